Context: an optimization exercise on an open-source flow, tuned for small area, a short achievable clock period and few clock cycles. The choices shown serve that exercise and are no tape-out recipe.
Where RTL was checked, it was by simulation tests only, not by an equivalence proof against the original.
Runs are listed by start time; runs that overlapped did not see each other's results, and the first one shown may already differ from the original design.
Some runs may be left out. An edit can pass the tests and still lose a function that they never use.
For runs 1, 3 to 10, 13 to 18, 20 to 22, 29 and 30, only the layout was checked, not whether the RTL still works.

`flow/design.v`:
```
package rau_pkg;
	typedef enum logic [2:0] {
		OP_ADD  = 3'd0,
		OP_SUB  = 3'd1,
		OP_MUL  = 3'd2,
		OP_DIV  = 3'd3,
		OP_NEG  = 3'd4,
		OP_INV  = 3'd5,
		OP_NORM = 3'd6,
		OP_EQ   = 3'd7
	} op_t;
	typedef enum logic [1:0] {
		ST_OK   = 2'd0,
		ST_OVF  = 2'd1,
		ST_ZERO = 2'd2
	} status_t;
	localparam int MAG_W = 64;
	typedef enum logic [4:0] {
		S_IDLE,
		S_DEC,
		S_G1_START,
		S_G1_WAIT,
		S_ADD_SCALE,
		S_ADD_M1,
		S_ADD_M2,
		S_ADD_M3,
		S_ADD_SUM,
		S_MUL_G2_START,
		S_MUL_G2_WAIT,
		S_MUL_DIV,
		S_MUL_M1,
		S_MUL_M2,
		S_DIV_M1,
		S_DIV_M2,
		S_RED_START,
		S_RED_GCD_WAIT,
		S_RED_DIV,
		S_RED_CHECK,
		S_OUT
	} state_t;
	typedef struct packed {
		logic             start;
		logic [MAG_W-1:0] dividend;
		logic [MAG_W-1:0] divisor;
	} div_req_t;
	typedef struct packed {
		logic             done;
		logic [MAG_W-1:0] quot;
		logic [MAG_W-1:0] rem;
	} div_rsp_t;
endpackage
import rau_pkg::*;
module rau_divider
(
	input  logic     clk,
	input  logic     arst_n,
	input  rau_pkg::div_req_t req,
	output rau_pkg::div_rsp_t rsp
);
	localparam int CNT_W = $clog2(MAG_W + 1);
	logic [MAG_W-1:0] quot_q;
	logic [MAG_W:0]   rem_q;
	logic [MAG_W-1:0] dvs_q;
	logic [CNT_W-1:0] cnt_q;
	logic             busy_q;
	logic             done_q;
	logic [MAG_W:0]   shifted;
	logic [MAG_W:0]   diff;
	always_comb begin
		shifted = {rem_q[MAG_W-1:0], quot_q[MAG_W-1]};
		diff    = shifted - {1'b0, dvs_q};
	end
	always_ff @(posedge clk or negedge arst_n) begin
		if (!arst_n) begin
			busy_q <= 1'b0;
			done_q <= 1'b0;
			cnt_q  <= '0;
		end else begin
			done_q <= 1'b0;
			if (req.start) begin
				busy_q <= 1'b1;
				cnt_q  <= CNT_W'(MAG_W);
			end else if (busy_q) begin
				cnt_q <= cnt_q - 1'b1;
				if (cnt_q == CNT_W'(1)) begin
					busy_q <= 1'b0;
					done_q <= 1'b1;
				end
			end
		end
	end
	always_ff @(posedge clk) begin
		if (req.start) begin
			quot_q <= req.dividend;
			rem_q  <= '0;
			dvs_q  <= req.divisor;
		end else if (busy_q) begin
			if (!diff[MAG_W]) begin
				rem_q  <= diff;
				quot_q <= {quot_q[MAG_W-2:0], 1'b1};
			end else begin
				rem_q  <= shifted;
				quot_q <= {quot_q[MAG_W-2:0], 1'b0};
			end
		end
	end
	assign rsp.done = done_q;
	assign rsp.quot = quot_q;
	assign rsp.rem  = rem_q[MAG_W-1:0];
endmodule
import rau_pkg::*;
module rau_gcd
(
	input  logic             clk,
	input  logic             arst_n,
	input  logic             start,
	input  logic [MAG_W-1:0] x,
	input  logic [MAG_W-1:0] y,
	input  rau_pkg::div_rsp_t         div_rsp,
	output rau_pkg::div_req_t         div_req,
	output logic             done,
	output logic [MAG_W-1:0] result
);
	logic [MAG_W-1:0] x_q;
	logic [MAG_W-1:0] y_q;
	logic             run_q;
	logic             wait_q;
	logic             done_q;
	always_ff @(posedge clk or negedge arst_n) begin
		if (!arst_n) begin
			run_q  <= 1'b0;
			wait_q <= 1'b0;
			done_q <= 1'b0;
		end else begin
			done_q <= 1'b0;
			if (start) begin
				run_q  <= 1'b1;
				wait_q <= 1'b0;
			end else if (run_q && !wait_q) begin
				if (y_q == '0) begin
					run_q  <= 1'b0;
					done_q <= 1'b1;
				end else begin
					wait_q <= 1'b1;
				end
			end else if (run_q && div_rsp.done) begin
				wait_q <= 1'b0;
			end
		end
	end
	always_ff @(posedge clk) begin
		if (start) begin
			x_q <= x;
			y_q <= y;
		end else if (run_q && wait_q && div_rsp.done) begin
			x_q <= y_q;
			y_q <= div_rsp.rem;
		end
	end
	always_comb begin
		div_req.start    = run_q && !wait_q && !start && (y_q != '0);
		div_req.dividend = x_q;
		div_req.divisor  = y_q;
	end
	assign done   = done_q;
	assign result = x_q;
endmodule
import rau_pkg::*;
module rational_arithmetic_unit
#(
	parameter int OPERAND_WIDTH = 32
) (
	input  logic                            clk,
	input  logic                            arst_n,
	input  logic                            in_valid,
	output logic                            in_stall,
	input  logic [2:0]                      operation,
	input  logic signed [OPERAND_WIDTH-1:0] a_num,
	input  logic signed [OPERAND_WIDTH-1:0] a_den,
	input  logic signed [OPERAND_WIDTH-1:0] b_num,
	input  logic signed [OPERAND_WIDTH-1:0] b_den,
	output logic                            out_valid,
	input  logic                            out_stall,
	output logic signed [OPERAND_WIDTH-1:0] res_num,
	output logic signed [OPERAND_WIDTH-1:0] res_den,
	output logic                            is_equal,
	output logic [1:0]                      status
);
	localparam int W = OPERAND_WIDTH;
	localparam logic [MAG_W-1:0] HALF = MAG_W'(1) << (W - 1);
	rau_pkg::state_t state_q, state_d;
	rau_pkg::op_t          op_q;
	logic [W-1:0] an_raw_q, ad_raw_q, bn_raw_q, bd_raw_q;
	logic             an_s_q, ad_s_q, bn_s_q, bd_s_q;
	logic [MAG_W-1:0] an_m_q, ad_m_q, bn_m_q, bd_m_q;
	logic             n_s_q, d_s_q;
	logic [MAG_W-1:0] n_m_q, d_m_q;
	logic [MAG_W-1:0] g_q;
	logic             big_q;
	logic             t_s_q;
	logic [MAG_W-1:0] t_m_q;
	logic [1:0]       sub_q;
	logic [W-1:0] rn_q, rd_q;
	logic         eq_q;
	rau_pkg::status_t      st_q;
	rau_pkg::div_req_t div_req, gcd_div_req, seq_div_req;
	rau_pkg::div_rsp_t div_rsp;
	logic             gcd_start, gcd_done;
	logic [MAG_W-1:0] gcd_x, gcd_y, gcd_res;
	rau_divider u_div (
		.clk    (clk),
		.arst_n (arst_n),
		.req    (div_req),
		.rsp    (div_rsp)
	);
	rau_gcd u_gcd (
		.clk     (clk),
		.arst_n  (arst_n),
		.start   (gcd_start),
		.x       (gcd_x),
		.y       (gcd_y),
		.div_rsp (div_rsp),
		.div_req (gcd_div_req),
		.done    (gcd_done),
		.result  (gcd_res)
	);
	assign div_req = gcd_div_req.start ? gcd_div_req : seq_div_req;
	function automatic logic [MAG_W:0] dec(input logic [W-1:0] raw);
		logic [MAG_W-1:0] v;
		logic [MAG_W-1:0] m;
		logic [W-1:0]     neg_raw;
		begin
			v = MAG_W'(raw);
			if (raw[W-1]) begin
				neg_raw = -raw;
				m = MAG_W'(neg_raw);
				dec = {1'b1, m};
			end else begin
				dec = {1'b0, v};
			end
		end
	endfunction
	function automatic logic [W-1:0] enc(input logic s, input logic [MAG_W-1:0] m);
		enc = s ? W'(-m) : W'(m);
	endfunction
	function automatic logic fits(input logic s, input logic [MAG_W-1:0] m);
		fits = s ? (m <= HALF) : (m <= HALF - 1);
	endfunction
	logic [31:0]      ma_h, ma_l, mb_h, mb_l;
	logic [MAG_W:0]   acc_q;
	logic             ovf_pp;
	logic [MAG_W-1:0] mul_a, mul_b;
	logic [MAG_W-1:0] pp;
	logic [1:0]       mstep_q;
	logic             mbig_q;
	assign ma_h = mul_a[63:32];
	assign ma_l = mul_a[31:0];
	assign mb_h = mul_b[63:32];
	assign mb_l = mul_b[31:0];
	always_comb begin
		case (mstep_q)
			2'd0:    pp = ma_l * mb_l;
			2'd1:    pp = ma_l * mb_h;
			2'd2:    pp = ma_h * mb_l;
			default: pp = '0;
		endcase
		ovf_pp = (ma_h != '0) && (mb_h != '0);
	end
	always_comb begin
		mul_a = an_m_q;
		mul_b = bd_m_q;
		case (state_q)
			S_ADD_M1: begin mul_a = an_m_q; mul_b = g_q;    end
			S_ADD_M2: begin mul_a = bn_m_q; mul_b = t_m_q;  end
			S_ADD_M3: begin mul_a = ad_m_q; mul_b = g_q;    end
			S_MUL_M1: begin mul_a = an_m_q; mul_b = bn_m_q; end
			S_MUL_M2: begin mul_a = ad_m_q; mul_b = bd_m_q; end
			S_DIV_M1: begin mul_a = an_m_q; mul_b = bd_m_q; end
			S_DIV_M2: begin mul_a = ad_m_q; mul_b = bn_m_q; end
			default: ;
		endcase
	end
	logic [MAG_W:0] acc_nx;
	logic           prod_big;
	always_comb begin
		case (mstep_q)
			2'd0:    acc_nx = {1'b0, pp};
			2'd1:    acc_nx = acc_q + {1'b0, pp[31:0], 32'd0};
			2'd2:    acc_nx = acc_q + {1'b0, pp[31:0], 32'd0};
			default: acc_nx = acc_q;
		endcase
	end
	assign prod_big = mbig_q || acc_q[MAG_W];
	logic mul_busy;
	assign mul_busy = (mstep_q != 2'd3);
	logic [MAG_W:0] sum_m;
	logic           sum_s;
	logic           sum_big;
	logic           eq_hit;
	always_comb begin
		logic [MAG_W:0] a1, b1;
		a1 = {1'b0, n_m_q};
		b1 = {1'b0, t_m_q};
		sum_big = 1'b0;
		if (n_s_q == t_s_q) begin
			sum_m   = a1 + b1;
			sum_s   = n_s_q;
			sum_big = sum_m[MAG_W];
		end else if (n_m_q >= t_m_q) begin
			sum_m = a1 - b1;
			sum_s = n_s_q;
		end else begin
			sum_m = b1 - a1;
			sum_s = t_s_q;
		end
		eq_hit = (an_raw_q == bn_raw_q) && (ad_raw_q == bd_raw_q);
	end
	always_comb begin
		state_d         = state_q;
		gcd_start       = 1'b0;
		gcd_x           = ad_m_q;
		gcd_y           = bd_m_q;
		seq_div_req     = '0;
		case (state_q)
			S_IDLE:         if (in_valid) state_d = S_DEC;
			S_DEC: begin
				case (op_q)
					OP_ADD, OP_SUB: state_d = (ad_raw_q == '0 || bd_raw_q == '0) ? S_OUT :
						(ad_raw_q == bd_raw_q) ? S_ADD_SUM : S_G1_START;
					OP_MUL: state_d = (ad_raw_q == '0 || bd_raw_q == '0) ? S_OUT : S_G1_START;
					OP_DIV: state_d = (ad_raw_q == '0 || bd_raw_q == '0 || bn_raw_q == '0) ?
						S_OUT : S_DIV_M1;
					OP_NORM: state_d = (ad_raw_q == '0) ? S_OUT : S_RED_START;
					default: state_d = S_OUT;
				endcase
			end
			S_G1_START: begin
				gcd_start = 1'b1;
				if (op_q == OP_MUL) begin
					gcd_x = an_m_q;
					gcd_y = bd_m_q;
				end
				state_d = S_G1_WAIT;
			end
			S_G1_WAIT: if (gcd_done) state_d = (op_q == OP_MUL) ? S_MUL_DIV : S_ADD_SCALE;
			S_ADD_SCALE: begin
				if (sub_q == 2'd0 || (div_rsp.done && sub_q == 2'd1)) begin
					seq_div_req.start    = (g_q != '0);
					seq_div_req.dividend = (sub_q == 2'd0) ? ad_m_q : bd_m_q;
					seq_div_req.divisor  = g_q;
				end
				if (g_q == '0 || (div_rsp.done && sub_q == 2'd2)) state_d = S_ADD_M1;
			end
			S_ADD_M1: if (!mul_busy) state_d = S_ADD_M2;
			S_ADD_M2: if (!mul_busy) state_d = S_ADD_M3;
			S_ADD_M3: if (!mul_busy) state_d = S_RED_START;
			S_ADD_SUM: state_d = S_RED_START;
			S_MUL_DIV: begin
				if (g_q != '0 && (sub_q == 2'd0 || (div_rsp.done && sub_q == 2'd1))) begin
					seq_div_req.start    = 1'b1;
					seq_div_req.dividend = (sub_q == 2'd0) ? (t_s_q ? ad_m_q : an_m_q) :
						(t_s_q ? bn_m_q : bd_m_q);
					seq_div_req.divisor  = g_q;
				end
				if (g_q == '0 || (div_rsp.done && sub_q == 2'd2))
					state_d = t_s_q ? S_MUL_M1 : S_MUL_G2_START;
			end
			S_MUL_G2_START: begin
				gcd_start = 1'b1;
				gcd_x     = ad_m_q;
				gcd_y     = bn_m_q;
				state_d   = S_MUL_G2_WAIT;
			end
			S_MUL_G2_WAIT: if (gcd_done) state_d = S_MUL_DIV;
			S_MUL_M1: if (!mul_busy) state_d = S_MUL_M2;
			S_MUL_M2: if (!mul_busy) state_d = S_RED_START;
			S_DIV_M1: if (!mul_busy) state_d = S_DIV_M2;
			S_DIV_M2: if (!mul_busy) state_d = S_RED_START;
			S_RED_START: begin
				if (big_q || d_m_q == '0) state_d = S_OUT;
				else begin
					gcd_start = 1'b1;
					gcd_x     = n_m_q;
					gcd_y     = d_m_q;
					state_d   = S_RED_GCD_WAIT;
				end
			end
			S_RED_GCD_WAIT: if (gcd_done) state_d = S_RED_DIV;
			S_RED_DIV: begin
				if (sub_q == 2'd0 || (div_rsp.done && sub_q == 2'd1)) begin
					seq_div_req.start    = 1'b1;
					seq_div_req.dividend = (sub_q == 2'd0) ? n_m_q : d_m_q;
					seq_div_req.divisor  = g_q;
				end
				if (div_rsp.done && sub_q == 2'd2) state_d = S_RED_CHECK;
			end
			S_RED_CHECK: state_d = S_OUT;
			S_OUT: if (!out_stall) state_d = S_IDLE;
			default: state_d = S_IDLE;
		endcase
	end
	always_ff @(posedge clk or negedge arst_n) begin
		if (!arst_n) state_q <= S_IDLE;
		else         state_q <= state_d;
	end
	logic in_mul;
	assign in_mul = (state_q == S_ADD_M1) || (state_q == S_ADD_M2) || (state_q == S_ADD_M3) ||
		(state_q == S_MUL_M1) || (state_q == S_MUL_M2) ||
		(state_q == S_DIV_M1) || (state_q == S_DIV_M2);
	always_ff @(posedge clk or negedge arst_n) begin
		if (!arst_n) begin
			mstep_q <= '0;
		end else if (in_mul) begin
			mstep_q <= (mstep_q == 2'd3) ? 2'd0 : mstep_q + 2'd1;
		end else begin
			mstep_q <= '0;
		end
	end
	always_ff @(posedge clk or negedge arst_n) begin
		if (!arst_n) begin
			sub_q <= '0;
		end else if (state_q != state_d) begin
			sub_q <= '0;
		end else if (seq_div_req.start) begin
			sub_q <= sub_q + 2'd1;
		end
	end
	always_ff @(posedge clk) begin
		logic [MAG_W:0] d_an, d_ad, d_bn, d_bd;
		logic           prod_s;
		d_an = dec(an_raw_q);
		d_ad = dec(ad_raw_q);
		d_bn = dec(bn_raw_q);
		d_bd = dec(bd_raw_q);
		prod_s = 1'b0;
		if (state_q == S_IDLE && in_valid) begin
			op_q     <= rau_pkg::op_t'(operation);
			an_raw_q <= a_num;
			ad_raw_q <= a_den;
			bn_raw_q <= b_num;
			bd_raw_q <= b_den;
		end
		if (in_mul) begin
			if (mstep_q == 2'd0) begin
				acc_q  <= acc_nx;
				mbig_q <= ovf_pp;
			end else if (mstep_q != 2'd3) begin
				acc_q  <= acc_nx;
				mbig_q <= mbig_q | (pp[63:32] != '0) | acc_nx[MAG_W];
			end
		end
		case (state_q)
			S_DEC: begin
				an_s_q <= d_an[MAG_W] && d_an[MAG_W-1:0] != '0;
				an_m_q <= d_an[MAG_W-1:0];
				ad_s_q <= d_ad[MAG_W];
				ad_m_q <= d_ad[MAG_W-1:0];
				bn_s_q <= (d_bn[MAG_W] ^ (op_q == OP_SUB)) && d_bn[MAG_W-1:0] != '0;
				bn_m_q <= d_bn[MAG_W-1:0];
				bd_s_q <= d_bd[MAG_W];
				bd_m_q <= d_bd[MAG_W-1:0];
				big_q  <= 1'b0;
				n_s_q <= d_an[MAG_W] && d_an[MAG_W-1:0] != '0;
				n_m_q <= d_an[MAG_W-1:0];
				d_s_q <= d_ad[MAG_W];
				d_m_q <= d_ad[MAG_W-1:0];
				t_s_q <= (op_q != OP_MUL) && (d_bn[MAG_W] ^ (op_q == OP_SUB)) &&
					d_bn[MAG_W-1:0] != '0;
				t_m_q <= d_bn[MAG_W-1:0];
			end
			S_G1_WAIT: if (gcd_done) g_q <= gcd_res;
			S_ADD_SCALE: if (div_rsp.done) begin
				if (sub_q == 2'd1) t_m_q <= div_rsp.quot;
				else               g_q   <= div_rsp.quot;
			end
			S_ADD_M1: if (mstep_q == 2'd3) begin
				n_s_q <= (an_s_q ^ bd_s_q) && acc_q[MAG_W-1:0] != '0;
				n_m_q <= acc_q[MAG_W-1:0];
				big_q <= big_q | prod_big;
			end
			S_ADD_M2: if (mstep_q == 2'd3) begin
				t_s_q <= (bn_s_q ^ ad_s_q) && acc_q[MAG_W-1:0] != '0;
				t_m_q <= acc_q[MAG_W-1:0];
				big_q <= big_q | prod_big;
			end
			S_ADD_M3: if (mstep_q == 2'd3) begin
				n_s_q <= sum_s && sum_m[MAG_W-1:0] != '0;
				n_m_q <= sum_m[MAG_W-1:0];
				d_s_q <= (ad_s_q ^ bd_s_q) && acc_q[MAG_W-1:0] != '0;
				d_m_q <= acc_q[MAG_W-1:0];
				big_q <= big_q | prod_big | sum_big;
			end
			S_ADD_SUM: begin
				n_s_q <= sum_s && sum_m[MAG_W-1:0] != '0;
				n_m_q <= sum_m[MAG_W-1:0];
				big_q <= sum_big;
			end
			S_MUL_DIV: begin
				if (div_rsp.done) begin
					if (!t_s_q) begin
						if (sub_q == 2'd1) an_m_q <= div_rsp.quot;
						else               bd_m_q <= div_rsp.quot;
					end else begin
						if (sub_q == 2'd1) ad_m_q <= div_rsp.quot;
						else               bn_m_q <= div_rsp.quot;
					end
				end
				if (state_d != state_q) t_s_q <= 1'b1;
			end
			S_MUL_G2_WAIT: if (gcd_done) g_q <= gcd_res;
			S_MUL_M1, S_DIV_M1: if (mstep_q == 2'd3) begin
				prod_s = (state_q == S_MUL_M1) ? (an_s_q ^ bn_s_q) : (an_s_q ^ bd_s_q);
				n_s_q <= prod_s && acc_q[MAG_W-1:0] != '0;
				n_m_q <= acc_q[MAG_W-1:0];
				big_q <= big_q | prod_big;
			end
			S_MUL_M2, S_DIV_M2: if (mstep_q == 2'd3) begin
				prod_s = (state_q == S_MUL_M2) ? (ad_s_q ^ bd_s_q) : (ad_s_q ^ bn_s_q);
				d_s_q <= prod_s && acc_q[MAG_W-1:0] != '0;
				d_m_q <= acc_q[MAG_W-1:0];
				big_q <= big_q | prod_big;
			end
			S_RED_START: begin
				if (d_s_q) begin
					n_s_q <= !n_s_q && n_m_q != '0;
					d_s_q <= 1'b0;
				end
			end
			S_RED_GCD_WAIT: if (gcd_done) g_q <= gcd_res;
			S_RED_DIV: if (div_rsp.done) begin
				if (sub_q == 2'd1) n_m_q <= div_rsp.quot;
				else               d_m_q <= div_rsp.quot;
			end
			default: ;
		endcase
	end
	always_ff @(posedge clk) begin
		logic [MAG_W:0] d_an, d_ad;
		d_an = dec(an_raw_q);
		d_ad = dec(ad_raw_q);
		if (state_d == S_OUT && state_q != S_OUT) begin
			rn_q <= '0;
			rd_q <= '0;
			eq_q <= 1'b0;
			st_q <= ST_OK;
			case (op_q)
				OP_EQ: eq_q <= eq_hit;
				OP_NEG: begin
					if (d_ad[MAG_W-1:0] == '0) st_q <= ST_ZERO;
					else if (!fits(!d_an[MAG_W] && d_an[MAG_W-1:0] != '0, d_an[MAG_W-1:0]))
						st_q <= ST_OVF;
					else begin
						rn_q <= enc(!d_an[MAG_W], d_an[MAG_W-1:0]);
						rd_q <= ad_raw_q;
					end
				end
				OP_INV: begin
					if (d_ad[MAG_W-1:0] == '0 || d_an[MAG_W-1:0] == '0) st_q <= ST_ZERO;
					else begin
						rn_q <= ad_raw_q;
						rd_q <= an_raw_q;
					end
				end
				default: begin
					if (state_q == S_DEC || (!big_q && d_m_q == '0)) st_q <= ST_ZERO;
					else if (big_q) st_q <= ST_OVF;
					else if (!fits(n_s_q, n_m_q) || !fits(d_s_q, d_m_q)) st_q <= ST_OVF;
					else begin
						rn_q <= enc(n_s_q, n_m_q);
						rd_q <= enc(d_s_q, d_m_q);
					end
				end
			endcase
		end
	end
	assign in_stall  = (state_q != S_IDLE);
	assign out_valid = (state_q == S_OUT);
	assign res_num   = rn_q;
	assign res_den   = rd_q;
	assign is_equal  = eq_q;
	assign status    = st_q;
endmodule
```
`flow/run.sh`:
```
#!/bin/bash
# synth_recipe.tcl (not shown) runs the flow's synth.tcl, then flattens the netlist and writes it again
# the make line also repeats each setting of config.mk as NAME=value (left out here)
make -C /OpenROAD-flow-scripts/flow DESIGN_CONFIG=/design/flow/config.mk WORK_HOME=/design/flow/orfs CLKGATE_MAP_FILE= SYNTH_SCRIPT=/design/flow/synth_recipe.tcl finish
```
`flow/config.mk`:
```
export PLATFORM = sky130hd
export DESIGN_NAME = rational_arithmetic_unit
export DESIGN_NICKNAME = rational_arithmetic_unit
export VERILOG_FILES = /design/flow/design.v
export SDC_FILE = /design/flow/constraint.sdc
export NUM_CORES = 4
export LEC_CHECK = 0
export CAP_MARGIN = 20
export CORE_MARGIN = 2
export CORE_UTILIZATION = 25
export PLACE_DENSITY = 0.45
export SLEW_MARGIN = 20
```
`flow/constraint.sdc`:
```
create_clock -name core_clock -period 15.0 [get_ports {clk}]
set_input_delay 3.0000 -clock core_clock [delete_from_list [all_inputs] [get_ports {clk}]]
set_output_delay 3.0000 -clock core_clock [all_outputs]
set_load 0.01 [all_outputs]
```
==> impl_metrics.toml, run 1 <==
[global_routing]
grt_antenna_before_repair = 116
grt_pass1_vias = 157000
grt_overflow = 0
grt_pass1_wl_um = 1350000
globalRouteTotalUtil_pct = 27.5
grt_max_degree = 129

[cts]
cell_at_the_root_of_the_clock_tree = "clkbuf_16"
htree_num_levels = 4
clock_path_buffers = 4
post_cts_resize_count = 0
cts-buffers-inserted = 150
postCtsSetupRepairBufs = 0
post_cts_hold_buffer_count = 0
clk_latency_ns = 0.89
clock_sinks = 1125
clock_transition_at_the_registers_of_the_reported_paths_ns = 0.07
cts_tree = "done"

[worst_hold_path]
holdCritPathClass = "reg2reg"
hp-start = "u_div.rem_q[41]"

[die]
die_height_um = 841
chip_width_um = 841
core_region_area_mm2 = 0.698
initial_core_util_pct = 25.1
ioPinCount = 204
die_area_mm2 = 0.707
num_rows = 307

[synth]
synthCells = 19800
synth_comb_area_leader = "adder cells"
synth.avg_cell_area_um2 = 8.84
synth_xor_area_share_pct = 2.92
ys.warnings.count = 3
complex_gate_fraction_of_the_synthesized_area_pct = 12.3
postSynthNetCount = 23700
post_synth_and_or_nand_nor_area_fraction_pct = 15.8
ys_dominant_reg_cell = "edfxtp_1"
synth_seq_area_share_pct = 18.9
synth-seq-cells = 1125
netlist_area_mm2 = 0.175
synth_mux_area_share_pct = 2.40
post_synth_fa_ha_maj_area_fraction_pct = 38.6
synth_edf_count = 1040
postSynth.asyncResetShare_pct = 1.87
number_of_distinct_library_cells_after_synthesis = 95

[critical_path]
timing.critical_path.arrival_ns = 14.38
path_common_cell = "fa_1"
cp_data_required_time_ns = 15.60
critPathSlowestCell = "a222oi_1"
critPathLaunchType = "register"
startpoint = "state_q[1]"
crit_path_end_kind = "register"
regToRegStartpoint = "state_q[1]"
critPathKind = "reg2reg"
critical_path.max_fanout = 33
slowest_delay_ns = 1.05

[drt]
drc_errors = 0
detailedRoute.firstIterationViolations = 21100
route.final.wire_length_um = 995000
wl_per_cell_um = 34.4
vias = 157000
drt_pass1_iterations = 7
via_per_inst = 5.44
route.antenna.remaining_nets = 0

[timing]
timing.fmax_mhz = 72.6
fin_crit_ns = 13.78
tightestPinTransition_ns = 1.28
worst_clock_skew_ns = 0.117
drv_slew = 0
relative_slew_slack_pct = 12.2
unrepaired_setup_endpoints_after_global_routing = "false"
hold_slack_ns = 0.512
fin_tns_setup_ns = 0
finalHoldViolCount = 0
portion_of_the_clock_cycle_consumed_by_the_worst_path_in_the_final_layout_pct = 91.9
finalSetupViolations = 0

[placed_design]
place.gp.congestion = 1.03
buffer_ports.inserted = 203
detailed_place_hpwl_um = 791000

[job]
max_cap_violations = 0

[layout]
drive_gt1_share_pct = 6.46
final_util_pct = 28.0
final.fill_count = 75300
synthToLayoutAreaGrowth_pct = 11.8
final_cell_mix = "2937 x inv_1, 2830 x nand2_1, 2693 x fa_1"
mostFrequentLayoutCell = "inv_1"
final_net_count = 23400

[outcome]
run_status = "no timing/DRC/antenna violations"
final cells by class:
cell class                      count  area, µm²  share of cell area, %
Antenna cell                       37       92.6                 0.0473
Clock buffer                      187       3980                   2.03
Clock inverter                     73        781                  0.399
Inverter                         2944      11100                   5.65
Multi-Input combinational cell  14500     128000                   65.2
Sequential cell                  1125      33000                   16.9
Tap cell                         9270      11600                   5.93
Timing Repair Buffer              844       7470                   3.82
worst max-delay path: cells and delay by family (launching register included):
kind            cells  cell delay [ns]
fa+ha+maj          10             4.26
compound gates     16             4.59
simple gates        7             1.48
buf+inv             7             1.54
flops               1             0.85
xor+xnor            1             0.26
mux                 1             0.35
flip-flops by register name, summed over array words and instances, names as in the netlist, 3 cells and up:
signal,flops
n_m_q,64
u_div.rem_q,64
bd_m_q,64
rd_q,32
op_q,3
an_m_q,64
bn_raw_q,32
bn_m_q,64
bd_raw_q,32
t_m_q,64
rn_q,32
an_raw_q,32
u_div.cnt_q,7
u_div.quot_q,64
ad_raw_q,32
state_q,5
acc_q,65
g_q,64
ad_m_q,64
u_div.dvs_q,64
u_gcd.x_q,64
u_gcd.y_q,64
d_m_q,64
per-layer routing:
metal | vias up | track usage [%] | part of all wire [%]
met4 | 44 | 17.7 | 8.0
met3 | 2005 | 6.56 | 9.9
met5 | - | 0 | 0.033
met2 | 9196 | 40.9 | 42
li1 | 64500 | - | -
met1 | 81700 | 35.8 | 40
cells in the mapped netlist (27+ instances only):
| master | n | area (µm²) |
|---|---|---|
| mux2i_1 | 199 | 1990 |
| nor3_1 | 173 | 866 |
| xnor2_1 | 333 | 2920 |
| nand2b_1 | 62 | 388 |
| a21oi_1 | 934 | 4670 |
| clkbuf_1 | 1134 | 4260 |
| buf_1 | 115 | 432 |
| nand3_1 | 238 | 1190 |
| nor2_1 | 2147 | 8060 |
| o21ai_0 | 552 | 2760 |
| a221oi_1 | 99 | 867 |
| a21o_1 | 210 | 1580 |
| o21ai_1 | 58 | 290 |
| mux2_2 | 68 | 766 |
| and4_1 | 72 | 631 |
| and2_1 | 93 | 582 |
| or4_1 | 45 | 338 |
| edfxtp_1 | 1040 | 31200 |
| or3_1 | 69 | 432 |
| a31oi_1 | 223 | 1400 |
| ha_1 | 1093 | 13700 |
| xor2_1 | 250 | 2190 |
| o21bai_1 | 95 | 713 |
| nand4_1 | 224 | 1400 |
| o22ai_1 | 86 | 538 |
| a211oi_1 | 107 | 803 |
| a22oi_1 | 293 | 2200 |
| a222oi_1 | 41 | 410 |
| a221o_1 | 83 | 831 |
| nor4_1 | 154 | 963 |
| inv_1 | 2938 | 11000 |
| nor2b_1 | 89 | 557 |
| o21a_1 | 69 | 518 |
| and3_1 | 124 | 776 |
| mux4_2 | 64 | 1440 |
| dfxtp_1 | 64 | 1280 |
| nand2_1 | 2838 | 10700 |
| fa_1 | 2693 | 53900 |
| or2_2 | 27 | 169 |
| o31ai_1 | 107 | 803 |
| a22o_1 | 38 | 333 |
| o211ai_1 | 69 | 518 |
per-stage QoR:
step | instances | worst slack [ns] | instance area, µm²
after CTS | 28900 | 1.50 | 195000
after global placement | 28600 | 1.44 | 191000
after floorplan | 19800 | 3.42 | 175000
after detailed placement | 28600 | 1.56 | 191000
after global routing | 28900 | 0.919 | 196000
final | 28900 | 1.22 | 196000
final timing paths:
kind | to | slack (ns) | depth (start not counted)
max | mbig_q | 1.22 | 42
min | u_div.rem_q[42] | 0.51 | 2
max reg2reg | mbig_q | 1.22 | 42
min reg2reg | u_div.rem_q[42] | 0.51 | 2
max in group asynchronous | mstep_q[1] | 12.03 | 2
min in group asynchronous | u_div.cnt_q[0] | 2.57 | 2
cell families after synthesis:
| family | after synthesis |
|---|---|
| AND/OR/NAND/NOR | 6428 |
| buffers and inverters | 4215 |
| adder cells (fa/ha/maj) | 3786 |
| AO/OA/AOI/OAI | 3324 |
| flip-flops | 1125 |
| XOR/XNOR | 583 |
| multiplexers | 331 |
Power of run 1 is left out: the tool's default activity adds up to more than one toggle a clock period on the data nets, which glitch-free logic cannot reach.
==> inputs of run 2 (changes only) <==
==> flow/design.v (replaced) <==
package rau_pkg;
	typedef enum logic [2:0] {
		OP_ADD  = 3'd0,
		OP_SUB  = 3'd1,
		OP_MUL  = 3'd2,
		OP_DIV  = 3'd3,
		OP_NEG  = 3'd4,
		OP_INV  = 3'd5,
		OP_NORM = 3'd6,
		OP_EQ   = 3'd7
	} op_t;
	typedef enum logic [1:0] {
		ST_OK   = 2'd0,
		ST_OVF  = 2'd1,
		ST_ZERO = 2'd2
	} status_t;
endpackage
import rau_pkg::*;
module rational_arithmetic_unit
#(
	parameter int OPERAND_WIDTH = 32
) (
	input  logic                            clk,
	input  logic                            arst_n,
	input  logic                            in_valid,
	output logic                            in_stall,
	input  logic [2:0]                      operation,
	input  logic signed [OPERAND_WIDTH-1:0] a_num,
	input  logic signed [OPERAND_WIDTH-1:0] a_den,
	input  logic signed [OPERAND_WIDTH-1:0] b_num,
	input  logic signed [OPERAND_WIDTH-1:0] b_den,
	output logic                            out_valid,
	input  logic                            out_stall,
	output logic signed [OPERAND_WIDTH-1:0] res_num,
	output logic signed [OPERAND_WIDTH-1:0] res_den,
	output logic                            is_equal,
	output logic [1:0]                      status
);
	localparam logic [2:0] S_IDLE = 3'd0, S_DEC = 3'd1, S_MUL1 = 3'd2, S_COMB = 3'd3,
	                       S_MUL2 = 3'd4, S_GCD = 3'd5, S_FIN = 3'd6;
	logic [2:0]  state_q;
	logic        ov_q;                   
	logic [2:0]  op_q;
	logic [31:0] r0_q, r1_q, r2_q, r3_q;  
	logic        s_an_q, s_ad_q, s_bn_q, s_bd_q;
	logic        same_q;                 
	logic        rs_q;                   
	logic        ovf_q;                  
	logic        nz_q;                   
	logic [4:0]  cnt_q, t2_q;
	logic [63:0] u_q, v_q;
	logic        eq_q;
	logic [1:0]  st_q;
	function automatic logic [5:0] bitlen32(input logic [31:0] x);
		integer i;
		bitlen32 = 6'd0;
		for (i = 0; i < 32; i = i + 1)
			if (x[i]) bitlen32 = i + 1;
	endfunction
	function automatic logic [2:0] ctz7(input logic [6:0] x);
		integer i;
		ctz7 = 3'd7;
		for (i = 6; i >= 0; i = i - 1)
			if (x[i]) ctz7 = i;
	endfunction
	function automatic logic [2:0] booth(input logic [31:0] m, input logic [4:0] i);
		logic [34:0] e;
		logic [2:0]  b;
		e = {2'b00, m, 1'b0};
		b = e[{i, 1'b0} +: 3];
		case (b)
			3'b001, 3'b010: booth = 3'b001;
			3'b011:         booth = 3'b010;
			3'b100:         booth = 3'b110;
			3'b101, 3'b110: booth = 3'b101;
			default:        booth = 3'b000;
		endcase
	endfunction
	function automatic logic [63:0] bpp(input logic [31:0] mc, input logic [2:0] d);
		logic [63:0] p;
		p = d[1] ? {31'd0, mc, 1'b0} : d[0] ? {32'd0, mc} : 64'd0;
		bpp = d[2] ? ~p : p;
	endfunction
	logic [31:0] ng0, ng1, ng2, ng3, mg0, mg1, mg2, mg3;
	logic        z0, z1, z2, z3;
	logic        is_add, is_mul, is_div, is_norm, is_neg, is_inv, is_eq;
	logic        dec_zero, dec_triv;
	logic [31:0] triv_num, triv_den;
	logic        triv_eq;
	logic [1:0]  triv_st;
	logic [4:0]  t1, t2;
	logic [5:0]  bl1, bl2;
	always_comb begin
		ng0 = -r0_q; ng1 = -r1_q; ng2 = -r2_q; ng3 = -r3_q;
		mg0 = r0_q[31] ? ng0 : r0_q;
		mg1 = r1_q[31] ? ng1 : r1_q;
		mg2 = r2_q[31] ? ng2 : r2_q;
		mg3 = r3_q[31] ? ng3 : r3_q;
		z0 = (r0_q == 32'd0); z1 = (r1_q == 32'd0);
		z2 = (r2_q == 32'd0); z3 = (r3_q == 32'd0);
		is_add  = (op_q == OP_ADD) || (op_q == OP_SUB);
		is_mul  = (op_q == OP_MUL);
		is_div  = (op_q == OP_DIV);
		is_neg  = (op_q == OP_NEG);
		is_inv  = (op_q == OP_INV);
		is_norm = (op_q == OP_NORM);
		is_eq   = (op_q == OP_EQ);
		dec_zero = z1 || ((is_add || is_mul || is_div) && z3) || (is_div && z2) ||
			(is_inv && z0);
		if (is_eq) dec_zero = 1'b0;
		dec_triv = dec_zero || is_neg || is_inv || is_eq;
		triv_num = 32'd0;
		triv_den = 32'd0;
		triv_eq  = 1'b0;
		triv_st  = ST_OK;
		if (is_eq) begin
			triv_eq = (r0_q == r2_q) && (r1_q == r3_q);
		end else if (dec_zero) begin
			triv_st = ST_ZERO;
		end else if (is_neg) begin
			if (r0_q == 32'h8000_0000) triv_st = ST_OVF;
			else begin
				triv_num = ng0;
				triv_den = r1_q;
			end
		end else begin
			triv_num = r1_q;
			triv_den = r0_q;
		end
		bl1 = bitlen32(mg2 | mg3);
		bl2 = bitlen32(mg3);
		t1 = bl1[5:1];
		t2 = bl2[5:1];
	end
	logic [2:0]  dig_u, dig_v;
	logic [63:0] pp_u, pp_v;
	logic [64:0] su, sv;          
	logic        mult_u, mult_v;
	logic        comb_add;
	always_comb begin
		dig_u = booth(is_mul ? r2_q : r3_q, cnt_q);
		dig_v = booth((state_q == S_MUL1 && !is_mul) ? r2_q : r3_q, cnt_q);
		pp_u = bpp(r0_q, dig_u);
		pp_v = bpp(r1_q, dig_v);
		mult_u = (state_q == S_MUL1);
		mult_v = (state_q == S_MUL1) || (state_q == S_MUL2);
		comb_add = (state_q == S_COMB) && (same_q ? (s_an_q == (s_bn_q ^ (op_q == OP_SUB))) :
			((s_an_q ^ s_bd_q) == (s_bn_q ^ s_ad_q ^ (op_q == OP_SUB))));
		if (mult_u)
			su = {1'b0, u_q[61:0], 2'b00} + {1'b0, pp_u} + {64'd0, dig_u[2]};
		else if (comb_add)
			su = {1'b0, u_q} + {1'b0, v_q};
		else
			su = {1'b0, u_q} - {1'b0, v_q};
		if (mult_v)
			sv = {1'b0, v_q[61:0], 2'b00} + {1'b0, pp_v} + {64'd0, dig_v[2]};
		else
			sv = {1'b0, v_q} - {1'b0, u_q};
	end
	logic        u_odd, v_odd, uv_eq, u_zero, borrow;
	logic        both_even, u_ev, v_ev, g_sub, repl_u, repl_v;
	logic [2:0]  sh, sh_u, sh_v;
	logic [63:0] nu, nv;
	logic [31:0] x1, x2;
	logic [39:0] sh1, sh2;
	logic [32:0] sum1, sum2;
	logic        g_ovf;
	always_comb begin
		u_odd  = u_q[0];
		v_odd  = v_q[0];
		uv_eq  = (u_q == v_q);
		u_zero = (u_q == 64'd0);
		borrow = su[64];
		both_even = !u_odd && !v_odd;
		u_ev   = !u_odd && v_odd;
		v_ev   = u_odd && !v_odd;
		g_sub  = u_odd && v_odd && !uv_eq;
		repl_u = u_ev || (g_sub && !borrow);
		repl_v = v_ev || (g_sub && borrow);
		sh     = u_ev ? ctz7(u_q[6:0]) : v_ev ? ctz7(v_q[6:0]) : ctz7(su[6:0]);
		sh_u   = both_even ? 3'd1 : sh;
		sh_v   = both_even ? 3'd1 : sh;
		nu     = (g_sub ? su[63:0] : u_q) >> sh_u;
		nv     = (g_sub ? sv[63:0] : v_q) >> sh_v;
		x1     = repl_u ? r0_q : r1_q;
		x2     = repl_u ? r2_q : r3_q;
		sh1    = {8'd0, x1} << sh;
		sh2    = {8'd0, x2} << sh;
		sum1   = {1'b0, r0_q} + {1'b0, r1_q};
		sum2   = {1'b0, r2_q} + {1'b0, r3_q};
		g_ovf  = ((u_ev || v_ev || g_sub) && (sh1[39:32] != 8'd0 || sh2[39:32] != 8'd0)) ||
			(g_sub && (sum1[32] || sum2[32]));
	end
	logic        fin_ovf;
	logic [31:0] fin_num, fin_den;
	logic [1:0]  fin_st;
	always_comb begin
		fin_ovf = ovf_q || sum1[32] || sum2[32] || sum2[31] ||
			(rs_q ? (sum1[31] && sum1[30:0] != 31'd0) : sum1[31]);
		fin_num = 32'd0;
		fin_den = 32'd0;
		fin_st  = ST_OK;
		if (nz_q) begin
			fin_den = 32'd1;
		end else if (fin_ovf) begin
			fin_st = ST_OVF;
		end else begin
			fin_num = rs_q ? -sum1[31:0] : sum1[31:0];
			fin_den = sum2[31:0];
		end
	end
	logic take, eng_ok, gcd_done;
	assign in_stall = !((state_q == S_IDLE) || (state_q == S_FIN && !ov_q) ||
		(state_q == S_DEC && dec_triv && !ov_q));
	assign take   = in_valid && !in_stall;
	assign eng_ok = !(ov_q && out_stall);
	assign gcd_done = u_zero || (u_odd && v_odd && uv_eq) || g_ovf;
	logic [2:0] state_d;
	always_comb begin
		state_d = state_q;
		case (state_q)
			S_IDLE: if (in_valid) state_d = S_DEC;
			S_DEC: if (eng_ok) begin
				if (dec_triv)     state_d = take ? S_DEC : S_IDLE;
				else if (is_norm) state_d = S_GCD;
				else if (is_add && r1_q == r3_q) state_d = S_COMB;
				else              state_d = S_MUL1;
			end
			S_MUL1: if (cnt_q == 5'd0) state_d = is_add ? S_COMB : S_GCD;
			S_COMB: state_d = same_q ? S_GCD : S_MUL2;
			S_MUL2: if (cnt_q == 5'd0) state_d = S_GCD;
			S_GCD:  if (gcd_done) state_d = S_FIN;
			S_FIN:  state_d = take ? S_DEC : S_IDLE;
			default: state_d = S_IDLE;
		endcase
	end
	always_ff @(posedge clk or negedge arst_n) begin
		if (!arst_n) begin
			state_q <= S_IDLE;
			ov_q    <= 1'b0;
		end else begin
			state_q <= state_d;
			if ((state_q == S_DEC && eng_ok && dec_triv) || state_q == S_FIN)
				ov_q <= 1'b1;
			else if (!out_stall)
				ov_q <= 1'b0;
		end
	end
	logic init_cof;
	assign init_cof = (state_q == S_DEC && eng_ok && !dec_triv && is_norm) ||
		(state_q == S_MUL1 && cnt_q == 5'd0 && !is_add) ||
		(state_q == S_COMB && same_q) ||
		(state_q == S_MUL2 && cnt_q == 5'd0);
	always_ff @(posedge clk) begin
		logic sn, sd;
		if (take) begin
			op_q <= operation;
			r0_q <= a_num;
			r1_q <= a_den;
			r2_q <= b_num;
			r3_q <= b_den;
		end else if (init_cof) begin
			r0_q <= 32'd1;
			r1_q <= 32'd0;
			r2_q <= 32'd0;
			r3_q <= 32'd1;
		end else if (state_q == S_DEC && eng_ok && !dec_triv) begin
			r0_q <= mg0;
			r1_q <= mg1;
			r2_q <= mg2;
			r3_q <= mg3;
		end else if (state_q == S_GCD && !gcd_done) begin
			if (!both_even) begin
				if (repl_u) begin
					r0_q <= sh1[31:0];
					r2_q <= sh2[31:0];
					if (g_sub) begin
						r1_q <= sum1[31:0];
						r3_q <= sum2[31:0];
					end
				end else begin
					r1_q <= sh1[31:0];
					r3_q <= sh2[31:0];
					if (g_sub) begin
						r0_q <= sum1[31:0];
						r2_q <= sum2[31:0];
					end
				end
			end
		end
		case (state_q)
			S_DEC: if (eng_ok) begin
				s_an_q <= r0_q[31];
				s_ad_q <= r1_q[31];
				s_bn_q <= r2_q[31];
				s_bd_q <= r3_q[31];
				same_q <= (r1_q == r3_q);
				cnt_q  <= t1;
				t2_q   <= t2;
				rs_q   <= is_norm ? (r0_q[31] ^ r1_q[31]) :
					(r0_q[31] ^ r1_q[31] ^ r2_q[31] ^ r3_q[31]);
				ovf_q  <= 1'b0;
				nz_q   <= 1'b0;
				if (dec_triv) begin
					u_q[31:0] <= triv_num;
					v_q[31:0] <= triv_den;
					eq_q <= triv_eq;
					st_q <= triv_st;
				end else if (is_norm) begin
					u_q <= {32'd0, mg0};
					v_q <= {32'd0, mg1};
				end else if (is_add && r1_q == r3_q) begin
					u_q <= {32'd0, mg0};
					v_q <= {32'd0, mg2};
				end else begin
					u_q <= 64'd0;
					v_q <= 64'd0;
				end
			end
			S_MUL1: begin
				u_q <= su[63:0];
				v_q <= sv[63:0];
				cnt_q <= (cnt_q == 5'd0) ? t2_q : cnt_q - 5'd1;
			end
			S_COMB: begin
				if (comb_add) begin
					u_q <= su[63:0];
					sn = same_q ? s_an_q : (s_an_q ^ s_bd_q);
				end else if (!borrow) begin
					u_q <= su[63:0];
					sn = same_q ? s_an_q : (s_an_q ^ s_bd_q);
				end else begin
					u_q <= sv[63:0];
					sn = same_q ? (s_bn_q ^ (op_q == OP_SUB)) :
						(s_bn_q ^ s_ad_q ^ (op_q == OP_SUB));
				end
				sd = same_q ? s_ad_q : (s_ad_q ^ s_bd_q);
				rs_q <= sn ^ sd;
				v_q  <= same_q ? {32'd0, r1_q} : 64'd0;
			end
			S_MUL2: begin
				v_q <= sv[63:0];
				cnt_q <= cnt_q - 5'd1;
			end
			S_GCD: begin
				if (u_zero) nz_q <= 1'b1;
				else if (g_ovf) ovf_q <= 1'b1;
				else if (!gcd_done) begin
					if (both_even || repl_u) u_q <= nu;
					if (both_even || repl_v) v_q <= nv;
				end
			end
			S_FIN: begin
				u_q[31:0] <= fin_num;
				v_q[31:0] <= fin_den;
				eq_q <= 1'b0;
				st_q <= fin_st;
			end
			default: ;
		endcase
	end
	assign out_valid = ov_q;
	assign res_num   = u_q[31:0];
	assign res_den   = v_q[31:0];
	assign is_equal  = eq_q;
	assign status    = st_q;
endmodule
==> run 2 against run 1 <==
Compared with the run above:
- still clean
- wire length down 62%
- critical path depth decreased by 11
- register-to-register slack improved by 1.5 ns
- area after synthesis down 66%
- first-iteration DRC count is 58% lower
- critical endpoint is now r2_q[24]
==> impl_metrics.toml, run 2 <==
[outcome]
run_status = "no timing/DRC/antenna violations"

[timing]
post-route-worst-setup-slack_ns = 2.67
worst_clock_skew_ns = 0.0305
finalHoldViolCount = 0
relative_slew_slack_pct = 12.1
fin_tns_setup_ns = 0
drv_slew = 0
portion_of_the_clock_cycle_consumed_by_the_worst_path_in_the_final_layout_pct = 82.2
finalSetupViolations = 0
tightestPinTransition_ns = 1.31
fin_crit_ns = 12.33
timing.fmax_mhz = 81.1
unrepaired_setup_endpoints_after_global_routing = "false"

[critical_path]
path_common_cell = "buf_4"
critPathLaunchType = "register"
regToRegStartpoint = "op_q[0]"
startpoint = "op_q[0]"
rr_endpoint = "r2_q[24]"
timing.reg2reg.worst_path_depth = 31
critPathSlowestCell = "buf_4"
timing.critical_path.arrival_ns = 12.61
slowest_delay_ns = 0.76
critical_path.max_fanout = 55
r2r_setup_slack_ns = 2.67
cp_data_required_time_ns = 15.28
critPathKind = "reg2reg"
crit_path_end_kind = "register"

[synth]
synthCells = 8386
portion_of_synthesized_cell_area_occupied_by_the_leading_cell_type_pct = 14.0
post_synth_fa_ha_maj_area_fraction_pct = 8.46
ys.warnings.count = 1
yosys.cell_count.top_type = "nand2_1"
synth_edf_count = 280
synth_area_leader_cell = "edfxtp_1"
netlist_area_mm2 = 0.0599
ys_dominant_reg_cell = "edfxtp_1"
synth_area_leaders = "edfxtp_1 14%, ha_1 8.3%, mux2i_1 6.8%"
complex_gate_fraction_of_the_synthesized_area_pct = 31.2
synth_seq_area_share_pct = 14.2
synth_comb_area_leader = "compound AO/OA/AOI/OAI gates"
postSynth.asyncResetShare_pct = 1.41
synth_mux_area_share_pct = 9.72
synth_xor_area_share_pct = 8.31
synth-seq-cells = 284
post_synth_and_or_nand_nor_area_fraction_pct = 20.8
synth_common_cells = "925 x nand2_1, 795 x a21oi_1, 691 x nor2_1"
synth.avg_cell_area_um2 = 7.14
postSynthNetCount = 8923
number_of_distinct_library_cells_after_synthesis = 108

[layout]
final_net_count = 8683
drive_gt1_share_pct = 6.88
fin_cells = 11400
synthToLayoutAreaGrowth_pct = 10.8
final_cell_mix = "917 x nand2_1, 790 x a21oi_1, 680 x nor2_1"
final_util_pct = 27.9
registers_with_the_most_flip_flops = "u_q x64, v_q x64"
mostFrequentLayoutCell = "nand2_1"

[worst_hold_path]
holdCritPathClass = "reg2reg"
min_delay_path_depth = 2
hold_path_end = "cnt_q[1]"
hp-start = "t2_q[1]"

[drt]
route.final.wire_length_um = 375000
wl_per_cell_um = 33.1
drt_pass1_iterations = 8
route.antenna.remaining_nets = 0
via_per_inst = 6.18
detailedRoute.firstIterationViolations = 8902
vias = 70200
drc_errors = 0

[global_routing]
grt_max_degree = 123
grt_overflow = 0
grt_antenna_before_repair = 26
grt_pass1_vias = 66200
grt_pass1_wl_um = 518000
globalRouteTotalUtil_pct = 29.4

[cts]
cts_tree = "done"
clock_path_buffers = 3
postCtsSetupRepairBufs = 0
post_cts_hold_buffer_count = 0
cell_at_the_root_of_the_clock_tree = "clkbuf_16"
clk_latency_ns = 0.67
cts-buffers-inserted = 41
htree_num_levels = 2
clock_sinks = 284
clock_transition_at_the_registers_of_the_reported_paths_ns = 0.06
post_cts_resize_count = 0

[placed_design]
place.gp.congestion = 1.04
buffer_ports.inserted = 203
place_inst = 11300
detailed_place_hpwl_um = 298000
pre_cts_ws_ns = 3.18

[job]
max_cap_violations = 0

[die]
initial_core_util_pct = 25.1
ioPinCount = 204
core_region_area_mm2 = 0.238
chip_width_um = 493
num_rows = 179
die_height_um = 493
die_area_mm2 = 0.243
[run 2: cell count changes after synthesis, sizes merged, moves of 675 or more]
| cell | delta |
|---|---|
| fa | -2688 |
| inv | -2639 |
| nand2 | -1912 |
| nor2 | -1453 |
| edfxtp | -760 |
| ha | -696 |
| clkbuf | -675 |
[run 2: worst max path at each step]
stage                to  slack [ns]
2_1_floorplan  r0_q[10]        2.31
3_3_place_gp   r2_q[12]        3.16
3_5_place_dp   r2_q[12]        3.18
4_1_cts        r2_q[22]        3.14
5_1_grt        r2_q[22]        2.28
6_report       r2_q[24]        2.67
[run 2: cell families after synthesis]
family / count (synthesis)
mux: 530
buf+inv: 1038
simple gates: 2686
fa+ha+maj: 402
compound gates: 2881
flops: 284
xor+xnor: 565
[run 2: through the flow]
| stage | hold WS (ns) | instance area, µm² |
|---|---|---|
| after floorplan | 0.452 | 59900 |
| after global placement | 0.603 | 64900 |
| after detailed placement | 0.592 | 64900 |
| after CTS | 0.607 | 66200 |
| after global routing | 0.649 | 66300 |
| final | 0.599 | 66300 |
[run 2: critical path: cells and delay by family (launching register included)]
kind	cells	cell delay, ns
compound gates	9	3.50
simple gates	8	2.22
mux	6	2.55
fa+ha+maj	2	0.61
buf+inv	5	2.40
xor+xnor	1	0.16
flops	1	0.32
[run 2: area by class of cell]
class	count	area (µm²)
Antenna cell	13	32.5
Clock buffer	53	1100
Clock inverter	18	213
Fill cell	26200	172000
Inverter	307	1150
Multi-Input combinational cell	7064	47400
Sequential cell	284	8510
Tap cell	3167	3960
Timing Repair Buffer	448	3950
[run 2: routing by layer]
metal,part of all wire [%],GRT usage (%),wire [µm]
met4,9.3,22.7,35100
met2,43,45.1,161000
met3,8.9,6.34,33600
met5,0.061,0,230
met1,39,35.7,145000
Testbench counts for the RTL of run 2, summed over its fixed seeds: cycles 35,699.
Power of run 2 is left out for the same reason.
==> inputs of run 3 (changes only) <==
==> flow/design.v (replaced) <==
package rau_pkg;
	typedef enum logic [2:0] {
		OP_ADD  = 3'd0,
		OP_SUB  = 3'd1,
		OP_MUL  = 3'd2,
		OP_DIV  = 3'd3,
		OP_NEG  = 3'd4,
		OP_INV  = 3'd5,
		OP_NORM = 3'd6,
		OP_EQ   = 3'd7
	} op_t;
	typedef enum logic [1:0] {
		ST_OK   = 2'd0,
		ST_OVF  = 2'd1,
		ST_ZERO = 2'd2
	} status_t;
endpackage
import rau_pkg::*;
module rational_arithmetic_unit
#(
	parameter int OPERAND_WIDTH = 32
) (
	input  logic                            clk,
	input  logic                            arst_n,
	input  logic                            in_valid,
	output logic                            in_stall,
	input  logic [2:0]                      operation,
	input  logic signed [OPERAND_WIDTH-1:0] a_num,
	input  logic signed [OPERAND_WIDTH-1:0] a_den,
	input  logic signed [OPERAND_WIDTH-1:0] b_num,
	input  logic signed [OPERAND_WIDTH-1:0] b_den,
	output logic                            out_valid,
	input  logic                            out_stall,
	output logic signed [OPERAND_WIDTH-1:0] res_num,
	output logic signed [OPERAND_WIDTH-1:0] res_den,
	output logic                            is_equal,
	output logic [1:0]                      status
);
	logic st_idle, st_triv, st_mul1, st_comb, st_mul2, st_gcd, st_fin;
	logic stall_q, ov_q;
	logic [2:0]  op_q;
	logic [31:0] r0_q, r1_q, r2_q, r3_q;  
	logic        zst_q;                  
	logic [3:0]  cnt_q, t2_q;
	logic        first_q;                
	logic        sn_q, rs_q, ovf_q, fovf_q, fnz_q;
	logic [63:0] u_q, v_q;
	logic        eq_q;
	logic [1:0]  st_q;
	function automatic logic [3:0] top_digit(input logic [31:0] x);
		if (x[31:3] == {29{x[31]}})       top_digit = 4'd1;
		else if (x[31:7] == {25{x[31]}})  top_digit = 4'd3;
		else if (x[31:15] == {17{x[31]}}) top_digit = 4'd7;
		else if (x[31:23] == {9{x[31]}})  top_digit = 4'd11;
		else                              top_digit = 4'd15;
	endfunction
	function automatic logic [3:0] max4(input logic [3:0] a, input logic [3:0] b);
		max4 = (a > b) ? a : b;
	endfunction
	function automatic logic [2:0] ctz7(input logic [6:0] x);
		integer i;
		ctz7 = 3'd7;
		for (i = 6; i >= 0; i = i - 1)
			if (x[i]) ctz7 = i;
	endfunction
	function automatic logic [2:0] booth(input logic [31:0] m, input logic [3:0] i);
		logic [32:0] e;
		logic [2:0]  b;
		e = {m, 1'b0};
		b = e[{i, 1'b0} +: 3];
		case (b)
			3'b001, 3'b010: booth = 3'b001;
			3'b011:         booth = 3'b010;
			3'b100:         booth = 3'b110;
			3'b101, 3'b110: booth = 3'b101;
			default:        booth = 3'b000;
		endcase
	endfunction
	logic is_add, is_sub, is_mul, is_div, is_neg, is_inv, is_norm, is_eq;
	always_comb begin
		is_add  = (op_q == OP_ADD) || (op_q == OP_SUB);
		is_sub  = (op_q == OP_SUB);
		is_mul  = (op_q == OP_MUL);
		is_div  = (op_q == OP_DIV);
		is_neg  = (op_q == OP_NEG);
		is_inv  = (op_q == OP_INV);
		is_norm = (op_q == OP_NORM);
		is_eq   = (op_q == OP_EQ);
	end
	logic       p_add, p_mul, p_div, p_neg, p_inv, p_norm, p_eq;
	logic       p_zero, p_triv;
	logic [3:0] p_tbn, p_tbd, p_t1;
	always_comb begin
		p_add  = (operation == OP_ADD) || (operation == OP_SUB);
		p_mul  = (operation == OP_MUL);
		p_div  = (operation == OP_DIV);
		p_neg  = (operation == OP_NEG);
		p_inv  = (operation == OP_INV);
		p_norm = (operation == OP_NORM);
		p_eq   = (operation == OP_EQ);
		p_zero = !p_eq && ((a_den == 32'd0) ||
			((p_add || p_mul || p_div) && b_den == 32'd0) ||
			(p_div && b_num == 32'd0) || (p_inv && a_num == 32'd0));
		p_triv = p_zero || p_neg || p_inv || p_eq;
		p_tbn  = top_digit(b_num);
		p_tbd  = top_digit(b_den);
		p_t1   = p_norm ? 4'd0 : max4(p_tbn, p_tbd);
	end
	logic [2:0]  dig_u, dig_v;       
	logic        cor_u, cor_v;       
	logic [31:0] mpl_u, mpl_v;
	logic        triv_ovf;
	always_comb begin
		mpl_u = is_mul ? r2_q : r3_q;
		mpl_v = (st_mul1 && !is_mul) ? r2_q : r3_q;
		triv_ovf = is_neg && (r0_q == 32'h8000_0000);
		cor_u = 1'b0;
		cor_v = 1'b0;
		if (st_triv) begin
			if (zst_q || is_eq || triv_ovf) begin
				dig_u = 3'b000;
				dig_v = 3'b000;
			end else begin
				dig_u = is_neg ? 3'b101 : 3'b001;
				dig_v = 3'b001;
			end
		end else if (st_fin) begin
			dig_u = (fovf_q || fnz_q) ? 3'b000 : rs_q ? 3'b101 : 3'b001;
			dig_v = fovf_q ? 3'b000 : 3'b001;
		end else if (is_norm) begin
			dig_u = 3'b001;
			dig_v = 3'b001;
			cor_u = r0_q[31];
			cor_v = r1_q[31];
		end else begin
			dig_u = booth(mpl_u, cnt_q);
			dig_v = booth(mpl_v, cnt_q);
			cor_u = r0_q[31] ^ mpl_u[31];
			cor_v = r1_q[31] ^ mpl_v[31];
		end
	end
	logic        mm_u, mm_v, comb_add, s_un, s_vn;
	logic        neg_u, neg_v;
	logic [63:0] m_u, m_v, x_u, y_u, x_v, y_v;
	logic [64:0] su, sv;
	always_comb begin
		mm_u = st_triv || st_mul1 || st_fin;
		mm_v = st_triv || st_mul1 || st_mul2 || st_fin;
		s_un = r0_q[31] ^ r3_q[31];
		s_vn = r2_q[31] ^ r1_q[31] ^ is_sub;
		comb_add = st_comb && (s_un == s_vn);
		neg_u = dig_u[2] ^ cor_u;
		neg_v = dig_v[2] ^ cor_v;
		m_u = dig_u[1] ? {{31{r0_q[31]}}, r0_q, 1'b0} :
			dig_u[0] ? {{32{r0_q[31]}}, r0_q} : 64'd0;
		m_v = dig_v[1] ? {{31{r1_q[31]}}, r1_q, 1'b0} :
			dig_v[0] ? {{32{r1_q[31]}}, r1_q} : 64'd0;
		x_u = first_q ? 64'd0 : mm_u ? {u_q[61:0], 2'b00} : u_q;
		y_u = mm_u ? (m_u ^ {64{neg_u}}) : comb_add ? v_q : ~v_q;
		x_v = first_q ? 64'd0 : mm_v ? {v_q[61:0], 2'b00} : v_q;
		y_v = mm_v ? (m_v ^ {64{neg_v}}) : ~u_q;
		su = {1'b0, x_u} + {1'b0, y_u} + {64'd0, mm_u ? neg_u : !comb_add};
		sv = {1'b0, x_v} + {1'b0, y_v} + {64'd0, mm_v ? neg_v : 1'b1};
	end
	logic        u_odd, v_odd, uv_eq, u_zero, borrow, gcd_done;
	logic        both_even, u_ev, v_ev, g_sub, repl_u, repl_v;
	logic [2:0]  sh, sh_u, sh_v;
	logic [63:0] src_u, src_v, nu, nv;
	logic [31:0] x1, x2;
	logic [39:0] sh1, sh2;
	logic [32:0] sum1, sum2;
	logic        g_ovf, f_ovf;
	always_comb begin
		u_odd  = u_q[0];
		v_odd  = v_q[0];
		uv_eq  = (u_q == v_q);
		u_zero = (u_q == 64'd0);
		borrow = !su[64];
		gcd_done = u_zero || (u_odd && v_odd && uv_eq) || ovf_q;
		both_even = !u_odd && !v_odd;
		u_ev   = !u_odd && v_odd;
		v_ev   = u_odd && !v_odd;
		g_sub  = u_odd && v_odd && !uv_eq;
		repl_u = u_ev || (g_sub && !borrow);
		repl_v = v_ev || (g_sub && borrow);
		sh     = u_ev ? ctz7(u_q[6:0]) : v_ev ? ctz7(v_q[6:0]) : ctz7(su[6:0]);
		sh_u   = !st_gcd ? 3'd0 : both_even ? 3'd1 : sh;
		sh_v   = !st_gcd ? 3'd0 : both_even ? 3'd1 : sh;
		src_u  = (st_comb && !comb_add && borrow) ? sv[63:0] :
			(!st_gcd || g_sub) ? su[63:0] : u_q;
		src_v  = (!st_gcd || g_sub) ? sv[63:0] : v_q;
		nu     = src_u >> sh_u;
		nv     = src_v >> sh_v;
		x1     = repl_u ? r0_q : r1_q;
		x2     = repl_u ? r2_q : r3_q;
		sh1    = {8'd0, x1} << sh;
		sh2    = {8'd0, x2} << sh;
		sum1   = {1'b0, r0_q} + {1'b0, r1_q};
		sum2   = {1'b0, r2_q} + {1'b0, r3_q};
		g_ovf  = ((u_ev || v_ev || g_sub) && (sh1[39:32] != 8'd0 || sh2[39:32] != 8'd0)) ||
			(g_sub && (sum1[32] || sum2[32]));
		f_ovf  = ovf_q || sum1[32] || sum2[32] || sum2[31] ||
			(rs_q ? (sum1[31] && sum1[30:0] != 31'd0) : sum1[31]);
	end
	logic take, hold, init_cof, rs_new;
	logic n_idle, n_triv, n_mul1, n_comb, n_mul2, n_gcd, n_fin, n_ov;
	assign take = in_valid && !stall_q;
	assign hold = ov_q && out_stall;    
	always_comb begin
		n_idle = st_idle; n_triv = st_triv; n_mul1 = st_mul1; n_comb = st_comb;
		n_mul2 = st_mul2; n_gcd = st_gcd; n_fin = st_fin;
		init_cof = 1'b0;
		if (st_idle || (st_triv && !hold) || st_fin) begin
			n_triv = take && p_triv;
			n_mul1 = take && !p_triv;
			n_idle = !take;
			n_fin  = 1'b0;
		end
		if (!hold) begin
			if (st_mul1 && cnt_q == 4'd0) begin
				n_mul1 = 1'b0;
				n_comb = is_add;
				n_gcd  = !is_add;
				init_cof = !is_add;
			end
			if (st_comb) begin
				n_comb = 1'b0;
				n_mul2 = 1'b1;
			end
			if (st_mul2 && cnt_q == 4'd0) begin
				n_mul2 = 1'b0;
				n_gcd  = 1'b1;
				init_cof = 1'b1;
			end
			if (st_gcd && gcd_done) begin
				n_gcd = 1'b0;
				n_fin = 1'b1;
			end
		end
		n_ov = (st_triv && !hold) || st_fin || (ov_q && out_stall);
		rs_new = is_norm ? (r0_q[31] ^ r1_q[31]) :
			is_add ? (sn_q ^ r1_q[31] ^ r3_q[31]) :
			(r0_q[31] ^ r1_q[31] ^ r2_q[31] ^ r3_q[31]);
	end
	always_ff @(posedge clk or negedge arst_n) begin
		if (!arst_n) begin
			st_idle <= 1'b1;
			st_triv <= 1'b0;
			st_mul1 <= 1'b0;
			st_comb <= 1'b0;
			st_mul2 <= 1'b0;
			st_gcd  <= 1'b0;
			st_fin  <= 1'b0;
			ov_q    <= 1'b0;
			stall_q <= 1'b0;
		end else begin
			st_idle <= n_idle;
			st_triv <= n_triv;
			st_mul1 <= n_mul1;
			st_comb <= n_comb;
			st_mul2 <= n_mul2;
			st_gcd  <= n_gcd;
			st_fin  <= n_fin;
			ov_q    <= n_ov;
			stall_q <= !(n_idle || n_fin || (n_triv && !n_ov));
		end
	end
	always_ff @(posedge clk) begin
		if (!hold) begin
			if (init_cof) begin
				r0_q <= 32'd1;
				r1_q <= 32'd0;
				r2_q <= 32'd0;
				r3_q <= 32'd1;
				rs_q <= rs_new;
				ovf_q <= 1'b0;
			end
			if (st_triv || st_mul1 || st_mul2 || st_fin) begin
				first_q <= 1'b0;
				v_q <= nv;
			end
			if (st_triv || st_mul1 || st_fin)
				u_q <= nu;
			if (st_mul1 || st_mul2)
				cnt_q <= cnt_q - 4'd1;
			if (st_mul1 && cnt_q == 4'd0)
				cnt_q <= t2_q;
			if (st_triv) begin
				eq_q <= is_eq && (r0_q == r2_q) && (r1_q == r3_q);
				st_q <= zst_q ? ST_ZERO : triv_ovf ? ST_OVF : ST_OK;
			end
			if (st_comb) begin
				u_q <= nu;
				sn_q <= (comb_add || !borrow) ? s_un : s_vn;
				first_q <= 1'b1;
			end
			if (st_gcd) begin
				if (gcd_done) begin
					r0_q <= sum1[31:0];
					r1_q <= sum2[31:0];
					fovf_q <= f_ovf;
					fnz_q <= u_zero;
					first_q <= 1'b1;
				end else begin
					if (g_ovf) ovf_q <= 1'b1;
					if (both_even || repl_u) u_q <= nu;
					if (both_even || repl_v) v_q <= nv;
					if (!both_even) begin
						if (repl_u) begin
							r0_q <= sh1[31:0];
							r2_q <= sh2[31:0];
							if (g_sub) begin
								r1_q <= sum1[31:0];
								r3_q <= sum2[31:0];
							end
						end else begin
							r1_q <= sh1[31:0];
							r3_q <= sh2[31:0];
							if (g_sub) begin
								r0_q <= sum1[31:0];
								r2_q <= sum2[31:0];
							end
						end
					end
				end
			end
			if (st_fin) begin
				eq_q <= 1'b0;
				st_q <= fovf_q ? ST_OVF : ST_OK;
			end
		end
		if (take) begin
			op_q  <= operation;
			r0_q  <= p_inv ? a_den : a_num;
			r1_q  <= p_inv ? a_num : a_den;
			r2_q  <= b_num;
			r3_q  <= b_den;
			zst_q <= p_zero;
			cnt_q <= p_t1;
			t2_q  <= p_tbd;
			first_q <= 1'b1;
		end
	end
	assign in_stall  = stall_q;
	assign out_valid = ov_q;
	assign res_num   = u_q[31:0];
	assign res_den   = v_q[31:0];
	assign is_equal  = eq_q;
	assign status    = st_q;
endmodule
==> run 3 against run 2 <==
Compared with the run above:
- global-route usage decreased by 1.3 points
- sequential cell count increased by 1
- setup slack improved by 1.9 ns
- first-iteration DRC count decreased by 11%
- still clean on timing, DRC and antenna
- final area decreased by 17%
- utilization increased by 0.24 points
- clock skew increased by 0.064 ns
- die area decreased by 18%
- maximum frequency increased by 18%
- count of clock-buffer cells in the layout increased by 1
==> impl_metrics.toml, run 3 <==
[outcome]
run_status = "no timing/DRC/antenna violations"

[global_routing]
grt_pass1_vias = 53200
globalRouteTotalUtil_pct = 28.1
grt_max_degree = 158
grt_antenna_before_repair = 13
grt_overflow = 0
grt_pass1_wl_um = 409000

[timing]
relative_slew_slack_pct = 14.9
worst_clock_skew_ns = 0.0948
timing.fmax_mhz = 95.5
fin_crit_ns = 10.48
hold_slack_ns = 0.615
finalSetupViolations = 0
fin_tns_setup_ns = 0
finalHoldViolCount = 0
unrepaired_setup_endpoints_after_global_routing = "false"
drv_slew = 0
tightestPinTransition_ns = 1.27
portion_of_the_clock_cycle_consumed_by_the_worst_path_in_the_final_layout_pct = 69.8

[cts]
cell_at_the_root_of_the_clock_tree = "clkbuf_16"
htree_num_levels = 2
cts_tree = "done"
clock_transition_at_the_registers_of_the_reported_paths_ns = 0.06
clk_latency_ns = 0.75
post_cts_resize_count = 0
cts-buffers-inserted = 46
postCtsSetupRepairBufs = 0
post_cts_hold_buffer_count = 0
clock_path_buffers = 3
clock_sinks = 285

[synth]
synth_area_leader_cell = "edfxtp_1"
synth_seq_area_share_pct = 17.3
postSynth.asyncResetShare_pct = 3.16
portion_of_synthesized_cell_area_occupied_by_the_leading_cell_type_pct = 16.8
synthCells = 6810
synth_common_cells = "957 x nand2_1, 729 x a21oi_1, 509 x nor2_1"
ys_dominant_reg_cell = "edfxtp_1"
synth.avg_cell_area_um2 = 7.23
number_of_distinct_library_cells_after_synthesis = 118
ys.warnings.count = 1
synth_area_leaders = "edfxtp_1 17%, mux2i_1 7.6%, a21oi_1 7.4%"
synth-seq-cells = 285
yosys.cell_count.top_type = "nand2_1"
netlist_area_mm2 = 0.0492
synth_edf_count = 275
postSynthNetCount = 7151

[job]
max_cap_violations = 0

[worst_hold_path]
holdCritPathClass = "reg2reg"
hp-start = "r0_q[14]"

[drt]
drt_pass1_iterations = 7
route.antenna.remaining_nets = 0
detailedRoute.firstIterationViolations = 7917
via_per_inst = 6.23
wl_per_cell_um = 31.9
vias = 57300
drc_errors = 0
route.final.wire_length_um = 294000

[layout]
final_util_pct = 28.1
final.fill_count = 21500
seqCellArea_mm2 = 0.00851
mostFrequentLayoutCell = "nand2_1"
final_net_count = 6885
registers_with_the_most_flip_flops = "u_q x64, v_q x64"
synthToLayoutAreaGrowth_pct = 11.5
final_cell_mix = "949 x nand2_1, 726 x a21oi_1, 493 x nor2_1"
multi_input_area_mm2 = 0.0374
drive_gt1_share_pct = 8.89

[critical_path]
critical_path.max_fanout = 70
cp_data_required_time_ns = 15.55
slowest_delay_ns = 0.86
critPathKind = "reg2reg"
crit_path_end_kind = "register"
startpoint = "op_q[2]"
path_common_cell = "buf_4"
critPathLaunchType = "register"
critPathSlowestCell = "buf_4"
regToRegStartpoint = "op_q[2]"
timing.critical_path.arrival_ns = 11.02

[die]
die_height_um = 448
chip_width_um = 448
ioPinCount = 204
die_area_mm2 = 0.201
num_rows = 162
core_region_area_mm2 = 0.195
initial_core_util_pct = 25.2

[placed_design]
detailed_place_hpwl_um = 219000
buffer_ports.inserted = 203
place.gp.congestion = 0.991
[run 3: cell types whose count changed after synthesis, moves of 66 or more]
cell and change:
nor2_1 -182, ha_1 -197, a21oi_1 -66, xnor2_1 -152, a21o_1 -73, o21bai_1 -92
nand3_1 -80, a22oi_1 +67, nor3_1 -80, o21ai_0 -279, inv_1 -171
[run 3: path summary, 6_finish.rpt]
check	to	slack [ns]	depth (start not counted)
worst max-delay path	r3_q[9]	4.52	30
worst min-delay path	r0_q[14]	0.61	2
worst max register to register	r3_q[9]	4.52	30
worst min register to register	r0_q[14]	0.61	2
max in group asynchronous	st_gcd	12.01	1
min in group asynchronous	ov_q	2.61	1
[run 3: critical path, delay by kind of cell, from the launching register on]
family | cells | cell delay (ns)
AOI/OAI and AO/OA | 8 | 2.12
xor gates and xnor gates | 2 | 0.62
adders and majority gates | 2 | 0.67
buffers and inverters | 5 | 2.52
DFF | 1 | 0.51
muxes | 6 | 2.25
and+or+nand+nor | 7 | 1.43
[run 3: logic make-up (layout without fill, tap and decap cells)]
group	count (synthesis)	in the layout	synth area share, %
xor+xnor	374	374	6.73
fa+ha+maj	206	206	5.33
flops	285	285	17.3
simple gates	2264	2264	21.0
mux	491	491	10.8
other cells	0	7	0
compound gates	2331	2331	31.3
buf+inv	859	627	7.53
[run 3: cell type report]
type                    count  share of cell area [%]
clock buffers              54                    2.28
inverters                 133                   0.928
repair buffers            412                    6.65
diodes                      7                  0.0319
flip-flops and latches    285                    15.5
clock inverters            28                   0.545
well taps                2624                    5.98
multi-input cells        5666                    68.1
[run 3: routing by layer]
metal / track usage, % / share of wire [%] / wire, µm / up-vias
li1: - / - / - / 24900
met1: 36.4 / 41 / 119000 / 28100
met2: 43.6 / 44 / 128000 / 3549
met3: 5.18 / 9.2 / 27100 / 776
met4: 15.7 / 6.6 / 19500 / 4
met5: 0 / 0.0099 / 29 / -
[run 3: stage by stage]
step / cell area, µm² / std cells / worst slack, ns
CTS: 54900 / 9202 / 4.82
floorplan: 49200 / 6810 / 6.80
global placement: 53300 / 9120 / 4.86
global route: 54900 / 9202 / 4.09
detailed placement: 53300 / 9120 / 4.84
finish: 54900 / 9209 / 4.52
Power of run 3 is left out for the same reason.
==> inputs of run 4 (changes only) <==
--- a/flow/config.mk
+++ b/flow/config.mk
@@ -11,2 +11,3 @@
 export PLACE_DENSITY = 0.45
+export SETUP_SLACK_MARGIN = 5
 export SLEW_MARGIN = 20
==> run 4 against run 3 <==
Compared with the run above:
- clock skew is 0.0043 ns lower
- die area stayed put
- global-route usage hardly changed
- critical path depth did not move
- still clean
- maximum frequency is 8.9% higher
- hold slack gained 0.012 ns
- final area is 0.36% higher
- critical path type unchanged
- first-iteration DRC count shrank 1.3%
- setup slack improved by 0.85 ns
==> impl_metrics.toml, run 4 <==
[critical_path]
r2r_setup_slack_ns = 5.38
critPathKind = "reg2reg"
critical_path.max_fanout = 70
critPathSlowestCell = "mux4_2"
cp_data_required_time_ns = 15.54
regToRegStartpoint = "op_q[2]"
slowest_delay_ns = 0.56
crit_path_end_kind = "register"
rr_endpoint = "r3_q[9]"
timing.reg2reg.worst_path_depth = 30
path_common_cell = "nor2_1"
critPathLaunchType = "register"
timing.critical_path.arrival_ns = 10.17

[drt]
wl_per_cell_um = 31.9
detailedRoute.firstIterationViolations = 7813
drt_pass1_iterations = 7
route.final.wire_length_um = 294000
vias = 57300
drc_errors = 0
via_per_inst = 6.22
route.antenna.remaining_nets = 0

[worst_hold_path]
hold_path_end = "r0_q[14]"
holdCritPathClass = "reg2reg"
hp-start = "r0_q[14]"
min_delay_path_depth = 2

[global_routing]
grt_max_degree = 158
grt_overflow = 0
globalRouteTotalUtil_pct = 28.1
grt_pass1_wl_um = 409000
grt_pass1_vias = 53200
grt_antenna_before_repair = 12

[timing]
timing.fmax_mhz = 104
finalHoldViolCount = 0
tightestPinTransition_ns = 1.29
worst_clock_skew_ns = 0.0905
portion_of_the_clock_cycle_consumed_by_the_worst_path_in_the_final_layout_pct = 64.1
fin_crit_ns = 9.62
drv_slew = 0
unrepaired_setup_endpoints_after_global_routing = "true"
fin_tns_setup_ns = 0
relative_slew_slack_pct = 13.0
hold_slack_ns = 0.627
finalSetupViolations = 0

[cts]
clock_path_buffers = 3
clock_transition_at_the_registers_of_the_reported_paths_ns = 0.06
cts-buffers-inserted = 46
clk_latency_ns = 0.74
htree_num_levels = 2
cts_tree = "done"
clock_sinks = 285
cell_at_the_root_of_the_clock_tree = "clkbuf_16"

[die]
ioPinCount = 204
core_region_area_mm2 = 0.195
num_rows = 162
chip_width_um = 448
initial_core_util_pct = 25.2
die_area_mm2 = 0.201
die_height_um = 448

[synth]
netlist_area_mm2 = 0.0492
yosys.cell_count.top_type = "nand2_1"
synth_common_cells = "957 x nand2_1, 729 x a21oi_1, 509 x nor2_1"
number_of_distinct_library_cells_after_synthesis = 118
postSynthNetCount = 7151
synth_area_leaders = "edfxtp_1 17%, mux2i_1 7.6%, a21oi_1 7.4%"
ys.warnings.count = 1
synth_area_leader_cell = "edfxtp_1"
postSynth.asyncResetShare_pct = 3.16
synth-seq-cells = 285
synthCells = 6810
synth_seq_area_share_pct = 17.3
synth.avg_cell_area_um2 = 7.23
synth_edf_count = 275
ys_dominant_reg_cell = "edfxtp_1"
portion_of_synthesized_cell_area_occupied_by_the_leading_cell_type_pct = 16.8

[placed_design]
post_dp_cell_area_mm2 = 0.0533
buffer_ports.inserted = 203
detailed_place_hpwl_um = 219000
place.gp.congestion = 0.991

[outcome]
run_status = "no timing/DRC/antenna violations"

[layout]
synthToLayoutAreaGrowth_pct = 11.9
layout.cell_area.non_filler_mm2 = 0.0551
final_cell_mix = "946 x nand2_1, 726 x a21oi_1, 493 x nor2_1"
drive_gt1_share_pct = 9.16
final_net_count = 6898
final_util_pct = 28.2
mostFrequentLayoutCell = "nand2_1"
registers_with_the_most_flip_flops = "u_q x64, v_q x64"

[job]
max_cap_violations = 0
run 4: cell counts after synthesis:
No cell type changed its count.
run 4: cells by family (layout without fill, tap and decap cells):
kind of cell	after synthesis	count (layout)	share of synthesized area (%)
buffers and inverters	859	638	7.53
DFF	285	285	17.3
muxes	491	491	10.8
AOI/OAI and AO/OA	2331	2331	31.3
xor gates and xnor gates	374	374	6.73
adders and majority gates	206	206	5.33
and+or+nand+nor	2264	2266	21.0
other	0	6	0
run 4: how the worst max path moves through the flow:
stage          startpoint  cells past startpoint        to
2_1_floorplan   out_stall                     12  r2_q[17]
3_3_place_gp      op_q[2]                     30   r3_q[9]
3_5_place_dp      op_q[2]                     30   r3_q[9]
4_1_cts           op_q[2]                     30   r3_q[9]
5_1_grt           op_q[2]                     31     ovf_q
6_report          op_q[2]                     30   r3_q[9]
run 4: cell type report:
type,count,area (µm²)
Antenna cell,6,15.0
Inverter,133,509
Multi-Input combinational cell,5668,37400
Timing Repair Buffer,423,3790
Tap cell,2624,3280
Sequential cell,285,8510
Clock inverter,28,299
Fill cell,21500,140000
Clock buffer,54,1250
run 4: layer usage:
metal	global-route usage [%]	wire length, µm
met2	43.6	128000
met1	36.4	118000
met4	15.7	19700
met3	5.22	27700
met5	0	24
run 4: repair_timing:
action / 4_1_cts / 5_1_grt
pin swaps: 0 / 2
hold buffers: 0 / 0
cloned: 0 / 2
setup buffers: 0 / 11
endpoints found under the setup margin: 29 / 192
gates resized for setup: 3 / 21
run 4: worst max-delay path: cells and delay by family, from the launching register on:
kind                     cells  cell delay [ns]
AND/OR/NAND/NOR              8             1.78
AO/OA/AOI/OAI                8             1.51
multiplexers                 6             2.21
buffers and inverters        5             2.07
flip-flops                   1             0.51
XOR/XNOR                     2             0.67
adder cells (fa/ha/maj)      1             0.44
run 4: per-stage QoR:
step | cells | setup WS, ns
2_1_floorplan | 6810 | 6.80
3_3_place_gp | 9120 | 4.86
3_5_place_dp | 9120 | 4.84
4_1_cts | 9202 | 5.09
5_1_grt | 9215 | 4.99
6_report | 9221 | 5.38
Power of run 4 is left out for the same reason.
==> inputs of run 5 (changes only) <==
--- a/flow/design.v
+++ b/flow/design.v
@@ -38,3 +38,3 @@
 );
-	logic st_idle, st_triv, st_mul1, st_comb, st_mul2, st_gcd, st_fin;
+	logic st_idle, st_triv, st_mul1, st_comb, st_mul2, st_gcd, st_sum, st_fin;
 	logic stall_q, ov_q;
@@ -45,3 +45,6 @@
 	logic        first_q;                
+	logic [2:0]  du_q, dv_q;             
 	logic        sn_q, rs_q, ovf_q, fovf_q, fnz_q;
+	logic        pv_q, pru_q, pgs_q;     
+	logic [2:0]  psh_q;
 	logic [63:0] u_q, v_q;
@@ -78,3 +81,3 @@
 	endfunction
-	logic is_add, is_sub, is_mul, is_div, is_neg, is_inv, is_norm, is_eq;
+	logic is_add, is_sub, is_mul, is_neg, is_norm, is_eq;
 	always_comb begin
@@ -83,5 +86,3 @@
 		is_mul  = (op_q == OP_MUL);
-		is_div  = (op_q == OP_DIV);
 		is_neg  = (op_q == OP_NEG);
-		is_inv  = (op_q == OP_INV);
 		is_norm = (op_q == OP_NORM);
@@ -89,5 +90,7 @@
 	end
-	logic       p_add, p_mul, p_div, p_neg, p_inv, p_norm, p_eq;
-	logic       p_zero, p_triv;
-	logic [3:0] p_tbn, p_tbd, p_t1;
+	logic        p_add, p_mul, p_div, p_neg, p_inv, p_norm, p_eq;
+	logic        p_zero, p_triv, p_novf;
+	logic [3:0]  p_tbn, p_tbd, p_t1;
+	logic [31:0] p_mplu, p_mplv;
+	logic [2:0]  p_du, p_dv;
 	always_comb begin
@@ -103,2 +106,3 @@
 			(p_div && b_num == 32'd0) || (p_inv && a_num == 32'd0));
+		p_novf = p_neg && (a_num == 32'h8000_0000);
 		p_triv = p_zero || p_neg || p_inv || p_eq;
@@ -107,34 +111,21 @@
 		p_t1   = p_norm ? 4'd0 : max4(p_tbn, p_tbd);
-	end
-	logic [2:0]  dig_u, dig_v;       
-	logic        cor_u, cor_v;       
-	logic [31:0] mpl_u, mpl_v;
-	logic        triv_ovf;
-	always_comb begin
-		mpl_u = is_mul ? r2_q : r3_q;
-		mpl_v = (st_mul1 && !is_mul) ? r2_q : r3_q;
-		triv_ovf = is_neg && (r0_q == 32'h8000_0000);
-		cor_u = 1'b0;
-		cor_v = 1'b0;
-		if (st_triv) begin
-			if (zst_q || is_eq || triv_ovf) begin
-				dig_u = 3'b000;
-				dig_v = 3'b000;
-			end else begin
-				dig_u = is_neg ? 3'b101 : 3'b001;
-				dig_v = 3'b001;
-			end
-		end else if (st_fin) begin
-			dig_u = (fovf_q || fnz_q) ? 3'b000 : rs_q ? 3'b101 : 3'b001;
-			dig_v = fovf_q ? 3'b000 : 3'b001;
-		end else if (is_norm) begin
-			dig_u = 3'b001;
-			dig_v = 3'b001;
-			cor_u = r0_q[31];
-			cor_v = r1_q[31];
+		p_mplu = p_mul ? b_num : b_den;
+		p_mplv = p_mul ? b_den : b_num;
+		if (p_zero || p_eq || p_novf) begin
+			p_du = 3'b000;
+			p_dv = 3'b000;
+		end else if (p_neg) begin
+			p_du = 3'b101;
+			p_dv = 3'b001;
+		end else if (p_inv) begin
+			p_du = 3'b001;
+			p_dv = 3'b001;
+		end else if (p_norm) begin
+			p_du = {a_num[31], 2'b01};
+			p_dv = {a_den[31], 2'b01};
 		end else begin
-			dig_u = booth(mpl_u, cnt_q);
-			dig_v = booth(mpl_v, cnt_q);
-			cor_u = r0_q[31] ^ mpl_u[31];
-			cor_v = r1_q[31] ^ mpl_v[31];
+			p_du = booth(p_mplu, p_t1);
+			p_dv = booth(p_mplv, p_t1);
+			p_du[2] = p_du[2] ^ a_num[31] ^ p_mplu[31];
+			p_dv[2] = p_dv[2] ^ a_den[31] ^ p_mplv[31];
 		end
@@ -142,3 +133,2 @@
 	logic        mm_u, mm_v, comb_add, s_un, s_vn;
-	logic        neg_u, neg_v;
 	logic [63:0] m_u, m_v, x_u, y_u, x_v, y_v;
@@ -151,14 +141,12 @@
 		comb_add = st_comb && (s_un == s_vn);
-		neg_u = dig_u[2] ^ cor_u;
-		neg_v = dig_v[2] ^ cor_v;
-		m_u = dig_u[1] ? {{31{r0_q[31]}}, r0_q, 1'b0} :
-			dig_u[0] ? {{32{r0_q[31]}}, r0_q} : 64'd0;
-		m_v = dig_v[1] ? {{31{r1_q[31]}}, r1_q, 1'b0} :
-			dig_v[0] ? {{32{r1_q[31]}}, r1_q} : 64'd0;
+		m_u = du_q[1] ? {{31{r0_q[31]}}, r0_q, 1'b0} :
+			du_q[0] ? {{32{r0_q[31]}}, r0_q} : 64'd0;
+		m_v = dv_q[1] ? {{31{r1_q[31]}}, r1_q, 1'b0} :
+			dv_q[0] ? {{32{r1_q[31]}}, r1_q} : 64'd0;
 		x_u = first_q ? 64'd0 : mm_u ? {u_q[61:0], 2'b00} : u_q;
-		y_u = mm_u ? (m_u ^ {64{neg_u}}) : comb_add ? v_q : ~v_q;
+		y_u = mm_u ? (m_u ^ {64{du_q[2]}}) : comb_add ? v_q : ~v_q;
 		x_v = first_q ? 64'd0 : mm_v ? {v_q[61:0], 2'b00} : v_q;
-		y_v = mm_v ? (m_v ^ {64{neg_v}}) : ~u_q;
-		su = {1'b0, x_u} + {1'b0, y_u} + {64'd0, mm_u ? neg_u : !comb_add};
-		sv = {1'b0, x_v} + {1'b0, y_v} + {64'd0, mm_v ? neg_v : 1'b1};
+		y_v = mm_v ? (m_v ^ {64{dv_q[2]}}) : ~u_q;
+		su = {1'b0, x_u} + {1'b0, y_u} + {64'd0, mm_u ? du_q[2] : !comb_add};
+		sv = {1'b0, x_v} + {1'b0, y_v} + {64'd0, mm_v ? dv_q[2] : 1'b1};
 	end
@@ -168,6 +156,2 @@
 	logic [63:0] src_u, src_v, nu, nv;
-	logic [31:0] x1, x2;
-	logic [39:0] sh1, sh2;
-	logic [32:0] sum1, sum2;
-	logic        g_ovf, f_ovf;
 	always_comb begin
@@ -193,11 +177,17 @@
 		nv     = src_v >> sh_v;
-		x1     = repl_u ? r0_q : r1_q;
-		x2     = repl_u ? r2_q : r3_q;
-		sh1    = {8'd0, x1} << sh;
-		sh2    = {8'd0, x2} << sh;
-		sum1   = {1'b0, r0_q} + {1'b0, r1_q};
-		sum2   = {1'b0, r2_q} + {1'b0, r3_q};
-		g_ovf  = ((u_ev || v_ev || g_sub) && (sh1[39:32] != 8'd0 || sh2[39:32] != 8'd0)) ||
-			(g_sub && (sum1[32] || sum2[32]));
-		f_ovf  = ovf_q || sum1[32] || sum2[32] || sum2[31] ||
+	end
+	logic [31:0] x1, x2;
+	logic [39:0] sh1, sh2;
+	logic [32:0] sum1, sum2;
+	logic        c_ovf, f_ovf;
+	always_comb begin
+		x1    = pru_q ? r0_q : r1_q;
+		x2    = pru_q ? r2_q : r3_q;
+		sh1   = {8'd0, x1} << psh_q;
+		sh2   = {8'd0, x2} << psh_q;
+		sum1  = {1'b0, r0_q} + {1'b0, r1_q};
+		sum2  = {1'b0, r2_q} + {1'b0, r3_q};
+		c_ovf = (sh1[39:32] != 8'd0) || (sh2[39:32] != 8'd0) ||
+			(pgs_q && (sum1[32] || sum2[32]));
+		f_ovf = ovf_q || sum1[32] || sum2[32] || sum2[31] ||
 			(rs_q ? (sum1[31] && sum1[30:0] != 31'd0) : sum1[31]);
@@ -205,3 +195,5 @@
 	logic take, hold, init_cof, rs_new;
-	logic n_idle, n_triv, n_mul1, n_comb, n_mul2, n_gcd, n_fin, n_ov;
+	logic n_idle, n_triv, n_mul1, n_comb, n_mul2, n_gcd, n_sum, n_fin, n_ov;
+	logic [3:0] cnt_m1;
+	logic [2:0] dn_u, dn_v;
 	assign take = in_valid && !stall_q;
@@ -210,3 +202,3 @@
 		n_idle = st_idle; n_triv = st_triv; n_mul1 = st_mul1; n_comb = st_comb;
-		n_mul2 = st_mul2; n_gcd = st_gcd; n_fin = st_fin;
+		n_mul2 = st_mul2; n_gcd = st_gcd; n_sum = st_sum; n_fin = st_fin;
 		init_cof = 1'b0;
@@ -236,2 +228,6 @@
 				n_gcd = 1'b0;
+				n_sum = 1'b1;
+			end
+			if (st_sum) begin
+				n_sum = 1'b0;
 				n_fin = 1'b1;
@@ -244,2 +240,22 @@
 	end
+	logic [31:0] mpl_u, mpl_v;
+	always_comb begin
+		cnt_m1 = cnt_q - 4'd1;
+		mpl_u = is_mul ? r2_q : r3_q;
+		mpl_v = (st_mul1 && !is_mul) ? r2_q : r3_q;
+		dn_u = 3'b000;
+		dn_v = 3'b000;
+		if (st_mul1) begin
+			dn_u = booth(mpl_u, cnt_m1);
+			dn_v = booth(mpl_v, cnt_m1);
+			dn_u[2] = dn_u[2] ^ r0_q[31] ^ mpl_u[31];
+			dn_v[2] = dn_v[2] ^ r1_q[31] ^ mpl_v[31];
+		end else if (st_comb || st_mul2) begin
+			dn_v = booth(r3_q, st_comb ? cnt_q : cnt_m1);
+			dn_v[2] = dn_v[2] ^ r1_q[31] ^ r3_q[31];
+		end else if (st_sum) begin
+			dn_u = (f_ovf || fnz_q) ? 3'b000 : rs_q ? 3'b101 : 3'b001;
+			dn_v = f_ovf ? 3'b000 : 3'b001;
+		end
+	end
 	always_ff @(posedge clk or negedge arst_n) begin
@@ -252,2 +268,3 @@
 			st_gcd  <= 1'b0;
+			st_sum  <= 1'b0;
 			st_fin  <= 1'b0;
@@ -262,2 +279,3 @@
 			st_gcd  <= n_gcd;
+			st_sum  <= n_sum;
 			st_fin  <= n_fin;
@@ -269,10 +287,4 @@
 		if (!hold) begin
-			if (init_cof) begin
-				r0_q <= 32'd1;
-				r1_q <= 32'd0;
-				r2_q <= 32'd0;
-				r3_q <= 32'd1;
-				rs_q <= rs_new;
-				ovf_q <= 1'b0;
-			end
+			du_q <= dn_u;
+			dv_q <= dn_v;
 			if (st_triv || st_mul1 || st_mul2 || st_fin) begin
@@ -284,3 +296,3 @@
 			if (st_mul1 || st_mul2)
-				cnt_q <= cnt_q - 4'd1;
+				cnt_q <= cnt_m1;
 			if (st_mul1 && cnt_q == 4'd0)
@@ -289,3 +301,3 @@
 				eq_q <= is_eq && (r0_q == r2_q) && (r1_q == r3_q);
-				st_q <= zst_q ? ST_ZERO : triv_ovf ? ST_OVF : ST_OK;
+				st_q <= zst_q ? ST_ZERO : is_neg && r0_q == 32'h8000_0000 ? ST_OVF : ST_OK;
 			end
@@ -296,32 +308,38 @@
 			end
+			if (st_gcd && pv_q) begin
+				if (c_ovf) ovf_q <= 1'b1;
+				if (pru_q) begin
+					r0_q <= sh1[31:0];
+					r2_q <= sh2[31:0];
+					if (pgs_q) begin
+						r1_q <= sum1[31:0];
+						r3_q <= sum2[31:0];
+					end
+				end else begin
+					r1_q <= sh1[31:0];
+					r3_q <= sh2[31:0];
+					if (pgs_q) begin
+						r0_q <= sum1[31:0];
+						r2_q <= sum2[31:0];
+					end
+				end
+			end
 			if (st_gcd) begin
+				pv_q  <= !gcd_done && !both_even;
+				pru_q <= repl_u;
+				pgs_q <= g_sub;
+				psh_q <= sh;
 				if (gcd_done) begin
-					r0_q <= sum1[31:0];
-					r1_q <= sum2[31:0];
-					fovf_q <= f_ovf;
 					fnz_q <= u_zero;
-					first_q <= 1'b1;
 				end else begin
-					if (g_ovf) ovf_q <= 1'b1;
 					if (both_even || repl_u) u_q <= nu;
 					if (both_even || repl_v) v_q <= nv;
-					if (!both_even) begin
-						if (repl_u) begin
-							r0_q <= sh1[31:0];
-							r2_q <= sh2[31:0];
-							if (g_sub) begin
-								r1_q <= sum1[31:0];
-								r3_q <= sum2[31:0];
-							end
-						end else begin
-							r1_q <= sh1[31:0];
-							r3_q <= sh2[31:0];
-							if (g_sub) begin
-								r0_q <= sum1[31:0];
-								r2_q <= sum2[31:0];
-							end
-						end
-					end
 				end
 			end
+			if (st_sum) begin
+				r0_q <= sum1[31:0];
+				r1_q <= sum2[31:0];
+				fovf_q <= f_ovf;
+				first_q <= 1'b1;
+			end
 			if (st_fin) begin
@@ -330,2 +348,11 @@
 			end
+			if (init_cof) begin
+				r0_q <= 32'd1;
+				r1_q <= 32'd0;
+				r2_q <= 32'd0;
+				r3_q <= 32'd1;
+				rs_q <= rs_new;
+				ovf_q <= 1'b0;
+				pv_q <= 1'b0;
+			end
 		end
@@ -341,2 +368,4 @@
 			first_q <= 1'b1;
+			du_q  <= p_du;
+			dv_q  <= p_dv;
 		end
==> flow/flow/run.sh (new file) <==
#!/bin/bash
set -euo pipefail
MARGIN=$(cat flow/margin.txt)
printf 'export SETUP_SLACK_MARGIN = %s\n' "$MARGIN" >> config.mk
bash standard.sh > standard_flow.log 2>&1
==> flow/flow/margin.txt (new file) <==
9.5
==> flow/standard.sh (new file) <==
#!/bin/bash
# synth_recipe.tcl (not shown) runs the flow's synth.tcl, then flattens the netlist and writes it again
# the make line also repeats each setting of config.mk as NAME=value (left out here)
make -C /OpenROAD-flow-scripts/flow DESIGN_CONFIG=/design/flow/config.mk WORK_HOME=/design/flow/orfs CLKGATE_MAP_FILE= SYNTH_SCRIPT=/design/flow/synth_recipe.tcl "${@:-finish}"
--- a/flow/config.mk
+++ b/flow/config.mk
@@ -11,3 +11,3 @@
 export PLACE_DENSITY = 0.45
-export SETUP_SLACK_MARGIN = 5
 export SLEW_MARGIN = 20
+export SETUP_SLACK_MARGIN = 9.5
removed: flow/run.sh
==> run 5 against run 4 <==
Compared with the run above:
- register-to-register slack improved by 3.7 ns
- final area rose by 12%
- via count fell by 3.6%
- global-route usage rose by 0.056 points
- wire length fell by 1.7%
- count of clock-buffer cells in the layout fell by 1
- critical path type is now in2reg
- largest cell class unchanged
==> impl_metrics.toml, run 5 <==
[outcome]
run_status = "no timing/DRC/antenna violations"

[die]
die_area_mm2 = 0.191
num_rows = 159
ioPinCount = 204
die_height_um = 437
initial_core_util_pct = 25.1
chip_width_um = 437
core_region_area_mm2 = 0.187

[synth]
synth_seq_area_share_pct = 18.9
ys.warnings.count = 1
yosys.cell_count.top_type = "nand2_1"
synth_area_leaders = "edfxtp_1 18%, nand2_1 8.9%, a21oi_1 7.1%"
netlist_area_mm2 = 0.0470
postSynthNetCount = 6782
portion_of_synthesized_cell_area_occupied_by_the_leading_cell_type_pct = 18.4
synthCells = 6421
synth_common_cells = "1118 x nand2_1, 668 x a21oi_1, 469 x clkbuf_1"
postSynth.asyncResetShare_pct = 3.36
synth_edf_count = 287
synth-seq-cells = 298
ys_dominant_reg_cell = "edfxtp_1"
number_of_distinct_library_cells_after_synthesis = 101
synth_area_leader_cell = "edfxtp_1"
synth.avg_cell_area_um2 = 7.31

[timing]
fin_crit_ns = 6.87
drv_slew = 0
relative_slew_slack_pct = 25.7
finalHoldViolCount = 0
timing.fmax_mhz = 145
hold_slack_ns = 0.679
unrepaired_setup_endpoints_after_global_routing = "true"
portion_of_the_clock_cycle_consumed_by_the_worst_path_in_the_final_layout_pct = 45.8
fin_tns_setup_ns = 0
finalSetupViolations = 0
tightestPinTransition_ns = 1.11
worst_clock_skew_ns = 0.0409

[critical_path]
cp_data_required_time_ns = 15.42
critPathLaunchType = "input port"
timing.critical_path.arrival_ns = 7.30
crit_path_end_kind = "register"
timing.reg2reg.worst_path_depth = 27
r2r_setup_slack_ns = 9.06
critical_path.max_fanout = 6
rr_endpoint = "u_q[35]"
startpoint = "b_den[31]"
regToRegStartpoint = "r2_q[31]"
critPathKind = "in2reg"

[worst_hold_path]
hp-start = "fovf_q"
hold_path_end = "st_q[0]"
min_delay_path_depth = 2
holdCritPathClass = "reg2reg"

[layout]
registers_with_the_most_flip_flops = "u_q x64, v_q x64"
drive_gt1_share_pct = 21.9
fin_cells = 9110
final.fill_count = 19800
synthToLayoutAreaGrowth_pct = 31.1
layout.cell_area.non_filler_mm2 = 0.0616
mostFrequentLayoutCell = "nand2_1"
final_net_count = 6934
final_cell_mix = "1081 x nand2_1, 563 x a21oi_1, 384 x nor2_1"

[global_routing]
grt_antenna_before_repair = 6
grt_overflow = 0
grt_pass1_wl_um = 392000
grt_pass1_vias = 51500
grt_max_degree = 87
globalRouteTotalUtil_pct = 28.1

[placed_design]
place.gp.congestion = 0.963
detailed_place_hpwl_um = 193000
place_inst = 8615
buffer_ports.inserted = 203
post_dp_cell_area_mm2 = 0.0508

[drt]
detailedRoute.firstIterationViolations = 6859
route.final.wire_length_um = 289000
route.antenna.remaining_nets = 0
drc_errors = 0
vias = 55300
wl_per_cell_um = 31.7
via_per_inst = 6.07
drt_pass1_iterations = 9

[cts]
clock_sinks = 298
cts-buffers-inserted = 45
clock_transition_at_the_registers_of_the_reported_paths_ns = 0.06
cts_tree = "done"
cell_at_the_root_of_the_clock_tree = "clkbuf_16"
post_cts_hold_buffer_count = 0
htree_num_levels = 2
clk_latency_ns = 0.68
clock_path_buffers = 3

[job]
max_cap_violations = 0
==> run 5: changes by cell type in the layout (fill, tap and decap cells not counted), moves of 57 or more <==
cell	change
mux2i_1	-96
mux4_2	+65
nor2_1	-109
nand2_1	+135
a211oi_1	-62
buf_6	+78
a221oi_1	-68
buf_4	+92
buf_12	+60
a22oi_1	-87
mux2_2	-63
a21oi_1	-163
clkdlybuf4s50_1	-57
==> run 5: cell families (layout without fill, tap and decap cells) <==
kind of cell	count (synthesis)	after routing	synth area share, %
DFF	298	298	18.9
buffers and inverters	741	923	6.56
adders and majority gates	226	226	6.12
other	0	5	0
and+or+nand+nor	2246	2252	21.2
AOI/OAI and AO/OA	2058	2059	27.6
xor gates and xnor gates	409	409	7.66
muxes	443	443	11.9
==> run 5: metal layers <==
| layer | vias up | global-route usage, % | wire, µm |
|---|---|---|---|
| met5 | - | 0 | 12 |
| met3 | 935 | 5.57 | 29100 |
| met1 | 26800 | 36.3 | 113000 |
| met2 | 3562 | 43.3 | 124000 |
| li1 | 24000 | - | - |
| met4 | 2 | 16.6 | 23600 |
==> run 5: how the worst max path moves through the flow <==
stage | slack, ns | to | depth (start not counted)
3_5_place_dp | 6.08 | du_q[2] | 24
2_1_floorplan | 7.92 | du_q[2] | 22
3_3_place_gp | 6.13 | du_q[2] | 24
4_1_cts | 8.21 | du_q[2] | 26
5_1_grt | 7.92 | du_q[2] | 26
6_report | 8.13 | du_q[2] | 27
==> run 5: repair_timing <==
action | in CTS | in global routing
gates resized for setup | 933 | 412
endpoints found under the setup margin | 354 | 273
setup buffers | 238 | 94
gates cloned | 54 | 20
pin swaps | 200 | 153
==> run 5: per-stage QoR <==
stage	setup slack, ns	utilization (%)
floorplan	7.92	-
global placement	6.13	27.1
detailed placement	6.08	27.1
CTS	8.21	31.3
global route	7.92	32.9
finish	8.13	32.9
==> run 5: cell type report <==
type | instances | area (µm²) | area share, %
multi-input cells | 5389 | 39300 | 63.8
flip-flops and latches | 298 | 8900 | 14.5
repair buffers | 724 | 8370 | 13.6
well taps | 2495 | 3120 | 5.07
clock buffers | 53 | 1180 | 1.91
inverters | 115 | 460 | 0.748
clock inverters | 31 | 226 | 0.368
diodes | 5 | 12.5 | 0.0203
==> run 5: worst max-delay path, cell delays in order <==
cell and delay [ns]:
buf_12 0.08, clkinvlp_4 0.15, buf_4 0.18, ha_1 0.28, a21o_4 0.22, a21oi_4 0.14, inv_2 0.05, or2_4 0.24
ha_4 0.16, nor2b_4 0.10, o21ai_2 0.07, a32o_2 0.30, buf_6 0.14, a211oi_4 0.20, buf_6 0.16, mux2i_2 0.08
mux2_4 0.32, mux2i_4 0.19, inv_2 0.08, ha_1 0.19, nor3_2 0.15, a211o_1 0.14, mux2i_1 0.21, xor2_1 0.09
o21ai_1 0.16, o22a_1 0.15, o21ai_1 0.06
Power of run 5 is left out for the same reason.
==> inputs of run 6 (changes only) <==
==> flow/run.sh (new file) <==
#!/bin/bash
# synth_recipe.tcl (not shown) runs the flow's synth.tcl, then flattens the netlist and writes it again
# the make line also repeats each setting of config.mk as NAME=value (left out here)
make -C /OpenROAD-flow-scripts/flow DESIGN_CONFIG=/design/flow/config.mk WORK_HOME=/design/flow/orfs CLKGATE_MAP_FILE= SYNTH_SCRIPT=/design/flow/synth_recipe.tcl finish
--- a/flow/config.mk
+++ b/flow/config.mk
@@ -11,3 +11,3 @@
 export PLACE_DENSITY = 0.45
+export SETUP_SLACK_MARGIN = 5
 export SLEW_MARGIN = 20
-export SETUP_SLACK_MARGIN = 9.5
removed: flow/flow/run.sh
removed: flow/flow/margin.txt
removed: flow/standard.sh
==> run 6 against run 5 <==
Compared with the run above:
- still clean on timing, DRC and antenna
- utilization shrank 5.0 points
- clock skew is 0.0029 ns lower
- sequential cell count did not move
- register-to-register slack lost 2.4 ns
- global-route usage fell by 3.2 points
- area after synthesis is the same
- highest routed layer unchanged
==> impl_metrics.toml, run 6 <==
[synth]
synth_common_cells = "1118 x nand2_1, 668 x a21oi_1, 469 x clkbuf_1"
synth_area_leaders = "edfxtp_1 18%, nand2_1 8.9%, a21oi_1 7.1%"
postSynth.asyncResetShare_pct = 3.36
number_of_distinct_library_cells_after_synthesis = 101
synth_edf_count = 287
synth_seq_area_share_pct = 18.9
synth_area_leader_cell = "edfxtp_1"
synth-seq-cells = 298
portion_of_synthesized_cell_area_occupied_by_the_leading_cell_type_pct = 18.4
netlist_area_mm2 = 0.0470
ys.warnings.count = 1
synth.avg_cell_area_um2 = 7.31
yosys.cell_count.top_type = "nand2_1"
synthCells = 6421
postSynthNetCount = 6782
ys_dominant_reg_cell = "edfxtp_1"

[critical_path]
worst_path_dominant_cell_family = "compound AO/OA/AOI/OAI gates"
critPathKind = "in2reg"
critical_path.max_fanout = 8
worst-path-stages = 20
timing.critical_path.arrival_ns = 8.76
cp_data_required_time_ns = 15.37
critPathLaunchType = "input port"
crit_buf_inv = 3
critPathSlowestCell = "mux4_2"
slowest_delay_ns = 0.59
crit_path_end_kind = "register"
timing.reg2reg.worst_path_depth = 20
timing.critical_path.cells = "clkdlybuf4s50_1, inv_1, or3_1, a21o_1, a21oi_1, inv_1, or2_2, ha_1, nor2b_1, o21ai_0, a32o_1, a21o_1, a21oi_1, mux4_2, mux2_2, a211oi_1, or4_1, nand3_1, xor2_1, o21ai_0"

[timing]
unrepaired_setup_endpoints_after_global_routing = "false"
finalSetupViolations = 0
timing.fmax_mhz = 119
tightestPinTransition_ns = 1.22
drv_slew = 0
fin_crit_ns = 8.39
fin_tns_setup_ns = 0
worst_clock_skew_ns = 0.0380
portion_of_the_clock_cycle_consumed_by_the_worst_path_in_the_final_layout_pct = 55.9
finalHoldViolCount = 0
relative_slew_slack_pct = 18.2

[die]
ioPinCount = 204
chip_width_um = 437
core_region_area_mm2 = 0.187
num_rows = 159
die_area_mm2 = 0.191
die_height_um = 437
initial_core_util_pct = 25.1

[layout]
registers_with_the_most_flip_flops = "u_q x64, v_q x64"
mostFrequentLayoutCell = "nand2_1"
final_net_count = 6541
synthToLayoutAreaGrowth_pct = 11.3
final.fill_count = 20500
drive_gt1_share_pct = 6.87
final_cell_mix = "1113 x nand2_1, 666 x a21oi_1, 466 x o21ai_0"

[cts]
post_cts_hold_buffer_count = 0
clock_sinks = 298
cell_at_the_root_of_the_clock_tree = "clkbuf_16"
clock_transition_at_the_registers_of_the_reported_paths_ns = 0.07
clock_path_buffers = 3
cts-buffers-inserted = 45
cts_tree = "done"
clk_latency_ns = 0.67
postCtsSetupRepairBufs = 0
htree_num_levels = 2
post_cts_resize_count = 0

[global_routing]
globalRouteTotalUtil_pct = 24.9
grt_max_degree = 177
grt_pass1_vias = 47500
grt_overflow = 0
grt_pass1_wl_um = 352000
grt_antenna_before_repair = 5

[placed_design]
detailed_place_hpwl_um = 193000
buffer_ports.inserted = 203
place.gp.congestion = 0.992

[drt]
vias = 51100
wl_per_cell_um = 28.7
detailedRoute.firstIterationViolations = 6305
via_per_inst = 5.87
route.final.wire_length_um = 250000
drc_errors = 0
route.antenna.remaining_nets = 0
drt_pass1_iterations = 9

[worst_hold_path]
min_delay_path_depth = 1
holdCritPathClass = "reg2reg"

[outcome]
run_status = "no timing/DRC/antenna violations"

[job]
max_cap_violations = 0
-- run 6: cell counts after synthesis --
No cell type changed its count.
-- run 6: path summary, 6_finish.rpt --
kind	start	endpoint	slack, ns
min reg2reg	st_sum	st_fin	0.58
min	st_sum	st_fin	0.58
min in group asynchronous	arst_n	st_fin	2.68
max	b_den[31]	dv_q[2]	6.61
max in group asynchronous	arst_n	st_sum	11.95
max reg2reg	r2_q[31]	u_q[33]	6.65
-- run 6: worst register-to-register path: cells and delay by family, from the launching register on --
| family | cells | cell delay, ns |
|---|---|---|
| AO/OA/AOI/OAI | 9 | 3.05 |
| XOR/XNOR | 3 | 0.96 |
| AND/OR/NAND/NOR | 5 | 1.82 |
| flip-flops | 1 | 0.60 |
| adder cells (fa/ha/maj) | 1 | 0.44 |
| buffers and inverters | 2 | 1.21 |
-- run 6: logic make-up after synthesis --
group	Yosys count	synth area share, %
simple gates	2246	21.2
compound gates	2058	27.6
buf+inv	741	6.56
mux	443	11.9
xor+xnor	409	7.66
flops	298	18.9
fa+ha+maj	226	6.12
-- run 6: through the flow --
step	instance area [µm²]	utilization [%]	worst slack [ns]	hold WS (ns)	std cells
floorplan	47000	-	6.59	0.493	6421
global placement	50700	27.1	6.10	0.579	8628
detailed placement	50700	27.1	5.98	0.568	8628
CTS	52200	27.9	6.66	0.586	8712
global route	52200	27.9	6.26	0.596	8712
finish	52300	27.9	6.61	0.579	8713
-- run 6: area by class of cell --
cell class | instances | area [µm²] | area share [%]
Antenna cell | 1 | 2.50 | 0.00479
Clock buffer | 52 | 1150 | 2.21
Clock inverter | 32 | 343 | 0.656
Inverter | 115 | 437 | 0.836
Multi-Input combinational cell | 5382 | 35200 | 67.4
Sequential cell | 298 | 8890 | 17.0
Tap cell | 2495 | 3120 | 5.97
Timing Repair Buffer | 338 | 3070 | 5.88
-- run 6: per-layer routing --
metal  routed length [µm]  GRT usage, %  up-vias
met2               109000          38.6     2635
li1                     -             -    23100
met1               108000          34.3    24900
met5                   16             0        -
met3                20300          3.45      462
met4                12500          10.8        2
Power of run 6 is left out for the same reason.
==> inputs of run 7 (changes only) <==
--- a/flow/design.v
+++ b/flow/design.v
@@ -43,5 +43,5 @@
 	logic        zst_q;                  
-	logic [3:0]  cnt_q, t2_q;
+	logic [2:0]  cnt_q, t2_q;            
 	logic        first_q;                
-	logic [2:0]  du_q, dv_q;             
+	logic [5:0]  du_q, dv_q;             
 	logic        sn_q, rs_q, ovf_q, fovf_q, fnz_q;
@@ -52,11 +52,11 @@
 	logic [1:0]  st_q;
-	function automatic logic [3:0] top_digit(input logic [31:0] x);
-		if (x[31:3] == {29{x[31]}})       top_digit = 4'd1;
-		else if (x[31:7] == {25{x[31]}})  top_digit = 4'd3;
-		else if (x[31:15] == {17{x[31]}}) top_digit = 4'd7;
-		else if (x[31:23] == {9{x[31]}})  top_digit = 4'd11;
-		else                              top_digit = 4'd15;
+	function automatic logic [2:0] top_pair(input logic [31:0] x);
+		if (x[31:3] == {29{x[31]}})       top_pair = 3'd0;
+		else if (x[31:7] == {25{x[31]}})  top_pair = 3'd1;
+		else if (x[31:15] == {17{x[31]}}) top_pair = 3'd3;
+		else if (x[31:23] == {9{x[31]}})  top_pair = 3'd5;
+		else                              top_pair = 3'd7;
 	endfunction
-	function automatic logic [3:0] max4(input logic [3:0] a, input logic [3:0] b);
-		max4 = (a > b) ? a : b;
+	function automatic logic [2:0] max3(input logic [2:0] a, input logic [2:0] b);
+		max3 = (a > b) ? a : b;
 	endfunction
@@ -81,2 +81,9 @@
 	endfunction
+	function automatic logic [5:0] bpair(input logic [31:0] m, input logic [2:0] j,
+			input logic c);
+		logic [2:0] h, l;
+		h = booth(m, {j, 1'b1});
+		l = booth(m, {j, 1'b0});
+		bpair = {h[2] ^ c, h[1:0], l[2] ^ c, l[1:0]};
+	endfunction
 	logic is_add, is_sub, is_mul, is_neg, is_norm, is_eq;
@@ -92,5 +99,5 @@
 	logic        p_zero, p_triv, p_novf;
-	logic [3:0]  p_tbn, p_tbd, p_t1;
+	logic [2:0]  p_tbn, p_tbd, p_t1;
 	logic [31:0] p_mplu, p_mplv;
-	logic [2:0]  p_du, p_dv;
+	logic [5:0]  p_du, p_dv;
 	always_comb begin
@@ -108,5 +115,5 @@
 		p_triv = p_zero || p_neg || p_inv || p_eq;
-		p_tbn  = top_digit(b_num);
-		p_tbd  = top_digit(b_den);
-		p_t1   = p_norm ? 4'd0 : max4(p_tbn, p_tbd);
+		p_tbn  = top_pair(b_num);
+		p_tbd  = top_pair(b_den);
+		p_t1   = p_norm ? 3'd0 : max3(p_tbn, p_tbd);
 		p_mplu = p_mul ? b_num : b_den;
@@ -114,18 +121,16 @@
 		if (p_zero || p_eq || p_novf) begin
-			p_du = 3'b000;
-			p_dv = 3'b000;
+			p_du = 6'b000000;
+			p_dv = 6'b000000;
 		end else if (p_neg) begin
-			p_du = 3'b101;
-			p_dv = 3'b001;
+			p_du = 6'b000101;
+			p_dv = 6'b000001;
 		end else if (p_inv) begin
-			p_du = 3'b001;
-			p_dv = 3'b001;
+			p_du = 6'b000001;
+			p_dv = 6'b000001;
 		end else if (p_norm) begin
-			p_du = {a_num[31], 2'b01};
-			p_dv = {a_den[31], 2'b01};
+			p_du = {3'b000, a_num[31], 2'b01};
+			p_dv = {3'b000, a_den[31], 2'b01};
 		end else begin
-			p_du = booth(p_mplu, p_t1);
-			p_dv = booth(p_mplv, p_t1);
-			p_du[2] = p_du[2] ^ a_num[31] ^ p_mplu[31];
-			p_dv[2] = p_dv[2] ^ a_den[31] ^ p_mplv[31];
+			p_du = bpair(p_mplu, p_t1, a_num[31] ^ p_mplu[31]);
+			p_dv = bpair(p_mplv, p_t1, a_den[31] ^ p_mplv[31]);
 		end
@@ -133,3 +138,4 @@
 	logic        mm_u, mm_v, comb_add, s_un, s_vn;
-	logic [63:0] m_u, m_v, x_u, y_u, x_v, y_v;
+	logic [63:0] mh_u, ml_u, mh_v, ml_v, a_u, b_u, c_u, a_v, b_v, c_v;
+	logic [63:0] cs_u, cc_u, cs_v, cc_v, x_u, y_u, x_v, y_v;
 	logic [64:0] su, sv;
@@ -141,10 +147,24 @@
 		comb_add = st_comb && (s_un == s_vn);
-		m_u = du_q[1] ? {{31{r0_q[31]}}, r0_q, 1'b0} :
+		mh_u = du_q[4] ? {{31{r0_q[31]}}, r0_q, 1'b0} :
+			du_q[3] ? {{32{r0_q[31]}}, r0_q} : 64'd0;
+		ml_u = du_q[1] ? {{31{r0_q[31]}}, r0_q, 1'b0} :
 			du_q[0] ? {{32{r0_q[31]}}, r0_q} : 64'd0;
-		m_v = dv_q[1] ? {{31{r1_q[31]}}, r1_q, 1'b0} :
+		mh_v = dv_q[4] ? {{31{r1_q[31]}}, r1_q, 1'b0} :
+			dv_q[3] ? {{32{r1_q[31]}}, r1_q} : 64'd0;
+		ml_v = dv_q[1] ? {{31{r1_q[31]}}, r1_q, 1'b0} :
 			dv_q[0] ? {{32{r1_q[31]}}, r1_q} : 64'd0;
-		x_u = first_q ? 64'd0 : mm_u ? {u_q[61:0], 2'b00} : u_q;
-		y_u = mm_u ? (m_u ^ {64{du_q[2]}}) : comb_add ? v_q : ~v_q;
-		x_v = first_q ? 64'd0 : mm_v ? {v_q[61:0], 2'b00} : v_q;
-		y_v = mm_v ? (m_v ^ {64{dv_q[2]}}) : ~u_q;
+		a_u = {first_q ? 60'd0 : u_q[59:0], 1'b0, du_q[5], 2'b00};
+		b_u = {mh_u[61:0] ^ {62{du_q[5]}}, 2'b00};
+		c_u = ml_u ^ {64{du_q[2]}};
+		a_v = {first_q ? 60'd0 : v_q[59:0], 1'b0, dv_q[5], 2'b00};
+		b_v = {mh_v[61:0] ^ {62{dv_q[5]}}, 2'b00};
+		c_v = ml_v ^ {64{dv_q[2]}};
+		cs_u = a_u ^ b_u ^ c_u;
+		cc_u = {(a_u[62:0] & b_u[62:0]) | (a_u[62:0] & c_u[62:0]) | (b_u[62:0] & c_u[62:0]), 1'b0};
+		cs_v = a_v ^ b_v ^ c_v;
+		cc_v = {(a_v[62:0] & b_v[62:0]) | (a_v[62:0] & c_v[62:0]) | (b_v[62:0] & c_v[62:0]), 1'b0};
+		x_u = mm_u ? cs_u : u_q;
+		y_u = mm_u ? cc_u : comb_add ? v_q : ~v_q;
+		x_v = mm_v ? cs_v : v_q;
+		y_v = mm_v ? cc_v : ~u_q;
 		su = {1'b0, x_u} + {1'b0, y_u} + {64'd0, mm_u ? du_q[2] : !comb_add};
@@ -170,9 +190,9 @@
 		sh     = u_ev ? ctz7(u_q[6:0]) : v_ev ? ctz7(v_q[6:0]) : ctz7(su[6:0]);
-		sh_u   = !st_gcd ? 3'd0 : both_even ? 3'd1 : sh;
-		sh_v   = !st_gcd ? 3'd0 : both_even ? 3'd1 : sh;
-		src_u  = (st_comb && !comb_add && borrow) ? sv[63:0] :
-			(!st_gcd || g_sub) ? su[63:0] : u_q;
-		src_v  = (!st_gcd || g_sub) ? sv[63:0] : v_q;
-		nu     = src_u >> sh_u;
-		nv     = src_v >> sh_v;
+		sh_u   = both_even ? 3'd1 : sh;
+		sh_v   = both_even ? 3'd1 : sh;
+		src_u  = g_sub ? su[63:0] : u_q;
+		src_v  = g_sub ? sv[63:0] : v_q;
+		nu     = st_gcd ? (src_u >> sh_u) :
+			(st_comb && !comb_add && borrow) ? sv[63:0] : su[63:0];
+		nv     = st_gcd ? (src_v >> sh_v) : sv[63:0];
 	end
@@ -196,4 +216,4 @@
 	logic n_idle, n_triv, n_mul1, n_comb, n_mul2, n_gcd, n_sum, n_fin, n_ov;
-	logic [3:0] cnt_m1;
-	logic [2:0] dn_u, dn_v;
+	logic [2:0] cnt_m1;
+	logic [5:0] dn_u, dn_v;
 	assign take = in_valid && !stall_q;
@@ -211,3 +231,3 @@
 		if (!hold) begin
-			if (st_mul1 && cnt_q == 4'd0) begin
+			if (st_mul1 && cnt_q == 3'd0) begin
 				n_mul1 = 1'b0;
@@ -221,3 +241,3 @@
 			end
-			if (st_mul2 && cnt_q == 4'd0) begin
+			if (st_mul2 && cnt_q == 3'd0) begin
 				n_mul2 = 1'b0;
@@ -242,18 +262,15 @@
 	always_comb begin
-		cnt_m1 = cnt_q - 4'd1;
+		cnt_m1 = cnt_q - 3'd1;
 		mpl_u = is_mul ? r2_q : r3_q;
 		mpl_v = (st_mul1 && !is_mul) ? r2_q : r3_q;
-		dn_u = 3'b000;
-		dn_v = 3'b000;
+		dn_u = 6'b000000;
+		dn_v = 6'b000000;
 		if (st_mul1) begin
-			dn_u = booth(mpl_u, cnt_m1);
-			dn_v = booth(mpl_v, cnt_m1);
-			dn_u[2] = dn_u[2] ^ r0_q[31] ^ mpl_u[31];
-			dn_v[2] = dn_v[2] ^ r1_q[31] ^ mpl_v[31];
+			dn_u = bpair(mpl_u, cnt_m1, r0_q[31] ^ mpl_u[31]);
+			dn_v = bpair(mpl_v, cnt_m1, r1_q[31] ^ mpl_v[31]);
 		end else if (st_comb || st_mul2) begin
-			dn_v = booth(r3_q, st_comb ? cnt_q : cnt_m1);
-			dn_v[2] = dn_v[2] ^ r1_q[31] ^ r3_q[31];
+			dn_v = bpair(r3_q, st_comb ? cnt_q : cnt_m1, r1_q[31] ^ r3_q[31]);
 		end else if (st_sum) begin
-			dn_u = (f_ovf || fnz_q) ? 3'b000 : rs_q ? 3'b101 : 3'b001;
-			dn_v = f_ovf ? 3'b000 : 3'b001;
+			dn_u = (f_ovf || fnz_q) ? 6'b000000 : rs_q ? 6'b000101 : 6'b000001;
+			dn_v = f_ovf ? 6'b000000 : 6'b000001;
 		end
@@ -297,3 +314,3 @@
 				cnt_q <= cnt_m1;
-			if (st_mul1 && cnt_q == 4'd0)
+			if (st_mul1 && cnt_q == 3'd0)
 				cnt_q <= t2_q;
--- a/flow/config.mk
+++ b/flow/config.mk
@@ -13 +13,2 @@
 export SLEW_MARGIN = 20
+export TNS_END_PERCENT = 5
==> run 7 against run 6 <==
Compared with the run above:
- register-to-register slack got worse by 0.34 ns
- count of clock-buffer cells in the layout increased by 6
- largest cell class unchanged
- synthesized cell count increased by 13%
- critical path depth decreased by 1
- clock skew increased by 0.017 ns
- critical endpoint is now u_q[29]
- wire length increased by 19%
- hold slack got worse by 0.022 ns
- area after synthesis increased by 15%
==> impl_metrics.toml, run 7 <==
[cts]
postCtsSetupRepairBufs = 0
clock_transition_at_the_registers_of_the_reported_paths_ns = 0.06
cts-buffers-inserted = 45
htree_num_levels = 2
clock_sinks = 303
cell_at_the_root_of_the_clock_tree = "clkbuf_16"
clock_path_buffers = 3
clk_latency_ns = 0.69
post_cts_resize_count = 0
cts_tree = "done"
post_cts_hold_buffer_count = 0

[placed_design]
detailed_place_hpwl_um = 228000
pre_cts_ws_ns = 6.06
place.gp.congestion = 0.993
buffer_ports.inserted = 203

[synth]
netlist_area_mm2 = 0.0538
synth_area_leaders = "edfxtp_1 16%, nand2_1 9.3%, mux2i_1 6.2%"
postSynthNetCount = 7719
synth_edf_count = 292
number_of_distinct_library_cells_after_synthesis = 110
ys_dominant_reg_cell = "edfxtp_1"
portion_of_synthesized_cell_area_occupied_by_the_leading_cell_type_pct = 16.3
ys.warnings.count = 1
synth_seq_area_share_pct = 16.8
synth_common_cells = "1334 x nand2_1, 618 x o21ai_0, 602 x nor2_1"
synthCells = 7238
yosys.cell_count.top_type = "nand2_1"
postSynth.asyncResetShare_pct = 3.30
synth.avg_cell_area_um2 = 7.43
synth-seq-cells = 303
synth_area_leader_cell = "edfxtp_1"

[worst_hold_path]
holdCritPathClass = "reg2reg"
hp-start = "st_sum"
min_delay_path_depth = 2
hold_path_end = "first_q"

[critical_path]
regToRegStartpoint = "st_mul1"
timing.reg2reg.worst_path_depth = 19
critPathKind = "reg2reg"
critPathLaunchType = "register"
crit_path_end_kind = "register"
cp_data_required_time_ns = 15.38
r2r_setup_slack_ns = 6.31
timing.critical_path.arrival_ns = 9.07
critical_path.max_fanout = 114
rr_endpoint = "u_q[29]"

[drt]
drt_pass1_iterations = 7
route.antenna.remaining_nets = 0
vias = 58400
route.final.wire_length_um = 298000
wl_per_cell_um = 30.1
detailedRoute.firstIterationViolations = 6902
drc_errors = 0
via_per_inst = 5.90

[die]
initial_core_util_pct = 25.1
die_height_um = 468
core_region_area_mm2 = 0.214
chip_width_um = 468
die_area_mm2 = 0.219
num_rows = 170
ioPinCount = 204

[timing]
post-route-worst-setup-slack_ns = 6.31
finalSetupViolations = 0
worst_clock_skew_ns = 0.0546
relative_slew_slack_pct = 18.8
drv_slew = 0
fin_crit_ns = 8.69
portion_of_the_clock_cycle_consumed_by_the_worst_path_in_the_final_layout_pct = 57.9
unrepaired_setup_endpoints_after_global_routing = "false"
finalHoldViolCount = 0
tightestPinTransition_ns = 1.21
timing.fmax_mhz = 115
fin_tns_setup_ns = 0

[layout]
final_net_count = 7495
multi_input_area_mm2 = 0.0415
synthToLayoutAreaGrowth_pct = 11.0
final.fill_count = 23400
final_cell_mix = "1327 x nand2_1, 616 x o21ai_0, 595 x nor2_1"
drive_gt1_share_pct = 8.04
mostFrequentLayoutCell = "nand2_1"
seqCellArea_mm2 = 0.00905
registers_with_the_most_flip_flops = "u_q x64, v_q x64"

[global_routing]
grt_max_degree = 115
grt_antenna_before_repair = 21
globalRouteTotalUtil_pct = 26.2
grt_pass1_wl_um = 419000
grt_pass1_vias = 55800
grt_overflow = 0

[job]
max_cap_violations = 0

[outcome]
run_status = "no timing/DRC/antenna violations"
==> run 7: changes by cell type in the layout (fill, tap and decap cells not counted), sizes merged, moves of 26 or more <==
cell / delta
nand2: +218
nor2: +148
o21ai: +152
o22ai: +47
nand3: -31
xnor2: +58
a21oi: -155
buf: +74
fa: +118
mux2: +29
nor2b: +85
xor2: +30
o221ai: +26
==> run 7: area by class of cell <==
cell class | instances | area share (%)
diodes | 7 | 0.0293
flip-flops and latches | 303 | 15.2
well taps | 2838 | 5.95
multi-input cells | 6142 | 69.5
clock inverters | 26 | 0.471
repair buffers | 412 | 6.08
clock buffers | 58 | 2.11
inverters | 110 | 0.704
==> run 7: metal layers <==
layer  up-vias  routed length, µm  GRT usage (%)
li1      25800                  -              -
met1     28500             115000           31.5
met2      3250             136000           42.6
met3       902              25200           5.29
met4        26              21900           16.3
met5         -                202              0
==> run 7: stage by stage <==
stage          utilization, %  instance area, µm²  hold slack (ns)  std cells
2_1_floorplan               -               53800            0.493       7238
3_3_place_gp             27.1               58100            0.546       9804
3_5_place_dp             27.1               58200            0.548       9805
4_1_cts                  27.9               59700            0.562       9889
5_1_grt                  27.9               59700            0.599       9889
6_report                 27.9               59700            0.558       9896
==> run 7: worst max-delay path by stage <==
stage               startpoint  depth (start not counted)  endpoint
floorplan            out_stall                          5   r2_q[0]
global placement     b_den[31]                         21   du_q[5]
detailed placement   b_den[31]                         21   du_q[5]
CTS                    st_mul1                         19   u_q[29]
global route           st_mul1                         19   u_q[29]
finish                 st_mul1                         19   u_q[29]
==> run 7: logic make-up after synthesis <==
family / Yosys count / share of synthesized area, %
xor+xnor: 496 / 8.07
compound gates: 2130 / 25.1
buf+inv: 793 / 6.50
fa+ha+maj: 346 / 9.78
simple gates: 2664 / 21.7
mux: 506 / 12.0
flops: 303 / 16.8
==> run 7: critical path, cell delays in order (launching register included) <==
cell      delay (ns)
dfrtp_1         0.82
or3_4           0.27
buf_4           0.75
buf_4           0.89
o21ai_0         0.23
ha_1            0.46
a21oi_1         0.26
o21ai_0         0.21
a221oi_1        0.62
nand2_1         0.18
a21oi_1         0.19
o21ai_1         0.20
a21oi_1         0.18
buf_4           0.24
o21ai_1         0.14
a211o_2         0.68
buf_4           0.44
nand2_1         0.71
o22ai_1         0.18
or3_1           0.40
Power of run 7 is left out for the same reason.
==> inputs of run 8 (changes only) <==
==> flow/flow/run.sh (new file) <==
#!/bin/bash
set -euo pipefail
MARGIN=$(cat flow/margin.txt)
printf 'export SETUP_SLACK_MARGIN = %s\n' "$MARGIN" >> config.mk
bash standard.sh > standard_flow.log 2>&1
==> flow/flow/margin.txt (new file) <==
9.5
==> flow/standard.sh (new file) <==
#!/bin/bash
# synth_recipe.tcl (not shown) runs the flow's synth.tcl, then flattens the netlist and writes it again
# the make line also repeats each setting of config.mk as NAME=value (left out here)
make -C /OpenROAD-flow-scripts/flow DESIGN_CONFIG=/design/flow/config.mk WORK_HOME=/design/flow/orfs CLKGATE_MAP_FILE= SYNTH_SCRIPT=/design/flow/synth_recipe.tcl "${@:-finish}"
--- a/flow/config.mk
+++ b/flow/config.mk
@@ -11,4 +11,4 @@
 export PLACE_DENSITY = 0.45
-export SETUP_SLACK_MARGIN = 5
 export SLEW_MARGIN = 20
 export TNS_END_PERCENT = 5
+export SETUP_SLACK_MARGIN = 9.5
removed: flow/run.sh
==> run 8 against run 7 <==
Compared with the run above:
- critical path depth up 1
- sequential share of layout area decreased by 1.2 points
- clock skew grew 0.0048 ns
- non-clock buffer count increased by 258
- still clean
- cell count rose by 2.6%
- utilization rose by 2.5 points
- setup slack better by 2.0 ns
- count of clock-buffer cells in the layout fell by 2
- global-route usage rose by 1.4 points
==> impl_metrics.toml, run 8 <==
[drt]
drc_errors = 0
vias = 60400
route.met2.wl_um = 140000
detailedRoute.firstIterationViolations = 7701
via_per_inst = 5.95
route.final.wire_length_um = 315000
drt_pass1_iterations = 8
wl_per_cell_um = 31.0
met3WireLength_um = 28000
maxUsedRoutingLayer = "met5"
met1Wirelength_um = 120000
route.antenna.remaining_nets = 0

[worst_hold_path]
hp-start = "fovf_q"
min_delay_path_depth = 2
holdCritPathClass = "reg2reg"

[critical_path]
startpoint = "b_den[29]"
critPathSlowestCell = "or4_4"
critical_path.max_fanout = 5
regToRegStartpoint = "u_q[16]"
slowest_delay_ns = 0.57
worst-path-stages = 20
crit_buf_inv = 4
crit_path_end_kind = "register"
cp_data_required_time_ns = 15.44
worst_path_dominant_cell_family = "compound AO/OA/AOI/OAI gates"
critPathKind = "in2reg"
critPathLaunchType = "input port"
timing.critical_path.arrival_ns = 7.09
timing.reg2reg.worst_path_depth = 13
timing.critical_path.cells = "buf_4, nand3_1, or4_4, a21oi_4, inv_2, and3b_2, inv_2, ha_4, nor2b_4, o21ai_4, a32oi_4, mux2i_2, buf_4, a2111oi_2, a211o_1, a221oi_4, o21ai_0, a32oi_1, o32ai_1, a31o_1"

[synth]
number_of_distinct_library_cells_after_synthesis = 110
synth_area_leaders = "edfxtp_1 16%, nand2_1 9.3%, mux2i_1 6.2%"
post_synth_and_or_nand_nor_area_fraction_pct = 21.7
postSynthNetCount = 7719
post_synth_fa_ha_maj_area_fraction_pct = 9.78
netlist_area_mm2 = 0.0538
synthCells = 7238
synth_edf_count = 292
ys_dominant_reg_cell = "edfxtp_1"
synth_common_cells = "1334 x nand2_1, 618 x o21ai_0, 602 x nor2_1"
portion_of_synthesized_cell_area_occupied_by_the_leading_cell_type_pct = 16.3
complex_gate_fraction_of_the_synthesized_area_pct = 25.1
yosys.cell_count.top_type = "nand2_1"
synth-seq-cells = 303
synth_seq_area_share_pct = 16.8
synth_area_leader_cell = "edfxtp_1"
postSynth.asyncResetShare_pct = 3.30
synth_comb_area_leader = "compound AO/OA/AOI/OAI gates"
synth.avg_cell_area_um2 = 7.43
synth_mux_area_share_pct = 12.0
ys.warnings.count = 1
synth_xor_area_share_pct = 8.07

[layout]
final.fill_count = 23000
final_net_count = 7757
layout.cell_area.non_filler_mm2 = 0.0651
seqCellArea_mm2 = 0.00905
drive_gt1_share_pct = 15.7
final_cell_mix = "1319 x nand2_1, 577 x nor2_1, 573 x o21ai_0"
synthToLayoutAreaGrowth_pct = 21.0
registers_with_the_most_flip_flops = "u_q x64, v_q x64"
final_util_pct = 30.4
multi_input_area_mm2 = 0.0438
mostFrequentLayoutCell = "nand2_1"
fin_cells = 10200

[cts]
clock_sinks = 303
clock_path_buffers = 3
cts_tree = "done"
cts-buffers-inserted = 44
htree_num_levels = 2
clock_transition_at_the_registers_of_the_reported_paths_ns = 0.06
clk_latency_ns = 0.69
cell_at_the_root_of_the_clock_tree = "clkbuf_16"

[placed_design]
detailed_place_hpwl_um = 230000
place_inst = 9801
place.gp.congestion = 0.975
buffer_ports.inserted = 203
post_dp_cell_area_mm2 = 0.0583

[timing]
finalSetupViolations = 0
drv_slew = 0
finalHoldViolCount = 0
relative_slew_slack_pct = 12.4
portion_of_the_clock_cycle_consumed_by_the_worst_path_in_the_final_layout_pct = 44.3
tightestPinTransition_ns = 1.30
timing.fmax_mhz = 150
fin_tns_setup_ns = 0
fin_crit_ns = 6.65
unrepaired_setup_endpoints_after_global_routing = "true"
worst_clock_skew_ns = 0.0594

[global_routing]
grt_pass1_vias = 57500
grt_max_degree = 104
globalRouteTotalUtil_pct = 27.5
grt_pass1_wl_um = 438000
grt_antenna_before_repair = 28
grt_overflow = 0

[die]
ioPinCount = 204
core_region_area_mm2 = 0.214
num_rows = 170
die_height_um = 468
die_area_mm2 = 0.219
initial_core_util_pct = 25.1
chip_width_um = 468

[job]
max_cap_violations = 0

[outcome]
run_status = "no timing/DRC/antenna violations"
## run 8: changes by cell type in the layout (fill, tap and decap cells not counted), moves of 33 or more
cell / previous run / this run
buf_4: 207 / 361
clkdlybuf4s50_1: 203 / 146
ha_1: 222 / 179
o21ai_0: 616 / 573
buf_12: 1 / 42
xnor2_1: 265 / 226
buf_6: 0 / 34
xnor2_2: 3 / 36
## run 8: timing repair
item	4_1_cts	5_1_grt
gates resized for setup	593	162
hold buffers	0	0
endpoints found under the setup margin	280	364
gates cloned	28	0
setup buffers	201	38
pin swaps	132	71
## run 8: stage by stage
| stage | hold slack, ns | worst slack, ns |
|---|---|---|
| 3_3_place_gp | 0.587 | 6.62 |
| 5_1_grt | 0.679 | 8.26 |
| 2_1_floorplan | 0.493 | 8.08 |
| 3_5_place_dp | 0.589 | 6.63 |
| 4_1_cts | 0.652 | 8.50 |
| 6_report | 0.633 | 8.35 |
## run 8: worst register-to-register path, cell delays in order (launching register included)
cell and delay [ns]:
edfxtp_1 0.46, buf_4 0.37, xor2_1 0.31, nor4_1 0.84, nand4_1 0.55, o41ai_4 0.50
buf_4 0.56, buf_4 0.87, nand2_1 0.59, o2bb2ai_1 0.31, a221o_1 0.24, nand2_1 0.14
a31oi_1 0.22, o21ai_0 0.11
## run 8: cell families (layout without fill, tap and decap cells)
family,Yosys count,after routing
AOI/OAI and AO/OA,2130,2131
xor gates and xnor gates,496,496
adders and majority gates,346,346
buffers and inverters,793,860
DFF,303,303
muxes,506,506
other,0,8
and+or+nand+nor,2664,2668
## run 8: area by class of cell
cell class                      count  share of cell area [%]
Clock inverter                     24                   0.373
Antenna cell                        8                  0.0308
Clock buffer                       56                    1.76
Inverter                          110                   0.705
Sequential cell                   303                    13.9
Multi-Input combinational cell   6147                    67.3
Timing Repair Buffer              670                    10.5
Tap cell                         2838                    5.45
## run 8: layer usage
| metal | vias to the layer above | track usage, % |
|---|---|---|
| li1 | 26300 | - |
| met1 | 29400 | 33.5 |
| met2 | 3687 | 44.0 |
| met3 | 981 | 5.38 |
| met4 | 26 | 18.3 |
| met5 | - | 0 |
## run 8: final timing paths
path	endpoint	slack, ns
worst max-delay path	du_q[0]	8.35
worst min-delay path	st_q[0]	0.63
worst max register to register	u_q[3]	8.65
worst min register to register	st_q[0]	0.63
max in group asynchronous	st_gcd	12.00
min in group asynchronous	st_mul1	2.64
Power of run 8 is left out for the same reason.
==> inputs of run 9 (changes only) <==
--- a/flow/design.v
+++ b/flow/design.v
@@ -43,3 +43,3 @@
 	logic        zst_q;                  
-	logic [2:0]  cnt_q, t2_q;            
+	logic [7:0]  pos_q, t2_q;            
 	logic        first_q;                
@@ -52,11 +52,10 @@
 	logic [1:0]  st_q;
-	function automatic logic [2:0] top_pair(input logic [31:0] x);
-		if (x[31:3] == {29{x[31]}})       top_pair = 3'd0;
-		else if (x[31:7] == {25{x[31]}})  top_pair = 3'd1;
-		else if (x[31:15] == {17{x[31]}}) top_pair = 3'd3;
-		else if (x[31:23] == {9{x[31]}})  top_pair = 3'd5;
-		else                              top_pair = 3'd7;
+	function automatic logic [3:0] wide(input logic [31:0] x);
+		wide[0] = (x[31:3]  != {29{x[31]}});
+		wide[1] = (x[31:7]  != {25{x[31]}});
+		wide[2] = (x[31:15] != {17{x[31]}});
+		wide[3] = (x[31:23] != {9{x[31]}});
 	endfunction
-	function automatic logic [2:0] max3(input logic [2:0] a, input logic [2:0] b);
-		max3 = (a > b) ? a : b;
+	function automatic logic [7:0] top_pos(input logic [3:0] w);
+		top_pos = w[3] ? 8'h80 : w[2] ? 8'h20 : w[1] ? 8'h08 : w[0] ? 8'h02 : 8'h01;
 	endfunction
@@ -68,7 +67,3 @@
 	endfunction
-	function automatic logic [2:0] booth(input logic [31:0] m, input logic [3:0] i);
-		logic [32:0] e;
-		logic [2:0]  b;
-		e = {m, 1'b0};
-		b = e[{i, 1'b0} +: 3];
+	function automatic logic [2:0] booth(input logic [2:0] b);
 		case (b)
@@ -81,7 +76,14 @@
 	endfunction
-	function automatic logic [5:0] bpair(input logic [31:0] m, input logic [2:0] j,
+	function automatic logic [5:0] bpair(input logic [31:0] m, input logic [7:0] p,
 			input logic c);
-		logic [2:0] h, l;
-		h = booth(m, {j, 1'b1});
-		l = booth(m, {j, 1'b0});
+		logic [32:0] e;
+		logic [4:0]  f;
+		logic [2:0]  h, l;
+		integer j;
+		e = {m, 1'b0};
+		f = 5'd0;
+		for (j = 0; j < 8; j = j + 1)
+			f = f | (e[4*j +: 5] & {5{p[j]}});
+		h = booth(f[4:2]);
+		l = booth(f[2:0]);
 		bpair = {h[2] ^ c, h[1:0], l[2] ^ c, l[1:0]};
@@ -99,3 +101,4 @@
 	logic        p_zero, p_triv, p_novf;
-	logic [2:0]  p_tbn, p_tbd, p_t1;
+	logic [3:0]  p_wbn, p_wbd;
+	logic [7:0]  p_t1, p_t2;
 	logic [31:0] p_mplu, p_mplv;
@@ -115,5 +118,6 @@
 		p_triv = p_zero || p_neg || p_inv || p_eq;
-		p_tbn  = top_pair(b_num);
-		p_tbd  = top_pair(b_den);
-		p_t1   = p_norm ? 3'd0 : max3(p_tbn, p_tbd);
+		p_wbn  = wide(b_num);
+		p_wbd  = wide(b_den);
+		p_t1   = p_norm ? 8'h01 : top_pos(p_wbn | p_wbd);
+		p_t2   = top_pos(p_wbd);
 		p_mplu = p_mul ? b_num : b_den;
@@ -173,3 +177,3 @@
 	logic        u_odd, v_odd, uv_eq, u_zero, borrow, gcd_done;
-	logic        both_even, u_ev, v_ev, g_sub, repl_u, repl_v;
+	logic        both_even, both_odd, u_ev, v_ev, repl_u, repl_v;
 	logic [2:0]  sh, sh_u, sh_v;
@@ -186,5 +190,5 @@
 		v_ev   = u_odd && !v_odd;
-		g_sub  = u_odd && v_odd && !uv_eq;
-		repl_u = u_ev || (g_sub && !borrow);
-		repl_v = v_ev || (g_sub && borrow);
+		both_odd = u_odd && v_odd;
+		repl_u = u_ev || (both_odd && !borrow);
+		repl_v = v_ev || (both_odd && borrow);
 		sh     = u_ev ? ctz7(u_q[6:0]) : v_ev ? ctz7(v_q[6:0]) : ctz7(su[6:0]);
@@ -192,4 +196,4 @@
 		sh_v   = both_even ? 3'd1 : sh;
-		src_u  = g_sub ? su[63:0] : u_q;
-		src_v  = g_sub ? sv[63:0] : v_q;
+		src_u  = both_odd ? su[63:0] : u_q;
+		src_v  = both_odd ? sv[63:0] : v_q;
 		nu     = st_gcd ? (src_u >> sh_u) :
@@ -216,3 +220,3 @@
 	logic n_idle, n_triv, n_mul1, n_comb, n_mul2, n_gcd, n_sum, n_fin, n_ov;
-	logic [2:0] cnt_m1;
+	logic [7:0] pos_m1;
 	logic [5:0] dn_u, dn_v;
@@ -231,3 +235,3 @@
 		if (!hold) begin
-			if (st_mul1 && cnt_q == 3'd0) begin
+			if (st_mul1 && pos_q[0]) begin
 				n_mul1 = 1'b0;
@@ -241,3 +245,3 @@
 			end
-			if (st_mul2 && cnt_q == 3'd0) begin
+			if (st_mul2 && pos_q[0]) begin
 				n_mul2 = 1'b0;
@@ -262,3 +266,3 @@
 	always_comb begin
-		cnt_m1 = cnt_q - 3'd1;
+		pos_m1 = {1'b0, pos_q[7:1]};
 		mpl_u = is_mul ? r2_q : r3_q;
@@ -268,6 +272,6 @@
 		if (st_mul1) begin
-			dn_u = bpair(mpl_u, cnt_m1, r0_q[31] ^ mpl_u[31]);
-			dn_v = bpair(mpl_v, cnt_m1, r1_q[31] ^ mpl_v[31]);
+			dn_u = bpair(mpl_u, pos_m1, r0_q[31] ^ mpl_u[31]);
+			dn_v = bpair(mpl_v, pos_m1, r1_q[31] ^ mpl_v[31]);
 		end else if (st_comb || st_mul2) begin
-			dn_v = bpair(r3_q, st_comb ? cnt_q : cnt_m1, r1_q[31] ^ r3_q[31]);
+			dn_v = bpair(r3_q, st_comb ? pos_q : pos_m1, r1_q[31] ^ r3_q[31]);
 		end else if (st_sum) begin
@@ -313,5 +317,5 @@
 			if (st_mul1 || st_mul2)
-				cnt_q <= cnt_m1;
-			if (st_mul1 && cnt_q == 3'd0)
-				cnt_q <= t2_q;
+				pos_q <= pos_m1;
+			if (st_mul1 && pos_q[0])
+				pos_q <= t2_q;
 			if (st_triv) begin
@@ -346,3 +350,3 @@
 				pru_q <= repl_u;
-				pgs_q <= g_sub;
+				pgs_q <= both_odd;
 				psh_q <= sh;
@@ -382,4 +386,4 @@
 			zst_q <= p_zero;
-			cnt_q <= p_t1;
-			t2_q  <= p_tbd;
+			pos_q <= p_t1;
+			t2_q  <= p_t2;
 			first_q <= 1'b1;
==> flow/flow/margin.txt (replaced) <==
10.5
--- a/flow/config.mk
+++ b/flow/config.mk
@@ -13,2 +13,2 @@
 export TNS_END_PERCENT = 5
-export SETUP_SLACK_MARGIN = 9.5
+export SETUP_SLACK_MARGIN = 10.5
==> run 9 against run 8 <==
Compared with the run above:
- still clean
- area after synthesis increased by 1.9%
- count of clock-buffer cells in the layout decreased by 6
- via count increased by 5.2%
- wire length is 4.6% higher
- cell count increased by 3.6%
- sequential share of layout area down 0.31 points
- hold slack lost 0.040 ns
- critical path type is now reg2reg
==> impl_metrics.toml, run 9 <==
[critical_path]
timing.critical_path.arrival_ns = 6.39
critPathSlowestCell = "nor4_1"
slowest_delay_ns = 1.03
critPathLaunchType = "register"
regToRegStartpoint = "u_q[14]"
timing.critical_path.cells = "nor4_1, nand4_1, nor4_2, nor2_1, o41a_1, nand2_1, a22oi_2, buf_4, buf_12, buf_12, buf_8, nand2_8, a21oi_2, a221o_1"
critical_path.max_fanout = 9
startpoint = "u_q[14]"
cp_data_required_time_ns = 15.39
crit_path_end_kind = "register"
path_common_cell = "buf_12"
critPathKind = "reg2reg"

[layout]
mostFrequentLayoutCell = "nand2_1"
synthToLayoutAreaGrowth_pct = 24.3
final_cell_mix = "1404 x nand2_1, 542 x o21ai_0, 514 x nor2_1"
final.fill_count = 23200
registers_with_the_most_flip_flops = "u_q x64, v_q x64"
drive_gt1_share_pct = 18.0
final_net_count = 8102
fin_cells = 10500

[die]
die_height_um = 472
num_rows = 171
ioPinCount = 204
core_region_area_mm2 = 0.218
chip_width_um = 472
die_area_mm2 = 0.223
initial_core_util_pct = 25.2

[cts]
clk_latency_ns = 0.67
clock_transition_at_the_registers_of_the_reported_paths_ns = 0.07
post_cts_hold_buffer_count = 0
htree_num_levels = 2
cell_at_the_root_of_the_clock_tree = "clkbuf_16"
clock_path_buffers = 3
cts-buffers-inserted = 44
clock_sinks = 310
cts_tree = "done"

[drt]
via_per_inst = 6.05
wl_per_cell_um = 31.3
vias = 63600
route.final.wire_length_um = 329000
route.met2.wl_um = 146000
met3WireLength_um = 29200
route.antenna.remaining_nets = 0
drc_errors = 0
detailedRoute.firstIterationViolations = 8003
met1Wirelength_um = 127000
maxUsedRoutingLayer = "met5"
drt_pass1_iterations = 9

[timing]
finalHoldViolCount = 0
fin_tns_setup_ns = 0
tightestPinTransition_ns = 1.23
finalSetupViolations = 0
timing.fmax_mhz = 167
portion_of_the_clock_cycle_consumed_by_the_worst_path_in_the_final_layout_pct = 40.0
fin_crit_ns = 6.00
unrepaired_setup_endpoints_after_global_routing = "true"
relative_slew_slack_pct = 17.3
worst_clock_skew_ns = 0.0292
hold_slack_ns = 0.593
drv_slew = 0

[worst_hold_path]
hp-start = "t2_q[7]"
holdCritPathClass = "reg2reg"

[synth]
synth.avg_cell_area_um2 = 7.32
number_of_distinct_library_cells_after_synthesis = 101
postSynthNetCount = 7961
postSynth.asyncResetShare_pct = 3.23
portion_of_synthesized_cell_area_occupied_by_the_leading_cell_type_pct = 16.4
synth_area_leaders = "edfxtp_1 16%, nand2_1 9.8%, mux2i_1 5.5%"
synth_common_cells = "1432 x nand2_1, 599 x o21ai_0, 558 x a21oi_1"
synthCells = 7485
ys.warnings.count = 1
netlist_area_mm2 = 0.0548
yosys.cell_count.top_type = "nand2_1"
synth_edf_count = 299
ys_dominant_reg_cell = "edfxtp_1"
synth-seq-cells = 310
synth_area_leader_cell = "edfxtp_1"
synth_seq_area_share_pct = 16.9

[global_routing]
grt_pass1_wl_um = 456000
globalRouteTotalUtil_pct = 27.9
grt_antenna_before_repair = 8
grt_pass1_vias = 59800
grt_max_degree = 121
grt_overflow = 0

[placed_design]
place_inst = 10000
place.gp.congestion = 0.978
buffer_ports.inserted = 203
detailed_place_hpwl_um = 239000

[outcome]
run_status = "no timing/DRC/antenna violations"

[job]
max_cap_violations = 0
-- run 9: worst paths after layout --
| kind | cells past startpoint | end | slack (ns) |
|---|---|---|---|
| min in group asynchronous | 1 | st_comb | 2.66 |
| worst min register to register | 2 | pos_q[7] | 0.59 |
| max in group asynchronous | 1 | st_gcd | 11.98 |
| worst min-delay path | 2 | pos_q[7] | 0.59 |
| worst max register to register | 14 | u_q[45] | 9.00 |
| worst max-delay path | 14 | u_q[45] | 9.00 |
-- run 9: layer usage --
layer	vias to the layer above	GRT usage, %
met3	1014	5.06
met4	18	18.5
met5	-	0
met2	3914	44.4
met1	31000	34.4
li1	27700	-
-- run 9: final cells by class --
cell class | count | area (µm²) | area share [%]
Sequential cell | 310 | 9270 | 13.6
Timing Repair inverter | 1 | 7.51 | 0.0110
Tap cell | 2854 | 3570 | 5.24
Multi-Input combinational cell | 6367 | 45500 | 66.7
Timing Repair Buffer | 785 | 7880 | 11.6
Clock buffer | 50 | 1140 | 1.68
Inverter | 117 | 477 | 0.700
Antenna cell | 8 | 20.0 | 0.0294
Clock inverter | 30 | 303 | 0.444
-- run 9: critical path, delay by kind of cell (launching register included) --
family / cells / cell delay, ns
AND/OR/NAND/NOR: 6 / 3.44
AO/OA/AOI/OAI: 4 / 0.91
flip-flops: 1 / 0.75
buffers and inverters: 4 / 0.62
-- run 9: logic make-up (layout without fill, tap and decap cells) --
group | count (synthesis) | after routing | synth area share, %
AND/OR/NAND/NOR | 2887 | 2899 | 23.5
AO/OA/AOI/OAI | 2214 | 2214 | 25.9
adder cells (fa/ha/maj) | 341 | 341 | 9.48
buffers and inverters | 820 | 983 | 6.16
XOR/XNOR | 460 | 460 | 7.37
multiplexers | 453 | 453 | 10.8
other | 0 | 8 | 0
flip-flops | 310 | 310 | 16.9
-- run 9: per-stage QoR --
step / setup slack [ns] / instance area (µm²) / util, %
after floorplan: 8.85 / 55000 / -
after global placement: 6.54 / 59400 / 27.3
after detailed placement: 6.42 / 59400 / 27.3
after CTS: 9.12 / 66500 / 30.6
after global routing: 8.94 / 68100 / 31.3
final: 9.00 / 68100 / 31.3
-- run 9: what timing repair did --
| action | in CTS | in global routing |
|---|---|---|
| gates resized for setup | 713 | 252 |
| setup buffers | 265 | 79 |
| hold endpoints to repair | 0 | 0 |
| endpoints found under the setup margin | 582 | 568 |
| pin swaps | 139 | 94 |
| gates cloned | 36 | 10 |
Power of run 9 is left out for the same reason.
==> inputs of run 10 (changes only) <==
==> flow/flow/margin.txt (replaced) <==
9.5
--- a/flow/config.mk
+++ b/flow/config.mk
@@ -13,2 +13,2 @@
 export TNS_END_PERCENT = 5
-export SETUP_SLACK_MARGIN = 10.5
+export SETUP_SLACK_MARGIN = 9.5
==> run 10 against run 9 <==
Compared with the run above:
- die area unchanged
- synthesized cell count did not move
- sequential cell count did not move
- largest cell class unchanged
- non-clock buffer count down 95
- area after synthesis did not move
- clock skew up 0.028 ns
- wire length is 1.6% lower
- global-route usage decreased by 0.62 points
- critical path depth up 3
- maximum frequency is 2.7% higher
- still clean
- critical endpoint is now dv_q[5]
==> impl_metrics.toml, run 10 <==
[timing]
finalHoldViolCount = 0
post-route-worst-setup-slack_ns = 9.16
fin_crit_ns = 5.84
fin_tns_setup_ns = 0
relative_slew_slack_pct = 14.4
worst_clock_skew_ns = 0.0571
drv_slew = 0
timing.fmax_mhz = 171
tightestPinTransition_ns = 1.27
portion_of_the_clock_cycle_consumed_by_the_worst_path_in_the_final_layout_pct = 39.0
finalSetupViolations = 0
unrepaired_setup_endpoints_after_global_routing = "true"

[layout]
registers_with_the_most_flip_flops = "u_q x64, v_q x64"
mostFrequentLayoutCell = "nand2_1"
final_util_pct = 30.6
final_net_count = 8003
drive_gt1_share_pct = 16.3
final_cell_mix = "1408 x nand2_1, 541 x o21ai_0, 520 x nor2_1"
layout.cell_area.non_filler_mm2 = 0.0666
synthToLayoutAreaGrowth_pct = 21.5

[synth]
synth_common_cells = "1432 x nand2_1, 599 x o21ai_0, 558 x a21oi_1"
number_of_distinct_library_cells_after_synthesis = 101
portion_of_synthesized_cell_area_occupied_by_the_leading_cell_type_pct = 16.4
synth_edf_count = 299
netlist_area_mm2 = 0.0548
ys.warnings.count = 1
ys_dominant_reg_cell = "edfxtp_1"
yosys.cell_count.top_type = "nand2_1"
synth_area_leaders = "edfxtp_1 16%, nand2_1 9.8%, mux2i_1 5.5%"
synth.avg_cell_area_um2 = 7.32
postSynthNetCount = 7961
synth_area_leader_cell = "edfxtp_1"
synth_seq_area_share_pct = 16.9
postSynth.asyncResetShare_pct = 3.23
synth-seq-cells = 310
synthCells = 7485

[placed_design]
buffer_ports.inserted = 203
pre_cts_ws_ns = 6.60
detailed_place_hpwl_um = 237000
post_dp_cell_area_mm2 = 0.0595
place.gp.congestion = 0.973

[cts]
clock_path_buffers = 3
cts-buffers-inserted = 43
clock_transition_at_the_registers_of_the_reported_paths_ns = 0.07
clk_latency_ns = 0.67
clock_sinks = 310
cts_tree = "done"
htree_num_levels = 2
post_cts_hold_buffer_count = 0
cell_at_the_root_of_the_clock_tree = "clkbuf_16"

[drt]
via_per_inst = 6.05
drc_errors = 0
detailedRoute.firstIterationViolations = 8157
route.antenna.remaining_nets = 0
drt_pass1_iterations = 9
vias = 63100
route.final.wire_length_um = 324000
wl_per_cell_um = 31.1

[global_routing]
grt_overflow = 0
grt_pass1_vias = 59100
globalRouteTotalUtil_pct = 27.3
grt_max_degree = 109
grt_pass1_wl_um = 447000
grt_antenna_before_repair = 9

[die]
chip_width_um = 472
die_height_um = 472
die_area_mm2 = 0.223
core_region_area_mm2 = 0.218
initial_core_util_pct = 25.2
ioPinCount = 204
num_rows = 171

[critical_path]
cp_data_required_time_ns = 15.39
critPathLaunchType = "input port"
r2r_setup_slack_ns = 9.17
crit_path_end_kind = "register"
critPathKind = "in2reg"
timing.critical_path.arrival_ns = 6.23
critical_path.max_fanout = 5

[outcome]
run_status = "no timing/DRC/antenna violations"

[job]
max_cap_violations = 0

[worst_hold_path]
holdCritPathClass = "reg2reg"
==> run 10: cell counts after synthesis <==
Identical to the previous run, type by type.
==> run 10: cell families after synthesis <==
logic type      count (synthesis)  share of synthesized area, %
compound gates               2214                          25.9
xor+xnor                      460                          7.37
buf+inv                       820                          6.16
fa+ha+maj                     341                          9.48
flops                         310                          16.9
simple gates                 2887                          23.5
mux                           453                          10.8
==> run 10: stage by stage <==
stage,instances,hold WS (ns)
6_report,10400,0.614
5_1_grt,10400,0.642
4_1_cts,10300,0.616
3_5_place_dp,10100,0.593
3_3_place_gp,10100,0.580
2_1_floorplan,7485,0.493
==> run 10: metal layers <==
| metal | part of all wire (%) | global-route usage (%) |
|---|---|---|
| met1 | 38 | 33.3 |
| met2 | 44 | 43.9 |
| met3 | 8.9 | 5.31 |
| met4 | 8.2 | 17.7 |
| met5 | 0.085 | 0 |
==> run 10: worst paths after layout <==
check                           endpoint       from  cells after the start
worst max-delay path             dv_q[5]  b_num[10]                     17
worst max register to register   u_q[49]   r1_q[31]                     20
worst min register to register  pos_q[7]    t2_q[7]                      2
worst min-delay path            pos_q[7]    t2_q[7]                      2
max in group asynchronous         st_sum     arst_n                      1
min in group asynchronous         st_gcd     arst_n                      1
==> run 10: critical path, cell delays in order <==
cell	delay, ns
buf_4	0.14
or4_4	0.57
nor3_4	0.22
o22ai_2	0.10
or3_4	0.42
o211ai_1	0.18
buf_4	0.16
buf_6	0.10
o22ai_2	0.07
or3_4	0.46
buf_6	0.15
inv_6	0.06
ha_4	0.14
nor3_4	0.04
nor2_2	0.12
xnor2_2	0.16
o221ai_2	0.14
==> run 10: cell type report <==
| class | count | area (µm²) |
|---|---|---|
| clock buffers | 50 | 1100 |
| repair buffers | 690 | 6910 |
| well taps | 2854 | 3570 |
| clock inverters | 27 | 283 |
| diodes | 2 | 5.00 |
| multi-input cells | 6365 | 45000 |
| inverters | 117 | 473 |
| fillers | 23400 | 151000 |
| flip-flops and latches | 310 | 9260 |
==> run 10: timing repair <==
item | in CTS | in global routing
setup buffers | 147 | 93
endpoints found under the setup margin | 252 | 208
cloned | 26 | 13
resized for setup | 638 | 219
pin swaps | 100 | 92
Power of run 10 is left out for the same reason.
==> inputs of run 11 (changes only) <==
--- a/flow/design.v
+++ b/flow/design.v
@@ -177,4 +177,4 @@
 	logic        u_odd, v_odd, uv_eq, u_zero, borrow, gcd_done;
-	logic        both_even, both_odd, u_ev, v_ev, repl_u, repl_v;
-	logic [2:0]  sh, sh_u, sh_v;
+	logic        both_odd, repl_u, repl_v, wr_u, wr_v, cof_u;
+	logic [2:0]  sh, sh_u, sh_v, za, zb, cof_sh;
 	logic [63:0] src_u, src_v, nu, nv;
@@ -187,11 +187,14 @@
 		gcd_done = u_zero || (u_odd && v_odd && uv_eq) || ovf_q;
-		both_even = !u_odd && !v_odd;
-		u_ev   = !u_odd && v_odd;
-		v_ev   = u_odd && !v_odd;
 		both_odd = u_odd && v_odd;
-		repl_u = u_ev || (both_odd && !borrow);
-		repl_v = v_ev || (both_odd && borrow);
-		sh     = u_ev ? ctz7(u_q[6:0]) : v_ev ? ctz7(v_q[6:0]) : ctz7(su[6:0]);
-		sh_u   = both_even ? 3'd1 : sh;
-		sh_v   = both_even ? 3'd1 : sh;
+		repl_u = both_odd && !borrow;
+		repl_v = both_odd && borrow;
+		za     = u_odd ? 3'd0 : ctz7(u_q[6:0]);
+		zb     = v_odd ? 3'd0 : ctz7(v_q[6:0]);
+		sh     = ctz7(su[6:0]);
+		sh_u   = both_odd ? sh : za;
+		sh_v   = both_odd ? sh : zb;
+		wr_u   = both_odd ? repl_u : !u_odd;
+		wr_v   = both_odd ? repl_v : !v_odd;
+		cof_u  = both_odd ? repl_u : (za > zb);
+		cof_sh = both_odd ? sh : (za > zb) ? za - zb : zb - za;
 		src_u  = both_odd ? su[63:0] : u_q;
@@ -348,6 +351,6 @@
 			if (st_gcd) begin
-				pv_q  <= !gcd_done && !both_even;
-				pru_q <= repl_u;
+				pv_q  <= !gcd_done && (both_odd || za != zb);
+				pru_q <= cof_u;
 				pgs_q <= both_odd;
-				psh_q <= sh;
+				psh_q <= cof_sh;
 				if (gcd_done) begin
@@ -355,4 +358,4 @@
 				end else begin
-					if (both_even || repl_u) u_q <= nu;
-					if (both_even || repl_v) v_q <= nv;
+					if (wr_u) u_q <= nu;
+					if (wr_v) v_q <= nv;
 				end
==> run 11 against run 10 <==
Compared with the run above:
- still clean on timing, DRC and antenna
- area after synthesis shrank 0.71%
- setup slack better by 0.11 ns
- critical path depth is 2 lower
- highest routed layer unchanged
==> impl_metrics.toml, run 11 <==
[timing]
unrepaired_setup_endpoints_after_global_routing = "true"
tightestPinTransition_ns = 1.34
finalSetupViolations = 0
drv_slew = 0
finalHoldViolCount = 0
portion_of_the_clock_cycle_consumed_by_the_worst_path_in_the_final_layout_pct = 38.2
fin_crit_ns = 5.74
worst_clock_skew_ns = 0.0257
timing.fmax_mhz = 174
fin_tns_setup_ns = 0
relative_slew_slack_pct = 9.88

[drt]
via_per_inst = 6.02
met3WireLength_um = 29100
met1Wirelength_um = 125000
route.final.wire_length_um = 321000
route.antenna.remaining_nets = 0
wl_per_cell_um = 31.0
drt_pass1_iterations = 9
vias = 62300
detailedRoute.firstIterationViolations = 7991
drc_errors = 0
maxUsedRoutingLayer = "met5"
route.met2.wl_um = 142000

[placed_design]
place_inst = 9909
place.gp.congestion = 0.979
detailed_place_hpwl_um = 236000
buffer_ports.inserted = 203

[synth]
synth_edf_count = 299
synth_seq_area_share_pct = 17.0
postSynth.asyncResetShare_pct = 3.23
synthCells = 7343
synth.avg_cell_area_um2 = 7.41
postSynthNetCount = 7822
netlist_area_mm2 = 0.0544
ys_dominant_reg_cell = "edfxtp_1"
yosys.cell_count.top_type = "nand2_1"
synth_area_leaders = "edfxtp_1 16%, nand2_1 8.7%, mux2i_1 6.2%"
synth-seq-cells = 310
number_of_distinct_library_cells_after_synthesis = 103
portion_of_synthesized_cell_area_occupied_by_the_leading_cell_type_pct = 16.5
synth_area_leader_cell = "edfxtp_1"
ys.warnings.count = 1
synth_common_cells = "1266 x nand2_1, 630 x a21oi_1, 562 x nor2_1"

[die]
die_height_um = 471
num_rows = 171
ioPinCount = 204
chip_width_um = 471
initial_core_util_pct = 25.1
die_area_mm2 = 0.221
core_region_area_mm2 = 0.217

[global_routing]
globalRouteTotalUtil_pct = 27.1
grt_max_degree = 169
grt_antenna_before_repair = 10
grt_pass1_wl_um = 441000
grt_pass1_vias = 58200
grt_overflow = 0

[critical_path]
critPathLaunchType = "input port"
critical_path.max_fanout = 7
crit_path_end_kind = "register"
critPathKind = "in2reg"
timing.critical_path.arrival_ns = 6.13
cp_data_required_time_ns = 15.39

[layout]
synthToLayoutAreaGrowth_pct = 24.5
final_cell_mix = "1242 x nand2_1, 557 x a21oi_1, 524 x nor2_1"
final_net_count = 7934
mostFrequentLayoutCell = "nand2_1"
drive_gt1_share_pct = 18.4
fin_cells = 10300
registers_with_the_most_flip_flops = "u_q x64, v_q x64"

[cts]
htree_num_levels = 2
clock_path_buffers = 3
post_cts_hold_buffer_count = 0
clock_transition_at_the_registers_of_the_reported_paths_ns = 0.07
cts_tree = "done"
cts-buffers-inserted = 43
clk_latency_ns = 0.66
cell_at_the_root_of_the_clock_tree = "clkbuf_16"
clock_sinks = 310

[job]
max_cap_violations = 0

[worst_hold_path]
holdCritPathClass = "reg2reg"

[outcome]
run_status = "no timing/DRC/antenna violations"
[run 11: cell count changes after synthesis, sizes merged, moves of 18 or more]
cell and delta:
a211oi -26, a21oi +72, a31oi -19, mux2i +37, mux4 -18, nand2 -165
nand2b +37, nand3 -32, nor3 -28, o21ai -65, xnor2 +46, xor2 -31
[run 11: cell type report]
| class | instances | area, µm² |
|---|---|---|
| inverters | 136 | 546 |
| repair buffers | 763 | 7680 |
| multi-input cells | 6201 | 45400 |
| fillers | 23200 | 149000 |
| well taps | 2854 | 3570 |
| flip-flops and latches | 310 | 9260 |
| diodes | 3 | 7.51 |
| clock buffers | 51 | 1110 |
| clock inverters | 26 | 231 |
[run 11: stage by stage]
step | util [%] | worst slack (ns) | hold WS, ns | instance area (µm²)
floorplan | - | 9.04 | 0.493 | 54600
global placement | 27.2 | 6.79 | 0.586 | 59000
detailed placement | 27.2 | 6.64 | 0.576 | 59000
CTS | 29.8 | 9.37 | 0.589 | 64600
global route | 31.3 | 9.19 | 0.590 | 67800
finish | 31.3 | 9.26 | 0.591 | 67800
[run 11: kinds of logic (layout without fill, tap and decap cells)]
group                    Yosys count  count (layout)  share of synthesized area (%)
AND/OR/NAND/NOR                 2715            2720                           22.6
AO/OA/AOI/OAI                   2192            2192                           25.8
buffers and inverters            837             976                           6.51
XOR/XNOR                         475             475                           7.67
multiplexers                     470             470                           10.8
adder cells (fa/ha/maj)          344             344                           9.65
flip-flops                       310             310                           17.0
other                              0               3                              0
[run 11: critical path, cell delays in order]
cell	delay (ns)
buf_12	0.12
or4_4	0.51
or3b_4	0.42
a21o_4	0.23
a2111o_1	0.43
buf_4	0.17
buf_6	0.11
buf_6	0.12
a21oi_4	0.13
nor3_4	0.05
nor2_1	0.09
nor2_1	0.05
xnor2_1	0.22
mux2i_2	0.34
o211ai_1	0.12
[run 11: worst paths after layout]
path	startpoint	end	slack (ns)	depth (start not counted)
worst max-delay path	b_den[27]	dv_q[2]	9.26	15
worst min-delay path	fovf_q	st_q[0]	0.59	2
worst max register to register	op_q[1]	v_q[19]	9.33	20
worst min register to register	fovf_q	st_q[0]	0.59	2
max in group asynchronous	arst_n	st_gcd	11.72	1
min in group asynchronous	arst_n	stall_q	2.76	1
[run 11: routing by layer]
layer | vias up | track usage (%)
li1 | 27100 | -
met1 | 30400 | 33.7
met2 | 3833 | 43.3
met3 | 956 | 4.77
met4 | 2 | 16.8
met5 | - | 0
[run 11: repair_timing]
action | in CTS | in global routing
endpoints found under the setup margin | 386 | 303
gates resized for setup | 648 | 348
setup buffers | 178 | 141
pin swaps | 98 | 113
cloned | 18 | 18
Testbench counts for the RTL of run 11, summed over its fixed seeds: cycles 30,423.
Power of run 11 is left out for the same reason.
==> inputs of run 12 (changes only) <==
--- a/flow/config.mk
+++ b/flow/config.mk
@@ -9,4 +9,4 @@
 export CORE_MARGIN = 2
-export CORE_UTILIZATION = 25
-export PLACE_DENSITY = 0.45
+export CORE_UTILIZATION = 50
+export PLACE_DENSITY = 0.65
 export SLEW_MARGIN = 20
==> run 12 against run 11 <==
Compared with the run above:
- non-clock buffer count fell by 79
- count of clock-buffer cells in the layout rose by 5
- global-route usage rose by 26 points
- setup slack got worse by 0.30 ns
- largest cell class unchanged
- critical path type unchanged
- utilization rose by 28 points
- area after synthesis did not move
- synthesized cell count did not move
- wire length fell by 4.1%
==> impl_metrics.toml, run 12 <==
[cts]
clock_path_buffers = 3
htree_num_levels = 2
clock_transition_at_the_registers_of_the_reported_paths_ns = 0.06
cell_at_the_root_of_the_clock_tree = "clkbuf_16"
cts_tree = "done"
cts-buffers-inserted = 43
post_cts_hold_buffer_count = 0
clk_latency_ns = 0.71
clock_sinks = 310

[timing]
worst_clock_skew_ns = 0.0580
unrepaired_setup_endpoints_after_global_routing = "true"
relative_slew_slack_pct = 4.68
portion_of_the_clock_cycle_consumed_by_the_worst_path_in_the_final_layout_pct = 40.2
fin_crit_ns = 6.04
fin_tns_setup_ns = 0
finalSetupViolations = 0
tightestPinTransition_ns = 1.41
finalHoldViolCount = 0
timing.fmax_mhz = 166
drv_slew = 0

[layout]
seqCellArea_mm2 = 0.00926
synthToLayoutAreaGrowth_pct = 18.7
drive_gt1_share_pct = 15.8
final_cell_mix = "1247 x nand2_1, 582 x a21oi_1, 529 x nor2_1"
final_net_count = 7855
registers_with_the_most_flip_flops = "u_q x64, v_q x64"
final.fill_count = 10000
multi_input_area_mm2 = 0.0448
mostFrequentLayoutCell = "nand2_1"

[global_routing]
grt_antenna_before_repair = 17
grt_pass1_vias = 59300
grt_pass1_wl_um = 428000
grt_max_degree = 169
grt_overflow = 0
globalRouteTotalUtil_pct = 52.7

[synth]
synth_edf_count = 299
yosys.cell_count.top_type = "nand2_1"
synthCells = 7343
ys.warnings.count = 1
synth_seq_area_share_pct = 17.0
synth_area_leader_cell = "edfxtp_1"
netlist_area_mm2 = 0.0544
synth_area_leaders = "edfxtp_1 16%, nand2_1 8.7%, mux2i_1 6.2%"
synth.avg_cell_area_um2 = 7.41
synth_common_cells = "1266 x nand2_1, 630 x a21oi_1, 562 x nor2_1"
postSynth.asyncResetShare_pct = 3.23
portion_of_synthesized_cell_area_occupied_by_the_leading_cell_type_pct = 16.5
number_of_distinct_library_cells_after_synthesis = 103
postSynthNetCount = 7822
synth-seq-cells = 310
ys_dominant_reg_cell = "edfxtp_1"

[drt]
wl_per_cell_um = 34.8
via_per_inst = 7.31
detailedRoute.firstIterationViolations = 10600
drc_errors = 0
route.antenna.remaining_nets = 0
drt_pass1_iterations = 9
route.final.wire_length_um = 308000
vias = 64600

[critical_path]
worst_path_dominant_cell_family = "simple AND/OR/NAND/NOR gates"
critPathKind = "in2reg"
timing.critical_path.arrival_ns = 6.46
crit_path_end_kind = "register"
timing.critical_path.cells = "clkdlybuf4s50_1, nor4_1, nand4_1, nor2_2, a21oi_1, o21ai_1, nor2_1, nand2_1, a2111oi_1, a211oi_4, o21ai_1"
critPathLaunchType = "input port"
cp_data_required_time_ns = 15.42
slowest_delay_ns = 0.64
r2r_setup_slack_ns = 9.00
path_common_cell = "o21ai_1"
critical_path.max_fanout = 4
critPathSlowestCell = "nor2_2"
crit_buf_inv = 1

[placed_design]
buffer_ports.inserted = 203
detailed_place_hpwl_um = 218000
place.gp.congestion = 1.12

[die]
initial_core_util_pct = 50.2
core_region_area_mm2 = 0.108
chip_width_um = 334
die_height_um = 334
ioPinCount = 204
num_rows = 121
die_area_mm2 = 0.112

[outcome]
run_status = "no timing/DRC/antenna violations"

[worst_hold_path]
holdCritPathClass = "reg2reg"

[job]
max_cap_violations = 0
## run 12: timing repair
item | 4_1_cts | 5_1_grt
setup buffers | 140 | 123
resized for setup | 431 | 300
gates cloned | 16 | 11
hold endpoints to repair | 0 | 0
pin swaps | 70 | 111
setup endpoints to repair | 329 | 279
## run 12: logic make-up (layout without fill, tap and decap cells)
group                    Yosys count  in the layout  synth area share (%)
XOR/XNOR                         475            475                  7.67
multiplexers                     470            470                  10.8
AND/OR/NAND/NOR                 2715           2720                  22.6
buffers and inverters            837            899                  6.51
flip-flops                       310            310                  17.0
adder cells (fa/ha/maj)          344            344                  9.65
other                              0             15                     0
AO/OA/AOI/OAI                   2192           2192                  25.8
## run 12: worst paths after layout
path,startpoint,to,cells after the start
min,fovf_q,st_q[0],2
min reg2reg,fovf_q,st_q[0],2
max reg2reg,op_q[1],u_q[51],25
min in group asynchronous,arst_n,st_mul2,1
max in group asynchronous,arst_n,st_gcd,1
max,a_num[0],du_q[2],11
## run 12: layout make-up
| type | count | share of cell area [%] |
|---|---|---|
| Inverter | 136 | 0.848 |
| Timing Repair Buffer | 684 | 10.6 |
| Multi-Input combinational cell | 6201 | 69.3 |
| Clock buffer | 56 | 1.76 |
| Antenna cell | 15 | 0.0581 |
| Tap cell | 1414 | 2.74 |
| Clock inverter | 23 | 0.337 |
| Sequential cell | 310 | 14.3 |
## run 12: layer usage
| metal | vias up | share of wire (%) | track usage [%] |
|---|---|---|---|
| met3 | 1904 | 13 | 17.8 |
| met4 | 16 | 13 | 54.0 |
| met5 | - | 0.093 | 0.695 |
| met2 | 5372 | 42 | 78.3 |
| met1 | 30400 | 32 | 57.5 |
| li1 | 26900 | - | - |
## run 12: through the flow
stage	setup WS, ns	instances	area, µm²	util [%]	hold WS (ns)
global route	8.99	8830	64600	59.6	0.633
CTS	9.26	8688	61800	57.1	0.612
finish	8.96	8839	64600	59.6	0.629
detailed placement	6.92	8453	57100	52.6	0.575
global placement	7.02	8453	57100	52.6	0.576
floorplan	9.04	7343	54600	-	0.493
## run 12: worst reg2reg max path, stage by stage, from the launching register on
cell and delay (ns):
edfxtp_1 0.57, nor2_4 0.18, nand2_2 0.08, xnor2_2 0.22, xnor2_2 0.15, buf_6 0.16, buf_12 0.12, nand2_8 0.12
xor2_1 0.20, nor2_1 0.17, a21oi_1 0.09, ha_1 0.40, a211oi_1 0.39, nor2_1 0.15, o41ai_2 0.24, buf_4 0.22
a2111oi_4 0.08, buf_4 0.17, o41ai_4 0.48, buf_4 0.23, o31ai_1 0.08, xnor2_1 0.23, nand2b_1 0.23, and3_1 0.20
a22o_1 0.22, o32a_1 0.35
Power of run 12 is left out for the same reason.
==> inputs of run 13 (changes only) <==
--- a/flow/design.v
+++ b/flow/design.v
@@ -43,2 +43,3 @@
 	logic        zst_q;                  
+	logic        same_q;                 
 	logic [7:0]  pos_q, t2_q;            
@@ -101,5 +102,6 @@
 	logic        p_zero, p_triv, p_novf;
-	logic [3:0]  p_wbn, p_wbd;
+	logic [3:0]  p_wan, p_wad, p_wbn, p_wbd, p_wu, p_wv;
+	logic        p_swu, p_swv, p_same;
 	logic [7:0]  p_t1, p_t2;
-	logic [31:0] p_mplu, p_mplv;
+	logic [31:0] p_mplu, p_mplv, p_r0, p_r1, p_r2, p_r3;
 	logic [5:0]  p_du, p_dv;
@@ -118,8 +120,24 @@
 		p_triv = p_zero || p_neg || p_inv || p_eq;
+		p_wan  = wide(a_num);
+		p_wad  = wide(a_den);
 		p_wbn  = wide(b_num);
 		p_wbd  = wide(b_den);
-		p_t1   = p_norm ? 8'h01 : top_pos(p_wbn | p_wbd);
-		p_t2   = top_pos(p_wbd);
-		p_mplu = p_mul ? b_num : b_den;
-		p_mplv = p_mul ? b_den : b_num;
+		p_wu   = p_mul ? p_wbn : p_wbd;     
+		p_wv   = p_mul ? p_wbd : p_wbn;
+		p_swu  = (p_mul || p_div) && ((p_wu & ~p_wan) != 4'd0);
+		p_same = p_add && (a_den == b_den);
+		p_swv  = p_same || ((p_mul || p_div) && ((p_wv & ~p_wad) != 4'd0));
+		p_t1   = (p_norm || p_same) ? 8'h01 : (p_mul || p_div) ?
+			top_pos((p_wan & p_wu) | (p_wad & p_wv)) : top_pos(p_wu | p_wv);
+		p_t2   = p_same ? 8'h01 : top_pos(p_wbd);
+		p_mplu = p_swu ? a_num : p_mul ? b_num : b_den;
+		p_mplv = p_swv ? a_den : p_mul ? b_den : b_num;
+		p_r0   = p_inv ? a_den : !p_swu ? a_num : p_mul ? b_num : b_den;
+		p_r1   = p_inv ? a_num : !p_swv ? a_den : p_mul ? b_den : b_num;
+		p_r2   = p_mplu;
+		p_r3   = p_mplv;
+		if (p_eq) begin
+			p_r2 = b_num;
+			p_r3 = b_den;
+		end
 		if (p_zero || p_eq || p_novf) begin
@@ -133,8 +151,8 @@
 			p_dv = 6'b000001;
-		end else if (p_norm) begin
-			p_du = {3'b000, a_num[31], 2'b01};
-			p_dv = {3'b000, a_den[31], 2'b01};
+		end else if (p_norm || p_same) begin
+			p_du = {3'b000, p_r0[31], 2'b01};
+			p_dv = {3'b000, p_r1[31], 2'b01};
 		end else begin
-			p_du = bpair(p_mplu, p_t1, a_num[31] ^ p_mplu[31]);
-			p_dv = bpair(p_mplv, p_t1, a_den[31] ^ p_mplv[31]);
+			p_du = bpair(p_mplu, p_t1, p_r0[31] ^ p_mplu[31]);
+			p_dv = bpair(p_mplv, p_t1, p_r1[31] ^ p_mplv[31]);
 		end
@@ -148,4 +166,4 @@
 		mm_v = st_triv || st_mul1 || st_mul2 || st_fin;
-		s_un = r0_q[31] ^ r3_q[31];
-		s_vn = r2_q[31] ^ r1_q[31] ^ is_sub;
+		s_un = r0_q[31] ^ r2_q[31];
+		s_vn = r1_q[31] ^ r3_q[31] ^ is_sub;
 		comb_add = st_comb && (s_un == s_vn);
@@ -264,3 +282,3 @@
 		rs_new = is_norm ? (r0_q[31] ^ r1_q[31]) :
-			is_add ? (sn_q ^ r1_q[31] ^ r3_q[31]) :
+			is_add ? (sn_q ^ r1_q[31] ^ r2_q[31]) :
 			(r0_q[31] ^ r1_q[31] ^ r2_q[31] ^ r3_q[31]);
@@ -270,4 +288,4 @@
 		pos_m1 = {1'b0, pos_q[7:1]};
-		mpl_u = is_mul ? r2_q : r3_q;
-		mpl_v = (st_mul1 && !is_mul) ? r2_q : r3_q;
+		mpl_u = r2_q;
+		mpl_v = r3_q;
 		dn_u = 6'b000000;
@@ -277,4 +295,6 @@
 			dn_v = bpair(mpl_v, pos_m1, r1_q[31] ^ mpl_v[31]);
+		end else if (st_comb && same_q) begin
+			dn_v = {3'b000, r3_q[31], 2'b01};
 		end else if (st_comb || st_mul2) begin
-			dn_v = bpair(r3_q, st_comb ? pos_q : pos_m1, r1_q[31] ^ r3_q[31]);
+			dn_v = bpair(r2_q, st_comb ? pos_q : pos_m1, r1_q[31] ^ r2_q[31]);
 		end else if (st_sum) begin
@@ -328,2 +348,3 @@
 			if (st_comb) begin
+				if (same_q) r1_q <= r3_q;
 				u_q <= nu;
@@ -384,7 +405,8 @@
 			op_q  <= operation;
-			r0_q  <= p_inv ? a_den : a_num;
-			r1_q  <= p_inv ? a_num : a_den;
-			r2_q  <= b_num;
-			r3_q  <= b_den;
+			r0_q  <= p_r0;
+			r1_q  <= p_r1;
+			r2_q  <= p_r2;
+			r3_q  <= p_r3;
 			zst_q <= p_zero;
+			same_q <= p_same;
 			pos_q <= p_t1;
--- a/flow/config.mk
+++ b/flow/config.mk
@@ -9,4 +9,4 @@
 export CORE_MARGIN = 2
-export CORE_UTILIZATION = 50
-export PLACE_DENSITY = 0.65
+export CORE_UTILIZATION = 25
+export PLACE_DENSITY = 0.45
 export SLEW_MARGIN = 20
==> run 13 against run 12 <==
Compared with the run above:
- setup slack worse by 0.56 ns
- clock skew rose by 0.012 ns
- critical path depth increased by 7
==> impl_metrics.toml, run 13 <==
[outcome]
run_status = "no timing/DRC/antenna violations"

[critical_path]
startpoint = "b_num[16]"
regToRegStartpoint = "r1_q[31]"
rr_endpoint = "u_q[11]"
r2r_setup_slack_ns = 8.78
cp_data_required_time_ns = 15.43
critical_path.max_fanout = 6
critPathLaunchType = "input port"
timing.critical_path.arrival_ns = 7.02
critPathKind = "in2reg"
timing.reg2reg.worst_path_depth = 22
crit_path_end_kind = "register"

[cts]
cell_at_the_root_of_the_clock_tree = "clkbuf_16"
clock_path_buffers = 3
htree_num_levels = 2
clock_sinks = 311
clock_transition_at_the_registers_of_the_reported_paths_ns = 0.07
clk_latency_ns = 0.73
cts_tree = "done"
cts-buffers-inserted = 49

[timing]
worst_clock_skew_ns = 0.0698
post-route-worst-setup-slack_ns = 8.40
unrepaired_setup_endpoints_after_global_routing = "true"
timing.fmax_mhz = 152
tightestPinTransition_ns = 1.10
fin_tns_setup_ns = 0
finalSetupViolations = 0
fin_crit_ns = 6.60
hold_slack_ns = 0.571
finalHoldViolCount = 0
portion_of_the_clock_cycle_consumed_by_the_worst_path_in_the_final_layout_pct = 44.0
relative_slew_slack_pct = 26.6
drv_slew = 0

[global_routing]
globalRouteTotalUtil_pct = 29.8
grt_max_degree = 114
grt_pass1_wl_um = 483000
grt_pass1_vias = 60500
grt_overflow = 0
grt_antenna_before_repair = 14

[placed_design]
pre_cts_ws_ns = 5.63
place.gp.congestion = 0.997
buffer_ports.inserted = 203
detailed_place_hpwl_um = 261000

[die]
num_rows = 173
die_height_um = 475
core_region_area_mm2 = 0.222
chip_width_um = 475
ioPinCount = 204
initial_core_util_pct = 25.1
die_area_mm2 = 0.226

[synth]
synth_edf_count = 300
netlist_area_mm2 = 0.0555
postSynthNetCount = 8159
ys_dominant_reg_cell = "edfxtp_1"
synth-seq-cells = 311
yosys.cell_count.top_type = "nand2_1"
ys.warnings.count = 1
synth_area_leader_cell = "edfxtp_1"
synth_common_cells = "1296 x nand2_1, 759 x a21oi_1, 679 x nor2_1"
number_of_distinct_library_cells_after_synthesis = 110
portion_of_synthesized_cell_area_occupied_by_the_leading_cell_type_pct = 16.2
synth.avg_cell_area_um2 = 7.24
postSynth.asyncResetShare_pct = 3.22
synth_seq_area_share_pct = 16.7
synth_area_leaders = "edfxtp_1 16%, nand2_1 8.8%, a21oi_1 6.8%"
synthCells = 7677

[layout]
final.fill_count = 24100
drive_gt1_share_pct = 14.5
registers_with_the_most_flip_flops = "u_q x64, v_q x64"
final_cell_mix = "1283 x nand2_1, 730 x a21oi_1, 652 x nor2_1"
final_net_count = 8060
mostFrequentLayoutCell = "nand2_1"
multi_input_area_mm2 = 0.0446
seqCellArea_mm2 = 0.00929
synthToLayoutAreaGrowth_pct = 18.7

[drt]
drc_errors = 0
route.antenna.remaining_nets = 0
route.final.wire_length_um = 354000
vias = 64600
via_per_inst = 6.10
drt_pass1_iterations = 7
wl_per_cell_um = 33.4
detailedRoute.firstIterationViolations = 8895

[worst_hold_path]
hold_path_end = "st_q[0]"
holdCritPathClass = "reg2reg"
hp-start = "fovf_q"
min_delay_path_depth = 2

[job]
max_cap_violations = 0
run 13: changes by cell type after synthesis, moves of 19 or more:
cell / delta
nor2_1: +117
o21ai_0: +60
o31ai_1: -19
a22o_1: -49
mux2i_1: -59
nor3_1: -36
o22ai_1: +64
a21oi_1: +129
buf_1: +22
a211oi_1: +32
nand2_1: +30
xor2_1: +56
nand3_1: +21
run 13: per-layer routing:
| layer | vias to the layer above | track usage, % | routed length, µm |
|---|---|---|---|
| met5 | - | 0 | 76 |
| met2 | 4289 | 46.6 | 154000 |
| met3 | 1039 | 6.18 | 35500 |
| li1 | 27600 | - | - |
| met4 | 12 | 18.5 | 27200 |
| met1 | 31700 | 37.4 | 137000 |
run 13: area by class of cell:
cell class / instances / area share, %
tap: 2975 / 5.64
clock buffer: 60 / 1.95
antenna: 7 / 0.0266
timing repair buffer: 599 / 9.05
multi-input combinational: 6465 / 67.6
sequential: 311 / 14.1
inverter: 152 / 0.935
clock inverter: 30 / 0.687
run 13: repair_timing:
action | in CTS | in global routing
gates resized for setup | 810 | 226
pin swaps | 78 | 70
setup buffers | 101 | 65
endpoints found under the setup margin | 282 | 279
gates cloned | 19 | 7
hold buffers | 0 | 0
run 13: cell families after synthesis:
| family | Yosys count | synth area share, % |
|---|---|---|
| xor+xnor | 525 | 8.28 |
| buf+inv | 907 | 6.91 |
| fa+ha+maj | 347 | 9.52 |
| simple gates | 2765 | 22.0 |
| flops | 311 | 16.7 |
| compound gates | 2398 | 26.9 |
| mux | 424 | 9.68 |
run 13: critical path, stage by stage:
cell	delay, ns
buf_2	0.21
nand4_1	0.37
nor3_2	0.34
o211ai_1	0.27
nor3b_4	0.34
buf_6	0.16
o22ai_4	0.07
mux2_4	0.28
a22oi_2	0.22
buf_6	0.17
buf_6	0.11
a211oi_2	0.04
or4_4	0.60
buf_6	0.15
ha_4	0.15
o31ai_4	0.27
xnor2_2	0.15
o221ai_2	0.10
run 13: worst max-delay path by stage:
stage	endpoint	slack, ns	cells after the start
floorplan	dv_q[5]	8.26	17
global placement	dv_q[5]	5.65	17
detailed placement	dv_q[5]	5.63	17
CTS	dv_q[5]	8.59	18
global route	dv_q[5]	8.40	17
finish	dv_q[5]	8.40	18
run 13: stage by stage:
| stage | cell area, µm² | std cells | util, % |
|---|---|---|---|
| 3_5_place_dp | 60000 | 10300 | 27.1 |
| 4_1_cts | 64400 | 10500 | 29.0 |
| 5_1_grt | 65900 | 10600 | 29.7 |
| 6_report | 65900 | 10600 | 29.8 |
| 3_3_place_gp | 60000 | 10300 | 27.1 |
| 2_1_floorplan | 55800 | 7677 | - |
Power of run 13 is left out for the same reason.
==> inputs of run 14 (changes only) <==
--- a/flow/design.v
+++ b/flow/design.v
@@ -47,2 +47,3 @@
 	logic [5:0]  du_q, dv_q;             
+	logic        cadd_q;                 
 	logic        sn_q, rs_q, ovf_q, fovf_q, fnz_q;
@@ -81,3 +82,2 @@
 		logic [4:0]  f;
-		logic [2:0]  h, l;
 		integer j;
@@ -87,5 +87,3 @@
 			f = f | (e[4*j +: 5] & {5{p[j]}});
-		h = booth(f[4:2]);
-		l = booth(f[2:0]);
-		bpair = {h[2] ^ c, h[1:0], l[2] ^ c, l[1:0]};
+		bpair = {c, f};
 	endfunction
@@ -146,3 +144,3 @@
 		end else if (p_neg) begin
-			p_du = 6'b000101;
+			p_du = 6'b100001;
 			p_dv = 6'b000001;
@@ -152,4 +150,4 @@
 		end else if (p_norm || p_same) begin
-			p_du = {3'b000, p_r0[31], 2'b01};
-			p_dv = {3'b000, p_r1[31], 2'b01};
+			p_du = {p_r0[31], 5'b00001};
+			p_dv = {p_r1[31], 5'b00001};
 		end else begin
@@ -160,2 +158,3 @@
 	logic        mm_u, mm_v, comb_add, s_un, s_vn;
+	logic [2:0]  hu, lu, hv, lv;         
 	logic [63:0] mh_u, ml_u, mh_v, ml_v, a_u, b_u, c_u, a_v, b_v, c_v;
@@ -168,17 +167,25 @@
 		s_vn = r1_q[31] ^ r3_q[31] ^ is_sub;
-		comb_add = st_comb && (s_un == s_vn);
-		mh_u = du_q[4] ? {{31{r0_q[31]}}, r0_q, 1'b0} :
-			du_q[3] ? {{32{r0_q[31]}}, r0_q} : 64'd0;
-		ml_u = du_q[1] ? {{31{r0_q[31]}}, r0_q, 1'b0} :
-			du_q[0] ? {{32{r0_q[31]}}, r0_q} : 64'd0;
-		mh_v = dv_q[4] ? {{31{r1_q[31]}}, r1_q, 1'b0} :
-			dv_q[3] ? {{32{r1_q[31]}}, r1_q} : 64'd0;
-		ml_v = dv_q[1] ? {{31{r1_q[31]}}, r1_q, 1'b0} :
-			dv_q[0] ? {{32{r1_q[31]}}, r1_q} : 64'd0;
-		a_u = {first_q ? 60'd0 : u_q[59:0], 1'b0, du_q[5], 2'b00};
-		b_u = {mh_u[61:0] ^ {62{du_q[5]}}, 2'b00};
-		c_u = ml_u ^ {64{du_q[2]}};
-		a_v = {first_q ? 60'd0 : v_q[59:0], 1'b0, dv_q[5], 2'b00};
-		b_v = {mh_v[61:0] ^ {62{dv_q[5]}}, 2'b00};
-		c_v = ml_v ^ {64{dv_q[2]}};
+		comb_add = st_comb && cadd_q;
+		hu = booth(du_q[4:2]);
+		lu = booth(du_q[2:0]);
+		hv = booth(dv_q[4:2]);
+		lv = booth(dv_q[2:0]);
+		hu[2] = hu[2] ^ du_q[5];
+		lu[2] = lu[2] ^ du_q[5];
+		hv[2] = hv[2] ^ dv_q[5];
+		lv[2] = lv[2] ^ dv_q[5];
+		mh_u = hu[1] ? {{31{r0_q[31]}}, r0_q, 1'b0} :
+			hu[0] ? {{32{r0_q[31]}}, r0_q} : 64'd0;
+		ml_u = lu[1] ? {{31{r0_q[31]}}, r0_q, 1'b0} :
+			lu[0] ? {{32{r0_q[31]}}, r0_q} : 64'd0;
+		mh_v = hv[1] ? {{31{r1_q[31]}}, r1_q, 1'b0} :
+			hv[0] ? {{32{r1_q[31]}}, r1_q} : 64'd0;
+		ml_v = lv[1] ? {{31{r1_q[31]}}, r1_q, 1'b0} :
+			lv[0] ? {{32{r1_q[31]}}, r1_q} : 64'd0;
+		a_u = {first_q ? 60'd0 : u_q[59:0], 1'b0, hu[2], 2'b00};
+		b_u = {mh_u[61:0] ^ {62{hu[2]}}, 2'b00};
+		c_u = ml_u ^ {64{lu[2]}};
+		a_v = {first_q ? 60'd0 : v_q[59:0], 1'b0, hv[2], 2'b00};
+		b_v = {mh_v[61:0] ^ {62{hv[2]}}, 2'b00};
+		c_v = ml_v ^ {64{lv[2]}};
 		cs_u = a_u ^ b_u ^ c_u;
@@ -191,4 +198,4 @@
 		y_v = mm_v ? cc_v : ~u_q;
-		su = {1'b0, x_u} + {1'b0, y_u} + {64'd0, mm_u ? du_q[2] : !comb_add};
-		sv = {1'b0, x_v} + {1'b0, y_v} + {64'd0, mm_v ? dv_q[2] : 1'b1};
+		su = {1'b0, x_u} + {1'b0, y_u} + {64'd0, mm_u ? lu[2] : !comb_add};
+		sv = {1'b0, x_v} + {1'b0, y_v} + {64'd0, mm_v ? lv[2] : 1'b1};
 	end
@@ -296,3 +303,3 @@
 		end else if (st_comb && same_q) begin
-			dn_v = {3'b000, r3_q[31], 2'b01};
+			dn_v = {r3_q[31], 5'b00001};
 		end else if (st_comb || st_mul2) begin
@@ -300,3 +307,3 @@
 		end else if (st_sum) begin
-			dn_u = (f_ovf || fnz_q) ? 6'b000000 : rs_q ? 6'b000101 : 6'b000001;
+			dn_u = (f_ovf || fnz_q) ? 6'b000000 : {rs_q, 5'b00001};
 			dn_v = f_ovf ? 6'b000000 : 6'b000001;
@@ -333,2 +340,3 @@
 			dv_q <= dn_v;
+			cadd_q <= (s_un == s_vn);
 			if (st_triv || st_mul1 || st_mul2 || st_fin) begin
==> run 14 against run 13 <==
Compared with the run above:
- clock skew shrank 0.0014 ns
- hold slack lost 0.047 ns
- still clean
- register-to-register slack lost 0.05 ns
- utilization grew 1.1 points
- wire length grew 1.1%
- count of clock-buffer cells in the layout shrank 5
- maximum frequency grew 4.2%
- highest routed layer unchanged
- global-route usage grew 0.46 points
==> impl_metrics.toml, run 14 <==
[outcome]
run_status = "no timing/DRC/antenna violations"

[synth]
netlist_area_mm2 = 0.0554
synth_area_leaders = "edfxtp_1 16%, a21oi_1 7.3%, nand2_1 6.3%"
postSynthNetCount = 7884
portion_of_synthesized_cell_area_occupied_by_the_leading_cell_type_pct = 16.3
yosys.cell_count.top_type = "nand2_1"
number_of_distinct_library_cells_after_synthesis = 109
synthCells = 7422
ys.warnings.count = 1
synth_edf_count = 301
synth_area_leader_cell = "edfxtp_1"
synth_common_cells = "931 x nand2_1, 805 x a21oi_1, 712 x nor2_1"
synth.avg_cell_area_um2 = 7.46
postSynth.asyncResetShare_pct = 3.21
synth_seq_area_share_pct = 16.8
synth-seq-cells = 312
ys_dominant_reg_cell = "edfxtp_1"

[global_routing]
grt-busiest-layer = "met2"
grt_pass1_wl_um = 488000
globalRouteTotalUtil_pct = 30.2
grt_use_met3_pct = 6.73
grtUsageMet1_pct = 38.5
grt_antenna_before_repair = 21
grt_overflow = 0
grt_pass1_vias = 60700
grt_util_met2_pct = 46.0
grt_max_degree = 136

[timing]
drv_slew = 0
fin_crit_ns = 6.33
timing.fmax_mhz = 158
unrepaired_setup_endpoints_after_global_routing = "true"
portion_of_the_clock_cycle_consumed_by_the_worst_path_in_the_final_layout_pct = 42.2
relative_slew_slack_pct = 18.3
hold_slack_ns = 0.523
fin_tns_setup_ns = 0
finalSetupViolations = 0
finalHoldViolCount = 0
tightestPinTransition_ns = 1.22
worst_clock_skew_ns = 0.0684

[drt]
vias = 64700
route.final.wire_length_um = 358000
wl_per_cell_um = 34.3
detailedRoute.firstIterationViolations = 9070
route.antenna.remaining_nets = 0
drt_pass1_iterations = 8
drc_errors = 0
via_per_inst = 6.20

[cts]
clock_transition_at_the_registers_of_the_reported_paths_ns = 0.07
htree_num_levels = 2
cts_tree = "done"
clk_latency_ns = 0.72
cell_at_the_root_of_the_clock_tree = "clkbuf_16"
cts-buffers-inserted = 49
post_cts_hold_buffer_count = 0
clock_sinks = 312
clock_path_buffers = 3

[critical_path]
critPathSlowestCell = "or4_4"
critPathKind = "in2reg"
timing.critical_path.arrival_ns = 6.74
crit_buf_inv = 3
critical_path.max_fanout = 8
cp_data_required_time_ns = 15.41
slowest_delay_ns = 0.59
timing.critical_path.cells = "buf_12, or4_4, or4_4, mux2_4, nor3_4, or4b_4, o2111ai_4, buf_12, buf_16, mux2_4, o22ai_4, nor3_4, or2_1, xnor2_2, o21ai_1"
critPathLaunchType = "input port"
worst_path_dominant_cell_family = "simple AND/OR/NAND/NOR gates"
crit_path_end_kind = "register"

[die]
ioPinCount = 204
chip_width_um = 475
core_region_area_mm2 = 0.220
num_rows = 172
die_height_um = 475
initial_core_util_pct = 25.2
die_area_mm2 = 0.225

[layout]
final_net_count = 7884
registers_with_the_most_flip_flops = "u_q x64, v_q x64"
multi_input_area_mm2 = 0.0453
fin_cells = 10400
final.fill_count = 23800
seqCellArea_mm2 = 0.00932
mostFrequentLayoutCell = "nand2_1"
synthToLayoutAreaGrowth_pct = 22.7
drive_gt1_share_pct = 17.2
final_cell_mix = "914 x nand2_1, 749 x a21oi_1, 688 x nor2_1"
layout.cell_area.non_filler_mm2 = 0.0679

[placed_design]
place_inst = 10000
buffer_ports.inserted = 203
post_dp_cell_area_mm2 = 0.0600
place.gp.congestion = 0.999
detailed_place_hpwl_um = 262000

[job]
max_cap_violations = 0

[worst_hold_path]
holdCritPathClass = "reg2reg"
[run 14: final cells by class]
cell class | instances | area share [%]
Multi-Input combinational cell | 6264 | 66.7
Sequential cell | 312 | 13.7
Timing Repair Buffer | 678 | 10.8
Tap cell | 2958 | 5.45
Clock buffer | 55 | 1.90
Clock inverter | 36 | 0.722
Inverter | 117 | 0.698
Antenna cell | 7 | 0.0258
[run 14: logic make-up after synthesis]
kind of cell	synth area share, %
and+or+nand+nor	20.4
xor gates and xnor gates	8.37
DFF	16.8
buffers and inverters	6.46
muxes	10.0
AOI/OAI and AO/OA	28.8
adders and majority gates	9.10
[run 14: tightest hold or removal path: stages, from the launching register on]
cell	delay [ns]
dfrtp_2	0.35
inv_1	0.06
nor2_1	0.09
[run 14: through the flow]
stage	util [%]	setup WS (ns)
2_1_floorplan	-	8.68
3_3_place_gp	27.3	5.94
3_5_place_dp	27.3	6.12
4_1_cts	30.2	8.67
5_1_grt	30.9	8.61
6_report	30.9	8.67
[run 14: routing by layer]
metal	up-vias	wire length, µm	share of wire (%)
li1	27600	-	-
met1	31900	141000	39
met2	4281	152000	43
met3	970	36600	10
met4	14	28100	7.8
met5	-	99	0.028
[run 14: final timing paths]
path / end / slack, ns / cells after the start / from
max in group asynchronous: st_gcd / 11.61 / 1 / arst_n
hold / removal: st_fin / 0.52 / 2 / st_sum
setup reg to reg: v_q[22] / 8.73 / 30 / du_q[1]
hold reg to reg: st_fin / 0.52 / 2 / st_sum
min in group asynchronous: ov_q / 2.80 / 1 / arst_n
setup / recovery: dv_q[5] / 8.67 / 15 / a_den[21]
[run 14: timing repair]
| item | CTS | global route |
|---|---|---|
| gates resized for setup | 672 | 342 |
| setup buffers | 197 | 49 |
| pin swaps | 128 | 87 |
| endpoints found under the setup margin | 339 | 340 |
| gates cloned | 35 | 7 |
Power of run 14 is left out for the same reason.
==> inputs of run 15 (changes only) <==
--- a/flow/design.v
+++ b/flow/design.v
@@ -124,7 +124,6 @@
 		p_wv   = p_mul ? p_wbd : p_wbn;
-		p_swu  = (p_mul || p_div) && ((p_wu & ~p_wan) != 4'd0);
+		p_swu  = 1'b0;
 		p_same = p_add && (a_den == b_den);
-		p_swv  = p_same || ((p_mul || p_div) && ((p_wv & ~p_wad) != 4'd0));
-		p_t1   = (p_norm || p_same) ? 8'h01 : (p_mul || p_div) ?
-			top_pos((p_wan & p_wu) | (p_wad & p_wv)) : top_pos(p_wu | p_wv);
+		p_swv  = p_same;
+		p_t1   = (p_norm || p_same) ? 8'h01 : top_pos(p_wu | p_wv);
 		p_t2   = p_same ? 8'h01 : top_pos(p_wbd);
==> run 15 against run 14 <==
Compared with the run above:
- hold slack improved by 0.027 ns
- global-route usage fell by 0.45 points
- critical path depth fell by 5
- setup slack improved by 0.48 ns
- final area rose by 2.4%
- area after synthesis fell by 0.50%
- non-clock buffer count rose by 83
- sequential share of layout area fell by 0.31 points
- sequential cell count did not move
- cell count fell by 0.16%
==> impl_metrics.toml, run 15 <==
[die]
ioPinCount = 204
die_area_mm2 = 0.224
num_rows = 172
die_height_um = 473
core_region_area_mm2 = 0.219
initial_core_util_pct = 25.1
chip_width_um = 473

[critical_path]
worst_path_dominant_cell_family = "simple AND/OR/NAND/NOR gates"
timing.critical_path.cells = "clkdlybuf4s50_1, xor2_1, nor4_2, nand4_1, buf_4, or4_2, o21ai_2, nor2_1, a21oi_2, o22ai_1"
critical_path.max_fanout = 5
rr_endpoint = "u_q[9]"
timing.critical_path.to = "r3_q[5]"
regToRegStartpoint = "du_q[2]"
critPathLaunchType = "input port"
slowest_delay_ns = 0.75
timing.reg2reg.worst_path_depth = 21
timing.critical_path.arrival_ns = 6.25
worst-path-stages = 10
startpoint = "a_den[13]"
crit_path_end_kind = "register"
critPathSlowestCell = "or4_2"
r2r_setup_slack_ns = 9.20
cp_data_required_time_ns = 15.39
critPathKind = "in2reg"
crit_buf_inv = 2

[layout]
final_net_count = 7945
layout.cell_area.non_filler_mm2 = 0.0695
final_util_pct = 31.7
synthToLayoutAreaGrowth_pct = 26.3
drive_gt1_share_pct = 19.8
mostFrequentLayoutCell = "nand2_1"
registers_with_the_most_flip_flops = "u_q x64, v_q x64"
final_cell_mix = "1019 x nand2_1, 617 x nor2_1, 597 x a21oi_1"

[outcome]
run_status = "no timing/DRC/antenna violations"

[drt]
wl_per_cell_um = 34.2
vias = 65400
via_per_inst = 6.28
drt_pass1_iterations = 10
route.final.wire_length_um = 356000
route.antenna.remaining_nets = 0
detailedRoute.firstIterationViolations = 9095
drc_errors = 0

[synth]
synthCells = 7409
synth_comb_area_leader = "compound AO/OA/AOI/OAI gates"
synth_common_cells = "1055 x nand2_1, 720 x a21oi_1, 643 x nor2_1"
netlist_area_mm2 = 0.0551
synth_area_leader_cell = "edfxtp_1"
synth_area_leaders = "edfxtp_1 16%, nand2_1 7.2%, a21oi_1 6.5%"
number_of_distinct_library_cells_after_synthesis = 109
synth_xor_area_share_pct = 8.00
synth.avg_cell_area_um2 = 7.43
synth-seq-cells = 312
postSynthNetCount = 7868
postSynth.asyncResetShare_pct = 3.21
post_synth_fa_ha_maj_area_fraction_pct = 9.08
synth_seq_area_share_pct = 16.9
ys_dominant_reg_cell = "edfxtp_1"
complex_gate_fraction_of_the_synthesized_area_pct = 28.2
synth_edf_count = 301
post_synth_and_or_nand_nor_area_fraction_pct = 21.2
portion_of_synthesized_cell_area_occupied_by_the_leading_cell_type_pct = 16.4
yosys.cell_count.top_type = "nand2_1"
ys.warnings.count = 1
synth_mux_area_share_pct = 10.0

[timing]
tightestPinTransition_ns = 1.34
portion_of_the_clock_cycle_consumed_by_the_worst_path_in_the_final_layout_pct = 39.0
post-route-worst-setup-slack_ns = 9.14
finalSetupViolations = 0
fin_crit_ns = 5.86
drv_slew = 0
unrepaired_setup_endpoints_after_global_routing = "true"
relative_slew_slack_pct = 10.5
worst_clock_skew_ns = 0.0379
finalHoldViolCount = 0
timing.fmax_mhz = 171
fin_tns_setup_ns = 0

[cts]
post_cts_hold_buffer_count = 0
htree_num_levels = 2
clock_transition_at_the_registers_of_the_reported_paths_ns = 0.06
clock_path_buffers = 3
clk_latency_ns = 0.67
cts-buffers-inserted = 48
clock_sinks = 312
cts_tree = "done"
cell_at_the_root_of_the_clock_tree = "clkbuf_16"

[global_routing]
grt_max_degree = 113
grt_pass1_wl_um = 483000
grt_antenna_before_repair = 21
grt_pass1_vias = 61600
globalRouteTotalUtil_pct = 29.8
grt_overflow = 0

[placed_design]
detailed_place_hpwl_um = 262000
post_dp_cell_area_mm2 = 0.0597
buffer_ports.inserted = 203
place.gp.congestion = 1.00
pre_cts_ws_ns = 6.72

[job]
max_cap_violations = 0

[worst_hold_path]
holdCritPathClass = "reg2reg"
## run 15: cell types whose count changed in the layout (fill, tap and decap cells not counted), moves of 55 or more
cell             delta
xnor2_1            -71
o21ai_1            +55
nor2_1             -71
a21oi_1           -152
ha_1               -59
nand2_1           +105
clkdlybuf4s50_1    +72
a211oi_1           -58
buf_4             +101
## run 15: worst min-delay path by stage
stage,slack (ns),from,to,cells past startpoint
final,0.55,st_sum,st_fin,2
after global routing,0.57,st_sum,st_fin,2
after CTS,0.55,fovf_q,st_q[0],2
after detailed placement,0.54,fovf_q,st_q[0],2
after global placement,0.53,st_sum,st_fin,2
after floorplan,0.49,fovf_q,st_q[0],2
## run 15: per-stage QoR
step / cells / hold WS (ns)
floorplan: 7409 / 0.493
global placement: 9966 / 0.527
detailed placement: 9966 / 0.539
CTS: 10200 / 0.549
global route: 10400 / 0.568
finish: 10400 / 0.550
## run 15: kinds of logic after synthesis
family                     count (synthesis)
and+or+nand+nor                         2562
AOI/OAI and AO/OA                       2411
DFF                                      312
buffers and inverters                    854
xor gates and xnor gates                 503
adders and majority gates                324
muxes                                    443
## run 15: area by class of cell
cell class | count | area [µm²]
tap | 2871 | 3590
sequential | 312 | 9320
clock buffer | 55 | 1250
clock inverter | 34 | 355
multi-input combinational | 6254 | 46800
antenna | 14 | 35.0
inverter | 109 | 415
timing repair buffer | 761 | 7760
fill | 23400 | 150000
## run 15: per-layer routing
layer  GRT usage [%]  up-vias  routed length, µm
li1                -    27600                  -
met1            37.3    32200             137000
met2            46.4     4449             154000
met3            4.55     1158              32500
met4            21.9       12              32600
met5               0        -                 80
## run 15: repair_timing
action	4_1_cts	5_1_grt
setup endpoints to repair	273	341
cloned	29	20
gates resized for setup	665	412
pin swaps	112	153
setup buffers	152	140
## run 15: worst reg2reg max path, cell delays in order (launching register included)
cell	delay, ns
edfxtp_1	0.48
buf_6	0.19
xor2_4	0.23
buf_12	0.19
a22oi_1	0.12
xnor2_1	0.25
fa_1	0.50
a21oi_2	0.23
ha_4	0.25
or3b_2	0.46
o221ai_1	0.08
or3b_4	0.17
buf_4	0.11
a21o_2	0.29
a31oi_4	0.24
a21oi_4	0.26
buf_4	0.27
a211oi_1	0.08
a21o_1	0.19
o21ai_0	0.33
a222oi_1	0.16
a21oi_1	0.46
Power of run 15 is left out for the same reason.
==> inputs of run 16 (changes only) <==
--- a/flow/design.v
+++ b/flow/design.v
@@ -40,2 +40,3 @@
 	logic stall_q, ov_q;
+	logic mmu_q, mmv_q;                  
 	logic [2:0]  op_q;
@@ -162,4 +163,4 @@
 	always_comb begin
-		mm_u = st_triv || st_mul1 || st_fin;
-		mm_v = st_triv || st_mul1 || st_mul2 || st_fin;
+		mm_u = mmu_q;
+		mm_v = mmv_q;
 		s_un = r0_q[31] ^ r2_q[31];
@@ -322,3 +323,7 @@
 			stall_q <= 1'b0;
+			mmu_q   <= 1'b0;
+			mmv_q   <= 1'b0;
 		end else begin
+			mmu_q   <= n_triv || n_mul1 || n_fin;
+			mmv_q   <= n_triv || n_mul1 || n_mul2 || n_fin;
 			st_idle <= n_idle;
==> run 16 against run 15 <==
Compared with the run above:
- final area is 1.3% higher
- register-to-register slack better by 0.04 ns
- via count is 0.77% lower
- setup slack better by 0.095 ns
- largest cell class unchanged
- highest routed layer unchanged
==> impl_metrics.toml, run 16 <==
[synth]
synth_area_leaders = "edfxtp_1 16%, a21oi_1 6.3%, nand2_1 5.7%"
ys_dominant_reg_cell = "edfxtp_1"
synth-seq-cells = 314
portion_of_synthesized_cell_area_occupied_by_the_leading_cell_type_pct = 16.4
number_of_distinct_library_cells_after_synthesis = 107
synth_seq_area_share_pct = 16.9
synth_area_leader_cell = "edfxtp_1"
netlist_area_mm2 = 0.0553
synth_common_cells = "840 x nand2_1, 701 x a21oi_1, 656 x nor2_1"
synth_edf_count = 301
postSynthNetCount = 7741
synth.avg_cell_area_um2 = 7.59
ys.warnings.count = 1
postSynth.asyncResetShare_pct = 3.82
synthCells = 7282
yosys.cell_count.top_type = "nand2_1"

[drt]
drc_errors = 0
route.met2.wl_um = 149000
route.antenna.remaining_nets = 0
drt_pass1_iterations = 7
met1Wirelength_um = 133000
detailedRoute.firstIterationViolations = 9007
wl_per_cell_um = 33.7
met3WireLength_um = 36400
via_per_inst = 6.25
route.final.wire_length_um = 350000
vias = 64900
maxUsedRoutingLayer = "met5"

[cts]
clock_transition_at_the_registers_of_the_reported_paths_ns = 0.06
post_cts_hold_buffer_count = 0
clock_sinks = 314
htree_num_levels = 2
cell_at_the_root_of_the_clock_tree = "clkbuf_16"
cts-buffers-inserted = 46
cts_tree = "done"
clk_latency_ns = 0.68
clock_path_buffers = 3

[critical_path]
critPathKind = "reg2reg"
crit_buf_inv = 3
path_common_cell = "buf_12"
critical_path.max_fanout = 23
critPathLaunchType = "register"
critPathSlowestCell = "o31ai_4"
timing.critical_path.cells = "nor2_2, nand2_4, o21ai_4, buf_12, bufbuf_16, a22oi_1, xnor2_1, fa_1, a21oi_1, ha_2, o21a_1, o31a_4, o31ai_4, nand2_2, buf_12, mux2i_1, nor2_1, a221o_1, mux2_2, a222oi_1, a21bo_2"
worst_path_dominant_cell_family = "compound AO/OA/AOI/OAI gates"
crit_path_end_kind = "register"
timing.critical_path.arrival_ns = 6.18
cp_data_required_time_ns = 15.42
slowest_delay_ns = 0.49
regToRegStartpoint = "du_q[0]"
timing.reg2reg.worst_path_depth = 21
r2r_setup_slack_ns = 9.24
rr_endpoint = "v_q[34]"

[die]
ioPinCount = 204
initial_core_util_pct = 25.2
num_rows = 172
die_area_mm2 = 0.225
die_height_um = 474
chip_width_um = 474
core_region_area_mm2 = 0.220

[outcome]
run_status = "no timing/DRC/antenna violations"

[layout]
mostFrequentLayoutCell = "nand2_1"
drive_gt1_share_pct = 21.5
synthToLayoutAreaGrowth_pct = 27.4
registers_with_the_most_flip_flops = "u_q x64, v_q x64"
fin_cells = 10400
final_net_count = 7828
final_cell_mix = "803 x nand2_1, 617 x nor2_1, 605 x a21oi_1"

[global_routing]
grt_antenna_before_repair = 27
grt_pass1_vias = 60900
grt_pass1_wl_um = 479000
globalRouteTotalUtil_pct = 29.5
grt_overflow = 0
grt_max_degree = 155

[placed_design]
buffer_ports.inserted = 203
detailed_place_hpwl_um = 254000
place_inst = 9879
place.gp.congestion = 0.976

[timing]
fin_tns_setup_ns = 0
finalSetupViolations = 0
fin_crit_ns = 5.76
worst_clock_skew_ns = 0.0470
timing.fmax_mhz = 174
unrepaired_setup_endpoints_after_global_routing = "true"
tightestPinTransition_ns = 1.19
portion_of_the_clock_cycle_consumed_by_the_worst_path_in_the_final_layout_pct = 38.4
finalHoldViolCount = 0
drv_slew = 0
relative_slew_slack_pct = 20.0

[job]
max_cap_violations = 0

[worst_hold_path]
hold_path_end = "pos_q[7]"
min_delay_path_depth = 2
holdCritPathClass = "reg2reg"
hp-start = "t2_q[7]"
==> run 16: cell types whose count changed after synthesis, moves of 14 or more <==
| cell | previous run | this run |
|---|---|---|
| or3_1 | 25 | 40 |
| a21oi_1 | 720 | 701 |
| a211oi_1 | 96 | 110 |
| mux2i_1 | 309 | 291 |
| xnor2_1 | 295 | 313 |
| o21ai_0 | 439 | 406 |
| buf_2 | 39 | 64 |
| xor2_1 | 208 | 189 |
| mux2_2 | 50 | 143 |
| and2_1 | 45 | 31 |
| nand2_1 | 1055 | 840 |
| o22ai_1 | 176 | 190 |
| o22a_1 | 35 | 16 |
| clkbuf_1 | 538 | 511 |
==> run 16: layout make-up <==
class                      instances  area (µm²)
antenna                           10        25.0
clock buffer                      56        1190
clock inverter                    30         378
fill                           23200      149000
inverter                         122         495
multi-input combinational       6101       47000
sequential                       314        9370
tap                             2958        3700
timing repair buffer             784        8290
==> run 16: logic make-up after synthesis <==
group / synth area share, %
xor gates and xnor gates: 7.95
DFF: 16.9
buffers and inverters: 6.61
muxes: 11.4
adders and majority gates: 9.05
AOI/OAI and AO/OA: 28.7
and+or+nand+nor: 19.4
==> run 16: tightest hold or removal path, cell delays in order, from the launching register on <==
cell,delay (ns)
edfxtp_1,0.32
nand4_1,0.09
o21ai_0,0.09
==> run 16: metrics by stage <==
step           util (%)  cell area [µm²]  hold slack (ns)  worst slack, ns
2_1_floorplan         -            55900            0.493             9.42
4_1_cts            30.9            67800            0.630             9.42
5_1_grt            32.0            70400            0.669             9.10
6_report           32.1            70400            0.617             9.24
3_5_place_dp       27.3            60000            0.614             7.24
3_3_place_gp       27.3            59900            0.616             7.12
==> run 16: worst max-delay path by stage <==
stage / start / endpoint / slack (ns) / cells after the start
final: du_q[0] / v_q[34] / 9.24 / 21
after global routing: du_q[0] / v_q[33] / 9.10 / 20
after CTS: du_q[2] / u_q[31] / 9.42 / 23
after detailed placement: b_den[31] / dv_q[5] / 7.24 / 13
after global placement: b_den[15] / dv_q[5] / 7.12 / 10
after floorplan: du_q[0] / u_q[51] / 9.42 / 19
==> run 16: repair_timing <==
action / CTS / global route
resized for setup: 713 / 307
setup buffers: 254 / 105
setup endpoints to repair: 293 / 200
gates cloned: 32 / 8
pin swaps: 172 / 165
==> run 16: per-layer routing <==
| metal | track usage (%) | vias up |
|---|---|---|
| met3 | 6.64 | 1064 |
| met5 | 0 | - |
| li1 | - | 27400 |
| met4 | 21.2 | 14 |
| met2 | 45.1 | 4444 |
| met1 | 36.5 | 32000 |
Power of run 16 is left out for the same reason.
==> inputs of run 17 (changes only) <==
--- a/flow/design.v
+++ b/flow/design.v
@@ -202,2 +202,3 @@
 	logic        u_odd, v_odd, uv_eq, u_zero, borrow, gcd_done;
+	logic [6:0]  dlow;
 	logic        both_odd, repl_u, repl_v, wr_u, wr_v, cof_u;
@@ -210,3 +211,4 @@
 		u_zero = (u_q == 64'd0);
-		borrow = !su[64];
+		borrow = (u_q < v_q);
+		dlow   = u_q[6:0] - v_q[6:0];
 		gcd_done = u_zero || (u_odd && v_odd && uv_eq) || ovf_q;
@@ -217,3 +219,3 @@
 		zb     = v_odd ? 3'd0 : ctz7(v_q[6:0]);
-		sh     = ctz7(su[6:0]);
+		sh     = ctz7(dlow);
 		sh_u   = both_odd ? sh : za;
==> run 17 against run 16 <==
Compared with the run above:
- die area up 0.80%
- sequential share of layout area up 0.38 points
- sequential cell count unchanged
- highest routed layer unchanged
- final area down 2.8%
- non-clock buffer count down 129
- utilization down 1.2 points
- area after synthesis up 0.80%
- critical path type unchanged
==> impl_metrics.toml, run 17 <==
[outcome]
run_status = "no timing/DRC/antenna violations"

[drt]
drc_errors = 0
route.final.wire_length_um = 349000
wl_per_cell_um = 33.9
drt_pass1_iterations = 10
vias = 64000
via_per_inst = 6.21
route.antenna.remaining_nets = 0
detailedRoute.firstIterationViolations = 8166

[die]
core_region_area_mm2 = 0.222
chip_width_um = 476
num_rows = 173
ioPinCount = 204
initial_core_util_pct = 25.1
die_area_mm2 = 0.227
die_height_um = 476

[global_routing]
globalRouteTotalUtil_pct = 29.4
grt_overflow = 0
grt_pass1_wl_um = 477000
grt_pass1_vias = 60700
grt_max_degree = 118
grt_antenna_before_repair = 13

[cts]
clock_path_buffers = 3
clock_sinks = 314
cell_at_the_root_of_the_clock_tree = "clkbuf_16"
cts-buffers-inserted = 47
clk_latency_ns = 0.73
clock_transition_at_the_registers_of_the_reported_paths_ns = 0.07
htree_num_levels = 2
cts_tree = "done"

[timing]
drv_slew = 0
timing.fmax_mhz = 171
finalSetupViolations = 0
tightestPinTransition_ns = 1.25
finalHoldViolCount = 0
portion_of_the_clock_cycle_consumed_by_the_worst_path_in_the_final_layout_pct = 39.1
relative_slew_slack_pct = 16.4
fin_tns_setup_ns = 0
fin_crit_ns = 5.86
unrepaired_setup_endpoints_after_global_routing = "true"
worst_clock_skew_ns = 0.0538

[synth]
synth_area_leaders = "edfxtp_1 16%, mux2i_1 6.8%, a21oi_1 6.0%"
postSynthNetCount = 7777
postSynth.asyncResetShare_pct = 3.82
number_of_distinct_library_cells_after_synthesis = 99
synth.avg_cell_area_um2 = 7.68
synth_seq_area_share_pct = 16.8
synth_area_leader_cell = "edfxtp_1"
synthCells = 7254
portion_of_synthesized_cell_area_occupied_by_the_leading_cell_type_pct = 16.2
ys_dominant_reg_cell = "edfxtp_1"
netlist_area_mm2 = 0.0557
synth_common_cells = "770 x nand2_1, 664 x a21oi_1, 648 x nor2_1"
ys.warnings.count = 1
synth_edf_count = 301
yosys.cell_count.top_type = "nand2_1"
synth-seq-cells = 314

[layout]
final_cell_mix = "747 x nand2_1, 625 x nor2_1, 583 x a21oi_1"
seqCellArea_mm2 = 0.00938
multi_input_area_mm2 = 0.0469
synthToLayoutAreaGrowth_pct = 22.9
registers_with_the_most_flip_flops = "u_q x64, v_q x64"
drive_gt1_share_pct = 18.6
mostFrequentLayoutCell = "nand2_1"
final_net_count = 7806
final.fill_count = 23800

[placed_design]
buffer_ports.inserted = 203
place.gp.congestion = 1.01
detailed_place_hpwl_um = 261000

[critical_path]
critical_path.max_fanout = 8
critPathKind = "reg2reg"
cp_data_required_time_ns = 15.46
crit_path_end_kind = "register"
timing.critical_path.arrival_ns = 6.32
critPathLaunchType = "register"

[job]
max_cap_violations = 0

[worst_hold_path]
holdCritPathClass = "reg2reg"
run 17: worst max-delay path, cell delays in order, from the launching register on:
cell and delay [ns]:
edfxtp_1 0.53, buf_6 0.19, nand3b_1 0.19, o21ai_4 0.10
buf_12 0.15, xnor2_4 0.13, clkinvlp_4 0.13, buf_12 0.16
buf_12 0.15, fa_1 0.48, mux2_4 0.29, ha_4 0.32
nand4_1 0.15, buf_4 0.18, nor4_4 0.37, and3_4 0.28
o211a_4 0.21, o31a_1 0.27, o21ai_0 0.11, nor2b_2 0.20
a221oi_4 0.34, o21ai_1 0.12, a21o_1 0.19, o32a_1 0.32
run 17: area by class of cell:
class                           count  share of cell area (%)
Multi-Input combinational cell   6107                    68.5
Sequential cell                   314                    13.7
Timing Repair Buffer              655                    9.05
Tap cell                         2975                    5.44
Clock buffer                       48                    1.72
Inverter                          158                   0.919
Clock inverter                     40                   0.680
Antenna cell                       12                  0.0438
run 17: timing repair:
action	4_1_cts	5_1_grt
resized for setup	609	324
setup buffers	105	124
hold buffers	0	0
setup endpoints to repair	310	283
pin swaps	77	141
cloned	9	7
run 17: final timing paths:
path	slack, ns	start	cells past startpoint	end
setup / recovery	9.14	r0_q[31]	23	u_q[47]
hold / removal	0.54	fovf_q	2	st_q[0]
setup reg to reg	9.14	r0_q[31]	23	u_q[47]
hold reg to reg	0.54	fovf_q	2	st_q[0]
max in group asynchronous	11.67	arst_n	1	mmv_q
min in group asynchronous	2.75	arst_n	1	ov_q
run 17: metal layers:
layer  global-route usage, %  part of all wire (%)  up-vias
met2                    46.1                    44     3922
met3                    5.41                   8.6     1091
met4                    23.4                   9.8        6
met1                    35.2                    38    31700
met5                       0                 0.012        -
li1                        -                     -    27200
run 17: per-stage QoR:
step | hold slack, ns | std cells | area [µm²] | utilization (%) | setup WS (ns)
6_report | 0.542 | 10300 | 68500 | 30.9 | 9.14
5_1_grt | 0.565 | 10300 | 68500 | 30.9 | 9.09
4_1_cts | 0.548 | 10200 | 65600 | 29.6 | 9.33
3_5_place_dp | 0.535 | 9964 | 60800 | 27.4 | 7.04
3_3_place_gp | 0.522 | 9964 | 60800 | 27.4 | 6.95
2_1_floorplan | 0.493 | 7254 | 56100 | - | 9.38
run 17: cell families after synthesis:
kind of cell / Yosys count / share of synthesized area [%]
compound gates: 2426 / 28.3
simple gates: 2265 / 18.8
buf+inv: 837 / 6.25
mux: 566 / 12.1
xor+xnor: 458 / 7.22
fa+ha+maj: 388 / 10.4
flops: 314 / 16.8
Power of run 17 is left out for the same reason.
==> inputs of run 18 (changes only) <==
--- a/flow/design.v
+++ b/flow/design.v
@@ -124,6 +124,6 @@
 		p_wu   = p_mul ? p_wbn : p_wbd;     
-		p_wv   = p_mul ? p_wbd : p_wbn;
+		p_wv   = p_mul ? p_wbd : p_add ? p_wad : p_wbn;
 		p_swu  = 1'b0;
 		p_same = p_add && (a_den == b_den);
-		p_swv  = p_same;
+		p_swv  = p_add;
 		p_t1   = (p_norm || p_same) ? 8'h01 : top_pos(p_wu | p_wv);
@@ -131,5 +131,5 @@
 		p_mplu = p_swu ? a_num : p_mul ? b_num : b_den;
-		p_mplv = p_swv ? a_den : p_mul ? b_den : b_num;
+		p_mplv = p_add ? a_den : p_mul ? b_den : b_num;
 		p_r0   = p_inv ? a_den : !p_swu ? a_num : p_mul ? b_num : b_den;
-		p_r1   = p_inv ? a_num : !p_swv ? a_den : p_mul ? b_den : b_num;
+		p_r1   = p_inv ? a_num : p_add ? b_num : a_den;
 		p_r2   = p_mplu;
@@ -307,3 +307,4 @@
 		end else if (st_comb || st_mul2) begin
-			dn_v = bpair(r2_q, st_comb ? pos_q : pos_m1, r1_q[31] ^ r2_q[31]);
+			dn_v = bpair(r2_q, st_comb ? pos_q : pos_m1,
+				(st_comb ? r3_q[31] : r1_q[31]) ^ r2_q[31]);
 		end else if (st_sum) begin
@@ -362,3 +363,3 @@
 			if (st_comb) begin
-				if (same_q) r1_q <= r3_q;
+				r1_q <= r3_q;
 				u_q <= nu;
==> flow/flow/run.sh (replaced) <==
#!/bin/bash
set -euo pipefail
cat flow/extra.mk >> config.mk
bash standard.sh > standard_flow.log 2>&1
==> flow/flow/extra.mk (new file) <==
export SETUP_SLACK_MARGIN = 9.5
export BUFFER_PORTS_ARGS = -buffer_cell sky130_fd_sc_hd__buf_4
--- a/flow/config.mk
+++ b/flow/config.mk
@@ -14 +14,2 @@
 export SETUP_SLACK_MARGIN = 9.5
+export BUFFER_PORTS_ARGS = -buffer_cell sky130_fd_sc_hd__buf_4
removed: flow/flow/margin.txt
==> run 18 against run 17 <==
Compared with the run above:
- still clean on timing, DRC and antenna
- sequential share of layout area increased by 0.15 points
- via count is 1.3% higher
- cell count up 1.3%
- non-clock buffer count decreased by 52
- final area fell by 1.1%
- global-route usage shrank 0.77 points
- area after synthesis is 1.3% higher
- sequential cell count unchanged
- critical path type is now in2reg
==> impl_metrics.toml, run 18 <==
[outcome]
run_status = "no timing/DRC/antenna violations"

[cts]
clock_path_buffers = 3
cts_tree = "done"
htree_num_levels = 2
cell_at_the_root_of_the_clock_tree = "clkbuf_16"
cts-buffers-inserted = 48
clk_latency_ns = 0.71
clock_transition_at_the_registers_of_the_reported_paths_ns = 0.06
post_cts_hold_buffer_count = 0
clock_sinks = 314

[placed_design]
place.gp.congestion = 1.01
detailed_place_hpwl_um = 263000
buffer_ports.inserted = 203

[worst_hold_path]
hold_path_end = "st_q[0]"
holdCritPathClass = "reg2reg"
min_delay_path_depth = 2
hp-start = "fovf_q"

[synth]
synthCells = 7451
portion_of_synthesized_cell_area_occupied_by_the_leading_cell_type_pct = 16.0
postSynthNetCount = 7975
synth_edf_count = 301
ys_dominant_reg_cell = "edfxtp_1"
netlist_area_mm2 = 0.0565
synth_common_cells = "935 x nand2_1, 657 x nor2_1, 622 x a21oi_1"
ys.warnings.count = 1
postSynth.asyncResetShare_pct = 3.82
synth_area_leaders = "edfxtp_1 16%, nand2_1 6.2%, mux2i_1 6.1%"
synth.avg_cell_area_um2 = 7.58
number_of_distinct_library_cells_after_synthesis = 112
synth_seq_area_share_pct = 16.6
synth-seq-cells = 314
synth_area_leader_cell = "edfxtp_1"
yosys.cell_count.top_type = "nand2_1"

[die]
chip_width_um = 479
die_area_mm2 = 0.230
num_rows = 174
core_region_area_mm2 = 0.225
ioPinCount = 204
die_height_um = 479
initial_core_util_pct = 25.1

[timing]
finalSetupViolations = 0
worst_clock_skew_ns = 0.0460
portion_of_the_clock_cycle_consumed_by_the_worst_path_in_the_final_layout_pct = 38.5
fin_crit_ns = 5.77
drv_slew = 0
tightestPinTransition_ns = 1.13
fin_tns_setup_ns = 0
unrepaired_setup_endpoints_after_global_routing = "true"
finalHoldViolCount = 0
timing.fmax_mhz = 173
relative_slew_slack_pct = 24.3

[drt]
route.antenna.remaining_nets = 0
drt_pass1_iterations = 8
wl_per_cell_um = 33.4
vias = 64800
route.final.wire_length_um = 349000
detailedRoute.firstIterationViolations = 8002
drc_errors = 0
via_per_inst = 6.21

[critical_path]
r2r_setup_slack_ns = 9.28
critPathKind = "in2reg"
timing.critical_path.arrival_ns = 6.16
crit_path_end_kind = "register"
regToRegStartpoint = "u_q[63]"
critPathLaunchType = "input port"
timing.reg2reg.worst_path_depth = 15
critical_path.max_fanout = 12
cp_data_required_time_ns = 15.38
rr_endpoint = "u_q[17]"

[global_routing]
grt_overflow = 0
grt_max_degree = 166
globalRouteTotalUtil_pct = 28.6
grt_pass1_wl_um = 477000
grt_pass1_vias = 61300
grt_antenna_before_repair = 15

[layout]
final_cell_mix = "905 x nand2_1, 633 x nor2_1, 530 x buf_4"
multi_input_area_mm2 = 0.0471
seqCellArea_mm2 = 0.00938
mostFrequentLayoutCell = "nand2_1"
synthToLayoutAreaGrowth_pct = 20.0
final.fill_count = 24400
registers_with_the_most_flip_flops = "u_q x64, v_q x64"
final_net_count = 7932
drive_gt1_share_pct = 20.0

[job]
max_cap_violations = 0
run 18: logic make-up (layout without fill, tap and decap cells):
family                     Yosys count  count (layout)  share of synthesized area, %
and+or+nand+nor                   2460            2460                          20.0
other                                0               3                             0
buffers and inverters              861             855                          6.42
adders and majority gates          389             389                          10.3
xor gates and xnor gates           472             472                          7.34
muxes                              518             518                          11.2
AOI/OAI and AO/OA                 2437            2437                          28.1
DFF                                314             314                          16.6
run 18: worst max path at each step:
stage	from	endpoint	slack, ns	depth (start not counted)
final	a_den[18]	dv_q[5]	9.23	12
after global routing	dv_q[2]	v_q[58]	9.15	24
after CTS	b_num[10]	dv_q[5]	9.27	12
after detailed placement	r1_q[31]	v_q[54]	7.93	18
after global placement	r1_q[31]	v_q[54]	7.92	18
after floorplan	r0_q[31]	u_q[39]	9.32	19
run 18: area by class of cell:
| type | count | area share [%] |
|---|---|---|
| Inverter | 165 | 0.940 |
| Timing Repair Buffer | 603 | 7.82 |
| Tap cell | 2992 | 5.53 |
| Clock inverter | 31 | 0.392 |
| Multi-Input combinational cell | 6276 | 69.6 |
| Clock buffer | 56 | 1.88 |
| Antenna cell | 3 | 0.0111 |
| Sequential cell | 314 | 13.8 |
run 18: critical path, cell delays in order:
cell      delay [ns]
buf_4           0.14
or4_1           0.57
nor3_2          0.34
o21ai_0         0.21
nor3_2          0.25
a22oi_1         0.14
o31a_4          0.47
mux2_2          0.30
nor4_2          0.28
nand2b_1        0.17
xor2_1          0.18
o31ai_1         0.08
run 18: per-layer routing:
layer  share of wire (%)  track usage (%)  vias to the layer above  wire length, µm
li1                    -                -                    27800                -
met1                  39             35.1                    32100           135000
met2                  45             45.5                     3909           156000
met3                 7.7             4.16                     1016            27000
met4                 8.7             21.0                       10            30200
met5               0.019                0                        -               65
run 18: stage by stage:
step                      std cells  cell area (µm²)  hold slack [ns]  util (%)  setup slack [ns]
after floorplan                7451            56600            0.493         -              9.32
after global placement        10100            60700            0.517      27.0              7.92
after detailed placement      10200            60700            0.514      27.0              7.93
after CTS                     10300            64200            0.528      28.6              9.27
after global routing          10400            67700            0.565      30.1              9.15
final                         10400            67700            0.523      30.1              9.23
run 18: timing repair:
item | CTS | global route
gates resized for setup | 312 | 473
setup buffers | 70 | 112
setup endpoints to repair | 164 | 325
pin swaps | 39 | 141
hold endpoints to repair | 0 | 0
gates cloned | 4 | 13
Power of run 18 is left out for the same reason.
==> inputs of run 19 (changes only) <==
--- a/flow/design.v
+++ b/flow/design.v
@@ -41,2 +41,3 @@
 	logic mmu_q, mmv_q;                  
+	logic cadd_q;                        
 	logic [2:0]  op_q;
@@ -44,3 +45,2 @@
 	logic        zst_q;                  
-	logic        same_q;                 
 	logic [7:0]  pos_q, t2_q;            
@@ -48,3 +48,2 @@
 	logic [5:0]  du_q, dv_q;             
-	logic        cadd_q;                 
 	logic        sn_q, rs_q, ovf_q, fovf_q, fnz_q;
@@ -83,2 +82,3 @@
 		logic [4:0]  f;
+		logic [2:0]  h, l;
 		integer j;
@@ -88,3 +88,5 @@
 			f = f | (e[4*j +: 5] & {5{p[j]}});
-		bpair = {c, f};
+		h = booth(f[4:2]);
+		l = booth(f[2:0]);
+		bpair = {h[2] ^ c, h[1:0], l[2] ^ c, l[1:0]};
 	endfunction
@@ -101,6 +103,5 @@
 	logic        p_zero, p_triv, p_novf;
-	logic [3:0]  p_wan, p_wad, p_wbn, p_wbd, p_wu, p_wv;
-	logic        p_swu, p_swv, p_same;
+	logic [3:0]  p_wbn, p_wbd;
 	logic [7:0]  p_t1, p_t2;
-	logic [31:0] p_mplu, p_mplv, p_r0, p_r1, p_r2, p_r3;
+	logic [31:0] p_mplu, p_mplv;
 	logic [5:0]  p_du, p_dv;
@@ -119,23 +120,8 @@
 		p_triv = p_zero || p_neg || p_inv || p_eq;
-		p_wan  = wide(a_num);
-		p_wad  = wide(a_den);
 		p_wbn  = wide(b_num);
 		p_wbd  = wide(b_den);
-		p_wu   = p_mul ? p_wbn : p_wbd;     
-		p_wv   = p_mul ? p_wbd : p_add ? p_wad : p_wbn;
-		p_swu  = 1'b0;
-		p_same = p_add && (a_den == b_den);
-		p_swv  = p_add;
-		p_t1   = (p_norm || p_same) ? 8'h01 : top_pos(p_wu | p_wv);
-		p_t2   = p_same ? 8'h01 : top_pos(p_wbd);
-		p_mplu = p_swu ? a_num : p_mul ? b_num : b_den;
-		p_mplv = p_add ? a_den : p_mul ? b_den : b_num;
-		p_r0   = p_inv ? a_den : !p_swu ? a_num : p_mul ? b_num : b_den;
-		p_r1   = p_inv ? a_num : p_add ? b_num : a_den;
-		p_r2   = p_mplu;
-		p_r3   = p_mplv;
-		if (p_eq) begin
-			p_r2 = b_num;
-			p_r3 = b_den;
-		end
+		p_t1   = p_norm ? 8'h01 : top_pos(p_wbn | p_wbd);
+		p_t2   = top_pos(p_wbd);
+		p_mplu = p_mul ? b_num : b_den;
+		p_mplv = p_mul ? b_den : b_num;
 		if (p_zero || p_eq || p_novf) begin
@@ -144,3 +130,3 @@
 		end else if (p_neg) begin
-			p_du = 6'b100001;
+			p_du = 6'b000101;
 			p_dv = 6'b000001;
@@ -149,8 +135,8 @@
 			p_dv = 6'b000001;
-		end else if (p_norm || p_same) begin
-			p_du = {p_r0[31], 5'b00001};
-			p_dv = {p_r1[31], 5'b00001};
+		end else if (p_norm) begin
+			p_du = {3'b000, a_num[31], 2'b01};
+			p_dv = {3'b000, a_den[31], 2'b01};
 		end else begin
-			p_du = bpair(p_mplu, p_t1, p_r0[31] ^ p_mplu[31]);
-			p_dv = bpair(p_mplv, p_t1, p_r1[31] ^ p_mplv[31]);
+			p_du = bpair(p_mplu, p_t1, a_num[31] ^ p_mplu[31]);
+			p_dv = bpair(p_mplv, p_t1, a_den[31] ^ p_mplv[31]);
 		end
@@ -158,3 +144,2 @@
 	logic        mm_u, mm_v, comb_add, s_un, s_vn;
-	logic [2:0]  hu, lu, hv, lv;         
 	logic [63:0] mh_u, ml_u, mh_v, ml_v, a_u, b_u, c_u, a_v, b_v, c_v;
@@ -165,27 +150,19 @@
 		mm_v = mmv_q;
-		s_un = r0_q[31] ^ r2_q[31];
-		s_vn = r1_q[31] ^ r3_q[31] ^ is_sub;
+		s_un = r0_q[31] ^ r3_q[31];
+		s_vn = r2_q[31] ^ r1_q[31] ^ is_sub;
 		comb_add = st_comb && cadd_q;
-		hu = booth(du_q[4:2]);
-		lu = booth(du_q[2:0]);
-		hv = booth(dv_q[4:2]);
-		lv = booth(dv_q[2:0]);
-		hu[2] = hu[2] ^ du_q[5];
-		lu[2] = lu[2] ^ du_q[5];
-		hv[2] = hv[2] ^ dv_q[5];
-		lv[2] = lv[2] ^ dv_q[5];
-		mh_u = hu[1] ? {{31{r0_q[31]}}, r0_q, 1'b0} :
-			hu[0] ? {{32{r0_q[31]}}, r0_q} : 64'd0;
-		ml_u = lu[1] ? {{31{r0_q[31]}}, r0_q, 1'b0} :
-			lu[0] ? {{32{r0_q[31]}}, r0_q} : 64'd0;
-		mh_v = hv[1] ? {{31{r1_q[31]}}, r1_q, 1'b0} :
-			hv[0] ? {{32{r1_q[31]}}, r1_q} : 64'd0;
-		ml_v = lv[1] ? {{31{r1_q[31]}}, r1_q, 1'b0} :
-			lv[0] ? {{32{r1_q[31]}}, r1_q} : 64'd0;
-		a_u = {first_q ? 60'd0 : u_q[59:0], 1'b0, hu[2], 2'b00};
-		b_u = {mh_u[61:0] ^ {62{hu[2]}}, 2'b00};
-		c_u = ml_u ^ {64{lu[2]}};
-		a_v = {first_q ? 60'd0 : v_q[59:0], 1'b0, hv[2], 2'b00};
-		b_v = {mh_v[61:0] ^ {62{hv[2]}}, 2'b00};
-		c_v = ml_v ^ {64{lv[2]}};
+		mh_u = du_q[4] ? {{31{r0_q[31]}}, r0_q, 1'b0} :
+			du_q[3] ? {{32{r0_q[31]}}, r0_q} : 64'd0;
+		ml_u = du_q[1] ? {{31{r0_q[31]}}, r0_q, 1'b0} :
+			du_q[0] ? {{32{r0_q[31]}}, r0_q} : 64'd0;
+		mh_v = dv_q[4] ? {{31{r1_q[31]}}, r1_q, 1'b0} :
+			dv_q[3] ? {{32{r1_q[31]}}, r1_q} : 64'd0;
+		ml_v = dv_q[1] ? {{31{r1_q[31]}}, r1_q, 1'b0} :
+			dv_q[0] ? {{32{r1_q[31]}}, r1_q} : 64'd0;
+		a_u = {first_q ? 60'd0 : u_q[59:0], 1'b0, du_q[5], 2'b00};
+		b_u = {mh_u[61:0] ^ {62{du_q[5]}}, 2'b00};
+		c_u = ml_u ^ {64{du_q[2]}};
+		a_v = {first_q ? 60'd0 : v_q[59:0], 1'b0, dv_q[5], 2'b00};
+		b_v = {mh_v[61:0] ^ {62{dv_q[5]}}, 2'b00};
+		c_v = ml_v ^ {64{dv_q[2]}};
 		cs_u = a_u ^ b_u ^ c_u;
@@ -198,4 +175,4 @@
 		y_v = mm_v ? cc_v : ~u_q;
-		su = {1'b0, x_u} + {1'b0, y_u} + {64'd0, mm_u ? lu[2] : !comb_add};
-		sv = {1'b0, x_v} + {1'b0, y_v} + {64'd0, mm_v ? lv[2] : 1'b1};
+		su = {1'b0, x_u} + {1'b0, y_u} + {64'd0, mm_u ? du_q[2] : !comb_add};
+		sv = {1'b0, x_v} + {1'b0, y_v} + {64'd0, mm_v ? dv_q[2] : 1'b1};
 	end
@@ -291,3 +268,3 @@
 		rs_new = is_norm ? (r0_q[31] ^ r1_q[31]) :
-			is_add ? (sn_q ^ r1_q[31] ^ r2_q[31]) :
+			is_add ? (sn_q ^ r1_q[31] ^ r3_q[31]) :
 			(r0_q[31] ^ r1_q[31] ^ r2_q[31] ^ r3_q[31]);
@@ -297,4 +274,4 @@
 		pos_m1 = {1'b0, pos_q[7:1]};
-		mpl_u = r2_q;
-		mpl_v = r3_q;
+		mpl_u = is_mul ? r2_q : r3_q;
+		mpl_v = (st_mul1 && !is_mul) ? r2_q : r3_q;
 		dn_u = 6'b000000;
@@ -304,9 +281,6 @@
 			dn_v = bpair(mpl_v, pos_m1, r1_q[31] ^ mpl_v[31]);
-		end else if (st_comb && same_q) begin
-			dn_v = {r3_q[31], 5'b00001};
 		end else if (st_comb || st_mul2) begin
-			dn_v = bpair(r2_q, st_comb ? pos_q : pos_m1,
-				(st_comb ? r3_q[31] : r1_q[31]) ^ r2_q[31]);
+			dn_v = bpair(r3_q, st_comb ? pos_q : pos_m1, r1_q[31] ^ r3_q[31]);
 		end else if (st_sum) begin
-			dn_u = (f_ovf || fnz_q) ? 6'b000000 : {rs_q, 5'b00001};
+			dn_u = (f_ovf || fnz_q) ? 6'b000000 : rs_q ? 6'b000101 : 6'b000001;
 			dn_v = f_ovf ? 6'b000000 : 6'b000001;
@@ -363,3 +337,2 @@
 			if (st_comb) begin
-				r1_q <= r3_q;
 				u_q <= nu;
@@ -420,8 +393,7 @@
 			op_q  <= operation;
-			r0_q  <= p_r0;
-			r1_q  <= p_r1;
-			r2_q  <= p_r2;
-			r3_q  <= p_r3;
+			r0_q  <= p_inv ? a_den : a_num;
+			r1_q  <= p_inv ? a_num : a_den;
+			r2_q  <= b_num;
+			r3_q  <= b_den;
 			zst_q <= p_zero;
-			same_q <= p_same;
 			pos_q <= p_t1;
==> run 19 against run 18 <==
Compared with the run above:
- still clean on timing, DRC and antenna
- register-to-register slack better by 0.07 ns
- clock skew up 0.0030 ns
- die area down 1.5%
- via count down 3.6%
- area after synthesis down 1.5%
- hold slack better by 0.056 ns
- final area down 3.7%
- largest cell class unchanged
==> impl_metrics.toml, run 19 <==
[outcome]
run_status = "no timing/DRC/antenna violations"

[critical_path]
r2r_setup_slack_ns = 9.35
critical_path.max_fanout = 8
critPathLaunchType = "input port"
timing.critical_path.arrival_ns = 6.07
startpoint = "b_num[18]"
critPathKind = "in2reg"
rr_endpoint = "v_q[59]"
crit_path_end_kind = "register"
timing.reg2reg.worst_path_depth = 21
cp_data_required_time_ns = 15.40
regToRegStartpoint = "dv_q[1]"

[timing]
tightestPinTransition_ns = 1.20
portion_of_the_clock_cycle_consumed_by_the_worst_path_in_the_final_layout_pct = 37.8
unrepaired_setup_endpoints_after_global_routing = "true"
fin_tns_setup_ns = 0
finalSetupViolations = 0
fin_crit_ns = 5.67
drv_slew = 0
finalHoldViolCount = 0
relative_slew_slack_pct = 19.7
timing.fmax_mhz = 176
worst_clock_skew_ns = 0.0490

[die]
ioPinCount = 204
die_height_um = 476
num_rows = 173
die_area_mm2 = 0.226
chip_width_um = 476
initial_core_util_pct = 25.1
core_region_area_mm2 = 0.222

[worst_hold_path]
holdCritPathClass = "reg2reg"
hold_path_end = "v_q[48]"
min_delay_path_depth = 2
hp-start = "v_q[48]"

[cts]
clk_latency_ns = 0.68
clock_path_buffers = 3
clock_sinks = 313
cts_tree = "done"
cts-buffers-inserted = 43
htree_num_levels = 2
cell_at_the_root_of_the_clock_tree = "clkbuf_16"
post_cts_hold_buffer_count = 0
clock_transition_at_the_registers_of_the_reported_paths_ns = 0.06

[layout]
registers_with_the_most_flip_flops = "u_q x64, v_q x64"
final_cell_mix = "989 x nand2_1, 654 x nor2_1, 636 x a21oi_1"
drive_gt1_share_pct = 16.6
mostFrequentLayoutCell = "nand2_1"
final_net_count = 7948
synthToLayoutAreaGrowth_pct = 17.3

[synth]
synthCells = 7414
synth_area_leaders = "edfxtp_1 16%, mux2i_1 7.4%, nand2_1 6.8%"
postSynthNetCount = 7957
ys.warnings.count = 1
synth-seq-cells = 313
synth_edf_count = 300
synth_seq_area_share_pct = 16.8
yosys.cell_count.top_type = "nand2_1"
synth_common_cells = "1005 x nand2_1, 704 x a21oi_1, 669 x nor2_1"
netlist_area_mm2 = 0.0556
postSynth.asyncResetShare_pct = 3.83
synth.avg_cell_area_um2 = 7.50
ys_dominant_reg_cell = "edfxtp_1"
synth_area_leader_cell = "edfxtp_1"
portion_of_synthesized_cell_area_occupied_by_the_leading_cell_type_pct = 16.2
number_of_distinct_library_cells_after_synthesis = 110

[global_routing]
grt_pass1_wl_um = 445000
grt_max_degree = 115
grt_pass1_vias = 58400
grt_overflow = 0
globalRouteTotalUtil_pct = 27.0
grt_antenna_before_repair = 14

[placed_design]
place.gp.congestion = 0.984
buffer_ports.inserted = 203
detailed_place_hpwl_um = 249000

[job]
max_cap_violations = 0

[drt]
drc_errors = 0
route.final.wire_length_um = 322000
drt_pass1_iterations = 10
detailedRoute.firstIterationViolations = 7592
wl_per_cell_um = 30.9
route.antenna.remaining_nets = 0
via_per_inst = 6.00
vias = 62500
## run 19: cell count changes after synthesis, moves of 36 or more
cell      delta
a21oi_1     +82
a22oi_1    -138
clkbuf_1    -75
mux2i_1     +69
nand2_1     +70
nand2b_1    +36
o21ai_0     +74
o221ai_1    -41
## run 19: timing repair
action	4_1_cts	5_1_grt
cloned	2	4
setup buffers	69	109
pin swaps	22	59
gates resized for setup	204	314
endpoints found under the setup margin	265	286
## run 19: cell type report
cell class | instances | area (µm²)
clock inverters | 25 | 267
diodes | 4 | 10.0
inverters | 172 | 663
repair buffers | 570 | 4870
well taps | 2975 | 3720
fillers | 24100 | 156000
clock buffers | 52 | 1110
flip-flops and latches | 313 | 9350
multi-input cells | 6305 | 45300
## run 19: how the worst max path moves through the flow
stage	end	slack (ns)	depth (start not counted)
3_5_place_dp	v_q[60]	7.63	19
5_1_grt	v_q[34]	9.17	17
6_report	dv_q[5]	9.33	14
4_1_cts	u_q[55]	9.22	20
2_1_floorplan	r2_q[0]	9.23	10
3_3_place_gp	v_q[60]	7.31	18
## run 19: logic make-up (layout without fill, tap and decap cells)
family                   Yosys count  count (layout)  synth area share, %
AO/OA/AOI/OAI                   2313            2313                 26.0
adder cells (fa/ha/maj)          408             408                 10.9
XOR/XNOR                         448             448                 7.05
other                              0               4                    0
buffers and inverters            797             819                 6.11
AND/OR/NAND/NOR                 2564            2565                 21.1
multiplexers                     571             571                 12.1
flip-flops                       313             313                 16.8
## run 19: critical path, stage by stage
cell	delay [ns]
buf_4	0.14
or4_1	0.59
nor3_1	0.24
o2bb2ai_1	0.16
nor3_4	0.27
buf_4	0.18
nand3_4	0.15
a21oi_2	0.19
or3_1	0.22
inv_1	0.08
ha_1	0.22
o31ai_2	0.26
xnor2_1	0.20
o21ai_0	0.15
## run 19: layer usage
metal  share of wire, %  GRT usage, %  routed length [µm]  vias to the layer above
met3                7.7          3.72               24700                      914
met4                7.8          17.7               25300                       10
met2                 45          44.0              146000                     3578
li1                   -             -                   -                    27300
met5              0.018             0                  58                        -
met1                 39          33.3              126000                    30700
## run 19: through the flow
stage | worst slack [ns] | cells | area (µm²) | hold slack (ns) | utilization [%]
CTS | 9.22 | 10300 | 62800 | 0.585 | 28.3
global route | 9.17 | 10400 | 65200 | 0.624 | 29.4
detailed placement | 7.63 | 10200 | 59900 | 0.572 | 27.0
finish | 9.33 | 10400 | 65200 | 0.579 | 29.4
floorplan | 9.23 | 7414 | 55800 | 0.493 | -
global placement | 7.31 | 10100 | 59800 | 0.566 | 27.0
Testbench counts for the RTL of run 19, summed over its fixed seeds: cycles 30,423.
Power of run 19 is left out for the same reason.
==> inputs of run 20 (changes only) <==
--- a/flow/design.v
+++ b/flow/design.v
@@ -45,2 +45,3 @@
 	logic        zst_q;                  
+	logic        same_q;                 
 	logic [7:0]  pos_q, t2_q;            
@@ -102,4 +103,4 @@
 	logic        p_add, p_mul, p_div, p_neg, p_inv, p_norm, p_eq;
-	logic        p_zero, p_triv, p_novf;
-	logic [3:0]  p_wbn, p_wbd;
+	logic        p_zero, p_triv, p_novf, p_same;
+	logic [3:0]  p_wad, p_wbn, p_wbd;
 	logic [7:0]  p_t1, p_t2;
@@ -120,8 +121,10 @@
 		p_triv = p_zero || p_neg || p_inv || p_eq;
+		p_same = p_add && (a_den == b_den);
+		p_wad  = wide(a_den);
 		p_wbn  = wide(b_num);
 		p_wbd  = wide(b_den);
-		p_t1   = p_norm ? 8'h01 : top_pos(p_wbn | p_wbd);
-		p_t2   = top_pos(p_wbd);
+		p_t1   = (p_norm || p_same) ? 8'h01 : top_pos((p_add ? p_wad : p_wbn) | p_wbd);
+		p_t2   = p_same ? 8'h01 : top_pos(p_wbd);
 		p_mplu = p_mul ? b_num : b_den;
-		p_mplv = p_mul ? b_den : b_num;
+		p_mplv = p_mul ? b_den : p_add ? a_den : b_num;
 		if (p_zero || p_eq || p_novf) begin
@@ -138,5 +141,8 @@
 			p_dv = {3'b000, a_den[31], 2'b01};
+		end else if (p_same) begin
+			p_du = {3'b000, a_num[31], 2'b01};
+			p_dv = {3'b000, b_num[31], 2'b01};
 		end else begin
 			p_du = bpair(p_mplu, p_t1, a_num[31] ^ p_mplu[31]);
-			p_dv = bpair(p_mplv, p_t1, a_den[31] ^ p_mplv[31]);
+			p_dv = bpair(p_mplv, p_t1, (p_add ? b_num[31] : a_den[31]) ^ p_mplv[31]);
 		end
@@ -281,4 +287,7 @@
 			dn_v = bpair(mpl_v, pos_m1, r1_q[31] ^ mpl_v[31]);
+		end else if (st_comb && same_q) begin
+			dn_v = {3'b000, r2_q[31], 2'b01};
 		end else if (st_comb || st_mul2) begin
-			dn_v = bpair(r3_q, st_comb ? pos_q : pos_m1, r1_q[31] ^ r3_q[31]);
+			dn_v = bpair(r3_q, st_comb ? pos_q : pos_m1,
+				(st_comb ? r2_q[31] : r1_q[31]) ^ r3_q[31]);
 		end else if (st_sum) begin
@@ -337,2 +346,3 @@
 			if (st_comb) begin
+				r1_q <= r2_q;
 				u_q <= nu;
@@ -394,6 +404,7 @@
 			r0_q  <= p_inv ? a_den : a_num;
-			r1_q  <= p_inv ? a_num : a_den;
-			r2_q  <= b_num;
+			r1_q  <= p_inv ? a_num : p_add ? b_num : a_den;
+			r2_q  <= p_add ? a_den : b_num;
 			r3_q  <= b_den;
 			zst_q <= p_zero;
+			same_q <= p_same;
 			pos_q <= p_t1;
==> run 20 against run 19 <==
Compared with the run above:
- still clean
- final area is 1.2% higher
- first-iteration DRC count fell by 4.1%
- utilization is 0.35 points lower
- via count rose by 2.9%
- die area up 2.5%
- largest cell class unchanged
==> impl_metrics.toml, run 20 <==
[outcome]
run_status = "no timing/DRC/antenna violations"

[synth]
synth_area_leaders = "edfxtp_1 16%, nand2_1 8.0%, mux2i_1 6.3%"
synth_area_leader_cell = "edfxtp_1"
ys.warnings.count = 1
number_of_distinct_library_cells_after_synthesis = 129
synthCells = 7675
synth_common_cells = "1209 x nand2_1, 682 x nor2_1, 675 x a21oi_1"
yosys.cell_count.top_type = "nand2_1"
portion_of_synthesized_cell_area_occupied_by_the_leading_cell_type_pct = 15.8
postSynthNetCount = 8219
postSynth.asyncResetShare_pct = 3.82
ys_dominant_reg_cell = "edfxtp_1"
synth.avg_cell_area_um2 = 7.43
synth_edf_count = 301
synth_seq_area_share_pct = 16.4
synth-seq-cells = 314
netlist_area_mm2 = 0.0571

[drt]
drt_pass1_iterations = 9
drc_errors = 0
route.antenna.remaining_nets = 0
via_per_inst = 6.04
detailedRoute.firstIterationViolations = 7278
route.final.wire_length_um = 342000
wl_per_cell_um = 32.1
vias = 64300

[cts]
cts_tree = "done"
clock_path_buffers = 3
clock_sinks = 314
cts-buffers-inserted = 46
clk_latency_ns = 0.69
cell_at_the_root_of_the_clock_tree = "clkbuf_16"
htree_num_levels = 2
clock_transition_at_the_registers_of_the_reported_paths_ns = 0.06

[critical_path]
critPathKind = "in2reg"
regToRegStartpoint = "r0_q[4]"
startpoint = "b_num[31]"
critPathLaunchType = "input port"
critical_path.max_fanout = 9
crit_path_end_kind = "register"
timing.critical_path.arrival_ns = 6.40
cp_data_required_time_ns = 15.54

[timing]
worst_clock_skew_ns = 0.0557
finalSetupViolations = 0
relative_slew_slack_pct = 23.2
drv_slew = 0
fin_tns_setup_ns = 0
timing.fmax_mhz = 171
tightestPinTransition_ns = 1.15
finalHoldViolCount = 0
fin_crit_ns = 5.86
portion_of_the_clock_cycle_consumed_by_the_worst_path_in_the_final_layout_pct = 39.0
unrepaired_setup_endpoints_after_global_routing = "true"

[job]
max_cap_violations = 0

[die]
core_region_area_mm2 = 0.227
initial_core_util_pct = 25.1
die_area_mm2 = 0.232
ioPinCount = 204
chip_width_um = 482
num_rows = 175
die_height_um = 482

[layout]
final_net_count = 8133
mostFrequentLayoutCell = "nand2_1"
final.fill_count = 24600
registers_with_the_most_flip_flops = "u_q x64, v_q x64"
synthToLayoutAreaGrowth_pct = 15.8
drive_gt1_share_pct = 15.7
final_util_pct = 29.1
final_cell_mix = "1197 x nand2_1, 659 x nor2_1, 636 x a21oi_1"

[global_routing]
grt_pass1_vias = 61500
grt_pass1_wl_um = 473000
grt_antenna_before_repair = 10
grt_overflow = 0
grt_max_degree = 111
globalRouteTotalUtil_pct = 28.1

[worst_hold_path]
holdCritPathClass = "reg2reg"
hp-start = "st_triv"

[placed_design]
place.gp.congestion = 0.996
buffer_ports.inserted = 203
detailed_place_hpwl_um = 261000
run 20: changes by cell type after synthesis, sizes merged, moves of 20 or more:
| cell | delta |
|---|---|
| a21oi | -28 |
| nor3 | -28 |
| clkbuf | +55 |
| o21ai | -47 |
| a31oi | +20 |
| a21o | +20 |
| nand2 | +204 |
| mux2i | -55 |
| xnor2 | +35 |
run 20: repair_timing:
action,4_1_cts,5_1_grt
gates cloned,1,2
hold buffers,0,0
pin swaps,38,42
gates resized for setup,235,221
endpoints found under the setup margin,201,186
setup buffers,81,73
run 20: logic make-up after synthesis:
kind of cell    synth area share (%)
compound gates                  26.4
xor+xnor                        7.28
fa+ha+maj                       10.6
buf+inv                         6.32
flops                           16.4
mux                             11.1
simple gates                    21.8
run 20: final cells by class:
| class | instances | area [µm²] | area share, % |
|---|---|---|---|
| clock buffers | 53 | 1180 | 1.78 |
| diodes | 3 | 7.51 | 0.0114 |
| inverters | 162 | 627 | 0.949 |
| well taps | 3009 | 3760 | 5.70 |
| repair buffers | 541 | 4670 | 7.08 |
| clock inverters | 29 | 295 | 0.447 |
| flip-flops and latches | 314 | 9370 | 14.2 |
| multi-input cells | 6524 | 46100 | 69.8 |
run 20: worst paths after layout:
check | end | slack [ns] | depth (start not counted)
max reg2reg | u_q[32] | 9.25 | 18
max | mmv_q | 9.14 | 14
max in group asynchronous | st_idle | 12.57 | 1
min in group asynchronous | stall_q | 2.18 | 1
min reg2reg | st_triv | 0.59 | 1
min | st_triv | 0.59 | 1
run 20: metrics by stage:
step	hold WS (ns)	cell area (µm²)	setup slack (ns)	instances
after detailed placement	0.577	61000	7.65	10400
after global placement	0.559	61000	7.44	10400
after CTS	0.590	64400	9.27	10600
after floorplan	0.489	57100	8.59	7675
after global routing	0.614	66000	9.09	10600
final	0.592	66000	9.14	10600
run 20: worst max-delay path: stages:
cell,delay [ns]
buf_4,0.18
inv_1,0.24
ha_1,0.19
or4b_2,0.59
nor4_1,0.24
nand2_1,0.14
nor3_4,0.26
o21ba_2,0.17
a221oi_1,0.06
and3_2,0.35
nand2_1,0.20
a21oi_1,0.11
or3_1,0.34
or2_2,0.30
run 20: metal layers:
| metal | track usage, % | wire (µm) | vias to the layer above |
|---|---|---|---|
| met4 | 21.1 | 31800 | 6 |
| li1 | - | - | 28000 |
| met5 | 0 | 46 | - |
| met3 | 4.55 | 28000 | 1046 |
| met1 | 33.2 | 127000 | 31400 |
| met2 | 45.8 | 155000 | 3746 |
Power of run 20 is left out for the same reason.
==> inputs of run 21 (changes only) <==
--- a/flow/config.mk
+++ b/flow/config.mk
@@ -10,3 +10,3 @@
 export CORE_UTILIZATION = 25
-export PLACE_DENSITY = 0.45
+export PLACE_DENSITY = 0.6
 export SLEW_MARGIN = 20
==> run 21 against run 20 <==
Compared with the run above:
- critical endpoint is now dv_q[2]
- utilization increased by 0.35 points
- synthesized cell count unchanged
- clock skew increased by 0.0019 ns
- sequential share of layout area decreased by 0.17 points
- still clean on timing, DRC and antenna
- hold slack got worse by 0.031 ns
- non-clock buffer count increased by 40
- final area increased by 1.2%
- critical path type unchanged
- die area unchanged
- wire length decreased by 3.2%
==> impl_metrics.toml, run 21 <==
[synth]
yosys.cell_count.top_type = "nand2_1"
synth.avg_cell_area_um2 = 7.43
synthCells = 7675
number_of_distinct_library_cells_after_synthesis = 129
ys.warnings.count = 1
synth_common_cells = "1209 x nand2_1, 682 x nor2_1, 675 x a21oi_1"
synth_area_leaders = "edfxtp_1 16%, nand2_1 8.0%, mux2i_1 6.3%"
portion_of_synthesized_cell_area_occupied_by_the_leading_cell_type_pct = 15.8
synth_area_leader_cell = "edfxtp_1"
synth-seq-cells = 314
synth_edf_count = 301
netlist_area_mm2 = 0.0571
ys_dominant_reg_cell = "edfxtp_1"
postSynth.asyncResetShare_pct = 3.82
synth_seq_area_share_pct = 16.4
postSynthNetCount = 8219

[drt]
route.met2.wl_um = 139000
drt_pass1_iterations = 14
vias = 66400
route.antenna.remaining_nets = 0
via_per_inst = 6.22
maxUsedRoutingLayer = "met5"
route.final.wire_length_um = 331000
met3WireLength_um = 42600
wl_per_cell_um = 31.0
met1Wirelength_um = 117000
detailedRoute.firstIterationViolations = 9719
drc_errors = 0

[cts]
cts_tree = "done"
cts-buffers-inserted = 43
clock_path_buffers = 3
clock_transition_at_the_registers_of_the_reported_paths_ns = 0.06
cell_at_the_root_of_the_clock_tree = "clkbuf_16"
clock_sinks = 314
post_cts_hold_buffer_count = 0
clk_latency_ns = 0.67
htree_num_levels = 2

[layout]
registers_with_the_most_flip_flops = "u_q x64, v_q x64"
drive_gt1_share_pct = 16.5
final_net_count = 8170
synthToLayoutAreaGrowth_pct = 17.1
final_cell_mix = "1196 x nand2_1, 657 x nor2_1, 625 x a21oi_1"
final.fill_count = 24300
fin_cells = 10700
mostFrequentLayoutCell = "nand2_1"

[timing]
unrepaired_setup_endpoints_after_global_routing = "true"
finalSetupViolations = 0
fin_tns_setup_ns = 0
drv_slew = 0
timing.fmax_mhz = 169
fin_crit_ns = 5.91
finalHoldViolCount = 0
portion_of_the_clock_cycle_consumed_by_the_worst_path_in_the_final_layout_pct = 39.4
worst_clock_skew_ns = 0.0576
tightestPinTransition_ns = 1.23
relative_slew_slack_pct = 18.0

[placed_design]
place.gp.congestion = 1.04
detailed_place_hpwl_um = 245000
buffer_ports.inserted = 203
place_inst = 10400

[worst_hold_path]
holdCritPathClass = "reg2reg"

[critical_path]
critPathSlowestCell = "mux2i_1"
critPathKind = "in2reg"
path_common_cell = "buf_4"
crit_path_end_kind = "register"
critical_path.max_fanout = 48
slowest_delay_ns = 0.62
cp_data_required_time_ns = 15.36
timing.critical_path.cells = "buf_4, or2_2, buf_4, buf_12, mux2i_1, a21oi_1, a211oi_2, o21ai_1, xnor2_1, mux2i_2, o31ai_1"
timing.critical_path.arrival_ns = 6.27
critPathLaunchType = "input port"

[die]
core_region_area_mm2 = 0.227
die_height_um = 482
ioPinCount = 204
num_rows = 175
chip_width_um = 482
die_area_mm2 = 0.232
initial_core_util_pct = 25.1

[global_routing]
grt_pass1_wl_um = 455000
grt_pass1_vias = 62000
globalRouteTotalUtil_pct = 26.7
grt_max_degree = 107
grt_antenna_before_repair = 14
grt_overflow = 0

[outcome]
run_status = "no timing/DRC/antenna violations"

[job]
max_cap_violations = 0
==> run 21: cell counts after synthesis <==
No cell type changed its count.
==> run 21: cell families (layout without fill, tap and decap cells) <==
logic type	Yosys count	after routing	share of synthesized area [%]
adder cells (fa/ha/maj)	409	409	10.6
flip-flops	314	314	16.4
AO/OA/AOI/OAI	2354	2354	26.4
XOR/XNOR	472	472	7.28
other	0	9	0
AND/OR/NAND/NOR	2765	2765	21.8
buffers and inverters	837	819	6.32
multiplexers	524	524	11.1
==> run 21: routing by layer <==
metal	track usage (%)	vias up
met4	18.9	12
met5	0.104	-
li1	-	28100
met1	31.8	31600
met3	7.77	1454
met2	41.0	5172
==> run 21: path summary, 6_finish.rpt <==
path                         startpoint  endpoint  cells after the start  slack [ns]
setup / recovery           operation[2]   dv_q[2]                     11        9.09
hold / removal                  st_triv   st_triv                      1        0.56
setup reg to reg                dv_q[1]   v_q[37]                     19        9.23
hold reg to reg                 st_triv   st_triv                      1        0.56
max in group asynchronous        arst_n   st_idle                      1       12.55
min in group asynchronous        arst_n    st_sum                      1        2.21
==> run 21: area by class of cell <==
cell class / count / area (µm²) / share of cell area (%)
well taps: 3009 / 3760 / 5.63
diodes: 9 / 22.5 / 0.0337
multi-input cells: 6524 / 46500 / 69.5
repair buffers: 581 / 5140 / 7.69
clock buffers: 53 / 1190 / 1.78
inverters: 162 / 634 / 0.949
clock inverters: 23 / 238 / 0.356
flip-flops and latches: 314 / 9370 / 14.0
==> run 21: timing repair <==
item | CTS | global route
gates resized for setup | 218 | 321
setup buffers | 66 | 140
endpoints found under the setup margin | 135 | 126
pin swaps | 27 | 87
cloned | 1 | 7
==> run 21: per-stage QoR <==
step	utilization (%)	area, µm²	hold slack (ns)	worst slack, ns
6_report	29.4	66800	0.561	9.09
3_5_place_dp	26.8	60900	0.525	7.42
2_1_floorplan	-	57100	0.489	8.59
5_1_grt	29.4	66800	0.590	9.06
4_1_cts	28.2	64000	0.553	9.20
3_3_place_gp	26.8	60900	0.523	7.51
==> run 21: critical path, delay by kind of cell <==
kind | cells | cell delay (ns)
buffers and inverters | 3 | 0.82
and+or+nand+nor | 1 | 0.13
xor gates and xnor gates | 1 | 0.18
muxes | 2 | 0.97
AOI/OAI and AO/OA | 4 | 1.08
Power of run 21 is left out for the same reason.
==> inputs of run 22 (changes only) <==
==> flow/flow/extra.mk (replaced) <==
export SETUP_SLACK_MARGIN = 8.5
export BUFFER_PORTS_ARGS = -buffer_cell sky130_fd_sc_hd__buf_4
--- a/flow/config.mk
+++ b/flow/config.mk
@@ -10,6 +10,6 @@
 export CORE_UTILIZATION = 25
-export PLACE_DENSITY = 0.6
+export PLACE_DENSITY = 0.45
 export SLEW_MARGIN = 20
 export TNS_END_PERCENT = 5
-export SETUP_SLACK_MARGIN = 9.5
+export SETUP_SLACK_MARGIN = 8.5
 export BUFFER_PORTS_ARGS = -buffer_cell sky130_fd_sc_hd__buf_4
==> run 22 against run 21 <==
Compared with the run above:
- still clean
- sequential share of layout area increased by 0.78 points
- setup slack got worse by 0.60 ns
- critical path depth increased by 2
- utilization decreased by 1.6 points
- area after synthesis unchanged
- final area decreased by 5.3%
- sequential cell count unchanged
- synthesized cell count unchanged
- first-iteration DRC count decreased by 26%
- wire length increased by 4.7%
- critical endpoint is now du_q[5]
- highest routed layer is now met4
==> impl_metrics.toml, run 22 <==
[timing]
unrepaired_setup_endpoints_after_global_routing = "true"
drv_slew = 0
post-route-worst-setup-slack_ns = 8.50
finalSetupViolations = 0
relative_slew_slack_pct = 20.7
worst_clock_skew_ns = 0.0670
timing.fmax_mhz = 154
fin_tns_setup_ns = 0
portion_of_the_clock_cycle_consumed_by_the_worst_path_in_the_final_layout_pct = 43.3
tightestPinTransition_ns = 1.19
finalHoldViolCount = 0
fin_crit_ns = 6.50

[critical_path]
critPathLaunchType = "input port"
critPathKind = "in2reg"
crit_path_end_kind = "register"
timing.critical_path.arrival_ns = 6.93
critical_path.max_fanout = 6
cp_data_required_time_ns = 15.43

[drt]
route.final.wire_length_um = 346000
detailedRoute.firstIterationViolations = 7144
route.antenna.remaining_nets = 0
via_per_inst = 6.01
drt_pass1_iterations = 8
vias = 63200
wl_per_cell_um = 32.9
drc_errors = 0

[placed_design]
detailed_place_hpwl_um = 271000
place.gp.congestion = 0.992
buffer_ports.inserted = 203
pre_cts_ws_ns = 7.22
place_inst = 10400

[global_routing]
grt_overflow = 0
grt_pass1_vias = 60800
grt_max_degree = 134
globalRouteTotalUtil_pct = 28.7
grt_antenna_before_repair = 4
grt_pass1_wl_um = 480000

[die]
num_rows = 175
initial_core_util_pct = 25.1
ioPinCount = 204
die_area_mm2 = 0.232
core_region_area_mm2 = 0.227
die_height_um = 482
chip_width_um = 482

[layout]
synthToLayoutAreaGrowth_pct = 10.9
final_cell_mix = "1202 x nand2_1, 673 x nor2_1, 671 x a21oi_1"
final_util_pct = 27.9
final_net_count = 8004
mostFrequentLayoutCell = "nand2_1"
drive_gt1_share_pct = 11.2
fin_cells = 10500
final.fill_count = 24800
seqCellArea_mm2 = 0.00937
multi_input_area_mm2 = 0.0447
registers_with_the_most_flip_flops = "u_q x64, v_q x64"

[synth]
synthCells = 7675
synth_area_leader_cell = "edfxtp_1"
synth_seq_area_share_pct = 16.4
synth_edf_count = 301
synth_common_cells = "1209 x nand2_1, 682 x nor2_1, 675 x a21oi_1"
yosys.cell_count.top_type = "nand2_1"
synth-seq-cells = 314
portion_of_synthesized_cell_area_occupied_by_the_leading_cell_type_pct = 15.8
synth_area_leaders = "edfxtp_1 16%, nand2_1 8.0%, mux2i_1 6.3%"
postSynthNetCount = 8219
postSynth.asyncResetShare_pct = 3.82
synth.avg_cell_area_um2 = 7.43
number_of_distinct_library_cells_after_synthesis = 129
ys.warnings.count = 1
ys_dominant_reg_cell = "edfxtp_1"
netlist_area_mm2 = 0.0571

[cts]
clock_path_buffers = 3
cell_at_the_root_of_the_clock_tree = "clkbuf_16"
clk_latency_ns = 0.71
post_cts_hold_buffer_count = 0
htree_num_levels = 2
cts-buffers-inserted = 48
cts_tree = "done"
clock_sinks = 314
clock_transition_at_the_registers_of_the_reported_paths_ns = 0.07

[worst_hold_path]
holdCritPathClass = "reg2reg"

[job]
max_cap_violations = 0

[outcome]
run_status = "no timing/DRC/antenna violations"
==> run 22: changes by cell type in the layout (fill, tap and decap cells not counted), sizes merged <==
cell	delta
clkbuf	+2
diode	-3
bufinv	+4
clkinvlp	-1
inv	-1
clkinv	-1
bufbuf	-1
buf	-165
==> run 22: path summary, 6_finish.rpt <==
check,startpoint,slack [ns],depth (start not counted),endpoint
worst max-delay path,b_num[10],8.50,13,du_q[5]
worst min-delay path,st_triv,0.58,1,st_triv
worst max register to register,r0_q[23],8.55,17,u_q[32]
worst min register to register,st_triv,0.58,1,st_triv
max in group asynchronous,arst_n,12.59,1,st_idle
min in group asynchronous,arst_n,2.17,1,ov_q
==> run 22: stage by stage <==
step | cell area (µm²) | hold WS (ns)
5_1_grt | 63300 | 0.590
6_report | 63300 | 0.576
2_1_floorplan | 57100 | 0.489
3_5_place_dp | 61200 | 0.563
4_1_cts | 63100 | 0.579
3_3_place_gp | 61100 | 0.556
==> run 22: final cells by class <==
type | count | share of cell area, %
diodes | 6 | 0.0237
well taps | 3009 | 5.95
inverters | 162 | 0.984
clock inverters | 24 | 0.595
clock buffers | 60 | 2.03
multi-input cells | 6524 | 70.6
flip-flops and latches | 314 | 14.8
repair buffers | 410 | 5.02
==> run 22: cell families (layout without fill, tap and decap cells) <==
family	count (synthesis)	count (layout)	share of synthesized area, %
other cells	0	6	0
mux	524	524	11.1
buf+inv	837	656	6.32
flops	314	314	16.4
simple gates	2765	2765	21.8
xor+xnor	472	472	7.28
fa+ha+maj	409	409	10.6
compound gates	2354	2354	26.4
==> run 22: routing by layer <==
layer | GRT usage [%] | wire length (µm) | part of all wire, %
met4 | 22.2 | 32300 | 9.3
met5 | 0 | 0 | 0
met2 | 47.9 | 161000 | 47
met1 | 33.2 | 130000 | 37
met3 | 3.88 | 23200 | 6.7
==> run 22: what timing repair did <==
| action | in CTS | in global routing |
|---|---|---|
| endpoints found under the hold margin | 0 | 0 |
| gates resized for setup | 23 | 34 |
| pin swaps | 2 | 2 |
| endpoints found under the setup margin | 85 | 85 |
| setup buffers | 14 | 2 |
==> run 22: critical path: stages <==
cell and delay (ns):
buf_4 0.13, or4_1 0.58, nor4_1 0.77, o21ai_0 0.21
o32ai_2 0.32, nor4b_4 0.09, buf_4 0.18, a221o_1 0.31
or3b_2 0.52, ha_1 0.22, o31ai_1 0.29, xor2_1 0.19
o22ai_1 0.10
Power of run 22 is left out for the same reason.
==> inputs of run 23 (changes only) <==
--- a/flow/design.v
+++ b/flow/design.v
@@ -45,3 +45,2 @@
 	logic        zst_q;                  
-	logic        same_q;                 
 	logic [7:0]  pos_q, t2_q;            
@@ -103,4 +102,4 @@
 	logic        p_add, p_mul, p_div, p_neg, p_inv, p_norm, p_eq;
-	logic        p_zero, p_triv, p_novf, p_same;
-	logic [3:0]  p_wad, p_wbn, p_wbd;
+	logic        p_zero, p_triv, p_novf;
+	logic [3:0]  p_wbn, p_wbd;
 	logic [7:0]  p_t1, p_t2;
@@ -121,10 +120,8 @@
 		p_triv = p_zero || p_neg || p_inv || p_eq;
-		p_same = p_add && (a_den == b_den);
-		p_wad  = wide(a_den);
 		p_wbn  = wide(b_num);
 		p_wbd  = wide(b_den);
-		p_t1   = (p_norm || p_same) ? 8'h01 : top_pos((p_add ? p_wad : p_wbn) | p_wbd);
-		p_t2   = p_same ? 8'h01 : top_pos(p_wbd);
+		p_t1   = p_norm ? 8'h01 : top_pos(p_wbn | p_wbd);
+		p_t2   = top_pos(p_wbd);
 		p_mplu = p_mul ? b_num : b_den;
-		p_mplv = p_mul ? b_den : p_add ? a_den : b_num;
+		p_mplv = p_mul ? b_den : b_num;
 		if (p_zero || p_eq || p_novf) begin
@@ -141,8 +138,5 @@
 			p_dv = {3'b000, a_den[31], 2'b01};
-		end else if (p_same) begin
-			p_du = {3'b000, a_num[31], 2'b01};
-			p_dv = {3'b000, b_num[31], 2'b01};
 		end else begin
 			p_du = bpair(p_mplu, p_t1, a_num[31] ^ p_mplu[31]);
-			p_dv = bpair(p_mplv, p_t1, (p_add ? b_num[31] : a_den[31]) ^ p_mplv[31]);
+			p_dv = bpair(p_mplv, p_t1, a_den[31] ^ p_mplv[31]);
 		end
@@ -287,7 +281,4 @@
 			dn_v = bpair(mpl_v, pos_m1, r1_q[31] ^ mpl_v[31]);
-		end else if (st_comb && same_q) begin
-			dn_v = {3'b000, r2_q[31], 2'b01};
 		end else if (st_comb || st_mul2) begin
-			dn_v = bpair(r3_q, st_comb ? pos_q : pos_m1,
-				(st_comb ? r2_q[31] : r1_q[31]) ^ r3_q[31]);
+			dn_v = bpair(r3_q, st_comb ? pos_q : pos_m1, r1_q[31] ^ r3_q[31]);
 		end else if (st_sum) begin
@@ -346,3 +337,2 @@
 			if (st_comb) begin
-				r1_q <= r2_q;
 				u_q <= nu;
@@ -404,7 +394,6 @@
 			r0_q  <= p_inv ? a_den : a_num;
-			r1_q  <= p_inv ? a_num : p_add ? b_num : a_den;
-			r2_q  <= p_add ? a_den : b_num;
+			r1_q  <= p_inv ? a_num : a_den;
+			r2_q  <= b_num;
 			r3_q  <= b_den;
 			zst_q <= p_zero;
-			same_q <= p_same;
 			pos_q <= p_t1;
==> flow/flow/extra.mk (replaced) <==
export SETUP_SLACK_MARGIN = 9.0
export BUFFER_PORTS_ARGS = -buffer_cell sky130_fd_sc_hd__buf_4
--- a/flow/config.mk
+++ b/flow/config.mk
@@ -13,3 +13,3 @@
 export TNS_END_PERCENT = 5
-export SETUP_SLACK_MARGIN = 8.5
+export SETUP_SLACK_MARGIN = 9.0
 export BUFFER_PORTS_ARGS = -buffer_cell sky130_fd_sc_hd__buf_4
==> run 23 against run 22 <==
Compared with the run above:
- count of clock-buffer cells in the layout fell by 10
- maximum frequency is 6.7% higher
- sequential cell count down 1
- area after synthesis is 2.5% lower
- via count decreased by 3.9%
- die area is 2.5% lower
- cell count shrank 2.4%
- register-to-register slack better by 0.38 ns
- sequential share of layout area grew 0.23 points
- hold slack improved by 0.010 ns
- first-iteration DRC count decreased by 1.7%
- clock skew decreased by 0.0062 ns
- highest routed layer is now met5
==> impl_metrics.toml, run 23 <==
[layout]
final_net_count = 7791
synthToLayoutAreaGrowth_pct = 11.7
final_cell_mix = "999 x nand2_1, 692 x a21oi_1, 662 x nor2_1"
drive_gt1_share_pct = 11.6
final.fill_count = 24300
seqCellArea_mm2 = 0.00935
multi_input_area_mm2 = 0.0437
registers_with_the_most_flip_flops = "u_q x64, v_q x64"
mostFrequentLayoutCell = "nand2_1"

[die]
core_region_area_mm2 = 0.222
ioPinCount = 204
num_rows = 173
die_height_um = 476
die_area_mm2 = 0.226
initial_core_util_pct = 25.1
chip_width_um = 476

[timing]
timing.fmax_mhz = 164
tightestPinTransition_ns = 1.30
finalSetupViolations = 0
unrepaired_setup_endpoints_after_global_routing = "true"
worst_clock_skew_ns = 0.0608
fin_tns_setup_ns = 0
finalHoldViolCount = 0
relative_slew_slack_pct = 12.5
fin_crit_ns = 6.09
portion_of_the_clock_cycle_consumed_by_the_worst_path_in_the_final_layout_pct = 40.6
drv_slew = 0

[critical_path]
slowest_delay_ns = 0.80
crit_path_end_kind = "register"
timing.critical_path.cells = "buf_4, inv_1, ha_1, a21o_1, o21ai_0, buf_4, o21ai_0, o2bb2ai_1, or4_1, and2_1, a2bb2oi_1, o21ai_0"
critPathKind = "in2reg"
regToRegStartpoint = "u_q[0]"
crit_buf_inv = 3
critPathLaunchType = "input port"
timing.critical_path.arrival_ns = 6.41
critical_path.max_fanout = 11
cp_data_required_time_ns = 15.32
worst_path_dominant_cell_family = "compound AO/OA/AOI/OAI gates"
rr_endpoint = "v_q[40]"
path_common_cell = "o21ai_0"
critPathSlowestCell = "o21ai_0"
timing.reg2reg.worst_path_depth = 18
r2r_setup_slack_ns = 8.93

[synth]
postSynthNetCount = 7957
synth_seq_area_share_pct = 16.8
synth-seq-cells = 313
synth.avg_cell_area_um2 = 7.50
ys_dominant_reg_cell = "edfxtp_1"
postSynth.asyncResetShare_pct = 3.83
portion_of_synthesized_cell_area_occupied_by_the_leading_cell_type_pct = 16.2
synthCells = 7414
yosys.cell_count.top_type = "nand2_1"
number_of_distinct_library_cells_after_synthesis = 110
synth_area_leader_cell = "edfxtp_1"
synth_area_leaders = "edfxtp_1 16%, mux2i_1 7.4%, nand2_1 6.8%"
ys.warnings.count = 1
synth_common_cells = "1005 x nand2_1, 704 x a21oi_1, 669 x nor2_1"
synth_edf_count = 300
netlist_area_mm2 = 0.0556

[global_routing]
grt_pass1_wl_um = 436000
grt_max_degree = 119
grt_pass1_vias = 57400
grt_antenna_before_repair = 8
globalRouteTotalUtil_pct = 26.5
grt_overflow = 0

[cts]
post_cts_hold_buffer_count = 0
htree_num_levels = 2
clk_latency_ns = 0.68
clock_transition_at_the_registers_of_the_reported_paths_ns = 0.07
clock_path_buffers = 3
cts_tree = "done"
clock_sinks = 313
cell_at_the_root_of_the_clock_tree = "clkbuf_16"
cts-buffers-inserted = 43

[worst_hold_path]
hold_path_end = "v_q[48]"
min_delay_path_depth = 2
hp-start = "v_q[48]"
holdCritPathClass = "reg2reg"

[drt]
drt_pass1_iterations = 8
wl_per_cell_um = 30.4
route.antenna.remaining_nets = 0
via_per_inst = 5.92
drc_errors = 0
detailedRoute.firstIterationViolations = 7023
vias = 60700
route.final.wire_length_um = 312000

[placed_design]
detailed_place_hpwl_um = 244000
place.gp.congestion = 0.986
buffer_ports.inserted = 203

[job]
max_cap_violations = 0

[outcome]
run_status = "no timing/DRC/antenna violations"
[run 23: cell count changes in the layout (fill, tap and decap cells not counted), moves of 18 or more]
cell | previous run | this run
a211o_1 | 31 | 13
a21o_1 | 91 | 72
a21oi_1 | 671 | 692
a31oi_1 | 75 | 52
mux2i_1 | 358 | 412
nand2_1 | 1202 | 999
nor3_1 | 111 | 135
o21ai_0 | 555 | 581
o22ai_1 | 155 | 136
xnor2_1 | 330 | 288
[run 23: metrics by stage]
step	setup slack, ns	cell area, µm²	hold slack [ns]	std cells	utilization, %
4_1_cts	8.84	61500	0.591	10200	27.7
2_1_floorplan	8.32	55600	0.493	7414	-
3_5_place_dp	7.68	59700	0.577	10100	27.0
3_3_place_gp	7.67	59700	0.561	10100	26.9
6_report	8.91	62200	0.586	10300	28.0
5_1_grt	8.83	62100	0.614	10300	28.0
[run 23: worst max-delay path by stage]
| stage | cells after the start | start | slack [ns] | end |
|---|---|---|---|---|
| finish | 12 | b_den[31] | 8.91 | dv_q[0] |
| global route | 21 | dv_q[5] | 8.83 | v_q[59] |
| CTS | 18 | r1_q[8] | 8.84 | v_q[49] |
| detailed placement | 19 | du_q[1] | 7.68 | u_q[57] |
| global placement | 18 | dv_q[1] | 7.67 | v_q[47] |
| floorplan | 6 | out_stall | 8.32 | r0_q[0] |
[run 23: per-layer routing]
metal / GRT usage, % / part of all wire [%]
met5: 0 / 0.022
met4: 16.6 / 7.6
met3: 4.00 / 7.5
met2: 43.2 / 46
met1: 32.6 / 39
[run 23: layout make-up]
cell class	instances	share of cell area [%]
clock inverters	28	0.469
repair buffers	414	5.35
inverters	172	1.06
diodes	3	0.0121
clock buffers	50	1.77
multi-input cells	6304	70.3
well taps	2975	5.99
flip-flops and latches	313	15.0
[run 23: worst min-delay path: cells and delay by family (launching register included)]
| kind | cells | cell delay (ns) |
|---|---|---|
| DFF | 1 | 0.35 |
| AOI/OAI and AO/OA | 2 | 0.13 |
[run 23: kinds of logic after synthesis]
kind of cell               share of synthesized area (%)
and+or+nand+nor                                     21.1
AOI/OAI and AO/OA                                   26.0
buffers and inverters                               6.11
muxes                                               12.1
xor gates and xnor gates                            7.05
adders and majority gates                           10.9
DFF                                                 16.8
[run 23: what timing repair did]
action,in CTS,in global routing
pin swaps,2,8
cloned,0,0
resized for setup,46,103
endpoints found under the setup margin,125,106
setup buffers,15,27
Testbench counts for the RTL of run 23, summed over its fixed seeds: cycles 30,423.
Power of run 23 is left out for the same reason.
==> inputs of run 24 (changes only) <==
==> flow/flow/extra.mk (replaced) <==
export SETUP_SLACK_MARGIN = 9.5
export BUFFER_PORTS_ARGS = -buffer_cell sky130_fd_sc_hd__buf_4
--- a/flow/config.mk
+++ b/flow/config.mk
@@ -12,4 +12,4 @@
 export SLEW_MARGIN = 20
-export TNS_END_PERCENT = 5
-export SETUP_SLACK_MARGIN = 9.0
+export TNS_END_PERCENT = 25
+export SETUP_SLACK_MARGIN = 9.5
 export BUFFER_PORTS_ARGS = -buffer_cell sky130_fd_sc_hd__buf_4
==> run 24 against run 23 <==
Compared with the run above:
- still clean on timing, DRC and antenna
- first-iteration DRC count up 7.5%
- hold slack gained 0.044 ns
- maximum frequency up 9.3%
- clock skew rose by 0.0056 ns
- area after synthesis is the same
- highest routed layer unchanged
==> impl_metrics.toml, run 24 <==
[synth]
synth_comb_area_leader = "compound AO/OA/AOI/OAI gates"
ys_dominant_reg_cell = "edfxtp_1"
ys.warnings.count = 1
netlist_area_mm2 = 0.0556
post_synth_fa_ha_maj_area_fraction_pct = 10.9
portion_of_synthesized_cell_area_occupied_by_the_leading_cell_type_pct = 16.2
synth_mux_area_share_pct = 12.1
synth_edf_count = 300
synth.avg_cell_area_um2 = 7.50
synth_seq_area_share_pct = 16.8
synthCells = 7414
post_synth_and_or_nand_nor_area_fraction_pct = 21.1
complex_gate_fraction_of_the_synthesized_area_pct = 26.0
postSynthNetCount = 7957
synth_area_leaders = "edfxtp_1 16%, mux2i_1 7.4%, nand2_1 6.8%"
postSynth.asyncResetShare_pct = 3.83
synth_common_cells = "1005 x nand2_1, 704 x a21oi_1, 669 x nor2_1"
number_of_distinct_library_cells_after_synthesis = 110
synth-seq-cells = 313
yosys.cell_count.top_type = "nand2_1"
synth_xor_area_share_pct = 7.05
synth_area_leader_cell = "edfxtp_1"

[critical_path]
crit_buf_inv = 5
critPathKind = "in2reg"
timing.critical_path.arrival_ns = 5.95
r2r_setup_slack_ns = 9.44
cp_data_required_time_ns = 15.37
worst_path_dominant_cell_family = "simple AND/OR/NAND/NOR gates"
crit_path_end_kind = "register"
timing.reg2reg.worst_path_depth = 12
regToRegStartpoint = "v_q[46]"
timing.critical_path.cells = "buf_4, and2_1, inv_8, nand2_1, or2_2, nand2_2, buf_4, nor2_1, a21oi_4, buf_16, buf_16"
rr_endpoint = "v_q[46]"
critPathSlowestCell = "or2_2"
critPathLaunchType = "input port"
slowest_delay_ns = 0.47
critical_path.max_fanout = 35

[die]
ioPinCount = 204
chip_width_um = 476
num_rows = 173
die_area_mm2 = 0.226
die_height_um = 476
initial_core_util_pct = 25.1
core_region_area_mm2 = 0.222

[worst_hold_path]
hold_path_end = "st_mul2"
min_delay_path_depth = 1
holdCritPathClass = "reg2reg"
hp-start = "st_mul2"

[layout]
mostFrequentLayoutCell = "nand2_1"
final_net_count = 7970
synthToLayoutAreaGrowth_pct = 19.5
drive_gt1_share_pct = 18.8
final.fill_count = 24000
final_cell_mix = "987 x nand2_1, 643 x nor2_1, 598 x a21oi_1"
registers_with_the_most_flip_flops = "u_q x64, v_q x64"

[cts]
cell_at_the_root_of_the_clock_tree = "clkbuf_16"
clock_path_buffers = 3
htree_num_levels = 2
clock_sinks = 313
clock_transition_at_the_registers_of_the_reported_paths_ns = 0.06
cts-buffers-inserted = 46
clk_latency_ns = 0.71
cts_tree = "done"
post_cts_hold_buffer_count = 0

[placed_design]
detailed_place_hpwl_um = 246000
buffer_ports.inserted = 203
place.gp.congestion = 0.992

[drt]
drt_pass1_iterations = 8
wl_per_cell_um = 30.9
vias = 62100
drc_errors = 0
detailedRoute.firstIterationViolations = 7553
route.final.wire_length_um = 322000
route.antenna.remaining_nets = 0
via_per_inst = 5.95

[global_routing]
grt_antenna_before_repair = 10
grt_max_degree = 118
grt_pass1_vias = 58800
grt_pass1_wl_um = 448000
globalRouteTotalUtil_pct = 27.2
grt_overflow = 0

[timing]
finalSetupViolations = 0
fin_tns_setup_ns = 0
tightestPinTransition_ns = 1.27
unrepaired_setup_endpoints_after_global_routing = "true"
portion_of_the_clock_cycle_consumed_by_the_worst_path_in_the_final_layout_pct = 37.2
finalHoldViolCount = 0
relative_slew_slack_pct = 14.8
drv_slew = 0
fin_crit_ns = 5.58
worst_clock_skew_ns = 0.0664
timing.fmax_mhz = 179

[outcome]
run_status = "no timing/DRC/antenna violations"

[job]
max_cap_violations = 0
-- run 24: cell counts after synthesis --
Identical to the previous run, type by type.
-- run 24: cell type report --
type / instances / area [µm²] / area share (%)
tap: 2975 / 3720 / 5.60
timing repair buffer: 586 / 5130 / 7.72
inverter: 172 / 666 / 1.00
multi-input combinational: 6308 / 46100 / 69.3
sequential: 313 / 9350 / 14.1
antenna: 4 / 10.0 / 0.0151
clock inverter: 21 / 241 / 0.363
clock buffer: 62 / 1310 / 1.96
-- run 24: logic make-up after synthesis --
family                     after synthesis
muxes                                  571
adders and majority gates              408
xor gates and xnor gates               448
AOI/OAI and AO/OA                     2313
buffers and inverters                  797
DFF                                    313
and+or+nand+nor                       2564
-- run 24: metrics by stage --
stage          util, %  instances  setup WS, ns  cell area [µm²]  hold WS (ns)
2_1_floorplan        -       7414          9.23            55800         0.493
3_3_place_gp      27.0      10200          7.50            59900         0.613
3_5_place_dp      27.0      10200          7.45            60000         0.617
4_1_cts           28.8      10300          9.44            63900         0.631
5_1_grt           30.0      10400          9.37            66500         0.671
6_report          30.0      10400          9.42            66500         0.630
-- run 24: worst max path at each step --
stage              start        to  slack [ns]  cells after the start
6_report       out_stall  r1_q[10]        9.42                     11
5_1_grt          du_q[0]   u_q[44]        9.37                     22
4_1_cts        b_num[18]   dv_q[5]        9.44                     14
3_5_place_dp     dv_q[0]   v_q[47]        7.45                     17
3_3_place_gp     dv_q[0]   v_q[60]        7.50                     18
2_1_floorplan  out_stall   r2_q[0]        9.23                     10
-- run 24: worst register-to-register path, stage by stage, from the launching register on --
cell	delay, ns
edfxtp_1	0.52
inv_1	0.28
ha_1	0.39
nand4_1	0.14
nor3_1	0.63
nand4_1	0.66
o2111ai_1	0.44
a211o_1	0.37
or2_4	0.42
o21a_2	0.54
nor2_1	0.39
and3_1	0.29
a211o_1	0.27
-- run 24: what timing repair did --
action                                  4_1_cts  5_1_grt
pin swaps                                    41       74
gates cloned                                  8        4
setup buffers                                98       85
endpoints found under the setup margin      191      229
resized for setup                           310      405
-- run 24: routing by layer --
| layer | up-vias | GRT usage [%] | share of wire, % |
|---|---|---|---|
| met1 | 30300 | 33.6 | 39 |
| met3 | 903 | 3.90 | 7.8 |
| met4 | 10 | 17.4 | 7.7 |
| met2 | 3583 | 44.1 | 45 |
| met5 | - | 0 | 0.022 |
| li1 | 27300 | - | - |
Power of run 24 is left out for the same reason.
==> inputs of run 25 (changes only) <==
==> flow/flow/extra.mk (replaced) <==
export SETUP_SLACK_MARGIN = 9.5
export BUFFER_PORTS_ARGS = -buffer_cell sky130_fd_sc_hd__buf_2
--- a/flow/config.mk
+++ b/flow/config.mk
@@ -12,4 +12,4 @@
 export SLEW_MARGIN = 20
-export TNS_END_PERCENT = 25
+export TNS_END_PERCENT = 5
 export SETUP_SLACK_MARGIN = 9.5
-export BUFFER_PORTS_ARGS = -buffer_cell sky130_fd_sc_hd__buf_4
+export BUFFER_PORTS_ARGS = -buffer_cell sky130_fd_sc_hd__buf_2
==> run 25 against run 24 <==
Compared with the run above:
- still clean
- synthesized cell count is the same
- maximum frequency is 2.1% lower
- clock skew down 0.034 ns
- critical endpoint is now v_q[25]
- count of clock-buffer cells in the layout fell by 10
- critical path type is now reg2reg
- utilization is 0.67 points lower
- sequential share of layout area up 0.32 points
- final area shrank 2.2%
- via count grew 0.18%
- non-clock buffer count is 40 lower
==> impl_metrics.toml, run 25 <==
[synth]
number_of_distinct_library_cells_after_synthesis = 110
portion_of_synthesized_cell_area_occupied_by_the_leading_cell_type_pct = 16.2
ys.warnings.count = 1
synth.avg_cell_area_um2 = 7.50
synth_seq_area_share_pct = 16.8
yosys.cell_count.top_type = "nand2_1"
synth_edf_count = 300
postSynth.asyncResetShare_pct = 3.83
ys_dominant_reg_cell = "edfxtp_1"
synthCells = 7414
postSynthNetCount = 7957
synth_area_leader_cell = "edfxtp_1"
synth_area_leaders = "edfxtp_1 16%, mux2i_1 7.4%, nand2_1 6.8%"
netlist_area_mm2 = 0.0556
synth_common_cells = "1005 x nand2_1, 704 x a21oi_1, 669 x nor2_1"
synth-seq-cells = 313

[global_routing]
grt_overflow = 0
grt_pass1_wl_um = 444000
grt_antenna_before_repair = 16
globalRouteTotalUtil_pct = 26.9
grt_max_degree = 134
grt_pass1_vias = 58700

[timing]
worst_clock_skew_ns = 0.0325
timing.fmax_mhz = 175
finalHoldViolCount = 0
relative_slew_slack_pct = 23.3
unrepaired_setup_endpoints_after_global_routing = "true"
hold_slack_ns = 0.591
portion_of_the_clock_cycle_consumed_by_the_worst_path_in_the_final_layout_pct = 38.0
fin_crit_ns = 5.70
fin_tns_setup_ns = 0
drv_slew = 0
post-route-worst-setup-slack_ns = 9.30
finalSetupViolations = 0
tightestPinTransition_ns = 1.15

[critical_path]
rr_endpoint = "v_q[25]"
timing.critical_path.to = "v_q[25]"
critical_path.max_fanout = 60
critPathKind = "reg2reg"
r2r_setup_slack_ns = 9.30
regToRegStartpoint = "v_q[47]"
crit_path_end_kind = "register"
startpoint = "v_q[47]"
timing.reg2reg.worst_path_depth = 15
critPathLaunchType = "register"
cp_data_required_time_ns = 15.38
timing.critical_path.arrival_ns = 6.08

[placed_design]
pre_cts_ws_ns = 7.44
place.gp.congestion = 0.995
buffer_ports.inserted = 203
detailed_place_hpwl_um = 246000
place_inst = 10100

[die]
die_height_um = 476
chip_width_um = 476
core_region_area_mm2 = 0.222
num_rows = 173
ioPinCount = 204
initial_core_util_pct = 25.1
die_area_mm2 = 0.226

[cts]
clock_sinks = 313
clock_path_buffers = 3
htree_num_levels = 2
post_cts_hold_buffer_count = 0
clk_latency_ns = 0.67
cell_at_the_root_of_the_clock_tree = "clkbuf_16"
clock_transition_at_the_registers_of_the_reported_paths_ns = 0.06
cts-buffers-inserted = 43
cts_tree = "done"

[layout]
synthToLayoutAreaGrowth_pct = 16.9
registers_with_the_most_flip_flops = "u_q x64, v_q x64"
final_cell_mix = "990 x nand2_1, 650 x nor2_1, 628 x a21oi_1"
mostFrequentLayoutCell = "nand2_1"
drive_gt1_share_pct = 17.1
final_net_count = 7927
fin_cells = 10400

[drt]
wl_per_cell_um = 30.8
via_per_inst = 5.98
drt_pass1_iterations = 6
vias = 62200
drc_errors = 0
route.met2.wl_um = 146000
route.final.wire_length_um = 321000
met3WireLength_um = 24900
route.antenna.remaining_nets = 0
met1Wirelength_um = 125000
detailedRoute.firstIterationViolations = 7447
maxUsedRoutingLayer = "met5"

[worst_hold_path]
holdCritPathClass = "reg2reg"

[outcome]
run_status = "no timing/DRC/antenna violations"

[job]
max_cap_violations = 0
## run 25: area by class of cell
cell class / count / area [µm²]
timing repair inverter: 1 / 8.76
timing repair buffer: 546 / 4250
antenna: 3 / 7.51
multi-input combinational: 6307 / 45600
tap: 2975 / 3720
sequential: 313 / 9350
inverter: 172 / 684
clock inverter: 28 / 275
fill: 24100 / 157000
clock buffer: 52 / 1120
## run 25: timing repair
| item | 4_1_cts | 5_1_grt |
|---|---|---|
| setup buffers | 76 | 93 |
| pin swaps | 29 | 58 |
| resized for setup | 264 | 325 |
| endpoints found under the setup margin | 320 | 281 |
| cloned | 4 | 5 |
## run 25: worst min-delay path by stage
stage | from | to | cells after the start
finish | v_q[48] | v_q[48] | 2
global route | v_q[48] | v_q[48] | 2
CTS | v_q[48] | v_q[48] | 2
detailed placement | v_q[48] | v_q[48] | 2
global placement | v_q[48] | v_q[48] | 2
floorplan | fovf_q | st_q[0] | 2
## run 25: per-layer routing
layer / vias up / track usage (%)
met3: 906 / 3.81
met4: 4 / 16.8
met2: 3529 / 43.9
li1: 27200 / -
met1: 30500 / 33.4
met5: - / 0
## run 25: critical path, cell delays in order (launching register included)
cell and delay (ns):
edfxtp_1 0.48, inv_1 0.31, ha_1 0.40, nand4_1 0.13, nor3_1 0.54, nand4_1 0.69, nor3_1 0.62, nor3_1 0.09
buf_4 0.21, a31oi_2 0.17, buf_4 0.30, o21a_2 0.19, buf_6 0.43, nor2_1 0.38, a221oi_1 0.33, o21ai_1 0.10
## run 25: metrics by stage
step	utilization [%]	instance area, µm²
2_1_floorplan	-	55800
3_3_place_gp	26.7	59200
4_1_cts	28.2	62600
3_5_place_dp	26.7	59300
5_1_grt	29.3	65000
6_report	29.3	65000
## run 25: logic make-up (layout without fill, tap and decap cells)
group,after synthesis,in the layout,share of synthesized area [%]
DFF,313,313,16.8
and+or+nand+nor,2564,2567,21.1
AOI/OAI and AO/OA,2313,2313,26.0
xor gates and xnor gates,448,448,7.05
adders and majority gates,408,408,10.9
buffers and inverters,797,799,6.11
muxes,571,571,12.1
other,0,3,0
Power of run 25 is left out for the same reason.
==> inputs of run 26 (changes only) <==
--- a/flow/config.mk
+++ b/flow/config.mk
@@ -10,2 +10,3 @@
 export CORE_UTILIZATION = 25
+export CTS_BUF_LIST = sky130_fd_sc_hd__clkbuf_8
 export PLACE_DENSITY = 0.45
==> run 26 against run 25 <==
Compared with the run above:
- count of clock-buffer cells in the layout increased by 17
- final area decreased by 0.63%
- sequential share of layout area increased by 0.091 points
- area after synthesis unchanged
- wire length decreased by 0.28%
- die area unchanged
- non-clock buffer count decreased by 4
- clock skew increased by 0.024 ns
- first-iteration DRC count increased by 0.32%
- critical endpoint is now u_q[57]
- hold slack got worse by 0.0031 ns
- sequential cell count unchanged
- utilization decreased by 0.19 points
==> impl_metrics.toml, run 26 <==
[layout]
registers_with_the_most_flip_flops = "u_q x64, v_q x64"
fin_cells = 10400
mostFrequentLayoutCell = "nand2_1"
final.fill_count = 24300
final_net_count = 7945
synthToLayoutAreaGrowth_pct = 16.1
final_cell_mix = "990 x nand2_1, 650 x nor2_1, 634 x a21oi_1"
drive_gt1_share_pct = 16.8

[synth]
synth.avg_cell_area_um2 = 7.50
synth_edf_count = 300
portion_of_synthesized_cell_area_occupied_by_the_leading_cell_type_pct = 16.2
ys_dominant_reg_cell = "edfxtp_1"
synth_area_leaders = "edfxtp_1 16%, mux2i_1 7.4%, nand2_1 6.8%"
postSynthNetCount = 7957
synthCells = 7414
number_of_distinct_library_cells_after_synthesis = 110
postSynth.asyncResetShare_pct = 3.83
yosys.cell_count.top_type = "nand2_1"
netlist_area_mm2 = 0.0556
ys.warnings.count = 1
synth_area_leader_cell = "edfxtp_1"
synth_common_cells = "1005 x nand2_1, 704 x a21oi_1, 669 x nor2_1"
synth_seq_area_share_pct = 16.8
synth-seq-cells = 313

[placed_design]
buffer_ports.inserted = 203
place.gp.congestion = 0.995
place_inst = 10100
detailed_place_hpwl_um = 246000
pre_cts_ws_ns = 7.44

[drt]
via_per_inst = 5.96
drt_pass1_iterations = 8
vias = 62200
route.final.wire_length_um = 320000
detailedRoute.firstIterationViolations = 7471
wl_per_cell_um = 30.6
drc_errors = 0
route.antenna.remaining_nets = 0

[global_routing]
globalRouteTotalUtil_pct = 27.1
grt_util_met2_pct = 44.0
grt_overflow = 0
grt_pass1_vias = 59000
grt_antenna_before_repair = 17
grt-busiest-layer = "met2"
grt_use_met3_pct = 4.00
grtUsageMet1_pct = 33.4
grt_max_degree = 134
grt_pass1_wl_um = 446000

[critical_path]
regToRegStartpoint = "v_q[47]"
critical_path.max_fanout = 58
r2r_setup_slack_ns = 9.28
rr_endpoint = "u_q[57]"
timing.reg2reg.worst_path_depth = 14
timing.critical_path.arrival_ns = 6.35
crit_path_end_kind = "register"
critPathLaunchType = "register"
critPathKind = "reg2reg"
cp_data_required_time_ns = 15.64

[cts]
clock_transition_at_the_registers_of_the_reported_paths_ns = 0.06
clock_sinks = 313
htree_num_levels = 3
clk_latency_ns = 0.84
clock_path_buffers = 3
cts-buffers-inserted = 68
cts_tree = "done"
cell_at_the_root_of_the_clock_tree = "clkbuf_8"

[die]
die_height_um = 476
initial_core_util_pct = 25.1
ioPinCount = 204
core_region_area_mm2 = 0.222
die_area_mm2 = 0.226
chip_width_um = 476
num_rows = 173

[worst_hold_path]
hp-start = "v_q[48]"
min_delay_path_depth = 2
holdCritPathClass = "reg2reg"
hold_path_end = "v_q[48]"

[timing]
finalSetupViolations = 0
drv_slew = 0
fin_crit_ns = 5.72
fin_tns_setup_ns = 0
finalHoldViolCount = 0
timing.fmax_mhz = 175
portion_of_the_clock_cycle_consumed_by_the_worst_path_in_the_final_layout_pct = 38.1
tightestPinTransition_ns = 1.30
post-route-worst-setup-slack_ns = 9.28
relative_slew_slack_pct = 12.9
worst_clock_skew_ns = 0.0560
unrepaired_setup_endpoints_after_global_routing = "true"

[job]
max_cap_violations = 0

[outcome]
run_status = "no timing/DRC/antenna violations"
==> run 26: through the flow <==
step,hold WS [ns],cell area (µm²),util (%)
after floorplan,0.493,55800,-
final,0.588,64600,29.1
after detailed placement,0.571,59300,26.7
after global routing,0.619,64600,29.1
after global placement,0.570,59200,26.7
after CTS,0.584,62700,28.3
==> run 26: worst max path at each step <==
stage                     slack, ns       from      end
after CTS                      9.37   r0_q[28]  u_q[44]
after global placement         7.46    dv_q[1]  v_q[60]
final                          9.28    v_q[47]  u_q[57]
after detailed placement       7.44    dv_q[1]  v_q[60]
after floorplan                9.23  out_stall  r2_q[0]
after global routing           9.31    dv_q[4]  v_q[57]
==> run 26: area by class of cell <==
class	instances	area [µm²]	area share (%)
timing repair buffer	542	4220	6.53
antenna	4	10.0	0.0155
sequential	313	9350	14.5
inverter	172	684	1.06
tap	2975	3720	5.76
clock buffer	69	950	1.47
multi-input combinational	6305	45300	70.1
clock inverter	50	378	0.585
==> run 26: worst max-delay path, cell delays in order (launching register included) <==
cell       delay [ns]
edfxtp_1         0.48
inv_1            0.30
ha_1             0.40
nand4_1          0.13
nor3_1           0.50
nand4_1          0.68
o2111ai_1        0.45
a211o_1          0.34
or2_2            0.55
nor2_4           0.10
buf_6            0.30
nor2_1           0.53
nand3_1          0.32
a31o_2           0.33
o21ai_0          0.06
==> run 26: repair_timing <==
| action | 4_1_cts | 5_1_grt |
|---|---|---|
| hold buffers | 0 | 0 |
| setup buffers | 87 | 78 |
| cloned | 4 | 2 |
| gates resized for setup | 269 | 267 |
| pin swaps | 32 | 59 |
| endpoints found under the setup margin | 318 | 200 |
==> run 26: per-layer routing <==
layer  vias up  wire (µm)
li1      27300          -
met1     30300     125000
met2      3586     145000
met3       953      24600
met4         8      25200
met5         -         57
==> run 26: cell families (layout without fill, tap and decap cells) <==
logic type               count (synthesis)  count (layout)  synth area share, %
AND/OR/NAND/NOR                       2564            2565                 21.1
AO/OA/AOI/OAI                         2313            2313                 26.0
buffers and inverters                  797             833                 6.11
multiplexers                           571             571                 12.1
XOR/XNOR                               448             448                 7.05
adder cells (fa/ha/maj)                408             408                 10.9
flip-flops                             313             313                 16.8
other                                    0               4                    0
Power of run 26 is left out for the same reason.
==> inputs of run 27 (changes only) <==
==> flow/flow/extra.mk (replaced) <==
export SETUP_SLACK_MARGIN = 10.0
export BUFFER_PORTS_ARGS = -buffer_cell sky130_fd_sc_hd__buf_2
--- a/flow/config.mk
+++ b/flow/config.mk
@@ -14,3 +14,3 @@
 export TNS_END_PERCENT = 5
-export SETUP_SLACK_MARGIN = 9.5
+export SETUP_SLACK_MARGIN = 10.0
 export BUFFER_PORTS_ARGS = -buffer_cell sky130_fd_sc_hd__buf_2
==> run 27 against run 26 <==
Compared with the run above:
- still clean
- area after synthesis stayed put
- register-to-register slack better by 0.18 ns
- synthesized cell count stayed put
- clock skew is 0.035 ns higher
- via count is 1.3% higher
- non-clock buffer count is 140 higher
- wire length is 1.0% higher
- maximum frequency is 2.7% higher
- critical path depth stayed put
==> impl_metrics.toml, run 27 <==
[layout]
final.fill_count = 24000
multi_input_area_mm2 = 0.0477
synthToLayoutAreaGrowth_pct = 22.7
seqCellArea_mm2 = 0.00935
drive_gt1_share_pct = 22.4
mostFrequentLayoutCell = "nand2_1"
registers_with_the_most_flip_flops = "u_q x64, v_q x64"
final_net_count = 8089
final_cell_mix = "973 x nand2_1, 636 x nor2_1, 564 x a21oi_1"

[timing]
worst_clock_skew_ns = 0.0907
tightestPinTransition_ns = 1.34
portion_of_the_clock_cycle_consumed_by_the_worst_path_in_the_final_layout_pct = 37.1
finalHoldViolCount = 0
post-route-worst-setup-slack_ns = 9.43
timing.fmax_mhz = 180
fin_tns_setup_ns = 0
unrepaired_setup_endpoints_after_global_routing = "true"
relative_slew_slack_pct = 10.1
fin_crit_ns = 5.57
finalSetupViolations = 0
drv_slew = 0

[critical_path]
cp_data_required_time_ns = 15.60
slowest_delay_ns = 0.58
critPathLaunchType = "input port"
critPathKind = "in2reg"
critPathSlowestCell = "or4_4"
critical_path.max_fanout = 8
crit_path_end_kind = "register"
timing.critical_path.cells = "buf_2, or4_4, nor3_2, o2bb2ai_2, nor3_4, buf_12, a31oi_4, o22ai_2, or3_4, inv_1, ha_1, o31ai_4, xnor2_2, o21ai_4"
timing.critical_path.arrival_ns = 6.17

[die]
die_height_um = 476
chip_width_um = 476
initial_core_util_pct = 25.1
die_area_mm2 = 0.226
num_rows = 173
core_region_area_mm2 = 0.222
ioPinCount = 204

[cts]
cts_tree = "done"
cell_at_the_root_of_the_clock_tree = "clkbuf_8"
clock_transition_at_the_registers_of_the_reported_paths_ns = 0.07
cts-buffers-inserted = 70
clock_path_buffers = 3
htree_num_levels = 3
clock_sinks = 313
clk_latency_ns = 0.86

[drt]
detailedRoute.firstIterationViolations = 7264
drt_pass1_iterations = 7
wl_per_cell_um = 30.5
route.final.wire_length_um = 323000
route.antenna.remaining_nets = 0
drc_errors = 0
via_per_inst = 5.95
vias = 63000

[synth]
post_synth_and_or_nand_nor_area_fraction_pct = 21.1
netlist_area_mm2 = 0.0556
synth_area_leaders = "edfxtp_1 16%, mux2i_1 7.4%, nand2_1 6.8%"
portion_of_synthesized_cell_area_occupied_by_the_leading_cell_type_pct = 16.2
synth_seq_area_share_pct = 16.8
ys_dominant_reg_cell = "edfxtp_1"
yosys.cell_count.top_type = "nand2_1"
synth_mux_area_share_pct = 12.1
postSynth.asyncResetShare_pct = 3.83
synth.avg_cell_area_um2 = 7.50
postSynthNetCount = 7957
synth-seq-cells = 313
synthCells = 7414
ys.warnings.count = 1
complex_gate_fraction_of_the_synthesized_area_pct = 26.0
synth_xor_area_share_pct = 7.05
synth_edf_count = 300
synth_common_cells = "1005 x nand2_1, 704 x a21oi_1, 669 x nor2_1"
synth_comb_area_leader = "compound AO/OA/AOI/OAI gates"
synth_area_leader_cell = "edfxtp_1"
post_synth_fa_ha_maj_area_fraction_pct = 10.9
number_of_distinct_library_cells_after_synthesis = 110

[global_routing]
grt_pass1_vias = 60000
grt_antenna_before_repair = 14
grt_overflow = 0
grt_pass1_wl_um = 449000
grt_max_degree = 114
globalRouteTotalUtil_pct = 27.3

[outcome]
run_status = "no timing/DRC/antenna violations"

[placed_design]
buffer_ports.inserted = 203
place.gp.congestion = 1.00
detailed_place_hpwl_um = 242000
pre_cts_ws_ns = 7.62

[job]
max_cap_violations = 0

[worst_hold_path]
holdCritPathClass = "reg2reg"
==> run 27: changes by cell type in the layout (fill, tap and decap cells not counted), moves of 19 or more <==
| cell | before | now |
|---|---|---|
| a21oi_4 | 10 | 37 |
| ha_4 | 17 | 59 |
| a21oi_2 | 62 | 105 |
| o21ai_1 | 62 | 116 |
| o21ai_0 | 532 | 441 |
| o21ai_2 | 27 | 53 |
| xnor2_1 | 257 | 238 |
| ha_1 | 221 | 178 |
| buf_4 | 282 | 397 |
| a21oi_1 | 634 | 564 |
==> run 27: path summary, 6_finish.rpt <==
| path | startpoint | to | slack, ns | cells after the start |
|---|---|---|---|---|
| max | b_num[18] | dv_q[5] | 9.43 | 14 |
| min | st_triv | st_triv | 0.62 | 2 |
| max reg2reg | r1_q[0] | dv_q[0] | 9.46 | 13 |
| min reg2reg | st_triv | st_triv | 0.62 | 2 |
| max in group asynchronous | arst_n | st_idle | 12.62 | 1 |
| min in group asynchronous | arst_n | ov_q | 2.09 | 1 |
==> run 27: final cells by class <==
type	instances	share of cell area [%]
tap	2975	5.45
clock inverter	54	0.594
timing repair inverter	1	0.0110
clock buffer	71	1.43
inverter	172	0.990
sequential	313	13.7
timing repair buffer	682	8.00
antenna	8	0.0293
multi-input combinational	6306	69.8
==> run 27: cell families (layout without fill, tap and decap cells) <==
| logic type | count (synthesis) | count (layout) |
|---|---|---|
| buf+inv | 797 | 980 |
| simple gates | 2564 | 2566 |
| flops | 313 | 313 |
| other cells | 0 | 8 |
| compound gates | 2313 | 2313 |
| fa+ha+maj | 408 | 408 |
| xor+xnor | 448 | 448 |
| mux | 571 | 571 |
==> run 27: metal layers <==
metal	part of all wire (%)	global-route usage, %	up-vias	wire, µm
met5	0.060	0.469	-	194
met3	7.9	4.05	909	25500
li1	-	-	27600	-
met1	39	33.9	30900	126000
met2	45	43.7	3588	146000
met4	7.8	18.0	10	25100
==> run 27: timing repair <==
item                                    CTS  global route
hold buffers                              0             0
gates resized for setup                 619           428
gates cloned                              8             5
setup buffers                           205           100
pin swaps                               128           102
endpoints found under the setup margin  380           380
==> run 27: critical path, delay by kind of cell <==
family	cells	cell delay (ns)
buffers and inverters	3	0.36
and+or+nand+nor	4	1.24
AOI/OAI and AO/OA	5	1.17
xor gates and xnor gates	1	0.15
adders and majority gates	1	0.23
==> run 27: metrics by stage <==
step                      hold WS, ns  utilization [%]  cell area [µm²]  instances
final                           0.617             30.8            68300      10600
after global routing            0.651             30.8            68300      10600
after CTS                       0.601             29.5            65500      10500
after detailed placement        0.588             26.8            59400      10100
after global placement          0.595             26.8            59400      10100
after floorplan                 0.493                -            56100       7414
Power of run 27 is left out for the same reason.
==> inputs of run 28 (changes only) <==
--- a/flow/design.v
+++ b/flow/design.v
@@ -38,3 +38,3 @@
 );
-	logic st_idle, st_triv, st_mul1, st_comb, st_mul2, st_gcd, st_sum, st_fin;
+	logic st_idle, st_triv, st_mul1, st_comb, st_mul2, st_gcd, st_fin;
 	logic stall_q, ov_q;
@@ -48,3 +48,4 @@
 	logic [5:0]  du_q, dv_q;             
-	logic        sn_q, rs_q, ovf_q, fovf_q, fnz_q;
+	logic        sn_q, rs_q, ovf_q, fnz_q;
+	logic        zm_q, zd_q;             
 	logic        pv_q, pru_q, pgs_q;     
@@ -143,3 +144,3 @@
 	end
-	logic        mm_u, mm_v, comb_add, s_un, s_vn;
+	logic        mm_u, mm_v, comb_add, s_un, s_vn, e0, e1;
 	logic [63:0] mh_u, ml_u, mh_v, ml_v, a_u, b_u, c_u, a_v, b_v, c_v;
@@ -153,14 +154,18 @@
 		comb_add = st_comb && cadd_q;
-		mh_u = du_q[4] ? {{31{r0_q[31]}}, r0_q, 1'b0} :
-			du_q[3] ? {{32{r0_q[31]}}, r0_q} : 64'd0;
-		ml_u = du_q[1] ? {{31{r0_q[31]}}, r0_q, 1'b0} :
-			du_q[0] ? {{32{r0_q[31]}}, r0_q} : 64'd0;
-		mh_v = dv_q[4] ? {{31{r1_q[31]}}, r1_q, 1'b0} :
-			dv_q[3] ? {{32{r1_q[31]}}, r1_q} : 64'd0;
-		ml_v = dv_q[1] ? {{31{r1_q[31]}}, r1_q, 1'b0} :
-			dv_q[0] ? {{32{r1_q[31]}}, r1_q} : 64'd0;
-		a_u = {first_q ? 60'd0 : u_q[59:0], 1'b0, du_q[5], 2'b00};
-		b_u = {mh_u[61:0] ^ {62{du_q[5]}}, 2'b00};
+		e0 = r0_q[31] && !st_fin;
+		e1 = r1_q[31] && !st_fin;
+		mh_u = du_q[4] ? {{31{e0}}, r0_q, 1'b0} :
+			du_q[3] ? {{32{e0}}, r0_q} : 64'd0;
+		ml_u = du_q[1] ? {{31{e0}}, r0_q, 1'b0} :
+			du_q[0] ? {{32{e0}}, r0_q} : 64'd0;
+		mh_v = dv_q[4] ? {{31{e1}}, r1_q, 1'b0} :
+			dv_q[3] ? {{32{e1}}, r1_q} : 64'd0;
+		ml_v = dv_q[1] ? {{31{e1}}, r1_q, 1'b0} :
+			dv_q[0] ? {{32{e1}}, r1_q} : 64'd0;
+		a_u = st_fin ? ({32'd0, r2_q} ^ {64{rs_q}}) :
+			{first_q ? 60'd0 : u_q[59:0], 1'b0, du_q[5], 2'b00};
+		b_u = {mh_u[61:0] ^ {62{du_q[5]}}, 1'b0, st_fin && rs_q};
 		c_u = ml_u ^ {64{du_q[2]}};
-		a_v = {first_q ? 60'd0 : v_q[59:0], 1'b0, dv_q[5], 2'b00};
+		a_v = st_fin ? {32'd0, r3_q} :
+			{first_q ? 60'd0 : v_q[59:0], 1'b0, dv_q[5], 2'b00};
 		b_v = {mh_v[61:0] ^ {62{dv_q[5]}}, 2'b00};
@@ -212,17 +217,16 @@
 	logic [32:0] sum1, sum2;
-	logic        c_ovf, f_ovf;
+	logic        c_ovf, f_bad;
 	always_comb begin
-		x1    = pru_q ? r0_q : r1_q;
-		x2    = pru_q ? r2_q : r3_q;
+		x1    = pru_q ? r0_q : r2_q;
+		x2    = pru_q ? r1_q : r3_q;
 		sh1   = {8'd0, x1} << psh_q;
 		sh2   = {8'd0, x2} << psh_q;
-		sum1  = {1'b0, r0_q} + {1'b0, r1_q};
-		sum2  = {1'b0, r2_q} + {1'b0, r3_q};
+		sum1  = {1'b0, r0_q} + {1'b0, r2_q};
+		sum2  = {1'b0, r1_q} + {1'b0, r3_q};
 		c_ovf = (sh1[39:32] != 8'd0) || (sh2[39:32] != 8'd0) ||
 			(pgs_q && (sum1[32] || sum2[32]));
-		f_ovf = ovf_q || sum1[32] || sum2[32] || sum2[31] ||
-			(rs_q ? (sum1[31] && sum1[30:0] != 31'd0) : sum1[31]);
+		f_bad = ovf_q || (su[63:31] != {33{rs_q}}) || (sv[63:31] != 33'd0);
 	end
 	logic take, hold, init_cof, rs_new;
-	logic n_idle, n_triv, n_mul1, n_comb, n_mul2, n_gcd, n_sum, n_fin, n_ov;
+	logic n_idle, n_triv, n_mul1, n_comb, n_mul2, n_gcd, n_fin, n_ov;
 	logic [7:0] pos_m1;
@@ -233,3 +237,3 @@
 		n_idle = st_idle; n_triv = st_triv; n_mul1 = st_mul1; n_comb = st_comb;
-		n_mul2 = st_mul2; n_gcd = st_gcd; n_sum = st_sum; n_fin = st_fin;
+		n_mul2 = st_mul2; n_gcd = st_gcd; n_fin = st_fin;
 		init_cof = 1'b0;
@@ -259,6 +263,2 @@
 				n_gcd = 1'b0;
-				n_sum = 1'b1;
-			end
-			if (st_sum) begin
-				n_sum = 1'b0;
 				n_fin = 1'b1;
@@ -283,5 +283,5 @@
 			dn_v = bpair(r3_q, st_comb ? pos_q : pos_m1, r1_q[31] ^ r3_q[31]);
-		end else if (st_sum) begin
-			dn_u = (f_ovf || fnz_q) ? 6'b000000 : rs_q ? 6'b000101 : 6'b000001;
-			dn_v = f_ovf ? 6'b000000 : 6'b000001;
+		end else if (st_gcd) begin
+			dn_u = rs_q ? 6'b000101 : 6'b000001;
+			dn_v = 6'b000001;
 		end
@@ -296,3 +296,2 @@
 			st_gcd  <= 1'b0;
-			st_sum  <= 1'b0;
 			st_fin  <= 1'b0;
@@ -311,3 +310,2 @@
 			st_gcd  <= n_gcd;
-			st_sum  <= n_sum;
 			st_fin  <= n_fin;
@@ -335,2 +333,4 @@
 				st_q <= zst_q ? ST_ZERO : is_neg && r0_q == 32'h8000_0000 ? ST_OVF : ST_OK;
+				zm_q <= 1'b0;
+				zd_q <= 1'b0;
 			end
@@ -345,5 +345,5 @@
 					r0_q <= sh1[31:0];
-					r2_q <= sh2[31:0];
+					r1_q <= sh2[31:0];
 					if (pgs_q) begin
-						r1_q <= sum1[31:0];
+						r2_q <= sum1[31:0];
 						r3_q <= sum2[31:0];
@@ -351,3 +351,3 @@
 				end else begin
-					r1_q <= sh1[31:0];
+					r2_q <= sh1[31:0];
 					r3_q <= sh2[31:0];
@@ -355,3 +355,3 @@
 						r0_q <= sum1[31:0];
-						r2_q <= sum2[31:0];
+						r1_q <= sum2[31:0];
 					end
@@ -366,2 +366,3 @@
 					fnz_q <= u_zero;
+					first_q <= 1'b1;
 				end else begin
@@ -371,11 +372,7 @@
 			end
-			if (st_sum) begin
-				r0_q <= sum1[31:0];
-				r1_q <= sum2[31:0];
-				fovf_q <= f_ovf;
-				first_q <= 1'b1;
-			end
 			if (st_fin) begin
 				eq_q <= 1'b0;
-				st_q <= fovf_q ? ST_OVF : ST_OK;
+				st_q <= f_bad ? ST_OVF : ST_OK;
+				zm_q <= f_bad || fnz_q;
+				zd_q <= f_bad;
 			end
@@ -407,4 +404,4 @@
 	assign out_valid = ov_q;
-	assign res_num   = u_q[31:0];
-	assign res_den   = v_q[31:0];
+	assign res_num   = u_q[31:0] & {32{!zm_q}};
+	assign res_den   = v_q[31:0] & {32{!zd_q}};
 	assign is_equal  = eq_q;
==> flow/flow/extra.mk (replaced) <==
export SETUP_SLACK_MARGIN = 9.5
export BUFFER_PORTS_ARGS = -buffer_cell sky130_fd_sc_hd__buf_2
--- a/flow/config.mk
+++ b/flow/config.mk
@@ -14,3 +14,3 @@
 export TNS_END_PERCENT = 5
-export SETUP_SLACK_MARGIN = 10.0
+export SETUP_SLACK_MARGIN = 9.5
 export BUFFER_PORTS_ARGS = -buffer_cell sky130_fd_sc_hd__buf_2
==> run 28 against run 27 <==
Compared with the run above:
- die area shrank 4.1%
- setup slack got worse by 0.26 ns
- wire length decreased by 7.0%
- sequential cell count unchanged
- register-to-register slack got worse by 0.16 ns
- cell count fell by 6.1%
- first-iteration DRC count decreased by 1.1%
- global-route usage fell by 0.87 points
- utilization shrank 0.48 points
- non-clock buffer count down 74
- highest routed layer unchanged
==> impl_metrics.toml, run 28 <==
[outcome]
run_status = "no timing/DRC/antenna violations"

[cts]
clk_latency_ns = 0.83
cell_at_the_root_of_the_clock_tree = "clkbuf_8"
clock_transition_at_the_registers_of_the_reported_paths_ns = 0.06
cts-buffers-inserted = 69
cts_tree = "done"
post_cts_hold_buffer_count = 0
htree_num_levels = 3
clock_path_buffers = 3
clock_sinks = 313

[synth]
synth_edf_count = 301
netlist_area_mm2 = 0.0533
synth_area_leaders = "edfxtp_1 17%, mux2i_1 8.0%, ha_1 7.2%"
synth_common_cells = "993 x nand2_1, 643 x nor2_1, 566 x a21oi_1"
synthCells = 6860
yosys.cell_count.top_type = "nand2_1"
postSynthNetCount = 7406
ys_dominant_reg_cell = "edfxtp_1"
ys.warnings.count = 1
synth_area_leader_cell = "edfxtp_1"
number_of_distinct_library_cells_after_synthesis = 117
portion_of_synthesized_cell_area_occupied_by_the_leading_cell_type_pct = 17.0
synth.avg_cell_area_um2 = 7.77
synth_seq_area_share_pct = 17.5
synth-seq-cells = 313
postSynth.asyncResetShare_pct = 3.51

[timing]
worst_clock_skew_ns = 0.0619
drv_slew = 0
finalHoldViolCount = 0
tightestPinTransition_ns = 1.31
unrepaired_setup_endpoints_after_global_routing = "true"
portion_of_the_clock_cycle_consumed_by_the_worst_path_in_the_final_layout_pct = 38.9
relative_slew_slack_pct = 12.4
fin_tns_setup_ns = 0
finalSetupViolations = 0
timing.fmax_mhz = 171
fin_crit_ns = 5.83

[drt]
met3WireLength_um = 25800
maxUsedRoutingLayer = "met5"
vias = 58600
route.met2.wl_um = 134000
wl_per_cell_um = 30.2
detailedRoute.firstIterationViolations = 7187
drc_errors = 0
route.final.wire_length_um = 300000
route.antenna.remaining_nets = 0
via_per_inst = 5.90
drt_pass1_iterations = 25
met1Wirelength_um = 120000

[global_routing]
grt_overflow = 0
globalRouteTotalUtil_pct = 26.4
grt_max_degree = 142
grt_pass1_vias = 55600
grt_pass1_wl_um = 420000
grt_antenna_before_repair = 12

[layout]
final_cell_mix = "972 x nand2_1, 622 x nor2_1, 500 x a21oi_1"
final.fill_count = 22800
seqCellArea_mm2 = 0.00935
multi_input_area_mm2 = 0.0442
final_util_pct = 30.3
synthToLayoutAreaGrowth_pct = 20.6
registers_with_the_most_flip_flops = "u_q x64, v_q x64"
drive_gt1_share_pct = 19.7
mostFrequentLayoutCell = "nand2_1"
final_net_count = 7599

[critical_path]
critPathKind = "in2reg"
timing.critical_path.arrival_ns = 6.37
cp_data_required_time_ns = 15.53
critical_path.max_fanout = 12
crit_path_end_kind = "register"
critPathLaunchType = "input port"

[worst_hold_path]
holdCritPathClass = "reg2reg"

[job]
max_cap_violations = 0

[placed_design]
detailed_place_hpwl_um = 225000
buffer_ports.inserted = 203
place.gp.congestion = 0.974

[die]
initial_core_util_pct = 25.1
die_height_um = 466
ioPinCount = 204
core_region_area_mm2 = 0.212
chip_width_um = 466
die_area_mm2 = 0.217
num_rows = 169
run 28: cell types whose count changed after synthesis, sizes merged, moves of 44 or more:
| cell | change |
|---|---|
| a21o | +67 |
| a21oi | -137 |
| a22oi | +47 |
| buf | -87 |
| clkbuf | -51 |
| nand2b | -84 |
| nor3 | -44 |
| o21ai | -170 |
run 28: final cells by class:
cell class / instances / area share (%)
timing repair buffer: 608 / 7.71
clock inverter: 49 / 0.677
tap: 2821 / 5.49
antenna: 6 / 0.0233
clock buffer: 74 / 1.58
inverter: 192 / 1.25
multi-input combinational: 5869 / 68.7
sequential: 313 / 14.5
run 28: critical path, stage by stage:
cell and delay (ns):
buf_2 0.28, clkinvlp_4 0.24, nor3_2 0.37, o22ai_1 0.20
and4_2 0.37, a22oi_1 0.42, nor2_1 0.11, nor4_2 0.34
nor2_1 0.15, nor2_1 0.13, xor2_1 0.15, a21oi_1 0.06
o32ai_1 0.53
run 28: metal layers:
layer / vias to the layer above / track usage, %
li1: 25800 / -
met1: 28800 / 33.7
met2: 3300 / 41.9
met3: 716 / 4.65
met4: 8 / 15.1
met5: - / 0
run 28: worst paths after layout:
check / startpoint / end / slack (ns) / cells after the start
max in group asynchronous: arst_n / st_idle / 12.57 / 1
min in group asynchronous: arst_n / mmv_q / 2.11 / 1
setup reg to reg: st_fin / zm_q / 9.30 / 22
hold reg to reg: t2_q[7] / pos_q[7] / 0.57 / 1
setup / recovery: b_den[31] / du_q[2] / 9.17 / 13
hold / removal: t2_q[7] / pos_q[7] / 0.57 / 1
run 28: kinds of logic after synthesis:
kind of cell             share of synthesized area (%)
adder cells (fa/ha/maj)                           11.1
flip-flops                                        17.5
buffers and inverters                             4.97
AND/OR/NAND/NOR                                   19.6
multiplexers                                      14.6
XOR/XNOR                                          7.28
AO/OA/AOI/OAI                                     24.9
run 28: timing repair:
action,in CTS,in global routing
setup endpoints to repair,156,146
endpoints found under the hold margin,0,0
pin swaps,104,68
cloned,16,5
setup buffers,133,95
resized for setup,453,219
run 28: stage by stage:
step | setup slack, ns | area [µm²] | hold WS [ns] | instances
2_1_floorplan | 8.31 | 53400 | 0.497 | 6860
3_3_place_gp | 6.52 | 57300 | 0.536 | 9552
3_5_place_dp | 6.50 | 57300 | 0.556 | 9553
4_1_cts | 9.19 | 62400 | 0.574 | 9825
5_1_grt | 9.08 | 64300 | 0.613 | 9928
6_report | 9.17 | 64300 | 0.573 | 9932
Testbench counts for the RTL of run 28, summed over its fixed seeds: cycles 29,318.
Power of run 28 is left out for the same reason.
==> inputs of run 29 (changes only) <==
--- a/flow/design.v
+++ b/flow/design.v
@@ -93,2 +93,14 @@
 	endfunction
+	function automatic logic [5:0] bpair_top(input logic [31:0] m, input logic [7:0] p,
+			input logic c);
+		logic [32:0] e;
+		logic [5:0]  d;
+		integer j;
+		e = {m, 1'b0};
+		d = 6'd0;
+		for (j = 0; j < 8; j = j + 1)
+			if (j == 0 || j == 1 || j == 3 || j == 5 || j == 7)
+				d = d | ({booth(e[4*j+2 +: 3]), booth(e[4*j +: 3])} & {6{p[j]}});
+		bpair_top = {d[5] ^ c, d[4:3], d[2] ^ c, d[1:0]};
+	endfunction
 	logic is_add, is_sub, is_mul, is_neg, is_norm, is_eq;
@@ -140,4 +152,4 @@
 		end else begin
-			p_du = bpair(p_mplu, p_t1, a_num[31] ^ p_mplu[31]);
-			p_dv = bpair(p_mplv, p_t1, a_den[31] ^ p_mplv[31]);
+			p_du = bpair_top(p_mplu, p_t1, a_num[31] ^ p_mplu[31]);
+			p_dv = bpair_top(p_mplv, p_t1, a_den[31] ^ p_mplv[31]);
 		end
==> run 29 against run 28 <==
Compared with the run above:
- via count down 0.10%
- clock skew up 0.0063 ns
- critical path depth up 7
- non-clock buffer count fell by 50
- cell count grew 0.42%
- highest routed layer unchanged
- critical path type is now reg2reg
- synthesized cell count is 1.6% higher
- maximum frequency fell by 4.8%
- wire length decreased by 0.88%
==> impl_metrics.toml, run 29 <==
[timing]
unrepaired_setup_endpoints_after_global_routing = "true"
relative_slew_slack_pct = 14.7
fin_crit_ns = 6.13
timing.fmax_mhz = 163
finalSetupViolations = 0
portion_of_the_clock_cycle_consumed_by_the_worst_path_in_the_final_layout_pct = 40.9
finalHoldViolCount = 0
fin_tns_setup_ns = 0
worst_clock_skew_ns = 0.0682
drv_slew = 0
tightestPinTransition_ns = 1.27

[critical_path]
timing.reg2reg.worst_path_depth = 20
critPathSlowestCell = "fa_1"
worst_path_dominant_cell_family = "simple AND/OR/NAND/NOR gates"
regToRegStartpoint = "st_fin"
r2r_setup_slack_ns = 8.87
timing.critical_path.cells = "buf_16, buf_4, buf_16, a22oi_1, fa_1, a21oi_1, ha_2, nand4_2, or3_4, or2_1, nor3_2, nor3_2, o21ai_2, xor2_2, or4_1, or4b_4, o21bai_4, and4b_2, o211ai_4, a21o_1"
critPathLaunchType = "register"
crit_buf_inv = 3
rr_endpoint = "st_q[0]"
critical_path.max_fanout = 23
timing.critical_path.arrival_ns = 6.67
slowest_delay_ns = 0.67
crit_path_end_kind = "register"
critPathKind = "reg2reg"
cp_data_required_time_ns = 15.54

[layout]
registers_with_the_most_flip_flops = "u_q x64, v_q x64"
final_net_count = 7665
drive_gt1_share_pct = 18.3
final.fill_count = 22900
final_util_pct = 30.1
mostFrequentLayoutCell = "nand2_1"
synthToLayoutAreaGrowth_pct = 19.4
final_cell_mix = "1073 x nand2_1, 573 x nor2_1, 556 x a21oi_1"

[drt]
route.final.wire_length_um = 298000
route.antenna.remaining_nets = 0
drt_pass1_iterations = 12
vias = 58600
detailedRoute.firstIterationViolations = 6605
via_per_inst = 5.87
wl_per_cell_um = 29.8
drc_errors = 0

[global_routing]
grt_overflow = 0
grt_max_degree = 154
grt_antenna_before_repair = 16
grt_pass1_wl_um = 418000
globalRouteTotalUtil_pct = 26.2
grt_pass1_vias = 55600

[synth]
ys_dominant_reg_cell = "edfxtp_1"
synth_seq_area_share_pct = 17.4
synth.avg_cell_area_um2 = 7.69
postSynth.asyncResetShare_pct = 3.51
synth_area_leaders = "edfxtp_1 17%, mux2i_1 8.1%, ha_1 7.9%"
postSynthNetCount = 7546
synth_area_leader_cell = "edfxtp_1"
synth_comb_area_leader = "compound AO/OA/AOI/OAI gates"
synthCells = 6968
complex_gate_fraction_of_the_synthesized_area_pct = 24.3
synth-seq-cells = 313
synth_edf_count = 301
ys.warnings.count = 1
yosys.cell_count.top_type = "nand2_1"
synth_common_cells = "1095 x nand2_1, 608 x a21oi_1, 598 x nor2_1"
synth_xor_area_share_pct = 7.82
portion_of_synthesized_cell_area_occupied_by_the_leading_cell_type_pct = 16.9
synth_mux_area_share_pct = 14.0
number_of_distinct_library_cells_after_synthesis = 117
post_synth_fa_ha_maj_area_fraction_pct = 11.8
netlist_area_mm2 = 0.0536
post_synth_and_or_nand_nor_area_fraction_pct = 19.5

[placed_design]
place.gp.congestion = 0.974
detailed_place_hpwl_um = 223000
buffer_ports.inserted = 203

[die]
die_height_um = 467
chip_width_um = 467
num_rows = 169
initial_core_util_pct = 25.2
core_region_area_mm2 = 0.213
die_area_mm2 = 0.218
ioPinCount = 204

[job]
max_cap_violations = 0

[cts]
htree_num_levels = 3
cts-buffers-inserted = 71
cell_at_the_root_of_the_clock_tree = "clkbuf_8"
cts_tree = "done"
clock_sinks = 313
clk_latency_ns = 0.83
clock_path_buffers = 3
clock_transition_at_the_registers_of_the_reported_paths_ns = 0.06

[outcome]
run_status = "no timing/DRC/antenna violations"

[worst_hold_path]
hp-start = "t2_q[3]"
holdCritPathClass = "reg2reg"
hold_path_end = "pos_q[3]"
min_delay_path_depth = 2
run 29: cell types whose count changed after synthesis, sizes merged, moves of 21 or more:
cell,previous run,this run
a21oi,569,610
nand2,994,1095
xor2,134,155
and2,41,20
ha,308,340
o22ai,115,89
nor2,643,598
clkbuf,346,414
buf,141,98
o21ai,463,519
run 29: repair_timing:
item	CTS	global route
setup buffers	112	62
resized for setup	405	236
hold buffers	0	0
pin swaps	103	75
cloned	13	4
setup endpoints to repair	301	341
run 29: tightest hold or removal path, cell delays in order, from the launching register on:
cell	delay [ns]
edfxtp_1	0.32
mux2i_1	0.06
o21ai_0	0.13
run 29: worst max path at each step:
stage / from / depth (start not counted) / endpoint
CTS: b_den[31] / 12 / dv_q[2]
finish: st_fin / 20 / st_q[0]
floorplan: out_stall / 10 / r0_q[0]
global placement: st_fin / 24 / zd_q
detailed placement: st_fin / 24 / st_q[0]
global route: st_fin / 24 / zm_q
run 29: routing by layer:
layer	share of wire, %	GRT usage [%]	wire length [µm]	vias up
met4	7.2	15.8	21500	6
li1	-	-	-	25900
met1	40	33.1	120000	28800
met5	0.012	0	35	-
met2	45	41.6	134000	3176
met3	7.7	4.30	22800	735
run 29: cell type report:
class / instances / area, µm² / area share, %
multi-input cells: 5958 / 44400 / 69.3
flip-flops and latches: 313 / 9360 / 14.6
repair buffers: 558 / 4530 / 7.08
well taps: 2821 / 3530 / 5.52
clock buffers: 76 / 1050 / 1.63
inverters: 185 / 733 / 1.15
clock inverters: 52 / 409 / 0.639
diodes: 11 / 27.5 / 0.0430
run 29: cell families (layout without fill, tap and decap cells):
kind of cell | Yosys count | count (layout)
xor gates and xnor gates | 476 | 476
buffers and inverters | 698 | 871
and+or+nand+nor | 2354 | 2355
AOI/OAI and AO/OA | 2062 | 2062
muxes | 621 | 621
adders and majority gates | 444 | 444
DFF | 313 | 313
other | 0 | 11
run 29: through the flow:
| step | setup slack [ns] | cells | instance area [µm²] | hold WS [ns] |
|---|---|---|---|---|
| 6_report | 8.87 | 9974 | 64000 | 0.616 |
| 5_1_grt | 8.80 | 9966 | 64000 | 0.643 |
| 4_1_cts | 8.98 | 9895 | 62200 | 0.603 |
| 3_5_place_dp | 7.25 | 9642 | 57600 | 0.589 |
| 3_3_place_gp | 7.25 | 9642 | 57600 | 0.580 |
| 2_1_floorplan | 8.31 | 6968 | 53700 | 0.510 |
Power of run 29 is left out for the same reason.
==> inputs of run 30 (changes only) <==
--- a/flow/design.v
+++ b/flow/design.v
@@ -45,2 +45,3 @@
 	logic        zst_q;                  
+	logic        same_q;                 
 	logic [7:0]  pos_q, t2_q;            
@@ -93,14 +94,2 @@
 	endfunction
-	function automatic logic [5:0] bpair_top(input logic [31:0] m, input logic [7:0] p,
-			input logic c);
-		logic [32:0] e;
-		logic [5:0]  d;
-		integer j;
-		e = {m, 1'b0};
-		d = 6'd0;
-		for (j = 0; j < 8; j = j + 1)
-			if (j == 0 || j == 1 || j == 3 || j == 5 || j == 7)
-				d = d | ({booth(e[4*j+2 +: 3]), booth(e[4*j +: 3])} & {6{p[j]}});
-		bpair_top = {d[5] ^ c, d[4:3], d[2] ^ c, d[1:0]};
-	endfunction
 	logic is_add, is_sub, is_mul, is_neg, is_norm, is_eq;
@@ -115,4 +104,4 @@
 	logic        p_add, p_mul, p_div, p_neg, p_inv, p_norm, p_eq;
-	logic        p_zero, p_triv, p_novf;
-	logic [3:0]  p_wbn, p_wbd;
+	logic        p_zero, p_triv, p_novf, p_same;
+	logic [3:0]  p_wad, p_wbn, p_wbd;
 	logic [7:0]  p_t1, p_t2;
@@ -133,8 +122,10 @@
 		p_triv = p_zero || p_neg || p_inv || p_eq;
+		p_same = p_add && (a_den == b_den);
+		p_wad  = wide(a_den);
 		p_wbn  = wide(b_num);
 		p_wbd  = wide(b_den);
-		p_t1   = p_norm ? 8'h01 : top_pos(p_wbn | p_wbd);
-		p_t2   = top_pos(p_wbd);
+		p_t1   = (p_norm || p_same) ? 8'h01 : top_pos((p_add ? p_wad : p_wbn) | p_wbd);
+		p_t2   = p_same ? 8'h01 : top_pos(p_wbd);
 		p_mplu = p_mul ? b_num : b_den;
-		p_mplv = p_mul ? b_den : b_num;
+		p_mplv = p_mul ? b_den : p_add ? a_den : b_num;
 		if (p_zero || p_eq || p_novf) begin
@@ -151,5 +142,8 @@
 			p_dv = {3'b000, a_den[31], 2'b01};
+		end else if (p_same) begin
+			p_du = {3'b000, a_num[31], 2'b01};
+			p_dv = {3'b000, b_num[31], 2'b01};
 		end else begin
-			p_du = bpair_top(p_mplu, p_t1, a_num[31] ^ p_mplu[31]);
-			p_dv = bpair_top(p_mplv, p_t1, a_den[31] ^ p_mplv[31]);
+			p_du = bpair(p_mplu, p_t1, a_num[31] ^ p_mplu[31]);
+			p_dv = bpair(p_mplv, p_t1, (p_add ? b_num[31] : a_den[31]) ^ p_mplv[31]);
 		end
@@ -293,4 +287,7 @@
 			dn_v = bpair(mpl_v, pos_m1, r1_q[31] ^ mpl_v[31]);
+		end else if (st_comb && same_q) begin
+			dn_v = {3'b000, r2_q[31], 2'b01};
 		end else if (st_comb || st_mul2) begin
-			dn_v = bpair(r3_q, st_comb ? pos_q : pos_m1, r1_q[31] ^ r3_q[31]);
+			dn_v = bpair(r3_q, st_comb ? pos_q : pos_m1,
+				(st_comb ? r2_q[31] : r1_q[31]) ^ r3_q[31]);
 		end else if (st_gcd) begin
@@ -349,2 +346,3 @@
 			if (st_comb) begin
+				r1_q <= r2_q;
 				u_q <= nu;
@@ -403,6 +401,7 @@
 			r0_q  <= p_inv ? a_den : a_num;
-			r1_q  <= p_inv ? a_num : a_den;
-			r2_q  <= b_num;
+			r1_q  <= p_inv ? a_num : p_add ? b_num : a_den;
+			r2_q  <= p_add ? a_den : b_num;
 			r3_q  <= b_den;
 			zst_q <= p_zero;
+			same_q <= p_same;
 			pos_q <= p_t1;
==> run 30 against run 29 <==
Compared with the run above:
- register-to-register slack better by 0.12 ns
- critical endpoint is now dv_q[0]
- wire length up 10%
- final area up 3.2%
- setup slack better by 0.065 ns
- first-iteration DRC count up 24%
- global-route usage up 1.6 points
- cell count up 6.2%
- still clean
- count of clock-buffer cells in the layout up 1
- area after synthesis up 3.8%
==> impl_metrics.toml, run 30 <==
[placed_design]
detailed_place_hpwl_um = 247000
place_inst = 10300
buffer_ports.inserted = 203
post_dp_cell_area_mm2 = 0.0601
place.gp.congestion = 1.00

[global_routing]
grt_max_degree = 150
globalRouteTotalUtil_pct = 27.7
grt_antenna_before_repair = 17
grt_pass1_wl_um = 454000
grt_pass1_vias = 59400
grt_overflow = 0

[synth]
postSynth.asyncResetShare_pct = 3.50
synth-seq-cells = 314
synthCells = 7463
synth_area_leaders = "edfxtp_1 16%, nand2_1 8.4%, mux2i_1 7.1%"
yosys.cell_count.top_type = "nand2_1"
post_synth_and_or_nand_nor_area_fraction_pct = 21.6
synth_common_cells = "1244 x nand2_1, 646 x nor2_1, 620 x a21oi_1"
synth_edf_count = 302
synth_xor_area_share_pct = 7.31
synth_area_leader_cell = "edfxtp_1"
complex_gate_fraction_of_the_synthesized_area_pct = 25.4
synth_comb_area_leader = "compound AO/OA/AOI/OAI gates"
ys.warnings.count = 1
synth_mux_area_share_pct = 13.0
ys_dominant_reg_cell = "edfxtp_1"
postSynthNetCount = 8010
synth_seq_area_share_pct = 16.8
portion_of_synthesized_cell_area_occupied_by_the_leading_cell_type_pct = 16.3
synth.avg_cell_area_um2 = 7.45
post_synth_fa_ha_maj_area_fraction_pct = 10.7
number_of_distinct_library_cells_after_synthesis = 103
netlist_area_mm2 = 0.0556

[cts]
clock_transition_at_the_registers_of_the_reported_paths_ns = 0.07
clock_path_buffers = 3
htree_num_levels = 3
cts_tree = "done"
cts-buffers-inserted = 72
post_cts_hold_buffer_count = 0
cell_at_the_root_of_the_clock_tree = "clkbuf_8"
clk_latency_ns = 0.85
clock_sinks = 314

[critical_path]
regToRegStartpoint = "st_fin"
critPathKind = "in2reg"
rr_endpoint = "u_q[33]"
timing.critical_path.to = "dv_q[0]"
r2r_setup_slack_ns = 8.99
timing.reg2reg.worst_path_depth = 17
timing.critical_path.arrival_ns = 6.63
critPathLaunchType = "input port"
critical_path.max_fanout = 10
crit_path_end_kind = "register"
cp_data_required_time_ns = 15.56
startpoint = "a_den[31]"

[die]
die_area_mm2 = 0.226
chip_width_um = 476
initial_core_util_pct = 25.1
num_rows = 173
core_region_area_mm2 = 0.222
ioPinCount = 204
die_height_um = 476

[worst_hold_path]
hp-start = "v_q[0]"
holdCritPathClass = "reg2reg"

[drt]
wl_per_cell_um = 30.9
drt_pass1_iterations = 10
via_per_inst = 5.97
vias = 63200
detailedRoute.firstIterationViolations = 8187
route.antenna.remaining_nets = 0
route.final.wire_length_um = 327000
drc_errors = 0

[layout]
mostFrequentLayoutCell = "nand2_1"
registers_with_the_most_flip_flops = "u_q x64, v_q x64"
final_net_count = 8109
final_cell_mix = "1218 x nand2_1, 614 x nor2_1, 578 x a21oi_1"
drive_gt1_share_pct = 17.6
fin_cells = 10600
synthToLayoutAreaGrowth_pct = 18.8
final_util_pct = 29.8
layout.cell_area.non_filler_mm2 = 0.0661

[timing]
drv_slew = 0
unrepaired_setup_endpoints_after_global_routing = "true"
portion_of_the_clock_cycle_consumed_by_the_worst_path_in_the_final_layout_pct = 40.4
finalSetupViolations = 0
timing.fmax_mhz = 165
fin_tns_setup_ns = 0
finalHoldViolCount = 0
relative_slew_slack_pct = 13.6
worst_clock_skew_ns = 0.0867
fin_crit_ns = 6.07
tightestPinTransition_ns = 1.29

[job]
max_cap_violations = 0

[outcome]
run_status = "no timing/DRC/antenna violations"
## run 30: cell types whose count changed in the layout (fill, tap and decap cells not counted), moves of 30 or more
cell,change
mux2i_1,-46
o21ai_0,+98
nand2_1,+145
nor2_1,+41
nand3_1,+69
o21ai_1,-30
buf_4,+34
## run 30: area by class of cell
class	instances	area [µm²]
antenna	8	20.0
clock buffer	77	1060
clock inverter	45	269
fill	24100	156000
inverter	193	802
multi-input combinational	6402	46300
sequential	314	9390
tap	2975	3720
timing repair buffer	579	4530
## run 30: how the worst min path moves through the flow
| stage | end | slack, ns | cells past startpoint |
|---|---|---|---|
| floorplan | ov_q | 0.53 | 2 |
| global route | v_q[0] | 0.64 | 2 |
| CTS | v_q[0] | 0.61 | 2 |
| finish | v_q[0] | 0.61 | 2 |
| global placement | v_q[0] | 0.58 | 2 |
| detailed placement | v_q[0] | 0.59 | 2 |
## run 30: cells by family after synthesis
family                     after synthesis
adders and majority gates              413
buffers and inverters                  750
DFF                                    314
AOI/OAI and AO/OA                     2223
muxes                                  588
xor gates and xnor gates               463
and+or+nand+nor                       2712
## run 30: what timing repair did
action	CTS	global route
pin swaps	83	71
setup buffers	92	74
endpoints found under the setup margin	150	166
gates cloned	12	2
resized for setup	398	212
## run 30: metal layers
| metal | GRT usage (%) | up-vias | wire, µm |
|---|---|---|---|
| li1 | - | 27700 | - |
| met2 | 43.3 | 3632 | 144000 |
| met1 | 34.7 | 31000 | 129000 |
| met3 | 4.32 | 883 | 26400 |
| met4 | 19.8 | 10 | 28000 |
| met5 | 0 | - | 58 |
## run 30: through the flow
step / setup slack, ns / hold WS, ns
2_1_floorplan: 8.65 / 0.533
3_3_place_gp: 6.38 / 0.584
3_5_place_dp: 6.51 / 0.592
4_1_cts: 9.06 / 0.608
5_1_grt: 8.87 / 0.635
6_report: 8.93 / 0.606
## run 30: critical path, stage by stage
cell and delay (ns):
buf_4 0.23, inv_1 0.18, ha_1 0.30, or3_1 0.38, a221o_1 0.35, nand2_2 0.17
nand2_4 0.08, or4_2 0.80, o21ai_0 0.30, a21oi_1 0.15, xor2_1 0.20, o21ai_1 0.31
o21ai_0 0.16
Power of run 30 is left out for the same reason.
==> inputs of run 31 (changes only) <==
--- a/flow/design.v
+++ b/flow/design.v
@@ -45,3 +45,2 @@
 	logic        zst_q;                  
-	logic        same_q;                 
 	logic [7:0]  pos_q, t2_q;            
@@ -104,4 +103,4 @@
 	logic        p_add, p_mul, p_div, p_neg, p_inv, p_norm, p_eq;
-	logic        p_zero, p_triv, p_novf, p_same;
-	logic [3:0]  p_wad, p_wbn, p_wbd;
+	logic        p_zero, p_triv, p_novf;
+	logic [3:0]  p_wbn, p_wbd;
 	logic [7:0]  p_t1, p_t2;
@@ -122,10 +121,8 @@
 		p_triv = p_zero || p_neg || p_inv || p_eq;
-		p_same = p_add && (a_den == b_den);
-		p_wad  = wide(a_den);
 		p_wbn  = wide(b_num);
 		p_wbd  = wide(b_den);
-		p_t1   = (p_norm || p_same) ? 8'h01 : top_pos((p_add ? p_wad : p_wbn) | p_wbd);
-		p_t2   = p_same ? 8'h01 : top_pos(p_wbd);
+		p_t1   = p_norm ? 8'h01 : top_pos(p_wbn | p_wbd);
+		p_t2   = top_pos(p_wbd);
 		p_mplu = p_mul ? b_num : b_den;
-		p_mplv = p_mul ? b_den : p_add ? a_den : b_num;
+		p_mplv = p_mul ? b_den : b_num;
 		if (p_zero || p_eq || p_novf) begin
@@ -142,8 +139,5 @@
 			p_dv = {3'b000, a_den[31], 2'b01};
-		end else if (p_same) begin
-			p_du = {3'b000, a_num[31], 2'b01};
-			p_dv = {3'b000, b_num[31], 2'b01};
 		end else begin
 			p_du = bpair(p_mplu, p_t1, a_num[31] ^ p_mplu[31]);
-			p_dv = bpair(p_mplv, p_t1, (p_add ? b_num[31] : a_den[31]) ^ p_mplv[31]);
+			p_dv = bpair(p_mplv, p_t1, a_den[31] ^ p_mplv[31]);
 		end
@@ -287,7 +281,4 @@
 			dn_v = bpair(mpl_v, pos_m1, r1_q[31] ^ mpl_v[31]);
-		end else if (st_comb && same_q) begin
-			dn_v = {3'b000, r2_q[31], 2'b01};
 		end else if (st_comb || st_mul2) begin
-			dn_v = bpair(r3_q, st_comb ? pos_q : pos_m1,
-				(st_comb ? r2_q[31] : r1_q[31]) ^ r3_q[31]);
+			dn_v = bpair(r3_q, st_comb ? pos_q : pos_m1, r1_q[31] ^ r3_q[31]);
 		end else if (st_gcd) begin
@@ -346,3 +337,2 @@
 			if (st_comb) begin
-				r1_q <= r2_q;
 				u_q <= nu;
@@ -401,7 +391,6 @@
 			r0_q  <= p_inv ? a_den : a_num;
-			r1_q  <= p_inv ? a_num : p_add ? b_num : a_den;
-			r2_q  <= p_add ? a_den : b_num;
+			r1_q  <= p_inv ? a_num : a_den;
+			r2_q  <= b_num;
 			r3_q  <= b_den;
 			zst_q <= p_zero;
-			same_q <= p_same;
 			pos_q <= p_t1;
--- a/flow/config.mk
+++ b/flow/config.mk
@@ -11,3 +11,3 @@
 export CTS_BUF_LIST = sky130_fd_sc_hd__clkbuf_8
-export PLACE_DENSITY = 0.45
+export PLACE_DENSITY = 0.5
 export SLEW_MARGIN = 20
==> run 31 against run 30 <==
Compared with the run above:
- still clean on timing, DRC and antenna
- sequential cell count shrank 1
- final area shrank 2.7%
- first-iteration DRC count shrank 8.6%
==> impl_metrics.toml, run 31 <==
[die]
die_area_mm2 = 0.217
ioPinCount = 204
num_rows = 169
die_height_um = 466
initial_core_util_pct = 25.1
core_region_area_mm2 = 0.212
chip_width_um = 466

[global_routing]
grt_antenna_before_repair = 13
grt_pass1_vias = 55100
grt_max_degree = 98
grt_pass1_wl_um = 408000
globalRouteTotalUtil_pct = 25.6
grt_overflow = 0

[synth]
portion_of_synthesized_cell_area_occupied_by_the_leading_cell_type_pct = 17.0
synth_common_cells = "993 x nand2_1, 643 x nor2_1, 566 x a21oi_1"
synth-seq-cells = 313
synth.avg_cell_area_um2 = 7.77
postSynth.asyncResetShare_pct = 3.51
ys_dominant_reg_cell = "edfxtp_1"
postSynthNetCount = 7406
synth_area_leaders = "edfxtp_1 17%, mux2i_1 8.0%, ha_1 7.2%"
synth_edf_count = 301
synth_area_leader_cell = "edfxtp_1"
synthCells = 6860
ys.warnings.count = 1
netlist_area_mm2 = 0.0533
number_of_distinct_library_cells_after_synthesis = 117
yosys.cell_count.top_type = "nand2_1"
synth_seq_area_share_pct = 17.5

[critical_path]
critical_path.max_fanout = 11
slowest_delay_ns = 0.50
critPathSlowestCell = "a21oi_1"
critPathKind = "in2reg"
timing.critical_path.cells = "buf_2, inv_1, or3_1, a21oi_1, and3_1, nand3b_1, a21oi_1, or4_1, inv_1, ha_1, nor3_1, nor2_1, xnor2_1, o221ai_1"
critPathLaunchType = "input port"
worst_path_dominant_cell_family = "simple AND/OR/NAND/NOR gates"
r2r_setup_slack_ns = 9.19
crit_buf_inv = 3
timing.critical_path.arrival_ns = 6.52
crit_path_end_kind = "register"
cp_data_required_time_ns = 15.50

[layout]
drive_gt1_share_pct = 19.6
synthToLayoutAreaGrowth_pct = 20.6
multi_input_area_mm2 = 0.0445
final_cell_mix = "974 x nand2_1, 615 x nor2_1, 505 x a21oi_1"
final.fill_count = 22700
seqCellArea_mm2 = 0.00935
mostFrequentLayoutCell = "nand2_1"
final_net_count = 7583
final_util_pct = 30.3
registers_with_the_most_flip_flops = "u_q x64, v_q x64"

[cts]
post_cts_hold_buffer_count = 0
cts-buffers-inserted = 67
clk_latency_ns = 0.83
clock_path_buffers = 3
clock_transition_at_the_registers_of_the_reported_paths_ns = 0.07
clock_sinks = 313
cell_at_the_root_of_the_clock_tree = "clkbuf_8"
cts_tree = "done"
htree_num_levels = 3

[drt]
vias = 59100
wl_per_cell_um = 29.6
route.final.wire_length_um = 294000
route.antenna.remaining_nets = 0
via_per_inst = 5.96
detailedRoute.firstIterationViolations = 7484
drt_pass1_iterations = 20
drc_errors = 0

[timing]
timing.fmax_mhz = 166
finalSetupViolations = 0
fin_crit_ns = 6.01
tightestPinTransition_ns = 1.25
fin_tns_setup_ns = 0
hold_slack_ns = 0.613
unrepaired_setup_endpoints_after_global_routing = "true"
finalHoldViolCount = 0
drv_slew = 0
portion_of_the_clock_cycle_consumed_by_the_worst_path_in_the_final_layout_pct = 40.1
worst_clock_skew_ns = 0.0789
relative_slew_slack_pct = 16.1

[worst_hold_path]
holdCritPathClass = "reg2reg"

[placed_design]
place.gp.congestion = 0.982
detailed_place_hpwl_um = 219000
buffer_ports.inserted = 203

[outcome]
run_status = "no timing/DRC/antenna violations"

[job]
max_cap_violations = 0
-- run 31: changes by cell type after synthesis, moves of 19 or more --
cell / previous run / this run
nand2_1: 1244 / 993
o21ai_0: 558 / 425
clkbuf_1: 459 / 346
nand3_1: 162 / 104
a21oi_1: 620 / 566
buf_2: 13 / 53
mux2i_1: 392 / 427
o22ai_1: 81 / 115
nor3_1: 128 / 96
a22o_1: 16 / 44
o221ai_1: 53 / 26
o21ai_1: 11 / 37
a211oi_1: 90 / 71
-- run 31: area by class of cell --
type	instances	area share, %
clock inverter	44	0.411
clock buffer	70	1.50
inverter	192	1.20
timing repair inverter	1	0.00779
multi-input combinational	5869	69.3
antenna	10	0.0389
timing repair buffer	593	7.51
sequential	313	14.6
tap	2821	5.49
-- run 31: cells by family after synthesis --
logic type | Yosys count | share of synthesized area, %
xor+xnor | 443 | 7.28
simple gates | 2335 | 19.6
flops | 313 | 17.5
buf+inv | 679 | 4.97
fa+ha+maj | 412 | 11.1
mux | 629 | 14.6
compound gates | 2049 | 24.9
-- run 31: timing repair --
| action | 4_1_cts | 5_1_grt |
|---|---|---|
| resized for setup | 371 | 338 |
| cloned | 12 | 10 |
| setup buffers | 96 | 116 |
| pin swaps | 92 | 138 |
| setup endpoints to repair | 289 | 283 |
-- run 31: metal layers --
layer / track usage, % / routed length (µm) / share of wire (%) / vias up
li1: - / - / - / 25800
met3: 4.48 / 27200 / 9.2 / 737
met2: 39.9 / 130000 / 44 / 3434
met4: 14.2 / 19700 / 6.7 / 4
met5: 0 / 22 / 0.0075 / -
met1: 33.3 / 117000 / 40 / 29200
-- run 31: final timing paths --
path | startpoint | end | cells past startpoint
setup reg to reg | st_fin | u_q[48] | 20
min in group asynchronous | arst_n | st_fin | 1
setup / recovery | b_num[31] | dv_q[5] | 14
max in group asynchronous | arst_n | mmv_q | 1
hold reg to reg | t2_q[1] | pos_q[1] | 2
hold / removal | t2_q[1] | pos_q[1] | 2
-- run 31: metrics by stage --
step	setup WS, ns	cells	area (µm²)
2_1_floorplan	8.31	6860	53400
3_3_place_gp	6.56	9555	57300
3_5_place_dp	6.53	9555	57300
4_1_cts	9.14	9777	61500
5_1_grt	8.91	9906	64300
6_report	8.99	9913	64300
-- run 31: worst register-to-register path: stages, from the launching register on --
cell       delay, ns
dfrtp_4         0.53
bufbuf_16       0.29
nor2b_1         0.04
o21ai_1         0.18
xor2_2          0.36
fa_1            0.46
a21oi_1         0.19
ha_2            0.38
a211oi_2        0.29
o211a_1         0.25
o21ai_4         0.09
or2_1           0.30
o211ai_4        0.27
nand2_4         0.12
buf_4           0.17
o31ai_1         0.36
o31ai_1         0.20
o22ai_1         0.35
nor2_1          0.07
nor3_1          0.40
o21ai_0         0.16
Testbench counts for the RTL of run 31, summed over its fixed seeds: cycles 29,318.
Power of run 31 is left out for the same reason.
==> inputs of run 32 (changes only) <==
--- a/flow/config.mk
+++ b/flow/config.mk
@@ -11,5 +11,5 @@
 export CTS_BUF_LIST = sky130_fd_sc_hd__clkbuf_8
-export PLACE_DENSITY = 0.5
+export PLACE_DENSITY = 0.45
 export SLEW_MARGIN = 20
-export TNS_END_PERCENT = 5
+export TNS_END_PERCENT = 15
 export SETUP_SLACK_MARGIN = 9.5
==> run 32 against run 31 <==
Compared with the run above:
- still clean
- hold slack got worse by 0.042 ns
- setup slack better by 0.29 ns
- die area did not move
- critical path depth increased by 9
- clock skew decreased by 0.011 ns
- via count down 0.27%
- cell count up 0.79%
- critical path type is now reg2reg
- largest cell class unchanged
==> impl_metrics.toml, run 32 <==
[timing]
timing.fmax_mhz = 175
fin_tns_setup_ns = 0
drv_slew = 0
finalSetupViolations = 0
post-route-worst-setup-slack_ns = 9.27
fin_crit_ns = 5.73
relative_slew_slack_pct = 8.98
unrepaired_setup_endpoints_after_global_routing = "true"
finalHoldViolCount = 0
tightestPinTransition_ns = 1.37
portion_of_the_clock_cycle_consumed_by_the_worst_path_in_the_final_layout_pct = 38.2
worst_clock_skew_ns = 0.0678

[synth]
post_synth_fa_ha_maj_area_fraction_pct = 11.1
synth.avg_cell_area_um2 = 7.77
synth-seq-cells = 313
netlist_area_mm2 = 0.0533
synth_comb_area_leader = "compound AO/OA/AOI/OAI gates"
complex_gate_fraction_of_the_synthesized_area_pct = 24.9
yosys.cell_count.top_type = "nand2_1"
synth_area_leader_cell = "edfxtp_1"
ys.warnings.count = 1
number_of_distinct_library_cells_after_synthesis = 117
synth_mux_area_share_pct = 14.6
portion_of_synthesized_cell_area_occupied_by_the_leading_cell_type_pct = 17.0
synth_common_cells = "993 x nand2_1, 643 x nor2_1, 566 x a21oi_1"
postSynth.asyncResetShare_pct = 3.51
post_synth_and_or_nand_nor_area_fraction_pct = 19.6
postSynthNetCount = 7406
synthCells = 6860
synth_seq_area_share_pct = 17.5
synth_xor_area_share_pct = 7.28
synth_area_leaders = "edfxtp_1 17%, mux2i_1 8.0%, ha_1 7.2%"
synth_edf_count = 301
ys_dominant_reg_cell = "edfxtp_1"

[critical_path]
timing.critical_path.arrival_ns = 6.25
critPathKind = "reg2reg"
crit_path_end_kind = "register"
critPathLaunchType = "register"
crit_buf_inv = 6
critPathSlowestCell = "fa_1"
cp_data_required_time_ns = 15.52
timing.critical_path.cells = "buf_12, nor2_4, buf_12, buf_4, buf_6, a22oi_1, fa_1, mux2i_2, ha_4, nand2_1, o32ai_4, o21ai_0, o211a_4, o41ai_4, xor2_1, buf_4, or3_4, nor4_4, and4_1, nand4_1, buf_4, nor4_4, a31oi_1"
slowest_delay_ns = 0.47
critical_path.max_fanout = 8
path_common_cell = "buf_4"
worst_path_dominant_cell_family = "simple AND/OR/NAND/NOR gates"

[die]
core_region_area_mm2 = 0.212
die_height_um = 466
die_area_mm2 = 0.217
ioPinCount = 204
initial_core_util_pct = 25.1
chip_width_um = 466
num_rows = 169

[outcome]
run_status = "no timing/DRC/antenna violations"

[global_routing]
grt_antenna_before_repair = 6
grt_overflow = 0
grt_pass1_wl_um = 421000
grt_max_degree = 142
globalRouteTotalUtil_pct = 26.5
grt_pass1_vias = 55600

[drt]
route.final.wire_length_um = 302000
vias = 58900
route.antenna.remaining_nets = 0
drt_pass1_iterations = 25
via_per_inst = 5.90
drc_errors = 0
detailedRoute.firstIterationViolations = 6499
wl_per_cell_um = 30.3

[layout]
registers_with_the_most_flip_flops = "u_q x64, v_q x64"
mostFrequentLayoutCell = "nand2_1"
final.fill_count = 22700
layout.cell_area.non_filler_mm2 = 0.0659
final_cell_mix = "965 x nand2_1, 615 x nor2_1, 470 x a21oi_1"
fin_cells = 9991
multi_input_area_mm2 = 0.0452
synthToLayoutAreaGrowth_pct = 23.6
final_net_count = 7660
drive_gt1_share_pct = 22.2
seqCellArea_mm2 = 0.00935

[placed_design]
detailed_place_hpwl_um = 225000
place.gp.congestion = 0.974
place_inst = 9553
buffer_ports.inserted = 203
post_dp_cell_area_mm2 = 0.0573
pre_cts_ws_ns = 6.50

[cts]
clk_latency_ns = 0.83
clock_sinks = 313
htree_num_levels = 3
clock_path_buffers = 3
clock_transition_at_the_registers_of_the_reported_paths_ns = 0.07
cell_at_the_root_of_the_clock_tree = "clkbuf_8"
cts_tree = "done"
cts-buffers-inserted = 69

[worst_hold_path]
holdCritPathClass = "reg2reg"

[job]
max_cap_violations = 0
## run 32: cell counts after synthesis
No cell type changed its count.
## run 32: per-stage QoR
stage,hold slack [ns],util (%)
floorplan,0.497,-
global placement,0.536,27.0
detailed placement,0.556,27.0
CTS,0.574,29.5
global route,0.613,31.1
finish,0.571,31.1
## run 32: layer usage
metal	share of wire (%)	GRT usage [%]
met5	0.030	0
met4	7.1	15.9
met3	8.3	4.71
met2	45	41.6
met1	40	33.8
## run 32: logic make-up (layout without fill, tap and decap cells)
| family | Yosys count | in the layout |
|---|---|---|
| flip-flops | 313 | 313 |
| multiplexers | 629 | 629 |
| AO/OA/AOI/OAI | 2049 | 2049 |
| other | 0 | 4 |
| buffers and inverters | 679 | 984 |
| AND/OR/NAND/NOR | 2335 | 2336 |
| adder cells (fa/ha/maj) | 412 | 412 |
| XOR/XNOR | 443 | 443 |
## run 32: worst paths after layout
kind | startpoint | endpoint | slack, ns | cells past startpoint
setup / recovery | st_fin | zm_q | 9.27 | 23
hold / removal | t2_q[7] | pos_q[7] | 0.57 | 1
setup reg to reg | st_fin | zm_q | 9.27 | 23
hold reg to reg | t2_q[7] | pos_q[7] | 0.57 | 1
max in group asynchronous | arst_n | st_idle | 12.58 | 1
min in group asynchronous | arst_n | mmv_q | 2.10 | 1
## run 32: what timing repair did
| item | 4_1_cts | 5_1_grt |
|---|---|---|
| pin swaps | 107 | 149 |
| gates resized for setup | 476 | 447 |
| setup buffers | 148 | 139 |
| hold buffers | 0 | 0 |
| endpoints found under the setup margin | 156 | 146 |
| cloned | 16 | 7 |
## run 32: layout make-up
type	instances	share of cell area (%)
antenna	4	0.0152
clock buffer	74	1.54
multi-input combinational	5869	68.6
inverter	192	1.23
tap	2821	5.35
sequential	313	14.2
timing repair buffer	669	8.44
clock inverter	49	0.660
Power of run 32 is left out for the same reason.

## re-timing with driven ports
The flow's constraints put no driver on any port. The routed layouts listed below were extracted and timed again, unchanged, in two steps. Step 1: set_driving_cell puts a clkbuf_16 on clk and a buf_2 on each other input, an assumption about the parent block. Step 2 times the ports against the registers' clock, not the clock port: input delays grow and output delays shrink by t, the midpoint of the rising clock arrivals with the driver on. a / b / c = no drivers / after step 1 / after step 2; a / b = the first two.
| run | shift t [ns] | setup slack, ns | hold WS [ns] | latest minus earliest clock arrival (ns) | slew at the worst register clock pin (ns) |
|---|---|---|---|---|---|
| run 1 | 0.944 | 1.218 / 1.218 / 1.218 | 0.512 / 0.512 / 0.512 | 0.117 / 0.117 | 0.07 / 0.07 |
| run 2 | 0.735 | 2.671 / 2.671 / 2.671 | 0.599 / 0.599 / 0.599 | 0.030 / 0.030 | 0.07 / 0.07 |
| run 3 | 0.794 | 4.524 / 4.524 / 4.524 | 0.615 / 0.615 / 0.615 | 0.095 / 0.095 | 0.07 / 0.07 |
| run 4 | 0.790 | 5.378 / 5.378 / 5.378 | 0.627 / 0.627 / 0.627 | 0.090 / 0.091 | 0.07 / 0.07 |
| run 5 | 0.734 | 8.126 / 8.129 / 7.395 | 0.679 / 0.679 / 0.679 | 0.041 / 0.041 | 0.07 / 0.07 |
| run 6 | 0.733 | 6.615 / 6.651 / 5.929 | 0.579 / 0.579 / 0.579 | 0.038 / 0.038 | 0.08 / 0.08 |
| run 7 | 0.748 | 6.309 / 6.309 / 5.992 | 0.558 / 0.558 / 0.558 | 0.055 / 0.055 | 0.08 / 0.08 |
| run 8 | 0.750 | 8.352 / 8.388 / 7.638 | 0.633 / 0.633 / 0.633 | 0.059 / 0.060 | 0.07 / 0.07 |
| run 9 | 0.734 | 8.999 / 8.999 / 8.441 | 0.593 / 0.593 / 0.593 | 0.035 / 0.035 | 0.07 / 0.07 |
| run 10 | 0.724 | 9.157 / 9.174 / 8.489 | 0.614 / 0.614 / 0.614 | 0.057 / 0.057 | 0.07 / 0.07 |
| run 11 | 0.724 | 9.264 / 9.293 / 8.570 | 0.591 / 0.591 / 0.591 | 0.026 / 0.025 | 0.08 / 0.08 |
| run 12 | 0.765 | 8.964 / 9.001 / 8.246 | 0.629 / 0.629 / 0.629 | 0.058 / 0.058 | 0.07 / 0.07 |
| run 13 | 0.780 | 8.404 / 8.446 / 7.666 | 0.571 / 0.571 / 0.571 | 0.070 / 0.070 | 0.07 / 0.07 |
| run 14 | 0.761 | 8.667 / 8.692 / 7.931 | 0.523 / 0.523 / 0.523 | 0.069 / 0.068 | 0.07 / 0.07 |
| run 15 | 0.735 | 9.144 / 9.200 / 8.465 | 0.550 / 0.550 / 0.550 | 0.038 / 0.038 | 0.07 / 0.07 |
| run 16 | 0.734 | 9.240 / 9.240 / 8.590 | 0.617 / 0.617 / 0.617 | 0.047 / 0.047 | 0.07 / 0.07 |
| run 17 | 0.784 | 9.139 / 9.139 / 8.576 | 0.542 / 0.542 / 0.542 | 0.055 / 0.055 | 0.08 / 0.08 |
| run 18 | 0.765 | 9.228 / 9.276 / 8.521 | 0.523 / 0.523 / 0.523 | 0.048 / 0.048 | 0.09 / 0.09 |
| run 19 | 0.735 | 9.334 / 9.355 / 8.650 | 0.579 / 0.579 / 0.579 | 0.052 / 0.052 | 0.07 / 0.07 |
| run 20 | 0.741 | 9.144 / 9.199 / 8.458 | 0.592 / 0.592 / 0.592 | 0.056 / 0.056 | 0.07 / 0.07 |
| run 21 | 0.720 | 9.094 / 9.142 / 8.422 | 0.561 / 0.561 / 0.561 | 0.058 / 0.057 | 0.08 / 0.08 |
| run 22 | 0.756 | 8.499 / 8.547 / 7.794 | 0.576 / 0.576 / 0.576 | 0.067 / 0.067 | 0.07 / 0.07 |
| run 23 | 0.726 | 8.907 / 8.927 / 8.239 | 0.586 / 0.586 / 0.586 | 0.061 / 0.061 | 0.08 / 0.08 |
| run 24 | 0.754 | 9.423 / 9.435 / 8.681 | 0.630 / 0.630 / 0.630 | 0.066 / 0.067 | 0.07 / 0.07 |
| run 25 | 0.726 | 9.301 / 9.301 / 8.814 | 0.591 / 0.591 / 0.591 | 0.033 / 0.033 | 0.07 / 0.07 |
| run 26 | 0.878 | 9.282 / 9.282 / 8.537 | 0.588 / 0.588 / 0.588 | 0.067 / 0.066 | 0.08 / 0.08 |
| run 27 | 0.899 | 9.429 / 9.460 / 8.595 | 0.617 / 0.617 / 0.617 | 0.092 / 0.092 | 0.07 / 0.07 |
| run 28 | 0.883 | 9.166 / 9.226 / 8.343 | 0.573 / 0.573 / 0.573 | 0.062 / 0.062 | 0.08 / 0.08 |
| run 29 | 0.877 | 8.869 / 8.869 / 8.280 | 0.616 / 0.616 / 0.616 | 0.068 / 0.069 | 0.08 / 0.08 |
| run 30 | 0.891 | 8.934 / 8.988 / 8.098 | 0.606 / 0.606 / 0.606 | 0.087 / 0.087 | 0.07 / 0.07 |
| run 31 | 0.877 | 8.985 / 9.034 / 8.158 | 0.613 / 0.613 / 0.613 | 0.079 / 0.079 | 0.07 / 0.07 |
| run 32 | 0.886 | 9.273 / 9.273 / 8.595 | 0.571 / 0.571 / 0.571 | 0.068 / 0.068 | 0.08 / 0.08 |
After both steps every run listed still meets setup and hold. The setup slack of run 30, which loses most, moves by +0.054 ns with the drivers and by -0.836 ns with both steps.
